This design comes from an exercise in tuning for small area, a short achievable clock period and few clock cycles per item on the open sky130 flow, not from production work. RTL that was checked went through simulation tests only; none was proved equivalent to the original. The runs stand in the order in which they began. Some may have run side by side, so a run need not build on the results above it, and the first need not be the original design. Some runs may be left out. An edit can pass the tests and still lose a function that they never use. Function not checked in runs 7, 8, 15, 21 and 23: the RTL went through the layout flow alone.

<file path="flow/run.sh">
#!/bin/bash
# synth_recipe.tcl (not shown) runs the flow's synth.tcl, then flattens the netlist and writes it again
# the make line also repeats each setting of config.mk as NAME=value (left out here)
make -C /OpenROAD-flow-scripts/flow DESIGN_CONFIG=/design/flow/config.mk WORK_HOME=/design/flow/orfs CLKGATE_MAP_FILE= SYNTH_SCRIPT=/design/flow/synth_recipe.tcl finish
</file>
<file path="flow/config.mk">
export PLATFORM = sky130hd
export DESIGN_NAME = turbo_dec_top
export DESIGN_NICKNAME = turbo_dec_top
export VERILOG_FILES = /design/flow/design.v
export SDC_FILE = /design/flow/constraint.sdc
export NUM_CORES = 4
export LEC_CHECK = 0
export CAP_MARGIN = 20
export CORE_MARGIN = 2
export CORE_UTILIZATION = 40
export SLEW_MARGIN = 20
</file>
<file path="flow/constraint.sdc">
create_clock -name core_clock -period 20.0 [get_ports {clk_p_i}]
set_input_delay 4.0000 -clock core_clock [delete_from_list [all_inputs] [get_ports {clk_p_i}]]
set_output_delay 4.0000 -clock core_clock [all_outputs]
set_load 0.01 [all_outputs]
</file>
<file path="flow/design.v">
`default_nettype none
package turbo_llr_pkg;
    typedef logic signed [13-1:0] llr_t;
    typedef logic signed [4-1:0]  ch_sample_t;
    typedef logic [(5 + 2)-1:0][4-1:0]  ch_block_t;
    typedef logic [(5 + 2)-1:0][13-1:0] llr_block_t;
    typedef logic [5-1:0]      info_bits_t;
    function automatic llr_t llr_sat_add(input llr_t a, input llr_t b);
        logic signed [13:0] wide;
        wide = a + b;
        if (wide[13] != wide[13-1]) begin
            llr_sat_add = wide[13] ? 13'({1'b1, {(13-1){1'b0}}})
                                   : 13'({1'b0, {(13-1){1'b1}}});
        end else begin
            llr_sat_add = 13'(wide[13-1:0]);
        end
    endfunction
    function automatic llr_t llr_sat_sub(input llr_t a, input llr_t b);
        logic signed [13:0] wide;
        wide = a - b;
        if (wide[13] != wide[13-1]) begin
            llr_sat_sub = wide[13] ? 13'({1'b1, {(13-1){1'b0}}})
                                   : 13'({1'b0, {(13-1){1'b1}}});
        end else begin
            llr_sat_sub = 13'(wide[13-1:0]);
        end
    endfunction
endpackage
`default_nettype wire
`default_nettype none
package turbo_fsm_pkg;
    typedef enum logic [1:0] {
        S_READ,
        S_DEC1,
        S_DEC2,
        S_FINISH
    } dec_state_e;
    typedef enum logic [1:0] {
        P_IDLE,
        P_FWD,
        P_BWD
    } siso_phase_e;
endpackage
`default_nettype wire
`timescale 1ns/10ps
`default_nettype none
module turbo_input_buffer (
    input  wire logic                     clk_p_i,
    input  wire logic                     reset_n_i,
    input  wire logic                     in_valid_i,
    input  wire turbo_llr_pkg::ch_sample_t sys_i,
    input  wire turbo_llr_pkg::ch_sample_t par1_i,
    input  wire turbo_llr_pkg::ch_sample_t par2_i,
    input  wire logic                     blk_release_i,
    output logic                          in_ready_o,
    output logic                          blk_loaded_o,
    output logic [(5 + 2)-1:0][4-1:0]      sys_blk_o,
    output logic [(5 + 2)-1:0][4-1:0]      par1_blk_o,
    output logic [(5 + 2)-1:0][4-1:0]      par2_blk_o
);
    localparam logic [3-1:0] LAST_STEP = 3'((5 + 2) - 1);
    logic [3-1:0] step_q;
    always_ff @(posedge clk_p_i or negedge reset_n_i) begin
        if (!reset_n_i) begin
            step_q       <= '0;
            in_ready_o   <= 1'b1;
            blk_loaded_o <= 1'b0;
        end else begin
            blk_loaded_o <= 1'b0;
            if (in_valid_i && in_ready_o) begin
                if (step_q == LAST_STEP) begin
                    step_q       <= '0;
                    in_ready_o   <= 1'b0;
                    blk_loaded_o <= 1'b1;
                end else begin
                    step_q <= step_q + 1'b1;
                end
            end else if (blk_release_i) begin
                in_ready_o <= 1'b1;
            end
        end
    end
    always_ff @(posedge clk_p_i) begin
        if (in_valid_i && in_ready_o) begin
            sys_blk_o[step_q]  <= sys_i;
            par1_blk_o[step_q] <= par1_i;
            par2_blk_o[step_q] <= par2_i;
        end
    end
endmodule
`default_nettype wire
`timescale 1ns/10ps
`default_nettype none
module siso_maxlog (
    input  wire logic                      clk_p_i,
    input  wire logic                      reset_n_i,
    input  wire logic                      start_i,
    input  wire logic [(5 + 2)-1:0][4-1:0]  sys_i,
    input  wire logic [(5 + 2)-1:0][4-1:0]  par_i,
    input  wire logic [(5 + 2)-1:0][13-1:0] apriori_i,
    output logic                           finish_o,
    output logic [(5 + 2)-1:0][13-1:0]      app_llr_o
);
    localparam int NS = 4;
    localparam logic [3-1:0] LAST_STEP = 3'((5 + 2) - 1);
    localparam turbo_llr_pkg::llr_t NEG_INF = {1'b1, {(13-1){1'b0}}};
    turbo_fsm_pkg::siso_phase_e phase_q;
    logic [3-1:0]   step_q;
    turbo_llr_pkg::llr_t        alpha_q [NS];
    turbo_llr_pkg::llr_t        beta_q [NS];
    turbo_llr_pkg::llr_t        alpha_mem [(5 + 2)][NS];
    turbo_llr_pkg::llr_t        alpha_d [NS];
    turbo_llr_pkg::llr_t        beta_d [NS];
    turbo_llr_pkg::llr_t        llr_d;
    always_comb begin
        turbo_llr_pkg::llr_t sys_term;
        turbo_llr_pkg::llr_t par_term;
        turbo_llr_pkg::llr_t gamma;
        turbo_llr_pkg::llr_t cand;
        turbo_llr_pkg::llr_t best0;
        turbo_llr_pkg::llr_t best1;
        turbo_llr_pkg::llr_t a_ref;
        turbo_llr_pkg::llr_t b_ref;
        logic [1:0]          st;
        logic [1:0]          ns;
        logic                d;
        sys_term = turbo_llr_pkg::llr_sat_add(apriori_i[step_q],
            13'(2 * $signed(sys_i[step_q])));
        par_term = 13'(2 * $signed(par_i[step_q]));
        best0 = NEG_INF;
        best1 = NEG_INF;
        for (int s = 0; s < NS; s++) begin
            alpha_d[s] = NEG_INF;
            beta_d[s]  = NEG_INF;
        end
        for (int s = 0; s < NS; s++) begin
            for (int u = 0; u < 2; u++) begin
                st = 2'(s);
                d  = u[0] ^ st[1] ^ st[0];
                ns = {d, st[1]};
                gamma = (u == 1) ? sys_term : '0;
                if (d ^ st[0]) begin
                    gamma = turbo_llr_pkg::llr_sat_add(gamma, par_term);
                end
                cand = turbo_llr_pkg::llr_sat_add(alpha_q[s], gamma);
                if (cand > alpha_d[ns]) begin
                    alpha_d[ns] = cand;
                end
                cand = turbo_llr_pkg::llr_sat_add(gamma, beta_q[ns]);
                if (cand > beta_d[s]) begin
                    beta_d[s] = cand;
                end
                cand = turbo_llr_pkg::llr_sat_add(alpha_mem[step_q][s], cand);
                if (u == 1 && cand > best1) begin
                    best1 = cand;
                end
                if (u == 0 && cand > best0) begin
                    best0 = cand;
                end
            end
        end
        a_ref = alpha_d[0];
        b_ref = beta_d[0];
        for (int s = 0; s < NS; s++) begin
            alpha_d[s] = turbo_llr_pkg::llr_sat_sub(alpha_d[s], a_ref);
            beta_d[s]  = turbo_llr_pkg::llr_sat_sub(beta_d[s], b_ref);
        end
        llr_d = turbo_llr_pkg::llr_sat_sub(best1, best0);
    end
    always_ff @(posedge clk_p_i or negedge reset_n_i) begin
        if (!reset_n_i) begin
            phase_q  <= turbo_fsm_pkg::P_IDLE;
            step_q   <= '0;
            finish_o <= 1'b0;
        end else begin
            finish_o <= 1'b0;
            case (phase_q)
                turbo_fsm_pkg::P_IDLE: begin
                    if (start_i) begin
                        phase_q <= turbo_fsm_pkg::P_FWD;
                        step_q  <= '0;
                    end
                end
                turbo_fsm_pkg::P_FWD: begin
                    if (step_q == LAST_STEP) begin
                        phase_q <= turbo_fsm_pkg::P_BWD;
                    end else begin
                        step_q <= step_q + 1'b1;
                    end
                end
                turbo_fsm_pkg::P_BWD: begin
                    if (step_q == '0) begin
                        phase_q  <= turbo_fsm_pkg::P_IDLE;
                        finish_o <= 1'b1;
                    end else begin
                        step_q <= step_q - 1'b1;
                    end
                end
                default: phase_q <= turbo_fsm_pkg::P_IDLE;
            endcase
        end
    end
    always_ff @(posedge clk_p_i) begin
        if (phase_q == turbo_fsm_pkg::P_IDLE && start_i) begin
            for (int s = 0; s < NS; s++) begin
                alpha_q[s] <= (s == 0) ? '0 : NEG_INF;
            end
        end else if (phase_q == turbo_fsm_pkg::P_FWD) begin
            for (int s = 0; s < NS; s++) begin
                alpha_mem[step_q][s] <= alpha_q[s];
                alpha_q[s]           <= alpha_d[s];
            end
            if (step_q == LAST_STEP) begin
                for (int s = 0; s < NS; s++) begin
                    beta_q[s] <= (s == 0) ? '0 : NEG_INF;
                end
            end
        end else if (phase_q == turbo_fsm_pkg::P_BWD) begin
            for (int s = 0; s < NS; s++) begin
                beta_q[s] <= beta_d[s];
            end
            app_llr_o[step_q] <= llr_d;
        end
    end
endmodule
`default_nettype wire
`timescale 1ns/10ps
`default_nettype none
module extrinsic_unit (
    input  wire logic [(5 + 2)-1:0][13-1:0] app_llr_i,
    input  wire logic [(5 + 2)-1:0][13-1:0] apriori_i,
    input  wire logic [(5 + 2)-1:0][4-1:0]  sys_i,
    output logic [(5 + 2)-1:0][13-1:0]      ext_llr_o,
    output turbo_llr_pkg::info_bits_t      hard_bits_o
);
    always_comb begin
        turbo_llr_pkg::llr_t diff;
        ext_llr_o = '0;
        for (int i = 0; i < 5; i++) begin
            diff = turbo_llr_pkg::llr_sat_sub(app_llr_i[i], apriori_i[i]);
            ext_llr_o[i] = turbo_llr_pkg::llr_sat_sub(diff,
                13'(2 * $signed(sys_i[i])));
            hard_bits_o[i] = ~app_llr_i[i][13-1];
        end
    end
endmodule
`default_nettype wire
`timescale 1ns/10ps
`default_nettype none
module turbo_ctrl (
    input  wire logic                      clk_p_i,
    input  wire logic                      reset_n_i,
    input  wire logic                      blk_loaded_i,
    input  wire logic [(5 + 2)-1:0][4-1:0]  sys_blk_i,
    input  wire logic [(5 + 2)-1:0][4-1:0]  par1_blk_i,
    input  wire logic [(5 + 2)-1:0][4-1:0]  par2_blk_i,
    input  wire logic                      siso_finish_i,
    input  wire logic [(5 + 2)-1:0][13-1:0] ext_llr_i,
    input  wire turbo_llr_pkg::info_bits_t hard_bits_i,
    output logic                           siso_start_o,
    output logic [(5 + 2)-1:0][4-1:0]       siso_sys_o,
    output logic [(5 + 2)-1:0][4-1:0]       siso_par_o,
    output logic [(5 + 2)-1:0][13-1:0]      siso_apriori_o,
    output logic                           blk_release_o,
    output turbo_llr_pkg::info_bits_t      dec_bits_o,
    output logic                           done_o
);
    localparam logic [3*5-1:0] PERM = {3'd3, 3'd1, 3'd2, 3'd4, 3'd0};
    turbo_fsm_pkg::dec_state_e  state_q;
    logic [4-1:0]   iter_q;
    logic [(5 + 2)-1:0][13-1:0]  ext1_q;
    logic [(5 + 2)-1:0][13-1:0]  ext2_q;
    turbo_llr_pkg::info_bits_t  hard1_q;
    turbo_llr_pkg::info_bits_t  hard2_nat;
    logic                       last_iter;
    always_comb begin
        siso_sys_o     = sys_blk_i;
        siso_par_o     = par1_blk_i;
        siso_apriori_o = ext2_q;
        hard2_nat      = '0;
        if (state_q == turbo_fsm_pkg::S_DEC2) begin
            siso_sys_o     = '0;
            siso_par_o     = par2_blk_i;
            siso_apriori_o = '0;
            for (int k = 0; k < 5; k++) begin
                siso_sys_o[k]     = sys_blk_i[PERM[3*k +: 3]];
                siso_apriori_o[k] = ext1_q[PERM[3*k +: 3]];
            end
        end
        for (int k = 0; k < 5; k++) begin
            hard2_nat[PERM[3*k +: 3]] = hard_bits_i[k];
        end
    end
    assign last_iter = (iter_q == 4'(10 - 1));
    always_ff @(posedge clk_p_i or negedge reset_n_i) begin
        if (!reset_n_i) begin
            state_q       <= turbo_fsm_pkg::S_READ;
            iter_q        <= '0;
            siso_start_o  <= 1'b0;
            blk_release_o <= 1'b0;
            done_o        <= 1'b0;
            dec_bits_o    <= '0;
            ext1_q        <= '0;
            ext2_q        <= '0;
            hard1_q       <= '0;
        end else begin
            siso_start_o  <= 1'b0;
            blk_release_o <= 1'b0;
            done_o        <= 1'b0;
            case (state_q)
                turbo_fsm_pkg::S_READ: begin
                    if (blk_loaded_i) begin
                        state_q      <= turbo_fsm_pkg::S_DEC1;
                        siso_start_o <= 1'b1;
                    end
                end
                turbo_fsm_pkg::S_DEC1: begin
                    if (siso_finish_i) begin
                        ext1_q       <= ext_llr_i;
                        hard1_q      <= hard_bits_i;
                        state_q      <= turbo_fsm_pkg::S_DEC2;
                        siso_start_o <= 1'b1;
                    end
                end
                turbo_fsm_pkg::S_DEC2: begin
                    if (siso_finish_i) begin
                        for (int k = 0; k < 5; k++) begin
                            ext2_q[PERM[3*k +: 3]] <= ext_llr_i[k];
                        end
                        if (hard2_nat == hard1_q || last_iter) begin
                            state_q       <= turbo_fsm_pkg::S_FINISH;
                            dec_bits_o    <= hard2_nat;
                            done_o        <= 1'b1;
                            blk_release_o <= 1'b1;
                        end else begin
                            iter_q       <= iter_q + 1'b1;
                            state_q      <= turbo_fsm_pkg::S_DEC1;
                            siso_start_o <= 1'b1;
                        end
                    end
                end
                default: begin
                    ext1_q  <= '0;
                    ext2_q  <= '0;
                    iter_q  <= '0;
                    state_q <= turbo_fsm_pkg::S_READ;
                end
            endcase
        end
    end
endmodule
`default_nettype wire
`timescale 1ns/10ps
`default_nettype none
module turbo_dec_top (
    input  wire logic                      clk_p_i,
    input  wire logic                      reset_n_i,
    input  wire logic                      in_valid_i,
    input  wire turbo_llr_pkg::ch_sample_t sys_i,
    input  wire turbo_llr_pkg::ch_sample_t par1_i,
    input  wire turbo_llr_pkg::ch_sample_t par2_i,
    output logic                           in_ready_o,
    output turbo_llr_pkg::info_bits_t      dec_bits_o,
    output logic                           done_o
);
    logic                      blk_loaded;
    logic                      blk_release;
    logic                      siso_start;
    logic                      siso_finish;
    logic [(5 + 2)-1:0][4-1:0]  sys_blk;
    logic [(5 + 2)-1:0][4-1:0]  par1_blk;
    logic [(5 + 2)-1:0][4-1:0]  par2_blk;
    logic [(5 + 2)-1:0][4-1:0]  siso_sys;
    logic [(5 + 2)-1:0][4-1:0]  siso_par;
    logic [(5 + 2)-1:0][13-1:0] siso_apriori;
    logic [(5 + 2)-1:0][13-1:0] app_llr;
    logic [(5 + 2)-1:0][13-1:0] ext_llr;
    turbo_llr_pkg::info_bits_t hard_bits;
    turbo_input_buffer buffer_i (
        .clk_p_i(clk_p_i), .reset_n_i(reset_n_i), .in_valid_i(in_valid_i),
        .sys_i(sys_i), .par1_i(par1_i), .par2_i(par2_i), .blk_release_i(blk_release),
        .in_ready_o(in_ready_o), .blk_loaded_o(blk_loaded),
        .sys_blk_o(sys_blk), .par1_blk_o(par1_blk), .par2_blk_o(par2_blk)
    );
    turbo_ctrl ctrl_i (
        .clk_p_i(clk_p_i), .reset_n_i(reset_n_i), .blk_loaded_i(blk_loaded),
        .sys_blk_i(sys_blk), .par1_blk_i(par1_blk), .par2_blk_i(par2_blk),
        .siso_finish_i(siso_finish), .ext_llr_i(ext_llr), .hard_bits_i(hard_bits),
        .siso_start_o(siso_start), .siso_sys_o(siso_sys), .siso_par_o(siso_par),
        .siso_apriori_o(siso_apriori), .blk_release_o(blk_release),
        .dec_bits_o(dec_bits_o), .done_o(done_o)
    );
    siso_maxlog siso_i (
        .clk_p_i(clk_p_i), .reset_n_i(reset_n_i), .start_i(siso_start),
        .sys_i(siso_sys), .par_i(siso_par), .apriori_i(siso_apriori),
        .finish_o(siso_finish), .app_llr_o(app_llr)
    );
    extrinsic_unit ext_i (
        .app_llr_i(app_llr), .apriori_i(siso_apriori), .sys_i(siso_sys),
        .ext_llr_o(ext_llr), .hard_bits_o(hard_bits)
    );
endmodule
`default_nettype wire
</file>
==> results of run 1 <==
[what timing repair did]
| action | CTS | global route |
|---|---|---|
| endpoints found under the setup margin | 60 | 65 |
| pin swaps | 0 | 11 |
| resized for setup | 3 | 85 |
| setup buffers | 0 | 20 |
| cloned | 0 | 4 |
[state kept, by name, summed over array words and instances (netlist names), 28 cells and up]
signal,count
buffer_i.par2_blk_o,28
siso_i.alpha_mem,273
ctrl_i.ext1_q,65
ctrl_i.ext2_q,65
siso_i.alpha_q,39
siso_i.app_llr_o,65
buffer_i.sys_blk_o,28
buffer_i.par1_blk_o,28
siso_i.beta_q,39
[final cells by class]
| cell class | instances | area [um2] | share of cell area [%] |
|---|---|---|---|
| multi-input cells | 4952 | 36380 | 57.65 |
| flip-flops and latches | 659 | 18620 | 29.50 |
| well taps | 1890 | 2365 | 3.747 |
| clock buffers | 89 | 2032 | 3.220 |
| repair buffers | 198 | 1664 | 2.637 |
| inverters | 347 | 1305 | 2.068 |
| clock inverters | 53 | 739.5 | 1.172 |
| diodes | 2 | 5.005 | 0.007930 |
[path summary, 6_finish.rpt]
path | start | to | slack (ps) | depth (start not counted)
max | ctrl_i.state_q[0] | siso_i.app_llr_o[2] | 900 | 86
min | ctrl_i.ext2_q[6] | ctrl_i.ext2_q[6] | 480 | 2
max reg2reg | ctrl_i.state_q[0] | siso_i.app_llr_o[2] | 900 | 86
min reg2reg | ctrl_i.ext2_q[6] | ctrl_i.ext2_q[6] | 480 | 2
max in group asynchronous | reset_n_i | ctrl_i.ext1_q[52] | 14960 | 2
min in group asynchronous | reset_n_i | ctrl_i.ext1_q[23] | 3420 | 1
[synthesized netlist by cell type (38+ instances only)]
cell type	n
o21ai_0	582
nor2_1	450
mux2_2	79
inv_1	344
nand2b_1	89
a211oi_1	42
ha_1	678
o21bai_1	38
o211ai_1	58
nand2_1	557
dfxtp_1	39
a22o_1	88
o21a_1	148
edfxtp_1	461
nor2b_1	131
o21ai_1	44
xor2_1	141
o22ai_1	39
mux2i_1	228
a21o_1	140
clkbuf_1	151
a21oi_1	392
dfrtp_1	158
nand3_1	80
nor3_1	100
xnor2_1	183
[cells by family (layout without fill, tap and decap cells)]
kind of cell,Yosys count,after routing,synth area share [%]
compound gates,1909,1909,21.87
simple gates,1614,1615,13.18
fa+ha+maj,743,743,16.77
flops,659,659,32.86
buf+inv,558,687,3.811
mux,329,329,6.478
xor+xnor,324,324,5.013
other cells,2,34,0.01327
[placed cells by master (no fill, tap or decap), types with 58 or more instances in the layout]
| cell type | count |
|---|---|
| clkbuf_16 | 79 |
| edfxtp_1 | 461 |
| ha_1 | 673 |
| nand2_1 | 556 |
| o21a_1 | 148 |
| dfrtp_1 | 155 |
| o211ai_1 | 58 |
| mux2i_1 | 226 |
| a21o_1 | 140 |
| a21oi_1 | 385 |
| nand2b_1 | 88 |
| o21ai_0 | 556 |
| xnor2_1 | 183 |
| buf_4 | 164 |
| o21ai_1 | 58 |
| nor2_1 | 441 |
| nand3_1 | 78 |
| xor2_1 | 141 |
| a22o_1 | 88 |
| inv_1 | 342 |
| mux2_2 | 79 |
| nor3_1 | 98 |
| nor2b_1 | 130 |
[stage by stage]
stage	utilization, %	instances	area (um2)
final	44.74	8190	63110
after global routing	44.73	8188	63110
after CTS	44.37	8164	62590
after detailed placement	42.39	8022	59790
after global placement	42.38	8022	59790
after floorplan	-	6168	56730
[tightest hold or removal path, stage by stage (launching register included)]
cell	delay, ps
dfrtp_1	340
nand2_1	50
o21ai_0	60
[per-layer routing]
metal | track usage [%] | up-vias
li1 | - | 22838
met1 | 34.50 | 23232
met2 | 41.78 | 1651
met3 | 2.873 | 314
met4 | 9.458 | 0
met5 | 0 | -
==> flow_summary_export.csv, run 1 <==
group,metric,value,unit
outcome,result_of_the_run,"complete, no violations",
placement,port-buffer-count,21,
sta,worst_slack,898.6,ps
setup_path,cp_top_family,"compound AO/OA/AOI/OAI gates",
clocking,numClockSinks,659,
layout,drive_above_1_share,9.082,%
sta,tns,0,ps
sta,finalSetupViolations,0,
setup_path,critical_path.most_common_cell,"ha_1",
setup_path,worst_path_largest_cell_delay,470,ps
global_routing,global_route_wire_length_before_repair,284.3,mm
setup_path,timing.critical_path.buf_inv,13,
yosys,netlist.top_cell.by_area,"edfxtp_1",
yosys,seq_area_frac_synth,32.86,%
min_path,type_of_the_worst_min_delay_path,"register to register",
route,dr_pass1_iterations,9,
floorplan,row_count,138,
global_routing,antenna_found_initial,1,
setup_path,timing_worst_setup_path_type,"register to register",
global_routing,grtUsageTotal,25.47,%
route,drc,0,
global_routing,grt_start_max_net_pins,89,
yosys,synth.top_cells.by_area,"edfxtp_1 24%, ha_1 15%, dfrtp_1 7.0%",
layout,fill_cells,13602,
yosys,synthesis.yosys.warnings,8,
yosys,avgSynthCellArea,9.223,um2
clocking,holdBufCountCts,0,
sta,final-max-slew-violation-count,0,
route,vias,48035,
clocking,cts_tree,"done",
route,viasPerCell,5.865,
yosys,number_of_distinct_library_cells_after_synthesis,115,
setup_path,cp-start-kind,"register",
floorplan,die-height,380.2,um
placement,detailedPlacementHpwl,146.4,mm
route,wirelength_met1,83.21,mm
layout,num-nets-final,6964,
setup_path,worst_path_max_delay_cell,"mux4_2",
clocking,cts.clk_slew.worst_paths,60,ps
clocking,cts_buffers,77,
route,dr.max_layer_used,"met4",
sta,clock_skew,42.88,ps
setup_path,cp.required,20450,ps
yosys,syn_inst,6138,
global_routing,number_of_global_route_vias_before_repair,45343,
clocking,worstSkewPairLatency,710,ps
sta,fin_worst_hold_slack,480.5,ps
placement,rd_place_congestion,0.9863,
placement,placement.setup.worst_slack,-122.5,ps
yosys,netlist_area,56610,um2
setup_path,path_max_fanout,16,
floorplan,design.die.area,144500,um2
sta,final_period_minus_worst_setup_slack,19100,ps
sta,max_freq,52.35,MHz
route,detail-route-antenna-nets,0,
floorplan,io_pins,22,
route,routedWlPerCell,23.19,um
flow_run,timing.max_cap.violations,0,
yosys,ys_ff_latch,659,
yosys,number_of_synthesized_flops_with_an_enable_pin,461,
floorplan,coreArea,141100,um2
route,routed-wl-met2,87.12,mm
setup_path,worst-endpoint-arrival,19550,ps
clocking,clock_path_buffers,3,
yosys,synth_ff_type,"edfxtp_1",
sta,fin_crit_sh,95.51,%
clocking,cts-root-buf,"clkbuf_16",
route,postRouteWirelength,189.9,mm
setup_path,critical_path.endpoint_type,"register",
route,dr_wl_met3,11.85,mm
layout,layout_overhead_on_the_synthesized_area,11.49,%
global_routing,globalRouteOverflowTotal,0,
route,drtIter0Drc,4511,
yosys,synth_async_sr_flop_share,24.13,%
floorplan,chipWidth,380.2,um
sta,tightestPinTransition,1237,ps
clocking,ctsHtreeMaxLevel,3,
sta,slew-limit-headroom,16.65,%
yosys,synth_top_cell_area_share,24.45,%
floorplan,initial_utilization,40.13,%
sta,final-hold-violation-count,0,
Testbench counts, summed over its fixed seeds: cycles 145,184, items 1,920.
Power of run 1 is left out: the tool's default activity adds up to more than one toggle a clock period on the data nets, which glitch-free logic cannot reach.
==> inputs of run 2 (changes only) <==
==> flow/design.v (replaced) <==
`default_nettype none
package turbo_llr_pkg;
    typedef logic signed [13-1:0] llr_t;
    typedef logic signed [4-1:0]  ch_sample_t;
    typedef logic [5-1:0]      info_bits_t;
    localparam llr_t NEG_INF = {1'b1, {(13-1){1'b0}}};
    function automatic llr_t llr_sat_add(input llr_t a, input llr_t b);
        logic signed [13:0] wide;
        wide = a + b;
        if (wide[13] != wide[13-1]) begin
            llr_sat_add = wide[13] ? 13'({1'b1, {(13-1){1'b0}}})
                                   : 13'({1'b0, {(13-1){1'b1}}});
        end else begin
            llr_sat_add = 13'(wide[13-1:0]);
        end
    endfunction
    function automatic llr_t llr_sat_sub(input llr_t a, input llr_t b);
        logic signed [13:0] wide;
        wide = a - b;
        if (wide[13] != wide[13-1]) begin
            llr_sat_sub = wide[13] ? 13'({1'b1, {(13-1){1'b0}}})
                                   : 13'({1'b0, {(13-1){1'b1}}});
        end else begin
            llr_sat_sub = 13'(wide[13-1:0]);
        end
    endfunction
    function automatic llr_t llr_max(input llr_t a, input llr_t b);
        llr_max = (b > a) ? b : a;
    endfunction
    function automatic llr_t ch2(input logic [4-1:0] v);
        ch2 = {{(13-4-1){v[4-1]}}, v, 1'b0};
    endfunction
    function automatic llr_t neg_inf_add(input llr_t x);
        neg_inf_add = x[13-1] ? NEG_INF : {1'b1, x[13-2:0]};
    endfunction
endpackage
`default_nettype wire
`default_nettype none
package turbo_fsm_pkg;
    localparam logic [14:0] PERM = {3'd3, 3'd1, 3'd2, 3'd4, 3'd0};
endpackage
`default_nettype wire
`timescale 1ns/10ps
`default_nettype none
module turbo_input_buffer (
    input  wire logic                     clk_p_i,
    input  wire logic                     reset_n_i,
    input  wire logic                     in_valid_i,
    input  wire logic [4-1:0]   sys_i,
    input  wire logic [4-1:0]   par1_i,
    input  wire logic [4-1:0]   par2_i,
    input  wire logic                     take_i,       
    output logic                          in_ready_o,
    output logic                          stg_full_o,
    output logic [(5 + 2)-1:0][4-1:0] stg_sys_o,
    output logic [(5 + 2)-1:0][4-1:0] stg_par1_o,
    output logic [(5 + 2)-1:0][4-1:0] stg_par2_o,
    output logic [(5 + 2)-1:0][4-1:0] sys_o,
    output logic [(5 + 2)-1:0][4-1:0] par1_o,
    output logic [(5 + 2)-1:0][4-1:0] par2_o
);
    logic [3-1:0] step_q;
    logic                     accept;
    assign accept = in_valid_i && in_ready_o;
    always_ff @(posedge clk_p_i or negedge reset_n_i) begin
        if (!reset_n_i) begin
            step_q     <= '0;
            in_ready_o <= 1'b1;
            stg_full_o <= 1'b0;
        end else begin
            if (accept) begin
                if (step_q == 3'((5 + 2) - 1)) begin
                    step_q     <= '0;
                    stg_full_o <= 1'b1;
                    in_ready_o <= 1'b0;
                end else begin
                    step_q <= step_q + 1'b1;
                end
            end else if (take_i) begin
                stg_full_o <= 1'b0;
                in_ready_o <= 1'b1;
            end
        end
    end
    always_ff @(posedge clk_p_i) begin
        if (accept) begin
            stg_sys_o[step_q]  <= sys_i;
            stg_par1_o[step_q] <= par1_i;
            stg_par2_o[step_q] <= par2_i;
        end
        if (take_i) begin
            sys_o  <= stg_sys_o;
            par1_o <= stg_par1_o;
            par2_o <= stg_par2_o;
        end
    end
endmodule
`default_nettype wire
`timescale 1ns/10ps
`default_nettype none
module acs_fwd (
    input  wire turbo_llr_pkg::llr_t a1_i, a2_i, a3_i,
    input  wire turbo_llr_pkg::llr_t s_i, p_i, sp_i,
    output turbo_llr_pkg::llr_t      a1_o, a2_o, a3_o
);
    turbo_llr_pkg::llr_t d0, d1, d2, d3;
    always_comb begin
        d0 = turbo_llr_pkg::llr_max('0, turbo_llr_pkg::llr_sat_add(a1_i, sp_i));
        d2 = turbo_llr_pkg::llr_max(sp_i, a1_i);
        d3 = turbo_llr_pkg::llr_max(turbo_llr_pkg::llr_sat_add(a2_i, p_i), turbo_llr_pkg::llr_sat_add(a3_i, s_i));
        d1 = turbo_llr_pkg::llr_max(turbo_llr_pkg::llr_sat_add(a2_i, s_i), turbo_llr_pkg::llr_sat_add(a3_i, p_i));
        a1_o = turbo_llr_pkg::llr_sat_sub(d1, d0);
        a2_o = turbo_llr_pkg::llr_sat_sub(d2, d0);
        a3_o = turbo_llr_pkg::llr_sat_sub(d3, d0);
    end
endmodule
module acs_bwd (
    input  wire turbo_llr_pkg::llr_t b1_i, b2_i, b3_i,
    input  wire turbo_llr_pkg::llr_t s_i, p_i, sp_i,
    output turbo_llr_pkg::llr_t      b1_o, b2_o, b3_o,
    output turbo_llr_pkg::llr_t      y01_o, y20_o, y21_o, y30_o, y31_o
);
    turbo_llr_pkg::llr_t d0, d1, d2, d3;
    always_comb begin
        y01_o = turbo_llr_pkg::llr_sat_add(sp_i, b2_i);
        y20_o = turbo_llr_pkg::llr_sat_add(p_i, b3_i);
        y21_o = turbo_llr_pkg::llr_sat_add(s_i, b1_i);
        y30_o = turbo_llr_pkg::llr_sat_add(p_i, b1_i);
        y31_o = turbo_llr_pkg::llr_sat_add(s_i, b3_i);
        d0 = turbo_llr_pkg::llr_max('0, y01_o);
        d1 = turbo_llr_pkg::llr_max(b2_i, sp_i);
        d2 = turbo_llr_pkg::llr_max(y20_o, y21_o);
        d3 = turbo_llr_pkg::llr_max(y30_o, y31_o);
        b1_o = turbo_llr_pkg::llr_sat_sub(d1, d0);
        b2_o = turbo_llr_pkg::llr_sat_sub(d2, d0);
        b3_o = turbo_llr_pkg::llr_sat_sub(d3, d0);
    end
endmodule
module llr_stage1 (
    input  wire turbo_llr_pkg::llr_t a1_i, a2_i, a3_i,
    input  wire turbo_llr_pkg::llr_t sp_i, b2_i,
    input  wire turbo_llr_pkg::llr_t y01_i, y20_i, y21_i, y30_i, y31_i,
    output turbo_llr_pkg::llr_t      m0a_o, m0b_o, m1a_o, m1b_o
);
    always_comb begin
        m0a_o = turbo_llr_pkg::llr_max('0, turbo_llr_pkg::llr_sat_add(a1_i, b2_i));
        m0b_o = turbo_llr_pkg::llr_max(turbo_llr_pkg::llr_sat_add(a2_i, y20_i), turbo_llr_pkg::llr_sat_add(a3_i, y30_i));
        m1a_o = turbo_llr_pkg::llr_max(y01_i, turbo_llr_pkg::llr_sat_add(a1_i, sp_i));
        m1b_o = turbo_llr_pkg::llr_max(turbo_llr_pkg::llr_sat_add(a2_i, y21_i), turbo_llr_pkg::llr_sat_add(a3_i, y31_i));
    end
endmodule
module siso_maxlog (
    input  wire logic                      clk_p_i,
    input  wire logic                      s0_i,       
    input  wire logic [6:1]                cyc_i,      
    input  wire logic                      dec_i,      
    input  wire logic                      first_i,    
    input  wire logic [(5 + 2)-1:0][4-1:0] stg_sys_i,
    input  wire logic [(5 + 2)-1:0][4-1:0] stg_par1_i,
    input  wire logic [(5 + 2)-1:0][4-1:0] sys_i,
    input  wire logic [(5 + 2)-1:0][4-1:0] par1_i,
    input  wire logic [(5 + 2)-1:0][4-1:0] par2_i,
    output logic                           hard_b_o,   
    output logic                           hard_f_o    
);
    localparam logic [14:0] PERM = turbo_fsm_pkg::PERM;
    turbo_llr_pkg::llr_t ext_q [5];
    turbo_llr_pkg::llr_t bg_s_q, bg_sp_q, fg_s_q, fg_sp_q;
    logic [4-1:0] bg_p_q, fg_p_q;
    turbo_llr_pkg::llr_t bg_p, fg_p;
    turbo_llr_pkg::llr_t a1_q, a2_q, a3_q;           
    turbo_llr_pkg::llr_t a1s1_q, a1s2_q, a1s3_q;     
    turbo_llr_pkg::llr_t b1_q, b2_q, b3_q;           
    turbo_llr_pkg::llr_t b4s1_q, b4s2_q, b4s3_q;     
    turbo_llr_pkg::llr_t mb0a_q, mb0b_q, mb1a_q, mb1b_q;
    turbo_llr_pkg::llr_t mf0a_q, mf0b_q, mf1a_q, mf1b_q;
    function automatic turbo_llr_pkg::llr_t apr_of(input int k, input logic d, input logic f);
        apr_of = f ? '0 : (d ? ext_q[PERM[3*k +: 3]] : ext_q[k]);
    endfunction
    function automatic logic [3:0] sys_of(input int k, input logic d);
        sys_of = d ? sys_i[PERM[3*k +: 3]] : sys_i[k];
    endfunction
    function automatic logic [3:0] par_of(input int k, input logic d);
        par_of = d ? par2_i[k] : par1_i[k];
    endfunction
    turbo_llr_pkg::llr_t bg_apr, fg_apr, g0_apr;
    logic [3:0] bg_sys, bg_par, fg_sys, fg_par;
    turbo_llr_pkg::llr_t bg_s, bg_sp, fg_s, fg_sp;
    always_comb begin
        bg_apr = '0; bg_sys = '0; bg_par = '0;
        if (s0_i) begin
            bg_apr = '0; bg_sys = stg_sys_i[4]; bg_par = stg_par1_i[4];
        end else if (cyc_i[6]) begin
            bg_apr = apr_of(4, ~dec_i, 1'b0); bg_sys = sys_of(4, ~dec_i); bg_par = par_of(4, ~dec_i);
        end else if (cyc_i[1]) begin
            bg_apr = apr_of(3, dec_i, first_i); bg_sys = sys_of(3, dec_i); bg_par = par_of(3, dec_i);
        end else if (cyc_i[2]) begin
            bg_apr = apr_of(2, dec_i, first_i); bg_sys = sys_of(2, dec_i); bg_par = par_of(2, dec_i);
        end else if (cyc_i[3]) begin
            bg_apr = apr_of(1, dec_i, first_i); bg_sys = sys_of(1, dec_i); bg_par = par_of(1, dec_i);
        end else begin
            bg_apr = apr_of(0, dec_i, first_i); bg_sys = sys_of(0, dec_i); bg_par = par_of(0, dec_i);
        end
        if (cyc_i[1]) begin
            fg_apr = apr_of(1, dec_i, first_i); fg_sys = sys_of(1, dec_i); fg_par = par_of(1, dec_i);
        end else if (cyc_i[2]) begin
            fg_apr = apr_of(2, dec_i, first_i); fg_sys = sys_of(2, dec_i); fg_par = par_of(2, dec_i);
        end else if (cyc_i[3]) begin
            fg_apr = apr_of(3, dec_i, first_i); fg_sys = sys_of(3, dec_i); fg_par = par_of(3, dec_i);
        end else begin
            fg_apr = apr_of(4, dec_i, first_i); fg_sys = sys_of(4, dec_i); fg_par = par_of(4, dec_i);
        end
        g0_apr = apr_of(0, dec_i, first_i);
        bg_s  = turbo_llr_pkg::llr_sat_add(bg_apr, turbo_llr_pkg::ch2(bg_sys));
        bg_sp = turbo_llr_pkg::llr_sat_add(bg_s, turbo_llr_pkg::ch2(bg_par));
        fg_s  = turbo_llr_pkg::llr_sat_add(fg_apr, turbo_llr_pkg::ch2(fg_sys));
        fg_sp = turbo_llr_pkg::llr_sat_add(fg_s, turbo_llr_pkg::ch2(fg_par));
    end
    assign bg_p = turbo_llr_pkg::ch2(bg_p_q);
    assign fg_p = turbo_llr_pkg::ch2(fg_p_q);
    turbo_llr_pkg::llr_t g0_s, g0_p, g0_sp, g0_a13;
    always_comb begin
        g0_s   = turbo_llr_pkg::llr_sat_add(g0_apr, turbo_llr_pkg::ch2(sys_of(0, dec_i)));
        g0_p   = turbo_llr_pkg::ch2(par_of(0, dec_i));
        g0_sp  = turbo_llr_pkg::llr_sat_add(g0_s, g0_p);
        g0_a13 = turbo_llr_pkg::neg_inf_add(turbo_llr_pkg::llr_max(g0_s, g0_p));
    end
    turbo_llr_pkg::llr_t b5_1, b5_2, b5_3;
    always_comb begin
        if (dec_i) begin
            b5_1 = turbo_llr_pkg::ch2(par2_i[5]);
            b5_2 = turbo_llr_pkg::ch2(par2_i[6]);
            b5_3 = turbo_llr_pkg::ch2(par2_i[5]) + turbo_llr_pkg::ch2(par2_i[6]);
        end else begin
            b5_1 = turbo_llr_pkg::ch2(sys_i[5]) + turbo_llr_pkg::ch2(par1_i[5]);
            b5_2 = turbo_llr_pkg::ch2(sys_i[5]) + turbo_llr_pkg::ch2(sys_i[6]) + turbo_llr_pkg::ch2(par1_i[6]);
            b5_3 = turbo_llr_pkg::ch2(par1_i[5]) + turbo_llr_pkg::ch2(sys_i[6]) + turbo_llr_pkg::ch2(par1_i[6]);
        end
    end
    turbo_llr_pkg::llr_t bb1, bb2, bb3, bn1, bn2, bn3, by01, by20, by21, by30, by31;
    assign bb1 = cyc_i[1] ? b5_1 : b1_q;
    assign bb2 = cyc_i[1] ? b5_2 : b2_q;
    assign bb3 = cyc_i[1] ? b5_3 : b3_q;
    acs_bwd bwd_i (
        .b1_i(bb1), .b2_i(bb2), .b3_i(bb3), .s_i(bg_s_q), .p_i(bg_p), .sp_i(bg_sp_q),
        .b1_o(bn1), .b2_o(bn2), .b3_o(bn3),
        .y01_o(by01), .y20_o(by20), .y21_o(by21), .y30_o(by30), .y31_o(by31)
    );
    turbo_llr_pkg::llr_t la1, la2, la3, mb0a, mb0b, mb1a, mb1b;
    always_comb begin
        if (cyc_i[3]) begin
            la1 = a1_q; la2 = a2_q; la3 = a3_q;
        end else if (cyc_i[4]) begin
            la1 = a1s1_q; la2 = a1s2_q; la3 = a1s3_q;
        end else begin
            la1 = turbo_llr_pkg::NEG_INF; la2 = turbo_llr_pkg::NEG_INF; la3 = turbo_llr_pkg::NEG_INF;
        end
    end
    llr_stage1 llrb_i (
        .a1_i(la1), .a2_i(la2), .a3_i(la3), .sp_i(bg_sp_q), .b2_i(bb2),
        .y01_i(by01), .y20_i(by20), .y21_i(by21), .y30_i(by30), .y31_i(by31),
        .m0a_o(mb0a), .m0b_o(mb0b), .m1a_o(mb1a), .m1b_o(mb1b)
    );
    turbo_llr_pkg::llr_t fn1, fn2, fn3;
    acs_fwd fwd_i (
        .a1_i(a1_q), .a2_i(a2_q), .a3_i(a3_q), .s_i(fg_s_q), .p_i(fg_p), .sp_i(fg_sp_q),
        .a1_o(fn1), .a2_o(fn2), .a3_o(fn3)
    );
    turbo_llr_pkg::llr_t fb1, fb2, fb3, fy01, fy20, fy21, fy30, fy31, mf0a, mf0b, mf1a, mf1b;
    turbo_llr_pkg::llr_t unused1, unused2, unused3;
    assign fb1 = cyc_i[4] ? b4s1_q : b5_1;
    assign fb2 = cyc_i[4] ? b4s2_q : b5_2;
    assign fb3 = cyc_i[4] ? b4s3_q : b5_3;
    acs_bwd fsum_i (
        .b1_i(fb1), .b2_i(fb2), .b3_i(fb3), .s_i(fg_s_q), .p_i(fg_p), .sp_i(fg_sp_q),
        .b1_o(unused1), .b2_o(unused2), .b3_o(unused3),
        .y01_o(fy01), .y20_o(fy20), .y21_o(fy21), .y30_o(fy30), .y31_o(fy31)
    );
    llr_stage1 llrf_i (
        .a1_i(a1_q), .a2_i(a2_q), .a3_i(a3_q), .sp_i(fg_sp_q), .b2_i(fb2),
        .y01_i(fy01), .y20_i(fy20), .y21_i(fy21), .y30_i(fy30), .y31_i(fy31),
        .m0a_o(mf0a), .m0b_o(mf0b), .m1a_o(mf1a), .m1b_o(mf1b)
    );
    int kb, kf;
    turbo_llr_pkg::llr_t apr_b, apr_f, ext_b, ext_f;
    logic [3:0] sys_b, sys_f;
    always_comb begin
        kb = cyc_i[4] ? 2 : (cyc_i[5] ? 1 : 0);
        kf = cyc_i[5] ? 3 : 4;
        apr_b = apr_of(kb, dec_i, first_i);
        sys_b = sys_of(kb, dec_i);
        apr_f = apr_of(kf, dec_i, first_i);
        sys_f = sys_of(kf, dec_i);
    end
    extrinsic_unit extb_i (
        .m0a_i(mb0a_q), .m0b_i(mb0b_q), .m1a_i(mb1a_q), .m1b_i(mb1b_q),
        .apriori_i(apr_b), .sys_i(sys_b), .ext_o(ext_b), .hard_o(hard_b_o)
    );
    extrinsic_unit extf_i (
        .m0a_i(mf0a_q), .m0b_i(mf0b_q), .m1a_i(mf1a_q), .m1b_i(mf1b_q),
        .apriori_i(apr_f), .sys_i(sys_f), .ext_o(ext_f), .hard_o(hard_f_o)
    );
    always_ff @(posedge clk_p_i) begin
        if (s0_i || cyc_i[6] || cyc_i[1] || cyc_i[2] || cyc_i[3] || cyc_i[4]) begin
            bg_s_q  <= bg_s;
            bg_sp_q <= bg_sp;
            bg_p_q  <= bg_par;
        end
        if (cyc_i[1] || cyc_i[2] || cyc_i[3] || cyc_i[4]) begin
            fg_s_q  <= fg_s;
            fg_sp_q <= fg_sp;
            fg_p_q  <= fg_par;
        end
        if (cyc_i[1]) begin
            a1_q <= g0_a13; a2_q <= g0_sp; a3_q <= g0_a13;
        end else if (cyc_i[2] || cyc_i[3] || cyc_i[4]) begin
            a1_q <= fn1; a2_q <= fn2; a3_q <= fn3;
        end
        if (cyc_i[2]) begin
            a1s1_q <= a1_q; a1s2_q <= a2_q; a1s3_q <= a3_q;
        end
        if (cyc_i[1] || cyc_i[2] || cyc_i[3] || cyc_i[4]) begin
            b1_q <= bn1; b2_q <= bn2; b3_q <= bn3;
        end
        if (cyc_i[1]) begin
            b4s1_q <= bn1; b4s2_q <= bn2; b4s3_q <= bn3;
        end
        if (cyc_i[3] || cyc_i[4] || cyc_i[5]) begin
            mb0a_q <= mb0a; mb0b_q <= mb0b; mb1a_q <= mb1a; mb1b_q <= mb1b;
        end
        if (cyc_i[4] || cyc_i[5]) begin
            mf0a_q <= mf0a; mf0b_q <= mf0b; mf1a_q <= mf1a; mf1b_q <= mf1b;
        end
        if (cyc_i[4]) ext_q[dec_i ? PERM[3*2 +: 3] : 3'd2] <= ext_b;
        if (cyc_i[5]) begin
            ext_q[dec_i ? PERM[3*1 +: 3] : 3'd1] <= ext_b;
            ext_q[dec_i ? PERM[3*3 +: 3] : 3'd3] <= ext_f;
        end
        if (cyc_i[6]) begin
            ext_q[dec_i ? PERM[3*0 +: 3] : 3'd0] <= ext_b;
            ext_q[dec_i ? PERM[3*4 +: 3] : 3'd4] <= ext_f;
        end
    end
endmodule
`default_nettype wire
`timescale 1ns/10ps
`default_nettype none
module extrinsic_unit (
    input  wire turbo_llr_pkg::llr_t m0a_i,    
    input  wire turbo_llr_pkg::llr_t m0b_i,
    input  wire turbo_llr_pkg::llr_t m1a_i,    
    input  wire turbo_llr_pkg::llr_t m1b_i,
    input  wire turbo_llr_pkg::llr_t apriori_i,
    input  wire logic [4-1:0] sys_i,
    output turbo_llr_pkg::llr_t      ext_o,
    output logic                     hard_o
);
    turbo_llr_pkg::llr_t best0, best1, app, diff;
    always_comb begin
        best0 = turbo_llr_pkg::llr_max(m0a_i, m0b_i);
        best1 = turbo_llr_pkg::llr_max(m1a_i, m1b_i);
        app   = turbo_llr_pkg::llr_sat_sub(best1, best0);
        diff  = turbo_llr_pkg::llr_sat_sub(app, apriori_i);
        ext_o = turbo_llr_pkg::llr_sat_sub(diff, turbo_llr_pkg::ch2(sys_i));
        hard_o = ~app[13-1];
    end
endmodule
`default_nettype wire
`timescale 1ns/10ps
`default_nettype none
module turbo_ctrl (
    input  wire logic                      clk_p_i,
    input  wire logic                      reset_n_i,
    input  wire logic                      stg_full_i,
    input  wire logic                      hard_b_i,
    input  wire logic                      hard_f_i,
    output logic                           take_o,     
    output logic [6:1]                     cyc_o,
    output logic                           dec_o,
    output logic                           first_o,
    output turbo_llr_pkg::info_bits_t      dec_bits_o,
    output logic                           done_o
);
    localparam logic [14:0] PERM = turbo_fsm_pkg::PERM;
    logic                       run_q;
    logic [4-1:0]   iter_q;
    turbo_llr_pkg::info_bits_t  hard1_q;
    turbo_llr_pkg::info_bits_t  hard2_q;
    turbo_llr_pkg::info_bits_t  hard2_nat;
    logic                       stop;
    assign take_o = !run_q && stg_full_i;
    always_comb begin
        hard2_nat = hard2_q;
        hard2_nat[PERM[3*0 +: 3]] = hard_b_i;
        hard2_nat[PERM[3*4 +: 3]] = hard_f_i;
        stop = (hard2_nat == hard1_q) || (iter_q == 4'(10 - 1));
    end
    always_ff @(posedge clk_p_i or negedge reset_n_i) begin
        if (!reset_n_i) begin
            run_q      <= 1'b0;
            cyc_o      <= '0;
            dec_o      <= 1'b0;
            first_o    <= 1'b0;
            iter_q     <= '0;
            done_o     <= 1'b0;
            dec_bits_o <= '0;
        end else begin
            done_o <= 1'b0;
            if (take_o) begin
                run_q   <= 1'b1;
                cyc_o   <= 6'b000001;
                dec_o   <= 1'b0;
                first_o <= 1'b1;
                iter_q  <= '0;
            end else if (run_q) begin
                if (!cyc_o[6]) begin
                    cyc_o <= {cyc_o[5:1], 1'b0};
                end else if (!dec_o) begin
                    cyc_o   <= 6'b000001;
                    dec_o   <= 1'b1;
                    first_o <= 1'b0;
                end else if (stop) begin
                    run_q      <= 1'b0;
                    cyc_o      <= '0;
                    done_o     <= 1'b1;
                    dec_bits_o <= hard2_nat;
                end else begin
                    cyc_o  <= 6'b000001;
                    dec_o  <= 1'b0;
                    iter_q <= iter_q + 1'b1;
                end
            end
        end
    end
    always_ff @(posedge clk_p_i) begin
        if (!dec_o) begin
            if (cyc_o[4]) hard1_q[2] <= hard_b_i;
            if (cyc_o[5]) begin hard1_q[1] <= hard_b_i; hard1_q[3] <= hard_f_i; end
            if (cyc_o[6]) begin hard1_q[0] <= hard_b_i; hard1_q[4] <= hard_f_i; end
        end else begin
            if (cyc_o[4]) hard2_q[PERM[3*2 +: 3]] <= hard_b_i;
            if (cyc_o[5]) begin
                hard2_q[PERM[3*1 +: 3]] <= hard_b_i;
                hard2_q[PERM[3*3 +: 3]] <= hard_f_i;
            end
        end
    end
endmodule
`default_nettype wire
`timescale 1ns/10ps
`default_nettype none
module turbo_dec_top (
    input  wire logic                      clk_p_i,
    input  wire logic                      reset_n_i,
    input  wire logic                      in_valid_i,
    input  wire turbo_llr_pkg::ch_sample_t sys_i,
    input  wire turbo_llr_pkg::ch_sample_t par1_i,
    input  wire turbo_llr_pkg::ch_sample_t par2_i,
    output logic                           in_ready_o,
    output turbo_llr_pkg::info_bits_t      dec_bits_o,
    output logic                           done_o
);
    logic                      take;
    logic                      stg_full;
    logic [6:1]                cyc;
    logic                      dec;
    logic                      first;
    logic                      hard_b, hard_f;
    logic [(5 + 2)-1:0][4-1:0]  stg_sys, stg_par1, stg_par2;
    logic [(5 + 2)-1:0][4-1:0]  sys_blk, par1_blk, par2_blk;
    turbo_input_buffer buffer_i (
        .clk_p_i(clk_p_i), .reset_n_i(reset_n_i), .in_valid_i(in_valid_i),
        .sys_i(sys_i), .par1_i(par1_i), .par2_i(par2_i), .take_i(take),
        .in_ready_o(in_ready_o), .stg_full_o(stg_full),
        .stg_sys_o(stg_sys), .stg_par1_o(stg_par1), .stg_par2_o(stg_par2),
        .sys_o(sys_blk), .par1_o(par1_blk), .par2_o(par2_blk)
    );
    turbo_ctrl ctrl_i (
        .clk_p_i(clk_p_i), .reset_n_i(reset_n_i), .stg_full_i(stg_full),
        .hard_b_i(hard_b), .hard_f_i(hard_f),
        .take_o(take), .cyc_o(cyc), .dec_o(dec), .first_o(first),
        .dec_bits_o(dec_bits_o), .done_o(done_o)
    );
    siso_maxlog siso_i (
        .clk_p_i(clk_p_i), .s0_i(take), .cyc_i(cyc), .dec_i(dec), .first_i(first),
        .stg_sys_i(stg_sys), .stg_par1_i(stg_par1),
        .sys_i(sys_blk), .par1_i(par1_blk), .par2_i(par2_blk),
        .hard_b_o(hard_b), .hard_f_o(hard_f)
    );
endmodule
`default_nettype wire
==> run 2 against run 1 <==
Synthesized cell count is 12% higher. Sequential share of layout area is 3.1 points lower. Die area grew 8.1%. Routed wire length is 9.1% higher. Fmax up 57%. Via count up 9.6%. Global-route usage is 0.34 points higher. Critical path type unchanged.
==> flow_summary_export.csv, run 2 <==
group,metric,value,unit
setup_path,worstReg2RegEnd,"siso_i.mb0b_q[10]",
layout,num-nets-final,7738,
yosys,synth_common_cells,"838 x ha_1, 597 x a21oi_1, 567 x o21ai_0, 561 x edfxtp_1, 480 x nand2_1",
sta,grt_setup_unrepaired,"no",
sta,final_period_minus_worst_setup_slack,12200,ps
sta,clock_skew,64.80,ps
sta,final-hold-violation-count,0,
clocking,worstSkewPairLatency,720,ps
min_path,type_of_the_worst_min_delay_path,"register to register",
min_path,min_path_cells,0,
setup_path,cp-start-kind,"register",
yosys,synth_ff_type,"edfxtp_1",
route,vias,52648,
global_routing,globalRouteOverflowTotal,0,
route,viasPerCell,5.906,
min_path,worst_hold_startpoint,"buffer_i.stg_par1_o[1]",
yosys,yosysMostFrequentCell,"ha_1",
placement,dpl_cell_area,63810,um2
sta,tns,0,ps
setup_path,critical_path.most_common_cell,"ha_1",
yosys,synth.top_cells.by_area,"edfxtp_1 28%, ha_1 17%, a21oi_1 4.9%",
clocking,cts.clk_slew.worst_paths,60,ps
sta,slew-limit-headroom,23.64,%
setup_path,rr_startpoint,"buffer_i.par1_o[21]",
min_path,min_to,"buffer_i.par1_o[1]",
yosys,seq_area_frac_synth,28.49,%
floorplan,chipWidth,395.3,um
setup_path,ff2ff_path_depth,48,
setup_path,path_max_fanout,11,
route,dr_pass1_iterations,6,
yosys,number_of_distinct_library_cells_after_synthesis,103,
clocking,numClockSinks,585,
floorplan,design.die.area,156300,um2
layout,final_cell_count_no_fill,8914,
setup_path,wp_depth,48,
flow_run,timing.max_cap.violations,0,
route,postRouteWirelength,207.2,mm
sta,final-max-slew-violation-count,0,
layout,drive_above_1_share,5.799,%
route,drtIter0Drc,4773,
outcome,result_of_the_run,"complete, no violations",
clocking,post_cts_sizing,0,
clocking,cts_tree,"done",
layout,postLayoutCellArea,66190,um2
layout,layout.cells.most_common,"ha_1",
global_routing,number_of_global_route_vias_before_repair,49580,
floorplan,io_pins,22,
sta,fin_crit_sh,60.99,%
yosys,avgSynthCellArea,8.913,um2
placement,post-place-cells,8787,
global_routing,global_route_wire_length_before_repair,308.9,mm
clocking,cts-root-buf,"clkbuf_16",
clocking,clock_path_buffers,3,
layout,largest_register_ff_count,65,
placement,rd_place_congestion,0.9746,
setup_path,timing.critical_path.buf_inv,4,
placement,detailedPlacementHpwl,166.9,mm
yosys,synthesis.yosys.warnings,7,
floorplan,coreArea,152100,um2
setup_path,worst_path_largest_cell_delay,900,ps
yosys,synth_async_sr_flop_share,4.103,%
clocking,cts_buffers,70,
sta,tightestPinTransition,1135,ps
floorplan,row_count,143,
global_routing,antenna_found_initial,4,
floorplan,die-height,395.3,um
global_routing,grtUsageTotal,25.80,%
setup_path,critical_path.endpoint_type,"register",
setup_path,worst-endpoint-arrival,12610,ps
yosys,netlist_area,61250,um2
global_routing,grt_start_max_net_pins,76,
floorplan,initial_utilization,40.28,%
setup_path,cp.required,20410,ps
setup_path,ff2ff_setup_slack,7800,ps
clocking,holdBufCountCts,0,
placement,port-buffer-count,21,
clocking,cts_setup_buffers,0,
layout,layout_overhead_on_the_synthesized_area,8.069,%
setup_path,worst_path_max_delay_cell,"a21boi_0",
sta,max_freq,81.98,MHz
setup_path,cp_top_family,"compound AO/OA/AOI/OAI gates",
sta,finalSetupViolations,0,
yosys,syn_inst,6872,
yosys,synth_top_cell_area_share,27.50,%
route,routedWlPerCell,23.25,um
route,drc,0,
route,detail-route-antenna-nets,0,
yosys,ys_ff_latch,585,
setup_path,timing_worst_setup_path_type,"register to register",
layout,highest_count_cells_in_the_layout_ignoring_fill_and_taps,"838 x ha_1, 597 x a21oi_1, 561 x o21ai_0, 561 x edfxtp_1, 480 x nand2_1",
clocking,ctsHtreeMaxLevel,3,
yosys,netlist.top_cell.by_area,"edfxtp_1",
yosys,number_of_synthesized_flops_with_an_enable_pin,561,
## run 2: changes by cell type after synthesis, moves of 39 or more
cell / delta
mux2i_1: -86
a21oi_1: +205
dfxtp_1: -39
inv_1: +99
nor2b_1: +70
nand2_1: -77
edfxtp_1: +100
ha_1: +160
xnor2_1: +71
a21o_1: +52
a211oi_1: +94
dfrtp_1: -135
## run 2: how the worst max path moves through the flow
stage,from,to
floorplan,ctrl_i.cyc_o[1],siso_i.mb0b_q[11]
global placement,buffer_i.par1_o[21],siso_i.mb0b_q[10]
detailed placement,buffer_i.par1_o[21],siso_i.b3_q[3]
CTS,buffer_i.par1_o[21],siso_i.mb0b_q[10]
global route,buffer_i.par1_o[21],siso_i.mb0b_q[11]
finish,buffer_i.par1_o[21],siso_i.mb0b_q[10]
## run 2: cell type report
type / count / area (um2)
clock inverter: 41 / 558.0
fill: 14962 / 85890
tap: 2030 / 2540
inverter: 450 / 1693
antenna: 3 / 7.507
multi-input combinational: 5618 / 41300
timing repair buffer: 104 / 830.8
sequential: 585 / 17470
clock buffer: 83 / 1800
## run 2: routing by layer
layer / up-vias / routed length (um) / global-route usage (%)
met5: - / 13 / 0
met1: 25288 / 93210 / 35.43
met2: 1702 / 92510 / 41.19
li1: 25311 / - / -
met4: 2 / 8982 / 10.06
met3: 345 / 12510 / 3.267
## run 2: cell families after synthesis
logic type,count (synthesis),share of synthesized area (%)
AOI/OAI and AO/OA,2268,23.79
and+or+nand+nor,1758,13.75
other,2,0.01226
xor gates and xnor gates,426,6.104
buffers and inverters,675,4.222
muxes,250,4.453
adders and majority gates,908,19.18
DFF,585,28.49
## run 2: per-stage QoR
stage | util [%] | setup WS (ps) | hold slack, ps
6_report | 43.53 | 7802 | 445.5
5_1_grt | 43.52 | 6886 | 454.7
2_1_floorplan | - | 9513 | 426.2
3_5_place_dp | 41.96 | 8157 | 434.1
3_3_place_gp | 41.95 | 8198 | 432.0
4_1_cts | 43.51 | 8063 | 447.9
Testbench counts for the RTL of run 2, summed over its fixed seeds: cycles 49,948, items 1,920.
Power of run 2 is not shown: the default activity estimate is doubtful for this run.
==> inputs of run 3 (changes only) <==
--- a/flow/design.v
+++ b/flow/design.v
@@ -152,6 +152,7 @@
 module siso_maxlog (
     input  wire logic                      clk_p_i,
     input  wire logic                      s0_i,       
+    input  wire logic                      newblk_i,   
     input  wire logic [6:1]                cyc_i,      
     input  wire logic                      dec_i,      
     input  wire logic                      first_i,    
@@ -185,12 +186,12 @@
     endfunction
     turbo_llr_pkg::llr_t bg_apr, fg_apr, g0_apr;
     logic [3:0] bg_sys, bg_par, fg_sys, fg_par;
-    turbo_llr_pkg::llr_t bg_s, bg_sp, fg_s, fg_sp;
+    turbo_llr_pkg::llr_t bg_s, bg_sp, fg_s, fg_sp, stg_s, stg_sp;
+    logic newb;
+    assign newb = s0_i || newblk_i;
     always_comb begin
         bg_apr = '0; bg_sys = '0; bg_par = '0;
-        if (s0_i) begin
-            bg_apr = '0; bg_sys = stg_sys_i[4]; bg_par = stg_par1_i[4];
-        end else if (cyc_i[6]) begin
+        if (cyc_i[6]) begin
             bg_apr = apr_of(4, ~dec_i, 1'b0); bg_sys = sys_of(4, ~dec_i); bg_par = par_of(4, ~dec_i);
         end else if (cyc_i[1]) begin
             bg_apr = apr_of(3, dec_i, first_i); bg_sys = sys_of(3, dec_i); bg_par = par_of(3, dec_i);
@@ -213,6 +214,8 @@
         g0_apr = apr_of(0, dec_i, first_i);
         bg_s  = turbo_llr_pkg::llr_sat_add(bg_apr, turbo_llr_pkg::ch2(bg_sys));
         bg_sp = turbo_llr_pkg::llr_sat_add(bg_s, turbo_llr_pkg::ch2(bg_par));
+        stg_s  = turbo_llr_pkg::ch2(stg_sys_i[4]);
+        stg_sp = stg_s + turbo_llr_pkg::ch2(stg_par1_i[4]);
         fg_s  = turbo_llr_pkg::llr_sat_add(fg_apr, turbo_llr_pkg::ch2(fg_sys));
         fg_sp = turbo_llr_pkg::llr_sat_add(fg_s, turbo_llr_pkg::ch2(fg_par));
     end
@@ -225,22 +228,27 @@
         g0_sp  = turbo_llr_pkg::llr_sat_add(g0_s, g0_p);
         g0_a13 = turbo_llr_pkg::neg_inf_add(turbo_llr_pkg::llr_max(g0_s, g0_p));
     end
-    turbo_llr_pkg::llr_t b5_1, b5_2, b5_3;
-    always_comb begin
-        if (dec_i) begin
-            b5_1 = turbo_llr_pkg::ch2(par2_i[5]);
-            b5_2 = turbo_llr_pkg::ch2(par2_i[6]);
-            b5_3 = turbo_llr_pkg::ch2(par2_i[5]) + turbo_llr_pkg::ch2(par2_i[6]);
+    function automatic logic [38:0] beta5(input logic [3:0] s5, s6, p5, p6, q5, q6, input logic d);
+        turbo_llr_pkg::llr_t x1, x2, x3;
+        if (d) begin
+            x1 = turbo_llr_pkg::ch2(q5);
+            x2 = turbo_llr_pkg::ch2(q6);
+            x3 = turbo_llr_pkg::ch2(q5) + turbo_llr_pkg::ch2(q6);
         end else begin
-            b5_1 = turbo_llr_pkg::ch2(sys_i[5]) + turbo_llr_pkg::ch2(par1_i[5]);
-            b5_2 = turbo_llr_pkg::ch2(sys_i[5]) + turbo_llr_pkg::ch2(sys_i[6]) + turbo_llr_pkg::ch2(par1_i[6]);
-            b5_3 = turbo_llr_pkg::ch2(par1_i[5]) + turbo_llr_pkg::ch2(sys_i[6]) + turbo_llr_pkg::ch2(par1_i[6]);
+            x1 = turbo_llr_pkg::ch2(s5) + turbo_llr_pkg::ch2(p5);
+            x2 = turbo_llr_pkg::ch2(s5) + turbo_llr_pkg::ch2(s6) + turbo_llr_pkg::ch2(p6);
+            x3 = turbo_llr_pkg::ch2(p5) + turbo_llr_pkg::ch2(s6) + turbo_llr_pkg::ch2(p6);
         end
-    end
+        beta5 = {x3, x2, x1};
+    endfunction
+    logic [38:0] b5_cur, b5_nxt, b5_stg;
+    assign b5_cur = beta5(sys_i[5], sys_i[6], par1_i[5], par1_i[6], par2_i[5], par2_i[6], dec_i);
+    assign b5_nxt = beta5(sys_i[5], sys_i[6], par1_i[5], par1_i[6], par2_i[5], par2_i[6], ~dec_i);
+    assign b5_stg = beta5(stg_sys_i[5], stg_sys_i[6], stg_par1_i[5], stg_par1_i[6], 4'd0, 4'd0, 1'b0);
     turbo_llr_pkg::llr_t bb1, bb2, bb3, bn1, bn2, bn3, by01, by20, by21, by30, by31;
-    assign bb1 = cyc_i[1] ? b5_1 : b1_q;
-    assign bb2 = cyc_i[1] ? b5_2 : b2_q;
-    assign bb3 = cyc_i[1] ? b5_3 : b3_q;
+    assign bb1 = b1_q;
+    assign bb2 = b2_q;
+    assign bb3 = b3_q;
     acs_bwd bwd_i (
         .b1_i(bb1), .b2_i(bb2), .b3_i(bb3), .s_i(bg_s_q), .p_i(bg_p), .sp_i(bg_sp_q),
         .b1_o(bn1), .b2_o(bn2), .b3_o(bn3),
@@ -268,9 +276,9 @@
     );
     turbo_llr_pkg::llr_t fb1, fb2, fb3, fy01, fy20, fy21, fy30, fy31, mf0a, mf0b, mf1a, mf1b;
     turbo_llr_pkg::llr_t unused1, unused2, unused3;
-    assign fb1 = cyc_i[4] ? b4s1_q : b5_1;
-    assign fb2 = cyc_i[4] ? b4s2_q : b5_2;
-    assign fb3 = cyc_i[4] ? b4s3_q : b5_3;
+    assign fb1 = b4s1_q;
+    assign fb2 = b4s2_q;
+    assign fb3 = b4s3_q;
     acs_bwd fsum_i (
         .b1_i(fb1), .b2_i(fb2), .b3_i(fb3), .s_i(fg_s_q), .p_i(fg_p), .sp_i(fg_sp_q),
         .b1_o(unused1), .b2_o(unused2), .b3_o(unused3),
@@ -301,36 +309,40 @@
         .apriori_i(apr_f), .sys_i(sys_f), .ext_o(ext_f), .hard_o(hard_f_o)
     );
     always_ff @(posedge clk_p_i) begin
-        if (s0_i || cyc_i[6] || cyc_i[1] || cyc_i[2] || cyc_i[3] || cyc_i[4]) begin
+        if (newb) begin
+            bg_s_q  <= stg_s;
+            bg_sp_q <= stg_sp;
+            bg_p_q  <= stg_par1_i[4];
+        end else begin
             bg_s_q  <= bg_s;
             bg_sp_q <= bg_sp;
             bg_p_q  <= bg_par;
         end
-        if (cyc_i[1] || cyc_i[2] || cyc_i[3] || cyc_i[4]) begin
-            fg_s_q  <= fg_s;
-            fg_sp_q <= fg_sp;
-            fg_p_q  <= fg_par;
-        end
+        fg_s_q  <= fg_s;
+        fg_sp_q <= fg_sp;
+        fg_p_q  <= fg_par;
         if (cyc_i[1]) begin
             a1_q <= g0_a13; a2_q <= g0_sp; a3_q <= g0_a13;
-        end else if (cyc_i[2] || cyc_i[3] || cyc_i[4]) begin
+        end else begin
             a1_q <= fn1; a2_q <= fn2; a3_q <= fn3;
         end
         if (cyc_i[2]) begin
             a1s1_q <= a1_q; a1s2_q <= a2_q; a1s3_q <= a3_q;
         end
-        if (cyc_i[1] || cyc_i[2] || cyc_i[3] || cyc_i[4]) begin
+        if (newb) begin
+            {b3_q, b2_q, b1_q} <= b5_stg;
+        end else if (cyc_i[6]) begin
+            {b3_q, b2_q, b1_q} <= b5_nxt;
+        end else begin
             b1_q <= bn1; b2_q <= bn2; b3_q <= bn3;
         end
         if (cyc_i[1]) begin
             b4s1_q <= bn1; b4s2_q <= bn2; b4s3_q <= bn3;
+        end else if (cyc_i[4]) begin
+            {b4s3_q, b4s2_q, b4s1_q} <= b5_cur;
         end
-        if (cyc_i[3] || cyc_i[4] || cyc_i[5]) begin
-            mb0a_q <= mb0a; mb0b_q <= mb0b; mb1a_q <= mb1a; mb1b_q <= mb1b;
-        end
-        if (cyc_i[4] || cyc_i[5]) begin
-            mf0a_q <= mf0a; mf0b_q <= mf0b; mf1a_q <= mf1a; mf1b_q <= mf1b;
-        end
+        mb0a_q <= mb0a; mb0b_q <= mb0b; mb1a_q <= mb1a; mb1b_q <= mb1b;
+        mf0a_q <= mf0a; mf0b_q <= mf0b; mf1a_q <= mf1a; mf1b_q <= mf1b;
         if (cyc_i[4]) ext_q[dec_i ? PERM[3*2 +: 3] : 3'd2] <= ext_b;
         if (cyc_i[5]) begin
             ext_q[dec_i ? PERM[3*1 +: 3] : 3'd1] <= ext_b;
@@ -362,7 +374,7 @@
         app   = turbo_llr_pkg::llr_sat_sub(best1, best0);
         diff  = turbo_llr_pkg::llr_sat_sub(app, apriori_i);
         ext_o = turbo_llr_pkg::llr_sat_sub(diff, turbo_llr_pkg::ch2(sys_i));
-        hard_o = ~app[13-1];
+        hard_o = (best1 >= best0);
     end
 endmodule
 `default_nettype wire
@@ -375,6 +387,8 @@
     input  wire logic                      hard_b_i,
     input  wire logic                      hard_f_i,
     output logic                           take_o,     
+    output logic                           s0_o,       
+    output logic                           newblk_o,   
     output logic [6:1]                     cyc_o,
     output logic                           dec_o,
     output logic                           first_o,
@@ -388,7 +402,9 @@
     turbo_llr_pkg::info_bits_t  hard2_q;
     turbo_llr_pkg::info_bits_t  hard2_nat;
     logic                       stop;
-    assign take_o = !run_q && stg_full_i;
+    assign s0_o     = !run_q && stg_full_i;
+    assign newblk_o = run_q && cyc_o[6] && dec_o && stop && stg_full_i;
+    assign take_o   = s0_o || newblk_o;
     always_comb begin
         hard2_nat = hard2_q;
         hard2_nat[PERM[3*0 +: 3]] = hard_b_i;
@@ -406,6 +422,10 @@
             dec_bits_o <= '0;
         end else begin
             done_o <= 1'b0;
+            if (run_q && cyc_o[6] && dec_o && stop) begin
+                done_o     <= 1'b1;
+                dec_bits_o <= hard2_nat;
+            end
             if (take_o) begin
                 run_q   <= 1'b1;
                 cyc_o   <= 6'b000001;
@@ -422,8 +442,6 @@
                 end else if (stop) begin
                     run_q      <= 1'b0;
                     cyc_o      <= '0;
-                    done_o     <= 1'b1;
-                    dec_bits_o <= hard2_nat;
                 end else begin
                     cyc_o  <= 6'b000001;
                     dec_o  <= 1'b0;
@@ -460,7 +478,7 @@
     output turbo_llr_pkg::info_bits_t      dec_bits_o,
     output logic                           done_o
 );
-    logic                      take;
+    logic                      take, s0, newblk;
     logic                      stg_full;
     logic [6:1]                cyc;
     logic                      dec;
@@ -478,11 +496,11 @@
     turbo_ctrl ctrl_i (
         .clk_p_i(clk_p_i), .reset_n_i(reset_n_i), .stg_full_i(stg_full),
         .hard_b_i(hard_b), .hard_f_i(hard_f),
-        .take_o(take), .cyc_o(cyc), .dec_o(dec), .first_o(first),
+        .take_o(take), .s0_o(s0), .newblk_o(newblk), .cyc_o(cyc), .dec_o(dec), .first_o(first),
         .dec_bits_o(dec_bits_o), .done_o(done_o)
     );
     siso_maxlog siso_i (
-        .clk_p_i(clk_p_i), .s0_i(take), .cyc_i(cyc), .dec_i(dec), .first_i(first),
+        .clk_p_i(clk_p_i), .s0_i(s0), .newblk_i(newblk), .cyc_i(cyc), .dec_i(dec), .first_i(first),
         .stg_sys_i(stg_sys), .stg_par1_i(stg_par1),
         .sys_i(sys_blk), .par1_i(par1_blk), .par2_i(par2_blk),
         .hard_b_o(hard_b), .hard_f_o(hard_f)
==> run 3 against run 2 <==
Core utilization about the same. Count of clock-buffer cells in the layout increased by 7. Non-clock buffer count decreased by 7. Critical path type unchanged.
==> flow_summary_export.csv, run 3 <==
group,metric,value,unit
global_routing,grtUsageMet1,37.23,%
global_routing,grt_start_max_net_pins,84,
setup_path,worst_path_max_delay_cell,"o31ai_1",
yosys,synthesis.yosys.warnings,7,
global_routing,grtUsageMet3,2.964,%
floorplan,initial_utilization,40.24,%
sta,grt_setup_unrepaired,"no",
global_routing,number_of_global_route_vias_before_repair,50428,
min_path,min_path_cells,0,
clocking,post_cts_sizing,0,
sta,worst_slack,9600,ps
min_path,min_to,"buffer_i.par2_o[1]",
floorplan,row_count,143,
setup_path,ff2ff_path_depth,38,
layout,num-nets-final,7906,
setup_path,cp-start-kind,"register",
route,routedWlPerCell,23.91,um
yosys,netlist.top_cell.by_area,"ha_1",
setup_path,worst-endpoint-arrival,10790,ps
layout,fin_util,43.54,%
route,drc,0,
setup_path,ff2ff_setup_slack,9600,ps
layout,layout.cells.most_common,"ha_1",
yosys,syn_inst,7020,
setup_path,worst_path_largest_cell_delay,890,ps
yosys,yosysMostFrequentCell,"ha_1",
sta,max_freq,96.15,MHz
route,postRouteWirelength,216.7,mm
sta,final-hold-violation-count,0,
yosys,number_of_distinct_library_cells_after_synthesis,102,
layout,largest_register_ff_count,65,
placement,placement.setup.worst_slack,9679,ps
sta,tns,0,ps
clocking,holdBufCountCts,0,
yosys,synth_top_cell_area_share,17.50,%
setup_path,rr_startpoint,"siso_i.mf1a_q[1]",
route,dr_pass1_iterations,6,
layout,layout_overhead_on_the_synthesized_area,8.203,%
flow_run,timing.max_cap.violations,0,
yosys,number_of_synthesized_flops_with_an_enable_pin,319,
layout,highest_count_cells_in_the_layout_ignoring_fill_and_taps,"854 x ha_1, 580 x a21oi_1, 470 x nor2_1",
sta,finalSetupViolations,0,
yosys,synth_async_sr_flop_share,4.103,%
sta,slew-limit-headroom,13.17,%
global_routing,globalRouteOverflowTotal,0,
route,detail-route-antenna-nets,0,
yosys,synth.top_cells.by_area,"ha_1 17%, edfxtp_1 16%, dfxtp_1 7.9%",
route,drtIter0Drc,5056,
global_routing,gr-max-usage-layer,"met2",
global_routing,globalRouteMet2Util,42.03,%
setup_path,critical_path.endpoint_type,"register",
yosys,synth_ff_type,"edfxtp_1",
setup_path,cp.required,20390,ps
setup_path,path_max_fanout,14,
layout,drive_above_1_share,6.290,%
route,vias,54068,
route,viasPerCell,5.965,
placement,detailedPlacementHpwl,175.0,mm
sta,final_period_minus_worst_setup_slack,10400,ps
floorplan,die-height,394.7,um
global_routing,grtUsageTotal,26.91,%
clocking,clock_path_buffers,3,
clocking,worstSkewPairLatency,700,ps
sta,final-max-slew-violation-count,0,
min_path,type_of_the_worst_min_delay_path,"register to register",
yosys,synth_common_cells,"854 x ha_1, 580 x a21oi_1, 471 x nor2_1, 462 x inv_1, 460 x o21ai_0",
floorplan,coreArea,151700,um2
clocking,cts_tree,"done",
clocking,cts_setup_buffers,0,
yosys,ys_ff_latch,585,
clocking,numClockSinks,585,
sta,clock_skew,47.98,ps
clocking,cts.clk_slew.worst_paths,60,ps
placement,port-buffer-count,21,
floorplan,io_pins,22,
global_routing,global_route_wire_length_before_repair,319.8,mm
setup_path,worstReg2RegEnd,"siso_i.ext_q[1][8]",
sta,fin_crit_sh,52.00,%
yosys,avgSynthCellArea,8.698,um2
clocking,cts-root-buf,"clkbuf_16",
global_routing,antenna_found_initial,15,
clocking,cts_buffers,71,
yosys,netlist_area,61060,um2
placement,rd_place_congestion,0.9808,
floorplan,chipWidth,394.7,um
min_path,worst_hold_startpoint,"buffer_i.stg_par2_o[1]",
setup_path,timing_worst_setup_path_type,"register to register",
yosys,seq_area_frac_synth,24.61,%
floorplan,design.die.area,155800,um2
outcome,result_of_the_run,"complete, no violations",
sta,tightestPinTransition,1289,ps
clocking,ctsHtreeMaxLevel,3,
-- run 3: cell types whose count changed after synthesis, moves of 25 or more --
cell      delta
o21a_1      +47
edfxtp_1   -242
a31oi_1     +25
mux2_2      +28
a21o_1      +40
nor2b_1     -36
nand2_1     -85
mux2i_1     +89
o21ai_0    -107
dfxtp_1    +242
nor3_1      +34
-- run 3: critical path, delay by kind of cell (launching register included) --
family,cells,cell delay (ps)
fa+ha+maj,5,1740
buf+inv,2,250
mux,2,300
flops,1,350
compound gates,21,5720
simple gates,8,1690
-- run 3: cell type report --
cell class	count	area [um2]
Fill cell	15033	85660
Clock inverter	41	510.5
Clock buffer	90	1949
Tap cell	2030	2540
Antenna cell	7	17.52
Sequential cell	585	15050
Inverter	469	1763
Timing Repair Buffer	97	779.5
Multi-Input combinational cell	5745	43460
-- run 3: cell families after synthesis --
| logic type | Yosys count | share of synthesized area, % |
|---|---|---|
| and+or+nand+nor | 1663 | 13.19 |
| xor gates and xnor gates | 427 | 6.125 |
| other | 2 | 0.01230 |
| adders and majority gates | 947 | 20.14 |
| AOI/OAI and AO/OA | 2333 | 25.16 |
| muxes | 367 | 6.442 |
| buffers and inverters | 696 | 4.313 |
| DFF | 585 | 24.61 |
-- run 3: worst max-delay path by stage --
stage	start	end
6_report	siso_i.mf1a_q[1]	siso_i.ext_q[1][8]
5_1_grt	siso_i.mb1a_q[1]	siso_i.ext_q[1][4]
4_1_cts	siso_i.mb1a_q[1]	siso_i.ext_q[1][8]
3_5_place_dp	siso_i.mb1a_q[1]	siso_i.ext_q[1][8]
3_3_place_gp	siso_i.mb1a_q[1]	siso_i.ext_q[1][9]
2_1_floorplan	siso_i.mb1a_q[1]	siso_i.ext_q[4][9]
-- run 3: metrics by stage --
| stage | std cells | hold WS [ps] | instance area (um2) |
|---|---|---|---|
| global route | 9057 | 454.3 | 66050 |
| floorplan | 7026 | 426.2 | 61080 |
| finish | 9064 | 443.1 | 66070 |
| detailed placement | 8924 | 433.5 | 63580 |
| CTS | 9055 | 445.7 | 66040 |
| global placement | 8922 | 430.2 | 63560 |
-- run 3: per-layer routing --
metal / up-vias / share of wire (%)
li1: 25941 / -
met1: 25851 / 45
met2: 1885 / 44
met3: 391 / 6.4
met4: 0 / 4.9
met5: - / 0
Testbench counts for the RTL of run 3, summed over its fixed seeds: cycles 48,036, items 1,920.
Power of run 3 is not shown: default switching activity piles up to over one toggle a cycle in this logic, so the estimate is an artifact.
==> inputs of run 4 (changes only) <==
==> flow/flow/run.sh (new file) <==
#!/bin/bash
# The standard layout, with the timing repair asked to leave a setup
# margin so that it also works on paths that already meet the clock
set -euo pipefail
export SETUP_SLACK_MARGIN=13
export SKIP_GATE_CLONING=1
bash standard.sh > standard.log 2>&1
==> flow/standard.sh (new file) <==
#!/bin/bash
# synth_recipe.tcl (not shown) runs the flow's synth.tcl, then flattens the netlist and writes it again
# the make line also repeats each setting of config.mk as NAME=value (left out here)
make -C /OpenROAD-flow-scripts/flow DESIGN_CONFIG=/design/flow/config.mk WORK_HOME=/design/flow/orfs CLKGATE_MAP_FILE= SYNTH_SCRIPT=/design/flow/synth_recipe.tcl "${@:-finish}"
--- a/flow/config.mk
+++ b/flow/config.mk
@@ -7,5 +7,5 @@
 export LEC_CHECK = 0
 export CAP_MARGIN = 20
 export CORE_MARGIN = 2
-export CORE_UTILIZATION = 40
+export CORE_UTILIZATION = 60
 export SLEW_MARGIN = 20
removed: flow/run.sh
==> run 4 against run 3 <==
First-iteration DRC count rose by 35%. Critical path depth rose by 6. Via count grew 11%. Fmax increased by 24%. Worst setup slack better by 2000 ps. Synthesized area stayed put. Sequential share of layout area fell by 3.1 points. Routed wire length rose by 9.1%. Final area increased by 16%.
==> flow_summary_export.csv, run 4 <==
group,metric,value,unit
clocking,worstSkewPairLatency,690,ps
layout,sequential_cell_area,15140,um2
setup_path,worst_path_largest_cell_delay,430,ps
yosys,synth.top_cells.by_area,"ha_1 17%, edfxtp_1 16%, dfxtp_1 7.9%",
yosys,syn_inst,7020,
route,viasPerCell,6.672,
sta,final_period_minus_worst_setup_slack,8413,ps
setup_path,cp-start-kind,"register",
min_path,type_of_the_worst_min_delay_path,"register to register",
placement,port-buffer-count,21,
route,vias,60064,
global_routing,grt_start_max_net_pins,74,
setup_path,path_max_fanout,6,
yosys,synth_ff_type,"edfxtp_1",
route,postRouteWirelength,236.5,mm
layout,num-nets-final,8515,
sta,max_freq,118.9,MHz
layout,layout.cells.most_common,"ha_1",
global_routing,globalRouteOverflowTotal,0,
flow_run,timing.max_cap.violations,0,
layout,drive_above_1_share,24.85,%
sta,clock_skew,47.26,ps
layout,layout_overhead_on_the_synthesized_area,25.94,%
setup_path,cp_top_family,"compound AO/OA/AOI/OAI gates",
sta,final-hold-violation-count,0,
floorplan,design.die.area,104300,um2
global_routing,grtUsageTotal,41.58,%
floorplan,chipWidth,323.0,um
setup_path,critical_path.most_common_cell,"a21oi_2",
route,drc,0,
clocking,numClockSinks,585,
global_routing,global_route_wire_length_before_repair,328.6,mm
floorplan,initial_utilization,60.27,%
floorplan,die-height,323.0,um
clocking,cts.clk_slew.worst_paths,70,ps
route,drtIter0Drc,6826,
global_routing,antenna_found_initial,23,
yosys,netlist_area,61060,um2
clocking,cts-root-buf,"clkbuf_16",
setup_path,cp.required,20380,ps
floorplan,coreArea,101300,um2
placement,detailedPlacementHpwl,168.3,mm
yosys,number_of_synthesized_flops_with_an_enable_pin,319,
setup_path,timing.critical_path.buf_inv,8,
outcome,result_of_the_run,"complete, no violations",
setup_path,worst-endpoint-arrival,8800,ps
global_routing,number_of_global_route_vias_before_repair,54042,
clocking,clock_path_buffers,3,
layout,highest_count_cells_in_the_layout_ignoring_fill_and_taps,"731 x ha_1, 524 x buf_4, 469 x a21oi_1",
sta,slew-limit-headroom,16.23,%
yosys,number_of_distinct_library_cells_after_synthesis,102,
yosys,avgSynthCellArea,8.698,um2
yosys,synth_async_sr_flop_share,4.103,%
route,dr_pass1_iterations,8,
clocking,holdBufCountCts,0,
yosys,seq_area_frac_synth,24.61,%
yosys,synth_top_cell_area_share,17.50,%
yosys,yosysMostFrequentCell,"ha_1",
yosys,netlist.top_cell.by_area,"ha_1",
route,routedWlPerCell,26.27,um
sta,final-max-slew-violation-count,0,
clocking,cts_buffers,69,
setup_path,timing_worst_setup_path_type,"register to register",
layout,multi_input_comb_area,49560,um2
setup_path,worst_path_max_delay_cell,"or3_4",
sta,fin_crit_sh,42.06,%
floorplan,row_count,117,
sta,finalSetupViolations,0,
layout,largest_register_ff_count,65,
sta,tns,0,ps
yosys,synth_common_cells,"854 x ha_1, 580 x a21oi_1, 471 x nor2_1, 462 x inv_1, 460 x o21ai_0",
sta,tightestPinTransition,1257,ps
layout,fill_cells,7113,
placement,rd_place_congestion,1.046,
yosys,ys_ff_latch,585,
yosys,synthesis.yosys.warnings,7,
sta,grt_setup_unrepaired,"yes",
route,detail-route-antenna-nets,0,
clocking,ctsHtreeMaxLevel,3,
setup_path,critical_path.endpoint_type,"register",
clocking,cts_tree,"done",
floorplan,io_pins,22,
[run 4: metrics by stage]
stage               cell area, um2  cells  setup WS (ps)  hold slack, ps  utilization (%)
finish                       76900   9003          11590           449.7            75.91
global route                 76890   8999          11300           459.3            75.90
CTS                          72590   8793          11890           448.4            71.66
detailed placement           63480   8253           9998           434.9            62.67
global placement             63480   8253          10160           432.2            62.66
floorplan                    62130   7026          11790           426.2                -
[run 4: layer usage]
layer | up-vias | routed length [um] | global-route usage (%) | share of wire [%]
met3 | 875 | 24410 | 7.638 | 10
met5 | - | 88 | 0 | 0.037
met4 | 14 | 17310 | 23.36 | 7.3
li1 | 27161 | - | - | -
met1 | 28648 | 93270 | 55.31 | 39
met2 | 3366 | 101400 | 63.66 | 43
[run 4: worst reg2reg max path, delay by kind of cell (launching register included)]
kind | cells | cell delay [ps]
AND/OR/NAND/NOR | 8 | 1370
buffers and inverters | 8 | 980
AO/OA/AOI/OAI | 19 | 3100
multiplexers | 2 | 430
adder cells (fa/ha/maj) | 7 | 1910
flip-flops | 1 | 350
[run 4: path summary, 6_finish.rpt]
path / start / end / slack [ps] / cells past startpoint
setup / recovery: siso_i.mf0b_q[8] / siso_i.ext_q[1][7] / 11590 / 44
hold / removal: buffer_i.stg_sys_o[3] / buffer_i.sys_o[3] / 450 / 0
setup reg to reg: siso_i.mf0b_q[8] / siso_i.ext_q[1][7] / 11590 / 44
hold reg to reg: buffer_i.stg_sys_o[3] / buffer_i.sys_o[3] / 450 / 0
max in group asynchronous: reset_n_i / ctrl_i.cyc_o[3] / 15940 / 2
min in group asynchronous: reset_n_i / ctrl_i.cyc_o[2] / 3730 / 2
[run 4: cell families (layout without fill, tap and decap cells)]
logic type | count (synthesis) | count (layout) | synth area share (%)
mux | 367 | 367 | 6.442
other cells | 2 | 12 | 0.01230
fa+ha+maj | 947 | 947 | 20.14
xor+xnor | 427 | 427 | 6.125
flops | 585 | 585 | 24.61
compound gates | 2333 | 2333 | 25.16
simple gates | 1663 | 1663 | 13.19
buf+inv | 696 | 1301 | 4.313
[run 4: layout make-up]
class | instances | area share (%)
Clock buffer | 86 | 2.475
Clock inverter | 38 | 0.6427
Antenna cell | 4 | 0.01302
Inverter | 469 | 2.325
Sequential cell | 585 | 19.69
Timing Repair Buffer | 708 | 8.186
Multi-Input combinational cell | 5745 | 64.44
Tap cell | 1368 | 2.226
[run 4: what timing repair did]
| action | CTS | global route |
|---|---|---|
| endpoints found under the setup margin | 302 | 302 |
| setup buffers | 416 | 205 |
| pin swaps | 289 | 300 |
| gates resized for setup | 718 | 562 |
Power of run 4 is left out for the same reason.
==> inputs of run 5 (changes only) <==
--- a/flow/config.mk
+++ b/flow/config.mk
@@ -7,5 +7,5 @@
 export LEC_CHECK = 0
 export CAP_MARGIN = 20
 export CORE_MARGIN = 2
-export CORE_UTILIZATION = 60
+export CORE_UTILIZATION = 40
 export SLEW_MARGIN = 20
==> run 5 against run 4 <==
Still clean. Sequential share of layout area shrank 0.078 points. First-iteration DRC count shrank 27%. Global-route usage shrank 13 points. Register-to-register slack is essentially flat. Largest cell class unchanged. Core utilization shrank 25 points. Worst setup slack lost 13 ps. Highest routed layer unchanged.
==> flow_summary_export.csv, run 5 <==
group,metric,value,unit
sta,final_period_minus_worst_setup_slack,8426,ps
setup_path,wp_depth,39,
floorplan,design.die.area,155800,um2
sta,tns,0,ps
layout,layout.cells.most_common,"ha_1",
floorplan,initial_utilization,40.24,%
setup_path,ff2ff_path_depth,39,
sta,tightestPinTransition,1367,ps
clocking,cts_tree,"done",
setup_path,cp-start-kind,"register",
floorplan,io_pins,22,
flow_run,timing.max_cap.violations,0,
yosys,avgSynthCellArea,8.698,um2
yosys,synthesis.yosys.warnings,7,
route,detail-route-antenna-nets,0,
setup_path,worst-endpoint-arrival,8840,ps
setup_path,worst_path_largest_cell_delay,410,ps
min_path,min_to,"buffer_i.par2_o[19]",
setup_path,crit_path_start,"siso_i.mf0b_q[0]",
placement,rd_place_congestion,0.9767,
sta,max_freq,118.7,MHz
placement,detailedPlacementHpwl,175.6,mm
setup_path,critical_path.most_common_cell,"o211ai_1",
setup_path,rr_startpoint,"siso_i.mf0b_q[0]",
yosys,synth.top_cells.by_area,"ha_1 17%, edfxtp_1 16%, dfxtp_1 7.9%",
yosys,seq_area_frac_synth,24.61,%
floorplan,chipWidth,394.7,um
yosys,ys_ff_latch,585,
global_routing,number_of_global_route_vias_before_repair,53786,
min_path,min_path_cells,0,
setup_path,cp_top_family,"compound AO/OA/AOI/OAI gates",
global_routing,grt_start_max_net_pins,86,
layout,num-nets-final,8471,
placement,port-buffer-count,21,
yosys,synth_async_sr_flop_share,4.103,%
setup_path,critical_path.endpoint_type,"register",
sta,clock_skew,23.60,ps
route,dr_pass1_iterations,6,
clocking,clock_path_buffers,3,
layout,drive_above_1_share,23.90,%
clocking,cts.clk_slew.worst_paths,60,ps
clocking,worstSkewPairLatency,680,ps
layout,layout_overhead_on_the_synthesized_area,26.40,%
clocking,ctsHtreeMaxLevel,3,
global_routing,globalRouteOverflowTotal,0,
sta,final-max-slew-violation-count,0,
outcome,result_of_the_run,"complete, no violations",
setup_path,worst_path_max_delay_cell,"or3_4",
min_path,worst_hold_startpoint,"buffer_i.stg_par2_o[19]",
layout,largest_register_ff_count,65,
route,postRouteWirelength,234.8,mm
clocking,numClockSinks,585,
yosys,syn_inst,7020,
setup_path,path_max_fanout,7,
clocking,holdBufCountCts,0,
floorplan,die-height,394.7,um
route,vias,57533,
clocking,cts_buffers,70,
setup_path,worstReg2RegEnd,"siso_i.ext_q[4][11]",
yosys,number_of_synthesized_flops_with_an_enable_pin,319,
setup_path,timing.critical_path.buf_inv,5,
setup_path,cp.required,20420,ps
floorplan,row_count,143,
route,routedWlPerCell,24.39,um
setup_path,timing_worst_setup_path_type,"register to register",
global_routing,antenna_found_initial,17,
global_routing,grtUsageTotal,28.34,%
route,drc,0,
yosys,netlist_area,61060,um2
layout,highest_count_cells_in_the_layout_ignoring_fill_and_taps,"752 x ha_1, 489 x buf_4, 468 x a21oi_1",
yosys,yosysMostFrequentCell,"ha_1",
global_routing,global_route_wire_length_before_repair,338.2,mm
setup_path,ff2ff_setup_slack,11570,ps
sta,finalSetupViolations,0,
yosys,synth_ff_type,"edfxtp_1",
sta,fin_crit_sh,42.13,%
route,viasPerCell,5.978,
yosys,netlist.top_cell.by_area,"ha_1",
clocking,cts-root-buf,"clkbuf_16",
yosys,synth_top_cell_area_share,17.50,%
yosys,number_of_distinct_library_cells_after_synthesis,102,
sta,slew-limit-headroom,8.178,%
min_path,type_of_the_worst_min_delay_path,"register to register",
sta,final-hold-violation-count,0,
floorplan,coreArea,151700,um2
route,drtIter0Drc,4968,
yosys,synth_common_cells,"854 x ha_1, 580 x a21oi_1, 471 x nor2_1, 462 x inv_1, 460 x o21ai_0",
sta,grt_setup_unrepaired,"yes",
## run 5: changes by cell type in the layout (fill, tap and decap cells not counted), sizes merged
cell | before | now
buf | 683 | 640
bufinv | 4 | 9
clkbuf | 90 | 91
clkinvlp | 4 | 3
inv | 472 | 469
## run 5: kinds of logic after synthesis
group / after synthesis / synth area share, %
compound gates: 2333 / 25.16
mux: 367 / 6.442
other cells: 2 / 0.01230
simple gates: 1663 / 13.19
xor+xnor: 427 / 6.125
flops: 585 / 24.61
fa+ha+maj: 947 / 20.14
buf+inv: 696 / 4.313
## run 5: metrics by stage
| stage | hold slack, ps | worst slack [ps] | util [%] | cells | instance area [um2] |
|---|---|---|---|---|---|
| floorplan | 426.2 | 11790 | - | 7026 | 62130 |
| global placement | 431.5 | 10050 | 42.41 | 8923 | 64350 |
| detailed placement | 435.7 | 9928 | 42.42 | 8925 | 64360 |
| CTS | 446.4 | 11660 | 48.24 | 9421 | 73200 |
| global route | 451.8 | 11240 | 50.86 | 9620 | 77170 |
| finish | 446.5 | 11570 | 50.87 | 9624 | 77180 |
## run 5: area by class of cell
type | instances | area [um2]
Fill cell | 14007 | 74550
Multi-Input combinational cell | 5745 | 49290
Sequential cell | 585 | 15140
Timing Repair Buffer | 663 | 5936
Tap cell | 2030 | 2540
Clock buffer | 89 | 1938
Inverter | 469 | 1787
Clock inverter | 39 | 540.5
Antenna cell | 4 | 10.01
## run 5: per-layer routing
layer	GRT usage, %	vias to the layer above	share of wire, %
met5	0	-	0.028
met4	13.75	12	5.6
met3	3.233	475	6.3
met2	44.68	2102	44
met1	38.48	27886	44
li1	-	27058	-
## run 5: worst reg2reg max path, delay by kind of cell (launching register included)
family | cells | cell delay, ps
AOI/OAI and AO/OA | 17 | 3280
and+or+nand+nor | 9 | 1720
adders and majority gates | 6 | 1610
buffers and inverters | 5 | 620
muxes | 2 | 590
DFF | 1 | 340
## run 5: how the worst max path moves through the flow
| stage | to |
|---|---|
| after floorplan | siso_i.ext_q[1][11] |
| after global placement | siso_i.ext_q[4][11] |
| after detailed placement | siso_i.ext_q[4][11] |
| after CTS | siso_i.ext_q[4][11] |
| after global routing | siso_i.ext_q[4][11] |
| final | siso_i.ext_q[4][11] |
## run 5: timing repair
action,CTS,global route
setup buffers,368,198
setup endpoints to repair,312,310
hold endpoints to repair,0,0
pin swaps,277,339
resized for setup,755,483
Power of run 5 is left out for the same reason.
==> inputs of run 6 (changes only) <==
==> flow/flow/run.sh (replaced) <==
#!/bin/bash
# The standard layout, with the timing repair asked to leave a setup
# margin so that it also works on paths that already meet the clock
set -euo pipefail
export SETUP_SLACK_MARGIN=11
export SKIP_GATE_CLONING=1
bash standard.sh > standard.log 2>&1
==> run 6 against run 5 <==
Still clean. Via count shrank 5.8%. Hold slack gained 0.95 ps. Die area did not move.
==> flow_summary_export.csv, run 6 <==
group,metric,value,unit
outcome,result_of_the_run,"complete, no violations",
layout,drive_above_1_share,8.866,%
route,detail-route-antenna-nets,0,
global_routing,globalRouteOverflowTotal,0,
yosys,synth_ff_type,"edfxtp_1",
placement,detailedPlacementHpwl,176.1,mm
route,vias,54217,
sta,worst_slack,11350,ps
yosys,synth_common_cells,"854 x ha_1, 580 x a21oi_1, 471 x nor2_1, 462 x inv_1, 460 x o21ai_0",
layout,highest_count_cells_in_the_layout_ignoring_fill_and_taps,"845 x ha_1, 557 x a21oi_1, 462 x nor2_1",
yosys,synth_async_sr_flop_share,4.103,%
yosys,yosysMostFrequentCell,"ha_1",
sta,grt_setup_unrepaired,"yes",
clocking,clock_path_buffers,3,
setup_path,rr_startpoint,"siso_i.b1_q[1]",
yosys,number_of_synthesized_flops_with_an_enable_pin,319,
floorplan,chipWidth,394.7,um
setup_path,worstReg2RegEnd,"siso_i.mb0b_q[2]",
floorplan,design.die.area,155800,um2
placement,rd_place_congestion,0.9686,
placement,placement.setup.worst_slack,9965,ps
yosys,synthesis.yosys.warnings,7,
clocking,cts.clk_slew.worst_paths,60,ps
clocking,holdBufCountCts,0,
route,drc,0,
sta,max_freq,115.6,MHz
route,dr_pass1_iterations,7,
setup_path,ff2ff_setup_slack,11350,ps
setup_path,worst_path_max_delay_cell,"or4_1",
yosys,netlist_area,61060,um2
route,postRouteWirelength,220.7,mm
yosys,synth.top_cells.by_area,"ha_1 17%, edfxtp_1 16%, dfxtp_1 7.9%",
global_routing,grt_start_max_net_pins,86,
setup_path,path_max_fanout,15,
floorplan,io_pins,22,
floorplan,initial_utilization,40.24,%
flow_run,timing.max_cap.violations,0,
sta,final_period_minus_worst_setup_slack,8652,ps
min_path,min_to,"buffer_i.par2_o[6]",
setup_path,worst-endpoint-arrival,9160,ps
sta,finalSetupViolations,0,
clocking,numClockSinks,585,
setup_path,cp.required,20510,ps
setup_path,cp-start-kind,"register",
sta,tightestPinTransition,1244,ps
sta,tns,0,ps
setup_path,ff2ff_path_depth,36,
sta,fin_crit_sh,43.26,%
route,drtIter0Drc,4604,
setup_path,critical_path.endpoint_type,"register",
yosys,avgSynthCellArea,8.698,um2
global_routing,number_of_global_route_vias_before_repair,50940,
sta,clock_skew,60.08,ps
clocking,cts_tree,"done",
clocking,worstSkewPairLatency,720,ps
min_path,worst_hold_startpoint,"buffer_i.stg_par2_o[6]",
sta,slew-limit-headroom,16.16,%
setup_path,critical_path.most_common_cell,"o21a_1",
setup_path,timing_worst_setup_path_type,"register to register",
layout,layout_overhead_on_the_synthesized_area,10.36,%
global_routing,antenna_found_initial,16,
clocking,cts-root-buf,"clkbuf_16",
setup_path,timing.critical_path.buf_inv,3,
global_routing,global_route_wire_length_before_repair,323.5,mm
layout,largest_register_ff_count,65,
sta,final-hold-violation-count,0,
layout,num-nets-final,7962,
floorplan,die-height,394.7,um
sta,final-max-slew-violation-count,0,
route,viasPerCell,5.947,
yosys,synth_top_cell_area_share,17.50,%
min_path,min_path_cells,0,
yosys,seq_area_frac_synth,24.61,%
route,routedWlPerCell,24.21,um
yosys,netlist.top_cell.by_area,"ha_1",
layout,layout.cells.most_common,"ha_1",
global_routing,grtUsageTotal,27.27,%
setup_path,cp_top_family,"compound AO/OA/AOI/OAI gates",
yosys,syn_inst,7020,
min_path,type_of_the_worst_min_delay_path,"register to register",
placement,port-buffer-count,21,
floorplan,row_count,143,
yosys,ys_ff_latch,585,
setup_path,worst_path_largest_cell_delay,560,ps
floorplan,coreArea,151700,um2
yosys,number_of_distinct_library_cells_after_synthesis,102,
clocking,ctsHtreeMaxLevel,3,
clocking,cts_buffers,72,
## run 6: cell counts after synthesis
No cell type changed its count.
## run 6: cell families after synthesis
group           after synthesis  share of synthesized area (%)
compound gates             2333                          25.16
simple gates               1663                          13.19
fa+ha+maj                   947                          20.14
buf+inv                     696                          4.313
flops                       585                          24.61
xor+xnor                    427                          6.125
mux                         367                          6.442
other cells                   2                        0.01230
## run 6: final cells by class
class                   count  area [um2]
inverters                 469        1763
fillers                 15001       84340
well taps                2030        2540
flip-flops and latches    585       15060
multi-input cells        5745       44200
repair buffers            152        1269
clock inverters            36       524.3
diodes                      3       7.507
clock buffers              96        2016
## run 6: worst max path at each step
stage | slack, ps | startpoint | endpoint | depth (start not counted)
2_1_floorplan | 11100 | siso_i.mb0a_q[1] | siso_i.ext_q[4][9] | 43
3_3_place_gp | 9790 | siso_i.mb1a_q[1] | siso_i.ext_q[4][3] | 37
3_5_place_dp | 9970 | siso_i.mf0b_q[1] | siso_i.ext_q[1][3] | 39
4_1_cts | 10980 | siso_i.b1_q[2] | siso_i.mb0b_q[4] | 36
5_1_grt | 10910 | siso_i.b1_q[0] | siso_i.mb1b_q[8] | 33
6_report | 11350 | siso_i.b1_q[1] | siso_i.mb0b_q[2] | 36
## run 6: timing repair
item,CTS,global route
pin swaps,10,41
resized for setup,62,158
setup endpoints to repair,141,212
setup buffers,15,37
## run 6: metrics by stage
| stage | hold slack, ps | area, um2 | utilization (%) | std cells |
|---|---|---|---|---|
| after global routing | 452.2 | 67380 | 44.41 | 9113 |
| final | 447.5 | 67390 | 44.41 | 9116 |
| after detailed placement | 433.5 | 63610 | 41.92 | 8927 |
| after floorplan | 426.2 | 61080 | - | 7026 |
| after global placement | 430.3 | 63590 | 41.91 | 8926 |
| after CTS | 443.4 | 66500 | 43.83 | 9074 |
## run 6: metal layers
| metal | part of all wire, % | up-vias | global-route usage [%] |
|---|---|---|---|
| li1 | - | 26029 | - |
| met1 | 44 | 25928 | 37.13 |
| met2 | 44 | 1848 | 42.43 |
| met3 | 7.1 | 406 | 3.939 |
| met4 | 5.3 | 6 | 12.85 |
| met5 | 0.016 | - | 0 |
Power of run 6 is left out for the same reason.
==> inputs of run 7 (changes only) <==
--- a/flow/design.v
+++ b/flow/design.v
@@ -98,21 +98,36 @@
 `default_nettype wire
 `timescale 1ns/10ps
 `default_nettype none
+module norm_max (
+    input  wire turbo_llr_pkg::llr_t ca_i, cb_i, e_i,
+    output turbo_llr_pkg::llr_t      n_o
+);
+    logic ge, epos;
+    turbo_llr_pkg::llr_t ta, tb;
+    always_comb begin
+        ge   = (ca_i >= cb_i);
+        epos = (e_i > 0);
+        ta   = turbo_llr_pkg::llr_sat_sub(ca_i, e_i);
+        tb   = turbo_llr_pkg::llr_sat_sub(cb_i, e_i);
+        n_o  = epos ? (ge ? ta : tb) : (ge ? ca_i : cb_i);
+    end
+endmodule
 module acs_fwd (
     input  wire turbo_llr_pkg::llr_t a1_i, a2_i, a3_i,
     input  wire turbo_llr_pkg::llr_t s_i, p_i, sp_i,
     output turbo_llr_pkg::llr_t      a1_o, a2_o, a3_o
 );
-    turbo_llr_pkg::llr_t d0, d1, d2, d3;
+    turbo_llr_pkg::llr_t e, c1a, c1b, c3a, c3b;
     always_comb begin
-        d0 = turbo_llr_pkg::llr_max('0, turbo_llr_pkg::llr_sat_add(a1_i, sp_i));
-        d2 = turbo_llr_pkg::llr_max(sp_i, a1_i);
-        d3 = turbo_llr_pkg::llr_max(turbo_llr_pkg::llr_sat_add(a2_i, p_i), turbo_llr_pkg::llr_sat_add(a3_i, s_i));
-        d1 = turbo_llr_pkg::llr_max(turbo_llr_pkg::llr_sat_add(a2_i, s_i), turbo_llr_pkg::llr_sat_add(a3_i, p_i));
-        a1_o = turbo_llr_pkg::llr_sat_sub(d1, d0);
-        a2_o = turbo_llr_pkg::llr_sat_sub(d2, d0);
-        a3_o = turbo_llr_pkg::llr_sat_sub(d3, d0);
+        e   = turbo_llr_pkg::llr_sat_add(a1_i, sp_i);
+        c1a = turbo_llr_pkg::llr_sat_add(a2_i, s_i);
+        c1b = turbo_llr_pkg::llr_sat_add(a3_i, p_i);
+        c3a = turbo_llr_pkg::llr_sat_add(a2_i, p_i);
+        c3b = turbo_llr_pkg::llr_sat_add(a3_i, s_i);
     end
+    norm_max n1_i (.ca_i(c1a), .cb_i(c1b), .e_i(e), .n_o(a1_o));
+    norm_max n2_i (.ca_i(sp_i), .cb_i(a1_i), .e_i(e), .n_o(a2_o));
+    norm_max n3_i (.ca_i(c3a), .cb_i(c3b), .e_i(e), .n_o(a3_o));
 endmodule
 module acs_bwd (
     input  wire turbo_llr_pkg::llr_t b1_i, b2_i, b3_i,
@@ -120,21 +135,16 @@
     output turbo_llr_pkg::llr_t      b1_o, b2_o, b3_o,
     output turbo_llr_pkg::llr_t      y01_o, y20_o, y21_o, y30_o, y31_o
 );
-    turbo_llr_pkg::llr_t d0, d1, d2, d3;
     always_comb begin
         y01_o = turbo_llr_pkg::llr_sat_add(sp_i, b2_i);
         y20_o = turbo_llr_pkg::llr_sat_add(p_i, b3_i);
         y21_o = turbo_llr_pkg::llr_sat_add(s_i, b1_i);
         y30_o = turbo_llr_pkg::llr_sat_add(p_i, b1_i);
         y31_o = turbo_llr_pkg::llr_sat_add(s_i, b3_i);
-        d0 = turbo_llr_pkg::llr_max('0, y01_o);
-        d1 = turbo_llr_pkg::llr_max(b2_i, sp_i);
-        d2 = turbo_llr_pkg::llr_max(y20_o, y21_o);
-        d3 = turbo_llr_pkg::llr_max(y30_o, y31_o);
-        b1_o = turbo_llr_pkg::llr_sat_sub(d1, d0);
-        b2_o = turbo_llr_pkg::llr_sat_sub(d2, d0);
-        b3_o = turbo_llr_pkg::llr_sat_sub(d3, d0);
     end
+    norm_max n1_i (.ca_i(b2_i), .cb_i(sp_i), .e_i(y01_o), .n_o(b1_o));
+    norm_max n2_i (.ca_i(y20_o), .cb_i(y21_o), .e_i(y01_o), .n_o(b2_o));
+    norm_max n3_i (.ca_i(y30_o), .cb_i(y31_o), .e_i(y01_o), .n_o(b3_o));
 endmodule
 module llr_stage1 (
     input  wire turbo_llr_pkg::llr_t a1_i, a2_i, a3_i,
@@ -367,14 +377,46 @@
     output turbo_llr_pkg::llr_t      ext_o,
     output logic                     hard_o
 );
-    turbo_llr_pkg::llr_t best0, best1, app, diff;
+    localparam int W = 13;
+    localparam logic signed [W+1:0] HI = (1 <<< (W - 1)) - 1;
+    localparam logic signed [W+1:0] LO = -(1 <<< (W - 1));
+    logic                   ge0, ge1;
+    logic signed [W:0]      daa, dab, dba, dbb, d;
+    turbo_llr_pkg::llr_t    app, c;
+    logic signed [W:0]      k, u;
+    logic signed [W+1:0]    t;
+    turbo_llr_pkg::llr_t    ext_hi, ext_lo, ext_in;
+    always_comb begin
+        ge0 = (m0a_i >= m0b_i);
+        ge1 = (m1a_i >= m1b_i);
+        daa = (W+1)'(m1a_i) - (W+1)'(m0a_i);
+        dab = (W+1)'(m1a_i) - (W+1)'(m0b_i);
+        dba = (W+1)'(m1b_i) - (W+1)'(m0a_i);
+        dbb = (W+1)'(m1b_i) - (W+1)'(m0b_i);
+        case ({ge1, ge0})
+            2'b11:   d = daa;
+            2'b10:   d = dab;
+            2'b01:   d = dba;
+            default: d = dbb;
+        endcase
+        if (d > HI) app = HI[W-1:0];
+        else if (d < LO) app = LO[W-1:0];
+        else app = d[W-1:0];
+        hard_o = (d >= 0);
+    end
     always_comb begin
-        best0 = turbo_llr_pkg::llr_max(m0a_i, m0b_i);
-        best1 = turbo_llr_pkg::llr_max(m1a_i, m1b_i);
-        app   = turbo_llr_pkg::llr_sat_sub(best1, best0);
-        diff  = turbo_llr_pkg::llr_sat_sub(app, apriori_i);
-        ext_o = turbo_llr_pkg::llr_sat_sub(diff, turbo_llr_pkg::ch2(sys_i));
-        hard_o = (best1 >= best0);
+        c = turbo_llr_pkg::ch2(sys_i);
+        k = (W+1)'(apriori_i) + (W+1)'(c);
+        u = (W+1)'(app) - (W+1)'(apriori_i);
+        t = (W+2)'(app) - (W+2)'(k);
+        ext_hi = (c >= 0) ? W'(HI - (W+2)'(c)) : HI[W-1:0];
+        ext_lo = (c > 0) ? LO[W-1:0] : W'(LO - (W+2)'(c));
+        if (t > HI) ext_in = HI[W-1:0];
+        else if (t < LO) ext_in = LO[W-1:0];
+        else ext_in = t[W-1:0];
+        if (u > (W+1)'(HI)) ext_o = ext_hi;
+        else if (u < (W+1)'(LO)) ext_o = ext_lo;
+        else ext_o = ext_in;
     end
 endmodule
 `default_nettype wire
==> run 7 against run 6 <==
Still clean on timing, DRC and antenna. Count of clock-buffer cells in the layout decreased by 8. Routed wire length up 13%. Synthesized area is 7.5% higher. Global-route usage up 1.3 points. Synthesized cell count up 10%. Critical endpoint is now siso_i.mb1b_q[4]. Worst setup slack worse by 150 ps. Core utilization grew 0.54 points. Sequential share of layout area shrank 1.8 points. Non-clock buffer count up 92.
==> flow_summary_export.csv, run 7 <==
group,metric,value,unit
floorplan,chipWidth,409.2,um
clocking,ctsHtreeMaxLevel,3,
sta,grt_setup_unrepaired,"no",
outcome,result_of_the_run,"complete, no violations",
setup_path,ff2ff_setup_slack,11200,ps
yosys,number_of_synthesized_flops_with_an_enable_pin,319,
yosys,number_of_distinct_library_cells_after_synthesis,96,
floorplan,coreArea,163000,um2
placement,detailedPlacementHpwl,199.1,mm
clocking,worstSkewPairLatency,690,ps
setup_path,critical_path.endpoint_type,"register",
route,postRouteWirelength,249.2,mm
clocking,holdBufCountCts,0,
setup_path,timing_worst_setup_path_type,"register to register",
sta,clock_skew,44.35,ps
global_routing,globalRouteMet2Util,45.19,%
sta,fin_crit_sh,44.00,%
setup_path,worst_path_largest_cell_delay,380,ps
sta,final-hold-violation-count,0,
setup_path,worst_path_max_delay_cell,"dfxtp_1",
yosys,synthesis.yosys.warnings,8,
layout,fill_cells,16026,
yosys,synth.top_cells.by_area,"ha_1 19%, edfxtp_1 15%, dfxtp_1 7.4%",
sta,final-max-slew-violation-count,0,
route,vias,59517,
global_routing,gr-max-usage-layer,"met2",
clocking,cts-root-buf,"clkbuf_16",
min_path,type_of_the_worst_min_delay_path,"register to register",
floorplan,io_pins,22,
global_routing,grtUsageMet3,4.339,%
global_routing,grtUsageMet1,37.52,%
layout,num-nets-final,8893,
yosys,synth_ff_type,"edfxtp_1",
route,drtIter0Drc,5208,
yosys,yosysMostFrequentCell,"ha_1",
route,routedWlPerCell,24.82,um
setup_path,worst-endpoint-arrival,9350,ps
floorplan,initial_utilization,40.30,%
setup_path,cp-start-kind,"register",
layout,highest_count_cells_in_the_layout_ignoring_fill_and_taps,"957 x ha_1, 705 x inv_1, 640 x a21oi_1",
global_routing,grtUsageTotal,28.60,%
clocking,cts_buffers,73,
yosys,synth_common_cells,"978 x ha_1, 711 x inv_1, 694 x a21oi_1, 615 x o21ai_0, 497 x nor2_1",
sta,tightestPinTransition,1279,ps
global_routing,grt_start_max_net_pins,77,
layout,layout_overhead_on_the_synthesized_area,11.56,%
sta,tns,0,ps
route,viasPerCell,5.928,
global_routing,number_of_global_route_vias_before_repair,56173,
setup_path,path_max_fanout,7,
yosys,netlist_area,65670,um2
layout,largest_register_ff_count,65,
yosys,ys_ff_latch,585,
global_routing,globalRouteOverflowTotal,0,
floorplan,die-height,409.2,um
flow_run,timing.max_cap.violations,0,
global_routing,antenna_found_initial,10,
clocking,cts_tree,"done",
placement,port-buffer-count,21,
clocking,clock_path_buffers,3,
route,dr_pass1_iterations,7,
route,detail-route-antenna-nets,0,
layout,drive_above_1_share,10.03,%
sta,final_period_minus_worst_setup_slack,8800,ps
clocking,cts.clk_slew.worst_paths,70,ps
setup_path,cp.required,20550,ps
global_routing,global_route_wire_length_before_repair,361.7,mm
yosys,synth_top_cell_area_share,18.63,%
setup_path,critical_path.most_common_cell,"o21a_1",
floorplan,row_count,148,
yosys,avgSynthCellArea,8.482,um2
yosys,syn_inst,7742,
placement,rd_place_congestion,1.026,
sta,max_freq,113.6,MHz
sta,finalSetupViolations,0,
yosys,synth_async_sr_flop_share,4.103,%
floorplan,design.die.area,167400,um2
route,drc,0,
clocking,numClockSinks,585,
yosys,netlist.top_cell.by_area,"ha_1",
layout,layout.cells.most_common,"ha_1",
yosys,seq_area_frac_synth,22.88,%
sta,slew-limit-headroom,13.80,%
==> run 7: cell count changes after synthesis, sizes merged, moves of 38 or more <==
cell	previous run	this run
a21boi	24	88
inv	463	711
mux2	128	84
xnor2	243	330
a22o	73	114
o21a	190	147
o21ai	473	624
ha	854	978
o22ai	59	21
a21oi	581	695
==> run 7: path summary, 6_finish.rpt <==
check | start | to | depth (start not counted)
setup / recovery | siso_i.b3_q[0] | siso_i.mb1b_q[4] | 52
hold / removal | buffer_i.stg_par1_o[2] | buffer_i.par1_o[2] | 0
hold reg to reg | buffer_i.stg_par1_o[2] | buffer_i.par1_o[2] | 0
max in group asynchronous | reset_n_i | ctrl_i.cyc_o[2] | 1
setup reg to reg | siso_i.b3_q[0] | siso_i.mb1b_q[4] | 52
min in group asynchronous | reset_n_i | ctrl_i.dec_bits_o[3] | 1
==> run 7: cell families after synthesis <==
| group | count (synthesis) | synth area share (%) |
|---|---|---|
| XOR/XNOR | 480 | 6.402 |
| flip-flops | 585 | 22.88 |
| multiplexers | 315 | 5.114 |
| buffers and inverters | 974 | 5.596 |
| other | 1 | 0.005711 |
| adder cells (fa/ha/maj) | 1093 | 21.88 |
| AND/OR/NAND/NOR | 1691 | 12.53 |
| AO/OA/AOI/OAI | 2603 | 25.59 |
==> run 7: critical path, delay by kind of cell (launching register included) <==
kind            cells  cell delay [ps]
mux                 1              340
flops               1              380
fa+ha+maj           7             1660
xor+xnor            2              380
buf+inv             7              720
compound gates     30             4630
simple gates        5              560
==> run 7: metal layers <==
layer	up-vias	share of wire [%]	wire [um]
li1	28278	-	-
met2	2078	44	109900
met3	528	6.8	16990
met4	6	6.2	15360
met1	28627	43	106900
met5	-	0.016	39
==> run 7: repair_timing <==
action                                  4_1_cts  5_1_grt
pin swaps                                    33       80
gates resized for setup                     143      215
setup buffers                                43       71
endpoints found under the setup margin      136      151
==> run 7: metrics by stage <==
step,std cells,util [%],area [um2],hold WS [ps],setup slack [ps]
after detailed placement,9788,42.05,68530,434.9,9078
after global placement,9787,42.05,68520,431.1,9172
after global routing,10038,44.95,73250,450.2,10830
final,10040,44.95,73260,447.2,11200
after CTS,9967,44.09,71850,448.8,11000
after floorplan,7743,-,65700,426.2,11020
==> run 7: cell type report <==
cell class | count | area, um2 | area share [%]
inverters | 714 | 2690 | 3.672
repair buffers | 244 | 1967 | 2.685
clock inverters | 48 | 526.8 | 0.7191
flip-flops and latches | 585 | 15070 | 20.58
multi-input cells | 6184 | 48330 | 65.97
diodes | 2 | 5.005 | 0.006832
clock buffers | 88 | 1946 | 2.656
well taps | 2175 | 2721 | 3.715
Power of run 7 is left out for the same reason.
==> inputs of run 8 (changes only) <==
--- a/flow/design.v
+++ b/flow/design.v
@@ -27,6 +27,9 @@
     function automatic llr_t llr_max(input llr_t a, input llr_t b);
         llr_max = (b > a) ? b : a;
     endfunction
+    function automatic llr_t llr_sel(input logic s, input llr_t a, input llr_t b);
+        llr_sel = ({13{s}} & a) | ({13{~s}} & b);
+    endfunction
     function automatic llr_t ch2(input logic [4-1:0] v);
         ch2 = {{(13-4-1){v[4-1]}}, v, 1'b0};
     endfunction
@@ -109,7 +112,7 @@
         epos = (e_i > 0);
         ta   = turbo_llr_pkg::llr_sat_sub(ca_i, e_i);
         tb   = turbo_llr_pkg::llr_sat_sub(cb_i, e_i);
-        n_o  = epos ? (ge ? ta : tb) : (ge ? ca_i : cb_i);
+        n_o  = turbo_llr_pkg::llr_sel(epos, turbo_llr_pkg::llr_sel(ge, ta, tb), turbo_llr_pkg::llr_sel(ge, ca_i, cb_i));
     end
 endmodule
 module acs_fwd (
@@ -152,11 +155,22 @@
     input  wire turbo_llr_pkg::llr_t y01_i, y20_i, y21_i, y30_i, y31_i,
     output turbo_llr_pkg::llr_t      m0a_o, m0b_o, m1a_o, m1b_o
 );
+    localparam int W = 13;
+    turbo_llr_pkg::llr_t z10, z11, z20, z30, z21, z31;
+    logic signed [W+1:0] d0b, d1b;
     always_comb begin
-        m0a_o = turbo_llr_pkg::llr_max('0, turbo_llr_pkg::llr_sat_add(a1_i, b2_i));
-        m0b_o = turbo_llr_pkg::llr_max(turbo_llr_pkg::llr_sat_add(a2_i, y20_i), turbo_llr_pkg::llr_sat_add(a3_i, y30_i));
-        m1a_o = turbo_llr_pkg::llr_max(y01_i, turbo_llr_pkg::llr_sat_add(a1_i, sp_i));
-        m1b_o = turbo_llr_pkg::llr_max(turbo_llr_pkg::llr_sat_add(a2_i, y21_i), turbo_llr_pkg::llr_sat_add(a3_i, y31_i));
+        z10 = turbo_llr_pkg::llr_sat_add(a1_i, b2_i);
+        z11 = turbo_llr_pkg::llr_sat_add(a1_i, sp_i);
+        z20 = turbo_llr_pkg::llr_sat_add(a2_i, y20_i);
+        z30 = turbo_llr_pkg::llr_sat_add(a3_i, y30_i);
+        z21 = turbo_llr_pkg::llr_sat_add(a2_i, y21_i);
+        z31 = turbo_llr_pkg::llr_sat_add(a3_i, y31_i);
+        d0b = (W+2)'(a2_i) + (W+2)'(y20_i) - (W+2)'(a3_i) - (W+2)'(y30_i);
+        d1b = (W+2)'(a2_i) + (W+2)'(y21_i) - (W+2)'(a3_i) - (W+2)'(y31_i);
+        m0a_o = turbo_llr_pkg::llr_max('0, z10);
+        m1a_o = turbo_llr_pkg::llr_sel(b2_i >= a1_i, y01_i, z11);
+        m0b_o = turbo_llr_pkg::llr_sel(d0b >= 0, z20, z30);
+        m1b_o = turbo_llr_pkg::llr_sel(d1b >= 0, z21, z31);
     end
 endmodule
 module siso_maxlog (
@@ -175,7 +189,8 @@
     output logic                           hard_f_o    
 );
     localparam logic [14:0] PERM = turbo_fsm_pkg::PERM;
-    turbo_llr_pkg::llr_t ext_q [5];
+    typedef logic signed [13:0] k_t;
+    k_t ext_q [5];
     turbo_llr_pkg::llr_t bg_s_q, bg_sp_q, fg_s_q, fg_sp_q;
     logic [4-1:0] bg_p_q, fg_p_q;
     turbo_llr_pkg::llr_t bg_p, fg_p;
@@ -185,16 +200,22 @@
     turbo_llr_pkg::llr_t b4s1_q, b4s2_q, b4s3_q;     
     turbo_llr_pkg::llr_t mb0a_q, mb0b_q, mb1a_q, mb1b_q;
     turbo_llr_pkg::llr_t mf0a_q, mf0b_q, mf1a_q, mf1b_q;
-    function automatic turbo_llr_pkg::llr_t apr_of(input int k, input logic d, input logic f);
-        apr_of = f ? '0 : (d ? ext_q[PERM[3*k +: 3]] : ext_q[k]);
-    endfunction
     function automatic logic [3:0] sys_of(input int k, input logic d);
         sys_of = d ? sys_i[PERM[3*k +: 3]] : sys_i[k];
     endfunction
+    function automatic k_t k_of(input int k, input logic d, input logic f);
+        k_of = f ? k_t'(turbo_llr_pkg::ch2(sys_of(k, d))) : (d ? ext_q[PERM[3*k +: 3]] : ext_q[k]);
+    endfunction
+    function automatic turbo_llr_pkg::llr_t s_of(input k_t k);
+        if (k[13] != k[13-1])
+            s_of = k[13] ? turbo_llr_pkg::NEG_INF : ~turbo_llr_pkg::NEG_INF;
+        else
+            s_of = k[13-1:0];
+    endfunction
     function automatic logic [3:0] par_of(input int k, input logic d);
         par_of = d ? par2_i[k] : par1_i[k];
     endfunction
-    turbo_llr_pkg::llr_t bg_apr, fg_apr, g0_apr;
+    k_t bg_apr, fg_apr, g0_apr;
     logic [3:0] bg_sys, bg_par, fg_sys, fg_par;
     turbo_llr_pkg::llr_t bg_s, bg_sp, fg_s, fg_sp, stg_s, stg_sp;
     logic newb;
@@ -202,38 +223,38 @@
     always_comb begin
         bg_apr = '0; bg_sys = '0; bg_par = '0;
         if (cyc_i[6]) begin
-            bg_apr = apr_of(4, ~dec_i, 1'b0); bg_sys = sys_of(4, ~dec_i); bg_par = par_of(4, ~dec_i);
+            bg_apr = k_of(4, ~dec_i, 1'b0); bg_sys = sys_of(4, ~dec_i); bg_par = par_of(4, ~dec_i);
         end else if (cyc_i[1]) begin
-            bg_apr = apr_of(3, dec_i, first_i); bg_sys = sys_of(3, dec_i); bg_par = par_of(3, dec_i);
+            bg_apr = k_of(3, dec_i, first_i); bg_sys = sys_of(3, dec_i); bg_par = par_of(3, dec_i);
         end else if (cyc_i[2]) begin
-            bg_apr = apr_of(2, dec_i, first_i); bg_sys = sys_of(2, dec_i); bg_par = par_of(2, dec_i);
+            bg_apr = k_of(2, dec_i, first_i); bg_sys = sys_of(2, dec_i); bg_par = par_of(2, dec_i);
         end else if (cyc_i[3]) begin
-            bg_apr = apr_of(1, dec_i, first_i); bg_sys = sys_of(1, dec_i); bg_par = par_of(1, dec_i);
+            bg_apr = k_of(1, dec_i, first_i); bg_sys = sys_of(1, dec_i); bg_par = par_of(1, dec_i);
         end else begin
-            bg_apr = apr_of(0, dec_i, first_i); bg_sys = sys_of(0, dec_i); bg_par = par_of(0, dec_i);
+            bg_apr = k_of(0, dec_i, first_i); bg_sys = sys_of(0, dec_i); bg_par = par_of(0, dec_i);
         end
         if (cyc_i[1]) begin
-            fg_apr = apr_of(1, dec_i, first_i); fg_sys = sys_of(1, dec_i); fg_par = par_of(1, dec_i);
+            fg_apr = k_of(1, dec_i, first_i); fg_sys = sys_of(1, dec_i); fg_par = par_of(1, dec_i);
         end else if (cyc_i[2]) begin
-            fg_apr = apr_of(2, dec_i, first_i); fg_sys = sys_of(2, dec_i); fg_par = par_of(2, dec_i);
+            fg_apr = k_of(2, dec_i, first_i); fg_sys = sys_of(2, dec_i); fg_par = par_of(2, dec_i);
         end else if (cyc_i[3]) begin
-            fg_apr = apr_of(3, dec_i, first_i); fg_sys = sys_of(3, dec_i); fg_par = par_of(3, dec_i);
+            fg_apr = k_of(3, dec_i, first_i); fg_sys = sys_of(3, dec_i); fg_par = par_of(3, dec_i);
         end else begin
-            fg_apr = apr_of(4, dec_i, first_i); fg_sys = sys_of(4, dec_i); fg_par = par_of(4, dec_i);
+            fg_apr = k_of(4, dec_i, first_i); fg_sys = sys_of(4, dec_i); fg_par = par_of(4, dec_i);
         end
-        g0_apr = apr_of(0, dec_i, first_i);
-        bg_s  = turbo_llr_pkg::llr_sat_add(bg_apr, turbo_llr_pkg::ch2(bg_sys));
+        g0_apr = k_of(0, dec_i, first_i);
+        bg_s  = s_of(bg_apr);
         bg_sp = turbo_llr_pkg::llr_sat_add(bg_s, turbo_llr_pkg::ch2(bg_par));
         stg_s  = turbo_llr_pkg::ch2(stg_sys_i[4]);
         stg_sp = stg_s + turbo_llr_pkg::ch2(stg_par1_i[4]);
-        fg_s  = turbo_llr_pkg::llr_sat_add(fg_apr, turbo_llr_pkg::ch2(fg_sys));
+        fg_s  = s_of(fg_apr);
         fg_sp = turbo_llr_pkg::llr_sat_add(fg_s, turbo_llr_pkg::ch2(fg_par));
     end
     assign bg_p = turbo_llr_pkg::ch2(bg_p_q);
     assign fg_p = turbo_llr_pkg::ch2(fg_p_q);
     turbo_llr_pkg::llr_t g0_s, g0_p, g0_sp, g0_a13;
     always_comb begin
-        g0_s   = turbo_llr_pkg::llr_sat_add(g0_apr, turbo_llr_pkg::ch2(sys_of(0, dec_i)));
+        g0_s   = s_of(g0_apr);
         g0_p   = turbo_llr_pkg::ch2(par_of(0, dec_i));
         g0_sp  = turbo_llr_pkg::llr_sat_add(g0_s, g0_p);
         g0_a13 = turbo_llr_pkg::neg_inf_add(turbo_llr_pkg::llr_max(g0_s, g0_p));
@@ -300,23 +321,23 @@
         .m0a_o(mf0a), .m0b_o(mf0b), .m1a_o(mf1a), .m1b_o(mf1b)
     );
     int kb, kf;
-    turbo_llr_pkg::llr_t apr_b, apr_f, ext_b, ext_f;
+    k_t apr_b, apr_f, ext_b, ext_f;
     logic [3:0] sys_b, sys_f;
     always_comb begin
         kb = cyc_i[4] ? 2 : (cyc_i[5] ? 1 : 0);
         kf = cyc_i[5] ? 3 : 4;
-        apr_b = apr_of(kb, dec_i, first_i);
+        apr_b = k_of(kb, dec_i, first_i);
         sys_b = sys_of(kb, dec_i);
-        apr_f = apr_of(kf, dec_i, first_i);
+        apr_f = k_of(kf, dec_i, first_i);
         sys_f = sys_of(kf, dec_i);
     end
     extrinsic_unit extb_i (
         .m0a_i(mb0a_q), .m0b_i(mb0b_q), .m1a_i(mb1a_q), .m1b_i(mb1b_q),
-        .apriori_i(apr_b), .sys_i(sys_b), .ext_o(ext_b), .hard_o(hard_b_o)
+        .k_i(apr_b), .sys_i(sys_b), .k_o(ext_b), .hard_o(hard_b_o)
     );
     extrinsic_unit extf_i (
         .m0a_i(mf0a_q), .m0b_i(mf0b_q), .m1a_i(mf1a_q), .m1b_i(mf1b_q),
-        .apriori_i(apr_f), .sys_i(sys_f), .ext_o(ext_f), .hard_o(hard_f_o)
+        .k_i(apr_f), .sys_i(sys_f), .k_o(ext_f), .hard_o(hard_f_o)
     );
     always_ff @(posedge clk_p_i) begin
         if (newb) begin
@@ -372,9 +393,9 @@
     input  wire turbo_llr_pkg::llr_t m0b_i,
     input  wire turbo_llr_pkg::llr_t m1a_i,    
     input  wire turbo_llr_pkg::llr_t m1b_i,
-    input  wire turbo_llr_pkg::llr_t apriori_i,
+    input  wire logic signed [13:0] k_i,    
     input  wire logic [4-1:0] sys_i,
-    output turbo_llr_pkg::llr_t      ext_o,
+    output logic signed [13:0] k_o,         
     output logic                     hard_o
 );
     localparam int W = 13;
@@ -383,9 +404,8 @@
     logic                   ge0, ge1;
     logic signed [W:0]      daa, dab, dba, dbb, d;
     turbo_llr_pkg::llr_t    app, c;
-    logic signed [W:0]      k, u;
-    logic signed [W+1:0]    t;
-    turbo_llr_pkg::llr_t    ext_hi, ext_lo, ext_in;
+    logic signed [W+1:0]    w, u, t, chi, clo, khi, klo;
+    logic                   uhi, ulo, thi, tlo;
     always_comb begin
         ge0 = (m0a_i >= m0b_i);
         ge1 = (m1a_i >= m1b_i);
@@ -393,30 +413,31 @@
         dab = (W+1)'(m1a_i) - (W+1)'(m0b_i);
         dba = (W+1)'(m1b_i) - (W+1)'(m0a_i);
         dbb = (W+1)'(m1b_i) - (W+1)'(m0b_i);
-        case ({ge1, ge0})
-            2'b11:   d = daa;
-            2'b10:   d = dab;
-            2'b01:   d = dba;
-            default: d = dbb;
-        endcase
+        d = ({(W+1){ ge1 &  ge0}} & daa) | ({(W+1){ ge1 & ~ge0}} & dab)
+          | ({(W+1){~ge1 &  ge0}} & dba) | ({(W+1){~ge1 & ~ge0}} & dbb);
         if (d > HI) app = HI[W-1:0];
         else if (d < LO) app = LO[W-1:0];
         else app = d[W-1:0];
         hard_o = (d >= 0);
     end
     always_comb begin
-        c = turbo_llr_pkg::ch2(sys_i);
-        k = (W+1)'(apriori_i) + (W+1)'(c);
-        u = (W+1)'(app) - (W+1)'(apriori_i);
-        t = (W+2)'(app) - (W+2)'(k);
-        ext_hi = (c >= 0) ? W'(HI - (W+2)'(c)) : HI[W-1:0];
-        ext_lo = (c > 0) ? LO[W-1:0] : W'(LO - (W+2)'(c));
-        if (t > HI) ext_in = HI[W-1:0];
-        else if (t < LO) ext_in = LO[W-1:0];
-        else ext_in = t[W-1:0];
-        if (u > (W+1)'(HI)) ext_o = ext_hi;
-        else if (u < (W+1)'(LO)) ext_o = ext_lo;
-        else ext_o = ext_in;
+        c   = turbo_llr_pkg::ch2(sys_i);
+        w   = (W+2)'(c) - (W+2)'(k_i);
+        u   = (W+2)'(app) + w;
+        t   = (W+2)'(app) - (W+2)'(k_i);
+        chi = HI + (W+2)'(c);
+        clo = LO + (W+2)'(c);
+        khi = (c >= 0) ? HI : chi;
+        klo = (c > 0) ? clo : LO;
+        uhi = (u > HI);
+        ulo = (u < LO);
+        thi = (t > HI);
+        tlo = (t < LO);
+        k_o = ({(W+1){uhi}} & (W+1)'(khi))
+            | ({(W+1){~uhi & ulo}} & (W+1)'(klo))
+            | ({(W+1){~uhi & ~ulo & thi}} & (W+1)'(chi))
+            | ({(W+1){~uhi & ~ulo & ~thi & tlo}} & (W+1)'(clo))
+            | ({(W+1){~uhi & ~ulo & ~thi & ~tlo}} & (W+1)'(u));
     end
 endmodule
 `default_nettype wire
==> flow/flow/run.sh (replaced) <==
#!/bin/bash
# The standard layout, with the timing repair asked to leave a setup
# margin so that it also works on paths that already meet the clock
set -euo pipefail
export SETUP_SLACK_MARGIN=12
export SKIP_GATE_CLONING=1
bash standard.sh > standard.log 2>&1
==> run 8 against run 7 <==
Critical path depth decreased by 24. Non-clock buffer count decreased by 59. Hold slack is essentially flat. Flip-flop and latch count grew 5. Clock skew grew 47 ps. Still clean on timing, DRC and antenna. Final cell count is 5.2% higher. Die area up 5.7%. Via count rose by 6.9%.
==> flow_summary_export.csv, run 8 <==
group,metric,value,unit
outcome,result_of_the_run,"complete, no violations",
floorplan,initial_utilization,40.34,%
yosys,number_of_synthesized_flops_with_an_enable_pin,324,
floorplan,io_pins,22,
clocking,clock_path_buffers,3,
floorplan,design.die.area,176900,um2
setup_path,worst_path_max_delay_cell,"o21ai_0",
layout,highest_count_cells_in_the_layout_ignoring_fill_and_taps,"998 x ha_1, 703 x inv_1, 660 x a21oi_1",
flow_run,timing.max_cap.violations,0,
clocking,numClockSinks,590,
placement,rd_place_congestion,1.016,
layout,layout.cells.most_common,"ha_1",
global_routing,grtUsageMet1,39.23,%
global_routing,grt_start_max_net_pins,68,
route,postRouteWirelength,269.5,mm
global_routing,globalRouteMet2Util,46.39,%
global_routing,grtUsageTotal,29.71,%
sta,clock_skew,91.67,ps
yosys,synth_common_cells,"1001 x ha_1, 706 x inv_1, 668 x a21oi_1, 608 x o21ai_0, 606 x nand2_1",
route,dr_pass1_iterations,6,
yosys,netlist.top_cell.by_area,"ha_1",
global_routing,globalRouteOverflowTotal,0,
yosys,synth.top_cells.by_area,"ha_1 18%, edfxtp_1 14%, dfxtp_1 7.0%",
yosys,yosysMostFrequentCell,"ha_1",
yosys,syn_inst,8175,
setup_path,cp.required,20560,ps
sta,final-hold-violation-count,0,
yosys,synth_async_sr_flop_share,4.068,%
sta,finalSetupViolations,0,
sta,final-max-slew-violation-count,0,
clocking,worstSkewPairLatency,750,ps
setup_path,timing_worst_setup_path_type,"register to register",
global_routing,number_of_global_route_vias_before_repair,60110,
global_routing,global_route_wire_length_before_repair,390.8,mm
setup_path,timing.critical_path.buf_inv,2,
placement,detailedPlacementHpwl,218.4,mm
route,routedWlPerCell,25.52,um
layout,drive_above_1_share,6.684,%
yosys,synthesis.yosys.warnings,8,
setup_path,cp-start-kind,"register",
yosys,synth_top_cell_area_share,18.04,%
setup_path,critical_path.most_common_cell,"o21ai_0",
global_routing,grtUsageMet3,5.082,%
route,drtIter0Drc,6308,
min_path,worst_hold_startpoint,"buffer_i.stg_par1_o[1]",
clocking,cts_buffers,75,
clocking,holdBufCountCts,0,
sta,grt_setup_unrepaired,"no",
floorplan,chipWidth,420.6,um
global_routing,gr-max-usage-layer,"met2",
setup_path,worst-endpoint-arrival,8230,ps
setup_path,critical_path.endpoint_type,"register",
sta,tightestPinTransition,1202,ps
layout,layout_overhead_on_the_synthesized_area,9.206,%
yosys,number_of_distinct_library_cells_after_synthesis,104,
floorplan,die-height,420.6,um
sta,fin_crit_sh,38.35,%
global_routing,antenna_found_initial,5,
clocking,cts.clk_slew.worst_paths,60,ps
setup_path,crit_path_start,"siso_i.b1_q[0]",
clocking,cts_tree,"done",
sta,final_period_minus_worst_setup_slack,7669,ps
yosys,netlist_area,69420,um2
setup_path,cp_top_family,"compound AO/OA/AOI/OAI gates",
sta,slew-limit-headroom,19.02,%
yosys,ys_ff_latch,590,
floorplan,row_count,152,
route,vias,63605,
route,detail-route-antenna-nets,0,
setup_path,ff2ff_setup_slack,12330,ps
yosys,avgSynthCellArea,8.492,um2
route,drc,0,
layout,largest_register_ff_count,70,
layout,num-nets-final,9409,
sta,max_freq,130.4,MHz
setup_path,path_max_fanout,14,
clocking,cts-root-buf,"clkbuf_16",
sta,tns,0,ps
yosys,seq_area_frac_synth,21.86,%
clocking,ctsHtreeMaxLevel,3,
setup_path,worst_path_largest_cell_delay,830,ps
floorplan,coreArea,172100,um2
yosys,synth_ff_type,"edfxtp_1",
placement,port-buffer-count,21,
route,viasPerCell,6.024,
min_path,type_of_the_worst_min_delay_path,"register to register",
setup_path,rr_startpoint,"siso_i.b1_q[0]",
==> run 8: cell types whose count changed after synthesis, sizes merged, moves of 31 or more <==
cell,change
fa,+113
nand3,+58
mux2i,-37
xor2,+35
nor2,+41
a22oi,+48
nand2,+212
nor2b,-33
a22o,-31
a21boi,-63
==> run 8: routing by layer <==
metal | vias up | routed length, um | part of all wire [%]
li1 | 29687 | - | -
met1 | 30645 | 113500 | 42
met2 | 2681 | 117300 | 44
met3 | 592 | 22440 | 8.3
met4 | 0 | 16240 | 6.0
met5 | - | 0 | 0
==> run 8: cell families after synthesis <==
| group | after synthesis | synth area share, % |
|---|---|---|
| AO/OA/AOI/OAI | 2597 | 24.27 |
| AND/OR/NAND/NOR | 2036 | 13.98 |
| adder cells (fa/ha/maj) | 1237 | 24.49 |
| buffers and inverters | 970 | 5.290 |
| flip-flops | 590 | 21.86 |
| XOR/XNOR | 491 | 6.194 |
| multiplexers | 253 | 3.915 |
| other | 1 | 0.005402 |
==> run 8: what timing repair did <==
| item | CTS | global route |
|---|---|---|
| endpoints found under the hold margin | 0 | 0 |
| setup buffers | 0 | 8 |
| gates resized for setup | 5 | 65 |
| pin swaps | 0 | 4 |
| endpoints found under the setup margin | 35 | 168 |
==> run 8: final timing paths <==
path,endpoint,depth (start not counted)
worst min register to register,buffer_i.par1_o[1],0
min in group asynchronous,buffer_i.step_q[0],2
max in group asynchronous,ctrl_i.dec_o,2
worst max-delay path,siso_i.mb1b_q[6],28
worst min-delay path,buffer_i.par1_o[1],0
worst max register to register,siso_i.mb1b_q[6],28
==> run 8: layout make-up <==
cell class                 instances  area [um2]
fill                           16980       96300
multi-input combinational       6616       50920
sequential                       590       15190
tap                             2310        2890
inverter                         714        2690
clock buffer                      87        1983
timing repair buffer             185        1470
clock inverter                    52       661.9
antenna                            4       10.01
==> run 8: per-stage QoR <==
step / utilization [%] / area (um2) / hold slack [ps] / instances / setup slack (ps)
floorplan: - / 69430 / 426.2 / 8176 / 12550
global placement: 42.31 / 72820 / 431.9 / 10404 / 11680
detailed placement: 42.33 / 72860 / 434.4 / 10406 / 11610
CTS: 43.88 / 75520 / 442.2 / 10545 / 11940
global route: 44.04 / 75810 / 463.6 / 10554 / 12000
finish: 44.05 / 75820 / 447.6 / 10558 / 12330
Power of run 8 is left out for the same reason.
==> inputs of run 9 (changes only) <==
--- a/flow/design.v
+++ b/flow/design.v
@@ -27,9 +27,6 @@
     function automatic llr_t llr_max(input llr_t a, input llr_t b);
         llr_max = (b > a) ? b : a;
     endfunction
-    function automatic llr_t llr_sel(input logic s, input llr_t a, input llr_t b);
-        llr_sel = ({13{s}} & a) | ({13{~s}} & b);
-    endfunction
     function automatic llr_t ch2(input logic [4-1:0] v);
         ch2 = {{(13-4-1){v[4-1]}}, v, 1'b0};
     endfunction
@@ -101,36 +98,21 @@
 `default_nettype wire
 `timescale 1ns/10ps
 `default_nettype none
-module norm_max (
-    input  wire turbo_llr_pkg::llr_t ca_i, cb_i, e_i,
-    output turbo_llr_pkg::llr_t      n_o
-);
-    logic ge, epos;
-    turbo_llr_pkg::llr_t ta, tb;
-    always_comb begin
-        ge   = (ca_i >= cb_i);
-        epos = (e_i > 0);
-        ta   = turbo_llr_pkg::llr_sat_sub(ca_i, e_i);
-        tb   = turbo_llr_pkg::llr_sat_sub(cb_i, e_i);
-        n_o  = turbo_llr_pkg::llr_sel(epos, turbo_llr_pkg::llr_sel(ge, ta, tb), turbo_llr_pkg::llr_sel(ge, ca_i, cb_i));
-    end
-endmodule
 module acs_fwd (
     input  wire turbo_llr_pkg::llr_t a1_i, a2_i, a3_i,
     input  wire turbo_llr_pkg::llr_t s_i, p_i, sp_i,
     output turbo_llr_pkg::llr_t      a1_o, a2_o, a3_o
 );
-    turbo_llr_pkg::llr_t e, c1a, c1b, c3a, c3b;
+    turbo_llr_pkg::llr_t d0, d1, d2, d3;
     always_comb begin
-        e   = turbo_llr_pkg::llr_sat_add(a1_i, sp_i);
-        c1a = turbo_llr_pkg::llr_sat_add(a2_i, s_i);
-        c1b = turbo_llr_pkg::llr_sat_add(a3_i, p_i);
-        c3a = turbo_llr_pkg::llr_sat_add(a2_i, p_i);
-        c3b = turbo_llr_pkg::llr_sat_add(a3_i, s_i);
-    end
-    norm_max n1_i (.ca_i(c1a), .cb_i(c1b), .e_i(e), .n_o(a1_o));
-    norm_max n2_i (.ca_i(sp_i), .cb_i(a1_i), .e_i(e), .n_o(a2_o));
-    norm_max n3_i (.ca_i(c3a), .cb_i(c3b), .e_i(e), .n_o(a3_o));
+        d0 = turbo_llr_pkg::llr_max('0, turbo_llr_pkg::llr_sat_add(a1_i, sp_i));
+        d2 = turbo_llr_pkg::llr_max(sp_i, a1_i);
+        d3 = turbo_llr_pkg::llr_max(turbo_llr_pkg::llr_sat_add(a2_i, p_i), turbo_llr_pkg::llr_sat_add(a3_i, s_i));
+        d1 = turbo_llr_pkg::llr_max(turbo_llr_pkg::llr_sat_add(a2_i, s_i), turbo_llr_pkg::llr_sat_add(a3_i, p_i));
+        a1_o = turbo_llr_pkg::llr_sat_sub(d1, d0);
+        a2_o = turbo_llr_pkg::llr_sat_sub(d2, d0);
+        a3_o = turbo_llr_pkg::llr_sat_sub(d3, d0);
+    end
 endmodule
 module acs_bwd (
     input  wire turbo_llr_pkg::llr_t b1_i, b2_i, b3_i,
@@ -138,16 +120,21 @@
     output turbo_llr_pkg::llr_t      b1_o, b2_o, b3_o,
     output turbo_llr_pkg::llr_t      y01_o, y20_o, y21_o, y30_o, y31_o
 );
+    turbo_llr_pkg::llr_t d0, d1, d2, d3;
     always_comb begin
         y01_o = turbo_llr_pkg::llr_sat_add(sp_i, b2_i);
         y20_o = turbo_llr_pkg::llr_sat_add(p_i, b3_i);
         y21_o = turbo_llr_pkg::llr_sat_add(s_i, b1_i);
         y30_o = turbo_llr_pkg::llr_sat_add(p_i, b1_i);
         y31_o = turbo_llr_pkg::llr_sat_add(s_i, b3_i);
+        d0 = turbo_llr_pkg::llr_max('0, y01_o);
+        d1 = turbo_llr_pkg::llr_max(b2_i, sp_i);
+        d2 = turbo_llr_pkg::llr_max(y20_o, y21_o);
+        d3 = turbo_llr_pkg::llr_max(y30_o, y31_o);
+        b1_o = turbo_llr_pkg::llr_sat_sub(d1, d0);
+        b2_o = turbo_llr_pkg::llr_sat_sub(d2, d0);
+        b3_o = turbo_llr_pkg::llr_sat_sub(d3, d0);
     end
-    norm_max n1_i (.ca_i(b2_i), .cb_i(sp_i), .e_i(y01_o), .n_o(b1_o));
-    norm_max n2_i (.ca_i(y20_o), .cb_i(y21_o), .e_i(y01_o), .n_o(b2_o));
-    norm_max n3_i (.ca_i(y30_o), .cb_i(y31_o), .e_i(y01_o), .n_o(b3_o));
 endmodule
 module llr_stage1 (
     input  wire turbo_llr_pkg::llr_t a1_i, a2_i, a3_i,
@@ -155,22 +142,11 @@
     input  wire turbo_llr_pkg::llr_t y01_i, y20_i, y21_i, y30_i, y31_i,
     output turbo_llr_pkg::llr_t      m0a_o, m0b_o, m1a_o, m1b_o
 );
-    localparam int W = 13;
-    turbo_llr_pkg::llr_t z10, z11, z20, z30, z21, z31;
-    logic signed [W+1:0] d0b, d1b;
     always_comb begin
-        z10 = turbo_llr_pkg::llr_sat_add(a1_i, b2_i);
-        z11 = turbo_llr_pkg::llr_sat_add(a1_i, sp_i);
-        z20 = turbo_llr_pkg::llr_sat_add(a2_i, y20_i);
-        z30 = turbo_llr_pkg::llr_sat_add(a3_i, y30_i);
-        z21 = turbo_llr_pkg::llr_sat_add(a2_i, y21_i);
-        z31 = turbo_llr_pkg::llr_sat_add(a3_i, y31_i);
-        d0b = (W+2)'(a2_i) + (W+2)'(y20_i) - (W+2)'(a3_i) - (W+2)'(y30_i);
-        d1b = (W+2)'(a2_i) + (W+2)'(y21_i) - (W+2)'(a3_i) - (W+2)'(y31_i);
-        m0a_o = turbo_llr_pkg::llr_max('0, z10);
-        m1a_o = turbo_llr_pkg::llr_sel(b2_i >= a1_i, y01_i, z11);
-        m0b_o = turbo_llr_pkg::llr_sel(d0b >= 0, z20, z30);
-        m1b_o = turbo_llr_pkg::llr_sel(d1b >= 0, z21, z31);
+        m0a_o = turbo_llr_pkg::llr_max('0, turbo_llr_pkg::llr_sat_add(a1_i, b2_i));
+        m0b_o = turbo_llr_pkg::llr_max(turbo_llr_pkg::llr_sat_add(a2_i, y20_i), turbo_llr_pkg::llr_sat_add(a3_i, y30_i));
+        m1a_o = turbo_llr_pkg::llr_max(y01_i, turbo_llr_pkg::llr_sat_add(a1_i, sp_i));
+        m1b_o = turbo_llr_pkg::llr_max(turbo_llr_pkg::llr_sat_add(a2_i, y21_i), turbo_llr_pkg::llr_sat_add(a3_i, y31_i));
     end
 endmodule
 module siso_maxlog (
@@ -401,24 +377,14 @@
     localparam int W = 13;
     localparam logic signed [W+1:0] HI = (1 <<< (W - 1)) - 1;
     localparam logic signed [W+1:0] LO = -(1 <<< (W - 1));
-    logic                   ge0, ge1;
-    logic signed [W:0]      daa, dab, dba, dbb, d;
     turbo_llr_pkg::llr_t    app, c;
     logic signed [W+1:0]    w, u, t, chi, clo, khi, klo;
-    logic                   uhi, ulo, thi, tlo;
+    turbo_llr_pkg::llr_t    best0, best1;
     always_comb begin
-        ge0 = (m0a_i >= m0b_i);
-        ge1 = (m1a_i >= m1b_i);
-        daa = (W+1)'(m1a_i) - (W+1)'(m0a_i);
-        dab = (W+1)'(m1a_i) - (W+1)'(m0b_i);
-        dba = (W+1)'(m1b_i) - (W+1)'(m0a_i);
-        dbb = (W+1)'(m1b_i) - (W+1)'(m0b_i);
-        d = ({(W+1){ ge1 &  ge0}} & daa) | ({(W+1){ ge1 & ~ge0}} & dab)
-          | ({(W+1){~ge1 &  ge0}} & dba) | ({(W+1){~ge1 & ~ge0}} & dbb);
-        if (d > HI) app = HI[W-1:0];
-        else if (d < LO) app = LO[W-1:0];
-        else app = d[W-1:0];
-        hard_o = (d >= 0);
+        best0 = turbo_llr_pkg::llr_max(m0a_i, m0b_i);
+        best1 = turbo_llr_pkg::llr_max(m1a_i, m1b_i);
+        app   = turbo_llr_pkg::llr_sat_sub(best1, best0);
+        hard_o = (best1 >= best0);
     end
     always_comb begin
         c   = turbo_llr_pkg::ch2(sys_i);
@@ -429,15 +395,11 @@
         clo = LO + (W+2)'(c);
         khi = (c >= 0) ? HI : chi;
         klo = (c > 0) ? clo : LO;
-        uhi = (u > HI);
-        ulo = (u < LO);
-        thi = (t > HI);
-        tlo = (t < LO);
-        k_o = ({(W+1){uhi}} & (W+1)'(khi))
-            | ({(W+1){~uhi & ulo}} & (W+1)'(klo))
-            | ({(W+1){~uhi & ~ulo & thi}} & (W+1)'(chi))
-            | ({(W+1){~uhi & ~ulo & ~thi & tlo}} & (W+1)'(clo))
-            | ({(W+1){~uhi & ~ulo & ~thi & ~tlo}} & (W+1)'(u));
+        if (u > HI) k_o = (W+1)'(khi);
+        else if (u < LO) k_o = (W+1)'(klo);
+        else if (t > HI) k_o = (W+1)'(chi);
+        else if (t < LO) k_o = (W+1)'(clo);
+        else k_o = (W+1)'(u);
     end
 endmodule
 `default_nettype wire
==> flow/flow/run.sh (replaced) <==
#!/bin/bash
# The standard layout, with the timing repair asked to leave a setup
# margin so that it also works on paths that already meet the clock
set -euo pipefail
export SETUP_SLACK_MARGIN=11
export SKIP_GATE_CLONING=1
bash standard.sh > standard.log 2>&1
==> run 9 against run 8 <==
Still clean on timing, DRC and antenna. Fmax shrank 12%. Worst setup slack lost 1000 ps. Hold slack lost 12 ps. Core utilization grew 0.83 points.
==> flow_summary_export.csv, run 9 <==
group,metric,value,unit
outcome,result_of_the_run,"complete, no violations",
yosys,synthesis.yosys.warnings,7,
clocking,numClockSinks,590,
layout,drive_above_1_share,10.67,%
sta,tns,0,ps
floorplan,chipWidth,393.2,um
route,dr_pass1_iterations,7,
placement,post-place-cells,8898,
placement,port-buffer-count,21,
placement,dpl_cell_area,62870,um2
setup_path,cp.required,20410,ps
route,viasPerCell,5.891,
clocking,clock_path_buffers,3,
min_path,type_of_the_worst_min_delay_path,"register to register",
clocking,cts_buffers,72,
global_routing,global_route_wire_length_before_repair,315.3,mm
yosys,yosysMostFrequentCell,"ha_1",
route,vias,53764,
placement,rd_place_congestion,0.9836,
layout,largest_register_ff_count,70,
min_path,min_path_cells,0,
clocking,cts-root-buf,"clkbuf_16",
yosys,number_of_distinct_library_cells_after_synthesis,125,
yosys,synth.top_cells.by_area,"ha_1 18%, edfxtp_1 16%, dfxtp_1 8.0%",
setup_path,worstReg2RegEnd,"siso_i.b4s3_q[5]",
global_routing,grtUsageTotal,27.01,%
yosys,seq_area_frac_synth,25.04,%
route,detail-route-antenna-nets,0,
sta,tightestPinTransition,1163,ps
yosys,ys_ff_latch,590,
clocking,cts_tree,"done",
setup_path,worst-endpoint-arrival,9080,ps
global_routing,grt_start_max_net_pins,88,
layout,highest_count_cells_in_the_layout_ignoring_fill_and_taps,"830 x ha_1, 534 x inv_1, 528 x nand2_1",
yosys,syn_inst,7038,
yosys,netlist_area,60600,um2
sta,clock_skew,45.59,ps
yosys,synth_async_sr_flop_share,4.068,%
flow_run,timing.max_cap.violations,0,
floorplan,design.die.area,154600,um2
floorplan,die-height,393.2,um
layout,postLayoutCellArea,67380,um2
floorplan,initial_utilization,40.37,%
clocking,holdBufCountCts,0,
yosys,synth_ff_type,"edfxtp_1",
sta,max_freq,115.3,MHz
route,postRouteWirelength,213.5,mm
yosys,number_of_synthesized_flops_with_an_enable_pin,324,
yosys,netlist.top_cell.by_area,"ha_1",
setup_path,path_max_fanout,15,
layout,num-nets-final,8006,
sta,slew-limit-headroom,22.35,%
global_routing,antenna_found_initial,12,
floorplan,row_count,142,
clocking,cts.clk_slew.worst_paths,60,ps
clocking,worstSkewPairLatency,700,ps
setup_path,cp-start-kind,"register",
setup_path,timing_worst_setup_path_type,"register to register",
sta,finalSetupViolations,0,
layout,layout_overhead_on_the_synthesized_area,11.18,%
floorplan,coreArea,150100,um2
setup_path,ff2ff_path_depth,34,
route,drtIter0Drc,5629,
floorplan,io_pins,22,
placement,detailedPlacementHpwl,169.5,mm
global_routing,globalRouteOverflowTotal,0,
sta,grt_setup_unrepaired,"yes",
route,drc,0,
setup_path,worst_path_max_delay_cell,"o21ai_1",
sta,final-max-slew-violation-count,0,
layout,layout.cells.most_common,"ha_1",
layout,final_cell_count_no_fill,9126,
sta,final-hold-violation-count,0,
clocking,ctsHtreeMaxLevel,3,
min_path,min_to,"buffer_i.par1_o[1]",
yosys,synth_common_cells,"851 x ha_1, 555 x o21ai_0, 537 x inv_1, 536 x nand2_1, 525 x a21oi_1",
min_path,worst_hold_startpoint,"buffer_i.stg_par1_o[1]",
route,routedWlPerCell,23.40,um
yosys,avgSynthCellArea,8.610,um2
setup_path,ff2ff_setup_slack,11330,ps
layout,fin_util,44.88,%
sta,final_period_minus_worst_setup_slack,8672,ps
setup_path,worst_path_largest_cell_delay,520,ps
setup_path,rr_startpoint,"siso_i.bg_s_q[0]",
sta,fin_crit_sh,43.36,%
setup_path,critical_path.most_common_cell,"o21a_1",
yosys,synth_top_cell_area_share,17.57,%
setup_path,critical_path.endpoint_type,"register",
global_routing,number_of_global_route_vias_before_repair,50334,
## run 9: cell types whose count changed in the layout (fill, tap and decap cells not counted), moves of 54 or more
cell      previous run  this run
a21oi_1            660       492
xnor2_1            305       251
fa_1               211        87
ha_1               998       830
inv_1              703       534
a211oi_1           115        58
mux2_2              57       121
o21ai_0            584       519
nand2_1            605       528
## run 9: per-stage QoR
step                hold WS (ps)  setup slack, ps
finish                     436.1            11330
global route               453.8            10930
CTS                        441.4            10960
detailed placement         433.5             8740
global placement           429.4             8966
floorplan                  426.2            11270
## run 9: what timing repair did
action / 4_1_cts / 5_1_grt
resized for setup: 76 / 191
setup buffers: 29 / 64
gates cloned: 0 / 0
pin swaps: 13 / 53
endpoints found under the setup margin: 152 / 195
## run 9: final cells by class
class	count	area, um2
Sequential cell	590	15210
Clock inverter	40	589.3
Tap cell	2016	2522
Multi-Input combinational cell	5656	43450
Timing Repair Buffer	183	1538
Antenna cell	3	7.507
Fill cell	14577	82760
Clock buffer	92	2001
Inverter	546	2058
## run 9: worst max-delay path by stage
stage                          start                 end  cells past startpoint
global route        siso_i.mf0a_q[1]  siso_i.ext_q[4][8]                     40
global placement    siso_i.mb1a_q[1]  siso_i.ext_q[4][5]                     39
finish              siso_i.bg_s_q[0]    siso_i.b4s3_q[5]                     34
CTS                 siso_i.b4s3_q[1]    siso_i.mf0b_q[1]                     42
floorplan           siso_i.mf1a_q[1]  siso_i.ext_q[4][8]                     42
detailed placement  siso_i.mb1a_q[1]  siso_i.ext_q[4][5]                     39
## run 9: layer usage
| metal | wire [um] | global-route usage (%) | vias to the layer above |
|---|---|---|---|
| li1 | - | - | 25594 |
| met1 | 94600 | 37.08 | 25930 |
| met2 | 93370 | 42.16 | 1863 |
| met3 | 14690 | 3.528 | 377 |
| met4 | 10880 | 12.20 | 0 |
| met5 | 0 | 0 | - |
## run 9: kinds of logic after synthesis
group | synth area share, %
flip-flops | 25.04
adder cells (fa/ha/maj) | 20.94
other | 0.01239
buffers and inverters | 5.162
AO/OA/AOI/OAI | 23.58
XOR/XNOR | 6.004
multiplexers | 5.273
AND/OR/NAND/NOR | 13.99
## run 9: critical path, delay by kind of cell (launching register included)
family	cells	cell delay [ps]
compound gates	18	4190
fa+ha+maj	5	1670
simple gates	8	1520
flops	1	400
buf+inv	2	350
xor+xnor	1	250
Testbench counts for the RTL of run 9, summed over its fixed seeds: cycles 48,036, items 1,920.
Power of run 9 is left out for the same reason.
==> inputs of run 10 (changes only) <==
--- a/flow/config.mk
+++ b/flow/config.mk
@@ -5,7 +5,8 @@
 export SDC_FILE = /design/flow/constraint.sdc
 export NUM_CORES = 4
 export LEC_CHECK = 0
+export ABC_AREA = 1
 export CAP_MARGIN = 20
 export CORE_MARGIN = 2
-export CORE_UTILIZATION = 40
+export CORE_UTILIZATION = 55
 export SLEW_MARGIN = 20
==> run 10 against run 9 <==
Die area shrank 24%. First-iteration DRC count grew 26%. Core utilization grew 14 points. Fmax grew 4.4%. Hold slack gained 7.2 ps.
==> flow_summary_export.csv, run 10 <==
group,metric,value,unit
yosys,synth_async_sr_flop_share,4.068,%
route,drc,0,
route,viasPerCell,5.943,
sta,final_period_minus_worst_setup_slack,8310,ps
layout,highest_count_cells_in_the_layout_ignoring_fill_and_taps,"2185 x nand2_1, 1186 x inv_1, 851 x ha_1",
layout,layout_overhead_on_the_synthesized_area,6.435,%
layout,num-nets-final,9926,
route,postRouteWirelength,232.2,mm
setup_path,cp.required,20410,ps
flow_run,timing.max_cap.violations,0,
sta,final-hold-violation-count,0,
yosys,avgSynthCellArea,6.972,um2
sta,tns,0,ps
setup_path,worst_path_largest_cell_delay,580,ps
clocking,cts-root-buf,"clkbuf_16",
setup_path,ff2ff_setup_slack,11690,ps
global_routing,globalRouteOverflowTotal,0,
global_routing,grt_start_max_net_pins,74,
floorplan,initial_utilization,55.31,%
global_routing,number_of_global_route_vias_before_repair,57347,
min_path,min_path_cells,0,
setup_path,worst-endpoint-arrival,8720,ps
setup_path,cp-start-kind,"register",
layout,layout.cells.most_common,"nand2_1",
clocking,clock_path_buffers,3,
floorplan,row_count,124,
placement,dpl_cell_area,64630,um2
floorplan,design.die.area,117400,um2
clocking,ctsHtreeMaxLevel,3,
yosys,number_of_synthesized_flops_with_an_enable_pin,324,
clocking,cts.clk_slew.worst_paths,60,ps
clocking,cts_buffers,71,
route,routedWlPerCell,22.03,um
route,dr_pass1_iterations,6,
sta,tightestPinTransition,1130,ps
yosys,synthesis.yosys.warnings,7,
min_path,worst_hold_startpoint,"buffer_i.stg_par2_o[10]",
sta,grt_setup_unrepaired,"no",
floorplan,io_pins,22,
sta,clock_skew,67.14,ps
yosys,syn_inst,9047,
layout,fill_cells,10940,
route,vias,62644,
layout,postLayoutCellArea,67130,um2
yosys,yosysMostFrequentCell,"nand2_1",
clocking,numClockSinks,590,
setup_path,ff2ff_path_depth,40,
setup_path,critical_path.most_common_cell,"nand2_1",
route,detail-route-antenna-nets,0,
setup_path,rr_startpoint,"siso_i.mb1a_q[2]",
min_path,min_to,"buffer_i.par2_o[10]",
floorplan,coreArea,114000,um2
global_routing,antenna_found_initial,8,
yosys,synth.top_cells.by_area,"ha_1 17%, edfxtp_1 15%, nand2_1 13%",
sta,fin_crit_sh,41.55,%
floorplan,die-height,342.6,um
setup_path,worstReg2RegEnd,"siso_i.ext_q[2][2]",
yosys,netlist.top_cell.by_area,"ha_1",
placement,port-buffer-count,21,
yosys,seq_area_frac_synth,24.06,%
placement,detailedPlacementHpwl,190.0,mm
sta,final-max-slew-violation-count,0,
setup_path,timing_worst_setup_path_type,"register to register",
yosys,number_of_distinct_library_cells_after_synthesis,69,
layout,fin_util,58.87,%
clocking,worstSkewPairLatency,710,ps
yosys,synth_ff_type,"edfxtp_1",
sta,slew-limit-headroom,24.18,%
min_path,type_of_the_worst_min_delay_path,"register to register",
placement,rd_place_congestion,1.050,
clocking,holdBufCountCts,0,
global_routing,global_route_wire_length_before_repair,345.5,mm
yosys,synth_common_cells,"2189 x nand2_1, 1187 x inv_1, 851 x ha_1, 846 x a21oi_1, 819 x o21ai_0",
setup_path,critical_path.endpoint_type,"register",
setup_path,worst_path_max_delay_cell,"nand2_1",
yosys,synth_top_cell_area_share,16.88,%
clocking,cts_tree,"done",
outcome,result_of_the_run,"complete, no violations",
layout,largest_register_ff_count,70,
floorplan,chipWidth,342.6,um
sta,finalSetupViolations,0,
yosys,netlist_area,63070,um2
global_routing,grtUsageTotal,38.62,%
yosys,ys_ff_latch,590,
sta,max_freq,120.3,MHz
layout,drive_above_1_share,3.700,%
route,drtIter0Drc,7113,
setup_path,path_max_fanout,26,
-- run 10: changes by cell type in the layout (fill, tap and decap cells not counted), sizes merged, moves of 126 or more --
cell,before,now
nor2b,130,0
inv,546,1209
nand2,537,2205
a21oi,529,856
o21ai,584,861
mux2i,149,8
xnor2,254,107
nand3,122,495
a21o,185,28
mux2,126,0
-- run 10: worst max-delay path by stage --
stage / cells past startpoint / startpoint / slack, ps / endpoint
2_1_floorplan: 44 / siso_i.b4s1_q[0] / 13000 / siso_i.mf1b_q[10]
3_3_place_gp: 41 / siso_i.mf1b_q[6] / 11890 / siso_i.ext_q[4][1]
3_5_place_dp: 38 / siso_i.mf1b_q[12] / 11790 / siso_i.ext_q[3][1]
4_1_cts: 44 / siso_i.mf1b_q[6] / 11700 / siso_i.ext_q[4][9]
5_1_grt: 46 / siso_i.b4s1_q[0] / 11030 / siso_i.mf1b_q[4]
6_report: 40 / siso_i.mb1a_q[2] / 11690 / siso_i.ext_q[2][2]
-- run 10: critical path: cells and delay by family (launching register included) --
kind	cells	cell delay (ps)
AOI/OAI and AO/OA	7	1300
xor gates and xnor gates	1	150
adders and majority gates	6	2360
buffers and inverters	5	500
DFF	1	310
and+or+nand+nor	21	3380
-- run 10: metal layers --
| metal | routed length (um) | vias to the layer above | GRT usage, % | share of wire (%) |
|---|---|---|---|---|
| li1 | - | 30273 | - | - |
| met1 | 97880 | 28949 | 52.27 | 42 |
| met2 | 98450 | 2830 | 59.06 | 42 |
| met3 | 22240 | 588 | 7.197 | 9.6 |
| met4 | 13590 | 4 | 19.13 | 5.9 |
| met5 | 24 | - | 0 | 0.010 |
-- run 10: cell families (layout without fill, tap and decap cells) --
group | after synthesis | after routing | share of synthesized area [%]
compound gates | 2115 | 2115 | 18.49
simple gates | 3572 | 3572 | 23.55
fa+ha+maj | 942 | 942 | 19.77
mux | 8 | 8 | 0.1270
other cells | 2 | 10 | 0.01191
flops | 590 | 590 | 24.06
buf+inv | 1447 | 1421 | 8.843
xor+xnor | 371 | 371 | 5.152
-- run 10: what timing repair did --
item / 4_1_cts / 5_1_grt
setup buffers: 0 / 0
gates resized for setup: 0 / 6
setup endpoints to repair: 0 / 43
-- run 10: final cells by class --
class,count,area [um2],area share (%)
multi-input combinational,7016,42400,63.16
sequential,590,15180,22.62
inverter,1217,4569,6.807
clock buffer,89,1938,2.887
tap,1512,1892,2.818
timing repair buffer,73,600.6,0.8946
clock inverter,42,539.3,0.8033
antenna,2,5.005,0.007455
-- run 10: metrics by stage --
step                std cells  worst slack [ps]  hold slack, ps
floorplan                9053             13000           419.5
global placement        10408             11890           424.7
detailed placement      10408             11790           427.4
CTS                     10539             11700           441.9
global route            10539             11030           445.5
finish                  10541             11690           443.3
Power of run 10 is left out for the same reason.
==> inputs of run 11 (changes only) <==
--- a/flow/config.mk
+++ b/flow/config.mk
@@ -8,5 +8,5 @@
 export ABC_AREA = 1
 export CAP_MARGIN = 20
 export CORE_MARGIN = 2
-export CORE_UTILIZATION = 55
+export CORE_UTILIZATION = 40
 export SLEW_MARGIN = 20
==> run 11 against run 10 <==
Non-clock buffer count up 13. Largest cell class unchanged. Count of clock-buffer cells in the layout decreased by 4. Die area grew 37%. Fmax about the same. Via count is 1.2% lower. Global-route usage down 9.9 points. Highest routed layer is now met4.
==> flow_summary_export.csv, run 11 <==
group,metric,value,unit
route,viasPerCell,5.578,
setup_path,cp_top_family,"simple AND/OR/NAND/NOR gates",
flow_run,timing.max_cap.violations,0,
placement,detailedPlacementHpwl,196.1,mm
sta,final-hold-violation-count,0,
layout,final_cell_count_no_fill,11097,
setup_path,worst_path_largest_cell_delay,580,ps
route,detail-route-antenna-nets,0,
clocking,cts.clk_slew.worst_paths,70,ps
route,vias,61896,
floorplan,initial_utilization,40.33,%
setup_path,cp-start-kind,"register",
setup_path,worst_path_max_delay_cell,"ha_1",
layout,layout_overhead_on_the_synthesized_area,7.596,%
yosys,netlist.top_cell.by_area,"ha_1",
yosys,syn_inst,9047,
yosys,synthesis.yosys.warnings,7,
yosys,synth_top_cell_area_share,16.88,%
yosys,ys_ff_latch,590,
sta,fin_crit_sh,41.55,%
clocking,numClockSinks,590,
yosys,seq_area_frac_synth,24.06,%
global_routing,globalRouteOverflowTotal,0,
layout,fill_cells,16362,
setup_path,path_max_fanout,25,
placement,rd_place_congestion,1.019,
layout,postLayoutCellArea,67860,um2
layout,multi_input_comb_area,42420,um2
yosys,synth_common_cells,"2189 x nand2_1, 1187 x inv_1, 851 x ha_1, 846 x a21oi_1, 819 x o21ai_0",
clocking,clock_path_buffers,3,
placement,port-buffer-count,21,
sta,tightestPinTransition,1172,ps
global_routing,grtUsageMet1,39.00,%
yosys,yosysMostFrequentCell,"nand2_1",
setup_path,worst-endpoint-arrival,8840,ps
setup_path,timing.critical_path.buf_inv,4,
route,drc,0,
floorplan,io_pins,22,
global_routing,globalRouteMet2Util,45.52,%
layout,sequential_cell_area,15180,um2
setup_path,critical_path.most_common_cell,"nand2_1",
route,postRouteWirelength,238.2,mm
layout,largest_register_ff_count,70,
floorplan,die-height,401.1,um
sta,tns,0,ps
route,routedWlPerCell,21.47,um
setup_path,cp.required,20530,ps
sta,grt_setup_unrepaired,"no",
setup_path,timing_worst_setup_path_type,"register to register",
global_routing,antenna_found_initial,11,
global_routing,gr-max-usage-layer,"met2",
clocking,cts-root-buf,"clkbuf_16",
yosys,synth_async_sr_flop_share,4.068,%
min_path,type_of_the_worst_min_delay_path,"register to register",
sta,final_period_minus_worst_setup_slack,8310,ps
yosys,avgSynthCellArea,6.972,um2
global_routing,number_of_global_route_vias_before_repair,57784,
placement,post-place-cells,10967,
yosys,synth_ff_type,"edfxtp_1",
layout,fin_util,43.39,%
floorplan,chipWidth,401.1,um
setup_path,critical_path.endpoint_type,"register",
sta,max_freq,120.3,MHz
floorplan,row_count,145,
route,dr_pass1_iterations,6,
floorplan,design.die.area,160900,um2
clocking,worstSkewPairLatency,680,ps
yosys,number_of_synthesized_flops_with_an_enable_pin,324,
sta,clock_skew,26.23,ps
layout,highest_count_cells_in_the_layout_ignoring_fill_and_taps,"2183 x nand2_1, 1186 x inv_1, 850 x ha_1",
global_routing,grtUsageMet3,3.916,%
placement,dpl_cell_area,65410,um2
global_routing,grtUsageTotal,28.77,%
yosys,synth.top_cells.by_area,"ha_1 17%, edfxtp_1 15%, nand2_1 13%",
sta,slew-limit-headroom,21.35,%
route,drtIter0Drc,5954,
sta,finalSetupViolations,0,
floorplan,coreArea,156400,um2
setup_path,ff2ff_setup_slack,11690,ps
global_routing,global_route_wire_length_before_repair,354.9,mm
layout,layout.cells.most_common,"nand2_1",
yosys,number_of_distinct_library_cells_after_synthesis,69,
sta,final-max-slew-violation-count,0,
global_routing,grt_start_max_net_pins,75,
layout,drive_above_1_share,3.983,%
yosys,netlist_area,63070,um2
outcome,result_of_the_run,"complete, no violations",
clocking,cts_tree,"done",
clocking,cts_buffers,71,
clocking,ctsHtreeMaxLevel,3,
layout,num-nets-final,9939,
-- run 11: cell counts after synthesis --
Identical to the previous run, type by type.
-- run 11: cells by family (layout without fill, tap and decap cells) --
| kind of cell | Yosys count | after routing | synth area share (%) |
|---|---|---|---|
| AOI/OAI and AO/OA | 2115 | 2115 | 18.49 |
| xor gates and xnor gates | 371 | 371 | 5.152 |
| adders and majority gates | 942 | 942 | 19.77 |
| muxes | 8 | 8 | 0.1270 |
| other | 2 | 9 | 0.01191 |
| DFF | 590 | 590 | 24.06 |
| buffers and inverters | 1447 | 1432 | 8.843 |
| and+or+nand+nor | 3572 | 3572 | 23.55 |
-- run 11: layer usage --
metal / up-vias / part of all wire (%)
li1: 30290 / -
met1: 28985 / 44
met2: 2206 / 44
met3: 415 / 6.9
met4: 0 / 4.9
met5: - / 0
-- run 11: worst paths after layout --
| check | from | end | depth (start not counted) |
|---|---|---|---|
| worst max-delay path | siso_i.mb0a_q[2] | siso_i.ext_q[1][5] | 43 |
| worst min-delay path | buffer_i.stg_sys_o[15] | buffer_i.sys_o[15] | 0 |
| worst max register to register | siso_i.mb0a_q[2] | siso_i.ext_q[1][5] | 43 |
| worst min register to register | buffer_i.stg_sys_o[15] | buffer_i.sys_o[15] | 0 |
| max in group asynchronous | reset_n_i | ctrl_i.dec_o | 2 |
| min in group asynchronous | reset_n_i | ctrl_i.dec_bits_o[0] | 2 |
-- run 11: through the flow --
stage	hold WS [ps]	worst slack [ps]
CTS	440.6	11450
detailed placement	427.5	11550
global placement	426.8	11560
finish	435.6	11690
global route	452.0	11010
floorplan	419.5	13000
-- run 11: layout make-up --
cell class	count	area share, %
Tap cell	2058	3.794
Multi-Input combinational cell	7016	62.50
Timing Repair Buffer	86	1.040
Clock inverter	44	0.7135
Inverter	1217	6.733
Clock buffer	85	2.836
Sequential cell	590	22.38
Antenna cell	1	0.003687
-- run 11: worst reg2reg max path, delay by kind of cell, from the launching register on --
family / cells / cell delay, ps
simple gates: 23 / 3350
fa+ha+maj: 6 / 2470
compound gates: 8 / 1270
xor+xnor: 2 / 370
buf+inv: 4 / 360
flops: 1 / 310
-- run 11: repair_timing --
action	in CTS	in global routing
setup buffers	0	0
gates resized for setup	0	28
endpoints found under the setup margin	0	89
hold buffers	0	0
Power of run 11 is left out for the same reason.
==> inputs of run 12 (changes only) <==
==> flow/flow/run.sh (replaced) <==
#!/bin/bash
# The standard layout, with the timing repair asked to leave a setup
# margin so that it also works on paths that already meet the clock
set -euo pipefail
export SETUP_SLACK_MARGIN=11.5
export SKIP_GATE_CLONING=1
bash standard.sh > standard.log 2>&1
--- a/flow/config.mk
+++ b/flow/config.mk
@@ -6,7 +6,7 @@
 export NUM_CORES = 4
 export LEC_CHECK = 0
 export ABC_AREA = 1
-export CAP_MARGIN = 20
+export CAP_MARGIN = 0
 export CORE_MARGIN = 2
-export CORE_UTILIZATION = 40
-export SLEW_MARGIN = 20
+export CORE_UTILIZATION = 55
+export SLEW_MARGIN = 0
==> run 12 against run 11 <==
Fmax up 2.9%. Via count up 1.3%. Clock skew up 38 ps. Synthesized area unchanged. First-iteration DRC count up 23%. Hold slack worse by 2.1 ps. Routed wire length down 2.5%. Flip-flop and latch count unchanged. Core utilization up 16 points. Count of clock-buffer cells in the layout up 5. Worst setup slack better by 230 ps. Sequential share of layout area up 0.21 points.
==> flow_summary_export.csv, run 12 <==
group,metric,value,unit
outcome,result_of_the_run,"complete, no violations",
setup_path,critical_path.most_common_cell,"nand2_1",
route,routed-wl-met2,99.35,mm
sta,final_period_minus_worst_setup_slack,8078,ps
clocking,cts_tree,"done",
yosys,synth_ff_type,"edfxtp_1",
placement,post-place-cells,10408,
yosys,avgSynthCellArea,6.972,um2
yosys,synthesis.yosys.warnings,7,
global_routing,global_route_wire_length_before_repair,345.2,mm
setup_path,worst-endpoint-arrival,8590,ps
route,dr_pass1_iterations,7,
flow_run,timing.max_cap.violations,0,
route,routedWlPerCell,22.03,um
floorplan,die-height,342.6,um
layout,fin_util,58.97,%
sta,grt_setup_unrepaired,"no",
layout,layout.cells.most_common,"nand2_1",
placement,rd_place_congestion,1.050,
route,wirelength_met1,98.26,mm
setup_path,ff2ff_setup_slack,11920,ps
clocking,clock_path_buffers,3,
route,detail-route-antenna-nets,0,
yosys,number_of_synthesized_flops_with_an_enable_pin,324,
yosys,yosysMostFrequentCell,"nand2_1",
clocking,holdBufCountCts,0,
layout,drive_above_1_share,3.788,%
yosys,synth_top_cell_area_share,16.88,%
setup_path,worst_path_max_delay_cell,"edfxtp_1",
floorplan,coreArea,114000,um2
clocking,numClockSinks,590,
layout,layout_overhead_on_the_synthesized_area,6.610,%
sta,tns,0,ps
floorplan,io_pins,22,
layout,num-nets-final,9927,
clocking,worstSkewPairLatency,700,ps
yosys,syn_inst,9047,
floorplan,initial_utilization,55.31,%
route,drc,0,
sta,slew-limit-headroom,10.90,%
setup_path,critical_path.endpoint_type,"register",
global_routing,grtUsageTotal,38.61,%
sta,finalSetupViolations,0,
min_path,type_of_the_worst_min_delay_path,"register to register",
route,vias,62674,
yosys,seq_area_frac_synth,24.06,%
yosys,number_of_distinct_library_cells_after_synthesis,69,
clocking,cts.clk_slew.worst_paths,60,ps
setup_path,cp-start-kind,"register",
route,drtIter0Drc,7347,
route,viasPerCell,5.943,
sta,fin_worst_hold_slack,433.5,ps
sta,max_freq,123.8,MHz
global_routing,globalRouteOverflowTotal,0,
sta,final-hold-violation-count,0,
global_routing,antenna_found_initial,9,
clocking,cts-root-buf,"clkbuf_16",
global_routing,grt_start_max_net_pins,74,
global_routing,number_of_global_route_vias_before_repair,57357,
sta,tightestPinTransition,1336,ps
yosys,synth_common_cells,"2189 x nand2_1, 1187 x inv_1, 851 x ha_1, 846 x a21oi_1, 819 x o21ai_0",
setup_path,cp.required,20520,ps
yosys,netlist_area,63070,um2
layout,largest_register_ff_count,70,
clocking,cts_buffers,71,
yosys,netlist.top_cell.by_area,"ha_1",
clocking,ctsHtreeMaxLevel,3,
sta,clock_skew,64.34,ps
route,dr_wl_met3,21.66,mm
sta,fin_crit_sh,40.39,%
floorplan,chipWidth,342.6,um
yosys,ys_ff_latch,590,
sta,final-max-slew-violation-count,0,
setup_path,path_max_fanout,26,
placement,port-buffer-count,21,
setup_path,worst_path_largest_cell_delay,500,ps
layout,final_cell_count_no_fill,10546,
placement,detailedPlacementHpwl,189.9,mm
route,dr.max_layer_used,"met5",
setup_path,timing_worst_setup_path_type,"register to register",
yosys,synth.top_cells.by_area,"ha_1 17%, edfxtp_1 15%, nand2_1 13%",
floorplan,design.die.area,117400,um2
route,postRouteWirelength,232.4,mm
layout,highest_count_cells_in_the_layout_ignoring_fill_and_taps,"2180 x nand2_1, 1184 x inv_1, 849 x ha_1",
yosys,synth_async_sr_flop_share,4.068,%
floorplan,row_count,124,
run 12: changes by cell type in the layout (fill, tap and decap cells not counted), moves of 5 or more:
cell,before,now
o21ai_1,55,43
clkinv_2,15,8
clkinv_1,15,20
clkinv_16,0,7
o21ai_0,789,806
buf_4,63,53
o21ai_2,17,12
clkbuf_1,5,13
run 12: repair_timing:
action / in CTS / in global routing
resized for setup: 0 / 29
setup buffers: 0 / 1
setup endpoints to repair: 0 / 125
run 12: layout make-up:
class / count / area (um2)
well taps: 1512 / 1892
flip-flops and latches: 590 / 15190
clock buffers: 90 / 1942
inverters: 1217 / 4577
fillers: 11003 / 46790
clock inverters: 42 / 581.8
repair buffers: 74 / 608.1
multi-input cells: 7016 / 42440
diodes: 5 / 12.51
run 12: worst paths after layout:
path | start | end | cells after the start
max | siso_i.b4s3_q[0] | siso_i.mf1b_q[10] | 39
max in group asynchronous | reset_n_i | ctrl_i.dec_o | 2
min | buffer_i.stg_sys_o[8] | buffer_i.sys_o[8] | 0
max reg2reg | siso_i.b4s3_q[0] | siso_i.mf1b_q[10] | 39
min in group asynchronous | reset_n_i | buffer_i.step_q[2] | 2
min reg2reg | buffer_i.stg_sys_o[8] | buffer_i.sys_o[8] | 0
run 12: critical path: cells and delay by family (launching register included):
family / cells / cell delay [ps]
DFF: 1 / 500
xor gates and xnor gates: 3 / 650
adders and majority gates: 6 / 2030
and+or+nand+nor: 15 / 2100
buffers and inverters: 3 / 360
AOI/OAI and AO/OA: 12 / 2330
run 12: logic make-up (layout without fill, tap and decap cells):
kind of cell / Yosys count / in the layout / share of synthesized area (%)
AOI/OAI and AO/OA: 2115 / 2115 / 18.49
other: 2 / 13 / 0.01191
adders and majority gates: 942 / 942 / 19.77
DFF: 590 / 590 / 24.06
and+or+nand+nor: 3572 / 3572 / 23.55
muxes: 8 / 8 / 0.1270
buffers and inverters: 1447 / 1423 / 8.843
xor gates and xnor gates: 371 / 371 / 5.152
run 12: metrics by stage:
stage | area, um2 | worst slack (ps)
3_5_place_dp | 64620 | 11790
6_report | 67240 | 11920
5_1_grt | 67230 | 11490
3_3_place_gp | 64620 | 11890
2_1_floorplan | 63100 | 13000
4_1_cts | 67140 | 11730
run 12: routing by layer:
metal	track usage (%)	vias to the layer above
li1	-	30267
met1	52.85	28972
met2	59.14	2930
met3	6.328	503
met4	18.81	2
met5	0	-
Power of run 12 is left out for the same reason.
==> inputs of run 13 (changes only) <==
==> flow/flow/run.sh (replaced) <==
#!/bin/bash
# The standard layout, with the timing repair asked to leave a setup
# margin so that it also works on paths that already meet the clock
set -euo pipefail
export SETUP_SLACK_MARGIN=12
export SKIP_GATE_CLONING=1
bash standard.sh > standard.log 2>&1
--- a/flow/config.mk
+++ b/flow/config.mk
@@ -6,7 +6,7 @@
 export NUM_CORES = 4
 export LEC_CHECK = 0
 export ABC_AREA = 1
-export CAP_MARGIN = 0
+export CAP_MARGIN = 20
 export CORE_MARGIN = 2
-export CORE_UTILIZATION = 55
-export SLEW_MARGIN = 0
+export CORE_UTILIZATION = 40
+export SLEW_MARGIN = 20
==> run 13 against run 12 <==
Still clean. Non-clock buffer count rose by 42. Synthesized area did not move. Routed wire length rose by 3.0%. Critical path type unchanged. Highest routed layer is now met4.
==> flow_summary_export.csv, run 13 <==
group,metric,value,unit
route,routedWlPerCell,21.51,um
yosys,synthAdderAreaFrac,19.77,%
yosys,synthMuxAreaShare,0.1270,%
sta,fin_crit_sh,37.74,%
min_path,type_of_the_worst_min_delay_path,"register to register",
clocking,clock_path_buffers,3,
yosys,synth_common_cells,"2189 x nand2_1, 1187 x inv_1, 851 x ha_1, 846 x a21oi_1, 819 x o21ai_0",
setup_path,crit_path_start,"ctrl_i.dec_o",
yosys,yosysMostFrequentCell,"nand2_1",
route,viasPerCell,5.579,
setup_path,timing_worst_setup_path_type,"register to register",
layout,num-nets-final,9969,
route,drtIter0Drc,5997,
outcome,result_of_the_run,"complete, no violations",
yosys,seq_area_frac_synth,24.06,%
route,drc,0,
layout,drive_above_1_share,5.382,%
sta,final-hold-violation-count,0,
floorplan,row_count,145,
yosys,xor_xnor_share_of_the_synthesized_area,5.152,%
layout,largest_register_ff_count,70,
yosys,synth.top_cells.by_area,"ha_1 17%, edfxtp_1 15%, nand2_1 13%",
yosys,number_of_synthesized_flops_with_an_enable_pin,324,
setup_path,worst_path_largest_cell_delay,960,ps
floorplan,initial_utilization,40.33,%
yosys,synthesis.yosys.warnings,7,
placement,detailedPlacementHpwl,196.1,mm
yosys,synth_compound_area_share,18.49,%
sta,slew-limit-headroom,21.45,%
global_routing,grtUsageTotal,28.78,%
global_routing,grt_start_max_net_pins,75,
layout,layout_overhead_on_the_synthesized_area,8.838,%
global_routing,globalRouteOverflowTotal,0,
flow_run,timing.max_cap.violations,0,
setup_path,worst-endpoint-arrival,8040,ps
route,detail-route-antenna-nets,0,
clocking,cts-root-buf,"clkbuf_16",
layout,highest_count_cells_in_the_layout_ignoring_fill_and_taps,"2161 x nand2_1, 1178 x inv_1, 845 x ha_1",
setup_path,worst_path_max_delay_cell,"dfrtp_4",
sta,clock_skew,25.89,ps
global_routing,global_route_wire_length_before_repair,355.2,mm
placement,port-buffer-count,21,
sta,final_period_minus_worst_setup_slack,7549,ps
floorplan,coreArea,156400,um2
yosys,synth_top_cell_area_share,16.88,%
setup_path,rr_startpoint,"ctrl_i.dec_o",
route,dr_pass1_iterations,8,
setup_path,cp.required,20490,ps
yosys,synth_ff_type,"edfxtp_1",
floorplan,die-height,401.1,um
clocking,ctsHtreeMaxLevel,3,
setup_path,cp-start-kind,"register",
yosys,synth_comb_area_leader,"simple AND/OR/NAND/NOR gates",
sta,grt_setup_unrepaired,"yes",
yosys,number_of_distinct_library_cells_after_synthesis,69,
layout,layout.cells.most_common,"nand2_1",
yosys,ys_ff_latch,590,
clocking,cts_buffers,71,
setup_path,worstPathCellList,"inv_2, buf_4, o21ai_2, nand2_1, a22oi_1, inv_1, ha_1, inv_1, and2_1, a21oi_1, ha_1, inv_1, fa_1, o21ai_1, a21oi_1, o21ai_1, nand2_1, a31o_2, or2_2, nand2_1, o21ai_0",
route,postRouteWirelength,239.4,mm
yosys,synth_async_sr_flop_share,4.068,%
clocking,cts.clk_slew.worst_paths,70,ps
global_routing,number_of_global_route_vias_before_repair,57865,
yosys,syn_inst,9047,
sta,final-max-slew-violation-count,0,
floorplan,design.die.area,160900,um2
clocking,cts_tree,"done",
route,vias,62075,
floorplan,chipWidth,401.1,um
sta,tightestPinTransition,1170,ps
yosys,share_of_synthesized_cell_area_in_and_or_nand_and_nor_gates,23.55,%
floorplan,io_pins,22,
setup_path,critical_path.endpoint_type,"register",
sta,tns,0,ps
min_path,worst_hold_startpoint,"buffer_i.stg_sys_o[15]",
clocking,holdBufCountCts,0,
yosys,netlist_area,63070,um2
yosys,avgSynthCellArea,6.972,um2
sta,max_freq,132.5,MHz
placement,rd_place_congestion,1.019,
setup_path,path_max_fanout,55,
layout,fin_util,43.90,%
yosys,netlist.top_cell.by_area,"ha_1",
global_routing,antenna_found_initial,11,
clocking,numClockSinks,590,
clocking,worstSkewPairLatency,680,ps
sta,finalSetupViolations,0,
run 13: layout make-up:
type | count | area [um2]
Inverter | 1217 | 4594
Timing Repair Buffer | 116 | 980.9
Tap cell | 2058 | 2575
Multi-Input combinational cell | 7016 | 42890
Antenna cell | 1 | 2.502
Fill cell | 16310 | 87740
Clock inverter | 44 | 484.2
Sequential cell | 590 | 15200
Clock buffer | 85 | 1924
run 13: path summary, 6_finish.rpt:
kind / end / slack, ps / cells after the start
setup / recovery: siso_i.fg_sp_q[9] / 12450 / 21
hold reg to reg: buffer_i.sys_o[15] / 440 / 0
hold / removal: buffer_i.sys_o[15] / 440 / 0
setup reg to reg: siso_i.fg_sp_q[9] / 12450 / 21
min in group asynchronous: ctrl_i.dec_bits_o[0] / 3700 / 2
max in group asynchronous: ctrl_i.dec_o / 15980 / 2
run 13: timing repair:
action	CTS	global route
endpoints found under the setup margin	99	192
setup buffers	0	30
gates resized for setup	41	151
cloned	0	0
pin swaps	0	20
run 13: stage by stage:
| stage | area, um2 | hold slack (ps) | worst slack (ps) | std cells |
|---|---|---|---|---|
| floorplan | 63100 | 419.5 | 13000 | 9053 |
| detailed placement | 65410 | 427.5 | 11550 | 10967 |
| global placement | 65390 | 426.8 | 11560 | 10965 |
| CTS | 67900 | 440.6 | 12020 | 11096 |
| global route | 68640 | 452.0 | 11940 | 11126 |
| finish | 68650 | 440.1 | 12450 | 11127 |
run 13: cells by family (layout without fill, tap and decap cells):
kind of cell,Yosys count,in the layout
and+or+nand+nor,3572,3572
xor gates and xnor gates,371,371
other,2,9
adders and majority gates,942,942
AOI/OAI and AO/OA,2115,2115
buffers and inverters,1447,1462
DFF,590,590
muxes,8,8
run 13: worst max-delay path: cells and delay by family (launching register included):
| family | cells | cell delay (ps) |
|---|---|---|
| AO/OA/AOI/OAI | 8 | 2790 |
| buffers and inverters | 5 | 1240 |
| AND/OR/NAND/NOR | 5 | 1210 |
| adder cells (fa/ha/maj) | 3 | 1140 |
| flip-flops | 1 | 960 |
run 13: per-layer routing:
| layer | wire length [um] | GRT usage [%] | vias to the layer above | share of wire, % |
|---|---|---|---|---|
| li1 | - | - | 30347 | - |
| met1 | 105300 | 38.87 | 29012 | 44 |
| met3 | 17230 | 4.139 | 452 | 7.2 |
| met4 | 12340 | 13.02 | 0 | 5.2 |
| met2 | 104500 | 45.43 | 2264 | 44 |
| met5 | 0 | 0 | - | 0 |
Power of run 13 is left out for the same reason.
==> inputs of run 14 (changes only) <==
==> flow/flow/run.sh (replaced) <==
#!/bin/bash
# The standard layout, with the timing repair asked to leave a setup
# margin so that it also works on paths that already meet the clock
set -euo pipefail
export SETUP_SLACK_MARGIN=13
export SKIP_GATE_CLONING=1
bash standard.sh > standard.log 2>&1
==> run 14 against run 13 <==
Clock skew down 2.2 ps. Final area up 9.2%. Count of clock-buffer cells in the layout is the same. Worst setup slack gained 660 ps. Routed wire length grew 4.2%.
==> flow_summary_export.csv, run 14 <==
group,metric,value,unit
layout,num-nets-final,10230,
route,vias,64198,
setup_path,path_max_fanout,8,
route,detail-route-antenna-nets,0,
clocking,clock_path_buffers,3,
min_path,min_to,"buffer_i.sys_o[15]",
floorplan,row_count,145,
clocking,cts.clk_slew.worst_paths,70,ps
sta,finalSetupViolations,0,
global_routing,globalRouteOverflowTotal,0,
yosys,number_of_distinct_library_cells_after_synthesis,69,
global_routing,grtUsageTotal,29.16,%
global_routing,grt_start_max_net_pins,75,
min_path,type_of_the_worst_min_delay_path,"register to register",
yosys,synth_top_cell_area_share,16.88,%
route,routed-wl-met2,109.8,mm
global_routing,number_of_global_route_vias_before_repair,58872,
setup_path,cp.required,20540,ps
setup_path,ff2ff_path_depth,49,
yosys,synth_common_cells,"2189 x nand2_1, 1187 x inv_1, 851 x ha_1, 846 x a21oi_1, 819 x o21ai_0",
sta,final_period_minus_worst_setup_slack,6890,ps
clocking,numClockSinks,590,
clocking,cts_buffers,71,
yosys,synthesis.yosys.warnings,7,
layout,layout_overhead_on_the_synthesized_area,18.90,%
route,postRouteWirelength,249.4,mm
setup_path,timing_worst_setup_path_type,"register to register",
sta,grt_setup_unrepaired,"yes",
sta,tns,0,ps
route,drtIter0Drc,6185,
sta,tightestPinTransition,1142,ps
route,dr_wl_met3,18.96,mm
route,dr.max_layer_used,"met4",
yosys,yosysMostFrequentCell,"nand2_1",
route,viasPerCell,5.636,
min_path,worst_hold_startpoint,"buffer_i.stg_sys_o[15]",
floorplan,design.die.area,160900,um2
route,routedWlPerCell,21.89,um
setup_path,worst-endpoint-arrival,7430,ps
setup_path,worstReg2RegEnd,"siso_i.mf1b_q[12]",
route,drc,0,
clocking,worstSkewPairLatency,680,ps
floorplan,io_pins,22,
setup_path,ff2ff_setup_slack,13110,ps
min_path,min_path_cells,0,
sta,final-hold-violation-count,0,
yosys,synth_async_sr_flop_share,4.068,%
sta,final-max-slew-violation-count,0,
flow_run,timing.max_cap.violations,0,
sta,fin_crit_sh,34.45,%
clocking,cts-root-buf,"clkbuf_16",
yosys,syn_inst,9047,
yosys,number_of_synthesized_flops_with_an_enable_pin,324,
placement,detailedPlacementHpwl,196.1,mm
setup_path,critical_path.most_common_cell,"nand2_2",
sta,clock_skew,23.71,ps
route,wirelength_met1,106.6,mm
sta,slew-limit-headroom,23.33,%
setup_path,worst_path_max_delay_cell,"edfxtp_1",
route,dr_pass1_iterations,8,
setup_path,cp-start-kind,"register",
layout,layout.cells.most_common,"nand2_1",
yosys,avgSynthCellArea,6.972,um2
yosys,synth_ff_type,"edfxtp_1",
clocking,holdBufCountCts,0,
yosys,netlist.top_cell.by_area,"ha_1",
global_routing,global_route_wire_length_before_repair,360.2,mm
yosys,synth.top_cells.by_area,"ha_1 17%, edfxtp_1 15%, nand2_1 13%",
clocking,ctsHtreeMaxLevel,3,
placement,rd_place_congestion,1.019,
clocking,cts_tree,"done",
setup_path,worst_path_largest_cell_delay,390,ps
setup_path,rr_startpoint,"siso_i.b4s1_q[0]",
sta,max_freq,145.1,MHz
yosys,netlist_area,63070,um2
setup_path,critical_path.endpoint_type,"register",
global_routing,antenna_found_initial,11,
layout,drive_above_1_share,15.06,%
floorplan,coreArea,156400,um2
layout,largest_register_ff_count,70,
placement,port-buffer-count,21,
outcome,result_of_the_run,"complete, no violations",
yosys,ys_ff_latch,590,
yosys,seq_area_frac_synth,24.06,%
floorplan,initial_utilization,40.33,%
floorplan,chipWidth,401.1,um
layout,highest_count_cells_in_the_layout_ignoring_fill_and_taps,"1991 x nand2_1, 1125 x inv_1, 778 x a21oi_1",
floorplan,die-height,401.1,um
run 14: how the worst max path moves through the flow:
stage                           start            endpoint
finish               siso_i.b4s1_q[0]   siso_i.mf1b_q[12]
global route         siso_i.b4s1_q[0]   siso_i.mf1b_q[12]
CTS                 siso_i.mf1a_q[11]  siso_i.ext_q[1][5]
detailed placement   siso_i.bg_p_q[3]    siso_i.mb0b_q[3]
global placement     siso_i.mb0a_q[2]  siso_i.ext_q[0][1]
floorplan            siso_i.b4s1_q[0]   siso_i.mf1b_q[10]
run 14: worst max-delay path: cells and delay by family (launching register included):
family,cells,cell delay [ps]
flops,1,390
buf+inv,10,1010
xor+xnor,3,570
simple gates,17,1360
compound gates,12,1490
fa+ha+maj,7,1930
run 14: logic make-up (layout without fill, tap and decap cells):
logic type,Yosys count,after routing,synth area share (%)
AND/OR/NAND/NOR,3572,3572,23.55
other,2,11,0.01191
XOR/XNOR,371,371,5.152
AO/OA/AOI/OAI,2115,2115,18.49
multiplexers,8,8,0.1270
flip-flops,590,590,24.06
buffers and inverters,1447,1723,8.843
adder cells (fa/ha/maj),942,942,19.77
run 14: repair_timing:
action                                  4_1_cts  5_1_grt
endpoints found under the setup margin      216      230
pin swaps                                    55      291
setup buffers                                85      206
gates resized for setup                     326      913
gates cloned                                  0        0
run 14: area by class of cell:
class | count | area (um2)
fill | 15673 | 81400
multi-input combinational | 7016 | 46700
sequential | 590 | 15250
inverter | 1217 | 4649
timing repair buffer | 377 | 3402
tap | 2058 | 2575
clock buffer | 85 | 1924
clock inverter | 44 | 484.2
antenna | 3 | 7.507
run 14: metal layers:
layer	global-route usage, %	vias to the layer above
met4	13.66	0
met2	46.02	2462
met3	4.127	544
li1	-	30894
met1	39.27	30298
met5	0	-
run 14: through the flow:
step                hold WS [ps]  util (%)  cell area (um2)  instances  setup slack (ps)
floorplan                  419.5         -            63100       9053             13000
detailed placement         427.5     41.82            65410      10967             11550
CTS                        440.6     44.60            69750      11181             13000
global placement           426.8     41.81            65390      10965             11560
global route               451.9     47.95            74990      11388             12650
finish                     439.5     47.95            74990      11390             13110
Power of run 14 is left out for the same reason.
==> inputs of run 15 (changes only) <==
--- a/flow/design.v
+++ b/flow/design.v
@@ -27,6 +27,9 @@
     function automatic llr_t llr_max(input llr_t a, input llr_t b);
         llr_max = (b > a) ? b : a;
     endfunction
+    function automatic llr_t llr_sel(input logic s, input llr_t a, input llr_t b);
+        llr_sel = ({13{s}} & a) | ({13{~s}} & b);
+    endfunction
     function automatic llr_t ch2(input logic [4-1:0] v);
         ch2 = {{(13-4-1){v[4-1]}}, v, 1'b0};
     endfunction
@@ -142,11 +145,22 @@
     input  wire turbo_llr_pkg::llr_t y01_i, y20_i, y21_i, y30_i, y31_i,
     output turbo_llr_pkg::llr_t      m0a_o, m0b_o, m1a_o, m1b_o
 );
+    localparam int W = 13;
+    turbo_llr_pkg::llr_t z10, z11, z20, z30, z21, z31;
+    logic signed [W+1:0] d0b, d1b;
     always_comb begin
-        m0a_o = turbo_llr_pkg::llr_max('0, turbo_llr_pkg::llr_sat_add(a1_i, b2_i));
-        m0b_o = turbo_llr_pkg::llr_max(turbo_llr_pkg::llr_sat_add(a2_i, y20_i), turbo_llr_pkg::llr_sat_add(a3_i, y30_i));
-        m1a_o = turbo_llr_pkg::llr_max(y01_i, turbo_llr_pkg::llr_sat_add(a1_i, sp_i));
-        m1b_o = turbo_llr_pkg::llr_max(turbo_llr_pkg::llr_sat_add(a2_i, y21_i), turbo_llr_pkg::llr_sat_add(a3_i, y31_i));
+        z10 = turbo_llr_pkg::llr_sat_add(a1_i, b2_i);
+        z11 = turbo_llr_pkg::llr_sat_add(a1_i, sp_i);
+        z20 = turbo_llr_pkg::llr_sat_add(a2_i, y20_i);
+        z30 = turbo_llr_pkg::llr_sat_add(a3_i, y30_i);
+        z21 = turbo_llr_pkg::llr_sat_add(a2_i, y21_i);
+        z31 = turbo_llr_pkg::llr_sat_add(a3_i, y31_i);
+        d0b = (W+2)'(a2_i) + (W+2)'(y20_i) - (W+2)'(a3_i) - (W+2)'(y30_i);
+        d1b = (W+2)'(a2_i) + (W+2)'(y21_i) - (W+2)'(a3_i) - (W+2)'(y31_i);
+        m0a_o = turbo_llr_pkg::llr_max('0, z10);
+        m1a_o = turbo_llr_pkg::llr_sel(b2_i >= a1_i, y01_i, z11);
+        m0b_o = turbo_llr_pkg::llr_sel(d0b >= 0, z20, z30);
+        m1b_o = turbo_llr_pkg::llr_sel(d1b >= 0, z21, z31);
     end
 endmodule
 module siso_maxlog (
@@ -377,14 +391,24 @@
     localparam int W = 13;
     localparam logic signed [W+1:0] HI = (1 <<< (W - 1)) - 1;
     localparam logic signed [W+1:0] LO = -(1 <<< (W - 1));
+    logic                   ge0, ge1;
+    logic signed [W:0]      daa, dab, dba, dbb, d;
     turbo_llr_pkg::llr_t    app, c;
     logic signed [W+1:0]    w, u, t, chi, clo, khi, klo;
-    turbo_llr_pkg::llr_t    best0, best1;
+    logic                   uhi, ulo, thi, tlo;
     always_comb begin
-        best0 = turbo_llr_pkg::llr_max(m0a_i, m0b_i);
-        best1 = turbo_llr_pkg::llr_max(m1a_i, m1b_i);
-        app   = turbo_llr_pkg::llr_sat_sub(best1, best0);
-        hard_o = (best1 >= best0);
+        ge0 = (m0a_i >= m0b_i);
+        ge1 = (m1a_i >= m1b_i);
+        daa = (W+1)'(m1a_i) - (W+1)'(m0a_i);
+        dab = (W+1)'(m1a_i) - (W+1)'(m0b_i);
+        dba = (W+1)'(m1b_i) - (W+1)'(m0a_i);
+        dbb = (W+1)'(m1b_i) - (W+1)'(m0b_i);
+        d = ({(W+1){ ge1 &  ge0}} & daa) | ({(W+1){ ge1 & ~ge0}} & dab)
+          | ({(W+1){~ge1 &  ge0}} & dba) | ({(W+1){~ge1 & ~ge0}} & dbb);
+        if (d > HI) app = HI[W-1:0];
+        else if (d < LO) app = LO[W-1:0];
+        else app = d[W-1:0];
+        hard_o = (d >= 0);
     end
     always_comb begin
         c   = turbo_llr_pkg::ch2(sys_i);
@@ -395,11 +419,15 @@
         clo = LO + (W+2)'(c);
         khi = (c >= 0) ? HI : chi;
         klo = (c > 0) ? clo : LO;
-        if (u > HI) k_o = (W+1)'(khi);
-        else if (u < LO) k_o = (W+1)'(klo);
-        else if (t > HI) k_o = (W+1)'(chi);
-        else if (t < LO) k_o = (W+1)'(clo);
-        else k_o = (W+1)'(u);
+        uhi = (u > HI);
+        ulo = (u < LO);
+        thi = (t > HI);
+        tlo = (t < LO);
+        k_o = ({(W+1){uhi}} & (W+1)'(khi))
+            | ({(W+1){~uhi & ulo}} & (W+1)'(klo))
+            | ({(W+1){~uhi & ~ulo & thi}} & (W+1)'(chi))
+            | ({(W+1){~uhi & ~ulo & ~thi & tlo}} & (W+1)'(clo))
+            | ({(W+1){~uhi & ~ulo & ~thi & ~tlo}} & (W+1)'(u));
     end
 endmodule
 `default_nettype wire
==> run 15 against run 14 <==
Still clean. Routed wire length grew 4.8%. Via count shrank 0.86%. Sequential share of layout area grew 0.24 points. Die area grew 4.0%. Non-clock buffer count shrank 129. Flip-flop and latch count is the same. First-iteration DRC count grew 0.42%. Count of clock-buffer cells in the layout grew 18. Critical path type unchanged. Highest routed layer is now met5.
==> flow_summary_export.csv, run 15 <==
group,metric,value,unit
min_path,min_to,"buffer_i.sys_o[6]",
floorplan,chipWidth,409.0,um
setup_path,cp-start-kind,"register",
yosys,avgSynthCellArea,7.292,um2
yosys,syn_inst,8997,
sta,final-max-slew-violation-count,0,
yosys,ys_ff_latch,590,
yosys,netlist.top_cell.by_area,"ha_1",
setup_path,ff2ff_path_depth,47,
placement,detailedPlacementHpwl,211.6,mm
yosys,synth.top_cells.by_area,"ha_1 17%, edfxtp_1 15%, nand2_1 11%",
floorplan,die-height,409.0,um
sta,clock_skew,70.41,ps
min_path,type_of_the_worst_min_delay_path,"register to register",
clocking,cts_buffers,74,
layout,layout.cells.most_common,"nand2_1",
sta,final_period_minus_worst_setup_slack,7081,ps
setup_path,critical_path.most_common_cell,"nor2_1",
global_routing,grtUsageTotal,30.01,%
setup_path,timing.critical_path.buf_inv,8,
setup_path,worst_path_largest_cell_delay,360,ps
flow_run,timing.max_cap.violations,0,
min_path,min_path_cells,0,
route,vias,63645,
setup_path,cp.required,20540,ps
layout,num-nets-final,10249,
setup_path,wp_depth,47,
floorplan,design.die.area,167300,um2
sta,final-hold-violation-count,0,
clocking,cts_tree,"done",
floorplan,row_count,148,
yosys,synthesis.yosys.warnings,7,
clocking,cts.clk_slew.worst_paths,60,ps
route,drc,0,
sta,tightestPinTransition,1301,ps
layout,highest_count_cells_in_the_layout_ignoring_fill_and_taps,"1819 x nand2_1, 1214 x inv_1, 891 x ha_1",
clocking,numClockSinks,590,
yosys,number_of_synthesized_flops_with_an_enable_pin,324,
placement,port-buffer-count,21,
route,drtIter0Drc,6211,
setup_path,critical_path.endpoint_type,"register",
setup_path,worstReg2RegEnd,"siso_i.b3_q[6]",
setup_path,ff2ff_setup_slack,12920,ps
sta,max_freq,141.2,MHz
setup_path,worst-endpoint-arrival,7620,ps
setup_path,worst_path_max_delay_cell,"dfxtp_4",
global_routing,antenna_found_initial,14,
clocking,clock_path_buffers,3,
layout,layout_overhead_on_the_synthesized_area,13.03,%
sta,finalSetupViolations,0,
setup_path,timing_worst_setup_path_type,"register to register",
floorplan,initial_utilization,40.30,%
sta,slew-limit-headroom,11.87,%
yosys,netlist_area,65600,um2
floorplan,coreArea,162800,um2
global_routing,number_of_global_route_vias_before_repair,59510,
route,viasPerCell,5.607,
yosys,synth_top_cell_area_share,17.45,%
setup_path,rr_startpoint,"siso_i.bg_p_q[2]",
global_routing,globalRouteOverflowTotal,0,
yosys,synth_ff_type,"edfxtp_1",
yosys,seq_area_frac_synth,23.13,%
floorplan,io_pins,22,
placement,rd_place_congestion,1.004,
yosys,yosysMostFrequentCell,"nand2_1",
sta,tns,0,ps
sta,fin_crit_sh,35.40,%
outcome,result_of_the_run,"complete, no violations",
yosys,number_of_distinct_library_cells_after_synthesis,70,
setup_path,cp_top_family,"compound AO/OA/AOI/OAI gates",
route,detail-route-antenna-nets,0,
layout,largest_register_ff_count,70,
clocking,ctsHtreeMaxLevel,3,
yosys,synth_common_cells,"1889 x nand2_1, 1254 x inv_1, 915 x ha_1, 863 x o21ai_0, 841 x a21oi_1",
clocking,worstSkewPairLatency,730,ps
yosys,synth_async_sr_flop_share,4.068,%
setup_path,path_max_fanout,6,
global_routing,grt_start_max_net_pins,62,
min_path,worst_hold_startpoint,"buffer_i.stg_sys_o[6]",
route,postRouteWirelength,261.3,mm
clocking,cts-root-buf,"clkbuf_16",
route,routedWlPerCell,23.02,um
layout,drive_above_1_share,9.177,%
global_routing,global_route_wire_length_before_repair,377.8,mm
sta,grt_setup_unrepaired,"yes",
route,dr_pass1_iterations,7,
## run 15: cell types whose count changed after synthesis, moves of 26 or more
cell,delta
a22oi_1,+42
buf_2,-38
fa_1,+114
ha_1,+64
inv_1,+67
nand2_1,-300
nand3_1,-144
nand4_1,-33
nor2_1,+56
o21ai_0,+44
o21bai_1,+31
o31ai_1,-26
xor2_1,+44
## run 15: per-stage QoR
| step | worst slack, ps | std cells | hold slack, ps | cell area, um2 | util [%] |
|---|---|---|---|---|---|
| 2_1_floorplan | 13030 | 9003 | 419.5 | 65650 | - |
| 4_1_cts | 13000 | 11233 | 440.1 | 71870 | 44.15 |
| 6_report | 12920 | 11351 | 432.3 | 74150 | 45.56 |
| 3_3_place_gp | 11280 | 11050 | 425.7 | 68200 | 41.90 |
| 5_1_grt | 12630 | 11350 | 445.6 | 74150 | 45.55 |
| 3_5_place_dp | 11170 | 11050 | 427.2 | 68200 | 41.90 |
## run 15: kinds of logic (layout without fill, tap and decap cells)
kind of cell | after synthesis | in the layout | share of synthesized area [%]
buffers and inverters | 1487 | 1659 | 8.636
AND/OR/NAND/NOR | 3136 | 3136 | 19.69
AO/OA/AOI/OAI | 2220 | 2220 | 18.90
XOR/XNOR | 435 | 435 | 5.808
multiplexers | 7 | 7 | 0.1068
flip-flops | 590 | 590 | 23.13
other | 2 | 9 | 0.01145
adder cells (fa/ha/maj) | 1120 | 1120 | 23.71
## run 15: what timing repair did
| item | 4_1_cts | 5_1_grt |
|---|---|---|
| pin swaps | 29 | 125 |
| endpoints found under the setup margin | 239 | 257 |
| hold buffers | 0 | 0 |
| setup buffers | 46 | 116 |
| resized for setup | 236 | 408 |
## run 15: metal layers
layer  GRT usage, %  part of all wire (%)  wire (um)
met5              0                0.0050         13
met4          13.88                   5.6      14550
met3          3.995                   7.1      18620
met2          47.06                    44     114300
met1          40.82                    44     113800
## run 15: worst max path at each step
| stage | start | slack (ps) | end |
|---|---|---|---|
| final | siso_i.bg_p_q[2] | 12920 | siso_i.b3_q[6] |
| after detailed placement | siso_i.a2_q[1] | 11170 | siso_i.a3_q[1] |
| after CTS | siso_i.b1_q[3] | 13000 | siso_i.b3_q[3] |
| after global placement | siso_i.a2_q[1] | 11280 | siso_i.a3_q[1] |
| after global routing | siso_i.bg_p_q[2] | 12630 | siso_i.b3_q[1] |
| after floorplan | siso_i.a2_q[0] | 13030 | siso_i.a1_q[2] |
## run 15: worst register-to-register path: cells and delay by family, from the launching register on
kind,cells,cell delay [ps]
buf+inv,8,1120
simple gates,18,1690
flops,1,360
compound gates,15,2120
fa+ha+maj,4,1140
xor+xnor,2,480
## run 15: area by class of cell
class / instances / area [um2]
fillers: 16404 / 88620
multi-input cells: 6926 / 46620
well taps: 2175 / 2721
flip-flops and latches: 590 / 15250
inverters: 1274 / 4870
repair buffers: 248 / 2054
clock buffers: 103 / 2127
diodes: 1 / 2.502
clock inverters: 34 / 496.7
Power of run 15 is left out for the same reason.
==> inputs of run 16 (changes only) <==
--- a/flow/design.v
+++ b/flow/design.v
@@ -24,12 +24,18 @@
             llr_sat_sub = 13'(wide[13-1:0]);
         end
     endfunction
+    function automatic llr_t llr_sat_sub_lo(input llr_t a, input llr_t b);
+        logic signed [13:0] wide;
+        wide = a - b;
+        if (wide[13] != wide[13-1]) begin
+            llr_sat_sub_lo = 13'({1'b1, {(13-1){1'b0}}});
+        end else begin
+            llr_sat_sub_lo = 13'(wide[13-1:0]);
+        end
+    endfunction
     function automatic llr_t llr_max(input llr_t a, input llr_t b);
         llr_max = (b > a) ? b : a;
     endfunction
-    function automatic llr_t llr_sel(input logic s, input llr_t a, input llr_t b);
-        llr_sel = ({13{s}} & a) | ({13{~s}} & b);
-    endfunction
     function automatic llr_t ch2(input logic [4-1:0] v);
         ch2 = {{(13-4-1){v[4-1]}}, v, 1'b0};
     endfunction
@@ -112,9 +118,9 @@
         d2 = turbo_llr_pkg::llr_max(sp_i, a1_i);
         d3 = turbo_llr_pkg::llr_max(turbo_llr_pkg::llr_sat_add(a2_i, p_i), turbo_llr_pkg::llr_sat_add(a3_i, s_i));
         d1 = turbo_llr_pkg::llr_max(turbo_llr_pkg::llr_sat_add(a2_i, s_i), turbo_llr_pkg::llr_sat_add(a3_i, p_i));
-        a1_o = turbo_llr_pkg::llr_sat_sub(d1, d0);
-        a2_o = turbo_llr_pkg::llr_sat_sub(d2, d0);
-        a3_o = turbo_llr_pkg::llr_sat_sub(d3, d0);
+        a1_o = turbo_llr_pkg::llr_sat_sub_lo(d1, d0);
+        a2_o = turbo_llr_pkg::llr_sat_sub_lo(d2, d0);
+        a3_o = turbo_llr_pkg::llr_sat_sub_lo(d3, d0);
     end
 endmodule
 module acs_bwd (
@@ -134,9 +140,9 @@
         d1 = turbo_llr_pkg::llr_max(b2_i, sp_i);
         d2 = turbo_llr_pkg::llr_max(y20_o, y21_o);
         d3 = turbo_llr_pkg::llr_max(y30_o, y31_o);
-        b1_o = turbo_llr_pkg::llr_sat_sub(d1, d0);
-        b2_o = turbo_llr_pkg::llr_sat_sub(d2, d0);
-        b3_o = turbo_llr_pkg::llr_sat_sub(d3, d0);
+        b1_o = turbo_llr_pkg::llr_sat_sub_lo(d1, d0);
+        b2_o = turbo_llr_pkg::llr_sat_sub_lo(d2, d0);
+        b3_o = turbo_llr_pkg::llr_sat_sub_lo(d3, d0);
     end
 endmodule
 module llr_stage1 (
@@ -145,22 +151,11 @@
     input  wire turbo_llr_pkg::llr_t y01_i, y20_i, y21_i, y30_i, y31_i,
     output turbo_llr_pkg::llr_t      m0a_o, m0b_o, m1a_o, m1b_o
 );
-    localparam int W = 13;
-    turbo_llr_pkg::llr_t z10, z11, z20, z30, z21, z31;
-    logic signed [W+1:0] d0b, d1b;
     always_comb begin
-        z10 = turbo_llr_pkg::llr_sat_add(a1_i, b2_i);
-        z11 = turbo_llr_pkg::llr_sat_add(a1_i, sp_i);
-        z20 = turbo_llr_pkg::llr_sat_add(a2_i, y20_i);
-        z30 = turbo_llr_pkg::llr_sat_add(a3_i, y30_i);
-        z21 = turbo_llr_pkg::llr_sat_add(a2_i, y21_i);
-        z31 = turbo_llr_pkg::llr_sat_add(a3_i, y31_i);
-        d0b = (W+2)'(a2_i) + (W+2)'(y20_i) - (W+2)'(a3_i) - (W+2)'(y30_i);
-        d1b = (W+2)'(a2_i) + (W+2)'(y21_i) - (W+2)'(a3_i) - (W+2)'(y31_i);
-        m0a_o = turbo_llr_pkg::llr_max('0, z10);
-        m1a_o = turbo_llr_pkg::llr_sel(b2_i >= a1_i, y01_i, z11);
-        m0b_o = turbo_llr_pkg::llr_sel(d0b >= 0, z20, z30);
-        m1b_o = turbo_llr_pkg::llr_sel(d1b >= 0, z21, z31);
+        m0a_o = turbo_llr_pkg::llr_max('0, turbo_llr_pkg::llr_sat_add(a1_i, b2_i));
+        m0b_o = turbo_llr_pkg::llr_max(turbo_llr_pkg::llr_sat_add(a2_i, y20_i), turbo_llr_pkg::llr_sat_add(a3_i, y30_i));
+        m1a_o = (b2_i >= a1_i) ? y01_i : turbo_llr_pkg::llr_sat_add(a1_i, sp_i);
+        m1b_o = turbo_llr_pkg::llr_max(turbo_llr_pkg::llr_sat_add(a2_i, y21_i), turbo_llr_pkg::llr_sat_add(a3_i, y31_i));
     end
 endmodule
 module siso_maxlog (
@@ -391,24 +386,18 @@
     localparam int W = 13;
     localparam logic signed [W+1:0] HI = (1 <<< (W - 1)) - 1;
     localparam logic signed [W+1:0] LO = -(1 <<< (W - 1));
-    logic                   ge0, ge1;
-    logic signed [W:0]      daa, dab, dba, dbb, d;
     turbo_llr_pkg::llr_t    app, c;
     logic signed [W+1:0]    w, u, t, chi, clo, khi, klo;
-    logic                   uhi, ulo, thi, tlo;
+    turbo_llr_pkg::llr_t    best0, best1;
+    logic signed [W:0]      dapp;
     always_comb begin
-        ge0 = (m0a_i >= m0b_i);
-        ge1 = (m1a_i >= m1b_i);
-        daa = (W+1)'(m1a_i) - (W+1)'(m0a_i);
-        dab = (W+1)'(m1a_i) - (W+1)'(m0b_i);
-        dba = (W+1)'(m1b_i) - (W+1)'(m0a_i);
-        dbb = (W+1)'(m1b_i) - (W+1)'(m0b_i);
-        d = ({(W+1){ ge1 &  ge0}} & daa) | ({(W+1){ ge1 & ~ge0}} & dab)
-          | ({(W+1){~ge1 &  ge0}} & dba) | ({(W+1){~ge1 & ~ge0}} & dbb);
-        if (d > HI) app = HI[W-1:0];
-        else if (d < LO) app = LO[W-1:0];
-        else app = d[W-1:0];
-        hard_o = (d >= 0);
+        best0 = turbo_llr_pkg::llr_max(m0a_i, m0b_i);
+        best1 = turbo_llr_pkg::llr_max(m1a_i, m1b_i);
+        dapp  = (W+1)'(best1) - (W+1)'(best0);
+        if (dapp > HI) app = HI[W-1:0];
+        else if (dapp < LO) app = LO[W-1:0];
+        else app = dapp[W-1:0];
+        hard_o = ~dapp[W];
     end
     always_comb begin
         c   = turbo_llr_pkg::ch2(sys_i);
@@ -419,15 +408,11 @@
         clo = LO + (W+2)'(c);
         khi = (c >= 0) ? HI : chi;
         klo = (c > 0) ? clo : LO;
-        uhi = (u > HI);
-        ulo = (u < LO);
-        thi = (t > HI);
-        tlo = (t < LO);
-        k_o = ({(W+1){uhi}} & (W+1)'(khi))
-            | ({(W+1){~uhi & ulo}} & (W+1)'(klo))
-            | ({(W+1){~uhi & ~ulo & thi}} & (W+1)'(chi))
-            | ({(W+1){~uhi & ~ulo & ~thi & tlo}} & (W+1)'(clo))
-            | ({(W+1){~uhi & ~ulo & ~thi & ~tlo}} & (W+1)'(u));
+        if (u > HI) k_o = (W+1)'(khi);
+        else if (u < LO) k_o = (W+1)'(klo);
+        else if (t > HI) k_o = (W+1)'(chi);
+        else if (t < LO) k_o = (W+1)'(clo);
+        else k_o = (W+1)'(u);
     end
 endmodule
 `default_nettype wire
==> flow/flow/run.sh (replaced) <==
#!/bin/bash
# The standard layout, with the timing repair asked to leave a setup
# margin so that it also works on paths that already meet the clock
set -euo pipefail
export SETUP_SLACK_MARGIN=12
export SKIP_GATE_CLONING=1
bash standard.sh > standard.log 2>&1
==> run 16 against run 15 <==
Highest routed layer unchanged. Worst setup slack got worse by 570 ps. Final cell count decreased by 2.9%. First-iteration DRC count decreased by 3.7%. Synthesized cell count decreased by 0.79%. Routed wire length decreased by 5.9%.
==> flow_summary_export.csv, run 16 <==
group,metric,value,unit
route,detail-route-antenna-nets,0,
min_path,type_of_the_worst_min_delay_path,"register to register",
yosys,netlist.top_cell.by_area,"ha_1",
global_routing,grt_start_max_net_pins,83,
yosys,synth_top_cell_area_share,17.08,%
clocking,cts.clk_slew.worst_paths,60,ps
layout,sequential_cell_area,15190,um2
yosys,synth_ff_type,"edfxtp_1",
floorplan,coreArea,155800,um2
clocking,ctsHtreeMaxLevel,3,
clocking,numClockSinks,590,
setup_path,critical_path.endpoint_type,"register",
clocking,cts_buffers,74,
floorplan,chipWidth,399.8,um
layout,highest_count_cells_in_the_layout_ignoring_fill_and_taps,"2009 x nand2_1, 1191 x inv_1, 843 x ha_1",
global_routing,antenna_found_initial,13,
sta,slew-limit-headroom,22.75,%
clocking,clock_path_buffers,3,
global_routing,grtUsageTotal,29.98,%
layout,layout_overhead_on_the_synthesized_area,9.051,%
setup_path,cp_top_family,"compound AO/OA/AOI/OAI gates",
route,dr_pass1_iterations,6,
floorplan,io_pins,22,
route,drtIter0Drc,5981,
setup_path,worst_path_max_delay_cell,"ha_1",
layout,layout.cells.most_common,"nand2_1",
layout,largest_register_ff_count,70,
yosys,netlist_area,62650,um2
sta,final-max-slew-violation-count,0,
setup_path,cp-start-kind,"register",
setup_path,critical_path.most_common_cell,"nand2_1",
setup_path,cp.required,20660,ps
global_routing,global_route_wire_length_before_repair,361.1,mm
layout,fill_cells,16120,
route,routedWlPerCell,22.30,um
route,postRouteWirelength,245.9,mm
floorplan,row_count,145,
setup_path,worst-endpoint-arrival,8310,ps
sta,final-hold-violation-count,0,
sta,grt_setup_unrepaired,"no",
sta,tightestPinTransition,1159,ps
placement,port-buffer-count,21,
layout,drive_above_1_share,5.670,%
sta,final_period_minus_worst_setup_slack,7652,ps
layout,num-nets-final,9860,
yosys,seq_area_frac_synth,24.22,%
yosys,synth.top_cells.by_area,"ha_1 17%, edfxtp_1 16%, nand2_1 12%",
clocking,worstSkewPairLatency,750,ps
route,vias,61901,
placement,detailedPlacementHpwl,199.7,mm
global_routing,number_of_global_route_vias_before_repair,57142,
yosys,synth_common_cells,"2029 x nand2_1, 1201 x inv_1, 859 x o21ai_0, 855 x ha_1, 817 x a21oi_1",
yosys,synthesis.yosys.warnings,7,
yosys,yosysMostFrequentCell,"nand2_1",
yosys,ys_ff_latch,590,
sta,max_freq,130.7,MHz
setup_path,timing_worst_setup_path_type,"register to register",
yosys,synth_async_sr_flop_share,4.068,%
layout,multi_input_comb_area,42360,um2
route,drc,0,
sta,tns,0,ps
setup_path,timing.critical_path.buf_inv,4,
yosys,avgSynthCellArea,7.019,um2
yosys,number_of_synthesized_flops_with_an_enable_pin,324,
yosys,syn_inst,8926,
sta,fin_crit_sh,38.26,%
flow_run,timing.max_cap.violations,0,
setup_path,worst_path_largest_cell_delay,440,ps
outcome,result_of_the_run,"complete, no violations",
floorplan,initial_utilization,40.20,%
setup_path,path_max_fanout,13,
sta,clock_skew,92.64,ps
sta,finalSetupViolations,0,
clocking,cts_tree,"done",
global_routing,globalRouteOverflowTotal,0,
route,viasPerCell,5.615,
yosys,number_of_distinct_library_cells_after_synthesis,72,
clocking,cts-root-buf,"clkbuf_16",
placement,rd_place_congestion,1.017,
floorplan,die-height,399.8,um
floorplan,design.die.area,159800,um2
[run 16: stage by stage]
| stage | hold slack [ps] | utilization (%) | instance area [um2] | std cells | setup slack [ps] |
|---|---|---|---|---|---|
| floorplan | 419.5 | - | 62670 | 8932 | 12900 |
| detailed placement | 427.2 | 41.69 | 64970 | 10849 | 11250 |
| global placement | 423.9 | 41.69 | 64970 | 10849 | 11330 |
| finish | 436.6 | 43.84 | 68320 | 11024 | 12350 |
| global route | 446.7 | 43.83 | 68300 | 11018 | 11940 |
| CTS | 435.9 | 43.34 | 67540 | 10986 | 12000 |
[run 16: cell type report]
| cell class | instances | area share [%] |
|---|---|---|
| Multi-Input combinational cell | 6886 | 62.00 |
| Sequential cell | 590 | 22.24 |
| Inverter | 1229 | 6.807 |
| Tap cell | 2058 | 3.769 |
| Clock buffer | 100 | 2.945 |
| Timing Repair Buffer | 118 | 1.454 |
| Clock inverter | 37 | 0.7637 |
| Antenna cell | 6 | 0.02198 |
[run 16: logic make-up after synthesis]
logic type      synth area share [%]
mux                          0.01598
other cells                  0.01199
buf+inv                        8.999
xor+xnor                       4.444
compound gates                 19.08
simple gates                   23.24
fa+ha+maj                      19.98
flops                          24.22
[run 16: path summary, 6_finish.rpt]
path / start / to / slack, ps / depth (start not counted)
worst max-delay path: siso_i.b3_q[2] / siso_i.b3_q[4] / 12350 / 37
worst min-delay path: buffer_i.stg_par2_o[12] / buffer_i.par2_o[12] / 440 / 0
worst max register to register: siso_i.b3_q[2] / siso_i.b3_q[4] / 12350 / 37
worst min register to register: buffer_i.stg_par2_o[12] / buffer_i.par2_o[12] / 440 / 0
max in group asynchronous: reset_n_i / ctrl_i.dec_o / 15860 / 1
min in group asynchronous: reset_n_i / ctrl_i.dec_bits_o[3] / 3400 / 1
[run 16: what timing repair did]
action	in CTS	in global routing
gates resized for setup	18	145
endpoints found under the setup margin	78	199
setup buffers	0	30
pin swaps	0	19
hold buffers	0	0
[run 16: routing by layer]
metal  GRT usage, %  vias up  part of all wire (%)
met5              0        -                 0.010
met2          48.43     2254                    45
met4          12.35        4                   4.8
met1          40.24    29141                    44
li1               -    30055                     -
met3          3.949      447                   6.8
Testbench counts for the RTL of run 16, summed over its fixed seeds: cycles 48,036, items 1,920.
Power of run 16 is left out for the same reason.
==> inputs of run 17 (changes only) <==
--- a/flow/config.mk
+++ b/flow/config.mk
@@ -9,4 +9,7 @@
 export CAP_MARGIN = 20
 export CORE_MARGIN = 2
 export CORE_UTILIZATION = 40
+export CTS_BUF_LIST = sky130_fd_sc_hd__clkbuf_4 sky130_fd_sc_hd__clkbuf_8
+export CTS_CLUSTER_DIAMETER = 60
+export CTS_CLUSTER_SIZE = 24
 export SLEW_MARGIN = 20
==> run 17 against run 16 <==
Die area is the same. Critical path depth grew 1. Hold slack gained 11 ps. Global-route usage shrank 0.087 points. Non-clock buffer count grew 2. Core utilization shrank 0.53 points.
==> flow_summary_export.csv, run 17 <==
group,metric,value,unit
outcome,result_of_the_run,"complete, no violations",
clocking,holdBufCountCts,0,
sta,tns,0,ps
sta,clock_skew,85.63,ps
layout,largest_register_ff_count,70,
sta,fin_worst_hold_slack,447.6,ps
yosys,synth_common_cells,"2029 x nand2_1, 1201 x inv_1, 859 x o21ai_0, 855 x ha_1, 817 x a21oi_1",
yosys,number_of_synthesized_flops_with_an_enable_pin,324,
floorplan,design.die.area,159800,um2
setup_path,timing_worst_setup_path_type,"register to register",
layout,num-nets-final,9860,
min_path,type_of_the_worst_min_delay_path,"register to register",
setup_path,cp-start-kind,"register",
route,postRouteWirelength,245.4,mm
sta,slew-limit-headroom,21.19,%
yosys,seq_area_frac_synth,24.22,%
min_path,min_path_cells,0,
yosys,synth_async_sr_flop_share,4.068,%
floorplan,io_pins,22,
floorplan,coreArea,155800,um2
yosys,netlist.top_cell.by_area,"ha_1",
floorplan,chipWidth,399.8,um
layout,fill_cells,16193,
layout,drive_above_1_share,5.816,%
global_routing,global_route_wire_length_before_repair,360.1,mm
setup_path,worstReg2RegEnd,"siso_i.b4s3_q[8]",
sta,final-max-slew-violation-count,0,
placement,port-buffer-count,21,
sta,fin_crit_sh,38.24,%
placement,detailedPlacementHpwl,199.7,mm
clocking,cts.clk_slew.worst_paths,100,ps
yosys,yosysMostFrequentCell,"nand2_1",
sta,final-hold-violation-count,0,
yosys,synthesis.yosys.warnings,7,
clocking,cts_buffers,72,
yosys,synth_ff_type,"edfxtp_1",
sta,grt_setup_unrepaired,"yes",
min_path,worst_hold_startpoint,"buffer_i.stg_sys_o[1]",
yosys,synth_top_cell_area_share,17.08,%
yosys,synth.top_cells.by_area,"ha_1 17%, edfxtp_1 16%, nand2_1 12%",
clocking,ctsHtreeMaxLevel,3,
global_routing,grtUsageTotal,29.90,%
setup_path,cp.required,20510,ps
sta,finalSetupViolations,0,
sta,final_period_minus_worst_setup_slack,7648,ps
flow_run,timing.max_cap.violations,0,
layout,layout.cells.most_common,"nand2_1",
route,vias,61785,
setup_path,ff2ff_setup_slack,12350,ps
setup_path,critical_path.endpoint_type,"register",
global_routing,antenna_found_initial,18,
yosys,syn_inst,8926,
yosys,netlist_area,62650,um2
clocking,cts-root-buf,"clkbuf_8",
yosys,avgSynthCellArea,7.019,um2
yosys,ys_ff_latch,590,
route,detail-route-antenna-nets,0,
setup_path,critical_path.most_common_cell,"nand2_1",
clocking,clock_path_buffers,3,
floorplan,die-height,399.8,um
setup_path,ff2ff_path_depth,38,
setup_path,worst-endpoint-arrival,8150,ps
layout,highest_count_cells_in_the_layout_ignoring_fill_and_taps,"2014 x nand2_1, 1192 x inv_1, 844 x ha_1",
floorplan,initial_utilization,40.20,%
route,routedWlPerCell,22.26,um
route,dr_pass1_iterations,8,
placement,rd_place_congestion,1.017,
route,drtIter0Drc,5979,
clocking,numClockSinks,590,
setup_path,worst_path_max_delay_cell,"o21ai_0",
clocking,cts_tree,"done",
setup_path,rr_startpoint,"siso_i.b1_q[3]",
sta,max_freq,130.8,MHz
global_routing,grt_start_max_net_pins,83,
sta,tightestPinTransition,1178,ps
route,viasPerCell,5.605,
min_path,min_to,"buffer_i.sys_o[1]",
route,drc,0,
layout,layout_overhead_on_the_synthesized_area,7.737,%
layout,fin_util,43.31,%
setup_path,worst_path_largest_cell_delay,530,ps
floorplan,row_count,145,
global_routing,number_of_global_route_vias_before_repair,57048,
global_routing,globalRouteOverflowTotal,0,
yosys,number_of_distinct_library_cells_after_synthesis,72,
setup_path,path_max_fanout,10,
clocking,worstSkewPairLatency,860,ps
==> run 17: cell counts after synthesis <==
No cell type changed its count.
==> run 17: cells by family after synthesis <==
logic type	share of synthesized area, %
compound gates	19.08
fa+ha+maj	19.98
xor+xnor	4.444
buf+inv	8.999
simple gates	23.24
flops	24.22
mux	0.01598
other cells	0.01199
==> run 17: timing repair <==
action | CTS | global route
setup buffers | 0 | 33
pin swaps | 0 | 17
endpoints found under the setup margin | 75 | 202
resized for setup | 23 | 136
==> run 17: area by class of cell <==
cell class                      instances  area, um2  area share, %
Antenna cell                            7      17.52        0.02595
Clock buffer                           76       1021          1.513
Clock inverter                         57      714.4          1.058
Inverter                             1229       4651          6.890
Multi-Input combinational cell       6886      42330          62.71
Sequential cell                       590      15190          22.51
Tap cell                             2058       2575          3.815
Timing Repair Buffer                  120      998.5          1.479
==> run 17: how the worst max path moves through the flow <==
stage,start,to,slack (ps),depth (start not counted)
floorplan,siso_i.fg_p_q[3],siso_i.mf0b_q[11],12900,49
global placement,siso_i.bg_p_q[3],siso_i.mb0b_q[0],11330,45
detailed placement,siso_i.bg_p_q[3],siso_i.mb0b_q[0],11250,45
CTS,siso_i.bg_p_q[3],siso_i.mb0b_q[0],11990,45
global route,siso_i.a1_q[1],siso_i.a2_q[4],11960,37
finish,siso_i.b1_q[3],siso_i.b4s3_q[8],12350,38
==> run 17: worst max-delay path: cells and delay by family, from the launching register on <==
family / cells / cell delay [ps]
AOI/OAI and AO/OA: 14 / 2810
xor gates and xnor gates: 3 / 490
adders and majority gates: 5 / 1780
buffers and inverters: 3 / 580
DFF: 1 / 340
and+or+nand+nor: 13 / 1340
==> run 17: metrics by stage <==
stage          cell area [um2]  std cells  setup WS [ps]
3_3_place_gp             64970      10849          11330
3_5_place_dp             64970      10849          11250
6_report                 67500      11023          12350
2_1_floorplan            62670       8932          12900
4_1_cts                  66760      10982          11990
5_1_grt                  67480      11017          11960
==> run 17: metal layers <==
| layer | GRT usage [%] | share of wire, % |
|---|---|---|
| met2 | 48.38 | 45 |
| met3 | 3.884 | 7.4 |
| met5 | 0 | 0.047 |
| met1 | 40.18 | 43 |
| met4 | 12.07 | 4.6 |
Power of run 17 is left out for the same reason.
==> inputs of run 18 (changes only) <==
==> flow/design.v: back to that of run 9 <==
==> flow/flow/run.sh (replaced) <==
#!/bin/bash
# The standard layout, with the timing repair asked to leave a setup
# margin so that it also works on paths that already meet the clock
set -euo pipefail
export SETUP_SLACK_MARGIN=13
export SKIP_GATE_CLONING=1
bash standard.sh > standard.log 2>&1
--- a/flow/config.mk
+++ b/flow/config.mk
@@ -9,7 +9,5 @@
 export CAP_MARGIN = 20
 export CORE_MARGIN = 2
 export CORE_UTILIZATION = 40
-export CTS_BUF_LIST = sky130_fd_sc_hd__clkbuf_4 sky130_fd_sc_hd__clkbuf_8
-export CTS_CLUSTER_DIAMETER = 60
-export CTS_CLUSTER_SIZE = 24
+export CTS_BUF_LIST = sky130_fd_sc_hd__clkbuf_8
 export SLEW_MARGIN = 20
==> run 18 against run 17 <==
First-iteration DRC count shrank 0.28%. Synthesized cell count is 1.4% higher. Count of clock-buffer cells in the layout increased by 39. Critical path type unchanged. Largest cell class unchanged.
==> flow_summary_export.csv, run 18 <==
group,metric,value,unit
yosys,avgSynthCellArea,6.972,um2
floorplan,coreArea,156400,um2
clocking,ctsHtreeMaxLevel,3,
floorplan,initial_utilization,40.33,%
global_routing,grt_start_max_net_pins,75,
sta,max_freq,144.7,MHz
sta,fin_crit_sh,34.56,%
yosys,seq_area_frac_synth,24.06,%
layout,layout_overhead_on_the_synthesized_area,18.40,%
sta,final-hold-violation-count,0,
route,detail-route-antenna-nets,0,
yosys,synthMuxAreaShare,0.1270,%
layout,drive_above_1_share,15.18,%
global_routing,globalRouteOverflowTotal,0,
floorplan,chipWidth,401.1,um
global_routing,antenna_found_initial,11,
floorplan,io_pins,22,
layout,layout.cells.most_common,"nand2_1",
yosys,syn_inst,9047,
sta,tns,0,ps
route,drtIter0Drc,5962,
clocking,worstSkewPairLatency,850,ps
yosys,synth_compound_area_share,18.49,%
floorplan,row_count,145,
yosys,synthesis.yosys.warnings,7,
yosys,netlist_area,63070,um2
setup_path,path_max_fanout,6,
sta,grt_setup_unrepaired,"yes",
clocking,clock_path_buffers,3,
yosys,number_of_synthesized_flops_with_an_enable_pin,324,
clocking,cts-root-buf,"clkbuf_8",
setup_path,worst_path_largest_cell_delay,400,ps
setup_path,worst_path_max_delay_cell,"fa_2",
route,drc,0,
setup_path,cp.required,20720,ps
setup_path,critical_path.endpoint_type,"register",
yosys,synth.top_cells.by_area,"ha_1 17%, edfxtp_1 15%, nand2_1 13%",
yosys,share_of_synthesized_cell_area_in_and_or_nand_and_nor_gates,23.55,%
min_path,type_of_the_worst_min_delay_path,"register to register",
route,viasPerCell,5.625,
placement,port-buffer-count,21,
sta,finalSetupViolations,0,
yosys,netlist.top_cell.by_area,"ha_1",
yosys,synth_common_cells,"2189 x nand2_1, 1187 x inv_1, 851 x ha_1, 846 x a21oi_1, 819 x o21ai_0",
route,postRouteWirelength,249.3,mm
clocking,numClockSinks,590,
global_routing,grtUsageTotal,29.17,%
setup_path,worst-endpoint-arrival,7630,ps
route,vias,64408,
sta,slew-limit-headroom,24.75,%
clocking,cts_buffers,106,
sta,tightestPinTransition,1121,ps
setup_path,timing_worst_setup_path_type,"register to register",
yosys,xor_xnor_share_of_the_synthesized_area,5.152,%
route,dr_pass1_iterations,6,
route,routedWlPerCell,21.78,um
clocking,cts.clk_slew.worst_paths,60,ps
yosys,synthAdderAreaFrac,19.77,%
layout,num-nets-final,10256,
yosys,synth_ff_type,"edfxtp_1",
setup_path,cp-start-kind,"register",
yosys,synth_async_sr_flop_share,4.068,%
layout,largest_register_ff_count,70,
floorplan,design.die.area,160900,um2
layout,highest_count_cells_in_the_layout_ignoring_fill_and_taps,"1987 x nand2_1, 1150 x inv_1, 772 x a21oi_1",
global_routing,global_route_wire_length_before_repair,360.3,mm
yosys,ys_ff_latch,590,
placement,detailedPlacementHpwl,196.1,mm
sta,final_period_minus_worst_setup_slack,6913,ps
global_routing,number_of_global_route_vias_before_repair,59357,
yosys,synth_top_cell_area_share,16.88,%
clocking,cts_tree,"done",
sta,final-max-slew-violation-count,0,
yosys,synth_comb_area_leader,"simple AND/OR/NAND/NOR gates",
flow_run,timing.max_cap.violations,0,
yosys,yosysMostFrequentCell,"nand2_1",
yosys,number_of_distinct_library_cells_after_synthesis,69,
outcome,result_of_the_run,"complete, no violations",
floorplan,die-height,401.1,um
sta,clock_skew,63.11,ps
placement,rd_place_congestion,1.019,
## run 18: cell count changes in the layout (fill, tap and decap cells not counted), sizes merged, moves of 23 or more
cell    previous run  this run
o211ai            56        33
or2              105        78
nor3             123        94
nand2           2060      2205
o21ai            896       861
xnor2             69       107
buf               96       338
a21oi            820       856
clkbuf            80       124
## run 18: logic make-up (layout without fill, tap and decap cells)
family                   count (synthesis)  after routing
AO/OA/AOI/OAI                         2115           2115
buffers and inverters                 1447           1781
flip-flops                             590            590
multiplexers                             8              8
XOR/XNOR                               371            371
AND/OR/NAND/NOR                       3572           3572
other                                    2             13
adder cells (fa/ha/maj)                942            942
## run 18: timing repair
item / CTS / global route
endpoints found under the setup margin: 216 / 233
pin swaps: 53 / 264
setup buffers: 82 / 199
resized for setup: 322 / 915
hold buffers: 0 / 0
## run 18: layout make-up
type                       count  area, um2
clock buffer                 115       1583
multi-input combinational   7016      46600
tap                         2058       2575
clock inverter                81      698.2
timing repair buffer         368       3288
antenna                        5      12.51
inverter                    1217       4662
fill                       15788      81710
sequential                   590      15260
## run 18: through the flow
stage | worst slack [ps] | utilization (%) | hold slack, ps | std cells | instance area [um2]
after floorplan | 13000 | - | 419.5 | 9053 | 63100
after detailed placement | 11550 | 41.82 | 427.5 | 10967 | 65410
after global routing | 12630 | 47.75 | 429.3 | 11447 | 74670
after CTS | 12990 | 44.43 | 426.9 | 11245 | 69490
final | 13090 | 47.75 | 430.4 | 11450 | 74680
after global placement | 11560 | 41.81 | 426.8 | 10965 | 65390
## run 18: worst paths after layout
kind                                       startpoint                end  slack (ps)  cells after the start
worst max-delay path                 siso_i.fg_p_q[3]  siso_i.mf0b_q[12]       13090                     42
worst min-delay path            buffer_i.stg_sys_o[1]  buffer_i.sys_o[1]         430                      0
worst max register to register       siso_i.fg_p_q[3]  siso_i.mf0b_q[12]       13090                     42
worst min register to register  buffer_i.stg_sys_o[1]  buffer_i.sys_o[1]         430                      0
max in group asynchronous                   reset_n_i       ctrl_i.dec_o       16130                      2
min in group asynchronous                   reset_n_i      ctrl_i.done_o        3550                      2
## run 18: layer usage
| layer | routed length [um] | GRT usage (%) | vias up |
|---|---|---|---|
| li1 | - | - | 30965 |
| met1 | 107300 | 38.70 | 30412 |
| met2 | 110100 | 45.77 | 2492 |
| met3 | 18390 | 4.736 | 539 |
| met4 | 13650 | 14.77 | 0 |
| met5 | 0 | 0 | - |
## run 18: worst max-delay path: cells and delay by family, from the launching register on
| family | cells | cell delay (ps) |
|---|---|---|
| compound gates | 13 | 1830 |
| flops | 1 | 330 |
| buf+inv | 12 | 1470 |
| simple gates | 8 | 770 |
| xor+xnor | 3 | 680 |
| fa+ha+maj | 6 | 1700 |
Testbench counts for the RTL of run 18, summed over its fixed seeds: cycles 48,036, items 1,920.
Power of run 18 is left out for the same reason.
==> inputs of run 19 (changes only) <==
==> flow/design.v: back to that of run 16 <==
==> run 19 against run 18 <==
First-iteration DRC count up 2.7%. Count of clock-buffer cells in the layout up 9. Final cell count down 1.1%. Worst setup slack worse by 63 ps. Final area down 0.57%. Hold slack worse by 0.99 ps. Global-route usage up 1.2 points.
==> flow_summary_export.csv, run 19 <==
group,metric,value,unit
outcome,result_of_the_run,"complete, no violations",
layout,multi_input_comb_area,45980,um2
yosys,yosysMostFrequentCell,"nand2_1",
yosys,number_of_distinct_library_cells_after_synthesis,72,
route,vias,63524,
yosys,synth_async_sr_flop_share,4.068,%
sta,final-hold-violation-count,0,
setup_path,critical_path.most_common_cell,"nand2_1",
clocking,ctsHtreeMaxLevel,3,
layout,layout_overhead_on_the_synthesized_area,18.53,%
sta,final_period_minus_worst_setup_slack,6975,ps
clocking,numClockSinks,590,
yosys,seq_area_frac_synth,24.22,%
setup_path,path_max_fanout,8,
placement,port-buffer-count,21,
setup_path,worstReg2RegEnd,"siso_i.mf0b_q[1]",
clocking,cts_buffers,109,
floorplan,chipWidth,399.8,um
clocking,worstSkewPairLatency,950,ps
route,drtIter0Drc,6120,
floorplan,row_count,145,
floorplan,initial_utilization,40.20,%
yosys,syn_inst,8926,
yosys,synth.top_cells.by_area,"ha_1 17%, edfxtp_1 16%, nand2_1 12%",
floorplan,die-height,399.8,um
clocking,cts-root-buf,"clkbuf_8",
floorplan,io_pins,22,
layout,num-nets-final,10131,
route,routedWlPerCell,22.34,um
min_path,worst_hold_startpoint,"buffer_i.stg_par2_o[20]",
sta,tns,0,ps
flow_run,timing.max_cap.violations,0,
placement,detailedPlacementHpwl,199.0,mm
route,viasPerCell,5.608,
global_routing,global_route_wire_length_before_repair,366.9,mm
route,postRouteWirelength,253.1,mm
global_routing,globalRouteOverflowTotal,0,
yosys,netlist_area,62650,um2
global_routing,number_of_global_route_vias_before_repair,58263,
route,detail-route-antenna-nets,0,
sta,finalSetupViolations,0,
global_routing,grt_start_max_net_pins,128,
layout,sequential_cell_area,15250,um2
layout,layout.cells.most_common,"nand2_1",
global_routing,antenna_found_initial,11,
sta,clock_skew,139.4,ps
sta,max_freq,143.4,MHz
route,dr_pass1_iterations,6,
setup_path,cp-start-kind,"register",
yosys,ys_ff_latch,590,
global_routing,grtUsageTotal,30.37,%
sta,final-max-slew-violation-count,0,
yosys,netlist.top_cell.by_area,"ha_1",
setup_path,worst_path_largest_cell_delay,470,ps
sta,tightestPinTransition,1310,ps
setup_path,cp.required,20680,ps
yosys,synth_common_cells,"2029 x nand2_1, 1201 x inv_1, 859 x o21ai_0, 855 x ha_1, 817 x a21oi_1",
min_path,type_of_the_worst_min_delay_path,"register to register",
layout,highest_count_cells_in_the_layout_ignoring_fill_and_taps,"1875 x nand2_1, 1173 x inv_1, 747 x ha_1",
layout,largest_register_ff_count,70,
yosys,synthesis.yosys.warnings,7,
sta,grt_setup_unrepaired,"yes",
layout,fill_cells,15570,
clocking,holdBufCountCts,0,
setup_path,critical_path.endpoint_type,"register",
layout,drive_above_1_share,15.29,%
yosys,avgSynthCellArea,7.019,um2
floorplan,coreArea,155800,um2
setup_path,ff2ff_path_depth,44,
setup_path,ff2ff_setup_slack,13020,ps
setup_path,crit_path_start,"siso_i.b4s3_q[6]",
setup_path,worst_path_max_delay_cell,"edfxtp_1",
clocking,cts.clk_slew.worst_paths,70,ps
min_path,min_path_cells,0,
yosys,number_of_synthesized_flops_with_an_enable_pin,324,
clocking,cts_tree,"done",
sta,slew-limit-headroom,12.06,%
setup_path,rr_startpoint,"siso_i.b4s3_q[6]",
yosys,synth_top_cell_area_share,17.08,%
clocking,clock_path_buffers,3,
min_path,min_to,"buffer_i.par2_o[20]",
placement,rd_place_congestion,1.018,
setup_path,timing_worst_setup_path_type,"register to register",
yosys,synth_ff_type,"edfxtp_1",
setup_path,worst-endpoint-arrival,7660,ps
route,drc,0,
floorplan,design.die.area,159800,um2
sta,fin_crit_sh,34.88,%
[run 19: cell count changes after synthesis, moves of 14 or more]
cell | before | now
nand2_1 | 2189 | 2029
o21ai_0 | 819 | 859
xnor2_1 | 107 | 69
a21oi_1 | 846 | 817
nor3_1 | 94 | 123
or2_2 | 72 | 98
o211ai_1 | 32 | 56
o31ai_1 | 61 | 44
xor2_1 | 264 | 247
nand2_2 | 11 | 27
inv_1 | 1187 | 1201
o21ai_1 | 31 | 17
o22ai_1 | 65 | 51
[run 19: timing repair]
action	in CTS	in global routing
setup endpoints to repair	214	241
pin swaps	55	244
resized for setup	336	846
hold endpoints to repair	0	0
setup buffers	86	185
[run 19: area by class of cell]
class / instances / share of cell area [%]
inverters: 1229 / 6.337
clock inverters: 83 / 1.233
diodes: 4 / 0.01348
repair buffers: 354 / 4.192
well taps: 2058 / 3.468
multi-input cells: 6886 / 61.93
flip-flops and latches: 590 / 20.53
clock buffers: 124 / 2.298
[run 19: worst max path at each step]
stage                              to  slack (ps)  cells past startpoint
floorplan           siso_i.mf0b_q[11]       13240                     49
detailed placement   siso_i.mb0b_q[1]       11290                     45
finish               siso_i.mf0b_q[1]       13020                     44
CTS                 siso_i.mb0b_q[11]       12930                     46
global placement     siso_i.mb0b_q[1]       11310                     45
global route         siso_i.mf1b_q[0]       12580                     44
[run 19: per-stage QoR]
step | area, um2 | hold slack, ps | setup WS, ps | std cells | utilization (%)
floorplan | 62670 | 419.5 | 13240 | 8932 | -
global placement | 64940 | 424.7 | 11310 | 10845 | 41.67
detailed placement | 64940 | 427.1 | 11290 | 10845 | 41.67
CTS | 69380 | 424.1 | 12930 | 11138 | 44.52
global route | 74250 | 447.5 | 12580 | 11326 | 47.64
finish | 74260 | 429.4 | 13020 | 11328 | 47.65
[run 19: cell families (layout without fill, tap and decap cells)]
group	count (synthesis)	in the layout	synth area share, %
and+or+nand+nor	3467	3467	23.24
AOI/OAI and AO/OA	2147	2147	19.08
buffers and inverters	1456	1790	8.999
adders and majority gates	946	946	19.98
DFF	590	590	24.22
xor gates and xnor gates	317	317	4.444
other	2	12	0.01199
muxes	1	1	0.01598
[run 19: critical path: cells and delay by family (launching register included)]
kind / cells / cell delay [ps]
flops: 1 / 470
fa+ha+maj: 5 / 1640
xor+xnor: 3 / 670
simple gates: 17 / 1700
compound gates: 11 / 1400
buf+inv: 8 / 880
[run 19: routing by layer]
metal  track usage (%)  routed length [um]  part of all wire [%]  vias up
met5                 0                  44                 0.017        -
met4             13.49               13570                   5.4        6
met3             4.380               18500                   7.3      575
met2             48.50              112800                    45     2493
met1             40.61              108200                    43    29822
li1                  -                   -                     -    30628
Testbench counts for the RTL of run 19, summed over its fixed seeds: cycles 48,036, items 1,920.
Power of run 19 is left out for the same reason.
==> inputs of run 20 (changes only) <==
--- a/flow/design.v
+++ b/flow/design.v
@@ -180,7 +180,7 @@
     logic [4-1:0] bg_p_q, fg_p_q;
     turbo_llr_pkg::llr_t bg_p, fg_p;
     turbo_llr_pkg::llr_t a1_q, a2_q, a3_q;           
-    turbo_llr_pkg::llr_t a1s1_q, a1s2_q, a1s3_q;     
+    turbo_llr_pkg::llr_t a1s1_q, a1s2_q;
     turbo_llr_pkg::llr_t b1_q, b2_q, b3_q;           
     turbo_llr_pkg::llr_t b4s1_q, b4s2_q, b4s3_q;     
     turbo_llr_pkg::llr_t mb0a_q, mb0b_q, mb1a_q, mb1b_q;
@@ -275,7 +275,7 @@
         if (cyc_i[3]) begin
             la1 = a1_q; la2 = a2_q; la3 = a3_q;
         end else if (cyc_i[4]) begin
-            la1 = a1s1_q; la2 = a1s2_q; la3 = a1s3_q;
+            la1 = a1s1_q; la2 = a1s2_q; la3 = a1s1_q;
         end else begin
             la1 = turbo_llr_pkg::NEG_INF; la2 = turbo_llr_pkg::NEG_INF; la3 = turbo_llr_pkg::NEG_INF;
         end
@@ -343,7 +343,7 @@
             a1_q <= fn1; a2_q <= fn2; a3_q <= fn3;
         end
         if (cyc_i[2]) begin
-            a1s1_q <= a1_q; a1s2_q <= a2_q; a1s3_q <= a3_q;
+            a1s1_q <= a1_q; a1s2_q <= a2_q;
         end
         if (newb) begin
             {b3_q, b2_q, b1_q} <= b5_stg;
==> run 20 against run 19 <==
Still clean. Via count fell by 0.14%. Global-route usage shrank 0.18 points. Die area down 0.21%. Register-to-register slack better by 160 ps. Count of clock-buffer cells in the layout decreased by 8. Non-clock buffer count decreased by 101. Critical path depth down 1. Critical path type unchanged.
==> flow_summary_export.csv, run 20 <==
group,metric,value,unit
outcome,result_of_the_run,"complete, no violations",
route,detail-route-antenna-nets,0,
yosys,synth_common_cells,"2178 x nand2_1, 1224 x inv_1, 855 x ha_1, 832 x o21ai_0, 800 x a21oi_1",
layout,layout_overhead_on_the_synthesized_area,15.20,%
sta,grt_setup_unrepaired,"yes",
route,viasPerCell,5.593,
yosys,synth_async_sr_flop_share,4.159,%
clocking,cts-root-buf,"clkbuf_8",
yosys,synthesis.yosys.warnings,7,
layout,largest_register_ff_count,70,
clocking,cts_tree,"done",
sta,clock_skew,97.67,ps
setup_path,critical_path.most_common_cell,"nand2_1",
clocking,clock_path_buffers,3,
setup_path,cp.required,20730,ps
setup_path,worst_path_largest_cell_delay,380,ps
clocking,ctsHtreeMaxLevel,3,
route,drc,0,
floorplan,row_count,145,
placement,placement.setup.worst_slack,11480,ps
sta,tightestPinTransition,1223,ps
clocking,numClockSinks,577,
sta,tns,0,ps
route,postRouteWirelength,252.1,mm
layout,postLayoutCellArea,72020,um2
yosys,synth_ff_type,"edfxtp_1",
setup_path,critical_path.endpoint_type,"register",
yosys,seq_area_frac_synth,23.65,%
clocking,holdBufCountCts,0,
placement,dpl_cell_area,64770,um2
floorplan,io_pins,22,
sta,worst_slack,13190,ps
route,dr_pass1_iterations,9,
sta,slew-limit-headroom,17.97,%
clocking,cts_buffers,105,
global_routing,globalRouteOverflowTotal,0,
setup_path,worst_path_max_delay_cell,"dfxtp_4",
floorplan,chipWidth,399.3,um
setup_path,worst-endpoint-arrival,7540,ps
global_routing,grt_start_max_net_pins,95,
clocking,cts.clk_slew.worst_paths,60,ps
setup_path,timing_worst_setup_path_type,"register to register",
yosys,avgSynthCellArea,6.901,um2
layout,drive_above_1_share,12.64,%
yosys,synth.top_cells.by_area,"ha_1 17%, edfxtp_1 15%, nand2_1 13%",
route,vias,63435,
global_routing,number_of_global_route_vias_before_repair,58015,
layout,highest_count_cells_in_the_layout_ignoring_fill_and_taps,"2082 x nand2_1, 1223 x inv_1, 731 x ha_1",
sta,final_period_minus_worst_setup_slack,6814,ps
floorplan,die-height,399.3,um
yosys,number_of_synthesized_flops_with_an_enable_pin,311,
sta,max_freq,146.8,MHz
placement,port-buffer-count,21,
yosys,netlist.top_cell.by_area,"ha_1",
floorplan,coreArea,155700,um2
global_routing,grtUsageTotal,30.18,%
yosys,syn_inst,9059,
route,routedWlPerCell,22.22,um
flow_run,timing.max_cap.violations,0,
route,drtIter0Drc,6330,
yosys,yosysMostFrequentCell,"nand2_1",
layout,num-nets-final,10153,
min_path,type_of_the_worst_min_delay_path,"register to register",
global_routing,antenna_found_initial,10,
setup_path,cp-start-kind,"register",
setup_path,path_max_fanout,8,
placement,detailedPlacementHpwl,201.0,mm
layout,layout.cells.most_common,"nand2_1",
yosys,ys_ff_latch,577,
floorplan,design.die.area,159500,um2
placement,rd_place_congestion,1.035,
sta,final-max-slew-violation-count,0,
sta,final-hold-violation-count,0,
global_routing,global_route_wire_length_before_repair,363.4,mm
sta,fin_crit_sh,34.07,%
yosys,synth_top_cell_area_share,17.11,%
floorplan,initial_utilization,40.16,%
clocking,worstSkewPairLatency,900,ps
yosys,netlist_area,62520,um2
yosys,number_of_distinct_library_cells_after_synthesis,68,
sta,finalSetupViolations,0,
## run 20: cell count changes in the layout (fill, tap and decap cells not counted), sizes merged, moves of 14 or more
cell / change
nand2: +143
buf: -106
o21ai: -45
nor2: +36
o22ai: +28
inv: +27
nand3: +26
o21bai: +23
a21oi: -20
o211ai: -20
a22o: -14
## run 20: what timing repair did
item / 4_1_cts / 5_1_grt
endpoints found under the setup margin: 214 / 241
pin swaps: 13 / 168
setup buffers: 27 / 156
resized for setup: 209 / 725
## run 20: final timing paths
path | from | end | slack (ps) | depth (start not counted)
max | siso_i.bg_p_q[3] | siso_i.mb0b_q[6] | 13190 | 43
min in group asynchronous | reset_n_i | ctrl_i.cyc_o[1] | 3540 | 2
min reg2reg | buffer_i.stg_sys_o[5] | buffer_i.sys_o[5] | 410 | 0
min | buffer_i.stg_sys_o[5] | buffer_i.sys_o[5] | 410 | 0
max in group asynchronous | reset_n_i | ctrl_i.dec_o | 16000 | 2
max reg2reg | siso_i.bg_p_q[3] | siso_i.mb0b_q[6] | 13190 | 43
## run 20: per-layer routing
metal | GRT usage (%) | share of wire, % | vias to the layer above
met5 | 0 | 0 | -
met4 | 13.10 | 5.1 | 0
met3 | 4.296 | 7.9 | 473
met2 | 46.31 | 43 | 2569
met1 | 42.07 | 44 | 29760
li1 | - | - | 30633
## run 20: cell families after synthesis
group | Yosys count | synth area share [%]
flip-flops | 577 | 23.65
other | 2 | 0.01201
adder cells (fa/ha/maj) | 946 | 20.03
multiplexers | 3 | 0.05003
AO/OA/AOI/OAI | 2073 | 18.33
XOR/XNOR | 316 | 4.427
buffers and inverters | 1482 | 9.090
AND/OR/NAND/NOR | 3660 | 24.41
## run 20: critical path, delay by kind of cell, from the launching register on
family | cells | cell delay [ps]
AO/OA/AOI/OAI | 11 | 1610
XOR/XNOR | 3 | 530
adder cells (fa/ha/maj) | 6 | 1720
buffers and inverters | 8 | 980
flip-flops | 1 | 380
AND/OR/NAND/NOR | 15 | 1450
## run 20: through the flow
step	utilization, %	instances	hold WS [ps]
after floorplan	-	9065	419.5
after global placement	41.61	10960	424.0
after detailed placement	41.61	10960	427.7
after CTS	43.58	11183	417.6
after global routing	46.26	11340	447.7
final	46.27	11342	405.8
## run 20: layout make-up
type / count / area [um2]
Antenna cell: 3 / 7.507
Clock buffer: 116 / 1597
Clock inverter: 80 / 603.1
Fill cell: 16032 / 83640
Inverter: 1249 / 4770
Multi-Input combinational cell: 7006 / 45430
Sequential cell: 577 / 14900
Tap cell: 2058 / 2575
Timing Repair Buffer: 253 / 2145
Testbench counts for the RTL of run 20, summed over its fixed seeds: cycles 48,036, items 1,920.
Power of run 20 is left out for the same reason.
==> inputs of run 21 (changes only) <==
==> flow/design.v: back to that of run 8 <==
==> flow/flow/run.sh (replaced) <==
#!/bin/bash
# The standard layout, with the timing repair asked to leave a setup
# margin so that it also works on paths that already meet the clock
set -euo pipefail
export SETUP_SLACK_MARGIN=14
export SKIP_GATE_CLONING=1
bash standard.sh > standard.log 2>&1
==> run 21 against run 20 <==
Via count up 17%. Flip-flop and latch count up 13. Final cell count up 14%. Core utilization up 0.39 points. Largest cell class unchanged. Routed wire length up 24%. Critical endpoint is now siso_i.a2_q[1]. Highest routed layer unchanged. Critical path type unchanged. Hold slack better by 34 ps. Still clean on timing, DRC and antenna. Global-route usage up 2.4 points. Final area up 16%. Register-to-register slack better by 900 ps. Die area up 15%. Sequential share of layout area down 2.3 points.
==> flow_summary_export.csv, run 21 <==
group,metric,value,unit
route,detail-route-antenna-nets,0,
setup_path,cp.required,20810,ps
placement,port-buffer-count,21,
layout,drive_above_1_share,13.07,%
sta,final-max-slew-violation-count,0,
floorplan,die-height,427.9,um
min_path,type_of_the_worst_min_delay_path,"register to register",
clocking,cts-root-buf,"clkbuf_8",
clocking,cts_buffers,112,
sta,grt_setup_unrepaired,"yes",
setup_path,path_max_fanout,9,
global_routing,grt_start_max_net_pins,78,
yosys,number_of_synthesized_flops_with_an_enable_pin,324,
clocking,clock_path_buffers,3,
setup_path,worst_path_largest_cell_delay,670,ps
clocking,ctsHtreeMaxLevel,3,
sta,slew-limit-headroom,23.44,%
yosys,synth.top_cells.by_area,"ha_1 17%, edfxtp_1 14%, nand2_1 13%",
route,drc,0,
global_routing,globalRouteOverflowTotal,0,
yosys,synth_ff_type,"edfxtp_1",
floorplan,design.die.area,183100,um2
clocking,cts_tree,"done",
clocking,holdBufCountCts,0,
sta,clock_skew,125.4,ps
layout,largest_register_ff_count,70,
sta,final_period_minus_worst_setup_slack,5909,ps
placement,detailedPlacementHpwl,251.9,mm
yosys,netlist_area,71890,um2
route,dr_pass1_iterations,6,
global_routing,grtUsageTotal,32.61,%
outcome,result_of_the_run,"complete, no violations",
floorplan,chipWidth,427.9,um
route,viasPerCell,5.757,
yosys,number_of_distinct_library_cells_after_synthesis,74,
layout,highest_count_cells_in_the_layout_ignoring_fill_and_taps,"2337 x nand2_1, 1317 x inv_1, 933 x ha_1",
clocking,cts.clk_slew.worst_paths,60,ps
setup_path,cp-start-kind,"register",
flow_run,timing.max_cap.violations,0,
sta,final-hold-violation-count,0,
sta,fin_crit_sh,29.55,%
global_routing,number_of_global_route_vias_before_repair,69059,
yosys,seq_area_frac_synth,21.11,%
setup_path,timing_worst_setup_path_type,"register to register",
yosys,ys_ff_latch,590,
clocking,numClockSinks,590,
yosys,netlist.top_cell.by_area,"ha_1",
global_routing,antenna_found_initial,10,
layout,layout_overhead_on_the_synthesized_area,15.78,%
yosys,synth_async_sr_flop_share,4.068,%
route,vias,74431,
layout,num-nets-final,11699,
yosys,yosysMostFrequentCell,"nand2_1",
floorplan,row_count,155,
setup_path,critical_path.endpoint_type,"register",
placement,rd_place_congestion,1.071,
setup_path,worst-endpoint-arrival,6720,ps
sta,finalSetupViolations,0,
sta,tightestPinTransition,1148,ps
clocking,worstSkewPairLatency,940,ps
layout,layout.cells.most_common,"nand2_1",
floorplan,coreArea,178400,um2
yosys,synth_top_cell_area_share,17.42,%
route,routedWlPerCell,24.25,um
route,postRouteWirelength,313.5,mm
yosys,syn_inst,10239,
yosys,avgSynthCellArea,7.021,um2
sta,max_freq,169.2,MHz
route,drtIter0Drc,8260,
sta,tns,0,ps
setup_path,critical_path.most_common_cell,"nand2_1",
global_routing,global_route_wire_length_before_repair,447.9,mm
floorplan,initial_utilization,40.29,%
floorplan,io_pins,22,
yosys,synthesis.yosys.warnings,8,
yosys,synth_common_cells,"2444 x nand2_1, 1383 x inv_1, 1001 x ha_1, 948 x a21oi_1, 848 x o21ai_0",
setup_path,worst_path_max_delay_cell,"dfxtp_1",
[run 21: changes by cell type in the layout (fill, tap and decap cells not counted), moves of 61 or more]
| cell | before | now |
|---|---|---|
| xnor2_1 | 72 | 133 |
| ha_1 | 731 | 933 |
| fa_1 | 77 | 196 |
| a21oi_1 | 723 | 857 |
| xor2_1 | 216 | 304 |
| nand2_1 | 2082 | 2337 |
| buf_4 | 192 | 282 |
| inv_1 | 1223 | 1317 |
[run 21: worst max-delay path, delay by kind of cell, from the launching register on]
| family | cells | cell delay [ps] |
|---|---|---|
| simple gates | 18 | 2200 |
| buf+inv | 6 | 970 |
| xor+xnor | 2 | 400 |
| flops | 1 | 670 |
| compound gates | 4 | 580 |
| fa+ha+maj | 3 | 1050 |
[run 21: path summary, 6_finish.rpt]
path                       slack, ps                    from  cells after the start            endpoint
min in group asynchronous       3240               reset_n_i                      1     ctrl_i.cyc_o[2]
setup / recovery               14090          siso_i.a1_q[4]                     33      siso_i.a2_q[1]
setup reg to reg               14090          siso_i.a1_q[4]                     33      siso_i.a2_q[1]
hold / removal                   440  buffer_i.stg_par1_o[9]                      0  buffer_i.par1_o[9]
max in group asynchronous      15980               reset_n_i                      1     ctrl_i.cyc_o[1]
hold reg to reg                  440  buffer_i.stg_par1_o[9]                      0  buffer_i.par1_o[9]
[run 21: logic make-up (layout without fill, tap and decap cells)]
group | count (synthesis) | count (layout) | synth area share [%]
xor+xnor | 461 | 461 | 5.616
other cells | 1 | 6 | 0.005216
simple gates | 3965 | 3965 | 22.90
compound gates | 2354 | 2354 | 18.25
mux | 4 | 4 | 0.05570
flops | 590 | 590 | 21.11
buf+inv | 1652 | 1982 | 8.763
fa+ha+maj | 1212 | 1212 | 23.30
[run 21: final cells by class]
class	instances	area (um2)
Antenna cell	4	10.01
Clock buffer	133	1831
Clock inverter	79	678.2
Fill cell	18095	95180
Inverter	1410	5479
Multi-Input combinational cell	7998	53820
Sequential cell	590	15340
Tap cell	2355	2947
Timing Repair Buffer	360	3133
[run 21: repair_timing]
| action | 4_1_cts | 5_1_grt |
|---|---|---|
| pin swaps | 53 | 174 |
| setup endpoints to repair | 268 | 268 |
| gates resized for setup | 419 | 677 |
| setup buffers | 92 | 165 |
| gates cloned | 0 | 0 |
[run 21: per-stage QoR]
| step | hold slack (ps) | area, um2 | setup WS, ps | std cells | util, % |
|---|---|---|---|---|---|
| after global routing | 454.3 | 83230 | 13880 | 12926 | 46.65 |
| after global placement | 424.6 | 74750 | 11850 | 12456 | 41.90 |
| after CTS | 438.8 | 79500 | 13980 | 12760 | 44.56 |
| final | 439.4 | 83240 | 14090 | 12929 | 46.65 |
| after detailed placement | 426.3 | 74760 | 12030 | 12456 | 41.90 |
| after floorplan | 419.5 | 71910 | 14050 | 10240 | - |
[run 21: routing by layer]
layer,GRT usage (%),share of wire [%],wire length (um),up-vias
met5,0,0,0,-
met4,18.95,6.9,21750,0
met3,5.275,8.7,27240,778
met2,49.65,43,133400,3546
met1,43.63,42,131100,35224
li1,-,-,-,34883
Power of run 21 is left out for the same reason.
==> inputs of run 22 (changes only) <==
==> flow/design.v: back to that of run 20 <==
==> run 22 against run 21 <==
Count of clock-buffer cells in the layout shrank 7. Register-to-register slack lost 830 ps. Sequential share of layout area shrank 0.56 points. Non-clock buffer count grew 417. Core utilization grew 7.2 points. Via count shrank 9.4%. Synthesized cell count shrank 12%. Highest routed layer is now met5.
==> flow_summary_export.csv, run 22 <==
group,metric,value,unit
layout,fin_util,53.83,%
setup_path,crit_path_start,"siso_i.bg_p_q[3]",
global_routing,grt_start_max_net_pins,88,
flow_run,timing.max_cap.violations,0,
yosys,seq_area_frac_synth,23.65,%
floorplan,io_pins,22,
layout,drive_above_1_share,28.43,%
clocking,holdBufCountCts,0,
yosys,netlist.top_cell.by_area,"ha_1",
global_routing,antenna_found_initial,9,
sta,finalSetupViolations,0,
sta,max_freq,148.3,MHz
setup_path,rr_startpoint,"siso_i.bg_p_q[3]",
layout,layout_overhead_on_the_synthesized_area,34.02,%
global_routing,globalRouteOverflowTotal,0,
route,viasPerCell,5.681,
setup_path,path_max_fanout,6,
yosys,synth_ff_type,"edfxtp_1",
yosys,ys_ff_latch,577,
layout,largest_register_ff_count,70,
sta,clock_skew,81.37,ps
route,drtIter0Drc,6210,
yosys,avgSynthCellArea,6.901,um2
floorplan,design.die.area,159500,um2
sta,grt_setup_unrepaired,"yes",
route,dr_pass1_iterations,8,
setup_path,critical_path.endpoint_type,"register",
yosys,number_of_distinct_library_cells_after_synthesis,68,
floorplan,initial_utilization,40.16,%
placement,detailedPlacementHpwl,198.0,mm
setup_path,worst-endpoint-arrival,7540,ps
floorplan,coreArea,155700,um2
floorplan,die-height,399.3,um
sta,fin_worst_hold_slack,439.4,ps
setup_path,worst_path_largest_cell_delay,730,ps
yosys,netlist_area,62520,um2
route,drc,0,
global_routing,global_route_wire_length_before_repair,383.6,mm
min_path,type_of_the_worst_min_delay_path,"register to register",
yosys,yosysMostFrequentCell,"nand2_1",
yosys,synth.top_cells.by_area,"ha_1 17%, edfxtp_1 15%, nand2_1 13%",
clocking,cts_tree,"done",
clocking,cts_buffers,109,
setup_path,ff2ff_setup_slack,13260,ps
setup_path,worst_path_max_delay_cell,"o21ai_0",
clocking,ctsHtreeMaxLevel,3,
yosys,synth_async_sr_flop_share,4.159,%
sta,tightestPinTransition,1233,ps
layout,layout.cells.most_common,"nand2_1",
sta,slew-limit-headroom,16.93,%
clocking,cts.clk_slew.worst_paths,80,ps
min_path,worst_hold_startpoint,"buffer_i.stg_par1_o[11]",
route,detail-route-antenna-nets,0,
global_routing,number_of_global_route_vias_before_repair,62812,
sta,fin_crit_sh,33.71,%
setup_path,cp-start-kind,"register",
outcome,result_of_the_run,"complete, no violations",
clocking,cts-root-buf,"clkbuf_8",
yosys,synth_common_cells,"2178 x nand2_1, 1224 x inv_1, 855 x ha_1, 832 x o21ai_0, 800 x a21oi_1",
sta,final_period_minus_worst_setup_slack,6742,ps
yosys,synthesis.yosys.warnings,7,
sta,final-max-slew-violation-count,0,
layout,num-nets-final,10681,
layout,highest_count_cells_in_the_layout_ignoring_fill_and_taps,"1777 x nand2_1, 1110 x inv_1, 602 x a21oi_1",
clocking,worstSkewPairLatency,880,ps
floorplan,row_count,145,
placement,rd_place_congestion,1.022,
global_routing,grtUsageTotal,31.61,%
setup_path,timing_worst_setup_path_type,"register to register",
route,routedWlPerCell,22.60,um
clocking,numClockSinks,577,
route,postRouteWirelength,268.3,mm
setup_path,critical_path.most_common_cell,"buf_4",
yosys,syn_inst,9059,
route,vias,67443,
yosys,synth_top_cell_area_share,17.11,%
yosys,number_of_synthesized_flops_with_an_enable_pin,311,
clocking,clock_path_buffers,3,
sta,final-hold-violation-count,0,
setup_path,cp.required,20800,ps
sta,tns,0,ps
floorplan,chipWidth,399.3,um
placement,port-buffer-count,21,
[run 22: cell count changes in the layout (fill, tap and decap cells not counted), moves of 116 or more]
cell	previous run	this run
buf_6	18	134
inv_1	1317	1110
nand2_2	92	277
o21ai_0	731	537
fa_1	196	67
ha_4	52	244
buf_4	282	558
nand2_1	2337	1777
ha_1	933	581
a21oi_1	857	602
[run 22: final cells by class]
cell class / instances / area (um2)
tap: 2058 / 2575
inverter: 1249 / 4895
timing repair buffer: 777 / 7008
sequential: 577 / 14980
antenna: 3 / 7.507
multi-input combinational: 7006 / 51930
clock inverter: 76 / 658.1
fill: 14438 / 71880
clock buffer: 126 / 1734
[run 22: per-layer routing]
metal / up-vias / part of all wire [%] / wire length (um) / track usage (%)
met5: - / 0.0048 / 13 / 0
met4: 2 / 5.7 / 15170 / 14.68
met3: 669 / 8.9 / 23950 / 5.770
met2: 2955 / 44 / 118200 / 49.60
met1: 32088 / 41 / 111000 / 42.01
li1: 31729 / - / - / -
[run 22: logic make-up after synthesis]
logic type	count (synthesis)	share of synthesized area, %
and+or+nand+nor	3660	24.41
AOI/OAI and AO/OA	2073	18.33
buffers and inverters	1482	9.090
adders and majority gates	946	20.03
DFF	577	23.65
xor gates and xnor gates	316	4.427
muxes	3	0.05003
other	2	0.01201
[run 22: what timing repair did]
item | 4_1_cts | 5_1_grt
resized for setup | 1656 | 1077
setup endpoints to repair | 303 | 284
setup buffers | 484 | 216
pin swaps | 432 | 569
[run 22: stage by stage]
step           instances  area (um2)  setup WS, ps
6_report           11872       83790         13260
5_1_grt            11870       83780         12910
4_1_cts            11651       77510         13450
3_5_place_dp       10965       65080         11940
3_3_place_gp       10964       65070         11930
2_1_floorplan       9065       62950         14000
[run 22: worst max-delay path: cells and delay by family (launching register included)]
family	cells	cell delay, ps
buf+inv	18	2250
compound gates	8	1710
fa+ha+maj	4	1190
simple gates	11	830
flops	1	390
xor+xnor	2	320
[run 22: final timing paths]
| check | end | cells past startpoint |
|---|---|---|
| max reg2reg | siso_i.b2_q[5] | 43 |
| min in group asynchronous | ctrl_i.dec_bits_o[0] | 2 |
| max | siso_i.b2_q[5] | 43 |
| min reg2reg | buffer_i.par1_o[11] | 0 |
| max in group asynchronous | ctrl_i.dec_o | 2 |
| min | buffer_i.par1_o[11] | 0 |
Testbench counts for the RTL of run 22, summed over its fixed seeds: cycles 48,036, items 1,920.
Power of run 22 is left out for the same reason.
==> inputs of run 23 (changes only) <==
--- a/flow/design.v
+++ b/flow/design.v
@@ -36,6 +36,9 @@
     function automatic llr_t llr_max(input llr_t a, input llr_t b);
         llr_max = (b > a) ? b : a;
     endfunction
+    function automatic llr_t llr_sel(input logic s, input llr_t a, input llr_t b);
+        llr_sel = ({13{s}} & a) | ({13{~s}} & b);
+    endfunction
     function automatic llr_t ch2(input logic [4-1:0] v);
         ch2 = {{(13-4-1){v[4-1]}}, v, 1'b0};
     endfunction
@@ -107,21 +110,36 @@
 `default_nettype wire
 `timescale 1ns/10ps
 `default_nettype none
+module norm_max (
+    input  wire turbo_llr_pkg::llr_t ca_i, cb_i, e_i,
+    output turbo_llr_pkg::llr_t      n_o
+);
+    logic ge, epos;
+    turbo_llr_pkg::llr_t ta, tb;
+    always_comb begin
+        ge   = (ca_i >= cb_i);
+        epos = (e_i > 0);
+        ta   = turbo_llr_pkg::llr_sat_sub_lo(ca_i, e_i);
+        tb   = turbo_llr_pkg::llr_sat_sub_lo(cb_i, e_i);
+        n_o  = turbo_llr_pkg::llr_sel(epos, turbo_llr_pkg::llr_sel(ge, ta, tb), turbo_llr_pkg::llr_sel(ge, ca_i, cb_i));
+    end
+endmodule
 module acs_fwd (
     input  wire turbo_llr_pkg::llr_t a1_i, a2_i, a3_i,
     input  wire turbo_llr_pkg::llr_t s_i, p_i, sp_i,
     output turbo_llr_pkg::llr_t      a1_o, a2_o, a3_o
 );
-    turbo_llr_pkg::llr_t d0, d1, d2, d3;
+    turbo_llr_pkg::llr_t e, c1a, c1b, c3a, c3b;
     always_comb begin
-        d0 = turbo_llr_pkg::llr_max('0, turbo_llr_pkg::llr_sat_add(a1_i, sp_i));
-        d2 = turbo_llr_pkg::llr_max(sp_i, a1_i);
-        d3 = turbo_llr_pkg::llr_max(turbo_llr_pkg::llr_sat_add(a2_i, p_i), turbo_llr_pkg::llr_sat_add(a3_i, s_i));
-        d1 = turbo_llr_pkg::llr_max(turbo_llr_pkg::llr_sat_add(a2_i, s_i), turbo_llr_pkg::llr_sat_add(a3_i, p_i));
-        a1_o = turbo_llr_pkg::llr_sat_sub_lo(d1, d0);
-        a2_o = turbo_llr_pkg::llr_sat_sub_lo(d2, d0);
-        a3_o = turbo_llr_pkg::llr_sat_sub_lo(d3, d0);
-    end
+        e   = turbo_llr_pkg::llr_sat_add(a1_i, sp_i);
+        c1a = turbo_llr_pkg::llr_sat_add(a2_i, s_i);
+        c1b = turbo_llr_pkg::llr_sat_add(a3_i, p_i);
+        c3a = turbo_llr_pkg::llr_sat_add(a2_i, p_i);
+        c3b = turbo_llr_pkg::llr_sat_add(a3_i, s_i);
+    end
+    norm_max n1_i (.ca_i(c1a), .cb_i(c1b), .e_i(e), .n_o(a1_o));
+    norm_max n2_i (.ca_i(sp_i), .cb_i(a1_i), .e_i(e), .n_o(a2_o));
+    norm_max n3_i (.ca_i(c3a), .cb_i(c3b), .e_i(e), .n_o(a3_o));
 endmodule
 module acs_bwd (
     input  wire turbo_llr_pkg::llr_t b1_i, b2_i, b3_i,
@@ -129,21 +147,16 @@
     output turbo_llr_pkg::llr_t      b1_o, b2_o, b3_o,
     output turbo_llr_pkg::llr_t      y01_o, y20_o, y21_o, y30_o, y31_o
 );
-    turbo_llr_pkg::llr_t d0, d1, d2, d3;
     always_comb begin
         y01_o = turbo_llr_pkg::llr_sat_add(sp_i, b2_i);
         y20_o = turbo_llr_pkg::llr_sat_add(p_i, b3_i);
         y21_o = turbo_llr_pkg::llr_sat_add(s_i, b1_i);
         y30_o = turbo_llr_pkg::llr_sat_add(p_i, b1_i);
         y31_o = turbo_llr_pkg::llr_sat_add(s_i, b3_i);
-        d0 = turbo_llr_pkg::llr_max('0, y01_o);
-        d1 = turbo_llr_pkg::llr_max(b2_i, sp_i);
-        d2 = turbo_llr_pkg::llr_max(y20_o, y21_o);
-        d3 = turbo_llr_pkg::llr_max(y30_o, y31_o);
-        b1_o = turbo_llr_pkg::llr_sat_sub_lo(d1, d0);
-        b2_o = turbo_llr_pkg::llr_sat_sub_lo(d2, d0);
-        b3_o = turbo_llr_pkg::llr_sat_sub_lo(d3, d0);
     end
+    norm_max n1_i (.ca_i(b2_i), .cb_i(sp_i), .e_i(y01_o), .n_o(b1_o));
+    norm_max n2_i (.ca_i(y20_o), .cb_i(y21_o), .e_i(y01_o), .n_o(b2_o));
+    norm_max n3_i (.ca_i(y30_o), .cb_i(y31_o), .e_i(y01_o), .n_o(b3_o));
 endmodule
 module llr_stage1 (
     input  wire turbo_llr_pkg::llr_t a1_i, a2_i, a3_i,
@@ -151,11 +164,22 @@
     input  wire turbo_llr_pkg::llr_t y01_i, y20_i, y21_i, y30_i, y31_i,
     output turbo_llr_pkg::llr_t      m0a_o, m0b_o, m1a_o, m1b_o
 );
+    localparam int W = 13;
+    turbo_llr_pkg::llr_t z10, z11, z20, z30, z21, z31;
+    logic signed [W+1:0] d0b, d1b;
     always_comb begin
-        m0a_o = turbo_llr_pkg::llr_max('0, turbo_llr_pkg::llr_sat_add(a1_i, b2_i));
-        m0b_o = turbo_llr_pkg::llr_max(turbo_llr_pkg::llr_sat_add(a2_i, y20_i), turbo_llr_pkg::llr_sat_add(a3_i, y30_i));
-        m1a_o = (b2_i >= a1_i) ? y01_i : turbo_llr_pkg::llr_sat_add(a1_i, sp_i);
-        m1b_o = turbo_llr_pkg::llr_max(turbo_llr_pkg::llr_sat_add(a2_i, y21_i), turbo_llr_pkg::llr_sat_add(a3_i, y31_i));
+        z10 = turbo_llr_pkg::llr_sat_add(a1_i, b2_i);
+        z11 = turbo_llr_pkg::llr_sat_add(a1_i, sp_i);
+        z20 = turbo_llr_pkg::llr_sat_add(a2_i, y20_i);
+        z30 = turbo_llr_pkg::llr_sat_add(a3_i, y30_i);
+        z21 = turbo_llr_pkg::llr_sat_add(a2_i, y21_i);
+        z31 = turbo_llr_pkg::llr_sat_add(a3_i, y31_i);
+        d0b = (W+2)'(a2_i) + (W+2)'(y20_i) - (W+2)'(a3_i) - (W+2)'(y30_i);
+        d1b = (W+2)'(a2_i) + (W+2)'(y21_i) - (W+2)'(a3_i) - (W+2)'(y31_i);
+        m0a_o = turbo_llr_pkg::llr_max('0, z10);
+        m1a_o = turbo_llr_pkg::llr_sel(b2_i >= a1_i, y01_i, z11);
+        m0b_o = turbo_llr_pkg::llr_sel(d0b >= 0, z20, z30);
+        m1b_o = turbo_llr_pkg::llr_sel(d1b >= 0, z21, z31);
     end
 endmodule
 module siso_maxlog (
@@ -386,18 +410,24 @@
     localparam int W = 13;
     localparam logic signed [W+1:0] HI = (1 <<< (W - 1)) - 1;
     localparam logic signed [W+1:0] LO = -(1 <<< (W - 1));
+    logic                   ge0, ge1;
+    logic signed [W:0]      daa, dab, dba, dbb, d;
     turbo_llr_pkg::llr_t    app, c;
     logic signed [W+1:0]    w, u, t, chi, clo, khi, klo;
-    turbo_llr_pkg::llr_t    best0, best1;
-    logic signed [W:0]      dapp;
+    logic                   uhi, ulo, thi, tlo;
     always_comb begin
-        best0 = turbo_llr_pkg::llr_max(m0a_i, m0b_i);
-        best1 = turbo_llr_pkg::llr_max(m1a_i, m1b_i);
-        dapp  = (W+1)'(best1) - (W+1)'(best0);
-        if (dapp > HI) app = HI[W-1:0];
-        else if (dapp < LO) app = LO[W-1:0];
-        else app = dapp[W-1:0];
-        hard_o = ~dapp[W];
+        ge0 = (m0a_i >= m0b_i);
+        ge1 = (m1a_i >= m1b_i);
+        daa = (W+1)'(m1a_i) - (W+1)'(m0a_i);
+        dab = (W+1)'(m1a_i) - (W+1)'(m0b_i);
+        dba = (W+1)'(m1b_i) - (W+1)'(m0a_i);
+        dbb = (W+1)'(m1b_i) - (W+1)'(m0b_i);
+        d = ({(W+1){ ge1 &  ge0}} & daa) | ({(W+1){ ge1 & ~ge0}} & dab)
+          | ({(W+1){~ge1 &  ge0}} & dba) | ({(W+1){~ge1 & ~ge0}} & dbb);
+        if (d > HI) app = HI[W-1:0];
+        else if (d < LO) app = LO[W-1:0];
+        else app = d[W-1:0];
+        hard_o = (d >= 0);
     end
     always_comb begin
         c   = turbo_llr_pkg::ch2(sys_i);
@@ -408,11 +438,15 @@
         clo = LO + (W+2)'(c);
         khi = (c >= 0) ? HI : chi;
         klo = (c > 0) ? clo : LO;
-        if (u > HI) k_o = (W+1)'(khi);
-        else if (u < LO) k_o = (W+1)'(klo);
-        else if (t > HI) k_o = (W+1)'(chi);
-        else if (t < LO) k_o = (W+1)'(clo);
-        else k_o = (W+1)'(u);
+        uhi = (u > HI);
+        ulo = (u < LO);
+        thi = (t > HI);
+        tlo = (t < LO);
+        k_o = ({(W+1){uhi}} & (W+1)'(khi))
+            | ({(W+1){~uhi & ulo}} & (W+1)'(klo))
+            | ({(W+1){~uhi & ~ulo & thi}} & (W+1)'(chi))
+            | ({(W+1){~uhi & ~ulo & ~thi & tlo}} & (W+1)'(clo))
+            | ({(W+1){~uhi & ~ulo & ~thi & ~tlo}} & (W+1)'(u));
     end
 endmodule
 `default_nettype wire
==> run 23 against run 22 <==
Sequential share of layout area down 0.59 points. Routed wire length up 16%. Via count up 9.5%. Global-route usage up 1.0 points. Synthesized area up 14%. First-iteration DRC count up 13%. Worst setup slack better by 570 ps. Flip-flop and latch count unchanged. Fmax up 9.2%. Critical endpoint is now siso_i.b4s3_q[1]. Largest cell class unchanged.
==> flow_summary_export.csv, run 23 <==
group,metric,value,unit
outcome,result_of_the_run,"complete, no violations",
setup_path,timing_worst_setup_path_type,"register to register",
sta,fin_worst_hold_slack,428.6,ps
yosys,synth_async_sr_flop_share,4.159,%
sta,final-max-slew-violation-count,0,
clocking,cts.clk_slew.worst_paths,80,ps
route,routedWlPerCell,23.95,um
clocking,clock_path_buffers,3,
yosys,synthesis.yosys.warnings,8,
route,wirelength_met1,126.6,mm
floorplan,design.die.area,180900,um2
sta,slew-limit-headroom,21.69,%
yosys,netlist_area,71010,um2
layout,drive_above_1_share,19.44,%
sta,grt_setup_unrepaired,"yes",
setup_path,worst_path_max_delay_cell,"fa_2",
global_routing,grtUsageTotal,32.63,%
yosys,synth_common_cells,"2225 x nand2_1, 1480 x inv_1, 1013 x ha_1, 907 x a21oi_1, 804 x o21ai_0",
clocking,cts-root-buf,"clkbuf_8",
placement,post-place-cells,12297,
layout,layout_overhead_on_the_synthesized_area,22.60,%
floorplan,io_pins,22,
yosys,yosysMostFrequentCell,"nand2_1",
global_routing,antenna_found_initial,16,
sta,final-hold-violation-count,0,
sta,max_freq,162.0,MHz
route,dr.max_layer_used,"met5",
layout,num-nets-final,11815,
route,postRouteWirelength,311.6,mm
route,detail-route-antenna-nets,0,
setup_path,cp-start-kind,"register",
yosys,seq_area_frac_synth,20.82,%
placement,port-buffer-count,21,
layout,layout.cells.most_common,"nand2_1",
clocking,cts_buffers,104,
route,dr_wl_met3,22.78,mm
floorplan,initial_utilization,40.27,%
route,vias,73823,
global_routing,number_of_global_route_vias_before_repair,68617,
sta,fin_crit_sh,30.87,%
sta,finalSetupViolations,0,
route,routed-wl-met2,138.6,mm
route,viasPerCell,5.675,
yosys,synth_comb_area_leader,"adder cells",
layout,fill_cells,17365,
yosys,synthMuxAreaShare,0.09868,%
yosys,ys_ff_latch,577,
setup_path,worst_path_largest_cell_delay,420,ps
yosys,synth_ff_type,"edfxtp_1",
yosys,synthAdderAreaFrac,23.80,%
setup_path,worst-endpoint-arrival,6920,ps
yosys,number_of_distinct_library_cells_after_synthesis,83,
yosys,avgSynthCellArea,7.047,um2
yosys,synth_compound_area_share,18.34,%
clocking,ctsHtreeMaxLevel,3,
global_routing,grt_start_max_net_pins,71,
floorplan,row_count,154,
yosys,netlist.top_cell.by_area,"ha_1",
global_routing,global_route_wire_length_before_repair,439.8,mm
layout,highest_count_cells_in_the_layout_ignoring_fill_and_taps,"2029 x nand2_1, 1393 x inv_1, 877 x ha_1",
yosys,xor_xnor_share_of_the_synthesized_area,4.996,%
setup_path,critical_path.endpoint_type,"register",
clocking,numClockSinks,577,
yosys,synth_top_cell_area_share,17.85,%
route,drtIter0Drc,7046,
clocking,cts_tree,"done",
placement,detailedPlacementHpwl,245.6,mm
yosys,number_of_synthesized_flops_with_an_enable_pin,311,
floorplan,die-height,425.3,um
placement,rd_place_congestion,1.043,
route,drc,0,
layout,largest_register_ff_count,70,
layout,final_cell_count_no_fill,13008,
sta,tns,0,ps
min_path,type_of_the_worst_min_delay_path,"register to register",
yosys,share_of_synthesized_cell_area_in_and_or_nand_and_nor_gates,22.59,%
flow_run,timing.max_cap.violations,0,
setup_path,cp.required,20750,ps
floorplan,chipWidth,425.3,um
sta,final_period_minus_worst_setup_slack,6173,ps
floorplan,coreArea,176300,um2
setup_path,path_max_fanout,8,
route,dr_pass1_iterations,7,
yosys,syn_inst,10076,
global_routing,globalRouteOverflowTotal,0,
clocking,worstSkewPairLatency,920,ps
sta,clock_skew,100.8,ps
sta,tightestPinTransition,1167,ps
yosys,synth.top_cells.by_area,"ha_1 18%, edfxtp_1 13%, nand2_1 12%",
setup_path,critical_path.most_common_cell,"nand2_2",
==> run 23: changes by cell type in the layout (fill, tap and decap cells not counted), moves of 93 or more <==
cell     previous run  this run
nand2_2           277       159
xor2_1            205       301
ha_4              244       108
inv_1            1110      1393
buf_4             558       464
ha_1              581       877
nand2_1          1777      2029
fa_1               67       181
o21ai_0           537       630
a21oi_1           602       772
==> run 23: critical path: cells and delay by family, from the launching register on <==
| family | cells | cell delay, ps |
|---|---|---|
| AOI/OAI and AO/OA | 8 | 1220 |
| buffers and inverters | 7 | 690 |
| xor gates and xnor gates | 2 | 370 |
| adders and majority gates | 5 | 1570 |
| and+or+nand+nor | 16 | 1760 |
| DFF | 1 | 370 |
==> run 23: per-stage QoR <==
| stage | instance area (um2) | utilization (%) | setup WS [ps] |
|---|---|---|---|
| after floorplan | 71050 | - | 13970 |
| after global placement | 73930 | 41.93 | 11930 |
| final | 87050 | 49.38 | 13830 |
| after global routing | 87040 | 49.37 | 13550 |
| after detailed placement | 73950 | 41.94 | 11920 |
| after CTS | 80630 | 45.73 | 13950 |
==> run 23: cell families (layout without fill, tap and decap cells) <==
family	after synthesis	in the layout
compound gates	2313	2313
xor+xnor	405	405
fa+ha+maj	1224	1224
buf+inv	1739	2325
flops	577	577
mux	7	7
other cells	1	7
simple gates	3810	3810
==> run 23: path summary, 6_finish.rpt <==
check	from	slack [ps]	end	depth (start not counted)
setup / recovery	siso_i.bg_sp_q[0]	13830	siso_i.b4s3_q[1]	38
hold / removal	buffer_i.stg_par2_o[18]	430	buffer_i.par2_o[18]	0
min in group asynchronous	reset_n_i	3170	ctrl_i.cyc_o[4]	1
setup reg to reg	siso_i.bg_sp_q[0]	13830	siso_i.b4s3_q[1]	38
hold reg to reg	buffer_i.stg_par2_o[18]	430	buffer_i.par2_o[18]	0
max in group asynchronous	reset_n_i	16230	ctrl_i.dec_bits_o[0]	1
==> run 23: final cells by class <==
class | count | area, um2 | area share [%]
Timing Repair Buffer | 620 | 5577 | 6.406
Clock inverter | 78 | 604.3 | 0.6942
Tap cell | 2340 | 2928 | 3.363
Sequential cell | 577 | 15050 | 17.28
Multi-Input combinational cell | 7761 | 55410 | 63.65
Antenna cell | 5 | 12.51 | 0.01437
Inverter | 1512 | 5893 | 6.770
Clock buffer | 115 | 1583 | 1.818
==> run 23: repair_timing <==
item / in CTS / in global routing
setup buffers: 223 / 290
pin swaps: 130 / 493
resized for setup: 737 / 1037
hold buffers: 0 / 0
setup endpoints to repair: 272 / 264
==> run 23: routing by layer <==
layer | vias to the layer above | track usage, %
li1 | 34803 | -
met1 | 35035 | 41.38
met2 | 3126 | 52.13
met3 | 847 | 4.855
met4 | 12 | 20.14
met5 | - | 0
Power of run 23 is left out for the same reason.
==> inputs of run 24 (changes only) <==
--- a/flow/design.v
+++ b/flow/design.v
@@ -36,9 +36,6 @@
     function automatic llr_t llr_max(input llr_t a, input llr_t b);
         llr_max = (b > a) ? b : a;
     endfunction
-    function automatic llr_t llr_sel(input logic s, input llr_t a, input llr_t b);
-        llr_sel = ({13{s}} & a) | ({13{~s}} & b);
-    endfunction
     function automatic llr_t ch2(input logic [4-1:0] v);
         ch2 = {{(13-4-1){v[4-1]}}, v, 1'b0};
     endfunction
@@ -110,36 +107,21 @@
 `default_nettype wire
 `timescale 1ns/10ps
 `default_nettype none
-module norm_max (
-    input  wire turbo_llr_pkg::llr_t ca_i, cb_i, e_i,
-    output turbo_llr_pkg::llr_t      n_o
-);
-    logic ge, epos;
-    turbo_llr_pkg::llr_t ta, tb;
-    always_comb begin
-        ge   = (ca_i >= cb_i);
-        epos = (e_i > 0);
-        ta   = turbo_llr_pkg::llr_sat_sub_lo(ca_i, e_i);
-        tb   = turbo_llr_pkg::llr_sat_sub_lo(cb_i, e_i);
-        n_o  = turbo_llr_pkg::llr_sel(epos, turbo_llr_pkg::llr_sel(ge, ta, tb), turbo_llr_pkg::llr_sel(ge, ca_i, cb_i));
-    end
-endmodule
 module acs_fwd (
     input  wire turbo_llr_pkg::llr_t a1_i, a2_i, a3_i,
     input  wire turbo_llr_pkg::llr_t s_i, p_i, sp_i,
     output turbo_llr_pkg::llr_t      a1_o, a2_o, a3_o
 );
-    turbo_llr_pkg::llr_t e, c1a, c1b, c3a, c3b;
+    turbo_llr_pkg::llr_t d0, d1, d2, d3;
     always_comb begin
-        e   = turbo_llr_pkg::llr_sat_add(a1_i, sp_i);
-        c1a = turbo_llr_pkg::llr_sat_add(a2_i, s_i);
-        c1b = turbo_llr_pkg::llr_sat_add(a3_i, p_i);
-        c3a = turbo_llr_pkg::llr_sat_add(a2_i, p_i);
-        c3b = turbo_llr_pkg::llr_sat_add(a3_i, s_i);
-    end
-    norm_max n1_i (.ca_i(c1a), .cb_i(c1b), .e_i(e), .n_o(a1_o));
-    norm_max n2_i (.ca_i(sp_i), .cb_i(a1_i), .e_i(e), .n_o(a2_o));
-    norm_max n3_i (.ca_i(c3a), .cb_i(c3b), .e_i(e), .n_o(a3_o));
+        d0 = turbo_llr_pkg::llr_max('0, turbo_llr_pkg::llr_sat_add(a1_i, sp_i));
+        d2 = turbo_llr_pkg::llr_max(sp_i, a1_i);
+        d3 = turbo_llr_pkg::llr_max(turbo_llr_pkg::llr_sat_add(a2_i, p_i), turbo_llr_pkg::llr_sat_add(a3_i, s_i));
+        d1 = turbo_llr_pkg::llr_max(turbo_llr_pkg::llr_sat_add(a2_i, s_i), turbo_llr_pkg::llr_sat_add(a3_i, p_i));
+        a1_o = turbo_llr_pkg::llr_sat_sub_lo(d1, d0);
+        a2_o = turbo_llr_pkg::llr_sat_sub_lo(d2, d0);
+        a3_o = turbo_llr_pkg::llr_sat_sub_lo(d3, d0);
+    end
 endmodule
 module acs_bwd (
     input  wire turbo_llr_pkg::llr_t b1_i, b2_i, b3_i,
@@ -147,16 +129,21 @@
     output turbo_llr_pkg::llr_t      b1_o, b2_o, b3_o,
     output turbo_llr_pkg::llr_t      y01_o, y20_o, y21_o, y30_o, y31_o
 );
+    turbo_llr_pkg::llr_t d0, d1, d2, d3;
     always_comb begin
         y01_o = turbo_llr_pkg::llr_sat_add(sp_i, b2_i);
         y20_o = turbo_llr_pkg::llr_sat_add(p_i, b3_i);
         y21_o = turbo_llr_pkg::llr_sat_add(s_i, b1_i);
         y30_o = turbo_llr_pkg::llr_sat_add(p_i, b1_i);
         y31_o = turbo_llr_pkg::llr_sat_add(s_i, b3_i);
+        d0 = turbo_llr_pkg::llr_max('0, y01_o);
+        d1 = turbo_llr_pkg::llr_max(b2_i, sp_i);
+        d2 = turbo_llr_pkg::llr_max(y20_o, y21_o);
+        d3 = turbo_llr_pkg::llr_max(y30_o, y31_o);
+        b1_o = turbo_llr_pkg::llr_sat_sub_lo(d1, d0);
+        b2_o = turbo_llr_pkg::llr_sat_sub_lo(d2, d0);
+        b3_o = turbo_llr_pkg::llr_sat_sub_lo(d3, d0);
     end
-    norm_max n1_i (.ca_i(b2_i), .cb_i(sp_i), .e_i(y01_o), .n_o(b1_o));
-    norm_max n2_i (.ca_i(y20_o), .cb_i(y21_o), .e_i(y01_o), .n_o(b2_o));
-    norm_max n3_i (.ca_i(y30_o), .cb_i(y31_o), .e_i(y01_o), .n_o(b3_o));
 endmodule
 module llr_stage1 (
     input  wire turbo_llr_pkg::llr_t a1_i, a2_i, a3_i,
@@ -164,22 +151,11 @@
     input  wire turbo_llr_pkg::llr_t y01_i, y20_i, y21_i, y30_i, y31_i,
     output turbo_llr_pkg::llr_t      m0a_o, m0b_o, m1a_o, m1b_o
 );
-    localparam int W = 13;
-    turbo_llr_pkg::llr_t z10, z11, z20, z30, z21, z31;
-    logic signed [W+1:0] d0b, d1b;
     always_comb begin
-        z10 = turbo_llr_pkg::llr_sat_add(a1_i, b2_i);
-        z11 = turbo_llr_pkg::llr_sat_add(a1_i, sp_i);
-        z20 = turbo_llr_pkg::llr_sat_add(a2_i, y20_i);
-        z30 = turbo_llr_pkg::llr_sat_add(a3_i, y30_i);
-        z21 = turbo_llr_pkg::llr_sat_add(a2_i, y21_i);
-        z31 = turbo_llr_pkg::llr_sat_add(a3_i, y31_i);
-        d0b = (W+2)'(a2_i) + (W+2)'(y20_i) - (W+2)'(a3_i) - (W+2)'(y30_i);
-        d1b = (W+2)'(a2_i) + (W+2)'(y21_i) - (W+2)'(a3_i) - (W+2)'(y31_i);
-        m0a_o = turbo_llr_pkg::llr_max('0, z10);
-        m1a_o = turbo_llr_pkg::llr_sel(b2_i >= a1_i, y01_i, z11);
-        m0b_o = turbo_llr_pkg::llr_sel(d0b >= 0, z20, z30);
-        m1b_o = turbo_llr_pkg::llr_sel(d1b >= 0, z21, z31);
+        m0a_o = turbo_llr_pkg::llr_max('0, turbo_llr_pkg::llr_sat_add(a1_i, b2_i));
+        m0b_o = turbo_llr_pkg::llr_max(turbo_llr_pkg::llr_sat_add(a2_i, y20_i), turbo_llr_pkg::llr_sat_add(a3_i, y30_i));
+        m1a_o = (b2_i >= a1_i) ? y01_i : turbo_llr_pkg::llr_sat_add(a1_i, sp_i);
+        m1b_o = turbo_llr_pkg::llr_max(turbo_llr_pkg::llr_sat_add(a2_i, y21_i), turbo_llr_pkg::llr_sat_add(a3_i, y31_i));
     end
 endmodule
 module siso_maxlog (
@@ -188,7 +164,6 @@
     input  wire logic                      newblk_i,   
     input  wire logic [6:1]                cyc_i,      
     input  wire logic                      dec_i,      
-    input  wire logic                      first_i,    
     input  wire logic [(5 + 2)-1:0][4-1:0] stg_sys_i,
     input  wire logic [(5 + 2)-1:0][4-1:0] stg_par1_i,
     input  wire logic [(5 + 2)-1:0][4-1:0] sys_i,
@@ -212,8 +187,8 @@
     function automatic logic [3:0] sys_of(input int k, input logic d);
         sys_of = d ? sys_i[PERM[3*k +: 3]] : sys_i[k];
     endfunction
-    function automatic k_t k_of(input int k, input logic d, input logic f);
-        k_of = f ? k_t'(turbo_llr_pkg::ch2(sys_of(k, d))) : (d ? ext_q[PERM[3*k +: 3]] : ext_q[k]);
+    function automatic k_t k_of(input int k, input logic d);
+        k_of = d ? ext_q[PERM[3*k +: 3]] : ext_q[k];
     endfunction
     function automatic turbo_llr_pkg::llr_t s_of(input k_t k);
         if (k[13] != k[13-1])
@@ -232,26 +207,26 @@
     always_comb begin
         bg_apr = '0; bg_sys = '0; bg_par = '0;
         if (cyc_i[6]) begin
-            bg_apr = k_of(4, ~dec_i, 1'b0); bg_sys = sys_of(4, ~dec_i); bg_par = par_of(4, ~dec_i);
+            bg_apr = k_of(4, ~dec_i); bg_sys = sys_of(4, ~dec_i); bg_par = par_of(4, ~dec_i);
         end else if (cyc_i[1]) begin
-            bg_apr = k_of(3, dec_i, first_i); bg_sys = sys_of(3, dec_i); bg_par = par_of(3, dec_i);
+            bg_apr = k_of(3, dec_i); bg_sys = sys_of(3, dec_i); bg_par = par_of(3, dec_i);
         end else if (cyc_i[2]) begin
-            bg_apr = k_of(2, dec_i, first_i); bg_sys = sys_of(2, dec_i); bg_par = par_of(2, dec_i);
+            bg_apr = k_of(2, dec_i); bg_sys = sys_of(2, dec_i); bg_par = par_of(2, dec_i);
         end else if (cyc_i[3]) begin
-            bg_apr = k_of(1, dec_i, first_i); bg_sys = sys_of(1, dec_i); bg_par = par_of(1, dec_i);
+            bg_apr = k_of(1, dec_i); bg_sys = sys_of(1, dec_i); bg_par = par_of(1, dec_i);
         end else begin
-            bg_apr = k_of(0, dec_i, first_i); bg_sys = sys_of(0, dec_i); bg_par = par_of(0, dec_i);
+            bg_apr = k_of(0, dec_i); bg_sys = sys_of(0, dec_i); bg_par = par_of(0, dec_i);
         end
         if (cyc_i[1]) begin
-            fg_apr = k_of(1, dec_i, first_i); fg_sys = sys_of(1, dec_i); fg_par = par_of(1, dec_i);
+            fg_apr = k_of(1, dec_i); fg_sys = sys_of(1, dec_i); fg_par = par_of(1, dec_i);
         end else if (cyc_i[2]) begin
-            fg_apr = k_of(2, dec_i, first_i); fg_sys = sys_of(2, dec_i); fg_par = par_of(2, dec_i);
+            fg_apr = k_of(2, dec_i); fg_sys = sys_of(2, dec_i); fg_par = par_of(2, dec_i);
         end else if (cyc_i[3]) begin
-            fg_apr = k_of(3, dec_i, first_i); fg_sys = sys_of(3, dec_i); fg_par = par_of(3, dec_i);
+            fg_apr = k_of(3, dec_i); fg_sys = sys_of(3, dec_i); fg_par = par_of(3, dec_i);
         end else begin
-            fg_apr = k_of(4, dec_i, first_i); fg_sys = sys_of(4, dec_i); fg_par = par_of(4, dec_i);
+            fg_apr = k_of(4, dec_i); fg_sys = sys_of(4, dec_i); fg_par = par_of(4, dec_i);
         end
-        g0_apr = k_of(0, dec_i, first_i);
+        g0_apr = k_of(0, dec_i);
         bg_s  = s_of(bg_apr);
         bg_sp = turbo_llr_pkg::llr_sat_add(bg_s, turbo_llr_pkg::ch2(bg_par));
         stg_s  = turbo_llr_pkg::ch2(stg_sys_i[4]);
@@ -335,9 +310,9 @@
     always_comb begin
         kb = cyc_i[4] ? 2 : (cyc_i[5] ? 1 : 0);
         kf = cyc_i[5] ? 3 : 4;
-        apr_b = k_of(kb, dec_i, first_i);
+        apr_b = k_of(kb, dec_i);
         sys_b = sys_of(kb, dec_i);
-        apr_f = k_of(kf, dec_i, first_i);
+        apr_f = k_of(kf, dec_i);
         sys_f = sys_of(kf, dec_i);
     end
     extrinsic_unit extb_i (
@@ -392,6 +367,11 @@
             ext_q[dec_i ? PERM[3*0 +: 3] : 3'd0] <= ext_b;
             ext_q[dec_i ? PERM[3*4 +: 3] : 3'd4] <= ext_f;
         end
+        if (newb) begin
+            for (int i = 0; i < 5; i++) begin
+                ext_q[i] <= k_t'(turbo_llr_pkg::ch2(stg_sys_i[i]));
+            end
+        end
     end
 endmodule
 `default_nettype wire
@@ -410,24 +390,18 @@
     localparam int W = 13;
     localparam logic signed [W+1:0] HI = (1 <<< (W - 1)) - 1;
     localparam logic signed [W+1:0] LO = -(1 <<< (W - 1));
-    logic                   ge0, ge1;
-    logic signed [W:0]      daa, dab, dba, dbb, d;
     turbo_llr_pkg::llr_t    app, c;
     logic signed [W+1:0]    w, u, t, chi, clo, khi, klo;
-    logic                   uhi, ulo, thi, tlo;
+    turbo_llr_pkg::llr_t    best0, best1;
+    logic signed [W:0]      dapp;
     always_comb begin
-        ge0 = (m0a_i >= m0b_i);
-        ge1 = (m1a_i >= m1b_i);
-        daa = (W+1)'(m1a_i) - (W+1)'(m0a_i);
-        dab = (W+1)'(m1a_i) - (W+1)'(m0b_i);
-        dba = (W+1)'(m1b_i) - (W+1)'(m0a_i);
-        dbb = (W+1)'(m1b_i) - (W+1)'(m0b_i);
-        d = ({(W+1){ ge1 &  ge0}} & daa) | ({(W+1){ ge1 & ~ge0}} & dab)
-          | ({(W+1){~ge1 &  ge0}} & dba) | ({(W+1){~ge1 & ~ge0}} & dbb);
-        if (d > HI) app = HI[W-1:0];
-        else if (d < LO) app = LO[W-1:0];
-        else app = d[W-1:0];
-        hard_o = (d >= 0);
+        best0 = turbo_llr_pkg::llr_max(m0a_i, m0b_i);
+        best1 = turbo_llr_pkg::llr_max(m1a_i, m1b_i);
+        dapp  = (W+1)'(best1) - (W+1)'(best0);
+        if (dapp > HI) app = HI[W-1:0];
+        else if (dapp < LO) app = LO[W-1:0];
+        else app = dapp[W-1:0];
+        hard_o = ~dapp[W];
     end
     always_comb begin
         c   = turbo_llr_pkg::ch2(sys_i);
@@ -438,15 +412,11 @@
         clo = LO + (W+2)'(c);
         khi = (c >= 0) ? HI : chi;
         klo = (c > 0) ? clo : LO;
-        uhi = (u > HI);
-        ulo = (u < LO);
-        thi = (t > HI);
-        tlo = (t < LO);
-        k_o = ({(W+1){uhi}} & (W+1)'(khi))
-            | ({(W+1){~uhi & ulo}} & (W+1)'(klo))
-            | ({(W+1){~uhi & ~ulo & thi}} & (W+1)'(chi))
-            | ({(W+1){~uhi & ~ulo & ~thi & tlo}} & (W+1)'(clo))
-            | ({(W+1){~uhi & ~ulo & ~thi & ~tlo}} & (W+1)'(u));
+        if (u > HI) k_o = (W+1)'(khi);
+        else if (u < LO) k_o = (W+1)'(klo);
+        else if (t > HI) k_o = (W+1)'(chi);
+        else if (t < LO) k_o = (W+1)'(clo);
+        else k_o = (W+1)'(u);
     end
 endmodule
 `default_nettype wire
@@ -463,7 +433,6 @@
     output logic                           newblk_o,   
     output logic [6:1]                     cyc_o,
     output logic                           dec_o,
-    output logic                           first_o,
     output turbo_llr_pkg::info_bits_t      dec_bits_o,
     output logic                           done_o
 );
@@ -488,7 +457,6 @@
             run_q      <= 1'b0;
             cyc_o      <= '0;
             dec_o      <= 1'b0;
-            first_o    <= 1'b0;
             iter_q     <= '0;
             done_o     <= 1'b0;
             dec_bits_o <= '0;
@@ -502,7 +470,6 @@
                 run_q   <= 1'b1;
                 cyc_o   <= 6'b000001;
                 dec_o   <= 1'b0;
-                first_o <= 1'b1;
                 iter_q  <= '0;
             end else if (run_q) begin
                 if (!cyc_o[6]) begin
@@ -510,7 +477,6 @@
                 end else if (!dec_o) begin
                     cyc_o   <= 6'b000001;
                     dec_o   <= 1'b1;
-                    first_o <= 1'b0;
                 end else if (stop) begin
                     run_q      <= 1'b0;
                     cyc_o      <= '0;
@@ -554,7 +520,6 @@
     logic                      stg_full;
     logic [6:1]                cyc;
     logic                      dec;
-    logic                      first;
     logic                      hard_b, hard_f;
     logic [(5 + 2)-1:0][4-1:0]  stg_sys, stg_par1, stg_par2;
     logic [(5 + 2)-1:0][4-1:0]  sys_blk, par1_blk, par2_blk;
@@ -568,11 +533,11 @@
     turbo_ctrl ctrl_i (
         .clk_p_i(clk_p_i), .reset_n_i(reset_n_i), .stg_full_i(stg_full),
         .hard_b_i(hard_b), .hard_f_i(hard_f),
-        .take_o(take), .s0_o(s0), .newblk_o(newblk), .cyc_o(cyc), .dec_o(dec), .first_o(first),
+        .take_o(take), .s0_o(s0), .newblk_o(newblk), .cyc_o(cyc), .dec_o(dec),
         .dec_bits_o(dec_bits_o), .done_o(done_o)
     );
     siso_maxlog siso_i (
-        .clk_p_i(clk_p_i), .s0_i(s0), .newblk_i(newblk), .cyc_i(cyc), .dec_i(dec), .first_i(first),
+        .clk_p_i(clk_p_i), .s0_i(s0), .newblk_i(newblk), .cyc_i(cyc), .dec_i(dec),
         .stg_sys_i(stg_sys), .stg_par1_i(stg_par1),
         .sys_i(sys_blk), .par1_i(par1_blk), .par2_i(par2_blk),
         .hard_b_o(hard_b), .hard_f_o(hard_f)
==> flow/flow/run.sh (replaced) <==
#!/bin/bash
# The standard layout, with the timing repair asked to leave a setup
# margin so that it also works on paths that already meet the clock
set -euo pipefail
export SETUP_SLACK_MARGIN=13
export SKIP_GATE_CLONING=1
bash standard.sh > standard.log 2>&1
==> run 24 against run 23 <==
Critical path depth rose by 5. Highest routed layer unchanged. Sequential share of layout area increased by 2.8 points. Register-to-register slack worse by 1000 ps.
==> flow_summary_export.csv, run 24 <==
group,metric,value,unit
outcome,result_of_the_run,"complete, no violations",
setup_path,ff2ff_path_depth,43,
clocking,numClockSinks,576,
placement,port-buffer-count,21,
sta,clock_skew,60.49,ps
sta,finalSetupViolations,0,
yosys,ys_ff_latch,576,
yosys,yosysMostFrequentCell,"nand2_1",
setup_path,cp-start-kind,"register",
layout,fill_cells,14782,
setup_path,critical_path.endpoint_type,"register",
sta,tightestPinTransition,1296,ps
route,drtIter0Drc,5502,
sta,fin_crit_sh,35.99,%
flow_run,timing.max_cap.violations,0,
layout,layout.cells.most_common,"nand2_1",
layout,drive_above_1_share,18.62,%
yosys,number_of_synthesized_flops_with_an_enable_pin,311,
yosys,synthesis.yosys.warnings,7,
global_routing,number_of_global_route_vias_before_repair,57144,
clocking,cts_buffers,106,
yosys,synth_common_cells,"1851 x nand2_1, 1227 x inv_1, 983 x o21ai_0, 852 x ha_1, 747 x a21oi_1",
clocking,worstSkewPairLatency,850,ps
yosys,synth_async_sr_flop_share,3.993,%
clocking,cts.clk_slew.worst_paths,70,ps
floorplan,row_count,142,
setup_path,critical_path.most_common_cell,"nand2_1",
yosys,syn_inst,8585,
clocking,cts_tree,"done",
setup_path,path_max_fanout,8,
setup_path,wp_depth,43,
global_routing,globalRouteOverflowTotal,0,
floorplan,initial_utilization,40.34,%
setup_path,cp_top_family,"simple AND/OR/NAND/NOR gates",
floorplan,chipWidth,392.9,um
route,dr_pass1_iterations,6,
sta,final-max-slew-violation-count,0,
sta,tns,0,ps
route,drc,0,
sta,grt_setup_unrepaired,"yes",
clocking,ctsHtreeMaxLevel,3,
setup_path,worst-endpoint-arrival,7870,ps
setup_path,timing.critical_path.buf_inv,10,
sta,final_period_minus_worst_setup_slack,7198,ps
placement,detailedPlacementHpwl,189.5,mm
route,routedWlPerCell,22.03,um
global_routing,antenna_found_initial,16,
layout,num-nets-final,9915,
sta,max_freq,138.9,MHz
min_path,min_path_cells,0,
yosys,synth.top_cells.by_area,"ha_1 18%, edfxtp_1 15%, nand2_1 11%",
global_routing,grtUsageTotal,30.12,%
route,viasPerCell,5.593,
clocking,clock_path_buffers,3,
layout,layout_overhead_on_the_synthesized_area,21.93,%
yosys,synth_ff_type,"edfxtp_1",
yosys,netlist.top_cell.by_area,"ha_1",
route,detail-route-antenna-nets,0,
floorplan,design.die.area,154400,um2
floorplan,coreArea,150000,um2
yosys,seq_area_frac_synth,24.40,%
yosys,netlist_area,60490,um2
layout,largest_register_ff_count,70,
setup_path,worst_path_max_delay_cell,"or4_1",
placement,rd_place_congestion,0.9983,
setup_path,cp.required,20670,ps
sta,final-hold-violation-count,0,
setup_path,timing_worst_setup_path_type,"register to register",
yosys,number_of_distinct_library_cells_after_synthesis,63,
min_path,type_of_the_worst_min_delay_path,"register to register",
floorplan,die-height,392.9,um
global_routing,global_route_wire_length_before_repair,350.7,mm
global_routing,grt_start_max_net_pins,62,
route,vias,61895,
layout,highest_count_cells_in_the_layout_ignoring_fill_and_taps,"1663 x nand2_1, 1165 x inv_1, 712 x o21ai_0",
clocking,cts-root-buf,"clkbuf_8",
route,postRouteWirelength,243.8,mm
yosys,synth_top_cell_area_share,17.62,%
sta,slew-limit-headroom,12.68,%
yosys,avgSynthCellArea,7.047,um2
floorplan,io_pins,22,
setup_path,worst_path_largest_cell_delay,420,ps
==> run 24: cell types whose count changed in the layout (fill, tap and decap cells not counted), moves of 44 or more <==
cell     previous run  this run
dfxtp_1           147       192
o21ai_0           630       712
nor2_1            577       478
ha_1              877       683
buf_6              79        35
nand2_1          2029      1663
xor2_1            301       233
fa_1              181        71
buf_4             464       401
o22ai_1            91        37
a21oi_1           772       650
inv_1            1393      1165
==> run 24: path summary, 6_finish.rpt <==
path                                         startpoint                   to  slack, ps
worst max-delay path                   siso_i.bg_p_q[3]       siso_i.b3_q[4]      12800
worst min-delay path            buffer_i.stg_par2_o[14]  buffer_i.par2_o[14]        430
worst max register to register         siso_i.bg_p_q[3]       siso_i.b3_q[4]      12800
worst min register to register  buffer_i.stg_par2_o[14]  buffer_i.par2_o[14]        430
max in group asynchronous                     reset_n_i         ctrl_i.dec_o      16170
min in group asynchronous                     reset_n_i   buffer_i.step_q[2]       3540
==> run 24: kinds of logic (layout without fill, tap and decap cells) <==
| logic type | Yosys count | after routing | synth area share, % |
|---|---|---|---|
| and+or+nand+nor | 3138 | 3138 | 21.66 |
| other | 2 | 11 | 0.01241 |
| AOI/OAI and AO/OA | 2126 | 2126 | 19.21 |
| muxes | 4 | 4 | 0.06619 |
| buffers and inverters | 1466 | 1922 | 9.241 |
| adders and majority gates | 943 | 943 | 20.63 |
| DFF | 576 | 576 | 24.40 |
| xor gates and xnor gates | 330 | 330 | 4.778 |
==> run 24: through the flow <==
step                hold WS [ps]  cell area [um2]  instances  setup WS [ps]  util [%]
finish                     429.7            73760      11066          12800     49.19
global route               448.9            73750      11064          12580     49.18
CTS                        430.5            68080      10839          12960     45.40
detailed placement         429.6            62870      10470          11330     41.92
global placement           424.3            62870      10470          11480     41.92
floorplan                  419.5            60530       8591          13030         -
==> run 24: layer usage <==
metal | global-route usage (%) | routed length (um) | up-vias
li1 | - | - | 29685
met1 | 40.14 | 102600 | 29087
met2 | 47.22 | 106800 | 2563
met3 | 4.146 | 19110 | 556
met4 | 15.98 | 15280 | 4
met5 | 0 | 25 | -
==> run 24: worst register-to-register path, delay by kind of cell (launching register included) <==
family	cells	cell delay, ps
XOR/XNOR	1	220
AO/OA/AOI/OAI	9	1260
AND/OR/NAND/NOR	18	2480
adder cells (fa/ha/maj)	5	1520
buffers and inverters	10	1170
flip-flops	1	370
==> run 24: repair_timing <==
action,4_1_cts,5_1_grt
endpoints found under the setup margin,263,263
gates resized for setup,557,1027
hold endpoints to repair,0,0
pin swaps,116,401
setup buffers,171,224
hold buffers,0,0
==> run 24: cell type report <==
cell class | count | area [um2] | share of cell area, %
inverter | 1240 | 4781 | 6.482
clock buffer | 123 | 1693 | 2.295
multi-input combinational | 6549 | 45480 | 61.66
clock inverter | 75 | 462.9 | 0.6277
antenna | 3 | 7.507 | 0.01018
sequential | 576 | 14850 | 20.13
timing repair buffer | 484 | 3963 | 5.372
tap | 2016 | 2522 | 3.420
Testbench counts for the RTL of run 24, summed over its fixed seeds: cycles 48,036, items 1,920.
Power of run 24 is left out for the same reason.
==> inputs of run 25 (changes only) <==
==> flow/flow/run.sh (replaced) <==
#!/bin/bash
# The standard layout, with the timing repair asked to leave a setup
# margin so that it also works on paths that already meet the clock
set -euo pipefail
export SETUP_SLACK_MARGIN=12.5
export SKIP_GATE_CLONING=1
bash standard.sh > standard.log 2>&1
==> run 25 against run 24 <==
Flip-flop and latch count is the same. Sequential share of layout area rose by 1.6 points. Still clean. Highest routed layer unchanged. First-iteration DRC count grew 6.5%. Core utilization shrank 3.8 points. Clock skew rose by 47 ps. Synthesized area is the same. Fmax shrank 0.53%. Global-route usage is 0.78 points lower. Non-clock buffer count down 252. Hold slack worse by 16 ps. Via count down 3.0%.
==> flow_summary_export.csv, run 25 <==
group,metric,value,unit
outcome,result_of_the_run,"complete, no violations",
sta,grt_setup_unrepaired,"yes",
sta,finalSetupViolations,0,
floorplan,initial_utilization,40.34,%
clocking,cts-root-buf,"clkbuf_8",
route,dr_pass1_iterations,6,
setup_path,cp.required,20590,ps
setup_path,worst_path_max_delay_cell,"o21ai_0",
sta,slew-limit-headroom,14.63,%
sta,clock_skew,107.8,ps
global_routing,number_of_global_route_vias_before_repair,54974,
route,drtIter0Drc,5859,
layout,layout.cells.most_common,"nand2_1",
min_path,type_of_the_worst_min_delay_path,"register to register",
layout,highest_count_cells_in_the_layout_ignoring_fill_and_taps,"1796 x nand2_1, 1223 x inv_1, 840 x o21ai_0",
yosys,netlist_area,60490,um2
layout,drive_above_1_share,9.512,%
clocking,cts_tree,"done",
floorplan,chipWidth,392.9,um
setup_path,critical_path.most_common_cell,"nand2_1",
sta,tightestPinTransition,1267,ps
route,drc,0,
layout,fin_util,45.42,%
clocking,cts.clk_slew.worst_paths,60,ps
setup_path,cp-start-kind,"register",
yosys,synth_top_cell_area_share,17.62,%
yosys,synthesis.yosys.warnings,7,
global_routing,globalRouteOverflowTotal,0,
layout,largest_register_ff_count,70,
global_routing,antenna_found_initial,11,
clocking,clock_path_buffers,3,
route,vias,60059,
yosys,synth.top_cells.by_area,"ha_1 18%, edfxtp_1 15%, nand2_1 11%",
yosys,number_of_distinct_library_cells_after_synthesis,63,
route,viasPerCell,5.557,
sta,fin_worst_hold_slack,413.8,ps
floorplan,coreArea,150000,um2
yosys,seq_area_frac_synth,24.40,%
layout,num-nets-final,9661,
setup_path,critical_path.endpoint_type,"register",
yosys,synth_common_cells,"1851 x nand2_1, 1227 x inv_1, 983 x o21ai_0, 852 x ha_1, 747 x a21oi_1",
global_routing,grtUsageTotal,29.34,%
clocking,worstSkewPairLatency,900,ps
yosys,number_of_synthesized_flops_with_an_enable_pin,311,
clocking,ctsHtreeMaxLevel,3,
sta,max_freq,138.2,MHz
route,routedWlPerCell,21.68,um
placement,port-buffer-count,21,
sta,final-max-slew-violation-count,0,
setup_path,worst_path_largest_cell_delay,570,ps
sta,final_period_minus_worst_setup_slack,7236,ps
yosys,ys_ff_latch,576,
sta,fin_crit_sh,36.18,%
yosys,netlist.top_cell.by_area,"ha_1",
sta,tns,0,ps
sta,final-hold-violation-count,0,
yosys,syn_inst,8585,
setup_path,path_max_fanout,12,
global_routing,grt_start_max_net_pins,78,
route,detail-route-antenna-nets,0,
route,postRouteWirelength,234.3,mm
floorplan,design.die.area,154400,um2
placement,detailedPlacementHpwl,189.2,mm
floorplan,io_pins,22,
yosys,synth_ff_type,"edfxtp_1",
yosys,yosysMostFrequentCell,"nand2_1",
flow_run,timing.max_cap.violations,0,
floorplan,row_count,142,
floorplan,die-height,392.9,um
setup_path,timing_worst_setup_path_type,"register to register",
clocking,cts_buffers,104,
global_routing,global_route_wire_length_before_repair,340.6,mm
clocking,numClockSinks,576,
placement,rd_place_congestion,1.000,
yosys,avgSynthCellArea,7.047,um2
layout,layout_overhead_on_the_synthesized_area,12.60,%
setup_path,worst-endpoint-arrival,7820,ps
layout,fill_cells,15484,
yosys,synth_async_sr_flop_share,3.993,%
## run 25: cell counts after synthesis
Identical to the previous run, type by type.
## run 25: cell families (layout without fill, tap and decap cells)
| logic type | Yosys count | after routing | share of synthesized area [%] |
|---|---|---|---|
| adder cells (fa/ha/maj) | 943 | 943 | 20.63 |
| XOR/XNOR | 330 | 330 | 4.778 |
| other | 2 | 10 | 0.01241 |
| flip-flops | 576 | 576 | 24.40 |
| AND/OR/NAND/NOR | 3138 | 3138 | 21.66 |
| AO/OA/AOI/OAI | 2126 | 2126 | 19.21 |
| buffers and inverters | 1466 | 1664 | 9.241 |
| multiplexers | 4 | 4 | 0.06619 |
## run 25: per-stage QoR
step	std cells	setup slack, ps	instance area (um2)
after floorplan	8591	12650	60520
after detailed placement	10457	11270	62780
final	10807	12760	68110
after global routing	10806	12430	68110
after CTS	10688	12440	65780
after global placement	10455	11430	62750
## run 25: worst max-delay path: cells and delay by family, from the launching register on
| kind | cells | cell delay, ps |
|---|---|---|
| AO/OA/AOI/OAI | 9 | 1770 |
| adder cells (fa/ha/maj) | 5 | 1620 |
| XOR/XNOR | 2 | 470 |
| AND/OR/NAND/NOR | 13 | 1800 |
| buffers and inverters | 7 | 920 |
| flip-flops | 1 | 390 |
## run 25: final timing paths
path | startpoint | to | slack (ps) | depth (start not counted)
max | siso_i.bg_p_q[3] | siso_i.b4s2_q[1] | 12760 | 36
min | buffer_i.stg_par1_o[11] | buffer_i.par1_o[11] | 410 | 0
max reg2reg | siso_i.bg_p_q[3] | siso_i.b4s2_q[1] | 12760 | 36
min reg2reg | buffer_i.stg_par1_o[11] | buffer_i.par1_o[11] | 410 | 0
max in group asynchronous | reset_n_i | ctrl_i.dec_o | 15800 | 2
min in group asynchronous | reset_n_i | buffer_i.step_q[1] | 3540 | 1
## run 25: metal layers
| layer | share of wire (%) | GRT usage (%) | wire length [um] | vias up |
|---|---|---|---|---|
| li1 | - | - | - | 29161 |
| met5 | 0.012 | 0 | 27 | - |
| met1 | 44 | 39.89 | 102700 | 28166 |
| met2 | 43 | 44.87 | 99890 | 2274 |
| met3 | 7.3 | 3.961 | 17150 | 454 |
| met4 | 6.2 | 16.02 | 14590 | 4 |
## run 25: cell type report
class / count / area [um2] / share of cell area [%]
Multi-Input combinational cell: 6549 / 41920 / 61.54
Sequential cell: 576 / 14810 / 21.74
Inverter: 1240 / 4718 / 6.927
Tap cell: 2016 / 2522 / 3.703
Timing Repair Buffer: 232 / 1887 / 2.770
Clock buffer: 129 / 1775 / 2.607
Clock inverter: 63 / 479.2 / 0.7035
Antenna cell: 2 / 5.005 / 0.007348
## run 25: repair_timing
item | in CTS | in global routing
endpoints found under the setup margin | 214 | 223
gates cloned | 0 | 0
resized for setup | 200 | 405
hold buffers | 0 | 0
pin swaps | 17 | 98
setup buffers | 39 | 116
Power of run 25 is left out for the same reason.

-- separate check: timing with driven ports --
How much do the figures lean on ideal ports? The routed layouts below were timed once more, with nothing changed but the port constraints.
Step 1 (the two cells are an assumption about what drives the block):
set clk [get_ports {clk_p_i}]
set_driving_cell -lib_cell sky130_fd_sc_hd__clkbuf_16 $clk
set_driving_cell -lib_cell sky130_fd_sc_hd__buf_2 [delete_from_list [all_inputs] $clk]
Step 2, shift: input delay + t, output delay - t, t = (earliest + latest rising clock arrival at the registers) / 2. This alone moves slack from input paths to output paths.
a / b / c = no drivers / after step 1 / after step 2; a / b = the first two.
| run | t, ns | setup slack, ns | clock arrival spread, ns |
|---|---|---|---|
| run 1 | 0.768 | 0.899 / 0.899 / 0.899 | 0.043 / 0.043 |
| run 2 | 0.760 | 7.802 / 7.802 / 7.802 | 0.065 / 0.065 |
| run 3 | 0.753 | 9.600 / 9.600 / 9.600 | 0.048 / 0.048 |
| run 4 | 0.746 | 11.587 / 11.587 / 11.587 | 0.049 / 0.049 |
| run 5 | 0.752 | 11.574 / 11.574 / 11.574 | 0.025 / 0.025 |
| run 6 | 0.772 | 11.348 / 11.348 / 11.348 | 0.060 / 0.061 |
| run 7 | 0.755 | 11.200 / 11.200 / 11.200 | 0.044 / 0.044 |
| run 8 | 0.789 | 12.331 / 12.331 / 12.331 | 0.093 / 0.092 |
| run 9 | 0.746 | 11.328 / 11.328 / 11.328 | 0.049 / 0.048 |
| run 10 | 0.758 | 11.690 / 11.690 / 11.690 | 0.068 / 0.069 |
| run 11 | 0.746 | 11.690 / 11.690 / 11.690 | 0.026 / 0.027 |
| run 12 | 0.748 | 11.922 / 11.922 / 11.922 | 0.064 / 0.065 |
| run 13 | 0.744 | 12.451 / 12.451 / 12.451 | 0.026 / 0.026 |
| run 14 | 0.742 | 13.110 / 13.110 / 13.110 | 0.024 / 0.025 |
| run 15 | 0.779 | 12.919 / 12.919 / 12.919 | 0.073 / 0.072 |
| run 16 | 0.792 | 12.349 / 12.349 / 12.349 | 0.093 / 0.093 |
| run 17 | 0.892 | 12.352 / 12.352 / 12.352 | 0.085 / 0.086 |
| run 18 | 0.892 | 13.087 / 13.087 / 13.087 | 0.064 / 0.064 |
| run 19 | 0.951 | 13.025 / 13.025 / 13.025 | 0.139 / 0.139 |
| run 20 | 0.921 | 13.186 / 13.186 / 13.186 | 0.098 / 0.098 |
| run 21 | 0.958 | 14.091 / 14.086 / 13.615 | 0.126 / 0.126 |
| run 22 | 0.911 | 13.258 / 13.258 / 13.258 | 0.081 / 0.081 |
| run 23 | 0.952 | 13.827 / 13.827 / 13.423 | 0.102 / 0.101 |
| run 24 | 0.898 | 12.802 / 12.802 / 12.802 | 0.060 / 0.060 |
| run 25 | 0.930 | 12.764 / 12.764 / 12.764 | 0.108 / 0.107 |
After both steps every run listed still meets setup and hold. The setup slack of run 21, which loses most, moves by -0.005 ns with the drivers and by -0.476 ns with both steps.
